This design comes from an exercise in tuning for small area, a short achievable clock period and few clock cycles per item on the open sky130 flow, not from production work.
At most, simulation tests tie the RTL to the original design; equivalence was not proved.
Order is by start time. A run may have started before the one above it ended, and the first run may already hold edits.
Not every run is shown, and edits may drop behaviour that the tests do not exercise.
The RTL of runs 2 to 11, 14 to 19, 21, 22, 26 and 28 was laid out without a check of its function.
Power is estimated from default activity; no workload was simulated.

[design/flow/design.v]
package htok_pkg;
  localparam int HOLD_DEPTH_DEF = 8;
  localparam int HOLD_LIMIT     = 10;
  localparam int MATCH_DEPTH    = 6;
  localparam int PRE_MAX        = 10;
  localparam int TAIL_MAX       = 4;
  localparam int QUEUE_DEPTH    = 4;
  localparam int EV_W           = 13;                     
  localparam int DESC_W         = 4 + 4 + PRE_MAX*8 + 3 + TAIL_MAX*EV_W;
  localparam logic [7:0] CH_NUL   = 8'h00;
  localparam logic [7:0] CH_TAB   = 8'h09;
  localparam logic [7:0] CH_LF    = 8'h0A;
  localparam logic [7:0] CH_FF    = 8'h0C;
  localparam logic [7:0] CH_CR    = 8'h0D;
  localparam logic [7:0] CH_SP    = 8'h20;
  localparam logic [7:0] CH_BANG  = 8'h21;
  localparam logic [7:0] CH_DQ    = 8'h22;
  localparam logic [7:0] CH_SQ    = 8'h27;
  localparam logic [7:0] CH_DASH  = 8'h2D;
  localparam logic [7:0] CH_SLASH = 8'h2F;
  localparam logic [7:0] CH_LT    = 8'h3C;
  localparam logic [7:0] CH_EQ    = 8'h3D;
  localparam logic [7:0] CH_GT    = 8'h3E;
  localparam logic [7:0] CH_UC_A  = 8'h41;
  localparam logic [7:0] CH_UC_Z  = 8'h5A;
  localparam logic [7:0] CH_LC_A  = 8'h61;
  localparam logic [7:0] CH_LC_Z  = 8'h7A;
  localparam logic [7:0] CASE_BIT = 8'h20;
  typedef enum logic [3:0] {
    EV_TEXT          = 4'd0,
    EV_TEXT_END      = 4'd1,
    EV_START_BEGIN   = 4'd2,
    EV_END_BEGIN     = 4'd3,
    EV_NAME          = 4'd4,
    EV_ANAME         = 4'd5,
    EV_AVALUE        = 4'd6,
    EV_ATTR_KEEP     = 4'd7,
    EV_ATTR_DROP     = 4'd8,
    EV_TAG_END       = 4'd9,
    EV_TAG_ABORT     = 4'd10,
    EV_COMMENT       = 4'd11,
    EV_COMMENT_END   = 4'd12,
    EV_DOCTYPE       = 4'd13,
    EV_DOCTYPE_END   = 4'd14
  } ev_kind_t;
  typedef enum logic [4:0] {
    PS_DATA            = 5'd0,
    PS_TAG_OPEN        = 5'd1,
    PS_TAG_NAME        = 5'd2,
    PS_END_TAG_OPEN    = 5'd3,
    PS_SELF_CLOSING    = 5'd4,
    PS_BEFORE_ANAME    = 5'd5,
    PS_ANAME           = 5'd6,
    PS_AFTER_ANAME     = 5'd7,
    PS_BEFORE_AVALUE   = 5'd8,
    PS_VALUE_DQ        = 5'd9,
    PS_VALUE_SQ        = 5'd10,
    PS_VALUE_UNQ       = 5'd11,
    PS_AFTER_VALUE_Q   = 5'd12,
    PS_AFTER_VALUE_UNQ = 5'd13,
    PS_MARKUP          = 5'd14,
    PS_COMMENT         = 5'd15,
    PS_DOCTYPE         = 5'd16
  } ps_t;
  typedef enum logic [1:0] {
    PRE_NONE   = 2'd0,
    PRE_MARKUP = 2'd1,
    PRE_HELD   = 2'd2,
    PRE_DASH   = 2'd3
  } pre_src_t;
  typedef struct packed {
    logic [7:0] in_byte;
    logic       in_last;
  } in_item_t;
  typedef struct packed {
    logic [3:0] event_kind;
    logic [7:0] event_byte;
    logic       self_closing;
    logic       out_last;
  } out_item_t;
  typedef struct packed {
    ev_kind_t   kind;
    logic [7:0] ebyte;
    logic       sc;
  } ev_t;
  typedef struct packed {
    logic [3:0]                    pre_n;
    ev_kind_t                      pre_kind;
    logic [PRE_MAX-1:0][7:0]       pre_bytes;
    logic [2:0]                    tl_n;
    logic [TAIL_MAX-1:0][12:0]     tl;      
  } desc_t;
  function automatic int hold_cap(int depth);
    if (depth < 1) hold_cap = 1;
    else if (depth > HOLD_LIMIT) hold_cap = HOLD_LIMIT;
    else hold_cap = depth;
  endfunction
  function automatic logic [12:0] mk_ev(logic [3:0] kind, logic [7:0] b, logic sc);
    mk_ev = {kind, b, sc};
  endfunction
endpackage
module htok_front #(
  parameter int HOLD_DEPTH = htok_pkg::HOLD_DEPTH_DEF
) (
  input  logic     clk,
  input  logic     rst,
  input  logic     byte_valid,
  output logic     byte_stall,
  input  logic [8:0] byte_item,                   
  output logic     push,
  output logic [htok_pkg::DESC_W-1:0] push_desc,   
  input  logic     q_full
);
  localparam int HOLD_CAP = htok_pkg::hold_cap(HOLD_DEPTH);
  localparam int HCW      = $clog2(HOLD_CAP + 1);
  localparam int HIW      = (HOLD_CAP > 1) ? $clog2(HOLD_CAP) : 1;
  localparam int MAX_PASS = 4;
  htok_pkg::ps_t            parse_state, parse_state_next;
  logic [2:0]     match_count, match_count_next;
  logic [1:0]     dash_run, dash_run_next;
  logic           text_pending, text_pending_next;
  logic           attr_name_pending, attr_name_pending_next;
  logic           attr_value_pending, attr_value_pending_next;
  logic           doctype_started, doctype_started_next;
  logic [HCW-1:0] held_count, held_count_next;
  logic [htok_pkg::MATCH_DEPTH-1:0][7:0] match_bytes, match_bytes_next;
  logic [HOLD_CAP-1:0][7:0]             held_space, held_space_next;
  logic [7:0] c;
  logic       accept;
  logic       again, do_store, do_drop, fin, fin_sc, do_flush;
  logic [2:0] tn;
  htok_pkg::pre_src_t   pre_src;
  logic [3:0]                           d_pre_n;
  logic [3:0]                           d_pre_kind;
  logic [htok_pkg::PRE_MAX-1:0][7:0]    d_pre_bytes;
  logic [htok_pkg::TAIL_MAX-1:0][12:0]  d_tl;
  function automatic logic is_ws(logic [7:0] b);
    is_ws = (b == htok_pkg::CH_SP) || (b == htok_pkg::CH_TAB) || (b == htok_pkg::CH_LF) || (b == htok_pkg::CH_CR) || (b == htok_pkg::CH_FF);
  endfunction
  function automatic logic is_alpha(logic [7:0] b);
    is_alpha = ((b >= htok_pkg::CH_UC_A) && (b <= htok_pkg::CH_UC_Z)) || ((b >= htok_pkg::CH_LC_A) && (b <= htok_pkg::CH_LC_Z));
  endfunction
  function automatic logic [7:0] dt_char(logic [2:0] i);
    logic [7:0] r;
    case (i)
      3'd0:    r = 8'h64;
      3'd1:    r = 8'h6F;
      3'd2:    r = 8'h63;
      3'd3:    r = 8'h74;
      3'd4:    r = 8'h79;
      3'd5:    r = 8'h70;
      3'd6:    r = 8'h65;
      default: r = htok_pkg::CH_NUL;
    endcase
    dt_char = r;
  endfunction
  assign c          = byte_item[8:1];
  assign byte_stall = q_full;
  assign accept     = byte_valid && !q_full;
  always_comb begin
    parse_state_next        = parse_state;
    match_count_next        = match_count;
    dash_run_next           = dash_run;
    text_pending_next       = text_pending;
    attr_name_pending_next  = attr_name_pending;
    attr_value_pending_next = attr_value_pending;
    doctype_started_next    = doctype_started;
    held_count_next         = held_count;
    match_bytes_next        = match_bytes;
    held_space_next         = held_space;
    d_pre_n     = '0;
    d_pre_kind  = '0;
    d_pre_bytes = '0;
    d_tl        = '0;
    tn       = '0;
    pre_src  = htok_pkg::PRE_NONE;
    again    = 1'b1;
    do_store = 1'b0;
    do_drop  = 1'b0;
    fin      = 1'b0;
    fin_sc   = 1'b0;
    do_flush = 1'b0;
    for (int pass = 0; pass < MAX_PASS; pass++) begin
      if (again) begin
        again    = 1'b0;
        do_store = 1'b0;
        do_drop  = 1'b0;
        fin      = 1'b0;
        fin_sc   = 1'b0;
        do_flush = 1'b0;
        case (parse_state_next)
          htok_pkg::PS_DATA: begin
            if (c == htok_pkg::CH_LT) begin
              if (text_pending_next) begin
                d_tl[tn[1:0]] = htok_pkg::mk_ev(htok_pkg::EV_TEXT_END, htok_pkg::CH_NUL, 1'b0);
                tn = tn + 3'd1;
              end
              text_pending_next = 1'b0;
              parse_state_next  = htok_pkg::PS_TAG_OPEN;
            end else begin
              d_tl[tn[1:0]] = htok_pkg::mk_ev(htok_pkg::EV_TEXT, c, 1'b0);
              tn = tn + 3'd1;
              text_pending_next = 1'b1;
            end
          end
          htok_pkg::PS_TAG_OPEN: begin
            if (pass == 0) begin
              if (c == htok_pkg::CH_SLASH) begin
                parse_state_next = htok_pkg::PS_END_TAG_OPEN;
              end else if (is_alpha(c)) begin
                attr_name_pending_next  = 1'b0;
                attr_value_pending_next = 1'b0;
                d_tl[tn[1:0]] = htok_pkg::mk_ev(htok_pkg::EV_START_BEGIN, c, 1'b0);
                tn = tn + 3'd1;
                parse_state_next = htok_pkg::PS_TAG_NAME;
              end else if (c == htok_pkg::CH_BANG) begin
                match_count_next = '0;
                parse_state_next = htok_pkg::PS_MARKUP;
              end else begin
                d_tl[tn[1:0]] = htok_pkg::mk_ev(htok_pkg::EV_TEXT, htok_pkg::CH_LT, 1'b0);
                tn = tn + 3'd1;
                text_pending_next = 1'b1;
                parse_state_next  = htok_pkg::PS_DATA;
                again = 1'b1;
              end
            end
          end
          htok_pkg::PS_TAG_NAME: begin
            if (pass == 0) begin
              if (is_ws(c)) begin
                parse_state_next = htok_pkg::PS_BEFORE_ANAME;
              end else if (c == htok_pkg::CH_SLASH) begin
                parse_state_next = htok_pkg::PS_SELF_CLOSING;
              end else if (c == htok_pkg::CH_GT) begin
                fin = 1'b1;
              end else begin
                d_tl[tn[1:0]] = htok_pkg::mk_ev(htok_pkg::EV_NAME, c, 1'b0);
                tn = tn + 3'd1;
              end
            end
          end
          htok_pkg::PS_END_TAG_OPEN: begin
            if (pass == 0) begin
              if (is_alpha(c)) begin
                attr_name_pending_next  = 1'b0;
                attr_value_pending_next = 1'b0;
                d_tl[tn[1:0]] = htok_pkg::mk_ev(htok_pkg::EV_END_BEGIN, c, 1'b0);
                tn = tn + 3'd1;
                parse_state_next = htok_pkg::PS_TAG_NAME;
              end else begin
                parse_state_next = htok_pkg::PS_DATA;
              end
            end
          end
          htok_pkg::PS_SELF_CLOSING: begin
            if (pass == 0) begin
              if (c == htok_pkg::CH_GT) begin
                fin    = 1'b1;
                fin_sc = 1'b1;
              end else begin
                parse_state_next = htok_pkg::PS_BEFORE_ANAME;
                again = 1'b1;
              end
            end
          end
          htok_pkg::PS_BEFORE_ANAME: begin
            if (!is_ws(c)) begin
              if (c == htok_pkg::CH_SLASH || c == htok_pkg::CH_GT) begin
                parse_state_next = htok_pkg::PS_AFTER_ANAME;
              end else begin
                do_drop = 1'b1;
                parse_state_next = htok_pkg::PS_ANAME;
              end
              again = 1'b1;
            end
          end
          htok_pkg::PS_ANAME: begin
            if (is_ws(c) || c == htok_pkg::CH_SLASH || c == htok_pkg::CH_GT) begin
              parse_state_next = htok_pkg::PS_AFTER_ANAME;
              again = 1'b1;
            end else if (c == htok_pkg::CH_EQ) begin
              parse_state_next = htok_pkg::PS_BEFORE_AVALUE;
            end else begin
              d_tl[tn[1:0]] = htok_pkg::mk_ev(htok_pkg::EV_ANAME, c, 1'b0);
              tn = tn + 3'd1;
              attr_name_pending_next = 1'b1;
            end
          end
          htok_pkg::PS_AFTER_ANAME: begin
            if (!is_ws(c)) begin
              if (c == htok_pkg::CH_SLASH) begin
                parse_state_next = htok_pkg::PS_SELF_CLOSING;
              end else if (c == htok_pkg::CH_EQ) begin
                parse_state_next = htok_pkg::PS_BEFORE_AVALUE;
              end else if (c == htok_pkg::CH_GT) begin
                do_store = 1'b1;
                fin      = 1'b1;
              end else begin
                do_store = 1'b1;
                parse_state_next = htok_pkg::PS_ANAME;
                again = 1'b1;
              end
            end
          end
          htok_pkg::PS_BEFORE_AVALUE: begin
            if (pass == 0) begin
              if (!is_ws(c)) begin
                if (c == htok_pkg::CH_DQ) begin
                  parse_state_next = htok_pkg::PS_VALUE_DQ;
                end else if (c == htok_pkg::CH_SQ) begin
                  parse_state_next = htok_pkg::PS_VALUE_SQ;
                end else if (c == htok_pkg::CH_GT) begin
                  do_store = 1'b1;
                  fin      = 1'b1;
                end else begin
                  parse_state_next = htok_pkg::PS_VALUE_UNQ;
                  again = 1'b1;
                end
              end
            end
          end
          htok_pkg::PS_VALUE_DQ, htok_pkg::PS_VALUE_SQ: begin
            if (pass == 0) begin
              if (c == ((parse_state_next == htok_pkg::PS_VALUE_DQ) ? htok_pkg::CH_DQ : htok_pkg::CH_SQ)) begin
                do_store = 1'b1;
                parse_state_next = htok_pkg::PS_AFTER_VALUE_Q;
              end else begin
                d_tl[tn[1:0]] = htok_pkg::mk_ev(htok_pkg::EV_AVALUE, c, 1'b0);
                tn = tn + 3'd1;
                attr_value_pending_next = 1'b1;
              end
            end
          end
          htok_pkg::PS_VALUE_UNQ: begin
            if (is_ws(c)) begin
              do_store = 1'b1;
              parse_state_next = htok_pkg::PS_AFTER_VALUE_UNQ;
            end else if (c == htok_pkg::CH_GT) begin
              do_store = 1'b1;
              fin      = 1'b1;
            end else if (c != htok_pkg::CH_NUL) begin
              d_tl[tn[1:0]] = htok_pkg::mk_ev(htok_pkg::EV_AVALUE, c, 1'b0);
              tn = tn + 3'd1;
              attr_value_pending_next = 1'b1;
            end
          end
          htok_pkg::PS_AFTER_VALUE_Q, htok_pkg::PS_AFTER_VALUE_UNQ: begin
            if (pass == 0) begin
              if (is_ws(c)) begin
                parse_state_next = htok_pkg::PS_BEFORE_ANAME;
              end else if (c == htok_pkg::CH_SLASH) begin
                parse_state_next = htok_pkg::PS_SELF_CLOSING;
              end else if (c == htok_pkg::CH_GT) begin
                fin = 1'b1;
              end else begin
                parse_state_next = htok_pkg::PS_BEFORE_ANAME;
                again = 1'b1;
              end
            end
          end
          htok_pkg::PS_MARKUP: begin
            if (pass == 0) begin
              if (match_count_next == 3'd0) begin
                if (c == htok_pkg::CH_DASH || (c | htok_pkg::CASE_BIT) == dt_char(3'd0)) begin
                  match_bytes_next[0] = c;
                  match_count_next    = 3'd1;
                end else begin
                  do_flush = 1'b1;
                end
              end else if (match_bytes_next[0] == htok_pkg::CH_DASH) begin
                if (c == htok_pkg::CH_DASH) begin
                  match_count_next = '0;
                  dash_run_next    = '0;
                  parse_state_next = htok_pkg::PS_COMMENT;
                end else begin
                  do_flush = 1'b1;
                end
              end else if ((c | htok_pkg::CASE_BIT) == dt_char(match_count_next)) begin
                if (match_count_next == 3'(htok_pkg::MATCH_DEPTH)) begin
                  match_count_next     = '0;
                  held_count_next      = '0;
                  doctype_started_next = 1'b0;
                  parse_state_next     = htok_pkg::PS_DOCTYPE;
                end else begin
                  match_bytes_next[match_count_next] = c;
                  match_count_next = match_count_next + 3'd1;
                end
              end else begin
                do_flush = 1'b1;
              end
            end
          end
          htok_pkg::PS_COMMENT: begin
            if (pass == 0) begin
              if (c == htok_pkg::CH_DASH) begin
                if (dash_run_next != 2'd2) begin
                  dash_run_next = dash_run_next + 2'd1;
                end else begin
                  d_tl[tn[1:0]] = htok_pkg::mk_ev(htok_pkg::EV_COMMENT, htok_pkg::CH_DASH, 1'b0);
                  tn = tn + 3'd1;
                end
              end else if (c == htok_pkg::CH_GT && dash_run_next == 2'd2) begin
                d_tl[tn[1:0]] = htok_pkg::mk_ev(htok_pkg::EV_COMMENT_END, htok_pkg::CH_NUL, 1'b0);
                tn = tn + 3'd1;
                dash_run_next    = '0;
                parse_state_next = htok_pkg::PS_DATA;
              end else begin
                pre_src       = htok_pkg::PRE_DASH;
                d_pre_n       = 4'(dash_run_next);
                dash_run_next = '0;
                d_tl[tn[1:0]] = htok_pkg::mk_ev(htok_pkg::EV_COMMENT, c, 1'b0);
                tn = tn + 3'd1;
              end
            end
          end
          htok_pkg::PS_DOCTYPE: begin
            if (pass == 0) begin
              if (c == htok_pkg::CH_GT) begin
                d_tl[tn[1:0]] = htok_pkg::mk_ev(htok_pkg::EV_DOCTYPE_END, htok_pkg::CH_NUL, 1'b0);
                tn = tn + 3'd1;
                held_count_next      = '0;
                doctype_started_next = 1'b0;
                parse_state_next     = htok_pkg::PS_DATA;
              end else if (is_ws(c)) begin
                if (doctype_started_next) begin
                  if (held_count_next == HCW'(HOLD_CAP)) begin
                    d_tl[tn[1:0]] = htok_pkg::mk_ev(htok_pkg::EV_DOCTYPE, held_space[0], 1'b0);
                    tn = tn + 3'd1;
                    for (int i = 0; i < HOLD_CAP - 1; i++) begin
                      held_space_next[i] = held_space[i+1];
                    end
                    held_space_next[HOLD_CAP-1] = c;
                  end else begin
                    held_space_next[held_count_next[HIW-1:0]] = c;
                    held_count_next = held_count_next + 1'b1;
                  end
                end
              end else begin
                pre_src         = htok_pkg::PRE_HELD;
                d_pre_n         = 4'(held_count_next);
                held_count_next = '0;
                d_tl[tn[1:0]] = htok_pkg::mk_ev(htok_pkg::EV_DOCTYPE, c, 1'b0);
                tn = tn + 3'd1;
                doctype_started_next = 1'b1;
              end
            end
          end
          default: begin
            parse_state_next = htok_pkg::PS_DATA;
            again = 1'b1;
          end
        endcase
        if (do_store) begin
          if (attr_name_pending_next) begin
            d_tl[tn[1:0]] = htok_pkg::mk_ev(htok_pkg::EV_ATTR_KEEP, htok_pkg::CH_NUL, 1'b0);
            tn = tn + 3'd1;
          end else if (attr_value_pending_next) begin
            d_tl[tn[1:0]] = htok_pkg::mk_ev(htok_pkg::EV_ATTR_DROP, htok_pkg::CH_NUL, 1'b0);
            tn = tn + 3'd1;
          end
          attr_name_pending_next  = 1'b0;
          attr_value_pending_next = 1'b0;
        end
        if (do_drop || fin) begin
          if (attr_name_pending_next || attr_value_pending_next) begin
            d_tl[tn[1:0]] = htok_pkg::mk_ev(htok_pkg::EV_ATTR_DROP, htok_pkg::CH_NUL, 1'b0);
            tn = tn + 3'd1;
          end
          attr_name_pending_next  = 1'b0;
          attr_value_pending_next = 1'b0;
        end
        if (fin) begin
          d_tl[tn[1:0]] = htok_pkg::mk_ev(htok_pkg::EV_TAG_END, htok_pkg::CH_NUL, fin_sc);
          tn = tn + 3'd1;
          parse_state_next = htok_pkg::PS_DATA;
        end
        if (do_flush) begin
          pre_src           = htok_pkg::PRE_MARKUP;
          d_pre_n           = 4'(match_count_next) + 4'd2;
          text_pending_next = 1'b1;
          match_count_next  = '0;
          parse_state_next  = htok_pkg::PS_DATA;
          again = 1'b1;
        end
      end
    end
    if (byte_item[0]) begin
      if (((parse_state_next == htok_pkg::PS_TAG_NAME) ||
          (parse_state_next == htok_pkg::PS_SELF_CLOSING) ||
          (parse_state_next == htok_pkg::PS_BEFORE_ANAME) ||
          (parse_state_next == htok_pkg::PS_ANAME) ||
          (parse_state_next == htok_pkg::PS_AFTER_ANAME) ||
          (parse_state_next == htok_pkg::PS_BEFORE_AVALUE) ||
          (parse_state_next == htok_pkg::PS_VALUE_DQ) ||
          (parse_state_next == htok_pkg::PS_VALUE_SQ) ||
          (parse_state_next == htok_pkg::PS_VALUE_UNQ) ||
          (parse_state_next == htok_pkg::PS_AFTER_VALUE_Q) ||
          (parse_state_next == htok_pkg::PS_AFTER_VALUE_UNQ))) begin
        if (attr_name_pending_next || attr_value_pending_next) begin
          d_tl[tn[1:0]] = htok_pkg::mk_ev(htok_pkg::EV_ATTR_DROP, htok_pkg::CH_NUL, 1'b0);
          tn = tn + 3'd1;
        end
        d_tl[tn[1:0]] = htok_pkg::mk_ev(htok_pkg::EV_TAG_ABORT, htok_pkg::CH_NUL, 1'b0);
        tn = tn + 3'd1;
      end else if (parse_state_next == htok_pkg::PS_MARKUP) begin
        pre_src           = htok_pkg::PRE_MARKUP;
        d_pre_n           = 4'(match_count_next) + 4'd2;
        text_pending_next = 1'b1;
      end else if (parse_state_next == htok_pkg::PS_COMMENT) begin
        if (dash_run_next != 2'd0) begin
          pre_src = htok_pkg::PRE_DASH;
          d_pre_n = 4'(dash_run_next);
        end
        d_tl[tn[1:0]] = htok_pkg::mk_ev(htok_pkg::EV_COMMENT_END, htok_pkg::CH_NUL, 1'b0);
        tn = tn + 3'd1;
      end else if (parse_state_next == htok_pkg::PS_DOCTYPE) begin
        d_tl[tn[1:0]] = htok_pkg::mk_ev(htok_pkg::EV_DOCTYPE_END, htok_pkg::CH_NUL, 1'b0);
        tn = tn + 3'd1;
      end
      if (text_pending_next) begin
        d_tl[tn[1:0]] = htok_pkg::mk_ev(htok_pkg::EV_TEXT_END, htok_pkg::CH_NUL, 1'b0);
        tn = tn + 3'd1;
      end
      parse_state_next        = htok_pkg::PS_DATA;
      match_count_next        = '0;
      dash_run_next           = '0;
      text_pending_next       = 1'b0;
      attr_name_pending_next  = 1'b0;
      attr_value_pending_next = 1'b0;
      doctype_started_next    = 1'b0;
      held_count_next         = '0;
    end
    case (pre_src)
      htok_pkg::PRE_MARKUP: begin
        d_pre_kind     = htok_pkg::EV_TEXT;
        d_pre_bytes[0] = htok_pkg::CH_LT;
        d_pre_bytes[1] = htok_pkg::CH_BANG;
        for (int i = 0; i < htok_pkg::MATCH_DEPTH; i++) begin
          d_pre_bytes[i+2] = match_bytes_next[i];
        end
      end
      htok_pkg::PRE_HELD: begin
        d_pre_kind = htok_pkg::EV_DOCTYPE;
        for (int i = 0; i < HOLD_CAP; i++) begin
          d_pre_bytes[i] = held_space[i];
        end
      end
      htok_pkg::PRE_DASH: begin
        d_pre_kind = htok_pkg::EV_COMMENT;
        for (int i = 0; i < htok_pkg::PRE_MAX; i++) begin
          d_pre_bytes[i] = htok_pkg::CH_DASH;
        end
      end
      default: begin
        d_pre_kind = htok_pkg::EV_TEXT;
      end
    endcase
  end
  assign push      = accept && ((d_pre_n != 4'd0) || (tn != 3'd0));
  assign push_desc = {d_pre_n, d_pre_kind, d_pre_bytes, tn, d_tl};
  always_ff @(posedge clk) begin
    if (rst) begin
      parse_state        <= htok_pkg::PS_DATA;
      match_count        <= '0;
      dash_run           <= '0;
      text_pending       <= 1'b0;
      attr_name_pending  <= 1'b0;
      attr_value_pending <= 1'b0;
      doctype_started    <= 1'b0;
      held_count         <= '0;
    end else if (accept) begin
      parse_state        <= parse_state_next;
      match_count        <= match_count_next;
      dash_run           <= dash_run_next;
      text_pending       <= text_pending_next;
      attr_name_pending  <= attr_name_pending_next;
      attr_value_pending <= attr_value_pending_next;
      doctype_started    <= doctype_started_next;
      held_count         <= held_count_next;
    end
  end
  always_ff @(posedge clk) begin
    if (accept) begin
      match_bytes <= match_bytes_next;
      held_space  <= held_space_next;
    end
  end
endmodule
module htok_queue (
  input  logic  clk,
  input  logic  rst,
  input  logic  push,
  input  logic [htok_pkg::DESC_W-1:0] push_desc,
  output logic  full,
  input  logic  pop,
  output logic  head_valid,
  output logic [htok_pkg::DESC_W-1:0] head
);
  localparam int QAW = $clog2(htok_pkg::QUEUE_DEPTH);
  localparam int QCW = $clog2(htok_pkg::QUEUE_DEPTH + 1);
  logic [htok_pkg::DESC_W-1:0] entries [htok_pkg::QUEUE_DEPTH];
  logic [QAW-1:0] wr_ptr;
  logic [QAW-1:0] rd_ptr;
  logic [QCW-1:0] count;
  assign full       = (count == QCW'(htok_pkg::QUEUE_DEPTH));
  assign head_valid = (count != '0);
  assign head       = entries[rd_ptr];
  always_ff @(posedge clk) begin
    if (rst) begin
      wr_ptr <= '0;
      rd_ptr <= '0;
      count  <= '0;
    end else begin
      if (push) begin
        wr_ptr <= wr_ptr + 1'b1;
      end
      if (pop) begin
        rd_ptr <= rd_ptr + 1'b1;
      end
      if (push && !pop) begin
        count <= count + 1'b1;
      end else if (pop && !push) begin
        count <= count - 1'b1;
      end
    end
  end
  always_ff @(posedge clk) begin
    if (push) begin
      entries[wr_ptr] <= push_desc;
    end
  end
endmodule
module htok_back (
  input  logic      clk,
  input  logic      rst,
  input  logic      head_valid,
  input  logic [htok_pkg::DESC_W-1:0] head,    
  output logic      pop,
  output logic      event_valid,
  input  logic      event_stall,
  output logic [13:0] event_item              
);
  localparam int PB_LSB = 3 + htok_pkg::TAIL_MAX * htok_pkg::EV_W;
  localparam int TL_W   = htok_pkg::TAIL_MAX * htok_pkg::EV_W;
  logic [3:0]                            h_pre_n;
  logic [3:0]                            h_pre_kind;
  logic [htok_pkg::PRE_MAX*8-1:0]        h_pre_bytes;
  logic [2:0]                            h_tl_n;
  logic [TL_W-1:0]                       h_tl;
  assign h_pre_n     = head[htok_pkg::DESC_W-1 -: 4];
  assign h_pre_kind  = head[htok_pkg::DESC_W-5 -: 4];
  assign h_pre_bytes = head[PB_LSB +: htok_pkg::PRE_MAX*8];
  assign h_tl_n      = head[TL_W +: 3];
  assign h_tl        = head[TL_W-1:0];
  logic [3:0]  idx;
  logic [3:0]  total;
  logic [3:0]  tidx;
  logic        load;
  logic        is_end;
  logic [12:0] tail_ev;                       
  logic [13:0] next_item;
  assign load    = head_valid && (!event_valid || !event_stall);
  assign total   = h_pre_n + 4'(h_tl_n);
  assign is_end  = (idx == total - 4'd1);
  assign pop     = load && is_end;
  assign tidx    = idx - h_pre_n;
  assign tail_ev = h_tl[tidx[1:0]*htok_pkg::EV_W +: htok_pkg::EV_W];
  always_comb begin
    if (idx < h_pre_n) begin
      next_item[13:10] = h_pre_kind;
      next_item[9:2]   = h_pre_bytes[idx*8 +: 8];
      next_item[1]     = 1'b0;
    end else begin
      next_item[13:1]  = tail_ev;
    end
    next_item[0] = is_end;
  end
  always_ff @(posedge clk) begin
    if (rst) begin
      event_valid <= 1'b0;
      idx         <= '0;
    end else if (load) begin
      event_valid <= 1'b1;
      idx         <= is_end ? 4'd0 : idx + 4'd1;
    end else if (!event_stall) begin
      event_valid <= 1'b0;
    end
  end
  always_ff @(posedge clk) begin
    if (load) begin
      event_item <= next_item;
    end
  end
endmodule
module html_markup_tokenizer_unit #(
  parameter int HOLD_DEPTH = htok_pkg::HOLD_DEPTH_DEF
) (
  input  logic      clk,
  input  logic      rst,
  input  logic        byte_valid,
  output logic        byte_stall,
  input  logic [8:0]  byte_item,    
  output logic        event_valid,
  input  logic        event_stall,
  output logic [13:0] event_item    
);
  logic  push;
  logic [htok_pkg::DESC_W-1:0] push_desc;
  logic  q_full;
  logic  pop;
  logic  head_valid;
  logic [htok_pkg::DESC_W-1:0] head;
  htok_front #(
    .HOLD_DEPTH(HOLD_DEPTH)
  ) u_front (
    .clk        (clk),
    .rst        (rst),
    .byte_valid (byte_valid),
    .byte_stall (byte_stall),
    .byte_item  (byte_item),
    .push       (push),
    .push_desc  (push_desc),
    .q_full     (q_full)
  );
  htok_queue u_queue (
    .clk        (clk),
    .rst        (rst),
    .push       (push),
    .push_desc  (push_desc),
    .full       (q_full),
    .pop        (pop),
    .head_valid (head_valid),
    .head       (head)
  );
  htok_back u_back (
    .clk         (clk),
    .rst         (rst),
    .head_valid  (head_valid),
    .head        (head),
    .pop         (pop),
    .event_valid (event_valid),
    .event_stall (event_stall),
    .event_item  (event_item)
  );
endmodule
[design/flow/run.sh]
#!/bin/bash
# synth_recipe.tcl (not shown) runs the flow's synth.tcl, then flattens the netlist and writes it again
# the make line also repeats each setting of config.mk as NAME=value (left out here)
make -C /OpenROAD-flow-scripts/flow DESIGN_CONFIG=/design/flow/config.mk WORK_HOME=/design/flow/orfs CLKGATE_MAP_FILE= SYNTH_SCRIPT=/design/flow/synth_recipe.tcl finish
[design/flow/config.mk]
export PLATFORM = sky130hd
export DESIGN_NAME = html_markup_tokenizer_unit
export DESIGN_NICKNAME = html_markup_tokenizer_unit
export VERILOG_FILES = /design/flow/design.v
export SDC_FILE = /design/flow/constraint.sdc
export NUM_CORES = 4
export LEC_CHECK = 0
export CAP_MARGIN = 20
export CORE_MARGIN = 2
export CORE_UTILIZATION = 40
export SLEW_MARGIN = 20
[design/flow/constraint.sdc]
create_clock -name core_clock -period 11.5 [get_ports {clk}]
set_input_delay 2.3000 -clock core_clock [delete_from_list [all_inputs] [get_ports {clk}]]
set_output_delay 2.3000 -clock core_clock [all_outputs]
set_load 0.01 [all_outputs]
==> reports/metrics.cfg, run 1 <==
[outcome]
outcome=complete, no violations

[layout]
final_area_mm2=0.0382
diodes=0
multi_input_area_mm2=0.0127
final-seq-area_mm2=0.0196
areaGrowthSynthToFinish_pct=16.2
nNetsFinal=2768
fillers=7226
drive_above_1_share_pct=20.3

[synthesis]
yosysMostFrequentCell=edfxtp_1
ys_warn_count=3
synth_cell_types=96
synth_flop_cell=edfxtp_1
synthTopCellsByCount=edfxtp_1, nand2_1, o21ai_0
yosysTopAreaCell=edfxtp_1
ys_ff_latch=662
syn_area_mm2=0.0328
netlist_instances=2495
synth_nets=2586
synth_edf_count=630
syn_area_per_cell_um2=13.2
ys_seq_area_share_pct=59.6
async_flop_share_pct=0
synth.top_cell.area_share_pct=57.6
synthTopCellsByArea=edfxtp_1, mux4_2, nand2_1

[critical_path]
worstSetupStartpointType=primary input
path_buf_inv=5
r2r-end=u_queue.count[2]
ff2ff_setup_slack_ps=1360
endpoint_kind=flip-flop
regToRegStartpoint=u_front.held_count[1]
cp.depth=48
cp_slowest_cell=clkdlybuf4s50_1
critPathRequiredTime_ps=12030
cp.arrival_ps=11660
critical_path_class=in -> reg
slowest_delay_ps=430
critPathTopFamily=adder cells
path_max_fanout=10
rr_worst_depth=48

[grt]
antenna_found_initial=1
met3_usage_pct=5.28
grt_use_total_pct=22.4
grt_max_degree=120
grt_use_met2_pct=34.4
top_usage_layer=met2
grt_pass1_wl_um=143000
grt_use_met1_pct=31.5
gr-total-overflow=0
grt_pass1_vias=22200

[routing]
wl_per_cell_um=25.3
drtIter0Drc=2747
drc=0
drtPass1Iterations=6
drtAntennaViolNets=0
vias=22700
routed_wl_um=96100
routed_via_density=5.98

[min_path]
min_path_type=reg -> reg
hold_path_startpoint=u_back.event_valid
hold-path-cell-count=2
hold_end=u_back.event_valid

[timing]
min_period_over_period_pct=96.8
finalClockSkew_ps=29.8
finalMaxSlewViolations=0
clock.fmax_mhz=89.9
tightestPinTransition_ps=1110
fin_setup_tns_ps=0
period_minus_slack_ps=11130
maxSlewHeadroom_pct=25.0
hold_violations=0
final-setup-viol-count=0

[pwr]
p_leak_nw=13.5
power_density_mw_per_mm2=165
peakVddDrop_uv=103

[cts]
cts_max_level=3
cts_root_buffer=clkbuf_16
cts_tree=built
numCtsBuffers=67
cts.path.max_buffers=3
clock_latency_ps=610
clk_transition_reported_paths_ps=60
clock-sinks=662

[floorplan]
coreArea_mm2=0.0817
start_util_pct=40.2
die_w_um=291
die_h_um=291
row_count=105
pin_count=29
die-area_mm2=0.0844

[placed_design]
dpl.hpwl_um=68300
gp_congestion=0.982
placed_area_mm2=0.0359
place.port_buffers=28

[job]
drv_cap=0

==> per-stage QoR <==
| stage | cells | setup WS (ps) | power, mW | hold slack (ps) | utilization, % |
|---|---|---|---|---|---|
| 2_1_floorplan | 2495 | 4.01 | 3.81 | 457 | - |
| 3_3_place_gp | 3666 | -379 | 4.25 | 469 | 43.9 |
| 3_5_place_dp | 3666 | -514 | 4.28 | 490 | 43.9 |
| 4_1_cts | 3782 | 79.1 | 6.36 | 498 | 46.4 |
| 5_1_grt | 3794 | -61.4 | 6.54 | 536 | 46.7 |
| 6_report | 3794 | 371 | 6.30 | 487 | 46.7 |
==> how the worst max path moves through the flow <==
stage	from	endpoint
4_1_cts	byte_item[5]	u_queue.count[2]
2_1_floorplan	byte_item[7]	u_queue.entries[0][0]
3_5_place_dp	byte_item[5]	u_queue.count[2]
5_1_grt	byte_item[5]	u_queue.count[2]
3_3_place_gp	byte_item[5]	u_queue.count[2]
6_report	byte_item[5]	u_queue.count[2]
==> worst register-to-register path: cells and delay by family, from the launching register on <==
family | cells | cell delay [ps]
adder cells (fa/ha/maj) | 14 | 3560
AND/OR/NAND/NOR | 14 | 2790
AO/OA/AOI/OAI | 12 | 2220
flip-flops | 1 | 400
buffers and inverters | 4 | 370
multiplexers | 2 | 370
XOR/XNOR | 2 | 370
==> cell type report <==
cell class	count	area share (%)
inverters	71	0.699
clock buffers	83	4.75
repair buffers	252	5.79
flip-flops and latches	662	51.3
multi-input cells	1623	33.3
clock inverters	33	0.702
well taps	1070	3.51
==> report_power, final <==
part | switching (mW) | leakage [nW] | total [mW] | internal, mW
sequential | 0.0735 | 6.34 | 2.97 | 2.89
clock | 0.879 | 1.02 | 2.08 | 1.21
combinational | 0.670 | 6.18 | 1.25 | 0.581
==> placed cells by master, fill, tap and decap left out, types with 19 or more instances in the layout <==
master | synthesis | layout
a21oi_1 | 84 | 81
a22o_1 | 37 | 37
a22oi_1 | 74 | 73
a31oi_1 | 19 | 19
and2_1 | 38 | 34
and3_1 | 31 | 30
buf_4 | 1 | 202
clkbuf_16 | 0 | 70
clkdlybuf4s50_1 | 0 | 25
dfxtp_1 | 32 | 30
edfxtp_1 | 630 | 630
ha_1 | 75 | 67
inv_1 | 69 | 67
mux2i_1 | 22 | 21
mux4_2 | 152 | 152
nand2_1 | 318 | 316
nand2b_1 | 22 | 22
nand3_1 | 59 | 59
nand4_1 | 24 | 24
nor2_1 | 131 | 129
nor3_1 | 43 | 40
o21ai_0 | 188 | 184
==> registers in the layout (all words and copies together) (netlist names), named ones only <==
signal,cells
u_front.match_bytes,48
u_back.idx,4
u_front.attr_name_pending,1
u_front.held_count,4
u_front.text_pending,1
u_front.dash_run,2
u_back.event_item,14
u_queue.entries,504
u_front.parse_state,5
u_front.held_space,64
u_queue.rd_ptr,2
u_front.doctype_started,1
u_front.match_count,3
u_queue.count,3
u_back.event_valid,1
u_front.attr_value_pending,1
u_queue.wr_ptr,2
==> routing by layer <==
layer	routed length, um	vias to the layer above
li1	-	10100
met1	41900	11500
met5	13	-
met2	43500	963
met4	2390	2
met3	8310	141
==> logic make-up after synthesis <==
group / count (synthesis) / synth area share, %
AOI/OAI and AO/OA: 567 / 11.4
muxes: 177 / 11.2
adders and majority gates: 78 / 3.04
DFF: 662 / 59.6
buffers and inverters: 210 / 2.53
and+or+nand+nor: 772 / 11.5
xor gates and xnor gates: 29 / 0.819
==> what timing repair did <==
item / CTS / global route
endpoints found under the setup margin: 0 / 511
gates resized for setup: 0 / 27
hold buffers: 0 / 0
setup buffers: 0 / 11
Testbench counts, summed over its fixed seeds: cycles 35,315, events 31,895.
==> inputs of run 2 (changes only) <==
==> design/flow/design.v (replaced) <==
package htok_pkg;
  localparam logic [3:0] EV_TEXT        = 4'd0;
  localparam logic [3:0] EV_TEXT_END    = 4'd1;
  localparam logic [3:0] EV_START_BEGIN = 4'd2;
  localparam logic [3:0] EV_END_BEGIN   = 4'd3;
  localparam logic [3:0] EV_NAME        = 4'd4;
  localparam logic [3:0] EV_ANAME       = 4'd5;
  localparam logic [3:0] EV_AVALUE      = 4'd6;
  localparam logic [3:0] EV_ATTR_KEEP   = 4'd7;
  localparam logic [3:0] EV_ATTR_DROP   = 4'd8;
  localparam logic [3:0] EV_TAG_END     = 4'd9;
  localparam logic [3:0] EV_TAG_ABORT   = 4'd10;
  localparam logic [3:0] EV_COMMENT     = 4'd11;
  localparam logic [3:0] EV_COMMENT_END = 4'd12;
  localparam logic [3:0] EV_DOCTYPE     = 4'd13;
  localparam logic [3:0] EV_DOCTYPE_END = 4'd14;
endpackage
module html_markup_tokenizer_unit (
  input  logic        clk,
  input  logic        rst,
  input  logic        byte_valid,
  output logic        byte_stall,
  input  logic [8:0]  byte_item,    
  output logic        event_valid,
  input  logic        event_stall,
  output logic [13:0] event_item    
);
  localparam logic [4:0] S_DATA     = 5'd0;
  localparam logic [4:0] S_TAG_OPEN = 5'd1;
  localparam logic [4:0] S_TAG_NAME = 5'd2;
  localparam logic [4:0] S_END_OPEN = 5'd3;
  localparam logic [4:0] S_SELF_CL  = 5'd4;
  localparam logic [4:0] S_BA       = 5'd5;    
  localparam logic [4:0] S_ANAME    = 5'd6;
  localparam logic [4:0] S_AA       = 5'd7;    
  localparam logic [4:0] S_BAV      = 5'd8;    
  localparam logic [4:0] S_VDQ      = 5'd9;
  localparam logic [4:0] S_VSQ      = 5'd10;
  localparam logic [4:0] S_VUNQ     = 5'd11;
  localparam logic [4:0] S_AV       = 5'd12;   
  localparam logic [4:0] S_MARKUP   = 5'd13;
  localparam logic [4:0] S_COMMENT  = 5'd14;
  localparam logic [4:0] S_DOCTYPE  = 5'd15;
  localparam logic [4:0] S_R_FIN0   = 5'd16;   
  localparam logic [4:0] S_R_FIN1   = 5'd17;   
  localparam logic [4:0] S_R_ANAME  = 5'd18;   
  localparam logic [4:0] S_R_FLUSH  = 5'd19;   
  localparam logic [4:0] S_R_DASH   = 5'd20;   
  localparam logic [4:0] S_R_HELD   = 5'd21;   
  logic [4:0] st;
  logic       tp;           
  logic       anp, avp;     
  logic [2:0] mc;           
  logic       md;           
  logic [5:0] mu;           
  logic [1:0] dash;         
  logic [3:0] hc;           
  logic [7:0][2:0] hs;      
  logic       started;      
  logic       pend;         
  logic       cl;           
  logic [7:0] cb;
  logic       cbl;
  logic [7:0] x;
  logic       xl;
  logic       out_free, go;
  assign x          = pend ? cb : byte_item[8:1];
  assign xl         = pend ? cbl : byte_item[0];
  assign byte_stall = pend;
  assign out_free   = !event_valid || !event_stall;
  assign go         = (pend || byte_valid) && out_free;
  logic [7:0] xf;
  logic is_ws, is_al, is_lt, is_gt, is_sl, is_eq, is_dq, is_sq, is_bang, is_dash, is_nul;
  assign xf      = x | 8'h20;
  assign is_ws   = (x == 8'h20) || (x == 8'h09) || (x == 8'h0A) || (x == 8'h0C) || (x == 8'h0D);
  assign is_al   = (xf >= 8'h61) && (xf <= 8'h7A);
  assign is_lt   = (x == 8'h3C);
  assign is_gt   = (x == 8'h3E);
  assign is_sl   = (x == 8'h2F);
  assign is_eq   = (x == 8'h3D);
  assign is_dq   = (x == 8'h22);
  assign is_sq   = (x == 8'h27);
  assign is_bang = (x == 8'h21);
  assign is_dash = (x == 8'h2D);
  assign is_nul  = (x == 8'h00);
  function automatic logic [7:0] dt_char(input logic [2:0] i);
    case (i)
      3'd0:    dt_char = 8'h64;
      3'd1:    dt_char = 8'h6F;
      3'd2:    dt_char = 8'h63;
      3'd3:    dt_char = 8'h74;
      3'd4:    dt_char = 8'h79;
      3'd5:    dt_char = 8'h70;
      3'd6:    dt_char = 8'h65;
      default: dt_char = 8'h00;
    endcase
  endfunction
  logic [2:0] h_old;
  logic [7:0] h_old_b;
  always_comb begin
    case (hc)
      4'd1:    h_old = hs[0];
      4'd2:    h_old = hs[1];
      4'd3:    h_old = hs[2];
      4'd4:    h_old = hs[3];
      4'd5:    h_old = hs[4];
      4'd6:    h_old = hs[5];
      4'd7:    h_old = hs[6];
      default: h_old = hs[7];
    endcase
  end
  assign h_old_b = (h_old == 3'd0) ? 8'h20 : {5'b00001, h_old};
  logic [2:0] fpos;
  logic [7:0] f_byte;
  assign fpos = hc[2:0] - 3'd2;
  always_comb begin
    if (hc == 4'd1)  f_byte = 8'h21;
    else if (md)     f_byte = 8'h2D;
    else             f_byte = dt_char(fpos) & ~{2'b00, mu[fpos], 5'b00000};
  end
  logic [4:0] n_st;
  logic       n_tp, n_anp, n_avp, n_md, n_started, n_cl, n_pend;
  logic [2:0] n_mc;
  logic [5:0] n_mu;
  logic [1:0] n_dash;
  logic [3:0] n_hc;
  logic       h_push;
  logic       emit, esc, cont, more, finish;
  logic [3:0] ek;
  logic [7:0] eb;
  logic       do_fin, fin_sc, fin_store, do_an, an_store;
  logic       pending;
  logic       tag_state;
  assign pending = anp || avp;
  always_comb begin
    n_st      = st;
    n_tp      = tp;
    n_anp     = anp;
    n_avp     = avp;
    n_mc      = mc;
    n_md      = md;
    n_mu      = mu;
    n_dash    = dash;
    n_hc      = hc;
    n_started = started;
    n_cl      = cl;
    h_push    = 1'b0;
    emit      = 1'b0;
    ek        = htok_pkg::EV_TEXT;
    eb        = 8'h00;
    esc       = 1'b0;
    cont      = 1'b0;
    finish    = 1'b0;
    do_fin    = 1'b0;
    fin_sc    = 1'b0;
    fin_store = 1'b0;
    do_an     = 1'b0;
    an_store  = 1'b0;
    tag_state = (st == S_TAG_NAME) || (st == S_SELF_CL) || (st == S_BA) || (st == S_ANAME) ||
                (st == S_AA) || (st == S_BAV) || (st == S_VDQ) || (st == S_VSQ) ||
                (st == S_VUNQ) || (st == S_AV);
    if (cl) begin
      if (tag_state) begin
        emit = 1'b1;
        if (pending) begin
          ek    = htok_pkg::EV_ATTR_DROP;
          n_anp = 1'b0;
          n_avp = 1'b0;
        end else begin
          ek     = htok_pkg::EV_TAG_ABORT;
          finish = 1'b1;
        end
      end else begin
        case (st)
          S_MARKUP: begin
            emit = 1'b1;
            ek   = htok_pkg::EV_TEXT;
            eb   = 8'h3C;
            n_st = S_R_FLUSH;
            n_hc = 4'd1;
          end
          S_R_FLUSH: begin
            emit = 1'b1;
            ek   = htok_pkg::EV_TEXT;
            eb   = f_byte;
            if (hc == {1'b0, mc} + 4'd1) begin
              n_st = S_DATA;
              n_tp = 1'b1;
              n_hc = 4'd0;
            end else begin
              n_hc = hc + 4'd1;
            end
          end
          S_COMMENT: begin
            emit = 1'b1;
            if (dash != 2'd0) begin
              ek     = htok_pkg::EV_COMMENT;
              eb     = 8'h2D;
              n_dash = dash - 2'd1;
            end else begin
              ek     = htok_pkg::EV_COMMENT_END;
              finish = 1'b1;
            end
          end
          S_DOCTYPE: begin
            emit   = 1'b1;
            ek     = htok_pkg::EV_DOCTYPE_END;
            finish = 1'b1;
          end
          S_DATA: begin
            emit   = 1'b1;
            ek     = htok_pkg::EV_TEXT_END;
            finish = 1'b1;
          end
          default: begin
            finish = 1'b1;
          end
        endcase
      end
    end else begin
      case (st)
        S_DATA: begin
          if (is_lt) begin
            if (tp) begin
              emit = 1'b1;
              ek   = htok_pkg::EV_TEXT_END;
            end
            n_tp = 1'b0;
            n_st = S_TAG_OPEN;
          end else begin
            emit = 1'b1;
            ek   = htok_pkg::EV_TEXT;
            eb   = x;
            n_tp = 1'b1;
          end
        end
        S_TAG_OPEN: begin
          if (is_sl) begin
            n_st = S_END_OPEN;
          end else if (is_al) begin
            n_anp = 1'b0;
            n_avp = 1'b0;
            emit  = 1'b1;
            ek    = htok_pkg::EV_START_BEGIN;
            eb    = x;
            n_st  = S_TAG_NAME;
          end else if (is_bang) begin
            n_mc = 3'd0;
            n_st = S_MARKUP;
          end else begin
            emit = 1'b1;
            ek   = htok_pkg::EV_TEXT;
            eb   = 8'h3C;
            n_tp = 1'b1;
            n_st = S_DATA;
            cont = 1'b1;
          end
        end
        S_TAG_NAME: begin
          if (is_ws) begin
            n_st = S_BA;
          end else if (is_sl) begin
            n_st = S_SELF_CL;
          end else if (is_gt) begin
            do_fin = 1'b1;
          end else begin
            emit = 1'b1;
            ek   = htok_pkg::EV_NAME;
            eb   = x;
          end
        end
        S_END_OPEN: begin
          if (is_al) begin
            n_anp = 1'b0;
            n_avp = 1'b0;
            emit  = 1'b1;
            ek    = htok_pkg::EV_END_BEGIN;
            eb    = x;
            n_st  = S_TAG_NAME;
          end else begin
            n_st = S_DATA;
          end
        end
        S_SELF_CL, S_BA: begin
          if (st == S_SELF_CL && is_gt) begin
            do_fin = 1'b1;
            fin_sc = 1'b1;
          end else if (is_ws) begin
            n_st = S_BA;
          end else if (is_sl) begin
            n_st = S_SELF_CL;
          end else if (is_gt) begin
            do_fin    = 1'b1;
            fin_store = 1'b1;
          end else begin
            do_an = 1'b1;
          end
        end
        S_ANAME: begin
          if (is_ws) begin
            n_st = S_AA;
          end else if (is_sl) begin
            n_st = S_SELF_CL;
          end else if (is_gt) begin
            do_fin    = 1'b1;
            fin_store = 1'b1;
          end else if (is_eq) begin
            n_st = S_BAV;
          end else begin
            emit  = 1'b1;
            ek    = htok_pkg::EV_ANAME;
            eb    = x;
            n_anp = 1'b1;
          end
        end
        S_AA: begin
          if (is_ws) begin
            n_st = S_AA;
          end else if (is_sl) begin
            n_st = S_SELF_CL;
          end else if (is_eq) begin
            n_st = S_BAV;
          end else if (is_gt) begin
            do_fin    = 1'b1;
            fin_store = 1'b1;
          end else begin
            do_an    = 1'b1;
            an_store = 1'b1;
          end
        end
        S_BAV: begin
          if (is_ws) begin
            n_st = S_BAV;
          end else if (is_dq) begin
            n_st = S_VDQ;
          end else if (is_sq) begin
            n_st = S_VSQ;
          end else if (is_gt) begin
            do_fin    = 1'b1;
            fin_store = 1'b1;
          end else begin
            n_st = S_VUNQ;
            if (!is_nul) begin
              emit  = 1'b1;
              ek    = htok_pkg::EV_AVALUE;
              eb    = x;
              n_avp = 1'b1;
            end
          end
        end
        S_VDQ, S_VSQ: begin
          if ((st == S_VDQ) ? is_dq : is_sq) begin
            if (pending) begin
              emit = 1'b1;
              ek   = anp ? htok_pkg::EV_ATTR_KEEP : htok_pkg::EV_ATTR_DROP;
            end
            n_anp = 1'b0;
            n_avp = 1'b0;
            n_st  = S_AV;
          end else begin
            emit  = 1'b1;
            ek    = htok_pkg::EV_AVALUE;
            eb    = x;
            n_avp = 1'b1;
          end
        end
        S_VUNQ: begin
          if (is_ws) begin
            if (pending) begin
              emit = 1'b1;
              ek   = anp ? htok_pkg::EV_ATTR_KEEP : htok_pkg::EV_ATTR_DROP;
            end
            n_anp = 1'b0;
            n_avp = 1'b0;
            n_st  = S_AV;
          end else if (is_gt) begin
            do_fin    = 1'b1;
            fin_store = 1'b1;
          end else if (!is_nul) begin
            emit  = 1'b1;
            ek    = htok_pkg::EV_AVALUE;
            eb    = x;
            n_avp = 1'b1;
          end
        end
        S_AV: begin
          if (is_ws) begin
            n_st = S_BA;
          end else if (is_sl) begin
            n_st = S_SELF_CL;
          end else if (is_gt) begin
            do_fin = 1'b1;
          end else begin
            do_an = 1'b1;
          end
        end
        S_MARKUP: begin
          if (mc == 3'd0 && (is_dash || xf == 8'h64)) begin
            n_md    = is_dash;
            n_mu[0] = !x[5];
            n_mc    = 3'd1;
          end else if (mc != 3'd0 && md && is_dash) begin
            n_mc   = 3'd0;
            n_dash = 2'd0;
            n_st   = S_COMMENT;
          end else if (mc != 3'd0 && !md && xf == dt_char(mc)) begin
            if (mc == 3'd6) begin
              n_mc      = 3'd0;
              n_hc      = 4'd0;
              n_started = 1'b0;
              n_st      = S_DOCTYPE;
            end else begin
              n_mu[mc] = !x[5];
              n_mc     = mc + 3'd1;
            end
          end else begin
            emit = 1'b1;
            ek   = htok_pkg::EV_TEXT;
            eb   = 8'h3C;
            n_st = S_R_FLUSH;
            n_hc = 4'd1;
            cont = 1'b1;
          end
        end
        S_R_FLUSH: begin
          emit = 1'b1;
          ek   = htok_pkg::EV_TEXT;
          eb   = f_byte;
          cont = 1'b1;
          if (hc == {1'b0, mc} + 4'd1) begin
            n_st = S_DATA;
            n_tp = 1'b1;
            n_hc = 4'd0;
            n_mc = 3'd0;
          end else begin
            n_hc = hc + 4'd1;
          end
        end
        S_COMMENT: begin
          if (is_dash) begin
            if (dash != 2'd2) begin
              n_dash = dash + 2'd1;
            end else begin
              emit = 1'b1;
              ek   = htok_pkg::EV_COMMENT;
              eb   = 8'h2D;
            end
          end else if (is_gt && dash == 2'd2) begin
            emit   = 1'b1;
            ek     = htok_pkg::EV_COMMENT_END;
            n_dash = 2'd0;
            n_st   = S_DATA;
          end else if (dash != 2'd0) begin
            emit   = 1'b1;
            ek     = htok_pkg::EV_COMMENT;
            eb     = 8'h2D;
            n_dash = dash - 2'd1;
            n_st   = S_R_DASH;
            cont   = 1'b1;
          end else begin
            emit = 1'b1;
            ek   = htok_pkg::EV_COMMENT;
            eb   = x;
          end
        end
        S_R_DASH: begin
          emit = 1'b1;
          ek   = htok_pkg::EV_COMMENT;
          if (dash != 2'd0) begin
            eb     = 8'h2D;
            n_dash = dash - 2'd1;
            cont   = 1'b1;
          end else begin
            eb   = x;
            n_st = S_COMMENT;
          end
        end
        S_DOCTYPE: begin
          if (is_gt) begin
            emit      = 1'b1;
            ek        = htok_pkg::EV_DOCTYPE_END;
            n_hc      = 4'd0;
            n_started = 1'b0;
            n_st      = S_DATA;
          end else if (is_ws) begin
            if (started) begin
              h_push = 1'b1;
              if (hc == 4'd8) begin
                emit = 1'b1;
                ek   = htok_pkg::EV_DOCTYPE;
                eb   = h_old_b;
              end else begin
                n_hc = hc + 4'd1;
              end
            end
          end else if (hc != 4'd0) begin
            emit = 1'b1;
            ek   = htok_pkg::EV_DOCTYPE;
            eb   = h_old_b;
            n_hc = hc - 4'd1;
            n_st = S_R_HELD;
            cont = 1'b1;
          end else begin
            emit      = 1'b1;
            ek        = htok_pkg::EV_DOCTYPE;
            eb        = x;
            n_started = 1'b1;
          end
        end
        S_R_HELD: begin
          emit = 1'b1;
          ek   = htok_pkg::EV_DOCTYPE;
          if (hc != 4'd0) begin
            eb   = h_old_b;
            n_hc = hc - 4'd1;
            cont = 1'b1;
          end else begin
            eb        = x;
            n_started = 1'b1;
            n_st      = S_DOCTYPE;
          end
        end
        S_R_FIN0, S_R_FIN1: begin
          emit = 1'b1;
          ek   = htok_pkg::EV_TAG_END;
          esc  = (st == S_R_FIN1);
          n_st = S_DATA;
        end
        S_R_ANAME: begin
          emit  = 1'b1;
          ek    = htok_pkg::EV_ANAME;
          eb    = x;
          n_anp = 1'b1;
          n_st  = S_ANAME;
        end
        default: begin
          n_st = S_DATA;
          cont = 1'b1;
        end
      endcase
      if (do_fin) begin
        emit  = 1'b1;
        n_anp = 1'b0;
        n_avp = 1'b0;
        if (pending) begin
          ek   = (fin_store && anp) ? htok_pkg::EV_ATTR_KEEP : htok_pkg::EV_ATTR_DROP;
          n_st = fin_sc ? S_R_FIN1 : S_R_FIN0;
          cont = 1'b1;
        end else begin
          ek   = htok_pkg::EV_TAG_END;
          esc  = fin_sc;
          n_st = S_DATA;
        end
      end
      if (do_an) begin
        n_anp = 1'b0;
        n_avp = 1'b0;
        if (pending) begin
          emit = 1'b1;
          ek   = (an_store && anp) ? htok_pkg::EV_ATTR_KEEP : htok_pkg::EV_ATTR_DROP;
          if (is_eq) begin
            n_st = S_BAV;
          end else begin
            n_st = S_R_ANAME;
            cont = 1'b1;
          end
        end else if (is_eq) begin
          n_st = S_BAV;
        end else begin
          emit  = 1'b1;
          ek    = htok_pkg::EV_ANAME;
          eb    = x;
          n_anp = 1'b1;
          n_st  = S_ANAME;
        end
      end
    end
    more   = cont;
    n_pend = cont;
    if (cl) begin
      more   = !finish;
      n_pend = !finish;
    end else if (!cont && xl) begin
      if (n_st == S_TAG_OPEN || n_st == S_END_OPEN || (n_st == S_DATA && !n_tp)) begin
        finish = 1'b1;
      end else begin
        more   = 1'b1;
        n_pend = 1'b1;
        n_cl   = 1'b1;
      end
    end
    if (finish) begin
      n_st      = S_DATA;
      n_tp      = 1'b0;
      n_anp     = 1'b0;
      n_avp     = 1'b0;
      n_mc      = 3'd0;
      n_dash    = 2'd0;
      n_hc      = 4'd0;
      n_started = 1'b0;
      n_cl      = 1'b0;
    end
  end
  always_ff @(posedge clk) begin
    if (rst) begin
      st          <= S_DATA;
      tp          <= 1'b0;
      anp         <= 1'b0;
      avp         <= 1'b0;
      mc          <= 3'd0;
      dash        <= 2'd0;
      hc          <= 4'd0;
      started     <= 1'b0;
      cl          <= 1'b0;
      pend        <= 1'b0;
      event_valid <= 1'b0;
    end else begin
      if (go) begin
        st      <= n_st;
        tp      <= n_tp;
        anp     <= n_anp;
        avp     <= n_avp;
        mc      <= n_mc;
        dash    <= n_dash;
        hc      <= n_hc;
        started <= n_started;
        cl      <= n_cl;
        pend    <= n_pend;
      end else if (byte_valid) begin
        pend <= 1'b1;
      end
      if (go && emit) begin
        event_valid <= 1'b1;
      end else if (!event_stall) begin
        event_valid <= 1'b0;
      end
    end
  end
  always_ff @(posedge clk) begin
    if (!pend) begin
      cb  <= byte_item[8:1];
      cbl <= byte_item[0];
    end
    if (go) begin
      md <= n_md;
      mu <= n_mu;
      if (h_push) begin
        hs <= {hs[6:0], x[2:0]};
      end
    end
    if (go && emit) begin
      event_item <= {ek, eb, esc, !more};
    end
  end
endmodule
==> reports/metrics.cfg, run 2 <==
[outcome]
outcome=complete, no violations

[grt]
grt_use_total_pct=29.6  ; +7.2 points
grt_pass1_vias=6445  ; -71%
gr-total-overflow=0  ; unchanged
antenna_found_initial=0  ; -1
grt_pass1_wl_um=40100  ; -72%
grt_max_degree=50  ; -58%

[timing]
clock.fmax_mhz=143  ; +59%
rsz0062_at_grt=false
fin_setup_tns_ps=0  ; unchanged
tightestPinTransition_ps=1070  ; -44.3 ps
min_period_over_period_pct=60.7  ; -36 points
period_minus_slack_ps=6980  ; -4150 ps
finalClockSkew_ps=12.2  ; -17.6 ps
hold_violations=0  ; unchanged
final-setup-viol-count=0  ; unchanged
maxSlewHeadroom_pct=26.9  ; +1.9 points
finalMaxSlewViolations=0  ; unchanged

[layout]
reg_top3=hs (24), event_item (14), cb (8)
largest_reg_flops=24  ; -95%
fin_util_pct=44.9  ; -1.8 points
layout_commonest_cell=nor2_1
nNetsFinal=876  ; -68%
diodes=0  ; unchanged
final_cell_mix=nor2_1, nand2_1, o21ai_0
areaGrowthSynthToFinish_pct=10.8
regMostFlops=hs
drive_above_1_share_pct=7.06  ; -13 points

[synthesis]
ys_ff_latch=75  ; -89%
synth_flop_cell=edfxtp_1
yosysTopAreaCell=edfxtp_1
synth.top_cell.area_share_pct=20.3  ; -37 points
ys_seq_area_share_pct=29.4  ; -30 points
ys_warn_count=1  ; -2
synthTopCellsByArea=edfxtp_1, dfxtp_1, o21ai_0
synth_edf_count=45  ; -93%
synthTopCellsByCount=nor2_1, nand2_1, o21ai_0
syn_area_mm2=0.00665  ; -80%
syn_area_per_cell_um2=7.80  ; -41%
synth_nets=883  ; -66%
yosysMostFrequentCell=nor2_1
synth_cell_types=85  ; -11%
netlist_instances=852  ; -66%
async_flop_share_pct=0  ; unchanged

[cts]
postCtsSetupRepairBufs=0  ; unchanged
cts.path.max_buffers=2  ; -1
clock-sinks=75  ; -89%
cts_tree=built
numCtsBuffers=9  ; -87%
clk_transition_reported_paths_ps=70  ; about the same
cts_resized=0  ; unchanged
cts_max_level=3  ; unchanged
clock_latency_ps=360  ; -250 ps
ctsHoldBuffers=0  ; unchanged
cts_root_buffer=clkbuf_16

[critical_path]
crit_path_cell_trace=clkdlybuf4s50_1 -> or3_1 -> a222oi_1 -> nand2_1 -> a31oi_1 -> o32ai_1 -> nor4b_1 -> o21ai_0 -> o2111ai_1 -> a21oi_1 -> o41ai_2
critPathTopFamily=compound AO/OA/AOI/OAI gates
critical_path_class=in -> reg
path_buf_inv=1  ; -4
cp_slowest_cell=a222oi_1
slowest_delay_ps=960  ; +530 ps
cp.arrival_ps=7240  ; -4420 ps
critPathRequiredTime_ps=11760  ; -270 ps
path_max_fanout=11  ; +1
worstSetupStartpointType=primary input
endpoint_kind=flip-flop

[floorplan]
start_util_pct=40.5  ; +0.32 points
pin_count=29  ; unchanged
coreArea_mm2=0.0164  ; -80%
die_h_um=133  ; -54%
die_w_um=133  ; -54%
die-area_mm2=0.0177  ; -79%
row_count=47  ; -55%

[pwr]
pwr-share-clk_pct=23.2  ; -9.9 points
p_comb_share_pct=47.5  ; +28 points
p_int_mw=0.711  ; -85%
p_leak_nw=2.55  ; -81%
peakVddDrop_uv=85.8  ; -16%
p_switching_mw=0.548  ; -66%
share_seq_of_total_power_pct=29.4  ; -18 points
power_density_mw_per_mm2=171  ; +3.5%
p_sw_share_pct=43.5  ; +18 points

[routing]
vias=7218  ; -68%
wl_per_cell_um=24.5  ; -3.2%
routed_wl_um=26200  ; -73%
drtIter0Drc=994  ; -64%
drtAntennaViolNets=0  ; unchanged
drc=0  ; unchanged
drtPass1Iterations=6  ; unchanged
routed_via_density=6.75  ; +13%

[job]
drv_cap=0  ; unchanged

[placed_design]
gp_congestion=0.978  ; -0.39%
dpl.hpwl_um=19600  ; -71%
place.port_buffers=28  ; unchanged

[min_path]
min_path_type=reg -> reg

-- run 2: worst paths after layout --
kind,from,endpoint,slack (ps),depth (start not counted)
setup / recovery,byte_item[7],started,4520,11
hold / removal,hs[17],hs[20],450,0
setup reg to reg,pend,started,6130,11
hold reg to reg,hs[17],hs[20],450,0
-- run 2: stage by stage --
stage	area (um2)	power, mW	setup WS (ps)	cells	hold slack, ps
2_1_floorplan	6650	0.755	6200	852	426
3_3_place_gp	7050	0.955	4330	1054	431
3_5_place_dp	7050	0.951	4380	1054	435
4_1_cts	7350	1.24	4730	1070	447
5_1_grt	7370	1.32	4180	1070	455
6_report	7370	1.26	4520	1070	447
-- run 2: layout make-up --
cell class / instances / area, um2
Fill cell: 1635 / 9040
Multi-Input combinational cell: 687 / 4350
Sequential cell: 75 / 1950
Timing Repair Buffer: 38 / 355
Tap cell: 220 / 275
Clock buffer: 9 / 225
Inverter: 34 / 128
Clock inverter: 7 / 76.3
-- run 2: power groups by stage --
stage / logic [mW] / registers [mW] / clock network [mW]
finish: 0.598 / 0.370 / 0.292
global route: 0.641 / 0.375 / 0.306
CTS: 0.578 / 0.370 / 0.296
detailed placement: 0.576 / 0.376 / 0
global placement: 0.579 / 0.376 / 0
floorplan: 0.373 / 0.381 / 0
-- run 2: cell families (layout without fill, tap and decap cells) --
family                   count (synthesis)  count (layout)  synth area share (%)
adder cells (fa/ha/maj)                 18              18                  3.39
AO/OA/AOI/OAI                          307             307                  31.7
flip-flops                              75              75                  29.4
XOR/XNOR                                 9               9                  1.19
multiplexers                            15              15                  2.58
AND/OR/NAND/NOR                        338             338                  26.3
buffers and inverters                   90              88                  5.42
-- run 2: layer usage --
layer	wire length, um	track usage, %	up-vias
met4	984	9.86	0
met3	2790	6.28	66
li1	-	-	3262
met5	0	0	-
met2	11200	44.3	456
met1	11300	42.3	3434
==> inputs of run 3 (changes only) <==
--- a/design/flow/config.mk
+++ b/design/flow/config.mk
@@ -6,4 +6,5 @@
 export NUM_CORES = 4
 export LEC_CHECK = 0
+export ABC_CLOCK_PERIOD_IN_PS = 3000
 export CAP_MARGIN = 20
 export CORE_MARGIN = 2
==> reports/metrics.cfg, run 3 <==
[outcome]
outcome=complete, no violations

[placed_design]
place.port_buffers=28  ; unchanged
gp_congestion=0.978  ; unchanged
dp_worst_setup_slack_ps=4380  ; unchanged
dpl.hpwl_um=19600  ; unchanged

[grt]
gr-total-overflow=0  ; unchanged
grt_pass1_vias=6445  ; unchanged
grt_use_total_pct=29.6  ; unchanged
grt_pass1_wl_um=40100  ; unchanged
antenna_found_initial=0  ; unchanged
grt_max_degree=50  ; unchanged

[routing]
routed_wl_um=26200  ; unchanged
drtIter0Drc=994  ; unchanged
vias=7218  ; unchanged
routed_via_density=6.75  ; unchanged
drtAntennaViolNets=0  ; unchanged
drtPass1Iterations=6  ; unchanged
wl_per_cell_um=24.5  ; unchanged
drc=0  ; unchanged

[layout]
diodes=0  ; unchanged
multi_input_area_mm2=0.00435  ; unchanged
layout_commonest_cell=nor2_1
nNetsFinal=876  ; unchanged
regMostFlops=hs
largest_reg_flops=24  ; unchanged
reg_top3=hs (24), event_item (14), cb (8)
final_cell_mix=nor2_1, nand2_1, o21ai_0
fillers=1635  ; unchanged
drive_above_1_share_pct=7.06  ; unchanged
areaGrowthSynthToFinish_pct=10.8  ; unchanged
final-seq-area_mm2=0.00195  ; unchanged

[timing]
fin_setup_tns_ps=0  ; unchanged
finalClockSkew_ps=12.2  ; unchanged
clock.fmax_mhz=143  ; unchanged
maxSlewHeadroom_pct=26.9  ; unchanged
final.setup.worst_slack_ps=4520  ; unchanged
period_minus_slack_ps=6980  ; unchanged
rsz0062_at_grt=false
final-setup-viol-count=0  ; unchanged
hold_violations=0  ; unchanged
tightestPinTransition_ps=1070  ; unchanged
finalMaxSlewViolations=0  ; unchanged
min_period_over_period_pct=60.7  ; unchanged

[cts]
clock-sinks=75  ; unchanged
numCtsBuffers=9  ; unchanged
cts_max_level=3  ; unchanged
clk_transition_reported_paths_ps=70  ; about the same
ctsHoldBuffers=0  ; unchanged
cts_resized=0  ; unchanged
postCtsSetupRepairBufs=0  ; unchanged
cts_root_buffer=clkbuf_16
cts.path.max_buffers=2  ; unchanged
cts_tree=built
clock_latency_ps=360  ; about the same

[min_path]
hold-path-cell-count=0  ; unchanged
min_path_type=reg -> reg
hold_end=hs[20]
hold_path_startpoint=hs[17]

[synthesis]
syn_area_per_cell_um2=7.80  ; unchanged
synth_flop_cell=edfxtp_1
yosysTopAreaCell=edfxtp_1
syn_area_mm2=0.00665  ; unchanged
synthTopCellsByArea=edfxtp_1, dfxtp_1, o21ai_0
yosysMostFrequentCell=nor2_1
ys_ff_latch=75  ; unchanged
synth.top_cell.area_share_pct=20.3  ; unchanged
synth_nets=883  ; unchanged
synth_edf_count=45  ; unchanged
ys_seq_area_share_pct=29.4  ; unchanged
netlist_instances=852  ; unchanged
synth_cell_types=85  ; unchanged
async_flop_share_pct=0  ; unchanged
synthTopCellsByCount=nor2_1, nand2_1, o21ai_0
ys_warn_count=1  ; unchanged

[pwr]
power_density_mw_per_mm2=171  ; unchanged
p_leak_nw=2.55  ; unchanged
peakVddDrop_uv=85.8  ; unchanged

[floorplan]
row_count=47  ; unchanged
die-area_mm2=0.0177  ; unchanged
start_util_pct=40.5  ; unchanged
die_w_um=133  ; unchanged
coreArea_mm2=0.0164  ; unchanged
die_h_um=133  ; unchanged
pin_count=29  ; unchanged

[critical_path]
ff2ff_setup_slack_ps=6130  ; about the same
critical_path_class=in -> reg
cp.arrival_ps=7240  ; about the same
endpoint_kind=flip-flop
rr_worst_depth=11  ; unchanged
path_max_fanout=11  ; unchanged
r2r-end=started
worstSetupStartpointType=primary input
regToRegStartpoint=pend
critPathRequiredTime_ps=11760  ; about the same

[job]
drv_cap=0  ; unchanged

==> run 3: cell families (layout without fill, tap and decap cells) <==
logic type / after synthesis / count (layout) / synth area share, %
compound gates: 307 / 307 / 31.7
xor+xnor: 9 / 9 / 1.19
fa+ha+maj: 18 / 18 / 3.39
buf+inv: 90 / 88 / 5.42
flops: 75 / 75 / 29.4
mux: 15 / 15 / 2.58
simple gates: 338 / 338 / 26.3
==> run 3: worst max-delay path: stages <==
cell and delay, ps:
clkdlybuf4s50_1 460, or3_1 480, a222oi_1 960, nand2_1 430, a31oi_1 270, o32ai_1 120
nor4b_1 590, o21ai_0 280, o2111ai_1 780, a21oi_1 310, o41ai_2 240
==> run 3: worst max path at each step <==
stage	start	end	slack, ps	cells past startpoint
finish	byte_item[7]	started	4520	11
global route	byte_item[1]	started	4180	12
CTS	byte_item[7]	started	4730	11
detailed placement	byte_item[7]	started	4380	11
global placement	byte_item[7]	started	4330	11
floorplan	byte_item[7]	event_item[5]	6200	11
==> run 3: area by class of cell <==
class,instances,area share [%]
Clock inverter,7,1.04
Clock buffer,9,3.06
Tap cell,220,3.74
Inverter,34,1.73
Timing Repair Buffer,38,4.82
Multi-Input combinational cell,687,59.1
Sequential cell,75,26.5
==> run 3: metrics by stage <==
| stage | area, um2 | utilization (%) | hold slack, ps | power, mW | cells |
|---|---|---|---|---|---|
| 3_5_place_dp | 7050 | 43.0 | 435 | 0.951 | 1054 |
| 4_1_cts | 7350 | 44.8 | 447 | 1.24 | 1070 |
| 6_report | 7370 | 44.9 | 447 | 1.26 | 1070 |
| 3_3_place_gp | 7050 | 43.0 | 431 | 0.955 | 1054 |
| 2_1_floorplan | 6650 | - | 426 | 0.755 | 852 |
| 5_1_grt | 7370 | 44.9 | 455 | 1.32 | 1070 |
==> run 3: report_power, final <==
| part | leakage, nW | internal [mW] | switching (mW) |
|---|---|---|---|
| registers | 0.648 | 0.341 | 0.0291 |
| logic | 1.75 | 0.216 | 0.382 |
| clock network | 0.149 | 0.155 | 0.137 |
| total | 2.55 | 0.711 | 0.548 |
==> run 3: layer usage <==
metal,up-vias,wire length [um],GRT usage (%)
met1,3434,11300,42.3
met4,0,984,9.86
met2,456,11200,44.3
met3,66,2790,6.28
met5,-,0,0
li1,3262,-,-
==> inputs of run 4 (changes only) <==
--- a/design/flow/config.mk
+++ b/design/flow/config.mk
@@ -10,3 +10,4 @@
 export CORE_MARGIN = 2
 export CORE_UTILIZATION = 40
+export SETUP_SLACK_MARGIN = 5
 export SLEW_MARGIN = 20
==> reports/metrics.cfg, run 4 <==
[critical_path]
ff2ff_setup_slack_ps=6860  ; +730 ps
worstSetupStartpointType=primary input
r2r-end=started
cp-startpoint=byte_item[7]
endpoint_kind=flip-flop
rr_worst_depth=12  ; +1
cp.arrival_ps=6510  ; -730 ps
regToRegStartpoint=pend
critPathRequiredTime_ps=11760  ; about the same
cp-endpoint=started
critical_path_class=in -> reg
path_max_fanout=11  ; unchanged

[layout]
fin_cells=1074  ; +0.37%
diodes=0  ; unchanged
nNetsFinal=880  ; +0.46%
reg_top3=hs (24), event_item (14), cb (8)
final_cell_mix=nor2_1, nand2_1, o21ai_0
regMostFlops=hs
areaGrowthSynthToFinish_pct=11.7
fin_util_pct=45.3  ; +0.36 points
layout_commonest_cell=nor2_1
largest_reg_flops=24  ; unchanged
drive_above_1_share_pct=7.85  ; +0.79 points

[routing]
drc=0  ; unchanged
top_layer_used=met4
m1WireLength_um=11400  ; +0.58%
routed_via_density=6.68  ; -1.0%
routed_wl_um=26300  ; +0.37%
wl_per_cell_um=24.5  ; about the same
vias=7172  ; -0.64%
dr_wl_met3_um=2740  ; -1.9%
drtPass1Iterations=5  ; -1
drtIter0Drc=1012  ; +1.8%
route.met2.wl_um=11200  ; +0.66%
drtAntennaViolNets=0  ; unchanged

[pwr]
p_leak_nw=2.57  ; +1.1%
power_mw=1.27  ; +0.49%
peakVddDrop_uv=85.5  ; -0.30%
power_density_mw_per_mm2=170  ; -0.31%

[placed_design]
dp.cells=1054  ; unchanged
dp_worst_setup_slack_ps=4380  ; unchanged
place.port_buffers=28  ; unchanged
gp_congestion=0.978  ; unchanged
dpl.hpwl_um=19600  ; unchanged

[min_path]
min_path_type=reg -> reg

[grt]
grt_use_total_pct=29.6  ; +0.065 points
antenna_found_initial=0  ; unchanged
grt_max_degree=50  ; unchanged
gr-total-overflow=0  ; unchanged
grt_pass1_wl_um=40100  ; about the same
grt_pass1_vias=6429  ; -0.25%

[cts]
ctsHoldBuffers=0  ; unchanged
clock-sinks=75  ; unchanged
cts_max_level=3  ; unchanged
numCtsBuffers=9  ; unchanged
clk_transition_reported_paths_ps=70  ; about the same
cts_tree=built
cts_root_buffer=clkbuf_16
cts.path.max_buffers=2  ; unchanged
clock_latency_ps=360  ; about the same

[synthesis]
synth_cell_types=85  ; unchanged
yosysMostFrequentCell=nor2_1
syn_area_per_cell_um2=7.80  ; unchanged
async_flop_share_pct=0  ; unchanged
synth_flop_cell=edfxtp_1
netlist_instances=852  ; unchanged
syn_area_mm2=0.00665  ; unchanged
yosysTopAreaCell=edfxtp_1
synth.top_cell.area_share_pct=20.3  ; unchanged
synthTopCellsByArea=edfxtp_1, dfxtp_1, o21ai_0
ys_seq_area_share_pct=29.4  ; unchanged
synth_edf_count=45  ; unchanged
ys_warn_count=1  ; unchanged
synthTopCellsByCount=nor2_1, nand2_1, o21ai_0
ys_ff_latch=75  ; unchanged
synth_nets=883  ; unchanged

[timing]
tightestPinTransition_ps=1050  ; -16.0 ps
min_period_over_period_pct=54.4  ; -6.4 points
finalClockSkew_ps=12.7  ; +0.475 ps
hold_violations=0  ; unchanged
final.setup.worst_slack_ps=5250  ; +732 ps
rsz0062_at_grt=true
clock.fmax_mhz=160  ; +12%
fin_setup_tns_ps=0  ; unchanged
period_minus_slack_ps=6250  ; -732 ps
finalMaxSlewViolations=0  ; unchanged
maxSlewHeadroom_pct=29.2  ; +2.3 points
final-setup-viol-count=0  ; unchanged

[floorplan]
die-area_mm2=0.0177  ; unchanged
die_w_um=133  ; unchanged
die_h_um=133  ; unchanged
row_count=47  ; unchanged
coreArea_mm2=0.0164  ; unchanged
pin_count=29  ; unchanged
start_util_pct=40.5  ; unchanged

[outcome]
outcome=complete, no violations

[job]
drv_cap=0  ; unchanged

[run 4: cell counts after synthesis]
Identical to the previous run, type by type.
[run 4: area by class of cell]
type                            count  area [um2]
Timing Repair Buffer               42         385
Tap cell                          220         275
Sequential cell                    75        1950
Inverter                           34         128
Clock buffer                        9         225
Clock inverter                      7        76.3
Fill cell                        1638        8980
Multi-Input combinational cell    687        4380
[run 4: layer usage]
layer,up-vias,global-route usage [%]
met1,3419,42.4
li1,3269,-
met2,423,44.5
met3,61,6.32
met4,0,9.74
met5,-,0
[run 4: repair_timing]
item	CTS	global route
pin swaps	1	1
gates resized for setup	1	3
setup buffers	2	2
setup endpoints to repair	16	37
[run 4: worst min-delay path by stage]
stage | depth (start not counted) | end | startpoint
6_report | 0 | hs[20] | hs[17]
5_1_grt | 0 | hs[20] | hs[17]
3_3_place_gp | 0 | hs[10] | hs[7]
3_5_place_dp | 0 | hs[9] | hs[6]
2_1_floorplan | 0 | hs[6] | hs[3]
4_1_cts | 0 | hs[20] | hs[17]
[run 4: kinds of logic after synthesis]
logic type / count (synthesis) / share of synthesized area, %
and+or+nand+nor: 338 / 26.3
xor gates and xnor gates: 9 / 1.19
DFF: 75 / 29.4
buffers and inverters: 90 / 5.42
adders and majority gates: 18 / 3.39
muxes: 15 / 2.58
AOI/OAI and AO/OA: 307 / 31.7
[run 4: where the power goes]
part           switching [mW]  total (mW)  internal [mW]  leakage [nW]
clock network           0.137       0.292          0.155         0.149
registers              0.0293       0.370          0.341         0.648
logic                   0.384       0.604          0.219          1.78
total                   0.551        1.27          0.715          2.57
[run 4: worst max-delay path, cell delays in order]
cell and delay (ps):
clkdlybuf4s50_1 460, or3_1 480, a22oi_1 330, nand2_1 310
inv_2 230, a31oi_1 200, or4_1 610, nor4b_2 420
o21ai_0 290, o2111ai_4 430, a21oi_1 230, o41ai_2 220
[run 4: through the flow]
stage                     hold WS (ps)  instance area, um2
after floorplan                    426                6650
after global placement             431                7050
after detailed placement           435                7050
after CTS                          447                7370
after global routing               455                7420
final                              446                7420
==> inputs of run 5 (changes only) <==
--- a/design/flow/design.v
+++ b/design/flow/design.v
@@ -58,16 +58,12 @@
   logic [7:0][2:0] hs;      
   logic       started;      
-  logic       pend;         
+  logic       ir_v, sk_v;
   logic       cl;           
-  logic [7:0] cb;
-  logic       cbl;
-  logic [7:0] x;
-  logic       xl;
-  logic       out_free, go;
-  assign x          = pend ? cb : byte_item[8:1];
-  assign xl         = pend ? cbl : byte_item[0];
-  assign byte_stall = pend;
+  logic [7:0] x, sk;
+  logic       xl, skl;
+  logic       out_free, go, consume;
+  assign byte_stall = sk_v;
   assign out_free   = !event_valid || !event_stall;
-  assign go         = (pend || byte_valid) && out_free;
+  assign go         = ir_v && out_free;
   logic [7:0] xf;
   logic is_ws, is_al, is_lt, is_gt, is_sl, is_eq, is_dq, is_sq, is_bang, is_dash, is_nul;
@@ -121,4 +117,5 @@
   logic [4:0] n_st;
   logic       n_tp, n_anp, n_avp, n_md, n_started, n_cl, n_pend;
+  logic       clos_empty;
   logic [2:0] n_mc;
   logic [5:0] n_mu;
@@ -134,4 +131,19 @@
   assign pending = anp || avp;
   always_comb begin
+    case (st)
+      S_DATA:     clos_empty = is_lt;
+      S_TAG_OPEN: clos_empty = is_sl;
+      S_END_OPEN: clos_empty = !is_al;
+      S_TAG_NAME: clos_empty = is_gt;
+      S_SELF_CL:  clos_empty = is_gt;
+      S_BA, S_ANAME, S_AA, S_BAV, S_VUNQ: clos_empty = is_gt && !pending;
+      S_AV:       clos_empty = is_gt && !pending;
+      S_COMMENT:  clos_empty = is_gt && dash == 2'd2;
+      S_DOCTYPE:  clos_empty = is_gt;
+      S_R_FIN0, S_R_FIN1: clos_empty = 1'b1;
+      default:    clos_empty = 1'b0;
+    endcase
+  end
+  always_comb begin
     n_st      = st;
     n_tp      = tp;
@@ -582,5 +594,5 @@
       n_pend = !finish;
     end else if (!cont && xl) begin
-      if (n_st == S_TAG_OPEN || n_st == S_END_OPEN || (n_st == S_DATA && !n_tp)) begin
+      if (clos_empty) begin
         finish = 1'b1;
       end else begin
@@ -602,4 +614,5 @@
     end
   end
+  assign consume = go && !n_pend;
   always_ff @(posedge clk) begin
     if (rst) begin
@@ -613,5 +626,6 @@
       started     <= 1'b0;
       cl          <= 1'b0;
-      pend        <= 1'b0;
+      ir_v        <= 1'b0;
+      sk_v        <= 1'b0;
       event_valid <= 1'b0;
     end else begin
@@ -626,7 +640,10 @@
         started <= n_started;
         cl      <= n_cl;
-        pend    <= n_pend;
-      end else if (byte_valid) begin
-        pend <= 1'b1;
+      end
+      if (!ir_v || consume) begin
+        ir_v <= sk_v || byte_valid;
+        sk_v <= 1'b0;
+      end else if (byte_valid && !sk_v) begin
+        sk_v <= 1'b1;
       end
       if (go && emit) begin
@@ -638,7 +655,11 @@
   end
   always_ff @(posedge clk) begin
-    if (!pend) begin
-      cb  <= byte_item[8:1];
-      cbl <= byte_item[0];
+    if (!ir_v || consume) begin
+      x  <= sk_v ? sk : byte_item[8:1];
+      xl <= sk_v ? skl : byte_item[0];
+    end
+    if (!sk_v) begin
+      sk  <= byte_item[8:1];
+      skl <= byte_item[0];
     end
     if (go) begin
--- a/design/flow/config.mk
+++ b/design/flow/config.mk
@@ -6,5 +6,4 @@
 export NUM_CORES = 4
 export LEC_CHECK = 0
-export ABC_CLOCK_PERIOD_IN_PS = 3000
 export CAP_MARGIN = 20
 export CORE_MARGIN = 2
==> reports/metrics.cfg, run 5 <==
[outcome]
outcome=complete, no violations

[cts]
cts_root_buffer=clkbuf_16
cts.path.max_buffers=2  ; unchanged
clock_latency_ps=360  ; about the same
cts_max_level=3  ; unchanged
ctsHoldBuffers=0  ; unchanged
cts_resized=0  ; -1
clock-sinks=85  ; +13%
postCtsSetupRepairBufs=0  ; -2
cts_tree=built
clk_transition_reported_paths_ps=70  ; about the same
numCtsBuffers=9  ; unchanged

[floorplan]
pin_count=29  ; unchanged
coreArea_mm2=0.0174  ; +5.8%
row_count=48  ; +2.1%
die_h_um=137  ; +3.4%
start_util_pct=41.0  ; +0.49 points
die_w_um=137  ; +3.4%
die-area_mm2=0.0189  ; +6.8%

[layout]
reg_top3=hs (24), event_item (14)
nNetsFinal=895  ; +1.7%
layout_commonest_cell=nor2_1
areaGrowthSynthToFinish_pct=10.6
largest_reg_flops=24  ; unchanged
final_cell_mix=nor2_1, nand2_1, o21ai_0, edfxtp_1, a21oi_1
diodes=0  ; unchanged
drive_above_1_share_pct=9.43  ; +1.6 points
fillers=1733  ; +5.8%
regMostFlops=hs

[routing]
drc=0  ; unchanged
routed_via_density=6.62  ; -0.93%
drtAntennaViolNets=0  ; unchanged
drtIter0Drc=1083  ; +7.0%
drtPass1Iterations=5  ; unchanged
wl_per_cell_um=23.8  ; -2.9%
routed_wl_um=26100  ; -0.97%
vias=7244  ; +1.0%

[synthesis]
synthTopCellsByArea=edfxtp_1, dfxtp_1, nor2_1
yosysTopAreaCell=edfxtp_1
synth_cell_types=91  ; +7.1%
async_flop_share_pct=0  ; unchanged
netlist_instances=866  ; +1.6%
synth.top_cell.area_share_pct=22.8  ; +2.5 points
ys_seq_area_share_pct=31.5  ; +2.1 points
synth_nets=896  ; +1.5%
syn_area_per_cell_um2=8.22  ; +5.3%
ys_warn_count=1  ; unchanged
synthTopCellsByCount=nor2_1, nand2_1, edfxtp_1, o21ai_0, a21oi_1
yosysMostFrequentCell=nor2_1
synth_flop_cell=edfxtp_1
syn_area_mm2=0.00712  ; +7.1%
ys_ff_latch=85  ; +13%
synth_edf_count=54  ; +20%

[min_path]
hold_path_startpoint=hs[6]
hold-path-cell-count=0  ; unchanged
min_path_type=reg -> reg
hold_end=hs[9]

[placed_design]
dpl.hpwl_um=19000  ; -3.1%
place.port_buffers=28  ; unchanged
gp_congestion=1.02  ; +4.0%

[timing]
tightestPinTransition_ps=1120  ; +63.8 ps
rsz0062_at_grt=false
period_minus_slack_ps=4330  ; -1920 ps
clock.fmax_mhz=231  ; +44%
finalClockSkew_ps=11.4  ; -1.23 ps
fin_setup_tns_ps=0  ; unchanged
final-setup-viol-count=0  ; unchanged
hold_violations=0  ; unchanged
finalMaxSlewViolations=0  ; unchanged
maxSlewHeadroom_pct=25.1  ; -4.1 points
min_period_over_period_pct=37.6  ; -17 points

[critical_path]
critPathTopFamily=compound AO/OA/AOI/OAI gates
ff2ff_setup_slack_ps=7170  ; +310 ps
cp.depth=7  ; -5
rr_worst_depth=7  ; -5
r2r-end=x[3]
critical_path_class=reg -> reg
slowest_delay_ps=1060  ; +450 ps
cp.arrival_ps=4310  ; -2200 ps
worstSetupStartpointType=flip-flop
path_max_fanout=26  ; +15
critPathRequiredTime_ps=11480  ; -280 ps
regToRegStartpoint=x[0]
path_buf_inv=0  ; -2
crit_path_cell_trace=nor2_1 -> or3_1 -> a21o_1 -> a221oi_4 -> and4_1 -> a32oi_1 -> o21ai_1
endpoint_kind=flip-flop
cp_slowest_cell=edfxtp_1

[pwr]
p_switching_mw=0.300  ; -45%
power_density_mw_per_mm2=112  ; -35%
power_mw=0.878  ; -31%
p_sw_share_pct=34.2  ; -9.3 points
pwr-share-clk_pct=34.6  ; +12 points
p_int_mw=0.578  ; -19%
p_leak_nw=2.58  ; +0.33%
share_seq_of_total_power_pct=41.9  ; +13 points
p_comb_share_pct=23.5  ; -24 points
peakVddDrop_uv=79.4  ; -7.2%

[job]
drv_cap=0  ; unchanged

[grt]
antenna_found_initial=0  ; unchanged
grt_pass1_vias=6681  ; +3.9%
grt_pass1_wl_um=39700  ; -1.0%
grt_use_total_pct=28.3  ; -1.4 points
grt_max_degree=43  ; -14%
gr-total-overflow=0  ; unchanged

[run 5: changes by cell type after synthesis, moves of 5 or more]
cell      change
and2_1       -11
inv_1         -9
nand2b_1      +7
clkbuf_1     -14
edfxtp_1      +9
o21ai_0      -14
o22ai_1       -5
a21oi_1      -14
a222oi_1      -5
a211oi_1      +8
nor3_1       +16
buf_2        +18
mux2_2        +7
[run 5: layout make-up]
cell class / count / area [um2] / share of cell area, %
clock buffers: 9 / 225 / 2.86
clock inverters: 7 / 81.3 / 1.03
inverters: 26 / 97.6 / 1.24
multi-input cells: 697 / 4520 / 57.5
flip-flops and latches: 85 / 2240 / 28.5
well taps: 225 / 282 / 3.58
repair buffers: 46 / 419 / 5.33
[run 5: worst max-delay path by stage]
stage,end,from
2_1_floorplan,hs[0],event_stall
3_3_place_gp,hs[17],event_stall
3_5_place_dp,hs[11],event_stall
4_1_cts,hs[3],event_stall
5_1_grt,x[3],x[0]
6_report,x[3],x[0]
[run 5: logic make-up after synthesis]
| group | after synthesis | share of synthesized area (%) |
|---|---|---|
| XOR/XNOR | 12 | 1.48 |
| AO/OA/AOI/OAI | 278 | 27.9 |
| multiplexers | 21 | 3.38 |
| AND/OR/NAND/NOR | 369 | 27.8 |
| buffers and inverters | 84 | 4.96 |
| flip-flops | 85 | 31.5 |
| adder cells (fa/ha/maj) | 17 | 2.99 |
[run 5: metal layers]
layer	wire [um]	vias to the layer above	GRT usage, %
met4	1130	0	13.0
met5	0	-	0
li1	-	3323	-
met2	10800	426	40.0
met3	2850	82	7.58
met1	11300	3413	39.9
[run 5: power by group through the flow]
| stage | Combinational, mW | Clock (mW) | Sequential [mW] |
|---|---|---|---|
| 2_1_floorplan | 0.137 | 0 | 0.364 |
| 3_3_place_gp | 0.201 | 0 | 0.374 |
| 3_5_place_dp | 0.200 | 0 | 0.374 |
| 4_1_cts | 0.201 | 0.310 | 0.367 |
| 5_1_grt | 0.221 | 0.322 | 0.370 |
| 6_report | 0.206 | 0.304 | 0.368 |
[run 5: per-stage QoR]
stage | setup slack, ps | hold WS, ps | instance area, um2 | cells | utilization [%]
after floorplan | 7760 | 419 | 7120 | 866 | -
after global placement | 6860 | 427 | 7550 | 1078 | 43.5
after detailed placement | 6790 | 434 | 7550 | 1078 | 43.5
after CTS | 7190 | 453 | 7860 | 1094 | 45.3
after global routing | 7010 | 465 | 7870 | 1095 | 45.3
final | 7170 | 445 | 7870 | 1095 | 45.3
==> inputs of run 6 (changes only) <==
--- a/design/flow/design.v
+++ b/design/flow/design.v
@@ -137,6 +137,5 @@
       S_TAG_NAME: clos_empty = is_gt;
       S_SELF_CL:  clos_empty = is_gt;
-      S_BA, S_ANAME, S_AA, S_BAV, S_VUNQ: clos_empty = is_gt && !pending;
-      S_AV:       clos_empty = is_gt && !pending;
+      S_BA, S_ANAME, S_AA, S_BAV, S_VUNQ, S_AV: clos_empty = is_gt;
       S_COMMENT:  clos_empty = is_gt && dash == 2'd2;
       S_DOCTYPE:  clos_empty = is_gt;
@@ -181,4 +180,5 @@
         end else begin
           ek     = htok_pkg::EV_TAG_ABORT;
+          n_st   = S_DATA;
           finish = 1'b1;
         end
@@ -200,4 +200,5 @@
               n_tp = 1'b1;
               n_hc = 4'd0;
+              n_mc = 3'd0;
             end else begin
               n_hc = hc + 4'd1;
@@ -212,4 +213,5 @@
             end else begin
               ek     = htok_pkg::EV_COMMENT_END;
+              n_st   = S_DATA;
               finish = 1'b1;
             end
@@ -217,13 +219,18 @@
           S_DOCTYPE: begin
             emit   = 1'b1;
-            ek     = htok_pkg::EV_DOCTYPE_END;
-            finish = 1'b1;
+            ek        = htok_pkg::EV_DOCTYPE_END;
+            n_st      = S_DATA;
+            n_hc      = 4'd0;
+            n_started = 1'b0;
+            finish    = 1'b1;
           end
           S_DATA: begin
             emit   = 1'b1;
             ek     = htok_pkg::EV_TEXT_END;
+            n_tp   = 1'b0;
             finish = 1'b1;
           end
           default: begin
+            n_st   = S_DATA;
             finish = 1'b1;
           end
@@ -593,7 +600,10 @@
       more   = !finish;
       n_pend = !finish;
+      if (finish) begin
+        n_cl = 1'b0;
+      end
     end else if (!cont && xl) begin
       if (clos_empty) begin
-        finish = 1'b1;
+        n_st = S_DATA;
       end else begin
         more   = 1'b1;
@@ -602,15 +612,4 @@
       end
     end
-    if (finish) begin
-      n_st      = S_DATA;
-      n_tp      = 1'b0;
-      n_anp     = 1'b0;
-      n_avp     = 1'b0;
-      n_mc      = 3'd0;
-      n_dash    = 2'd0;
-      n_hc      = 4'd0;
-      n_started = 1'b0;
-      n_cl      = 1'b0;
-    end
   end
   assign consume = go && !n_pend;
==> reports/metrics.cfg, run 6 <==
[layout]
regMostFlops=hs
areaGrowthSynthToFinish_pct=11.7
final_cell_mix=nand2_1, nor2_1, a21oi_1
final-seq-area_mm2=0.00224  ; unchanged
multi_input_area_mm2=0.00410  ; -9.4%
drive_above_1_share_pct=7.63  ; -1.8 points
diodes=0  ; unchanged
layout_commonest_cell=nand2_1
fillers=1622  ; -6.4%
final_area_mm2=0.00742  ; -5.7%
nNetsFinal=852  ; -4.8%
reg_top3=hs (24), event_item (14)
largest_reg_flops=24  ; unchanged

[synthesis]
yosysTopAreaCell=edfxtp_1
synthTopCellsByArea=edfxtp_1, dfxtp_1, a21oi_1
async_flop_share_pct=0  ; unchanged
ys_seq_area_share_pct=33.7  ; +2.2 points
synth_flop_cell=edfxtp_1
ys_ff_latch=85  ; unchanged
ys_warn_count=1  ; unchanged
synthTopCellsByCount=nand2_1, nor2_1, a21oi_1
yosysMostFrequentCell=nand2_1
synth_cell_types=77  ; -15%
synth_nets=853  ; -4.8%
synth.top_cell.area_share_pct=24.4  ; +1.6 points
netlist_instances=822  ; -5.1%
syn_area_per_cell_um2=8.09  ; -1.6%
syn_area_mm2=0.00665  ; -6.6%
synth_edf_count=54  ; unchanged

[critical_path]
slowest_delay_ps=630  ; -430 ps
endpoint_kind=flip-flop
path_max_fanout=14  ; -46%
critPathRequiredTime_ps=11740  ; +260 ps
cp_slowest_cell=a21oi_1
crit_path_cell_trace=clkdlybuf4s50_1 -> nand2_1 -> nand2_1 -> a21oi_1 -> o211ai_1 -> a211oi_1 -> o31ai_1 -> nor3_1 -> a211oi_1
path_buf_inv=1  ; +1
worstSetupStartpointType=primary input
critPathTopFamily=compound AO/OA/AOI/OAI gates
critical_path_class=in -> reg
cp.arrival_ps=5250  ; +940 ps

[floorplan]
die-area_mm2=0.0177  ; -6.4%
row_count=47  ; -2.1%
die_h_um=133  ; -3.2%
coreArea_mm2=0.0164  ; -5.5%
start_util_pct=40.5  ; -0.47 points
die_w_um=133  ; -3.2%
pin_count=29  ; unchanged

[pwr]
p_comb_share_pct=10.9  ; -13 points
p_switching_mw=0.201  ; -33%
peakVddDrop_uv=84.1  ; +5.9%
pwr-share-clk_pct=42.8  ; +8.2 points
p_int_mw=0.562  ; -2.8%
p_leak_nw=2.52  ; -2.6%
power_mw=0.763  ; -13%
power_density_mw_per_mm2=103  ; -7.9%
share_seq_of_total_power_pct=46.3  ; +4.4 points
p_sw_share_pct=26.4  ; -7.8 points

[routing]
drtIter0Drc=938  ; -13%
routed_wl_um=26900  ; +3.3%
drtAntennaViolNets=0  ; unchanged
drtPass1Iterations=7  ; +2
drc=0  ; unchanged
routed_via_density=6.80  ; +2.7%
vias=7108  ; -1.9%
wl_per_cell_um=25.7  ; +8.1%

[placed_design]
dpl.hpwl_um=19800  ; +4.1%
place.port_buffers=28  ; unchanged
gp_congestion=0.989  ; -2.7%
placed_area_mm2=0.00709  ; -6.1%
dp_worst_setup_slack_ps=6320  ; -469 ps

[cts]
cts_tree=built
clk_transition_reported_paths_ps=70  ; about the same
numCtsBuffers=9  ; unchanged
clock-sinks=85  ; unchanged
cts_max_level=3  ; unchanged
ctsHoldBuffers=0  ; unchanged
cts.path.max_buffers=2  ; unchanged
cts_root_buffer=clkbuf_16
cts_resized=0  ; unchanged
postCtsSetupRepairBufs=0  ; unchanged
clock_latency_ps=360  ; about the same

[timing]
maxSlewHeadroom_pct=34.8  ; +9.7 points
period_minus_slack_ps=5010  ; +683 ps
hold_violations=0  ; unchanged
min_period_over_period_pct=43.6  ; +5.9 points
tightestPinTransition_ps=975  ; -143 ps
final.setup.worst_slack_ps=6490  ; -683 ps
finalClockSkew_ps=8.49  ; -2.95 ps
finalMaxSlewViolations=0  ; unchanged
final-setup-viol-count=0  ; unchanged
fin_setup_tns_ps=0  ; unchanged
clock.fmax_mhz=200  ; -14%
rsz0062_at_grt=false
holdWs_ps=454  ; +8.37 ps

[job]
drv_cap=0  ; unchanged

[min_path]
min_path_type=reg -> reg

[grt]
gr-total-overflow=0  ; unchanged
grt_pass1_vias=6708  ; +0.40%
antenna_found_initial=1  ; +1
grt_use_total_pct=30.4  ; +2.1 points
grt_pass1_wl_um=40500  ; +1.9%
grt_max_degree=38  ; -12%

[outcome]
outcome=complete, no violations

-- run 6: changes by cell type after synthesis, sizes merged, moves of 8 or more --
| cell | change |
|---|---|
| clkbuf | +13 |
| a211oi | -8 |
| and2 | +11 |
| buf | -16 |
| a21oi | +13 |
| nand2b | -11 |
| nor3 | -15 |
-- run 6: power groups by stage --
stage          registers (mW)  logic (mW)  clock network, mW
2_1_floorplan           0.349      0.0541                  0
3_3_place_gp            0.359      0.0798                  0
3_5_place_dp            0.359      0.0800                  0
4_1_cts                 0.353      0.0804              0.328
5_1_grt                 0.354      0.0876              0.342
6_report                0.353      0.0831              0.326
-- run 6: final timing paths --
kind,start,to,slack (ps),cells after the start
setup / recovery,event_stall,hc[0],6490,9
hold / removal,hs[14],hs[17],450,0
setup reg to reg,x[5],x[3],7300,8
hold reg to reg,hs[14],hs[17],450,0
-- run 6: worst register-to-register path: stages, from the launching register on --
cell and delay, ps:
edfxtp_1 780, nor4b_2 540, nand4_1 550, a21oi_1 490, nor2_1 120, a221oi_1 670, a21oi_1 260, o21ai_0 230
buf_4 250
-- run 6: metal layers --
metal  GRT usage [%]  vias to the layer above  routed length (um)
met5               0                        -                   0
met4            13.3                        0                1140
met3            8.81                       99                3010
met2            45.6                      474               11700
met1            40.7                     3382               11100
li1                -                     3153                   -
-- run 6: kinds of logic after synthesis --
| logic type | after synthesis | share of synthesized area (%) |
|---|---|---|
| flops | 85 | 33.7 |
| compound gates | 278 | 28.0 |
| mux | 13 | 2.35 |
| xor+xnor | 11 | 1.66 |
| fa+ha+maj | 18 | 3.39 |
| simple gates | 337 | 25.9 |
| buf+inv | 80 | 4.93 |
-- run 6: per-stage QoR --
step	cells	util (%)
2_1_floorplan	822	-
3_3_place_gp	1030	43.2
3_5_place_dp	1030	43.2
4_1_cts	1046	45.2
5_1_grt	1046	45.3
6_report	1046	45.3
-- run 6: layout make-up --
type                    instances  share of cell area [%]
flip-flops and latches         85                    30.2
well taps                     220                    3.71
repair buffers                 43                    5.29
clock inverters                 6                    1.26
multi-input cells             657                    55.2
inverters                      25                    1.26
clock buffers                  10                    3.08
==> inputs of run 7 (changes only) <==
==> design/flow/flow/run.sh (new file) <==
#!/bin/bash
bash standard.sh SETUP_SLACK_MARGIN=7.5 finish > standard.log 2>&1
==> design/flow/standard.sh (new file) <==
#!/bin/bash
# synth_recipe.tcl (not shown) runs the flow's synth.tcl, then flattens the netlist and writes it again
# the make line also repeats each setting of config.mk as NAME=value (left out here)
make -C /OpenROAD-flow-scripts/flow DESIGN_CONFIG=/design/flow/config.mk WORK_HOME=/design/flow/orfs CLKGATE_MAP_FILE= SYNTH_SCRIPT=/design/flow/synth_recipe.tcl "${@:-finish}"
removed: design/flow/run.sh
==> reports/metrics.cfg, run 7 <==
[critical_path]
critPathTopFamily=compound AO/OA/AOI/OAI gates
cp-startpoint=event_stall
regToRegStartpoint=st[2]
cp.depth=10  ; +1
crit_path_cell_trace=clkdlybuf4s50_1 -> nand2_1 -> nand2_4 -> a21oi_4 -> o211ai_1 -> a211oi_2 -> buf_4 -> o31ai_1 -> nor3_1 -> a211oi_1
critical_path_class=in -> reg
endpoint_kind=flip-flop
worstSetupStartpointType=primary input
cp.arrival_ps=4160  ; -1090 ps
slowest_delay_ps=400  ; -230 ps
cp_slowest_cell=clkdlybuf4s50_1
path_buf_inv=2  ; +1
cp-endpoint=hc[0]
r2r-end=event_item[6]
critPathRequiredTime_ps=11740  ; about the same
path_max_fanout=12  ; -2
rr_worst_depth=7  ; -1
ff2ff_setup_slack_ps=7580  ; +280 ps

[grt]
antenna_found_initial=1  ; unchanged
gr-total-overflow=0  ; unchanged
grt_pass1_wl_um=39500  ; -2.4%
grt_use_total_pct=29.1  ; -1.3 points
grt_pass1_vias=6621  ; -1.3%
grt_max_degree=38  ; unchanged

[cts]
cts_tree=built
clk_transition_reported_paths_ps=70  ; about the same
clock-sinks=85  ; unchanged
numCtsBuffers=9  ; unchanged
cts.path.max_buffers=2  ; unchanged
cts_root_buffer=clkbuf_16
clock_latency_ps=360  ; about the same
cts_max_level=3  ; unchanged

[outcome]
outcome=complete, no violations

[routing]
top_layer_used=met4
m1WireLength_um=10500  ; -4.8%
routed_via_density=6.84  ; +0.65%
drtPass1Iterations=6  ; -1
dr_wl_met3_um=3200  ; +6.0%
drc=0  ; unchanged
drtIter0Drc=993  ; +5.9%
route.met2.wl_um=11200  ; -4.4%
drtAntennaViolNets=0  ; unchanged
routed_wl_um=26200  ; -2.8%
vias=7243  ; +1.9%
wl_per_cell_um=24.7  ; -4.0%

[timing]
tightestPinTransition_ps=1010  ; +36.5 ps
rsz0062_at_grt=false
hold_violations=0  ; unchanged
final-setup-viol-count=0  ; unchanged
min_period_over_period_pct=34.1  ; -9.5 points
period_minus_slack_ps=3920  ; -1090 ps
finalClockSkew_ps=12.0  ; +3.48 ps
clock.fmax_mhz=255  ; +28%
maxSlewHeadroom_pct=31.7  ; -3.1 points
final.setup.worst_slack_ps=7580  ; +1090 ps
fin_setup_tns_ps=0  ; unchanged
finalMaxSlewViolations=0  ; unchanged

[synthesis]
synth_nets=853  ; unchanged
syn_area_per_cell_um2=8.09  ; unchanged
synthTopCellsByCount=nand2_1, nor2_1, a21oi_1
async_flop_share_pct=0  ; unchanged
yosysMostFrequentCell=nand2_1
ys_ff_latch=85  ; unchanged
synth_cell_types=77  ; unchanged
synthTopCellsByArea=edfxtp_1, dfxtp_1, a21oi_1
netlist_instances=822  ; unchanged
yosysTopAreaCell=edfxtp_1
synth_flop_cell=edfxtp_1
syn_area_mm2=0.00665  ; unchanged
synth.top_cell.area_share_pct=24.4  ; unchanged
ys_seq_area_share_pct=33.7  ; unchanged
synth_edf_count=54  ; unchanged
ys_warn_count=1  ; unchanged

[layout]
final_cell_mix=nand2_1, nor2_1, a21oi_1
fillers=1597  ; -1.5%
reg_top3=hs (24), event_item (14)
areaGrowthSynthToFinish_pct=13.8
regMostFlops=hs
largest_reg_flops=24  ; unchanged
drive_above_1_share_pct=9.79  ; +2.2 points
nNetsFinal=864  ; +1.4%
layout_commonest_cell=nand2_1

[floorplan]
start_util_pct=40.5  ; unchanged
die_h_um=133  ; unchanged
row_count=47  ; unchanged
coreArea_mm2=0.0164  ; unchanged
die_w_um=133  ; unchanged
die-area_mm2=0.0177  ; unchanged
pin_count=29  ; unchanged

[pwr]
power_density_mw_per_mm2=99.7  ; -2.9%
p_leak_nw=2.58  ; +2.6%
peakVddDrop_uv=73.7  ; -12%

[job]
drv_cap=0  ; unchanged

[placed_design]
gp_congestion=1.03  ; +4.1%
place.port_buffers=28  ; unchanged
dp_worst_setup_slack_ps=6470  ; +149 ps
dpl.hpwl_um=19000  ; -3.9%

[min_path]
hold-path-cell-count=0  ; unchanged
min_path_type=reg -> reg

[run 7: cell counts after synthesis]
No cell type changed its count.
[run 7: stage by stage]
stage | instances | utilization (%) | hold WS (ps) | power [mW] | cell area, um2
after global routing | 1058 | 46.1 | 463 | 0.777 | 7560
after floorplan | 822 | - | 426 | 0.403 | 6650
final | 1059 | 46.1 | 453 | 0.754 | 7560
after detailed placement | 1030 | 43.2 | 436 | 0.438 | 7090
after global placement | 1030 | 43.2 | 432 | 0.437 | 7090
after CTS | 1046 | 45.4 | 456 | 0.748 | 7450
[run 7: layout make-up]
type,count,area (um2),area share [%]
antenna,1,2.50,0.0331
clock inverter,7,92.6,1.22
tap,220,275,3.64
sequential,85,2240,29.6
inverter,25,93.8,1.24
multi-input combinational,657,4140,54.8
timing repair buffer,55,489,6.47
clock buffer,9,225,2.98
[run 7: cells by family (layout without fill, tap and decap cells)]
logic type	after synthesis	count (layout)	synth area share [%]
other	0	1	0
flip-flops	85	85	33.7
multiplexers	13	13	2.35
adder cells (fa/ha/maj)	18	18	3.39
buffers and inverters	80	96	4.93
AND/OR/NAND/NOR	337	337	25.9
XOR/XNOR	11	11	1.66
AO/OA/AOI/OAI	278	278	28.0
[run 7: routing by layer]
metal / GRT usage, % / vias to the layer above
met5: 0 / -
met3: 9.00 / 127
met1: 39.5 / 3414
li1: - / 3165
met4: 13.1 / 0
met2: 42.6 / 537
[run 7: worst min-delay path by stage]
stage,from,end,slack [ps]
floorplan,hs[3],hs[6],430
global placement,hs[16],hs[19],430
detailed placement,hs[13],hs[16],440
CTS,hs[7],hs[10],460
global route,hs[7],hs[10],460
finish,hs[13],hs[16],450
[run 7: report_power, final]
group	internal (mW)	leakage, nW	switching, mW
sequential	0.336	0.742	0.0164
clock	0.174	0.149	0.137
combinational	0.0378	1.69	0.0533
[run 7: repair_timing]
action | in CTS | in global routing
endpoints found under the hold margin | 0 | 0
gates cloned | 0 | 0
resized for setup | 8 | 2
pin swaps | 0 | 3
setup buffers | 0 | 12
hold buffers | 0 | 0
endpoints found under the setup margin | 31 | 33
[run 7: worst register-to-register path, cell delays in order (launching register included)]
cell      delay (ps)
dfxtp_1          870
nand2b_1         470
nor2_2           560
a32o_1           250
nand3_1          360
o211ai_1         350
nor4_2           120
nor3b_4          570
==> inputs of run 8 (changes only) <==
==> design/flow/flow/run.sh (replaced) <==
#!/bin/bash
bash standard.sh SETUP_SLACK_MARGIN=8.0 finish > standard.log 2>&1
==> reports/metrics.cfg, run 8 <==
[outcome]
outcome=complete, no violations

[routing]
routed_via_density=6.72  ; -1.7%
drtPass1Iterations=10  ; +4
drc=0  ; unchanged
routed_wl_um=27300  ; +4.4%
wl_per_cell_um=25.4  ; +2.8%
drtAntennaViolNets=0  ; unchanged
vias=7225  ; -0.25%
drtIter0Drc=1107  ; +11%

[timing]
final.setup.worst_slack_ps=8000  ; +419 ps
hold_violations=0  ; unchanged
fin_setup_tns_ps=0  ; unchanged
clock.fmax_mhz=285  ; +12%
final-setup-viol-count=0  ; unchanged
maxSlewHeadroom_pct=43.7  ; +12 points
period_minus_slack_ps=3500  ; -419 ps
finalMaxSlewViolations=0  ; unchanged
tightestPinTransition_ps=839  ; -172 ps
rsz0062_at_grt=true
min_period_over_period_pct=30.5  ; -3.6 points
holdWs_ps=456  ; +2.94 ps
finalClockSkew_ps=12.4  ; +0.389 ps

[synthesis]
ys_seq_area_share_pct=33.7  ; unchanged
synth_flop_cell=edfxtp_1
synthTopCellsByArea=edfxtp_1, dfxtp_1, a21oi_1
yosysTopAreaCell=edfxtp_1
synthTopCellsByCount=nand2_1, nor2_1, a21oi_1
synth.top_cell.area_share_pct=24.4  ; unchanged
syn_area_per_cell_um2=8.09  ; unchanged
synth_cell_types=77  ; unchanged
ys_ff_latch=85  ; unchanged
synth_edf_count=54  ; unchanged
syn_area_mm2=0.00665  ; unchanged
ys_warn_count=1  ; unchanged
synth_nets=853  ; unchanged
yosysMostFrequentCell=nand2_1
async_flop_share_pct=0  ; unchanged
netlist_instances=822  ; unchanged

[cts]
cts.path.max_buffers=2  ; unchanged
cts_tree=built
clk_transition_reported_paths_ps=70  ; about the same
cts_max_level=3  ; unchanged
cts_root_buffer=clkbuf_16
clock-sinks=85  ; unchanged
numCtsBuffers=9  ; unchanged
clock_latency_ps=360  ; about the same

[layout]
regMostFlops=hs
areaGrowthSynthToFinish_pct=16.9
drive_above_1_share_pct=14.2  ; +4.4 points
reg_top3=hs (24), event_item (14)
diodes=0  ; -1
final_cell_mix=nand2_1, nor2_1, a21oi_1
nNetsFinal=881  ; +2.0%
final_area_mm2=0.00777  ; +2.8%
largest_reg_flops=24  ; unchanged
layout_commonest_cell=nand2_1
fillers=1626  ; +1.8%

[critical_path]
path_max_fanout=7  ; -5
critical_path_class=reg -> reg
worstSetupStartpointType=flip-flop
cp.arrival_ps=3590  ; -570 ps
critPathRequiredTime_ps=11590  ; -150 ps
endpoint_kind=flip-flop

[pwr]
peakVddDrop_uv=81.6  ; +11%
power_density_mw_per_mm2=96.9  ; -2.8%
power_mw=0.754  ; -0.11%
p_leak_nw=2.72  ; +5.2%

[placed_design]
gp_congestion=1.02  ; -0.85%
placed_area_mm2=0.00711  ; +0.32%
place.port_buffers=28  ; unchanged
dp_worst_setup_slack_ps=6910  ; +439 ps
dpl.hpwl_um=19700  ; +3.7%

[grt]
gr-total-overflow=0  ; unchanged
grt_max_degree=39  ; +2.6%
antenna_found_initial=0  ; -1
grt_pass1_vias=6755  ; +2.0%
grt_pass1_wl_um=41500  ; +5.2%
grt_use_total_pct=30.9  ; +1.8 points

[floorplan]
die-area_mm2=0.0177  ; unchanged
die_h_um=133  ; unchanged
row_count=47  ; unchanged
coreArea_mm2=0.0164  ; unchanged
pin_count=29  ; unchanged
die_w_um=133  ; unchanged
start_util_pct=40.5  ; unchanged

[job]
drv_cap=0  ; unchanged

[min_path]
min_path_type=reg -> reg

==> run 8: cell counts after synthesis <==
No cell type changed its count.
==> run 8: kinds of logic (layout without fill, tap and decap cells) <==
group | Yosys count | after routing | synth area share (%)
buf+inv | 80 | 112 | 4.93
fa+ha+maj | 18 | 18 | 3.39
compound gates | 278 | 278 | 28.0
simple gates | 337 | 338 | 25.9
mux | 13 | 13 | 2.35
flops | 85 | 85 | 33.7
xor+xnor | 11 | 11 | 1.66
==> run 8: path summary, 6_finish.rpt <==
| path | start | cells after the start | slack, ps | end |
|---|---|---|---|---|
| max reg2reg | x[7] | 8 | 8000 | event_item[6] |
| min reg2reg | hs[3] | 0 | 460 | hs[6] |
| max | x[7] | 8 | 8000 | event_item[6] |
| min | hs[3] | 0 | 460 | hs[6] |
==> run 8: critical path, cell delays in order, from the launching register on <==
cell	delay [ps]
edfxtp_1	550
or4b_4	620
or3_1	510
a21oi_1	170
or3_2	190
a21boi_1	80
or3b_4	420
nand3b_1	240
a311o_1	450
==> run 8: metal layers <==
layer | vias to the layer above | part of all wire, % | GRT usage, %
met4 | 0 | 4.9 | 13.1
met3 | 116 | 11 | 8.43
met2 | 512 | 43 | 46.5
met1 | 3402 | 41 | 41.7
li1 | 3195 | - | -
met5 | - | 0 | 0
==> run 8: through the flow <==
stage	util (%)	std cells
6_report	47.4	1075
5_1_grt	47.4	1075
4_1_cts	46.6	1066
3_5_place_dp	43.4	1029
3_3_place_gp	43.4	1029
2_1_floorplan	-	822
==> run 8: area by class of cell <==
cell class	instances	area [um2]	share of cell area (%)
Clock inverter	7	75.1	0.966
Tap cell	220	275	3.54
Sequential cell	85	2250	28.9
Timing Repair Buffer	71	603	7.76
Multi-Input combinational cell	658	4250	54.7
Inverter	25	93.8	1.21
Clock buffer	9	225	2.90
==> run 8: report_power, final <==
| part | internal (mW) | total [mW] | switching, mW |
|---|---|---|---|
| logic | 0.0420 | 0.106 | 0.0641 |
| clock network | 0.154 | 0.303 | 0.149 |
| registers | 0.335 | 0.344 | 0.00886 |
==> run 8: what timing repair did <==
action	in CTS	in global routing
hold buffers	0	0
endpoints found under the setup margin	95	78
setup buffers	20	9
gates cloned	1	0
pin swaps	7	5
gates resized for setup	34	20
==> inputs of run 9 (changes only) <==
==> design/flow/flow/run.sh (replaced) <==
#!/bin/bash
bash standard.sh SETUP_SLACK_MARGIN=8.5 finish > standard.log 2>&1
==> reports/metrics.cfg, run 9 <==
[layout]
nNetsFinal=966  ; +9.6%
reg_top3=hs (24), event_item (14)
layout_commonest_cell=buf_4
areaGrowthSynthToFinish_pct=38.0
largest_reg_flops=24  ; unchanged
regMostFlops=hs
final_cell_mix=buf_4, nand2_1, nor2_1
final_area_mm2=0.00918  ; +18%
diodes=0  ; unchanged
drive_above_1_share_pct=33.0  ; +19 points

[floorplan]
die-area_mm2=0.0177  ; unchanged
start_util_pct=40.5  ; unchanged
coreArea_mm2=0.0164  ; unchanged
die_w_um=133  ; unchanged
row_count=47  ; unchanged
die_h_um=133  ; unchanged
pin_count=29  ; unchanged

[pwr]
share_seq_of_total_power_pct=41.7  ; -4.0 points
pwr-share-clk_pct=39.2  ; -1.0 points
p_switching_mw=0.223  ; +0.48%
p_int_mw=0.598  ; +13%
peakVddDrop_uv=91.4  ; +12%
power_mw=0.821  ; +9.0%
p_sw_share_pct=27.1  ; -2.3 points
power_density_mw_per_mm2=89.5  ; -7.7%
p_leak_nw=3.31  ; +22%
p_comb_share_pct=19.1  ; +5.0 points

[grt]
antenna_found_initial=0  ; unchanged
grt_use_total_pct=33.4  ; +2.5 points
grt_max_degree=39  ; unchanged
grt_pass1_wl_um=45100  ; +8.5%
gr-total-overflow=0  ; unchanged
grt_pass1_vias=7518  ; +11%

[synthesis]
synth_flop_cell=edfxtp_1
synth_comb_area_leader=compound AO/OA/AOI/OAI gates
yosysTopAreaCell=edfxtp_1
synth_xor_area_share_pct=1.66  ; unchanged
yosysMostFrequentCell=nand2_1
synth-adder-area-share_pct=3.39  ; unchanged
ys_seq_area_share_pct=33.7  ; unchanged
ys_ff_latch=85  ; unchanged
async_flop_share_pct=0  ; unchanged
synth_mux_area_share_pct=2.35  ; unchanged
synth.top_cell.area_share_pct=24.4  ; unchanged
synth_edf_count=54  ; unchanged
synthTopCellsByCount=nand2_1, nor2_1, a21oi_1
synthTopCellsByArea=edfxtp_1, dfxtp_1, a21oi_1
synth_cell_types=77  ; unchanged
syn_area_mm2=0.00665  ; unchanged
synth_nets=853  ; unchanged
ys_warn_count=1  ; unchanged
synth_compound_area_share_pct=28.0  ; unchanged
synth_simple_gate_area_share_pct=25.9  ; unchanged
netlist_instances=822  ; unchanged
syn_area_per_cell_um2=8.09  ; unchanged

[critical_path]
r2r-end=anp
rr_worst_depth=12  ; +4
crit_top_cell=nand2_8
ff2ff_setup_slack_ps=8240  ; +240 ps
slowest_delay_ps=200  ; -420 ps
endpoint_kind=flip-flop
critPathRequiredTime_ps=11750  ; +160 ps
cp.arrival_ps=3550  ; -40 ps
path_max_fanout=5  ; -2
critical_path_class=in -> reg
regToRegStartpoint=x[4]
cp_slowest_cell=a211oi_2
crit_path_cell_trace=buf_8 -> nand2_8 -> nand2_8 -> a21oi_4 -> o211ai_1 -> a211oi_2 -> buf_4 -> o31ai_2 -> a22oi_2 -> nor2_1
worstSetupStartpointType=primary input

[routing]
wl_per_cell_um=26.6  ; +4.8%
vias=8020  ; +11%
m1WireLength_um=11900  ; +6.6%
drtIter0Drc=1380  ; +25%
drtAntennaViolNets=0  ; unchanged
routed_via_density=6.91  ; +2.9%
drtPass1Iterations=9  ; -1
drc=0  ; unchanged
dr_wl_met3_um=3730  ; +21%
route.met2.wl_um=13300  ; +13%
routed_wl_um=30900  ; +13%
top_layer_used=met4

[cts]
numCtsBuffers=9  ; unchanged
cts_tree=built
clk_transition_reported_paths_ps=70  ; about the same
clock-sinks=85  ; unchanged
ctsHoldBuffers=0  ; unchanged
cts_max_level=3  ; unchanged
cts_root_buffer=clkbuf_16
cts.path.max_buffers=2  ; unchanged
clock_latency_ps=350  ; about the same

[timing]
finalMaxSlewViolations=0  ; unchanged
min_period_over_period_pct=28.7  ; -1.7 points
tightestPinTransition_ps=897  ; +58.5 ps
fin_setup_tns_ps=0  ; unchanged
hold_violations=0  ; unchanged
rsz0062_at_grt=true
maxSlewHeadroom_pct=39.8  ; -3.9 points
period_minus_slack_ps=3300  ; -200 ps
clock.fmax_mhz=303  ; +6.0%
final-setup-viol-count=0  ; unchanged
finalClockSkew_ps=14.7  ; +2.30 ps
holdWs_ps=449  ; -6.24 ps

[placed_design]
placed_area_mm2=0.00717  ; +0.74%
dpl.hpwl_um=19900  ; +1.2%
place.port_buffers=28  ; unchanged
gp_congestion=1.04  ; +2.3%

[min_path]
hold_end=hs[15]
min_path_type=reg -> reg
hold_path_startpoint=hs[12]
hold-path-cell-count=0  ; unchanged

[outcome]
outcome=complete, no violations

[job]
drv_cap=0  ; unchanged

[run 9: cell count changes in the layout (fill, tap and decap cells not counted), sizes merged]
| cell | before | now |
|---|---|---|
| inv | 28 | 25 |
| clkdlybuf4s50 | 11 | 10 |
| clkbuf | 10 | 11 |
| dlygate4sd2 | 16 | 1 |
| clkinv | 3 | 1 |
| bufbuf | 0 | 1 |
| buf | 43 | 142 |
| bufinv | 0 | 2 |
| clkinvlp | 1 | 4 |
[run 9: power by group through the flow]
| stage | clock (mW) | sequential [mW] | combinational (mW) |
|---|---|---|---|
| 5_1_grt | 0.342 | 0.343 | 0.160 |
| 3_5_place_dp | 0 | 0.360 | 0.0795 |
| 3_3_place_gp | 0 | 0.359 | 0.0796 |
| 2_1_floorplan | 0 | 0.349 | 0.0563 |
| 6_report | 0.322 | 0.343 | 0.157 |
| 4_1_cts | 0.327 | 0.342 | 0.129 |
[run 9: worst max-delay path: cells and delay by family]
kind                   cells  cell delay [ps]
buffers and inverters      2              250
AND/OR/NAND/NOR            3              200
AO/OA/AOI/OAI              5              790
[run 9: area by class of cell]
type / count / area [um2]
clock inverter: 7 / 105
tap: 220 / 275
fill: 1491 / 7230
multi-input combinational: 658 / 4850
timing repair buffer: 156 / 1360
sequential: 85 / 2260
clock buffer: 9 / 225
inverter: 25 / 105
[run 9: worst max-delay path by stage]
stage / startpoint / end / slack [ps] / cells past startpoint
final: event_stall / hc[1] / 8200 / 10
after global routing: event_stall / hc[1] / 8170 / 10
after CTS: event_stall / hc[3] / 8260 / 10
after detailed placement: event_stall / hc[1] / 7100 / 9
after global placement: event_stall / hc[1] / 7130 / 9
after floorplan: event_stall / hc[1] / 8030 / 8
[run 9: kinds of logic (layout without fill, tap and decap cells)]
logic type | count (synthesis) | in the layout
DFF | 85 | 85
AOI/OAI and AO/OA | 278 | 278
and+or+nand+nor | 337 | 338
adders and majority gates | 18 | 18
buffers and inverters | 80 | 197
muxes | 13 | 13
xor gates and xnor gates | 11 | 11
[run 9: repair_timing]
action,in CTS,in global routing
setup buffers,74,37
gates cloned,2,2
pin swaps,39,40
endpoints found under the setup margin,105,104
gates resized for setup,156,97
[run 9: per-stage QoR]
step	worst slack [ps]	std cells	utilization (%)
6_report	8200	1160	55.9
5_1_grt	8170	1160	55.9
4_1_cts	8260	1121	51.3
3_5_place_dp	7100	1029	43.7
3_3_place_gp	7130	1029	43.7
2_1_floorplan	8030	822	-
[run 9: metal layers]
layer  track usage (%)  up-vias
li1                  -     3372
met1              43.2     3787
met2              50.3      672
met3              9.50      189
met4              18.5        0
met5                 0        -
==> inputs of run 10 (changes only) <==
--- a/design/flow/design.v
+++ b/design/flow/design.v
@@ -48,4 +48,10 @@
   localparam logic [4:0] S_R_DASH   = 5'd20;   
   localparam logic [4:0] S_R_HELD   = 5'd21;   
+  localparam logic [4:0] S_C_TAG     = 5'd24;  
+  localparam logic [4:0] S_C_MARKUP  = 5'd25;  
+  localparam logic [4:0] S_C_FLUSH   = 5'd26;
+  localparam logic [4:0] S_C_DATA    = 5'd27;  
+  localparam logic [4:0] S_C_COMMENT = 5'd28;  
+  localparam logic [4:0] S_C_DOCTYPE = 5'd29;  
   logic [4:0] st;
   logic       tp;           
@@ -59,5 +65,4 @@
   logic       started;      
   logic       ir_v, sk_v;
-  logic       cl;           
   logic [7:0] x, sk;
   logic       xl, skl;
@@ -116,5 +121,5 @@
   end
   logic [4:0] n_st;
-  logic       n_tp, n_anp, n_avp, n_md, n_started, n_cl, n_pend;
+  logic       n_tp, n_anp, n_avp, n_md, n_started, n_pend;
   logic       clos_empty;
   logic [2:0] n_mc;
@@ -155,5 +160,4 @@
     n_hc      = hc;
     n_started = started;
-    n_cl      = cl;
     h_push    = 1'b0;
     emit      = 1'b0;
@@ -168,74 +172,4 @@
     do_an     = 1'b0;
     an_store  = 1'b0;
-    tag_state = (st == S_TAG_NAME) || (st == S_SELF_CL) || (st == S_BA) || (st == S_ANAME) ||
-                (st == S_AA) || (st == S_BAV) || (st == S_VDQ) || (st == S_VSQ) ||
-                (st == S_VUNQ) || (st == S_AV);
-    if (cl) begin
-      if (tag_state) begin
-        emit = 1'b1;
-        if (pending) begin
-          ek    = htok_pkg::EV_ATTR_DROP;
-          n_anp = 1'b0;
-          n_avp = 1'b0;
-        end else begin
-          ek     = htok_pkg::EV_TAG_ABORT;
-          n_st   = S_DATA;
-          finish = 1'b1;
-        end
-      end else begin
-        case (st)
-          S_MARKUP: begin
-            emit = 1'b1;
-            ek   = htok_pkg::EV_TEXT;
-            eb   = 8'h3C;
-            n_st = S_R_FLUSH;
-            n_hc = 4'd1;
-          end
-          S_R_FLUSH: begin
-            emit = 1'b1;
-            ek   = htok_pkg::EV_TEXT;
-            eb   = f_byte;
-            if (hc == {1'b0, mc} + 4'd1) begin
-              n_st = S_DATA;
-              n_tp = 1'b1;
-              n_hc = 4'd0;
-              n_mc = 3'd0;
-            end else begin
-              n_hc = hc + 4'd1;
-            end
-          end
-          S_COMMENT: begin
-            emit = 1'b1;
-            if (dash != 2'd0) begin
-              ek     = htok_pkg::EV_COMMENT;
-              eb     = 8'h2D;
-              n_dash = dash - 2'd1;
-            end else begin
-              ek     = htok_pkg::EV_COMMENT_END;
-              n_st   = S_DATA;
-              finish = 1'b1;
-            end
-          end
-          S_DOCTYPE: begin
-            emit   = 1'b1;
-            ek        = htok_pkg::EV_DOCTYPE_END;
-            n_st      = S_DATA;
-            n_hc      = 4'd0;
-            n_started = 1'b0;
-            finish    = 1'b1;
-          end
-          S_DATA: begin
-            emit   = 1'b1;
-            ek     = htok_pkg::EV_TEXT_END;
-            n_tp   = 1'b0;
-            finish = 1'b1;
-          end
-          default: begin
-            n_st   = S_DATA;
-            finish = 1'b1;
-          end
-        endcase
-      end
-    end else begin
       case (st)
         S_DATA: begin
@@ -442,5 +376,5 @@
           end
         end
-        S_R_FLUSH: begin
+        S_R_FLUSH, S_C_FLUSH: begin
           emit = 1'b1;
           ek   = htok_pkg::EV_TEXT;
@@ -448,5 +382,5 @@
           cont = 1'b1;
           if (hc == {1'b0, mc} + 4'd1) begin
-            n_st = S_DATA;
+            n_st = (st == S_C_FLUSH) ? S_C_DATA : S_DATA;
             n_tp = 1'b1;
             n_hc = 4'd0;
@@ -553,4 +487,49 @@
           n_st  = S_ANAME;
         end
+        S_C_TAG: begin
+          emit = 1'b1;
+          if (pending) begin
+            ek    = htok_pkg::EV_ATTR_DROP;
+            n_anp = 1'b0;
+            n_avp = 1'b0;
+            cont  = 1'b1;
+          end else begin
+            ek   = htok_pkg::EV_TAG_ABORT;
+            n_st = S_DATA;
+          end
+        end
+        S_C_MARKUP: begin
+          emit = 1'b1;
+          ek   = htok_pkg::EV_TEXT;
+          eb   = 8'h3C;
+          n_st = S_C_FLUSH;
+          n_hc = 4'd1;
+          cont = 1'b1;
+        end
+        S_C_COMMENT: begin
+          emit = 1'b1;
+          if (dash != 2'd0) begin
+            ek     = htok_pkg::EV_COMMENT;
+            eb     = 8'h2D;
+            n_dash = dash - 2'd1;
+            cont   = 1'b1;
+          end else begin
+            ek   = htok_pkg::EV_COMMENT_END;
+            n_st = S_DATA;
+          end
+        end
+        S_C_DOCTYPE: begin
+          emit      = 1'b1;
+          ek        = htok_pkg::EV_DOCTYPE_END;
+          n_st      = S_DATA;
+          n_hc      = 4'd0;
+          n_started = 1'b0;
+        end
+        S_C_DATA: begin
+          emit = 1'b1;
+          ek   = htok_pkg::EV_TEXT_END;
+          n_tp = 1'b0;
+          n_st = S_DATA;
+        end
         default: begin
           n_st = S_DATA;
@@ -594,14 +573,7 @@
         end
       end
-    end
     more   = cont;
     n_pend = cont;
-    if (cl) begin
-      more   = !finish;
-      n_pend = !finish;
-      if (finish) begin
-        n_cl = 1'b0;
-      end
-    end else if (!cont && xl) begin
+    if (!cont && xl && !(st[4] && st[3])) begin
       if (clos_empty) begin
         n_st = S_DATA;
@@ -609,5 +581,11 @@
         more   = 1'b1;
         n_pend = 1'b1;
-        n_cl   = 1'b1;
+        case (n_st)
+          S_MARKUP:  n_st = S_C_MARKUP;
+          S_COMMENT: n_st = S_C_COMMENT;
+          S_DOCTYPE: n_st = S_C_DOCTYPE;
+          S_DATA:    n_st = S_C_DATA;
+          default:   n_st = S_C_TAG;
+        endcase
       end
     end
@@ -624,5 +602,4 @@
       hc          <= 4'd0;
       started     <= 1'b0;
-      cl          <= 1'b0;
       ir_v        <= 1'b0;
       sk_v        <= 1'b0;
@@ -638,5 +615,4 @@
         hc      <= n_hc;
         started <= n_started;
-        cl      <= n_cl;
       end
       if (!ir_v || consume) begin
==> design/flow/flow/run.sh (replaced) <==
#!/bin/bash
set -euo pipefail
here=$PWD
sed "s|\$::env(SCRIPTS_DIR)/synth.tcl|$here/synth_custom.tcl|" synth_recipe.tcl > synth_recipe_custom.tcl
sed "s|^  log_cmd abc {\*}\$abc_args|  set abc_args [lreplace \$abc_args 1 1 $here/flow/area.abc]\n  log_cmd abc {*}\$abc_args|" \
  "$FLOW_HOME/scripts/synth.tcl" > synth_custom.tcl
grep -q "flow/area.abc" synth_custom.tcl
grep -q "synth_custom.tcl" synth_recipe_custom.tcl
bash standard.sh SYNTH_SCRIPT="$here/synth_recipe_custom.tcl" SETUP_SLACK_MARGIN=8.0 \
  "BUFFER_PORTS_ARGS=-buffer_cell sky130_fd_sc_hd__buf_2" finish > standard.log 2>&1
==> design/flow/flow/area.abc (new file) <==
strash
ifraig
scorr
dc2
strash
&get -n
&st
&syn4
&dch -f
&nf -R 1000
&put
==> reports/metrics.cfg, run 10 <==
[routing]
vias=6491  ; -19%
drc=0  ; unchanged
drtIter0Drc=942  ; -32%
routed_via_density=6.62  ; -4.3%
wl_per_cell_um=24.6  ; -7.5%
routed_wl_um=24200  ; -22%
drtAntennaViolNets=0  ; unchanged
drtPass1Iterations=8  ; -1

[layout]
fin_util_pct=51.3  ; -4.7 points
final_area_mm2=0.00711  ; -22%
fin_cells=981  ; -15%
fillers=1351  ; -9.4%
reg_top3=hs (24), event_item (14)
areaGrowthSynthToFinish_pct=25.5
largest_reg_flops=24  ; unchanged
nNetsFinal=825  ; -15%
final_cell_mix=nand2_1, nor2_1, edfxtp_1
multi_input_area_mm2=0.00376  ; -23%
drive_above_1_share_pct=19.8  ; -13 points
layout_commonest_cell=nand2_1
regMostFlops=hs
final-seq-area_mm2=0.00223  ; -1.3%

[synthesis]
synth_nets=743  ; -13%
synth_simple_gate_area_share_pct=30.7  ; +4.8 points
yosysTopAreaCell=edfxtp_1
synth_flop_cell=edfxtp_1
synthTopCellsByCount=nand2_1, nor2_1, edfxtp_1, nand3_1, o21ai_0
synth_xor_area_share_pct=1.39  ; -0.27 points
async_flop_share_pct=0  ; unchanged
yosysMostFrequentCell=nand2_1
ys_seq_area_share_pct=39.2  ; +5.5 points
synth-adder-area-share_pct=3.75  ; +0.36 points
synth_comb_area_leader=simple AND/OR/NAND/NOR gates
ys_warn_count=1  ; unchanged
syn_area_per_cell_um2=7.95  ; -1.7%
synth_edf_count=54  ; unchanged
synth_mux_area_share_pct=2.54  ; +0.19 points
syn_area_mm2=0.00567  ; -15%
netlist_instances=713  ; -13%
synth.top_cell.area_share_pct=28.6  ; +4.2 points
synthTopCellsByArea=edfxtp_1, dfxtp_1, nand2_1
synth_cell_types=55  ; -29%
synth_compound_area_share_pct=20.9  ; -7.1 points
ys_ff_latch=84  ; -1.2%

[timing]
hold_violations=0  ; unchanged
finalMaxSlewViolations=0  ; unchanged
rsz0062_at_grt=true
final.setup.worst_slack_ps=7920  ; -280 ps
maxSlewHeadroom_pct=25.2  ; -15 points
final-setup-viol-count=0  ; unchanged
holdWs_ps=454  ; +4.22 ps
period_minus_slack_ps=3580  ; +280 ps
fin_setup_tns_ps=0  ; unchanged
clock.fmax_mhz=279  ; -7.8%
tightestPinTransition_ps=1110  ; +217 ps
min_period_over_period_pct=31.2  ; +2.4 points
finalClockSkew_ps=14.7  ; +0.0748 ps

[critical_path]
cp-startpoint=x[4]
rr_worst_depth=13  ; +1
critPathRequiredTime_ps=11800  ; +50 ps
endpoint_kind=flip-flop
cp_slowest_cell=edfxtp_1
slowest_delay_ps=580  ; +380 ps
r2r-end=st[0]
ff2ff_setup_slack_ps=7920  ; -320 ps
crit_top_cell=nand4_1
worstSetupStartpointType=flip-flop
path_max_fanout=6  ; +1
crit_path_cell_trace=nand4_1 -> or3_1 -> nor2_1 -> buf_6 -> a21oi_1 -> a221oi_1 -> nand2_1 -> a21oi_2 -> nand4_1 -> a21oi_4 -> nand4_1 -> o31ai_2 -> o221a_1
cp.arrival_ps=3880  ; +330 ps
regToRegStartpoint=x[4]
critical_path_class=reg -> reg

[grt]
grt_pass1_vias=5974  ; -21%
grt_max_degree=27  ; -31%
grt_use_met2_pct=48.1  ; -2.2 points
grt_use_met1_pct=43.6  ; +0.39 points
grt_use_total_pct=32.1  ; -1.3 points
met3_usage_pct=8.67  ; -0.83 points
antenna_found_initial=1  ; +1
top_usage_layer=met2
grt_pass1_wl_um=35900  ; -20%
gr-total-overflow=0  ; unchanged

[placed_design]
dpl.hpwl_um=17600  ; -12%
place.port_buffers=28  ; unchanged
gp_congestion=1.05  ; +0.56%
dp_worst_setup_slack_ps=7150  ; +48.9 ps
dp.cells=931  ; -9.5%
placed_area_mm2=0.00616  ; -14%

[cts]
cts_root_buffer=clkbuf_16
cts_tree=built
cts.path.max_buffers=2  ; unchanged
clock_latency_ps=370  ; +20 ps
clock-sinks=84  ; -1.2%
cts_max_level=3  ; unchanged
numCtsBuffers=9  ; unchanged
clk_transition_reported_paths_ps=70  ; about the same

[floorplan]
pin_count=29  ; unchanged
die_h_um=123  ; -7.4%
coreArea_mm2=0.0139  ; -15%
start_util_pct=40.9  ; +0.33 points
row_count=43  ; -8.5%
die-area_mm2=0.0151  ; -14%
die_w_um=123  ; -7.4%

[min_path]
hold_end=hs[23]
min_path_type=reg -> reg
hold-path-cell-count=0  ; unchanged
hold_path_startpoint=hs[20]

[outcome]
outcome=complete, no violations

[pwr]
power_mw=0.898  ; +9.4%
peakVddDrop_uv=88.3  ; -3.3%
power_density_mw_per_mm2=126  ; +41%
p_leak_nw=2.59  ; -22%

[job]
drv_cap=0  ; unchanged

[run 10: cells by family after synthesis]
| family | after synthesis |
|---|---|
| AOI/OAI and AO/OA | 189 |
| xor gates and xnor gates | 9 |
| adders and majority gates | 17 |
| buffers and inverters | 22 |
| DFF | 84 |
| muxes | 12 |
| and+or+nand+nor | 380 |
[run 10: worst max-delay path by stage]
stage / end / cells after the start / slack (ps)
floorplan: hs[0] / 3 / 7820
detailed placement: x[1] / 16 / 7150
global route: st[0] / 13 / 7890
finish: st[0] / 13 / 7920
CTS: st[0] / 13 / 7990
global placement: x[0] / 15 / 7260
[run 10: worst max-delay path: cells and delay by family, from the launching register on]
family / cells / cell delay (ps)
compound gates: 6 / 1500
buf+inv: 1 / 160
flops: 1 / 580
simple gates: 6 / 1290
[run 10: final cells by class]
type	instances	area share [%]
diodes	1	0.0352
repair buffers	71	6.74
inverters	22	1.30
well taps	180	3.17
clock buffers	9	3.17
multi-input cells	607	52.8
clock inverters	7	1.42
flip-flops and latches	84	31.4
[run 10: power breakdown]
| part | internal, mW | leakage (nW) | switching [mW] |
|---|---|---|---|
| Clock | 0.194 | 0.160 | 0.139 |
| Sequential | 0.343 | 0.739 | 0.0117 |
| Combinational | 0.0700 | 1.69 | 0.141 |
| Total | 0.606 | 2.59 | 0.292 |
[run 10: what timing repair did]
| item | 4_1_cts | 5_1_grt |
|---|---|---|
| endpoints found under the setup margin | 42 | 33 |
| setup buffers | 24 | 9 |
| pin swaps | 13 | 7 |
| hold buffers | 0 | 0 |
| resized for setup | 43 | 49 |
[run 10: layer usage]
layer	part of all wire, %	vias to the layer above
li1	-	2874
met1	40	3055
met2	43	463
met3	12	97
met4	4.5	2
met5	0.19	-
==> inputs of run 11 (changes only) <==
--- a/design/flow/flow/run.sh
+++ b/design/flow/flow/run.sh
@@ -7,4 +7,4 @@
 grep -q "flow/area.abc" synth_custom.tcl
 grep -q "synth_custom.tcl" synth_recipe_custom.tcl
-bash standard.sh SYNTH_SCRIPT="$here/synth_recipe_custom.tcl" SETUP_SLACK_MARGIN=8.0 \
+bash standard.sh SETUP_SLACK_MARGIN=8.0 \
   "BUFFER_PORTS_ARGS=-buffer_cell sky130_fd_sc_hd__buf_2" finish > standard.log 2>&1
==> reports/metrics.cfg, run 11 <==
[outcome]
outcome=complete, no violations

[synthesis]
syn_area_mm2=0.00666  ; +17%
synthTopCellsByArea=edfxtp_1, dfxtp_1, nand2_1
yosysTopAreaCell=edfxtp_1
synth.top_cell.area_share_pct=24.4  ; -4.2 points
ys_warn_count=1  ; unchanged
ys_ff_latch=84  ; unchanged
syn_area_per_cell_um2=8.18  ; +2.9%
async_flop_share_pct=0  ; unchanged
synth_cell_types=91  ; +65%
synth_flop_cell=edfxtp_1
ys_seq_area_share_pct=33.4  ; -5.8 points
synth_nets=844  ; +14%
synth_edf_count=54  ; unchanged
yosysMostFrequentCell=nand2_1
netlist_instances=814  ; +14%
synthTopCellsByCount=nand2_1, nor2_1, a21oi_1

[layout]
areaGrowthSynthToFinish_pct=15.7
diodes=0  ; -1
final_cell_mix=nand2_1, nor2_1, a21oi_1
largest_reg_flops=24  ; unchanged
reg_top3=hs (24), event_item (14)
drive_above_1_share_pct=20.1  ; +0.34 points
fin_util_pct=47.0  ; -4.3 points
nNetsFinal=871  ; +5.6%
layout_commonest_cell=nand2_1
regMostFlops=hs

[grt]
grt_max_degree=54  ; +100%
grt_pass1_vias=6359  ; +6.4%
grt_use_total_pct=28.6  ; -3.5 points
gr-total-overflow=0  ; unchanged
antenna_found_initial=0  ; -1
grt_pass1_wl_um=38800  ; +7.9%

[floorplan]
die-area_mm2=0.0177  ; +17%
row_count=47  ; +9.3%
die_h_um=133  ; +8.1%
coreArea_mm2=0.0164  ; +18%
pin_count=29  ; unchanged
die_w_um=133  ; +8.1%
start_util_pct=40.6  ; -0.27 points

[pwr]
pwr-share-clk_pct=28.9  ; -8.1 points
peakVddDrop_uv=96.7  ; +9.4%
power_density_mw_per_mm2=129  ; +1.9%
p_sw_share_pct=37.8  ; +5.3 points
p_comb_share_pct=34.8  ; +11 points
p_leak_nw=2.77  ; +6.9%
p_int_mw=0.617  ; +1.8%
share_seq_of_total_power_pct=36.4  ; -3.1 points
p_switching_mw=0.375  ; +28%

[min_path]
hold-path-cell-count=0  ; unchanged
hold_path_startpoint=hs[4]
min_path_type=reg -> reg
hold_end=hs[7]

[cts]
cts_root_buffer=clkbuf_16
cts.path.max_buffers=2  ; unchanged
cts_max_level=3  ; unchanged
cts_tree=built
clk_transition_reported_paths_ps=70  ; about the same
ctsHoldBuffers=0  ; unchanged
clock-sinks=84  ; unchanged
clock_latency_ps=350  ; -20 ps
numCtsBuffers=9  ; unchanged

[timing]
final.setup.worst_slack_ps=8050  ; +132 ps
tightestPinTransition_ps=887  ; -227 ps
finalMaxSlewViolations=0  ; unchanged
min_period_over_period_pct=30.0  ; -1.1 points
period_minus_slack_ps=3450  ; -132 ps
maxSlewHeadroom_pct=40.2  ; +15 points
rsz0062_at_grt=true
finalClockSkew_ps=9.97  ; -4.76 ps
holdWs_ps=454  ; +0.450 ps
clock.fmax_mhz=290  ; +3.8%
hold_violations=0  ; unchanged
fin_setup_tns_ps=0  ; unchanged
final-setup-viol-count=0  ; unchanged

[critical_path]
worstSetupStartpointType=flip-flop
endpoint_kind=flip-flop
path_max_fanout=7  ; +1
critical_path_class=reg -> reg
cp.arrival_ps=3720  ; -160 ps
critPathRequiredTime_ps=11770  ; -30 ps
regToRegStartpoint=x[7]
ff2ff_setup_slack_ps=8050  ; +130 ps
r2r-end=st[0]
rr_worst_depth=9  ; -4

[routing]
vias=7161  ; +10%
wl_per_cell_um=24.1  ; -2.3%
routed_wl_um=25700  ; +6.2%
drtIter0Drc=1208  ; +28%
drtPass1Iterations=7  ; -1
routed_via_density=6.72  ; +1.5%
drc=0  ; unchanged
drtAntennaViolNets=0  ; unchanged

[placed_design]
dp_worst_setup_slack_ps=7310  ; +166 ps
place.port_buffers=28  ; unchanged
gp_congestion=1.06  ; +1.3%
dpl.hpwl_um=17900  ; +1.6%

[job]
drv_cap=0  ; unchanged

run 11: changes by cell type in the layout (fill, tap and decap cells not counted), sizes merged, moves of 7 or more:
| cell | previous run | this run |
|---|---|---|
| nor2b | 8 | 16 |
| inv | 5 | 35 |
| clkinv | 22 | 0 |
| nor3b | 1 | 9 |
| a211o | 0 | 8 |
| nor2 | 101 | 66 |
| a21oi | 51 | 63 |
| and3 | 4 | 11 |
| a21o | 0 | 7 |
| nand3 | 54 | 34 |
| nand2 | 115 | 83 |
| a22oi | 1 | 9 |
| a211oi | 6 | 18 |
run 11: cells by family after synthesis:
logic type	Yosys count	synth area share (%)
AOI/OAI and AO/OA	260	26.8
DFF	84	33.4
adders and majority gates	17	3.19
xor gates and xnor gates	7	0.921
muxes	17	2.93
and+or+nand+nor	342	27.3
buffers and inverters	87	5.41
run 11: final cells by class:
type / count / area [um2]
fill: 1591 / 8700
multi-input combinational: 643 / 4310
sequential: 84 / 2230
timing repair buffer: 72 / 474
tap: 220 / 275
clock buffer: 9 / 225
inverter: 31 / 124
clock inverter: 7 / 65.1
run 11: metrics by stage:
| step | std cells | power, mW | cell area, um2 |
|---|---|---|---|
| after floorplan | 814 | 0.561 | 6690 |
| after global placement | 1017 | 0.663 | 6940 |
| after detailed placement | 1017 | 0.657 | 6940 |
| after CTS | 1049 | 0.961 | 7450 |
| after global routing | 1066 | 1.03 | 7700 |
| final | 1066 | 0.992 | 7700 |
run 11: critical path: stages, from the launching register on:
cell      delay (ps)
edfxtp_1         530
or3_1            500
nor4_2           410
or2_2            280
o31ai_1          170
a211o_1          410
or4_4            490
a211oi_2         210
o211ai_1         130
a221oi_2         240
run 11: power groups by stage:
stage	Clock, mW	Combinational (mW)	Sequential (mW)
after floorplan	0	0.193	0.368
after global placement	0	0.284	0.379
after detailed placement	0	0.277	0.379
after CTS	0.293	0.303	0.365
after global routing	0.303	0.359	0.362
final	0.286	0.345	0.361
run 11: what timing repair did:
| item | in CTS | in global routing |
|---|---|---|
| setup endpoints to repair | 74 | 77 |
| resized for setup | 19 | 33 |
| setup buffers | 16 | 17 |
| gates cloned | 0 | 0 |
| pin swaps | 2 | 3 |
run 11: how the worst max path moves through the flow:
stage / from / to / cells after the start
floorplan: event_stall / mc[1] / 6
global placement: event_stall / mu[4] / 5
detailed placement: event_stall / mu[3] / 5
CTS: event_stall / mu[5] / 5
global route: st[2] / st[1] / 10
finish: x[7] / st[0] / 9
run 11: layer usage:
| metal | track usage, % | wire length, um | vias up | part of all wire (%) |
|---|---|---|---|---|
| met1 | 40.5 | 10700 | 3345 | 42 |
| met4 | 12.4 | 1180 | 0 | 4.6 |
| met2 | 40.3 | 10600 | 554 | 41 |
| li1 | - | - | 3149 | - |
| met3 | 8.51 | 3170 | 113 | 12 |
| met5 | 0 | 0 | - | 0 |
==> inputs of run 12 (changes only) <==
--- a/design/flow/design.v
+++ b/design/flow/design.v
@@ -163,5 +163,4 @@
     emit      = 1'b0;
     ek        = htok_pkg::EV_TEXT;
-    eb        = 8'h00;
     esc       = 1'b0;
     cont      = 1'b0;
@@ -184,5 +183,4 @@
             emit = 1'b1;
             ek   = htok_pkg::EV_TEXT;
-            eb   = x;
             n_tp = 1'b1;
           end
@@ -196,5 +194,4 @@
             emit  = 1'b1;
             ek    = htok_pkg::EV_START_BEGIN;
-            eb    = x;
             n_st  = S_TAG_NAME;
           end else if (is_bang) begin
@@ -204,5 +201,4 @@
             emit = 1'b1;
             ek   = htok_pkg::EV_TEXT;
-            eb   = 8'h3C;
             n_tp = 1'b1;
             n_st = S_DATA;
@@ -220,5 +216,4 @@
             emit = 1'b1;
             ek   = htok_pkg::EV_NAME;
-            eb   = x;
           end
         end
@@ -229,5 +224,4 @@
             emit  = 1'b1;
             ek    = htok_pkg::EV_END_BEGIN;
-            eb    = x;
             n_st  = S_TAG_NAME;
           end else begin
@@ -263,5 +257,4 @@
             emit  = 1'b1;
             ek    = htok_pkg::EV_ANAME;
-            eb    = x;
             n_anp = 1'b1;
           end
@@ -297,5 +290,4 @@
               emit  = 1'b1;
               ek    = htok_pkg::EV_AVALUE;
-              eb    = x;
               n_avp = 1'b1;
             end
@@ -314,5 +306,4 @@
             emit  = 1'b1;
             ek    = htok_pkg::EV_AVALUE;
-            eb    = x;
             n_avp = 1'b1;
           end
@@ -333,5 +324,4 @@
             emit  = 1'b1;
             ek    = htok_pkg::EV_AVALUE;
-            eb    = x;
             n_avp = 1'b1;
           end
@@ -370,5 +360,4 @@
             emit = 1'b1;
             ek   = htok_pkg::EV_TEXT;
-            eb   = 8'h3C;
             n_st = S_R_FLUSH;
             n_hc = 4'd1;
@@ -379,5 +368,4 @@
           emit = 1'b1;
           ek   = htok_pkg::EV_TEXT;
-          eb   = f_byte;
           cont = 1'b1;
           if (hc == {1'b0, mc} + 4'd1) begin
@@ -397,5 +385,4 @@
               emit = 1'b1;
               ek   = htok_pkg::EV_COMMENT;
-              eb   = 8'h2D;
             end
           end else if (is_gt && dash == 2'd2) begin
@@ -407,5 +394,4 @@
             emit   = 1'b1;
             ek     = htok_pkg::EV_COMMENT;
-            eb     = 8'h2D;
             n_dash = dash - 2'd1;
             n_st   = S_R_DASH;
@@ -414,5 +400,4 @@
             emit = 1'b1;
             ek   = htok_pkg::EV_COMMENT;
-            eb   = x;
           end
         end
@@ -421,9 +406,7 @@
           ek   = htok_pkg::EV_COMMENT;
           if (dash != 2'd0) begin
-            eb     = 8'h2D;
             n_dash = dash - 2'd1;
             cont   = 1'b1;
           end else begin
-            eb   = x;
             n_st = S_COMMENT;
           end
@@ -442,5 +425,4 @@
                 emit = 1'b1;
                 ek   = htok_pkg::EV_DOCTYPE;
-                eb   = h_old_b;
               end else begin
                 n_hc = hc + 4'd1;
@@ -450,5 +432,4 @@
             emit = 1'b1;
             ek   = htok_pkg::EV_DOCTYPE;
-            eb   = h_old_b;
             n_hc = hc - 4'd1;
             n_st = S_R_HELD;
@@ -457,5 +438,4 @@
             emit      = 1'b1;
             ek        = htok_pkg::EV_DOCTYPE;
-            eb        = x;
             n_started = 1'b1;
           end
@@ -465,9 +445,7 @@
           ek   = htok_pkg::EV_DOCTYPE;
           if (hc != 4'd0) begin
-            eb   = h_old_b;
             n_hc = hc - 4'd1;
             cont = 1'b1;
           end else begin
-            eb        = x;
             n_started = 1'b1;
             n_st      = S_DOCTYPE;
@@ -483,5 +461,4 @@
           emit  = 1'b1;
           ek    = htok_pkg::EV_ANAME;
-          eb    = x;
           n_anp = 1'b1;
           n_st  = S_ANAME;
@@ -502,5 +479,4 @@
           emit = 1'b1;
           ek   = htok_pkg::EV_TEXT;
-          eb   = 8'h3C;
           n_st = S_C_FLUSH;
           n_hc = 4'd1;
@@ -511,5 +487,4 @@
           if (dash != 2'd0) begin
             ek     = htok_pkg::EV_COMMENT;
-            eb     = 8'h2D;
             n_dash = dash - 2'd1;
             cont   = 1'b1;
@@ -568,5 +543,4 @@
           emit  = 1'b1;
           ek    = htok_pkg::EV_ANAME;
-          eb    = x;
           n_anp = 1'b1;
           n_st  = S_ANAME;
@@ -591,4 +565,21 @@
     end
   end
+  logic [7:0] src;
+  logic       byte_ev;
+  always_comb begin
+    case (st)
+      S_TAG_OPEN:                      src = is_al ? x : 8'h3C;
+      S_MARKUP, S_C_MARKUP:            src = 8'h3C;
+      S_R_FLUSH, S_C_FLUSH:            src = f_byte;
+      S_COMMENT, S_R_DASH, S_C_COMMENT: src = (dash != 2'd0) ? 8'h2D : x;
+      S_DOCTYPE, S_R_HELD:             src = (hc != 4'd0) ? h_old_b : x;
+      default:                         src = x;
+    endcase
+  end
+  assign byte_ev = (ek == htok_pkg::EV_TEXT) || (ek == htok_pkg::EV_START_BEGIN) ||
+                   (ek == htok_pkg::EV_END_BEGIN) || (ek == htok_pkg::EV_NAME) ||
+                   (ek == htok_pkg::EV_ANAME) || (ek == htok_pkg::EV_AVALUE) ||
+                   (ek == htok_pkg::EV_COMMENT) || (ek == htok_pkg::EV_DOCTYPE);
+  assign eb = byte_ev ? src : 8'h00;
   assign consume = go && !n_pend;
   always_ff @(posedge clk) begin
--- a/design/flow/flow/run.sh
+++ b/design/flow/flow/run.sh
@@ -7,4 +7,4 @@
 grep -q "flow/area.abc" synth_custom.tcl
 grep -q "synth_custom.tcl" synth_recipe_custom.tcl
-bash standard.sh SETUP_SLACK_MARGIN=8.0 \
+bash standard.sh SYNTH_SCRIPT="$here/synth_recipe_custom.tcl" SETUP_SLACK_MARGIN=8.0 \
   "BUFFER_PORTS_ARGS=-buffer_cell sky130_fd_sc_hd__buf_2" finish > standard.log 2>&1
==> reports/metrics.cfg, run 12 <==
[outcome]
outcome=complete, no violations

[synthesis]
syn_area_per_cell_um2=8.13  ; -0.67%
synth_edf_count=54  ; unchanged
ys_warn_count=1  ; unchanged
yosysMostFrequentCell=nor2_1
synth_nets=714  ; -15%
synthTopCellsByCount=nor2_1, nand2_1, edfxtp_1
async_flop_share_pct=0  ; unchanged
synthTopCellsByArea=edfxtp_1, dfxtp_1, nor2_1
netlist_instances=686  ; -16%
yosysTopAreaCell=edfxtp_1
synth_cell_types=57  ; -37%
ys_seq_area_share_pct=39.9  ; +6.5 points
syn_area_mm2=0.00557  ; -16%
synth_flop_cell=edfxtp_1
synth.top_cell.area_share_pct=29.1  ; +4.7 points
ys_ff_latch=84  ; unchanged

[routing]
routed_wl_um=23000  ; -10%
routed_via_density=6.53  ; -2.7%
drtAntennaViolNets=0  ; unchanged
drtPass1Iterations=7  ; unchanged
drc=0  ; unchanged
vias=6293  ; -12%
drtIter0Drc=975  ; -19%
wl_per_cell_um=23.9  ; -0.86%

[critical_path]
r2r-end=x[2]
path_max_fanout=6  ; -1
critical_path_class=reg -> reg
ff2ff_setup_slack_ps=7930  ; -120 ps
endpoint_kind=flip-flop
rr_worst_depth=15  ; +6
critPathRequiredTime_ps=11590  ; -180 ps
path_buf_inv=2  ; +2
cp_slowest_cell=edfxtp_1
regToRegStartpoint=x[6]
worstSetupStartpointType=flip-flop
slowest_delay_ps=460  ; -70 ps
crit_path_cell_trace=nor3b_2 -> nor2b_4 -> buf_4 -> a32oi_2 -> clkdlybuf4s15_2 -> o21ai_2 -> nor2_1 -> nor3_4 -> nand4_1 -> a21oi_2 -> nand3_2 -> nor4b_4 -> nor2b_2 -> nand2_2 -> nand2_4
cp.arrival_ps=3660  ; -60 ps
critPathTopFamily=simple AND/OR/NAND/NOR gates

[layout]
largest_reg_flops=24  ; unchanged
fillers=1316  ; -17%
diodes=0  ; unchanged
layout_commonest_cell=nor2_1
final_cell_mix=nor2_1, nand2_1, edfxtp_1
areaGrowthSynthToFinish_pct=27.4
reg_top3=hs (24), event_item (14)
nNetsFinal=806  ; -7.5%
final_area_mm2=0.00710  ; -7.8%
drive_above_1_share_pct=22.6  ; +2.5 points
regMostFlops=hs

[cts]
clk_transition_reported_paths_ps=70  ; about the same
cts_root_buffer=clkbuf_16
cts_max_level=3  ; unchanged
clock-sinks=84  ; unchanged
clock_latency_ps=360  ; about the same
ctsHoldBuffers=0  ; unchanged
numCtsBuffers=9  ; unchanged
cts_tree=built
cts.path.max_buffers=2  ; unchanged

[timing]
hold_violations=0  ; unchanged
finalMaxSlewViolations=0  ; unchanged
tightestPinTransition_ps=898  ; +11.0 ps
fin_setup_tns_ps=0  ; unchanged
min_period_over_period_pct=31.0  ; +1.0 points
clock.fmax_mhz=280  ; -3.3%
maxSlewHeadroom_pct=40.1  ; -0.11 points
final.setup.worst_slack_ps=7930  ; -118 ps
holdWs_ps=441  ; -12.7 ps
finalClockSkew_ps=14.0  ; +3.99 ps
final-setup-viol-count=0  ; unchanged
period_minus_slack_ps=3570  ; +118 ps
rsz0062_at_grt=true

[min_path]
hold_end=hs[6]
hold_path_startpoint=hs[3]
min_path_type=reg -> reg
hold-path-cell-count=0  ; unchanged

[placed_design]
placed_area_mm2=0.00606  ; -13%
gp_congestion=0.998  ; -6.2%
dp_worst_setup_slack_ps=7060  ; -249 ps
place.port_buffers=28  ; unchanged
dpl.hpwl_um=16300  ; -8.9%

[floorplan]
die-area_mm2=0.0149  ; -16%
die_h_um=122  ; -8.3%
pin_count=29  ; unchanged
start_util_pct=40.6  ; +0.044 points
die_w_um=122  ; -8.3%
coreArea_mm2=0.0137  ; -16%
row_count=43  ; -8.5%

[grt]
grt_use_total_pct=30.8  ; +2.2 points
grt_max_degree=25  ; -54%
grt_pass1_wl_um=34300  ; -12%
grt_pass1_vias=5773  ; -9.2%
gr-total-overflow=0  ; unchanged
antenna_found_initial=0  ; unchanged

[pwr]
p_leak_nw=2.56  ; -7.5%
power_density_mw_per_mm2=127  ; -1.1%
peakVddDrop_uv=111  ; +15%

[job]
drv_cap=0  ; unchanged

run 12: changes by cell type in the layout (fill, tap and decap cells not counted), sizes merged, moves of 8 or more:
cell,before,now
nor2b,16,7
a21oi,63,50
o21ai,54,45
inv,35,4
a211o,8,0
nor2,66,118
clkinv,0,18
a211oi,18,9
a22oi,9,1
a31oi,7,17
run 12: through the flow:
step	instances	power, mW	util, %
floorplan	686	0.469	-
global placement	907	0.542	44.2
detailed placement	907	0.540	44.2
CTS	936	0.876	48.5
global route	963	0.938	51.7
finish	963	0.904	51.7
run 12: final cells by class:
class	instances	area [um2]	share of cell area, %
Timing Repair Buffer	80	538	7.58
Sequential cell	84	2240	31.6
Inverter	19	83.8	1.18
Tap cell	180	225	3.17
Multi-Input combinational cell	584	3690	52.0
Clock inverter	7	95.1	1.34
Clock buffer	9	225	3.17
run 12: report_power, final:
group	switching [mW]	internal, mW
combinational	0.144	0.0790
sequential	0.0153	0.344
clock	0.147	0.175
total	0.306	0.598
run 12: metal layers:
metal	GRT usage (%)	vias to the layer above	wire [um]
met5	0.694	-	0
met4	13.0	0	1010
met3	5.99	77	2330
met2	46.4	423	9920
met1	43.1	2999	9720
li1	-	2794	-
run 12: logic make-up (layout without fill, tap and decap cells):
| logic type | Yosys count | in the layout | synth area share, % |
|---|---|---|---|
| multiplexers | 11 | 11 | 2.40 |
| AO/OA/AOI/OAI | 185 | 185 | 21.4 |
| buffers and inverters | 19 | 115 | 1.28 |
| XOR/XNOR | 11 | 11 | 1.73 |
| flip-flops | 84 | 84 | 39.9 |
| AND/OR/NAND/NOR | 361 | 362 | 30.0 |
| adder cells (fa/ha/maj) | 15 | 15 | 3.37 |
run 12: worst max-delay path by stage:
stage / start / cells after the start / slack (ps) / endpoint
2_1_floorplan: event_stall / 3 / 8000 / hs[0]
3_3_place_gp: mc[0] / 17 / 7110 / x[6]
3_5_place_dp: mc[0] / 18 / 7060 / sk_v
4_1_cts: sk_v / 1 / 7980 / byte_stall
5_1_grt: x[6] / 16 / 7830 / x[2]
6_report: x[6] / 15 / 7930 / x[2]
run 12: worst register-to-register path: cells and delay by family, from the launching register on:
kind	cells	cell delay [ps]
simple gates	10	1850
compound gates	3	530
buf+inv	2	480
flops	1	460
run 12: timing repair:
action                                  in CTS  in global routing
cloned                                       1                  1
gates resized for setup                     55                 60
setup buffers                               12                 26
endpoints found under the setup margin      81                 48
pin swaps                                   10                 19
Testbench counts for the RTL of run 12, summed over its fixed seeds: cycles 35,554, events 31,895.
==> inputs of run 13 (changes only) <==
--- a/design/flow/config.mk
+++ b/design/flow/config.mk
@@ -9,4 +9,5 @@
 export CORE_MARGIN = 2
 export CORE_UTILIZATION = 40
+export CTS_BUF_LIST = sky130_fd_sc_hd__clkbuf_8
 export SETUP_SLACK_MARGIN = 5
 export SLEW_MARGIN = 20
==> reports/metrics.cfg, run 13 <==
[outcome]
outcome=complete, no violations

[cts]
cts_tree=built
numCtsBuffers=9  ; unchanged
clock_latency_ps=400  ; +40 ps
clk_transition_reported_paths_ps=100  ; +30 ps
clock-sinks=84  ; unchanged
cts_max_level=3  ; unchanged
cts.path.max_buffers=2  ; unchanged
cts_root_buffer=clkbuf_8

[synthesis]
syn_area_mm2=0.00557  ; unchanged
synthTopCellsByArea=edfxtp_1, dfxtp_1, nor2_1
synth_nets=714  ; unchanged
netlist_instances=686  ; unchanged
synth_flop_cell=edfxtp_1
synth_cell_types=57  ; unchanged
async_flop_share_pct=0  ; unchanged
ys_seq_area_share_pct=39.9  ; unchanged
yosysMostFrequentCell=nor2_1
yosysTopAreaCell=edfxtp_1
ys_ff_latch=84  ; unchanged
syn_area_per_cell_um2=8.13  ; unchanged
ys_warn_count=1  ; unchanged
synth.top_cell.area_share_pct=29.1  ; unchanged
synth_edf_count=54  ; unchanged
synthTopCellsByCount=nor2_1, nand2_1, edfxtp_1

[layout]
reg_top3=hs (24), event_item (14)
diodes=0  ; unchanged
final-seq-area_mm2=0.00224  ; -0.11%
layout_commonest_cell=nor2_1
fillers=1337  ; +1.6%
drive_above_1_share_pct=20.3  ; -2.3 points
nNetsFinal=803  ; -0.37%
multi_input_area_mm2=0.00359  ; -2.7%
final_cell_mix=nor2_1, nand2_1, edfxtp_1
areaGrowthSynthToFinish_pct=23.3
largest_reg_flops=24  ; unchanged
regMostFlops=hs

[routing]
drc=0  ; unchanged
drtPass1Iterations=6  ; -1
wl_per_cell_um=23.6  ; -1.2%
routed_wl_um=22600  ; -1.5%
routed_via_density=6.43  ; -1.6%
drtIter0Drc=905  ; -7.2%
vias=6175  ; -1.9%
drtAntennaViolNets=0  ; unchanged

[grt]
gr-total-overflow=0  ; unchanged
antenna_found_initial=0  ; unchanged
grt_max_degree=25  ; unchanged
grt_use_total_pct=30.6  ; -0.23 points
grt_pass1_wl_um=33900  ; -1.1%
grt_pass1_vias=5745  ; -0.49%

[placed_design]
dpl.hpwl_um=16300  ; unchanged
place.port_buffers=28  ; unchanged
gp_congestion=0.998  ; unchanged
dp_worst_setup_slack_ps=7060  ; unchanged

[floorplan]
pin_count=29  ; unchanged
die-area_mm2=0.0149  ; unchanged
start_util_pct=40.6  ; unchanged
row_count=43  ; unchanged
die_w_um=122  ; unchanged
die_h_um=122  ; unchanged
coreArea_mm2=0.0137  ; unchanged

[critical_path]
path_max_fanout=6  ; unchanged
endpoint_kind=flip-flop
rr_worst_depth=17  ; +2
cp.arrival_ps=3810  ; +150 ps
worstSetupStartpointType=flip-flop
slowest_delay_ps=430  ; -30 ps
critical_path_class=reg -> reg
cp_slowest_cell=or3_4
critPathRequiredTime_ps=11630  ; +40 ps
crit_path_cell_trace=clkinvlp_4 -> ha_4 -> nor2_4 -> nor2_2 -> xor2_1 -> nor4_1 -> o2111ai_1 -> or3_4 -> and3_4 -> nor3_4 -> nand4_1 -> a21oi_2 -> nand3_2 -> nor4b_4 -> nor2b_2 -> nand2_2 -> nand2_4

[min_path]
min_path_type=reg -> reg
hold-path-cell-count=0  ; unchanged

[timing]
clock.fmax_mhz=272  ; -2.8%
fin_setup_tns_ps=0  ; unchanged
final.setup.worst_slack_ps=7830  ; -103 ps
rsz0062_at_grt=true
min_period_over_period_pct=31.9  ; +0.89 points
hold_violations=0  ; unchanged
maxSlewHeadroom_pct=37.4  ; -2.7 points
finalMaxSlewViolations=0  ; unchanged
period_minus_slack_ps=3670  ; +103 ps
finalClockSkew_ps=21.0  ; +7.02 ps
final-setup-viol-count=0  ; unchanged
tightestPinTransition_ps=939  ; +41.2 ps

[pwr]
power_density_mw_per_mm2=120  ; -6.0%
p_leak_nw=2.49  ; -3.0%
peakVddDrop_uv=104  ; -6.0%

[job]
drv_cap=0  ; unchanged

==> run 13: final cells by class <==
| type | instances | share of cell area, % |
|---|---|---|
| multi-input cells | 584 | 52.2 |
| clock inverters | 7 | 1.38 |
| well taps | 180 | 3.28 |
| inverters | 19 | 1.15 |
| repair buffers | 77 | 7.59 |
| flip-flops and latches | 84 | 32.6 |
| clock buffers | 9 | 1.80 |
==> run 13: cell families after synthesis <==
logic type,count (synthesis),synth area share (%)
xor gates and xnor gates,11,1.73
buffers and inverters,19,1.28
AOI/OAI and AO/OA,185,21.4
muxes,11,2.40
DFF,84,39.9
adders and majority gates,15,3.37
and+or+nand+nor,361,30.0
==> run 13: final timing paths <==
check             start     to  slack (ps)
hold reg to reg   hs[3]  hs[6]         450
setup reg to reg  mc[1]   x[2]        7830
hold / removal    hs[3]  hs[6]         450
setup / recovery  mc[1]   x[2]        7830
==> run 13: through the flow <==
stage / cells / cell area, um2 / total power, mW / hold WS (ps) / util, %
floorplan: 686 / 5600 / 0.469 / 418 / -
global placement: 907 / 6060 / 0.542 / 425 / 44.2
detailed placement: 907 / 6060 / 0.540 / 433 / 44.2
CTS: 939 / 6570 / 0.801 / 449 / 47.9
global route: 960 / 6880 / 0.855 / 455 / 50.1
finish: 960 / 6880 / 0.823 / 449 / 50.1
==> run 13: timing repair <==
| action | 4_1_cts | 5_1_grt |
|---|---|---|
| pin swaps | 4 | 18 |
| endpoints found under the setup margin | 80 | 34 |
| hold buffers | 0 | 0 |
| setup buffers | 16 | 19 |
| gates resized for setup | 48 | 39 |
| cloned | 0 | 2 |
==> run 13: worst max-delay path, delay by kind of cell (launching register included) <==
| kind | cells | cell delay [ps] |
|---|---|---|
| DFF | 1 | 370 |
| xor gates and xnor gates | 1 | 140 |
| adders and majority gates | 1 | 200 |
| buffers and inverters | 1 | 110 |
| and+or+nand+nor | 12 | 2260 |
| AOI/OAI and AO/OA | 2 | 320 |
==> run 13: metal layers <==
layer | part of all wire, % | track usage [%] | vias to the layer above
met2 | 43 | 45.4 | 418
li1 | - | - | 2779
met5 | 0 | 0.694 | -
met3 | 11 | 6.60 | 84
met1 | 42 | 43.0 | 2894
met4 | 4.2 | 12.8 | 0
==> run 13: power breakdown <==
part           switching [mW]  leakage, nW  internal, mW
clock                   0.139        0.104         0.107
sequential             0.0158        0.744         0.344
combinational           0.140         1.64        0.0773
total                   0.295         2.49         0.528
==> inputs of run 14 (changes only) <==
--- a/design/flow/design.v
+++ b/design/flow/design.v
@@ -38,5 +38,5 @@
   localparam logic [4:0] S_VSQ      = 5'd10;
   localparam logic [4:0] S_VUNQ     = 5'd11;
-  localparam logic [4:0] S_AV       = 5'd12;   
+  localparam logic [4:0] S_TEXT     = 5'd12;   
   localparam logic [4:0] S_MARKUP   = 5'd13;
   localparam logic [4:0] S_COMMENT  = 5'd14;
@@ -55,5 +55,4 @@
   localparam logic [4:0] S_C_DOCTYPE = 5'd29;  
   logic [4:0] st;
-  logic       tp;           
   logic       anp, avp;     
   logic [2:0] mc;           
@@ -121,11 +120,9 @@
   end
   logic [4:0] n_st;
-  logic       n_tp, n_anp, n_avp, n_md, n_started, n_pend;
+  logic       n_anp, n_avp, n_started, n_pend;
   logic       clos_empty;
   logic [2:0] n_mc;
-  logic [5:0] n_mu;
   logic [1:0] n_dash;
   logic [3:0] n_hc;
-  logic       h_push;
   logic       emit, esc, cont, more, finish;
   logic [3:0] ek;
@@ -137,10 +134,10 @@
   always_comb begin
     case (st)
-      S_DATA:     clos_empty = is_lt;
+      S_DATA, S_TEXT: clos_empty = is_lt;
       S_TAG_OPEN: clos_empty = is_sl;
       S_END_OPEN: clos_empty = !is_al;
       S_TAG_NAME: clos_empty = is_gt;
       S_SELF_CL:  clos_empty = is_gt;
-      S_BA, S_ANAME, S_AA, S_BAV, S_VUNQ, S_AV: clos_empty = is_gt;
+      S_BA, S_ANAME, S_AA, S_BAV, S_VUNQ: clos_empty = is_gt;
       S_COMMENT:  clos_empty = is_gt && dash == 2'd2;
       S_DOCTYPE:  clos_empty = is_gt;
@@ -151,14 +148,10 @@
   always_comb begin
     n_st      = st;
-    n_tp      = tp;
     n_anp     = anp;
     n_avp     = avp;
     n_mc      = mc;
-    n_md      = md;
-    n_mu      = mu;
     n_dash    = dash;
     n_hc      = hc;
     n_started = started;
-    h_push    = 1'b0;
     emit      = 1'b0;
     ek        = htok_pkg::EV_TEXT;
@@ -172,16 +165,15 @@
     an_store  = 1'b0;
       case (st)
-        S_DATA: begin
+        S_DATA, S_TEXT: begin
           if (is_lt) begin
-            if (tp) begin
+            if (st == S_TEXT) begin
               emit = 1'b1;
               ek   = htok_pkg::EV_TEXT_END;
             end
-            n_tp = 1'b0;
             n_st = S_TAG_OPEN;
           end else begin
             emit = 1'b1;
             ek   = htok_pkg::EV_TEXT;
-            n_tp = 1'b1;
+            n_st = S_TEXT;
           end
         end
@@ -201,6 +193,5 @@
             emit = 1'b1;
             ek   = htok_pkg::EV_TEXT;
-            n_tp = 1'b1;
-            n_st = S_DATA;
+            n_st = S_TEXT;
             cont = 1'b1;
           end
@@ -302,5 +293,5 @@
             n_anp = 1'b0;
             n_avp = 1'b0;
-            n_st  = S_AV;
+            n_st  = S_BA;
           end else begin
             emit  = 1'b1;
@@ -317,5 +308,5 @@
             n_anp = 1'b0;
             n_avp = 1'b0;
-            n_st  = S_AV;
+            n_st  = S_BA;
           end else if (is_gt) begin
             do_fin    = 1'b1;
@@ -327,19 +318,6 @@
           end
         end
-        S_AV: begin
-          if (is_ws) begin
-            n_st = S_BA;
-          end else if (is_sl) begin
-            n_st = S_SELF_CL;
-          end else if (is_gt) begin
-            do_fin = 1'b1;
-          end else begin
-            do_an = 1'b1;
-          end
-        end
         S_MARKUP: begin
           if (mc == 3'd0 && (is_dash || xf == 8'h64)) begin
-            n_md    = is_dash;
-            n_mu[0] = !x[5];
             n_mc    = 3'd1;
           end else if (mc != 3'd0 && md && is_dash) begin
@@ -354,5 +332,4 @@
               n_st      = S_DOCTYPE;
             end else begin
-              n_mu[mc] = !x[5];
               n_mc     = mc + 3'd1;
             end
@@ -370,6 +347,5 @@
           cont = 1'b1;
           if (hc == {1'b0, mc} + 4'd1) begin
-            n_st = (st == S_C_FLUSH) ? S_C_DATA : S_DATA;
-            n_tp = 1'b1;
+            n_st = (st == S_C_FLUSH) ? S_C_DATA : S_TEXT;
             n_hc = 4'd0;
             n_mc = 3'd0;
@@ -421,5 +397,4 @@
           end else if (is_ws) begin
             if (started) begin
-              h_push = 1'b1;
               if (hc == 4'd8) begin
                 emit = 1'b1;
@@ -504,5 +479,4 @@
           emit = 1'b1;
           ek   = htok_pkg::EV_TEXT_END;
-          n_tp = 1'b0;
           n_st = S_DATA;
         end
@@ -559,5 +533,5 @@
           S_COMMENT: n_st = S_C_COMMENT;
           S_DOCTYPE: n_st = S_C_DOCTYPE;
-          S_DATA:    n_st = S_C_DATA;
+          S_TEXT:    n_st = S_C_DATA;
           default:   n_st = S_C_TAG;
         endcase
@@ -586,5 +560,4 @@
     if (rst) begin
       st          <= S_DATA;
-      tp          <= 1'b0;
       anp         <= 1'b0;
       avp         <= 1'b0;
@@ -599,5 +572,4 @@
       if (go) begin
         st      <= n_st;
-        tp      <= n_tp;
         anp     <= n_anp;
         avp     <= n_avp;
@@ -630,7 +602,11 @@
     end
     if (go) begin
-      md <= n_md;
-      mu <= n_mu;
-      if (h_push) begin
+      if (st == S_MARKUP) begin
+        if (mc == 3'd0) begin
+          md <= is_dash;
+        end
+        mu[mc] <= !x[5];
+      end
+      if (st == S_DOCTYPE && is_ws) begin
         hs <= {hs[6:0], x[2:0]};
       end
--- a/design/flow/flow/run.sh
+++ b/design/flow/flow/run.sh
@@ -7,4 +7,4 @@
 grep -q "flow/area.abc" synth_custom.tcl
 grep -q "synth_custom.tcl" synth_recipe_custom.tcl
-bash standard.sh SYNTH_SCRIPT="$here/synth_recipe_custom.tcl" SETUP_SLACK_MARGIN=8.0 \
+bash standard.sh SYNTH_SCRIPT="$here/synth_recipe_custom.tcl" SETUP_SLACK_MARGIN=7.5 \
   "BUFFER_PORTS_ARGS=-buffer_cell sky130_fd_sc_hd__buf_2" finish > standard.log 2>&1
==> reports/metrics.cfg, run 14 <==
[placed_design]
gp_congestion=1.00  ; +0.31%
place.port_buffers=28  ; unchanged
dpl.hpwl_um=15600  ; -4.3%
dp_worst_setup_slack_ps=6570  ; -489 ps
dp.cells=871  ; -4.0%

[pwr]
peakVddDrop_uv=96.8  ; -7.1%
p_leak_nw=2.39  ; -3.8%
power_density_mw_per_mm2=133  ; +11%
power_mw=0.866  ; +5.2%

[synthesis]
synth_flop_cell=edfxtp_1
yosysMostFrequentCell=nor2_1
netlist_instances=660  ; -3.8%
ys_ff_latch=83  ; -1.2%
async_flop_share_pct=0  ; unchanged
yosysTopAreaCell=edfxtp_1
synth.top_cell.area_share_pct=29.5  ; +0.37 points
synthTopCellsByArea=edfxtp_1, dfxtp_1, nor2_1
synth_nets=691  ; -3.2%
syn_area_per_cell_um2=8.34  ; +2.6%
synthTopCellsByCount=nor2_1, nand2_1, edfxtp_1
synth_edf_count=54  ; unchanged
synth_cell_types=54  ; -5.3%
ys_seq_area_share_pct=40.0  ; +0.14 points
syn_area_mm2=0.00550  ; -1.3%
ys_warn_count=1  ; unchanged

[layout]
layout_commonest_cell=nor2_1
final_cell_mix=nor2_1, nand2_1, edfxtp_1
fin_cells=915  ; -4.7%
reg_top3=hs (24), event_item (14)
drive_above_1_share_pct=15.6  ; -4.7 points
regMostFlops=hs
largest_reg_flops=24  ; unchanged
areaGrowthSynthToFinish_pct=18.6
nNetsFinal=765  ; -4.7%
diodes=0  ; unchanged

[cts]
clock_latency_ps=380  ; -20 ps
cts_max_level=3  ; unchanged
ctsHoldBuffers=0  ; unchanged
cts_root_buffer=clkbuf_8
cts_tree=built
clk_transition_reported_paths_ps=100  ; about the same
cts.path.max_buffers=2  ; unchanged
numCtsBuffers=9  ; unchanged
clock-sinks=83  ; -1.2%

[grt]
antenna_found_initial=1  ; +1
grt_pass1_vias=5574  ; -3.0%
grt_max_degree=25  ; unchanged
gr-total-overflow=0  ; unchanged
grt_use_total_pct=29.1  ; -1.5 points
grt_pass1_wl_um=32300  ; -4.8%

[timing]
final-setup-viol-count=0  ; unchanged
rsz0062_at_grt=true
tightestPinTransition_ps=1110  ; +167 ps
min_period_over_period_pct=33.9  ; +1.9 points
finalClockSkew_ps=19.7  ; -1.33 ps
hold_violations=0  ; unchanged
fin_setup_tns_ps=0  ; unchanged
final.setup.worst_slack_ps=7600  ; -222 ps
finalMaxSlewViolations=0  ; unchanged
maxSlewHeadroom_pct=26.0  ; -11 points
period_minus_slack_ps=3900  ; +222 ps
holdWs_ps=463  ; +14.4 ps
clock.fmax_mhz=257  ; -5.7%

[routing]
routed_wl_um=21100  ; -6.9%
drtAntennaViolNets=0  ; unchanged
routed_via_density=6.49  ; +0.84%
drtIter0Drc=669  ; -26%
drc=0  ; unchanged
wl_per_cell_um=23.0  ; -2.4%
vias=5935  ; -3.9%
drtPass1Iterations=5  ; -1

[critical_path]
ff2ff_setup_slack_ps=7600  ; -220 ps
path_max_fanout=22  ; +16
endpoint_kind=flip-flop
critPathRequiredTime_ps=11800  ; +170 ps
rr_worst_depth=16  ; -1
worstSetupStartpointType=flip-flop
cp.arrival_ps=4190  ; +380 ps
critical_path_class=reg -> reg

[floorplan]
die_w_um=121  ; -0.61%
die_h_um=121  ; -0.61%
start_util_pct=41.2  ; +0.61 points
coreArea_mm2=0.0133  ; -2.7%
row_count=42  ; -2.3%
die-area_mm2=0.0147  ; -1.2%
pin_count=29  ; unchanged

[outcome]
outcome=complete, no violations

[min_path]
min_path_type=reg -> reg
hold-path-cell-count=0  ; unchanged

[job]
drv_cap=0  ; unchanged

## run 14: changes by cell type after synthesis, sizes merged, moves of 7 or more
cell,delta
a211oi,+7
and2,-7
nand2b,+7
nand3,+7
nor2,-20
or3,-8
## run 14: logic make-up after synthesis
| logic type | after synthesis | share of synthesized area (%) |
|---|---|---|
| and+or+nand+nor | 334 | 28.4 |
| AOI/OAI and AO/OA | 188 | 22.3 |
| DFF | 83 | 40.0 |
| adders and majority gates | 18 | 4.09 |
| buffers and inverters | 16 | 1.09 |
| muxes | 13 | 2.82 |
| xor gates and xnor gates | 8 | 1.27 |
## run 14: final timing paths
kind              endpoint   from
setup / recovery     st[2]  st[4]
hold / removal       hs[4]  hs[1]
setup reg to reg     st[2]  st[4]
hold reg to reg      hs[4]  hs[1]
## run 14: routing by layer
layer | up-vias | global-route usage [%] | part of all wire, %
met5 | - | 0 | 0.047
met2 | 326 | 42.2 | 43
met1 | 2865 | 41.7 | 44
met4 | 2 | 10.3 | 3.0
met3 | 54 | 7.66 | 9.5
li1 | 2688 | - | -
## run 14: worst max-delay path, cell delays in order (launching register included)
cell,delay (ps)
dfxtp_1,330
buf_4,280
nand2_1,330
nor2_1,550
nand2_1,300
o21ai_0,160
buf_4,190
and2_0,210
a21o_1,200
nor3_1,80
nand4_1,180
a21oi_1,100
o21ai_0,380
nor2_1,110
nor3_1,160
o21ai_0,100
a21oi_1,140
## run 14: what timing repair did
item | CTS | global route
gates resized for setup | 25 | 18
pin swaps | 1 | 7
setup buffers | 10 | 17
setup endpoints to repair | 42 | 45
## run 14: power breakdown
part | internal, mW | leakage [nW] | switching (mW)
logic | 0.0941 | 1.54 | 0.176
registers | 0.348 | 0.745 | 0.0246
clock network | 0.104 | 0.105 | 0.119
## run 14: stage by stage
step | utilization (%) | cell area (um2)
2_1_floorplan | - | 5510
3_3_place_gp | 44.5 | 5930
3_5_place_dp | 44.5 | 5930
4_1_cts | 47.4 | 6330
5_1_grt | 48.9 | 6530
6_report | 48.9 | 6530
## run 14: area by class of cell
| class | count | area [um2] |
|---|---|---|
| repair buffers | 63 | 410 |
| fillers | 1325 | 6820 |
| multi-input cells | 561 | 3420 |
| clock inverters | 7 | 78.8 |
| well taps | 176 | 220 |
| inverters | 16 | 61.3 |
| clock buffers | 9 | 124 |
| flip-flops and latches | 83 | 2210 |
==> inputs of run 15 (changes only) <==
--- a/design/flow/flow/run.sh
+++ b/design/flow/flow/run.sh
@@ -7,4 +7,4 @@
 grep -q "flow/area.abc" synth_custom.tcl
 grep -q "synth_custom.tcl" synth_recipe_custom.tcl
-bash standard.sh SYNTH_SCRIPT="$here/synth_recipe_custom.tcl" SETUP_SLACK_MARGIN=7.5 \
+bash standard.sh SYNTH_SCRIPT="$here/synth_recipe_custom.tcl" SETUP_SLACK_MARGIN=7.0 \
   "BUFFER_PORTS_ARGS=-buffer_cell sky130_fd_sc_hd__buf_2" finish > standard.log 2>&1
==> reports/metrics.cfg, run 15 <==
[layout]
final_area_mm2=0.00629  ; -3.6%
reg_top3=hs (24), event_item (14)
areaGrowthSynthToFinish_pct=14.3
final_cell_mix=nor2_1, nand2_1, edfxtp_1
nNetsFinal=741  ; -3.1%
largest_reg_flops=24  ; unchanged
fin_cells=891  ; -2.6%
layout_commonest_cell=nor2_1
fillers=1342  ; +1.3%
regMostFlops=hs
drive_above_1_share_pct=10.6  ; -4.9 points
diodes=0  ; unchanged

[timing]
finalMaxSlewViolations=0  ; unchanged
fin_setup_tns_ps=0  ; unchanged
min_period_over_period_pct=36.8  ; +2.9 points
period_minus_slack_ps=4230  ; +332 ps
clock.fmax_mhz=237  ; -7.9%
final-setup-viol-count=0  ; unchanged
finalClockSkew_ps=18.5  ; -1.13 ps
rsz0062_at_grt=false
maxSlewHeadroom_pct=25.8  ; -0.25 points
tightestPinTransition_ps=1110  ; +3.66 ps
hold_violations=0  ; unchanged

[floorplan]
row_count=42  ; unchanged
die-area_mm2=0.0147  ; unchanged
start_util_pct=41.2  ; unchanged
die_h_um=121  ; unchanged
coreArea_mm2=0.0133  ; unchanged
pin_count=29  ; unchanged
die_w_um=121  ; unchanged

[synthesis]
ys_seq_area_share_pct=40.0  ; unchanged
yosysMostFrequentCell=nor2_1
yosysTopAreaCell=edfxtp_1
synth.top_cell.area_share_pct=29.5  ; unchanged
netlist_instances=660  ; unchanged
synth_nets=691  ; unchanged
async_flop_share_pct=0  ; unchanged
synthTopCellsByArea=edfxtp_1, dfxtp_1, nor2_1
synth_flop_cell=edfxtp_1
syn_area_per_cell_um2=8.34  ; unchanged
synth_edf_count=54  ; unchanged
syn_area_mm2=0.00550  ; unchanged
synthTopCellsByCount=nor2_1, nand2_1, edfxtp_1
ys_ff_latch=83  ; unchanged
ys_warn_count=1  ; unchanged
synth_cell_types=54  ; unchanged

[placed_design]
gp_congestion=1.00  ; unchanged
place.port_buffers=28  ; unchanged
dp.cells=871  ; unchanged
placed_area_mm2=0.00593  ; unchanged
dpl.hpwl_um=15600  ; unchanged

[cts]
numCtsBuffers=9  ; unchanged
clk_transition_reported_paths_ps=100  ; about the same
cts_root_buffer=clkbuf_8
cts_max_level=3  ; unchanged
clock-sinks=83  ; unchanged
cts_tree=built
cts.path.max_buffers=2  ; unchanged
clock_latency_ps=380  ; about the same

[pwr]
p_comb_share_pct=28.2  ; -3.0 points
p_sw_share_pct=37.1  ; +0.23 points
share_seq_of_total_power_pct=45.3  ; +2.2 points
p_int_mw=0.528  ; -3.3%
peakVddDrop_uv=96.7  ; -0.11%
pwr-share-clk_pct=26.4  ; +0.6 points
p_leak_nw=2.26  ; -5.5%
p_switching_mw=0.312  ; -2.4%
power_density_mw_per_mm2=134  ; +0.69%

[min_path]
hold-path-cell-count=0  ; unchanged
hold_path_startpoint=hs[1]
hold_end=hs[4]
min_path_type=reg -> reg

[routing]
vias=5811  ; -2.1%
drtAntennaViolNets=0  ; unchanged
routed_via_density=6.52  ; +0.55%
wl_per_cell_um=23.2  ; +1.0%
routed_wl_um=20700  ; -1.7%
drc=0  ; unchanged
drtIter0Drc=753  ; +13%
drtPass1Iterations=5  ; unchanged

[job]
drv_cap=0  ; unchanged

[grt]
grt_use_total_pct=28.7  ; -0.37 points
gr-total-overflow=0  ; unchanged
antenna_found_initial=1  ; unchanged
grt_pass1_vias=5444  ; -2.3%
grt_max_degree=25  ; unchanged
grt_pass1_wl_um=31800  ; -1.4%

[critical_path]
worstSetupStartpointType=flip-flop
cp.arrival_ps=4280  ; +90 ps
rr_worst_depth=15  ; -1
path_max_fanout=16  ; -27%
regToRegStartpoint=x[0]
critPathRequiredTime_ps=11560  ; -240 ps
r2r-end=x[2]
ff2ff_setup_slack_ps=7270  ; -330 ps
critical_path_class=reg -> reg
endpoint_kind=flip-flop

[outcome]
outcome=complete, no violations

-- run 15: cell type report --
cell class | count | area [um2] | area share [%]
Tap cell | 176 | 220 | 3.50
Timing Repair Buffer | 39 | 230 | 3.66
Clock buffer | 9 | 124 | 1.97
Clock inverter | 7 | 78.8 | 1.25
Multi-Input combinational cell | 561 | 3370 | 53.6
Inverter | 16 | 61.3 | 0.974
Sequential cell | 83 | 2210 | 35.1
-- run 15: repair_timing --
action	CTS	global route
hold buffers	0	0
hold endpoints to repair	0	0
endpoints found under the setup margin	24	24
gates resized for setup	9	15
gates cloned	0	0
setup buffers	0	3
-- run 15: layer usage --
| layer | wire, um | GRT usage, % | vias up |
|---|---|---|---|
| li1 | - | - | 2646 |
| met1 | 9490 | 41.6 | 2817 |
| met2 | 8940 | 41.6 | 296 |
| met3 | 1780 | 7.05 | 50 |
| met4 | 499 | 9.84 | 2 |
| met5 | 10 | 0 | - |
-- run 15: worst max path at each step --
stage	start	end	slack, ps	depth (start not counted)
floorplan	event_stall	hs[0]	7500	3
global placement	x[5]	event_item[9]	6770	14
detailed placement	x[2]	x[5]	6570	13
CTS	mc[1]	sk_v	7090	17
global route	mc[2]	sk_v	7020	16
finish	x[0]	x[2]	7270	15
-- run 15: power by group through the flow --
stage               Sequential (mW)  Clock, mW  Combinational [mW]
global placement              0.385          0               0.225
global route                  0.383      0.237               0.255
finish                        0.381      0.222               0.237
detailed placement            0.384          0               0.221
CTS                           0.379      0.229               0.224
floorplan                     0.382          0               0.132
-- run 15: worst max-delay path, cell delays in order (launching register included) --
cell and delay (ps):
edfxtp_1 780, nor2_1 130, xnor2_1 150, a32oi_1 220, buf_4 250, nand2b_1 200, nor3_1 500, a32o_1 360
nand2_1 170, a21oi_1 350, nor4_4 100, nand3_2 150, nor3_2 80, nor2b_1 160, nand2_1 80, nand2_2 210
-- run 15: kinds of logic (layout without fill, tap and decap cells) --
family	count (synthesis)	after routing	share of synthesized area (%)
buffers and inverters	16	71	1.09
adders and majority gates	18	18	4.09
xor gates and xnor gates	8	8	1.27
muxes	13	13	2.82
AOI/OAI and AO/OA	188	188	22.3
and+or+nand+nor	334	334	28.4
DFF	83	83	40.0
-- run 15: metrics by stage --
step / hold WS (ps) / total power, mW / utilization (%) / setup WS (ps)
after CTS: 461 / 0.831 / 46.3 / 7090
after floorplan: 418 / 0.514 / - / 7500
after detailed placement: 436 / 0.605 / 44.5 / 6570
final: 463 / 0.840 / 47.1 / 7270
after global placement: 434 / 0.610 / 44.5 / 6770
after global routing: 476 / 0.874 / 47.1 / 7020
==> inputs of run 16 (changes only) <==
--- a/design/flow/design.v
+++ b/design/flow/design.v
@@ -612,5 +612,5 @@
       end
     end
-    if (go && emit) begin
+    if (out_free) begin
       event_item <= {ek, eb, esc, !more};
     end
--- a/design/flow/flow/run.sh
+++ b/design/flow/flow/run.sh
@@ -7,4 +7,4 @@
 grep -q "flow/area.abc" synth_custom.tcl
 grep -q "synth_custom.tcl" synth_recipe_custom.tcl
-bash standard.sh SYNTH_SCRIPT="$here/synth_recipe_custom.tcl" SETUP_SLACK_MARGIN=7.0 \
+bash standard.sh SYNTH_SCRIPT="$here/synth_recipe_custom.tcl" SETUP_SLACK_MARGIN=7.5 \
   "BUFFER_PORTS_ARGS=-buffer_cell sky130_fd_sc_hd__buf_2" finish > standard.log 2>&1
==> reports/metrics.cfg, run 16 <==
[layout]
areaGrowthSynthToFinish_pct=16.0
fin_cells=913  ; +2.5%
diodes=0  ; unchanged
final_area_mm2=0.00635  ; +0.89%
reg_top3=hs (24), event_item (14)
drive_above_1_share_pct=13.0  ; +2.4 points
final_cell_mix=nand2_1, nor2_1, edfxtp_1
largest_reg_flops=24  ; unchanged
nNetsFinal=763  ; +3.0%
fin_util_pct=47.8  ; +0.61 points
layout_commonest_cell=nand2_1
regMostFlops=hs

[floorplan]
die_h_um=121  ; -0.28%
row_count=42  ; unchanged
start_util_pct=41.2  ; -0.072 points
die_w_um=121  ; -0.28%
pin_count=29  ; unchanged
die-area_mm2=0.0146  ; -0.55%
coreArea_mm2=0.0133  ; -0.39%

[timing]
period_minus_slack_ps=3860  ; -363 ps
fin_setup_tns_ps=0  ; unchanged
final-setup-viol-count=0  ; unchanged
tightestPinTransition_ps=849  ; -261 ps
clock.fmax_mhz=259  ; +9.4%
min_period_over_period_pct=33.6  ; -3.2 points
rsz0062_at_grt=true
hold_violations=0  ; unchanged
finalMaxSlewViolations=0  ; unchanged
maxSlewHeadroom_pct=43.2  ; +17 points
holdWs_ps=473  ; +9.62 ps
finalClockSkew_ps=28.2  ; +9.69 ps
final.setup.worst_slack_ps=7640  ; +363 ps

[placed_design]
gp_congestion=1.04  ; +3.7%
dp_worst_setup_slack_ps=6730  ; +152 ps
place.port_buffers=28  ; unchanged
placed_area_mm2=0.00589  ; -0.76%
dp.cells=880  ; +1.0%
dpl.hpwl_um=13600  ; -13%

[cts]
cts.path.max_buffers=2  ; unchanged
clock_latency_ps=400  ; +20 ps
cts_root_buffer=clkbuf_8
cts_tree=built
cts_max_level=3  ; unchanged
clk_transition_reported_paths_ps=110  ; about the same
clock-sinks=83  ; unchanged
ctsHoldBuffers=0  ; unchanged
numCtsBuffers=9  ; unchanged

[routing]
vias=5780  ; -0.53%
drc=0  ; unchanged
wl_per_cell_um=20.4  ; -12%
drtIter0Drc=992  ; +32%
drtAntennaViolNets=0  ; unchanged
drtPass1Iterations=6  ; +1
routed_via_density=6.33  ; -2.9%
routed_wl_um=18600  ; -10%

[critical_path]
worstSetupStartpointType=flip-flop
critPathRequiredTime_ps=11700  ; +140 ps
crit_path_cell_trace=xor2_1 -> nor2_1 -> o21ai_0 -> nand2_1 -> o31ai_1 -> o211ai_1 -> nor3_1 -> nor2_1 -> o21ai_1 -> a21oi_4 -> nor2b_2 -> and2_0
path_max_fanout=18  ; +2
cp_slowest_cell=o21ai_0
cp.arrival_ps=4060  ; -220 ps
critPathTopFamily=compound AO/OA/AOI/OAI gates
endpoint_kind=flip-flop
critical_path_class=reg -> reg
path_buf_inv=0  ; -1
crit_top_cell=nor2_1
slowest_delay_ps=640  ; -140 ps

[synthesis]
synth.top_cell.area_share_pct=29.6  ; +0.17 points
ys_ff_latch=83  ; unchanged
netlist_instances=670  ; +1.5%
synth_edf_count=54  ; unchanged
synth_flop_cell=edfxtp_1
async_flop_share_pct=0  ; unchanged
syn_area_mm2=0.00547  ; -0.57%
synthTopCellsByCount=nand2_1, nor2_1, edfxtp_1
syn_area_per_cell_um2=8.17  ; -2.1%
yosysTopAreaCell=edfxtp_1
synth_cell_types=51  ; -5.6%
synthTopCellsByArea=edfxtp_1, dfxtp_1, nand2_1
ys_seq_area_share_pct=40.2  ; +0.23 points
yosysMostFrequentCell=nand2_1
ys_warn_count=1  ; unchanged
synth_nets=701  ; +1.4%

[pwr]
p_switching_mw=0.310  ; -0.67%
share_seq_of_total_power_pct=43.7  ; -1.6 points
peakVddDrop_uv=88.7  ; -8.3%
p_int_mw=0.548  ; +3.8%
power_mw=0.858  ; +2.1%
p_leak_nw=2.38  ; +5.1%
pwr-share-clk_pct=26.1  ; -0.3 points
p_comb_share_pct=30.2  ; +2.0 points
p_sw_share_pct=36.1  ; -1.0 points
power_density_mw_per_mm2=135  ; +1.2%

[grt]
grt_pass1_wl_um=28800  ; -9.4%
grt_use_met1_pct=35.1  ; -6.5 points
gr-total-overflow=0  ; unchanged
antenna_found_initial=0  ; -1
grt_max_degree=26  ; +4.0%
met3_usage_pct=7.71  ; +0.66 points
grt_use_total_pct=25.7  ; -3.1 points
top_usage_layer=met2
grt_pass1_vias=5318  ; -2.3%
grt_use_met2_pct=37.0  ; -4.6 points

[job]
drv_cap=0  ; unchanged

[min_path]
min_path_type=reg -> reg

[outcome]
outcome=complete, no violations

-- run 16: changes by cell type in the layout (fill, tap and decap cells not counted), sizes merged, moves of 5 or more --
cell / change
a211oi: -9
nor4: -5
nand2: +18
or2: +5
buf: +11
o22ai: +5
a21oi: -5
a31oi: -11
a22o: +5
o21ai: +12
-- run 16: cells by family after synthesis --
logic type | share of synthesized area [%]
multiplexers | 2.45
flip-flops | 40.2
AND/OR/NAND/NOR | 29.7
adder cells (fa/ha/maj) | 4.12
XOR/XNOR | 1.76
buffers and inverters | 1.30
AO/OA/AOI/OAI | 20.4
-- run 16: repair_timing --
item                                    4_1_cts  5_1_grt
setup buffers                                 2       14
pin swaps                                     1        7
gates cloned                                  1        0
endpoints found under the setup margin       54       29
hold endpoints to repair                      0        0
gates resized for setup                      16       26
-- run 16: worst paths after layout --
check	start	to	slack, ps	cells past startpoint
setup / recovery	st[1]	event_item[9]	7640	12
hold / removal	hs[3]	hs[6]	470	0
setup reg to reg	st[1]	event_item[9]	7640	12
hold reg to reg	hs[3]	hs[6]	470	0
-- run 16: metal layers --
| metal | up-vias | routed length [um] |
|---|---|---|
| li1 | 2640 | - |
| met1 | 2676 | 7790 |
| met2 | 396 | 7910 |
| met3 | 68 | 2150 |
| met4 | 0 | 740 |
| met5 | - | 0 |
-- run 16: layout make-up --
cell class / instances / area (um2)
fill: 1282 / 6950
multi-input combinational: 569 / 3340
sequential: 83 / 2210
timing repair buffer: 50 / 305
tap: 176 / 220
clock buffer: 9 / 124
clock inverter: 7 / 77.6
inverter: 19 / 71.3
-- run 16: power by group through the flow --
stage | registers (mW) | logic (mW) | clock network, mW
floorplan | 0.398 | 0.123 | 0
global placement | 0.384 | 0.223 | 0
detailed placement | 0.385 | 0.219 | 0
CTS | 0.378 | 0.228 | 0.226
global route | 0.379 | 0.279 | 0.239
finish | 0.375 | 0.259 | 0.224
==> inputs of run 17 (changes only) <==
--- a/design/flow/design.v
+++ b/design/flow/design.v
@@ -111,11 +111,9 @@
   end
   assign h_old_b = (h_old == 3'd0) ? 8'h20 : {5'b00001, h_old};
-  logic [2:0] fpos;
   logic [7:0] f_byte;
-  assign fpos = hc[2:0] - 3'd2;
   always_comb begin
-    if (hc == 4'd1)  f_byte = 8'h21;
-    else if (md)     f_byte = 8'h2D;
-    else             f_byte = dt_char(fpos) & ~{2'b00, mu[fpos], 5'b00000};
+    if (hc[3])     f_byte = 8'h21;
+    else if (md)   f_byte = 8'h2D;
+    else           f_byte = dt_char(hc[2:0]) & ~{2'b00, mu[hc[2:0]], 5'b00000};
   end
   logic [4:0] n_st;
@@ -338,5 +336,5 @@
             ek   = htok_pkg::EV_TEXT;
             n_st = S_R_FLUSH;
-            n_hc = 4'd1;
+            n_hc = 4'd8;
             cont = 1'b1;
           end
@@ -346,10 +344,10 @@
           ek   = htok_pkg::EV_TEXT;
           cont = 1'b1;
-          if (hc == {1'b0, mc} + 4'd1) begin
+          if (hc[3] ? (mc == 3'd0) : (hc[2:0] + 3'd1 == mc)) begin
             n_st = (st == S_C_FLUSH) ? S_C_DATA : S_TEXT;
             n_hc = 4'd0;
             n_mc = 3'd0;
           end else begin
-            n_hc = hc + 4'd1;
+            n_hc = hc[3] ? 4'd0 : hc + 4'd1;
           end
         end
@@ -455,5 +453,5 @@
           ek   = htok_pkg::EV_TEXT;
           n_st = S_C_FLUSH;
-          n_hc = 4'd1;
+          n_hc = 4'd8;
           cont = 1'b1;
         end
==> reports/metrics.cfg, run 17 <==
[routing]
routed_via_density=6.44  ; +1.7%
drtIter0Drc=735  ; -26%
drc=0  ; unchanged
wl_per_cell_um=22.3  ; +9.6%
vias=6011  ; +4.0%
routed_wl_um=20900  ; +12%
drtAntennaViolNets=0  ; unchanged
drtPass1Iterations=9  ; +3

[layout]
layout_commonest_cell=nand2_1
final_cell_mix=nand2_1, nor2_1, edfxtp_1
regMostFlops=hs
areaGrowthSynthToFinish_pct=18.5
reg_top3=hs (24), event_item (14)
drive_above_1_share_pct=15.7  ; +2.7 points
nNetsFinal=784  ; +2.8%
largest_reg_flops=24  ; unchanged
diodes=0  ; unchanged

[synthesis]
synth_nets=714  ; +1.9%
synth_flop_cell=edfxtp_1
async_flop_share_pct=0  ; unchanged
synthTopCellsByArea=edfxtp_1, dfxtp_1, nor2_1
synth_edf_count=54  ; unchanged
syn_area_mm2=0.00552  ; +0.78%
syn_area_per_cell_um2=8.08  ; -1.1%
synth_cell_types=53  ; +3.9%
synth.top_cell.area_share_pct=29.4  ; -0.23 points
yosysTopAreaCell=edfxtp_1
ys_seq_area_share_pct=39.9  ; -0.31 points
yosysMostFrequentCell=nor2_1
netlist_instances=683  ; +1.9%
ys_ff_latch=83  ; unchanged
synthTopCellsByCount=nor2_1, nand2_1, a21oi_1, edfxtp_1, nand3_1
ys_warn_count=1  ; unchanged

[placed_design]
dp_worst_setup_slack_ps=6350  ; -373 ps
place.port_buffers=28  ; unchanged
gp_congestion=1.08  ; +4.2%
dpl.hpwl_um=15300  ; +13%

[timing]
finalMaxSlewViolations=0  ; unchanged
fin_setup_tns_ps=0  ; unchanged
final.setup.worst_slack_ps=7560  ; -75.2 ps
final-setup-viol-count=0  ; unchanged
clock.fmax_mhz=254  ; -1.9%
rsz0062_at_grt=false
maxSlewHeadroom_pct=30.9  ; -12 points
period_minus_slack_ps=3940  ; +75.2 ps
hold_violations=0  ; unchanged
finalClockSkew_ps=32.7  ; +4.52 ps
min_period_over_period_pct=34.3  ; +0.65 points
tightestPinTransition_ps=1030  ; +184 ps

[cts]
clk_transition_reported_paths_ps=100  ; about the same
clock_latency_ps=410  ; about the same
cts.path.max_buffers=2  ; unchanged
cts_tree=built
numCtsBuffers=9  ; unchanged
cts_root_buffer=clkbuf_8
clock-sinks=83  ; unchanged
cts_max_level=3  ; unchanged

[critical_path]
endpoint_kind=flip-flop
critPathRequiredTime_ps=11830  ; +130 ps
path_max_fanout=18  ; unchanged
cp.arrival_ps=4270  ; +210 ps
rr_worst_depth=15  ; +3
worstSetupStartpointType=primary input
critical_path_class=in -> reg
regToRegStartpoint=x[7]
r2r-end=event_item[2]
ff2ff_setup_slack_ps=7630  ; about the same

[grt]
grt_pass1_vias=5542  ; +4.2%
grt_use_total_pct=28.5  ; +2.8 points
grt_max_degree=25  ; -3.8%
antenna_found_initial=0  ; unchanged
grt_pass1_wl_um=31500  ; +9.2%
gr-total-overflow=0  ; unchanged

[floorplan]
start_util_pct=41.3  ; +0.16 points
die_h_um=121  ; +0.38%
die-area_mm2=0.0147  ; +0.75%
row_count=42  ; unchanged
coreArea_mm2=0.0133  ; +0.39%
pin_count=29  ; unchanged
die_w_um=121  ; +0.38%

[min_path]
hold-path-cell-count=0  ; unchanged
hold_end=hs[15]
hold_path_startpoint=hs[12]
min_path_type=reg -> reg

[pwr]
power_mw=0.915  ; +6.6%
power_density_mw_per_mm2=140  ; +3.6%
p_leak_nw=2.40  ; +0.76%
peakVddDrop_uv=90.8  ; +2.3%

[outcome]
outcome=complete, no violations

[job]
drv_cap=0  ; unchanged

## run 17: changes by cell type after synthesis, sizes merged, moves of 4 or more
cell | previous run | this run
a21oi | 41 | 54
and3 | 8 | 12
nand3 | 36 | 49
nor2 | 98 | 106
nor3 | 34 | 28
o211ai | 8 | 4
o21ai | 51 | 44
## run 17: worst max-delay path, cell delays in order
cell,delay (ps)
buf_2,90
nand2_1,50
buf_4,270
nand2_1,310
a31oi_1,330
nand3_1,220
nor4_1,460
a22o_1,220
## run 17: what timing repair did
item | CTS | global route
hold buffers | 0 | 0
setup buffers | 12 | 9
endpoints found under the setup margin | 28 | 26
gates cloned | 0 | 1
pin swaps | 2 | 5
gates resized for setup | 30 | 34
## run 17: kinds of logic after synthesis
family / count (synthesis) / share of synthesized area, %
simple gates: 361 / 29.9
fa+ha+maj: 18 / 4.08
flops: 83 / 39.9
compound gates: 185 / 21.2
buf+inv: 17 / 1.16
mux: 12 / 2.61
xor+xnor: 7 / 1.11
## run 17: stage by stage
stage | area (um2) | util [%] | hold slack, ps | cells
global placement | 5960 | 44.6 | 432 | 896
finish | 6540 | 49.0 | 464 | 934
CTS | 6350 | 47.6 | 465 | 924
floorplan | 5530 | - | 427 | 683
detailed placement | 5960 | 44.6 | 441 | 896
global route | 6540 | 49.0 | 480 | 934
## run 17: layout make-up
type / instances / area [um2]
timing repair buffer: 58 / 365
clock buffer: 9 / 124
tap: 176 / 220
multi-input combinational: 584 / 3460
sequential: 83 / 2210
clock inverter: 7 / 81.3
fill: 1329 / 6810
inverter: 17 / 68.8
## run 17: worst max path at each step
stage / cells after the start / startpoint / endpoint / slack, ps
floorplan: 5 / event_stall / hc[2] / 7520
CTS: 14 / x[2] / event_item[7] / 7500
detailed placement: 18 / mc[0] / x[5] / 6350
global route: 19 / mc[0] / x[2] / 7440
finish: 8 / event_stall / mc[1] / 7560
global placement: 18 / mc[0] / x[1] / 6240
## run 17: per-layer routing
| layer | global-route usage, % | vias up | part of all wire [%] |
|---|---|---|---|
| met5 | 0 | - | 0 |
| met2 | 39.9 | 387 | 41 |
| met3 | 10.3 | 98 | 11 |
| met1 | 39.5 | 2807 | 43 |
| met4 | 12.0 | 0 | 4.1 |
| li1 | - | 2719 | - |
## run 17: report_power, final
part	leakage (nW)	internal, mW	switching, mW	total (mW)
registers	0.772	0.356	0.0215	0.377
clock network	0.102	0.104	0.129	0.234
logic	1.52	0.105	0.199	0.304
total	2.40	0.565	0.350	0.915
==> inputs of run 18 (changes only) <==
--- a/design/flow/design.v
+++ b/design/flow/design.v
@@ -111,9 +111,11 @@
   end
   assign h_old_b = (h_old == 3'd0) ? 8'h20 : {5'b00001, h_old};
+  logic [2:0] fpos;
   logic [7:0] f_byte;
+  assign fpos = hc[2:0] - 3'd2;
   always_comb begin
-    if (hc[3])     f_byte = 8'h21;
-    else if (md)   f_byte = 8'h2D;
-    else           f_byte = dt_char(hc[2:0]) & ~{2'b00, mu[hc[2:0]], 5'b00000};
+    if (hc == 4'd1)  f_byte = 8'h21;
+    else if (md)     f_byte = 8'h2D;
+    else             f_byte = dt_char(fpos) & ~{2'b00, mu[fpos], 5'b00000};
   end
   logic [4:0] n_st;
@@ -130,4 +132,16 @@
   logic       tag_state;
   assign pending = anp || avp;
+  logic [4:0] cl_target;
+  always_comb begin
+    case (st)
+      S_DATA, S_TEXT:      cl_target = S_C_DATA;
+      S_TAG_OPEN:          cl_target = is_bang ? S_C_MARKUP : S_C_TAG;
+      S_MARKUP:            cl_target = (mc != 3'd0 && md && is_dash) ? S_C_COMMENT :
+                                       (mc == 3'd6) ? S_C_DOCTYPE : S_C_MARKUP;
+      S_COMMENT, S_R_DASH: cl_target = S_C_COMMENT;
+      S_DOCTYPE, S_R_HELD: cl_target = S_C_DOCTYPE;
+      default:             cl_target = S_C_TAG;
+    endcase
+  end
   always_comb begin
     case (st)
@@ -336,5 +350,5 @@
             ek   = htok_pkg::EV_TEXT;
             n_st = S_R_FLUSH;
-            n_hc = 4'd8;
+            n_hc = 4'd1;
             cont = 1'b1;
           end
@@ -344,10 +358,10 @@
           ek   = htok_pkg::EV_TEXT;
           cont = 1'b1;
-          if (hc[3] ? (mc == 3'd0) : (hc[2:0] + 3'd1 == mc)) begin
+          if (hc == {1'b0, mc} + 4'd1) begin
             n_st = (st == S_C_FLUSH) ? S_C_DATA : S_TEXT;
             n_hc = 4'd0;
             n_mc = 3'd0;
           end else begin
-            n_hc = hc[3] ? 4'd0 : hc + 4'd1;
+            n_hc = hc + 4'd1;
           end
         end
@@ -453,5 +467,5 @@
           ek   = htok_pkg::EV_TEXT;
           n_st = S_C_FLUSH;
-          n_hc = 4'd8;
+          n_hc = 4'd1;
           cont = 1'b1;
         end
@@ -527,11 +541,5 @@
         more   = 1'b1;
         n_pend = 1'b1;
-        case (n_st)
-          S_MARKUP:  n_st = S_C_MARKUP;
-          S_COMMENT: n_st = S_C_COMMENT;
-          S_DOCTYPE: n_st = S_C_DOCTYPE;
-          S_TEXT:    n_st = S_C_DATA;
-          default:   n_st = S_C_TAG;
-        endcase
+        n_st   = cl_target;
       end
     end
==> reports/metrics.cfg, run 18 <==
[synthesis]
synth.top_cell.area_share_pct=29.8  ; +0.42 points
synthTopCellsByCount=nand2_1, nor2_1, edfxtp_1
synthTopCellsByArea=edfxtp_1, dfxtp_1, nand2_1
synth_edf_count=54  ; unchanged
synth_flop_cell=edfxtp_1
async_flop_share_pct=0  ; unchanged
ys_warn_count=1  ; unchanged
syn_area_per_cell_um2=8.30  ; +2.8%
synth_cell_types=52  ; -1.9%
netlist_instances=655  ; -4.1%
synth_nets=685  ; -4.1%
syn_area_mm2=0.00544  ; -1.4%
ys_seq_area_share_pct=40.5  ; +0.57 points
ys_ff_latch=83  ; unchanged
yosysMostFrequentCell=nand2_1
yosysTopAreaCell=edfxtp_1

[floorplan]
pin_count=29  ; unchanged
row_count=42  ; unchanged
die_h_um=121  ; -0.68%
die_w_um=121  ; -0.68%
coreArea_mm2=0.0132  ; -0.79%
start_util_pct=41.1  ; -0.26 points
die-area_mm2=0.0145  ; -1.4%

[timing]
holdWs_ps=448  ; -15.8 ps
period_minus_slack_ps=3900  ; -44.5 ps
min_period_over_period_pct=33.9  ; -0.39 points
final-setup-viol-count=0  ; unchanged
maxSlewHeadroom_pct=43.5  ; +13 points
hold_violations=0  ; unchanged
finalClockSkew_ps=17.4  ; -15.3 ps
tightestPinTransition_ps=825  ; -207 ps
rsz0062_at_grt=true
finalMaxSlewViolations=0  ; unchanged
fin_setup_tns_ps=0  ; unchanged
final.setup.worst_slack_ps=7600  ; +44.5 ps
clock.fmax_mhz=257  ; +1.1%

[critical_path]
endpoint_kind=flip-flop
path_buf_inv=1  ; -1
critPathRequiredTime_ps=11820  ; about the same
cp_slowest_cell=edfxtp_1
critical_path_class=reg -> reg
path_max_fanout=10  ; -8
cp-startpoint=x[1]
slowest_delay_ps=580  ; +120 ps
cp.arrival_ps=4210  ; -60 ps
critPathTopFamily=compound AO/OA/AOI/OAI gates
regToRegStartpoint=x[1]
worstSetupStartpointType=flip-flop
crit_path_cell_trace=buf_4 -> nor2b_1 -> nand4_1 -> a32oi_1 -> nand2_1 -> nand4b_1 -> a31oi_1 -> o21ai_0 -> a21oi_1 -> o21ai_2 -> nor3_1 -> nand2b_1 -> a41oi_1 -> a211o_1

[pwr]
power_density_mw_per_mm2=155  ; +11%
p_leak_nw=2.31  ; -3.6%
peakVddDrop_uv=123  ; +35%
power_mw=0.990  ; +8.2%

[cts]
cts_max_level=3  ; unchanged
clock-sinks=83  ; unchanged
clk_transition_reported_paths_ps=90  ; about the same
cts_tree=built
cts.path.max_buffers=2  ; unchanged
ctsHoldBuffers=0  ; unchanged
numCtsBuffers=9  ; unchanged
clock_latency_ps=390  ; -20 ps
cts_root_buffer=clkbuf_8

[placed_design]
gp_congestion=1.03  ; -4.5%
dp_worst_setup_slack_ps=6720  ; +370 ps
dp.cells=868  ; -3.1%
dpl.hpwl_um=14100  ; -7.6%
placed_area_mm2=0.00587  ; -1.4%
place.port_buffers=28  ; unchanged

[grt]
grt_max_degree=30  ; +20%
grt_use_total_pct=27.1  ; -1.5 points
grt_pass1_wl_um=30200  ; -4.2%
antenna_found_initial=0  ; unchanged
gr-total-overflow=0  ; unchanged
grt_pass1_vias=5352  ; -3.4%

[layout]
drive_above_1_share_pct=14.1  ; -1.6 points
fillers=1305  ; -1.8%
fin_cells=908  ; -2.8%
layout_commonest_cell=nand2_1
nNetsFinal=758  ; -3.3%
multi_input_area_mm2=0.00330  ; -4.7%
reg_top3=hs (24), event_item (14)
final_cell_mix=nand2_1, nor2_1, edfxtp_1
largest_reg_flops=24  ; unchanged
regMostFlops=hs
areaGrowthSynthToFinish_pct=17.4
final-seq-area_mm2=0.00221  ; -0.17%
diodes=0  ; unchanged
fin_util_pct=48.2  ; -0.75 points
final_area_mm2=0.00638  ; -2.3%

[routing]
drtIter0Drc=882  ; +20%
drtAntennaViolNets=0  ; unchanged
routed_wl_um=19500  ; -6.4%
drc=0  ; unchanged
routed_via_density=6.46  ; +0.43%
vias=5869  ; -2.4%
drtPass1Iterations=7  ; -2
wl_per_cell_um=21.5  ; -3.8%

[outcome]
outcome=complete, no violations

[job]
drv_cap=0  ; unchanged

[min_path]
hold_path_startpoint=hs[1]
min_path_type=reg -> reg

-- run 18: cell types whose count changed after synthesis, moves of 6 or more --
cell / delta
a21oi_1: -9
nand3_1: -8
nand4_1: +9
nand2_1: -7
nor3_1: +9
nor2_1: -18
nand2b_1: -6
-- run 18: per-layer routing --
layer	up-vias	GRT usage, %	part of all wire, %
li1	2658	-	-
met1	2755	37.6	42
met2	397	38.6	43
met3	59	9.95	12
met4	0	9.38	2.9
met5	-	0	0
-- run 18: cell families after synthesis --
group	count (synthesis)	share of synthesized area [%]
adder cells (fa/ha/maj)	17	3.91
flip-flops	83	40.5
XOR/XNOR	10	1.61
AO/OA/AOI/OAI	176	20.9
multiplexers	12	2.44
AND/OR/NAND/NOR	340	29.4
buffers and inverters	17	1.17
-- run 18: worst reg2reg max path, delay by kind of cell, from the launching register on --
family	cells	cell delay, ps
flip-flops	1	580
buffers and inverters	1	190
AO/OA/AOI/OAI	7	1580
AND/OR/NAND/NOR	6	1480
-- run 18: path summary, 6_finish.rpt --
check / to / slack, ps / depth (start not counted)
min: hs[4] / 450 / 0
max: st[4] / 7600 / 14
max reg2reg: st[4] / 7600 / 14
min reg2reg: hs[4] / 450 / 0
-- run 18: what timing repair did --
action,in CTS,in global routing
setup buffers,5,20
pin swaps,1,2
resized for setup,15,19
endpoints found under the setup margin,59,25
endpoints found under the hold margin,0,0
-- run 18: where the power goes --
group | internal [mW] | total, mW | switching (mW)
Clock | 0.102 | 0.225 | 0.122
Combinational | 0.132 | 0.353 | 0.222
Sequential | 0.366 | 0.412 | 0.0454
Total | 0.600 | 0.990 | 0.389
-- run 18: cell type report --
type	instances	share of cell area [%]
Timing Repair Buffer	62	6.19
Clock inverter	6	1.14
Sequential cell	83	34.6
Tap cell	176	3.45
Clock buffer	9	1.94
Inverter	17	0.999
Multi-Input combinational cell	555	51.7
==> inputs of run 19 (changes only) <==
--- a/design/flow/config.mk
+++ b/design/flow/config.mk
@@ -10,4 +10,5 @@
 export CORE_UTILIZATION = 40
 export CTS_BUF_LIST = sky130_fd_sc_hd__clkbuf_8
+export PLACE_DENSITY = 0.75
 export SETUP_SLACK_MARGIN = 5
 export SLEW_MARGIN = 20
==> reports/metrics.cfg, run 19 <==
[cts]
clk_transition_reported_paths_ps=100  ; about the same
numCtsBuffers=9  ; unchanged
cts_tree=built
clock_latency_ps=380  ; about the same
cts.path.max_buffers=2  ; unchanged
cts_max_level=3  ; unchanged
ctsHoldBuffers=0  ; unchanged
cts_root_buffer=clkbuf_8
clock-sinks=83  ; unchanged

[synthesis]
syn_area_mm2=0.00544  ; unchanged
synthTopCellsByCount=nand2_1, nor2_1, edfxtp_1
ys_warn_count=1  ; unchanged
synth_cell_types=52  ; unchanged
synth_nets=685  ; unchanged
synth.top_cell.area_share_pct=29.8  ; unchanged
yosysTopAreaCell=edfxtp_1
ys_ff_latch=83  ; unchanged
yosysMostFrequentCell=nand2_1
synth_flop_cell=edfxtp_1
syn_area_per_cell_um2=8.30  ; unchanged
ys_seq_area_share_pct=40.5  ; unchanged
synthTopCellsByArea=edfxtp_1, dfxtp_1, nand2_1
async_flop_share_pct=0  ; unchanged
netlist_instances=655  ; unchanged
synth_edf_count=54  ; unchanged

[routing]
drtPass1Iterations=6  ; -1
drc=0  ; unchanged
drtAntennaViolNets=0  ; unchanged
drtIter0Drc=1002  ; +14%
routed_wl_um=17600  ; -9.9%
wl_per_cell_um=19.4  ; -9.8%
vias=5858  ; -0.19%
routed_via_density=6.46  ; about the same

[critical_path]
cp_slowest_cell=edfxtp_1
worstSetupStartpointType=flip-flop
critical_path_class=reg -> reg
critPathRequiredTime_ps=11800  ; -20 ps
endpoint_kind=flip-flop
cp.arrival_ps=4140  ; -70 ps
slowest_delay_ps=570  ; about the same
path_max_fanout=11  ; +1
crit_path_cell_trace=nor3_4 -> and3_2 -> nand4_1 -> and2_4 -> nand2_1 -> a21oi_1 -> nand3_1 -> nor2_4 -> o21ai_1 -> nor4b_4 -> and3_2 -> nand4_1 -> and2_0 -> nand2_1 -> nand2_4 -> nor3_1

[timing]
finalMaxSlewViolations=0  ; unchanged
final.setup.worst_slack_ps=7660  ; +52.5 ps
holdWs_ps=444  ; -3.70 ps
min_period_over_period_pct=33.4  ; -0.46 points
final-setup-viol-count=0  ; unchanged
fin_setup_tns_ps=0  ; unchanged
finalClockSkew_ps=17.1  ; -0.370 ps
tightestPinTransition_ps=882  ; +56.3 ps
hold_violations=0  ; unchanged
clock.fmax_mhz=260  ; +1.4%
rsz0062_at_grt=false
maxSlewHeadroom_pct=40.8  ; -2.8 points
period_minus_slack_ps=3840  ; -52.5 ps

[job]
drv_cap=0  ; unchanged

[placed_design]
dpl.hpwl_um=12400  ; -12%
place.port_buffers=28  ; unchanged
dp.cells=867  ; -0.12%
placed_area_mm2=0.00587  ; -0.13%
gp_congestion=1.06  ; +2.1%
dp_worst_setup_slack_ps=6970  ; +252 ps

[grt]
grt_use_total_pct=23.9  ; -3.2 points
gr-total-overflow=0  ; unchanged
grt_pass1_vias=5128  ; -4.2%
grt_max_degree=30  ; unchanged
grt_pass1_wl_um=27300  ; -9.4%
antenna_found_initial=0  ; unchanged
met3_usage_pct=7.31  ; -2.6 points
top_usage_layer=met1
grt_use_met2_pct=33.6  ; -5.0 points
grt_use_met1_pct=33.7  ; -3.9 points

[layout]
layout_commonest_cell=nand2_1
largest_reg_flops=24  ; unchanged
diodes=0  ; unchanged
final_cell_mix=nand2_1, nor2_1, edfxtp_1
drive_above_1_share_pct=13.8  ; -0.25 points
regMostFlops=hs
areaGrowthSynthToFinish_pct=17.5  ; about the same
fin_cells=907  ; -0.11%
fin_util_pct=48.2  ; about the same
reg_top3=hs (24), event_item (14)
final_area_mm2=0.00639  ; about the same
nNetsFinal=756  ; -0.26%
fillers=1307  ; +0.15%

[floorplan]
die_h_um=121  ; unchanged
die_w_um=121  ; unchanged
pin_count=29  ; unchanged
start_util_pct=41.1  ; unchanged
row_count=42  ; unchanged
die-area_mm2=0.0145  ; unchanged
coreArea_mm2=0.0132  ; unchanged

[pwr]
power_mw=0.999  ; +0.92%
power_density_mw_per_mm2=156  ; +0.86%
p_leak_nw=2.31  ; +0.11%
peakVddDrop_uv=102  ; -17%

[outcome]
outcome=complete, no violations

[min_path]
min_path_type=reg -> reg

run 19: changes by cell type in the layout (fill, tap and decap cells not counted), moves of 2 or more:
| cell | delta |
|---|---|
| nand2_2 | +2 |
| dfxtp_1 | +2 |
| dfxtp_2 | -3 |
| buf_4 | -3 |
run 19: worst max-delay path, delay by kind of cell (launching register included):
family	cells	cell delay, ps
compound gates	2	300
flops	1	570
simple gates	14	2890
run 19: cell type report:
cell class / count / area [um2] / area share [%]
Multi-Input combinational cell: 555 / 3290 / 51.4
Inverter: 17 / 63.8 / 0.999
Timing Repair Buffer: 60 / 378 / 5.91
Clock buffer: 9 / 124 / 1.94
Tap cell: 176 / 220 / 3.45
Clock inverter: 7 / 106 / 1.66
Sequential cell: 83 / 2210 / 34.6
run 19: final timing paths:
check                           depth (start not counted)  endpoint  slack, ps  startpoint
worst max register to register                         16      sk_v       7660        x[4]
worst min register to register                          0     hs[6]        440       hs[3]
worst min-delay path                                    0     hs[6]        440       hs[3]
worst max-delay path                                   16      sk_v       7660        x[4]
run 19: cells by family (layout without fill, tap and decap cells):
family                     Yosys count  in the layout  share of synthesized area (%)
buffers and inverters               17             93                           1.17
AOI/OAI and AO/OA                  176            176                           20.9
DFF                                 83             83                           40.5
and+or+nand+nor                    340            340                           29.4
adders and majority gates           17             17                           3.91
xor gates and xnor gates            10             10                           1.61
muxes                               12             12                           2.44
run 19: per-layer routing:
layer,vias to the layer above,wire (um)
li1,2661,-
met1,2637,7330
met2,476,7200
met3,84,2280
met4,0,767
met5,-,0
run 19: report_power, final:
part	internal, mW	switching, mW	total [mW]
Clock	0.126	0.116	0.242
Combinational	0.133	0.222	0.355
Sequential	0.366	0.0365	0.402
run 19: what timing repair did:
action	4_1_cts	5_1_grt
pin swaps	0	5
setup endpoints to repair	53	32
setup buffers	0	24
gates resized for setup	11	24
gates cloned	0	0
==> inputs of run 20 (changes only) <==
==> design/flow/design.v: back to that of run 12 <==
--- a/design/flow/config.mk
+++ b/design/flow/config.mk
@@ -10,5 +10,4 @@
 export CORE_UTILIZATION = 40
 export CTS_BUF_LIST = sky130_fd_sc_hd__clkbuf_8
-export PLACE_DENSITY = 0.75
 export SETUP_SLACK_MARGIN = 5
 export SLEW_MARGIN = 20
==> reports/metrics.cfg, run 20 <==
[placed_design]
dpl.hpwl_um=15600  ; +26%
dp.cells=903  ; +4.2%
place.port_buffers=28  ; unchanged
gp_congestion=1.02  ; -2.9%
placed_area_mm2=0.00601  ; +2.5%

[layout]
regMostFlops=hs
final_area_mm2=0.00638  ; -0.20%
fin_util_pct=46.5  ; -1.8 points
largest_reg_flops=24  ; unchanged
areaGrowthSynthToFinish_pct=14.4
final_cell_mix=nor2_1, nand2_1, edfxtp_1
diodes=0  ; unchanged
fin_cells=927  ; +2.2%
fillers=1394  ; +6.7%
reg_top3=hs (24), event_item (14)
drive_above_1_share_pct=11.0  ; -2.8 points
nNetsFinal=770  ; +1.9%
layout_commonest_cell=nor2_1

[timing]
hold_violations=0  ; unchanged
clock.fmax_mhz=262  ; +0.79%
tightestPinTransition_ps=865  ; -17.0 ps
maxSlewHeadroom_pct=40.9  ; +0.092 points
min_period_over_period_pct=33.2  ; -0.26 points
finalMaxSlewViolations=0  ; unchanged
fin_setup_tns_ps=0  ; unchanged
rsz0062_at_grt=true
finalClockSkew_ps=15.2  ; -1.90 ps
period_minus_slack_ps=3810  ; -30.2 ps
final-setup-viol-count=0  ; unchanged

[critical_path]
critPathRequiredTime_ps=11580  ; -220 ps
worstSetupStartpointType=flip-flop
endpoint_kind=flip-flop
slowest_delay_ps=540  ; -30 ps
critical_path_class=reg -> reg
critPathTopFamily=simple AND/OR/NAND/NOR gates
cp.arrival_ps=3890  ; -250 ps
path_max_fanout=22  ; +11
path_buf_inv=1  ; +1
ff2ff_setup_slack_ps=7690  ; +30 ps
cp_slowest_cell=nor2b_1
crit_path_cell_trace=buf_4 -> nor2b_1 -> and2_0 -> nand3_1 -> nand2_1 -> o21ai_1 -> nor2_1 -> nor3_4 -> nand4_1 -> a21oi_2 -> nand3_2 -> nor4b_4 -> nor2b_1 -> nand2_1 -> nand2_4

[outcome]
outcome=complete, no violations

[synthesis]
synth_cell_types=57  ; +9.6%
ys_ff_latch=84  ; +1.2%
ys_seq_area_share_pct=39.9  ; -0.63 points
synth_edf_count=54  ; unchanged
yosysMostFrequentCell=nor2_1
synth.top_cell.area_share_pct=29.1  ; -0.73 points
yosysTopAreaCell=edfxtp_1
syn_area_mm2=0.00557  ; +2.5%
synth_nets=714  ; +4.2%
async_flop_share_pct=0  ; unchanged
synth_flop_cell=edfxtp_1
synthTopCellsByCount=nor2_1, nand2_1, edfxtp_1
netlist_instances=686  ; +4.7%
ys_warn_count=1  ; unchanged
synthTopCellsByArea=edfxtp_1, dfxtp_1, nor2_1
syn_area_per_cell_um2=8.13  ; -2.1%

[grt]
antenna_found_initial=0  ; unchanged
grt_pass1_vias=5590  ; +9.0%
grt_use_total_pct=28.5  ; +4.6 points
gr-total-overflow=0  ; unchanged
grt_pass1_wl_um=32000  ; +17%
grt_max_degree=25  ; -17%

[routing]
drtIter0Drc=682  ; -32%
drc=0  ; unchanged
routed_wl_um=20800  ; +18%
routed_via_density=6.40  ; -0.94%
vias=5931  ; +1.2%
wl_per_cell_um=22.5  ; +16%
drtPass1Iterations=6  ; unchanged
drtAntennaViolNets=0  ; unchanged

[job]
drv_cap=0  ; unchanged

[pwr]
p_comb_share_pct=24.1  ; -11 points
p_switching_mw=0.257  ; -31%
pwr-share-clk_pct=28.2  ; +4.0 points
p_int_mw=0.507  ; -19%
power_density_mw_per_mm2=120  ; -23%
p_leak_nw=2.28  ; -1.4%
peakVddDrop_uv=83.1  ; -19%
p_sw_share_pct=33.6  ; -3.9 points
share_seq_of_total_power_pct=47.6  ; +7.3 points
power_mw=0.764  ; -24%

[cts]
clock-sinks=84  ; +1.2%
clk_transition_reported_paths_ps=90  ; about the same
cts.path.max_buffers=2  ; unchanged
cts_tree=built
numCtsBuffers=9  ; unchanged
cts_max_level=3  ; unchanged
clock_latency_ps=380  ; about the same
cts_root_buffer=clkbuf_8

[floorplan]
die_w_um=122  ; +1.2%
pin_count=29  ; unchanged
die_h_um=122  ; +1.2%
coreArea_mm2=0.0137  ; +3.6%
start_util_pct=40.6  ; -0.43 points
row_count=43  ; +2.4%
die-area_mm2=0.0149  ; +2.4%

[min_path]
min_path_type=reg -> reg

run 20: final timing paths:
path,startpoint,end,depth (start not counted)
worst max-delay path,st[0],x[6],15
worst min-delay path,hs[4],hs[7],0
worst max register to register,st[0],x[6],15
worst min register to register,hs[4],hs[7],0
run 20: repair_timing:
action	CTS	global route
pin swaps	0	4
resized for setup	15	14
hold buffers	0	0
setup buffers	0	7
setup endpoints to repair	25	24
run 20: metal layers:
| metal | share of wire (%) | vias to the layer above | track usage [%] | wire length, um |
|---|---|---|---|---|
| met3 | 9.3 | 55 | 6.88 | 1940 |
| met4 | 3.5 | 0 | 11.9 | 730 |
| met2 | 43 | 328 | 43.6 | 9040 |
| li1 | - | 2715 | - | - |
| met5 | 0 | - | 0 | 0 |
| met1 | 44 | 2833 | 38.6 | 9110 |
run 20: stage by stage:
step / hold WS [ps] / setup WS [ps]
after floorplan: 418 / 7710
after global placement: 425 / 6920
after detailed placement: 427 / 6680
after CTS: 453 / 7500
after global routing: 456 / 7500
final: 451 / 7690
run 20: worst register-to-register path, cell delays in order (launching register included):
cell and delay, ps:
dfxtp_1 310, buf_4 270, nor2b_1 560, and2_0 490, nand3_1 290, nand2_1 200, o21ai_1 170, nor2_1 250
nor3_4 90, nand4_1 120, a21oi_2 60, nand3_2 160, nor4b_4 60, nor2b_1 210, nand2_1 120, nand2_4 160
run 20: final cells by class:
cell class | count | area (um2) | share of cell area (%)
clock buffer | 9 | 124 | 1.94
clock inverter | 7 | 77.6 | 1.22
multi-input combinational | 583 | 3380 | 52.9
inverter | 19 | 72.6 | 1.14
sequential | 84 | 2230 | 35.0
tap | 180 | 225 | 3.53
timing repair buffer | 45 | 272 | 4.26
run 20: cells by family (layout without fill, tap and decap cells):
| kind of cell | after synthesis | after routing | share of synthesized area, % |
|---|---|---|---|
| AND/OR/NAND/NOR | 361 | 361 | 30.0 |
| AO/OA/AOI/OAI | 185 | 185 | 21.4 |
| flip-flops | 84 | 84 | 39.9 |
| buffers and inverters | 19 | 80 | 1.28 |
| adder cells (fa/ha/maj) | 15 | 15 | 3.37 |
| XOR/XNOR | 11 | 11 | 1.73 |
| multiplexers | 11 | 11 | 2.40 |
run 20: power by group through the flow:
stage	clock [mW]	sequential [mW]	combinational, mW
detailed placement	0	0.371	0.163
CTS	0.223	0.364	0.167
global placement	0	0.371	0.165
floorplan	0	0.373	0.0943
global route	0.232	0.366	0.198
finish	0.216	0.364	0.184
Testbench counts for the RTL of run 20, summed over its fixed seeds: cycles 35,554, events 31,895.
==> inputs of run 21 (changes only) <==
--- a/design/flow/design.v
+++ b/design/flow/design.v
@@ -38,5 +38,5 @@
   localparam logic [4:0] S_VSQ      = 5'd10;
   localparam logic [4:0] S_VUNQ     = 5'd11;
-  localparam logic [4:0] S_AV       = 5'd12;   
+  localparam logic [4:0] S_TEXT     = 5'd12;   
   localparam logic [4:0] S_MARKUP   = 5'd13;
   localparam logic [4:0] S_COMMENT  = 5'd14;
@@ -55,5 +55,4 @@
   localparam logic [4:0] S_C_DOCTYPE = 5'd29;  
   logic [4:0] st;
-  logic       tp;           
   logic       anp, avp;     
   logic [2:0] mc;           
@@ -71,18 +70,15 @@
   assign out_free   = !event_valid || !event_stall;
   assign go         = ir_v && out_free;
-  logic [7:0] xf;
-  logic is_ws, is_al, is_lt, is_gt, is_sl, is_eq, is_dq, is_sq, is_bang, is_dash, is_nul;
-  assign xf      = x | 8'h20;
-  assign is_ws   = (x == 8'h20) || (x == 8'h09) || (x == 8'h0A) || (x == 8'h0C) || (x == 8'h0D);
-  assign is_al   = (xf >= 8'h61) && (xf <= 8'h7A);
-  assign is_lt   = (x == 8'h3C);
-  assign is_gt   = (x == 8'h3E);
-  assign is_sl   = (x == 8'h2F);
-  assign is_eq   = (x == 8'h3D);
-  assign is_dq   = (x == 8'h22);
-  assign is_sq   = (x == 8'h27);
-  assign is_bang = (x == 8'h21);
-  assign is_dash = (x == 8'h2D);
-  assign is_nul  = (x == 8'h00);
+  logic [7:0] nx, xf, nxf;
+  logic [11:0] ncls, cls;
+  logic is_ws, is_al, is_lt, is_gt, is_sl, is_eq, is_dq, is_sq, is_bang, is_dash, is_nul, is_d;
+  assign nx   = sk_v ? sk : byte_item[8:1];
+  assign nxf  = nx | 8'h20;
+  assign ncls = {(nx == 8'h20) || (nx == 8'h09) || (nx == 8'h0A) || (nx == 8'h0C) || (nx == 8'h0D),
+                 (nxf >= 8'h61) && (nxf <= 8'h7A),
+                 nx == 8'h3C, nx == 8'h3E, nx == 8'h2F, nx == 8'h3D, nx == 8'h22, nx == 8'h27,
+                 nx == 8'h21, nx == 8'h2D, nx == 8'h00, nxf == 8'h64};
+  assign {is_ws, is_al, is_lt, is_gt, is_sl, is_eq, is_dq, is_sq, is_bang, is_dash, is_nul, is_d} = cls;
+  assign xf   = x | 8'h20;
   function automatic logic [7:0] dt_char(input logic [2:0] i);
     case (i)
@@ -121,11 +117,9 @@
   end
   logic [4:0] n_st;
-  logic       n_tp, n_anp, n_avp, n_md, n_started, n_pend;
+  logic       n_anp, n_avp, n_started, n_pend;
   logic       clos_empty;
   logic [2:0] n_mc;
-  logic [5:0] n_mu;
   logic [1:0] n_dash;
   logic [3:0] n_hc;
-  logic       h_push;
   logic       emit, esc, cont, more, finish;
   logic [3:0] ek;
@@ -135,12 +129,24 @@
   logic       tag_state;
   assign pending = anp || avp;
+  logic [4:0] cl_target;
   always_comb begin
     case (st)
-      S_DATA:     clos_empty = is_lt;
+      S_DATA, S_TEXT:      cl_target = S_C_DATA;
+      S_TAG_OPEN:          cl_target = is_bang ? S_C_MARKUP : S_C_TAG;
+      S_MARKUP:            cl_target = (mc != 3'd0 && md && is_dash) ? S_C_COMMENT :
+                                       (mc == 3'd6) ? S_C_DOCTYPE : S_C_MARKUP;
+      S_COMMENT, S_R_DASH: cl_target = S_C_COMMENT;
+      S_DOCTYPE, S_R_HELD: cl_target = S_C_DOCTYPE;
+      default:             cl_target = S_C_TAG;
+    endcase
+  end
+  always_comb begin
+    case (st)
+      S_DATA, S_TEXT: clos_empty = is_lt;
       S_TAG_OPEN: clos_empty = is_sl;
       S_END_OPEN: clos_empty = !is_al;
       S_TAG_NAME: clos_empty = is_gt;
       S_SELF_CL:  clos_empty = is_gt;
-      S_BA, S_ANAME, S_AA, S_BAV, S_VUNQ, S_AV: clos_empty = is_gt;
+      S_BA, S_ANAME, S_AA, S_BAV, S_VUNQ: clos_empty = is_gt;
       S_COMMENT:  clos_empty = is_gt && dash == 2'd2;
       S_DOCTYPE:  clos_empty = is_gt;
@@ -151,14 +157,10 @@
   always_comb begin
     n_st      = st;
-    n_tp      = tp;
     n_anp     = anp;
     n_avp     = avp;
     n_mc      = mc;
-    n_md      = md;
-    n_mu      = mu;
     n_dash    = dash;
     n_hc      = hc;
     n_started = started;
-    h_push    = 1'b0;
     emit      = 1'b0;
     ek        = htok_pkg::EV_TEXT;
@@ -172,16 +174,15 @@
     an_store  = 1'b0;
       case (st)
-        S_DATA: begin
+        S_DATA, S_TEXT: begin
           if (is_lt) begin
-            if (tp) begin
+            if (st == S_TEXT) begin
               emit = 1'b1;
               ek   = htok_pkg::EV_TEXT_END;
             end
-            n_tp = 1'b0;
             n_st = S_TAG_OPEN;
           end else begin
             emit = 1'b1;
             ek   = htok_pkg::EV_TEXT;
-            n_tp = 1'b1;
+            n_st = S_TEXT;
           end
         end
@@ -201,6 +202,5 @@
             emit = 1'b1;
             ek   = htok_pkg::EV_TEXT;
-            n_tp = 1'b1;
-            n_st = S_DATA;
+            n_st = S_TEXT;
             cont = 1'b1;
           end
@@ -302,5 +302,5 @@
             n_anp = 1'b0;
             n_avp = 1'b0;
-            n_st  = S_AV;
+            n_st  = S_BA;
           end else begin
             emit  = 1'b1;
@@ -317,5 +317,5 @@
             n_anp = 1'b0;
             n_avp = 1'b0;
-            n_st  = S_AV;
+            n_st  = S_BA;
           end else if (is_gt) begin
             do_fin    = 1'b1;
@@ -327,19 +327,6 @@
           end
         end
-        S_AV: begin
-          if (is_ws) begin
-            n_st = S_BA;
-          end else if (is_sl) begin
-            n_st = S_SELF_CL;
-          end else if (is_gt) begin
-            do_fin = 1'b1;
-          end else begin
-            do_an = 1'b1;
-          end
-        end
         S_MARKUP: begin
-          if (mc == 3'd0 && (is_dash || xf == 8'h64)) begin
-            n_md    = is_dash;
-            n_mu[0] = !x[5];
+          if (mc == 3'd0 && (is_dash || is_d)) begin
             n_mc    = 3'd1;
           end else if (mc != 3'd0 && md && is_dash) begin
@@ -354,5 +341,4 @@
               n_st      = S_DOCTYPE;
             end else begin
-              n_mu[mc] = !x[5];
               n_mc     = mc + 3'd1;
             end
@@ -370,6 +356,5 @@
           cont = 1'b1;
           if (hc == {1'b0, mc} + 4'd1) begin
-            n_st = (st == S_C_FLUSH) ? S_C_DATA : S_DATA;
-            n_tp = 1'b1;
+            n_st = (st == S_C_FLUSH) ? S_C_DATA : S_TEXT;
             n_hc = 4'd0;
             n_mc = 3'd0;
@@ -421,5 +406,4 @@
           end else if (is_ws) begin
             if (started) begin
-              h_push = 1'b1;
               if (hc == 4'd8) begin
                 emit = 1'b1;
@@ -504,5 +488,4 @@
           emit = 1'b1;
           ek   = htok_pkg::EV_TEXT_END;
-          n_tp = 1'b0;
           n_st = S_DATA;
         end
@@ -555,11 +538,5 @@
         more   = 1'b1;
         n_pend = 1'b1;
-        case (n_st)
-          S_MARKUP:  n_st = S_C_MARKUP;
-          S_COMMENT: n_st = S_C_COMMENT;
-          S_DOCTYPE: n_st = S_C_DOCTYPE;
-          S_DATA:    n_st = S_C_DATA;
-          default:   n_st = S_C_TAG;
-        endcase
+        n_st   = cl_target;
       end
     end
@@ -586,5 +563,4 @@
     if (rst) begin
       st          <= S_DATA;
-      tp          <= 1'b0;
       anp         <= 1'b0;
       avp         <= 1'b0;
@@ -599,5 +575,4 @@
       if (go) begin
         st      <= n_st;
-        tp      <= n_tp;
         anp     <= n_anp;
         avp     <= n_avp;
@@ -622,5 +597,6 @@
   always_ff @(posedge clk) begin
     if (!ir_v || consume) begin
-      x  <= sk_v ? sk : byte_item[8:1];
+      x   <= nx;
+      cls <= ncls;
       xl <= sk_v ? skl : byte_item[0];
     end
@@ -630,11 +606,15 @@
     end
     if (go) begin
-      md <= n_md;
-      mu <= n_mu;
-      if (h_push) begin
+      if (st == S_MARKUP) begin
+        if (mc == 3'd0) begin
+          md <= is_dash;
+        end
+        mu[mc] <= !x[5];
+      end
+      if (st == S_DOCTYPE && is_ws) begin
         hs <= {hs[6:0], x[2:0]};
       end
     end
-    if (go && emit) begin
+    if (out_free) begin
       event_item <= {ek, eb, esc, !more};
     end
--- a/design/flow/flow/run.sh
+++ b/design/flow/flow/run.sh
@@ -7,4 +7,4 @@
 grep -q "flow/area.abc" synth_custom.tcl
 grep -q "synth_custom.tcl" synth_recipe_custom.tcl
-bash standard.sh SYNTH_SCRIPT="$here/synth_recipe_custom.tcl" SETUP_SLACK_MARGIN=7.5 \
+bash standard.sh SYNTH_SCRIPT="$here/synth_recipe_custom.tcl" SETUP_SLACK_MARGIN=8.0 \
   "BUFFER_PORTS_ARGS=-buffer_cell sky130_fd_sc_hd__buf_2" finish > standard.log 2>&1
--- a/design/flow/config.mk
+++ b/design/flow/config.mk
@@ -10,4 +10,5 @@
 export CORE_UTILIZATION = 40
 export CTS_BUF_LIST = sky130_fd_sc_hd__clkbuf_8
+export PLACE_DENSITY = 0.75
 export SETUP_SLACK_MARGIN = 5
 export SLEW_MARGIN = 20
==> reports/metrics.cfg, run 21 <==
[grt]
grt_pass1_vias=5500  ; -1.6%
antenna_found_initial=0  ; unchanged
grt_use_total_pct=27.2  ; -1.4 points
grt_pass1_wl_um=31000  ; -3.2%
grt_max_degree=25  ; unchanged
gr-total-overflow=0  ; unchanged

[critical_path]
cp.depth=14  ; -1
rr_worst_depth=14  ; -1
crit_path_cell_trace=buf_4 -> nor3_1 -> nand3_1 -> nand2_1 -> nor3_2 -> and4_4 -> a221oi_4 -> nand2b_4 -> buf_4 -> o21bai_1 -> a21oi_2 -> buf_6 -> a21oi_2 -> a21o_1
cp.arrival_ps=3750  ; -140 ps
ff2ff_setup_slack_ps=7900  ; +210 ps
slowest_delay_ps=810  ; +270 ps
cp_slowest_cell=nor3_1
critical_path_class=reg -> reg
path_buf_inv=3  ; +2
endpoint_kind=flip-flop
critPathRequiredTime_ps=11650  ; +70 ps
critPathTopFamily=simple AND/OR/NAND/NOR gates
path_max_fanout=15  ; -32%
worstSetupStartpointType=flip-flop

[synthesis]
synth_flop_cell=edfxtp_1
synth_nets=689  ; -3.5%
synth_edf_count=66  ; +22%
synthTopCellsByCount=nand2_1, nor2_1, edfxtp_1
syn_area_mm2=0.00573  ; +2.9%
ys_warn_count=1  ; unchanged
yosysTopAreaCell=edfxtp_1
syn_area_per_cell_um2=8.68  ; +6.8%
synthTopCellsByArea=edfxtp_1, dfxtp_1, nand2_1
ys_seq_area_share_pct=44.7  ; +4.8 points
netlist_instances=661  ; -3.6%
yosysMostFrequentCell=nand2_1
ys_ff_latch=95  ; +13%
synth_cell_types=54  ; -5.3%
synth.top_cell.area_share_pct=34.6  ; +5.5 points
async_flop_share_pct=0  ; unchanged

[routing]
drc=0  ; unchanged
routed_via_density=6.46  ; +0.93%
vias=5986  ; +0.93%
drtPass1Iterations=6  ; unchanged
routed_wl_um=20500  ; -1.6%
drtIter0Drc=855  ; +25%
drtAntennaViolNets=0  ; unchanged
wl_per_cell_um=22.1  ; -1.6%

[floorplan]
die_h_um=124  ; +1.4%
coreArea_mm2=0.0139  ; +1.6%
pin_count=29  ; unchanged
die_w_um=124  ; +1.4%
row_count=43  ; unchanged
die-area_mm2=0.0153  ; +2.8%
start_util_pct=41.2  ; +0.52 points

[timing]
hold_violations=0  ; unchanged
clock.fmax_mhz=277  ; +5.8%
min_period_over_period_pct=31.3  ; -1.8 points
rsz0062_at_grt=true
maxSlewHeadroom_pct=29.9  ; -11 points
finalClockSkew_ps=18.5  ; +3.33 ps
tightestPinTransition_ps=1040  ; +179 ps
finalMaxSlewViolations=0  ; unchanged
period_minus_slack_ps=3600  ; -209 ps
final-setup-viol-count=0  ; unchanged
fin_setup_tns_ps=0  ; unchanged

[layout]
drive_above_1_share_pct=21.2  ; +10 points
final_cell_mix=nand2_1, nor2_1, edfxtp_1
final-seq-area_mm2=0.00259  ; +16%
final_area_mm2=0.00703  ; +10%
diodes=0  ; unchanged
layout_commonest_cell=nand2_1
fillers=1341  ; -3.8%
areaGrowthSynthToFinish_pct=22.6
nNetsFinal=770  ; unchanged
reg_top3=hs (24), event_item (14), cls (12)
regMostFlops=hs
largest_reg_flops=24  ; unchanged
multi_input_area_mm2=0.00340  ; +0.85%

[placed_design]
place.port_buffers=28  ; unchanged
placed_area_mm2=0.00617  ; +2.6%
gp_congestion=1.08  ; +5.2%
dpl.hpwl_um=14500  ; -7.4%

[cts]
cts_max_level=3  ; unchanged
clock_latency_ps=400  ; +20 ps
clock-sinks=95  ; +13%
cts_root_buffer=clkbuf_8
cts.path.max_buffers=2  ; unchanged
ctsHoldBuffers=0  ; unchanged
numCtsBuffers=9  ; unchanged
clk_transition_reported_paths_ps=110  ; +20 ps
cts_tree=built

[outcome]
outcome=complete, no violations

[pwr]
peakVddDrop_uv=112  ; +34%
p_leak_nw=2.55  ; +12%
power_density_mw_per_mm2=160  ; +34%

[job]
drv_cap=0  ; unchanged

[min_path]
min_path_type=reg -> reg
hold-path-cell-count=0  ; unchanged

[run 21: cell count changes in the layout (fill, tap and decap cells not counted), moves of 6 or more]
cell / before / now
a21oi_1: 49 / 43
a22o_1: 2 / 8
and2_0: 12 / 4
buf_4: 16 / 37
dfxtp_1: 26 / 18
dfxtp_4: 1 / 7
edfxtp_1: 54 / 66
mux2_1: 9 / 2
nand4_1: 9 / 15
nor2_1: 115 / 72
nor3_1: 39 / 26
or3_1: 9 / 3
[run 21: final cells by class]
class / count / share of cell area [%]
multi-input cells: 542 / 48.4
well taps: 180 / 3.20
inverters: 24 / 1.42
flip-flops and latches: 95 / 36.9
clock inverters: 7 / 1.23
repair buffers: 70 / 7.03
clock buffers: 9 / 1.76
[run 21: per-layer routing]
| metal | global-route usage, % | share of wire (%) | up-vias |
|---|---|---|---|
| li1 | - | - | 2702 |
| met1 | 37.0 | 41 | 2764 |
| met2 | 40.0 | 43 | 434 |
| met3 | 6.91 | 12 | 86 |
| met4 | 13.4 | 4.4 | 0 |
| met5 | 0 | 0 | - |
[run 21: where the power goes]
group	switching, mW	total, mW	internal [mW]
combinational	0.250	0.414	0.164
clock	0.133	0.238	0.105
sequential	0.0510	0.475	0.424
total	0.434	1.13	0.693
[run 21: metrics by stage]
| stage | util [%] | cells | hold WS, ps | power, mW | worst slack, ps |
|---|---|---|---|---|---|
| global route | 50.4 | 927 | 475 | 1.18 | 7810 |
| finish | 50.4 | 927 | 456 | 1.13 | 7900 |
| detailed placement | 44.3 | 872 | 432 | 0.776 | 7010 |
| global placement | 44.3 | 872 | 434 | 0.784 | 6970 |
| CTS | 48.6 | 915 | 457 | 1.07 | 8000 |
| floorplan | - | 661 | 418 | 0.655 | 8000 |
[run 21: worst paths after layout]
| check | start | to |
|---|---|---|
| hold reg to reg | hs[4] | hs[7] |
| setup / recovery | st[3] | event_item[3] |
| setup reg to reg | st[3] | event_item[3] |
| hold / removal | hs[4] | hs[7] |
[run 21: logic make-up (layout without fill, tap and decap cells)]
family | count (synthesis) | after routing | share of synthesized area [%]
mux | 10 | 10 | 2.05
fa+ha+maj | 15 | 15 | 3.27
compound gates | 184 | 184 | 20.4
simple gates | 325 | 325 | 26.8
flops | 95 | 95 | 44.7
xor+xnor | 8 | 8 | 1.22
buf+inv | 24 | 110 | 1.57
[run 21: timing repair]
action,CTS,global route
endpoints found under the setup margin,38,70
cloned,0,1
pin swaps,14,14
setup buffers,27,11
gates resized for setup,52,36
==> inputs of run 22 (changes only) <==
--- a/design/flow/design.v
+++ b/design/flow/design.v
@@ -70,15 +70,18 @@
   assign out_free   = !event_valid || !event_stall;
   assign go         = ir_v && out_free;
-  logic [7:0] nx, xf, nxf;
-  logic [11:0] ncls, cls;
-  logic is_ws, is_al, is_lt, is_gt, is_sl, is_eq, is_dq, is_sq, is_bang, is_dash, is_nul, is_d;
-  assign nx   = sk_v ? sk : byte_item[8:1];
-  assign nxf  = nx | 8'h20;
-  assign ncls = {(nx == 8'h20) || (nx == 8'h09) || (nx == 8'h0A) || (nx == 8'h0C) || (nx == 8'h0D),
-                 (nxf >= 8'h61) && (nxf <= 8'h7A),
-                 nx == 8'h3C, nx == 8'h3E, nx == 8'h2F, nx == 8'h3D, nx == 8'h22, nx == 8'h27,
-                 nx == 8'h21, nx == 8'h2D, nx == 8'h00, nxf == 8'h64};
-  assign {is_ws, is_al, is_lt, is_gt, is_sl, is_eq, is_dq, is_sq, is_bang, is_dash, is_nul, is_d} = cls;
-  assign xf   = x | 8'h20;
+  logic [7:0] xf;
+  logic is_ws, is_al, is_lt, is_gt, is_sl, is_eq, is_dq, is_sq, is_bang, is_dash, is_nul;
+  assign xf      = x | 8'h20;
+  assign is_ws   = (x == 8'h20) || (x == 8'h09) || (x == 8'h0A) || (x == 8'h0C) || (x == 8'h0D);
+  assign is_al   = (xf >= 8'h61) && (xf <= 8'h7A);
+  assign is_lt   = (x == 8'h3C);
+  assign is_gt   = (x == 8'h3E);
+  assign is_sl   = (x == 8'h2F);
+  assign is_eq   = (x == 8'h3D);
+  assign is_dq   = (x == 8'h22);
+  assign is_sq   = (x == 8'h27);
+  assign is_bang = (x == 8'h21);
+  assign is_dash = (x == 8'h2D);
+  assign is_nul  = (x == 8'h00);
   function automatic logic [7:0] dt_char(input logic [2:0] i);
     case (i)
@@ -149,5 +152,5 @@
       S_SELF_CL:  clos_empty = is_gt;
       S_BA, S_ANAME, S_AA, S_BAV, S_VUNQ: clos_empty = is_gt;
-      S_COMMENT:  clos_empty = is_gt && dash == 2'd2;
+      S_COMMENT:  clos_empty = is_gt && dash[1];
       S_DOCTYPE:  clos_empty = is_gt;
       S_R_FIN0, S_R_FIN1: clos_empty = 1'b1;
@@ -328,5 +331,5 @@
         end
         S_MARKUP: begin
-          if (mc == 3'd0 && (is_dash || is_d)) begin
+          if (mc == 3'd0 && (is_dash || xf == 8'h64)) begin
             n_mc    = 3'd1;
           end else if (mc != 3'd0 && md && is_dash) begin
@@ -365,19 +368,19 @@
         S_COMMENT: begin
           if (is_dash) begin
-            if (dash != 2'd2) begin
-              n_dash = dash + 2'd1;
+            if (!dash[1]) begin
+              n_dash = {dash[0], 1'b1};
             end else begin
               emit = 1'b1;
               ek   = htok_pkg::EV_COMMENT;
             end
-          end else if (is_gt && dash == 2'd2) begin
+          end else if (is_gt && dash[1]) begin
             emit   = 1'b1;
             ek     = htok_pkg::EV_COMMENT_END;
             n_dash = 2'd0;
             n_st   = S_DATA;
-          end else if (dash != 2'd0) begin
+          end else if (dash[0]) begin
             emit   = 1'b1;
             ek     = htok_pkg::EV_COMMENT;
-            n_dash = dash - 2'd1;
+            n_dash = {1'b0, dash[1]};
             n_st   = S_R_DASH;
             cont   = 1'b1;
@@ -390,6 +393,6 @@
           emit = 1'b1;
           ek   = htok_pkg::EV_COMMENT;
-          if (dash != 2'd0) begin
-            n_dash = dash - 2'd1;
+          if (dash[0]) begin
+            n_dash = {1'b0, dash[1]};
             cont   = 1'b1;
           end else begin
@@ -469,7 +472,7 @@
         S_C_COMMENT: begin
           emit = 1'b1;
-          if (dash != 2'd0) begin
+          if (dash[0]) begin
             ek     = htok_pkg::EV_COMMENT;
-            n_dash = dash - 2'd1;
+            n_dash = {1'b0, dash[1]};
             cont   = 1'b1;
           end else begin
@@ -549,5 +552,5 @@
       S_MARKUP, S_C_MARKUP:            src = 8'h3C;
       S_R_FLUSH, S_C_FLUSH:            src = f_byte;
-      S_COMMENT, S_R_DASH, S_C_COMMENT: src = (dash != 2'd0) ? 8'h2D : x;
+      S_COMMENT, S_R_DASH, S_C_COMMENT: src = (dash[0]) ? 8'h2D : x;
       S_DOCTYPE, S_R_HELD:             src = (hc != 4'd0) ? h_old_b : x;
       default:                         src = x;
@@ -597,6 +600,5 @@
   always_ff @(posedge clk) begin
     if (!ir_v || consume) begin
-      x   <= nx;
-      cls <= ncls;
+      x  <= sk_v ? sk : byte_item[8:1];
       xl <= sk_v ? skl : byte_item[0];
     end
--- a/design/flow/flow/run.sh
+++ b/design/flow/flow/run.sh
@@ -7,4 +7,4 @@
 grep -q "flow/area.abc" synth_custom.tcl
 grep -q "synth_custom.tcl" synth_recipe_custom.tcl
-bash standard.sh SYNTH_SCRIPT="$here/synth_recipe_custom.tcl" SETUP_SLACK_MARGIN=8.0 \
+bash standard.sh SYNTH_SCRIPT="$here/synth_recipe_custom.tcl" SETUP_SLACK_MARGIN=7.5 \
   "BUFFER_PORTS_ARGS=-buffer_cell sky130_fd_sc_hd__buf_2" finish > standard.log 2>&1
==> reports/metrics.cfg, run 22 <==
[outcome]
outcome=complete, no violations

[cts]
clk_transition_reported_paths_ps=90  ; -20 ps
numCtsBuffers=9  ; unchanged
clock_latency_ps=390  ; about the same
cts.path.max_buffers=2  ; unchanged
cts_tree=built
ctsHoldBuffers=0  ; unchanged
cts_max_level=3  ; unchanged
cts_root_buffer=clkbuf_8
clock-sinks=83  ; -13%

[grt]
grt_pass1_wl_um=28800  ; -7.2%
grt_pass1_vias=5108  ; -7.1%
antenna_found_initial=0  ; unchanged
grt_max_degree=25  ; unchanged
gr-total-overflow=0  ; unchanged
grt_use_total_pct=25.9  ; -1.3 points

[critical_path]
cp.depth=9  ; -5
critPathRequiredTime_ps=11780  ; +130 ps
regToRegStartpoint=x[2]
cp_slowest_cell=nor3_1
crit_path_cell_trace=buf_2 -> nand2_4 -> nand2_2 -> nor2b_1 -> nand2_1 -> nor3_1 -> nor2_1 -> a31o_1 -> a22o_1
path_buf_inv=1  ; -2
critPathTopFamily=simple AND/OR/NAND/NOR gates
endpoint_kind=flip-flop
slowest_delay_ps=410  ; -400 ps
path_max_fanout=17  ; +2
cp-endpoint=hc[1]
r2r-end=x[1]
worstSetupStartpointType=primary input
cp-startpoint=event_stall
critical_path_class=in -> reg
rr_worst_depth=15  ; +1
ff2ff_setup_slack_ps=7570  ; -330 ps
cp.arrival_ps=4230  ; +480 ps

[timing]
tightestPinTransition_ps=1010  ; -35.1 ps
rsz0062_at_grt=true
hold_violations=0  ; unchanged
finalClockSkew_ps=13.2  ; -5.34 ps
min_period_over_period_pct=34.3  ; +3.0 points
final-setup-viol-count=0  ; unchanged
fin_setup_tns_ps=0  ; unchanged
period_minus_slack_ps=3950  ; +343 ps
clock.fmax_mhz=253  ; -8.7%
maxSlewHeadroom_pct=32.1  ; +2.3 points
finalMaxSlewViolations=0  ; unchanged

[floorplan]
row_count=42  ; -2.3%
pin_count=29  ; unchanged
die_h_um=120  ; -3.1%
die_w_um=120  ; -3.1%
die-area_mm2=0.0144  ; -6.1%
coreArea_mm2=0.0132  ; -5.3%
start_util_pct=40.7  ; -0.44 points

[layout]
fin_util_pct=49.6  ; -0.82 points
areaGrowthSynthToFinish_pct=21.9
diodes=0  ; unchanged
drive_above_1_share_pct=19.1  ; -2.0 points
largest_reg_flops=24  ; unchanged
nNetsFinal=758  ; -1.6%
regMostFlops=hs
reg_top3=hs (24), event_item (14)
final_cell_mix=nand2_1, nor2_1, edfxtp_1

[synthesis]
yosysTopAreaCell=edfxtp_1
synth_edf_count=54  ; -18%
synthTopCellsByCount=nor2_1, nand2_1, edfxtp_1, o21ai_0, a21oi_1
ys_ff_latch=83  ; -13%
syn_area_per_cell_um2=8.31  ; -4.2%
synthTopCellsByArea=edfxtp_1, dfxtp_1, nor2_1
synth_flop_cell=edfxtp_1
synth_nets=671  ; -2.6%
synth_cell_types=51  ; -5.6%
ys_warn_count=1  ; unchanged
async_flop_share_pct=0  ; unchanged
syn_area_mm2=0.00537  ; -6.3%
yosysMostFrequentCell=nor2_1
netlist_instances=646  ; -2.3%
synth.top_cell.area_share_pct=30.2  ; -4.4 points
ys_seq_area_share_pct=41.0  ; -3.7 points

[routing]
drtPass1Iterations=8  ; +2
routed_wl_um=19100  ; -6.7%
routed_via_density=6.38  ; -1.3%
drc=0  ; unchanged
vias=5828  ; -2.6%
drtIter0Drc=1032  ; +21%
drtAntennaViolNets=0  ; unchanged
wl_per_cell_um=20.9  ; -5.4%

[pwr]
p_comb_share_pct=33.7  ; -3.1 points
p_switching_mw=0.326  ; -25%
power_density_mw_per_mm2=134  ; -16%
p_int_mw=0.552  ; -20%
share_seq_of_total_power_pct=43.4  ; +1.3 points
pwr-share-clk_pct=22.8  ; +1.7 points
p_leak_nw=2.37  ; -7.0%
p_sw_share_pct=37.1  ; -1.3 points
peakVddDrop_uv=101  ; -9.8%

[job]
drv_cap=0  ; unchanged

[placed_design]
place.port_buffers=28  ; unchanged
gp_congestion=1.02  ; -5.2%
dpl.hpwl_um=13400  ; -7.0%

[min_path]
hold-path-cell-count=0  ; unchanged
hold_path_startpoint=hs[6]
min_path_type=reg -> reg

==> run 22: cell count changes after synthesis, moves of 5 or more <==
| cell | before | now |
|---|---|---|
| o31ai_1 | 2 | 7 |
| edfxtp_1 | 66 | 54 |
| nand2b_1 | 5 | 18 |
| nor4_1 | 8 | 14 |
| clkinv_1 | 24 | 19 |
| nand3_1 | 35 | 29 |
| nor2b_1 | 6 | 11 |
| mux2_1 | 4 | 10 |
| o21ai_0 | 48 | 54 |
| a221oi_1 | 7 | 2 |
| nand2_1 | 94 | 83 |
==> run 22: repair_timing <==
item | CTS | global route
setup buffers | 12 | 31
cloned | 0 | 0
gates resized for setup | 34 | 30
pin swaps | 5 | 14
setup endpoints to repair | 54 | 23
==> run 22: cell type report <==
class	instances	area (um2)
clock buffer	9	124
inverter	19	75.1
clock inverter	7	61.3
timing repair buffer	76	512
tap	176	220
multi-input combinational	544	3330
sequential	83	2220
fill	1270	6650
==> run 22: power groups by stage <==
stage	combinational [mW]	clock, mW	sequential, mW
after floorplan	0.131	0	0.400
after global placement	0.224	0	0.393
after detailed placement	0.221	0	0.393
after CTS	0.252	0.207	0.384
after global routing	0.317	0.217	0.384
final	0.296	0.200	0.381
==> run 22: worst min-delay path by stage <==
stage	end	slack [ps]
after floorplan	hs[9]	420
after global placement	hs[9]	430
after detailed placement	hs[6]	440
after CTS	hs[9]	450
after global routing	hs[6]	480
final	hs[9]	450
==> run 22: routing by layer <==
layer | up-vias | wire length (um) | global-route usage (%)
met2 | 406 | 8050 | 36.9
met4 | 0 | 710 | 9.85
met5 | - | 0 | 0
li1 | 2638 | - | -
met1 | 2710 | 7990 | 37.0
met3 | 74 | 2360 | 7.60
==> run 22: logic make-up (layout without fill, tap and decap cells) <==
group | after synthesis | count (layout) | synth area share [%]
buf+inv | 19 | 111 | 1.33
mux | 14 | 14 | 3.08
fa+ha+maj | 12 | 12 | 2.80
flops | 83 | 83 | 41.0
xor+xnor | 9 | 9 | 1.47
compound gates | 190 | 190 | 22.2
simple gates | 319 | 319 | 28.1
==> run 22: metrics by stage <==
step           hold WS [ps]  cell area, um2  total power [mW]  instances  setup WS [ps]
2_1_floorplan           418            5410             0.531        646           7510
3_3_place_gp            429            5800             0.617        854           6520
3_5_place_dp            439            5800             0.614        854           6500
4_1_cts                 452            6200             0.843        882           7510
5_1_grt                 477            6540             0.919        914           7390
6_report                449            6540             0.878        914           7550
==> inputs of run 23 (changes only) <==
==> design/flow/design.v: back to that of run 12 <==
==> reports/metrics.cfg, run 23 <==
[timing]
tightestPinTransition_ps=1060  ; +52.9 ps
fin_setup_tns_ps=0  ; unchanged
rsz0062_at_grt=false
final-setup-viol-count=0  ; unchanged
min_period_over_period_pct=33.8  ; -0.47 points
hold_violations=0  ; unchanged
finalMaxSlewViolations=0  ; unchanged
finalClockSkew_ps=16.4  ; +3.21 ps
final.setup.worst_slack_ps=7610  ; +54.3 ps
maxSlewHeadroom_pct=29.0  ; -3.1 points
period_minus_slack_ps=3890  ; -54.3 ps
clock.fmax_mhz=257  ; +1.4%

[routing]
wl_per_cell_um=20.9  ; -0.12%
drtPass1Iterations=7  ; -1
routed_wl_um=19300  ; +1.1%
drtAntennaViolNets=0  ; unchanged
routed_via_density=6.46  ; +1.2%
drc=0  ; unchanged
vias=5971  ; +2.5%
drtIter0Drc=1016  ; -1.6%

[floorplan]
pin_count=29  ; unchanged
die_h_um=122  ; +1.8%
start_util_pct=40.6  ; -0.084 points
row_count=43  ; +2.4%
die-area_mm2=0.0149  ; +3.7%
coreArea_mm2=0.0137  ; +4.0%
die_w_um=122  ; +1.8%

[synthesis]
syn_area_mm2=0.00557  ; +3.8%
synth_nets=714  ; +6.4%
ys_warn_count=1  ; unchanged
synth.top_cell.area_share_pct=29.1  ; -1.1 points
synthTopCellsByArea=edfxtp_1, dfxtp_1, nor2_1
ys_ff_latch=84  ; +1.2%
netlist_instances=686  ; +6.2%
synth_flop_cell=edfxtp_1
synth_edf_count=54  ; unchanged
synth_cell_types=57  ; +12%
ys_seq_area_share_pct=39.9  ; -1.1 points
yosysMostFrequentCell=nor2_1
synthTopCellsByCount=nor2_1, nand2_1, edfxtp_1
async_flop_share_pct=0  ; unchanged
syn_area_per_cell_um2=8.13  ; -2.3%
yosysTopAreaCell=edfxtp_1

[layout]
nNetsFinal=768  ; +1.3%
largest_reg_flops=24  ; unchanged
final_cell_mix=nor2_1, nand2_1, edfxtp_1
diodes=0  ; unchanged
regMostFlops=hs
reg_top3=hs (24), event_item (14)
fillers=1339  ; +5.4%
layout_commonest_cell=nor2_1
drive_above_1_share_pct=10.9  ; -8.2 points
areaGrowthSynthToFinish_pct=13.9

[pwr]
peakVddDrop_uv=99.5  ; -1.2%
p_leak_nw=2.25  ; -5.1%
power_density_mw_per_mm2=119  ; -12%
power_mw=0.754  ; -14%

[cts]
cts_tree=built
clock-sinks=84  ; +1.2%
cts_max_level=3  ; unchanged
clk_transition_reported_paths_ps=90  ; about the same
numCtsBuffers=9  ; unchanged
clock_latency_ps=380  ; about the same
cts.path.max_buffers=2  ; unchanged
cts_root_buffer=clkbuf_8

[grt]
grt_pass1_wl_um=30000  ; +4.3%
grt_pass1_vias=5439  ; +6.5%
gr-total-overflow=0  ; unchanged
grt_use_total_pct=26.4  ; +0.50 points
grt_max_degree=25  ; unchanged
antenna_found_initial=0  ; unchanged

[job]
drv_cap=0  ; unchanged

[placed_design]
dp_worst_setup_slack_ps=6860  ; +356 ps
gp_congestion=1.09  ; +6.9%
place.port_buffers=28  ; unchanged
dpl.hpwl_um=14200  ; +5.5%

[critical_path]
endpoint_kind=flip-flop
worstSetupStartpointType=flip-flop
critPathRequiredTime_ps=11580  ; -200 ps
path_max_fanout=18  ; +1
critical_path_class=reg -> reg
cp.arrival_ps=3970  ; -260 ps

[min_path]
min_path_type=reg -> reg

[outcome]
outcome=complete, no violations

run 23: changes by cell type after synthesis, sizes merged, moves of 4 or more:
cell and delta:
nor2 +32, nand2b -12, o21ai -9, and2 +8, nor3 +6, o22ai -6
or3 +6, and3 +5, a22o -4, nand2 +4, nand3 +4, nor2b -4
o2111ai +4
run 23: report_power, final:
part,total [mW],switching (mW),internal (mW)
sequential,0.365,0.0199,0.345
clock,0.212,0.111,0.101
combinational,0.177,0.118,0.0591
run 23: worst paths after layout:
path | from | endpoint | slack, ps | depth (start not counted)
worst max register to register | st[3] | x[0] | 7610 | 16
worst min-delay path | hs[7] | hs[10] | 450 | 0
worst min register to register | hs[7] | hs[10] | 450 | 0
worst max-delay path | st[3] | x[0] | 7610 | 16
run 23: logic make-up (layout without fill, tap and decap cells):
group                      count (synthesis)  in the layout  synth area share [%]
buffers and inverters                     19             78                  1.28
and+or+nand+nor                          361            361                  30.0
AOI/OAI and AO/OA                        185            185                  21.4
muxes                                     11             11                  2.40
adders and majority gates                 15             15                  3.37
xor gates and xnor gates                  11             11                  1.73
DFF                                       84             84                  39.9
run 23: worst max-delay path, cell delays in order, from the launching register on:
cell and delay (ps):
dfxtp_1 320, buf_4 250, clkinv_1 390, or2_0 410, nor2_1 330, nand2_1 260, nand2_1 190, o21ai_0 220
nor2_1 300, nor3_4 90, nand4_1 120, a21oi_2 60, nand3_2 120, nor4b_4 70, nor2b_1 190, nand2_1 110
nand2_4 150
run 23: what timing repair did:
| action | in CTS | in global routing |
|---|---|---|
| setup endpoints to repair | 24 | 62 |
| pin swaps | 0 | 3 |
| hold buffers | 0 | 0 |
| gates resized for setup | 11 | 17 |
| setup buffers | 0 | 5 |
run 23: area by class of cell:
cell class                      count  area [um2]  share of cell area, %
Multi-Input combinational cell    583        3370                   53.1
Sequential cell                    84        2230                   35.1
Timing Repair Buffer               43         253                   3.98
Tap cell                          180         225                   3.55
Clock buffer                        9         124                   1.95
Clock inverter                      7        73.8                   1.16
Inverter                           19        71.3                   1.12
run 23: stage by stage:
| stage | util (%) | instance area, um2 | std cells | hold WS (ps) |
|---|---|---|---|---|
| 3_5_place_dp | 43.9 | 6020 | 904 | 433 |
| 3_3_place_gp | 43.9 | 6020 | 904 | 427 |
| 6_report | 46.3 | 6350 | 925 | 450 |
| 4_1_cts | 45.7 | 6260 | 920 | 450 |
| 2_1_floorplan | - | 5570 | 686 | 418 |
| 5_1_grt | 46.3 | 6350 | 925 | 474 |
run 23: routing by layer:
| metal | vias to the layer above | GRT usage, % | part of all wire [%] |
|---|---|---|---|
| met3 | 95 | 7.82 | 13 |
| met2 | 448 | 37.5 | 41 |
| met5 | - | 0 | 0 |
| li1 | 2712 | - | - |
| met1 | 2716 | 37.2 | 42 |
| met4 | 0 | 11.2 | 4.8 |
Testbench counts for the RTL of run 23, summed over its fixed seeds: cycles 35,554, events 31,895.
==> inputs of run 24 (changes only) <==
--- a/design/flow/flow/run.sh
+++ b/design/flow/flow/run.sh
@@ -7,4 +7,4 @@
 grep -q "flow/area.abc" synth_custom.tcl
 grep -q "synth_custom.tcl" synth_recipe_custom.tcl
-bash standard.sh SYNTH_SCRIPT="$here/synth_recipe_custom.tcl" SETUP_SLACK_MARGIN=7.5 \
+bash standard.sh SYNTH_SCRIPT="$here/synth_recipe_custom.tcl" SETUP_SLACK_MARGIN=7.75 \
   "BUFFER_PORTS_ARGS=-buffer_cell sky130_fd_sc_hd__buf_2" finish > standard.log 2>&1
--- a/design/flow/config.mk
+++ b/design/flow/config.mk
@@ -10,5 +10,4 @@
 export CORE_UTILIZATION = 40
 export CTS_BUF_LIST = sky130_fd_sc_hd__clkbuf_8
-export PLACE_DENSITY = 0.75
 export SETUP_SLACK_MARGIN = 5
 export SLEW_MARGIN = 20
==> reports/metrics.cfg, run 24 <==
[grt]
grt_use_total_pct=29.8  ; +3.4 points
antenna_found_initial=0  ; unchanged
grt_pass1_wl_um=33300  ; +11%
gr-total-overflow=0  ; unchanged
grt_max_degree=25  ; unchanged
met3_usage_pct=8.75  ; +0.94 points
grt_pass1_vias=5679  ; +4.4%
grt_use_met1_pct=41.0  ; +3.8 points
top_usage_layer=met2
grt_use_met2_pct=43.4  ; +5.9 points

[timing]
fin_setup_tns_ps=0  ; unchanged
min_period_over_period_pct=32.1  ; -1.7 points
period_minus_slack_ps=3700  ; -196 ps
maxSlewHeadroom_pct=31.6  ; +2.6 points
final-setup-viol-count=0  ; unchanged
clock.fmax_mhz=271  ; +5.3%
finalMaxSlewViolations=0  ; unchanged
tightestPinTransition_ps=1030  ; -35.8 ps
finalClockSkew_ps=25.6  ; +9.26 ps
holdWs_ps=453  ; +3.67 ps
final.setup.worst_slack_ps=7800  ; +196 ps
hold_violations=0  ; unchanged
rsz0062_at_grt=true

[synthesis]
async_flop_share_pct=0  ; unchanged
synth_flop_cell=edfxtp_1
yosysTopAreaCell=edfxtp_1
synth_edf_count=54  ; unchanged
syn_area_mm2=0.00557  ; unchanged
synth_nets=714  ; unchanged
synth_cell_types=57  ; unchanged
synthTopCellsByCount=nor2_1, nand2_1, edfxtp_1
netlist_instances=686  ; unchanged
ys_seq_area_share_pct=39.9  ; unchanged
synthTopCellsByArea=edfxtp_1, dfxtp_1, nor2_1
ys_ff_latch=84  ; unchanged
synth.top_cell.area_share_pct=29.1  ; unchanged
ys_warn_count=1  ; unchanged
syn_area_per_cell_um2=8.13  ; unchanged
yosysMostFrequentCell=nor2_1

[floorplan]
die_w_um=122  ; unchanged
die-area_mm2=0.0149  ; unchanged
pin_count=29  ; unchanged
die_h_um=122  ; unchanged
coreArea_mm2=0.0137  ; unchanged
start_util_pct=40.6  ; unchanged
row_count=43  ; unchanged

[placed_design]
dp_worst_setup_slack_ps=6780  ; -77.0 ps
dp.cells=904  ; unchanged
placed_area_mm2=0.00603  ; +0.10%
gp_congestion=1.09  ; -0.19%
place.port_buffers=28  ; unchanged
dpl.hpwl_um=16300  ; +15%

[layout]
final-seq-area_mm2=0.00223  ; +0.22%
areaGrowthSynthToFinish_pct=20.1
final_cell_mix=nor2_1, nand2_1, edfxtp_1
drive_above_1_share_pct=17.2  ; +6.3 points
nNetsFinal=792  ; +3.1%
reg_top3=hs (24), event_item (14)
diodes=0  ; unchanged
largest_reg_flops=24  ; unchanged
fillers=1383  ; +3.3%
regMostFlops=hs
layout_commonest_cell=nor2_1
final_area_mm2=0.00669  ; +5.4%
multi_input_area_mm2=0.00353  ; +4.6%
fin_util_pct=48.8  ; +2.5 points
fin_cells=949  ; +2.6%

[critical_path]
cp.arrival_ps=3950  ; -20 ps
cp_slowest_cell=or3_4
critPathRequiredTime_ps=11750  ; +170 ps
crit_path_cell_trace=buf_4 -> ha_4 -> nor2_2 -> nor2_1 -> xor2_1 -> nor4_1 -> o2111ai_1 -> or3_4 -> buf_4 -> and2_0 -> a21oi_1 -> nor4b_1 -> nand2_1 -> a21o_1 -> nor3_1 -> a31oi_1 -> o21a_1 -> nor3_2
cp-startpoint=mc[1]
critical_path_class=reg -> reg
endpoint_kind=flip-flop
crit_top_cell=buf_4
slowest_delay_ps=410  ; about the same
critPathTopFamily=simple AND/OR/NAND/NOR gates
worstSetupStartpointType=flip-flop
path_max_fanout=5  ; -13
path_buf_inv=2  ; unchanged
regToRegStartpoint=mc[1]

[cts]
ctsHoldBuffers=0  ; unchanged
clock-sinks=84  ; unchanged
cts.path.max_buffers=2  ; unchanged
cts_max_level=3  ; unchanged
numCtsBuffers=9  ; unchanged
clk_transition_reported_paths_ps=110  ; +20 ps
cts_root_buffer=clkbuf_8
clock_latency_ps=400  ; +20 ps
cts_tree=built

[routing]
drc=0  ; unchanged
drtPass1Iterations=7  ; unchanged
drtAntennaViolNets=0  ; unchanged
vias=6059  ; +1.5%
wl_per_cell_um=23.4  ; +12%
drtIter0Drc=607  ; -40%
routed_wl_um=22200  ; +15%
routed_via_density=6.38  ; -1.1%

[pwr]
p_leak_nw=2.42  ; +7.5%
power_mw=0.792  ; +5.0%
power_density_mw_per_mm2=118  ; -0.36%
peakVddDrop_uv=91.0  ; -8.6%

[job]
drv_cap=0  ; unchanged

[min_path]
hold_path_startpoint=hs[4]
min_path_type=reg -> reg

[outcome]
outcome=complete, no violations

-- run 24: final timing paths --
check | slack [ps] | depth (start not counted) | end
setup / recovery | 7800 | 18 | st[0]
setup reg to reg | 7800 | 18 | st[0]
hold reg to reg | 450 | 0 | hs[7]
hold / removal | 450 | 0 | hs[7]
-- run 24: worst register-to-register path, stage by stage (launching register included) --
cell	delay [ps]
dfxtp_4	360
buf_4	150
ha_4	180
nor2_2	130
nor2_1	80
xor2_1	150
nor4_1	300
o2111ai_1	180
or3_4	410
buf_4	150
and2_0	170
a21oi_1	410
nor4b_1	110
nand2_1	90
a21o_1	180
nor3_1	70
a31oi_1	240
o21a_1	170
nor3_2	50
-- run 24: cell families after synthesis --
kind of cell / count (synthesis) / synth area share, %
and+or+nand+nor: 361 / 30.0
AOI/OAI and AO/OA: 185 / 21.4
DFF: 84 / 39.9
buffers and inverters: 19 / 1.28
adders and majority gates: 15 / 3.37
xor gates and xnor gates: 11 / 1.73
muxes: 11 / 2.40
-- run 24: power breakdown --
part | switching [mW] | leakage, nW | internal, mW
clock | 0.138 | 0.103 | 0.0867
combinational | 0.133 | 1.57 | 0.0729
sequential | 0.0165 | 0.743 | 0.344
-- run 24: metal layers --
layer	vias up	routed length, um
met5	-	0
met4	0	901
met3	75	2120
met2	346	9560
met1	2889	9610
li1	2749	-
-- run 24: area by class of cell --
cell class | count | share of cell area, %
sequential | 84 | 33.4
inverter | 19 | 1.12
clock buffer | 9 | 1.85
multi-input combinational | 584 | 52.7
clock inverter | 7 | 1.21
timing repair buffer | 66 | 6.36
tap | 180 | 3.36
-- run 24: timing repair --
item / 4_1_cts / 5_1_grt
gates cloned: 0 / 1
setup buffers: 1 / 27
endpoints found under the setup margin: 64 / 63
pin swaps: 1 / 11
gates resized for setup: 29 / 37
==> inputs of run 25 (changes only) <==
--- a/design/flow/flow/run.sh
+++ b/design/flow/flow/run.sh
@@ -7,4 +7,4 @@
 grep -q "flow/area.abc" synth_custom.tcl
 grep -q "synth_custom.tcl" synth_recipe_custom.tcl
-bash standard.sh SYNTH_SCRIPT="$here/synth_recipe_custom.tcl" SETUP_SLACK_MARGIN=7.75 \
+bash standard.sh SYNTH_SCRIPT="$here/synth_recipe_custom.tcl" SETUP_SLACK_MARGIN=7.25 \
   "BUFFER_PORTS_ARGS=-buffer_cell sky130_fd_sc_hd__buf_2" finish > standard.log 2>&1
==> reports/metrics.cfg, run 25 <==
[grt]
grt_max_degree=25  ; unchanged
antenna_found_initial=0  ; unchanged
grt_pass1_vias=5593  ; -1.5%
gr-total-overflow=0  ; unchanged
grt_use_total_pct=28.5  ; -1.3 points
grt_pass1_wl_um=32000  ; -3.8%

[floorplan]
pin_count=29  ; unchanged
die-area_mm2=0.0149  ; unchanged
row_count=43  ; unchanged
start_util_pct=40.6  ; unchanged
die_w_um=122  ; unchanged
die_h_um=122  ; unchanged
coreArea_mm2=0.0137  ; unchanged

[cts]
numCtsBuffers=9  ; unchanged
cts_max_level=3  ; unchanged
cts_root_buffer=clkbuf_8
clock-sinks=84  ; unchanged
ctsHoldBuffers=0  ; unchanged
cts_tree=built
clock_latency_ps=380  ; -20 ps
cts.path.max_buffers=2  ; unchanged
clk_transition_reported_paths_ps=90  ; -20 ps

[synthesis]
synth.top_cell.area_share_pct=29.1  ; unchanged
synth_edf_count=54  ; unchanged
syn_area_mm2=0.00557  ; unchanged
synth_nets=714  ; unchanged
synthTopCellsByCount=nor2_1, nand2_1, edfxtp_1
synthTopCellsByArea=edfxtp_1, dfxtp_1, nor2_1
synth_flop_cell=edfxtp_1
ys_seq_area_share_pct=39.9  ; unchanged
yosysMostFrequentCell=nor2_1
synth_cell_types=57  ; unchanged
yosysTopAreaCell=edfxtp_1
ys_warn_count=1  ; unchanged
ys_ff_latch=84  ; unchanged
async_flop_share_pct=0  ; unchanged
syn_area_per_cell_um2=8.13  ; unchanged
netlist_instances=686  ; unchanged

[placed_design]
dp.cells=903  ; -0.11%
gp_congestion=1.02  ; -6.0%
dpl.hpwl_um=15600  ; -4.1%
place.port_buffers=28  ; unchanged

[critical_path]
rr_worst_depth=15  ; -3
worstSetupStartpointType=flip-flop
regToRegStartpoint=x[0]
r2r-end=event_item[5]
critPathRequiredTime_ps=11590  ; -160 ps
ff2ff_setup_slack_ps=7460  ; -340 ps
endpoint_kind=flip-flop
cp.arrival_ps=4130  ; +180 ps
path_max_fanout=12  ; +7
critical_path_class=reg -> reg

[min_path]
hold_path_startpoint=hs[4]
hold_end=hs[7]
min_path_type=reg -> reg
hold-path-cell-count=0  ; unchanged

[layout]
fillers=1393  ; +0.72%
fin_cells=923  ; -2.7%
diodes=0  ; unchanged
reg_top3=hs (24), event_item (14)
final-seq-area_mm2=0.00223  ; -0.28%
regMostFlops=hs
final_cell_mix=nor2_1, nand2_1, edfxtp_1
largest_reg_flops=24  ; unchanged
drive_above_1_share_pct=9.69  ; -7.5 points
layout_commonest_cell=nor2_1
areaGrowthSynthToFinish_pct=13.2
nNetsFinal=766  ; -3.3%
multi_input_area_mm2=0.00334  ; -5.2%

[timing]
finalClockSkew_ps=15.4  ; -10.3 ps
min_period_over_period_pct=35.1  ; +3.0 points
fin_setup_tns_ps=0  ; unchanged
finalMaxSlewViolations=0  ; unchanged
tightestPinTransition_ps=875  ; -151 ps
clock.fmax_mhz=248  ; -8.5%
period_minus_slack_ps=4040  ; +344 ps
rsz0062_at_grt=true
holdWs_ps=451  ; -2.07 ps
maxSlewHeadroom_pct=40.2  ; +8.6 points
hold_violations=0  ; unchanged
final-setup-viol-count=0  ; unchanged

[job]
drv_cap=0  ; unchanged

[routing]
drtPass1Iterations=5  ; -2
vias=5898  ; -2.7%
routed_wl_um=20700  ; -6.8%
drtAntennaViolNets=0  ; unchanged
drtIter0Drc=704  ; +16%
wl_per_cell_um=22.4  ; -4.2%
drc=0  ; unchanged
routed_via_density=6.39  ; about the same

[pwr]
power_density_mw_per_mm2=120  ; +1.4%
peakVddDrop_uv=83.5  ; -8.3%
p_leak_nw=2.24  ; -7.2%

[outcome]
outcome=complete, no violations

==> run 25: changes by cell type in the layout (fill, tap and decap cells not counted), moves of 3 or more <==
| cell | delta |
|---|---|
| buf_4 | -26 |
| clkinv_1 | +3 |
| clkinv_4 | +3 |
| dfxtp_1 | +3 |
| nand2_1 | +3 |
| nor2_1 | +4 |
| nor2_2 | -4 |
| nor3_1 | +5 |
| nor3_2 | -4 |
==> run 25: what timing repair did <==
item                                    CTS  global route
endpoints found under the setup margin   16            23
gates resized for setup                   6            10
pin swaps                                 0             1
setup buffers                             0             3
==> run 25: worst max-delay path: stages (launching register included) <==
cell and delay, ps:
edfxtp_1 670, nor2_1 100, xnor2_1 170, a32oi_1 270
buf_4 260, nand2_1 150, nor2_1 330, nand3_1 170
and2_0 240, nor2_1 350, nand2_1 140, nand2_1 140
or3_1 120, a21oi_1 70, nor3_2 460, a31oi_1 120
==> run 25: stage by stage <==
step / setup slack, ps / utilization, % / power (mW) / instance area, um2
2_1_floorplan: 7710 / - / 0.467 / 5570
3_3_place_gp: 6920 / 43.8 / 0.536 / 6010
3_5_place_dp: 6680 / 43.8 / 0.534 / 6010
4_1_cts: 7260 / 45.5 / 0.753 / 6240
5_1_grt: 7250 / 46.0 / 0.788 / 6310
6_report: 7460 / 46.0 / 0.757 / 6310
==> run 25: how the worst max path moves through the flow <==
stage               cells past startpoint            end  startpoint  slack [ps]
finish                                 15  event_item[5]        x[0]        7460
global route                           14  event_item[4]        x[5]        7250
CTS                                    18           sk_v       mc[0]        7260
detailed placement                     18           sk_v       mc[0]        6680
global placement                       17           x[5]       mc[0]        6920
floorplan                              17           x[0]       mc[0]        7710
==> run 25: per-layer routing <==
metal / up-vias / global-route usage (%) / wire (um)
li1: 2702 / - / -
met1: 2845 / 38.7 / 9130
met2: 305 / 43.1 / 9040
met3: 46 / 7.12 / 1840
met4: 0 / 12.2 / 681
met5: - / 0 / 0
==> run 25: logic make-up (layout without fill, tap and decap cells) <==
kind of cell / after synthesis / after routing / share of synthesized area, %
mux: 11 / 11 / 2.40
flops: 84 / 84 / 39.9
xor+xnor: 11 / 11 / 1.73
buf+inv: 19 / 76 / 1.28
simple gates: 361 / 361 / 30.0
compound gates: 185 / 185 / 21.4
fa+ha+maj: 15 / 15 / 3.37
==> run 25: layout make-up <==
| type | count | share of cell area [%] |
|---|---|---|
| flip-flops and latches | 84 | 35.3 |
| clock buffers | 9 | 1.96 |
| well taps | 180 | 3.57 |
| inverters | 19 | 1.13 |
| clock inverters | 7 | 1.23 |
| multi-input cells | 583 | 53.0 |
| repair buffers | 41 | 3.83 |
==> run 25: where the power goes <==
group	switching [mW]	internal [mW]
Clock	0.115	0.101
Sequential	0.0195	0.344
Combinational	0.120	0.0571
Total	0.254	0.503
==> inputs of run 26 (changes only) <==
--- a/design/flow/design.v
+++ b/design/flow/design.v
@@ -62,5 +62,6 @@
   logic [1:0] dash;         
   logic [3:0] hc;           
-  logic [7:0][2:0] hs;      
+  logic [3:0][2:0] hh;      
+  logic [7:0][2:0] hs;
   logic       started;      
   logic       ir_v, sk_v;
@@ -97,4 +98,5 @@
     endcase
   endfunction
+  assign hs = {hh, {md, dash}, mc, mu[5:3], mu[2:0]};
   logic [2:0] h_old;
   logic [7:0] h_old_b;
@@ -602,6 +604,11 @@
         anp     <= n_anp;
         avp     <= n_avp;
-        mc      <= n_mc;
-        dash    <= n_dash;
+        if (h_push) begin
+          mc   <= mu[5:3];
+          dash <= mc[1:0];
+        end else begin
+          mc   <= n_mc;
+          dash <= n_dash;
+        end
         hc      <= n_hc;
         started <= n_started;
@@ -630,8 +637,11 @@
     end
     if (go) begin
-      md <= n_md;
-      mu <= n_mu;
       if (h_push) begin
-        hs <= {hs[6:0], x[2:0]};
+        hh <= {hh[2:0], md, dash};
+        md <= mc[2];
+        mu <= {mu[2:0], x[2:0]};
+      end else begin
+        md <= n_md;
+        mu <= n_mu;
       end
     end
--- a/design/flow/flow/run.sh
+++ b/design/flow/flow/run.sh
@@ -7,4 +7,4 @@
 grep -q "flow/area.abc" synth_custom.tcl
 grep -q "synth_custom.tcl" synth_recipe_custom.tcl
-bash standard.sh SYNTH_SCRIPT="$here/synth_recipe_custom.tcl" SETUP_SLACK_MARGIN=7.25 \
+bash standard.sh SYNTH_SCRIPT="$here/synth_recipe_custom.tcl" SETUP_SLACK_MARGIN=7.5 \
   "BUFFER_PORTS_ARGS=-buffer_cell sky130_fd_sc_hd__buf_2" finish > standard.log 2>&1
==> reports/metrics.cfg, run 26 <==
[synthesis]
synth_nets=702  ; -1.7%
syn_area_per_cell_um2=7.85  ; -3.3%
synth_mux_area_share_pct=3.12  ; +0.72 points
synth_comb_area_leader=simple AND/OR/NAND/NOR gates
ys_ff_latch=72  ; -14%
ys_warn_count=1  ; unchanged
async_flop_share_pct=0  ; unchanged
synth_simple_gate_area_share_pct=30.9  ; +0.92 points
synth_cell_types=57  ; unchanged
synthTopCellsByArea=edfxtp_1, dfxtp_1, nand2_1
yosysTopAreaCell=edfxtp_1
synthTopCellsByCount=nand2_1, nor2_1, a21oi_1
synth_edf_count=42  ; -22%
syn_area_mm2=0.00529  ; -5.0%
synth_flop_cell=edfxtp_1
yosysMostFrequentCell=nand2_1
netlist_instances=674  ; -1.7%
ys_seq_area_share_pct=35.2  ; -4.7 points
synth_xor_area_share_pct=1.49  ; -0.24 points
synth_compound_area_share_pct=24.7  ; +3.3 points
synth-adder-area-share_pct=3.55  ; +0.18 points
synth.top_cell.area_share_pct=23.8  ; -5.3 points

[timing]
hold_violations=0  ; unchanged
tightestPinTransition_ps=1050  ; +177 ps
finalMaxSlewViolations=0  ; unchanged
final.setup.worst_slack_ps=7510  ; +50.1 ps
clock.fmax_mhz=251  ; +1.3%
period_minus_slack_ps=3990  ; -50.1 ps
fin_setup_tns_ps=0  ; unchanged
final-setup-viol-count=0  ; unchanged
rsz0062_at_grt=true
finalClockSkew_ps=13.9  ; -1.51 ps
maxSlewHeadroom_pct=29.7  ; -10 points
min_period_over_period_pct=34.7  ; -0.44 points

[floorplan]
coreArea_mm2=0.0131  ; -4.6%
die-area_mm2=0.0142  ; -4.9%
start_util_pct=40.5  ; -0.17 points
die_h_um=119  ; -2.5%
pin_count=29  ; unchanged
row_count=42  ; -2.3%
die_w_um=119  ; -2.5%

[job]
drv_cap=0  ; unchanged

[pwr]
p_leak_nw=2.26  ; +0.97%
peakVddDrop_uv=92.9  ; +11%
power_density_mw_per_mm2=117  ; -2.6%

[critical_path]
crit_path_cell_trace=clkinv_1 -> ha_1 -> xor2_1 -> nor3_1 -> o22ai_1 -> nor4_1 -> o31ai_1 -> a21o_1 -> o31ai_4 -> a21oi_1 -> a211oi_1
path_max_fanout=8  ; -4
worstSetupStartpointType=flip-flop
critical_path_class=reg -> reg
cp_slowest_cell=nor3_1
slowest_delay_ps=630  ; -40 ps
critPathRequiredTime_ps=11780  ; +190 ps
endpoint_kind=flip-flop
cp.arrival_ps=4270  ; +140 ps

[cts]
clock_latency_ps=370  ; about the same
cts_tree=built
clk_transition_reported_paths_ps=80  ; about the same
clock-sinks=72  ; -14%
cts.path.max_buffers=2  ; unchanged
cts_max_level=3  ; unchanged
numCtsBuffers=9  ; unchanged
cts_root_buffer=clkbuf_8

[routing]
drtIter0Drc=942  ; +34%
drtAntennaViolNets=0  ; unchanged
routed_via_density=6.58  ; +2.9%
vias=6084  ; +3.2%
routed_wl_um=21500  ; +4.0%
wl_per_cell_um=23.2  ; +3.7%
drc=0  ; unchanged
drtPass1Iterations=6  ; +1

[grt]
grt_pass1_wl_um=32500  ; +1.5%
grt_max_degree=22  ; -12%
grt_pass1_vias=5453  ; -2.5%
gr-total-overflow=0  ; unchanged
antenna_found_initial=0  ; unchanged
grt_use_total_pct=30.2  ; +1.7 points

[layout]
layout_commonest_cell=nand2_1
final-seq-area_mm2=0.00187  ; -16%
reg_top3=event_item (14), hh (12)
drive_above_1_share_pct=15.8  ; +6.1 points
final_cell_mix=nand2_1, nor2_1, a21oi_1
diodes=0  ; unchanged
regMostFlops=event_item
fillers=1291  ; -7.3%
multi_input_area_mm2=0.00358  ; +7.1%
largest_reg_flops=14  ; -42%
areaGrowthSynthToFinish_pct=19.4
nNetsFinal=772  ; +0.78%

[placed_design]
place.port_buffers=28  ; unchanged
dpl.hpwl_um=16000  ; +2.5%
gp_congestion=1.00  ; -2.4%
dp_worst_setup_slack_ps=6560  ; -112 ps

[min_path]
min_path_type=reg -> reg

[outcome]
outcome=complete, no violations

run 26: cell types whose count changed after synthesis, moves of 5 or more:
cell,before,now
and3_1,9,3
edfxtp_1,54,42
nand2b_1,6,11
nand3_1,33,40
o22ai_1,3,8
a21o_1,3,8
nor2_1,118,97
nand2_1,87,98
o211ai_1,6,11
o21ai_0,45,38
and2_0,13,8
a41oi_1,2,7
run 26: logic make-up (layout without fill, tap and decap cells):
group	Yosys count	count (layout)
xor gates and xnor gates	9	9
muxes	14	14
AOI/OAI and AO/OA	197	197
adders and majority gates	15	15
and+or+nand+nor	351	351
buffers and inverters	16	91
DFF	72	72
run 26: path summary, 6_finish.rpt:
kind                            depth (start not counted)    end  start  slack, ps
worst max-delay path                                   11  st[1]  mc[1]       7510
worst min-delay path                                    1  sk[7]  sk[7]        460
worst min register to register                          1  sk[7]  sk[7]        460
worst max register to register                         11  st[1]  mc[1]       7510
run 26: cell type report:
class                           instances  share of cell area (%)
Multi-Input combinational cell        586                    56.7
Sequential cell                        72                    29.6
Timing Repair Buffer                   59                    5.90
Tap cell                              176                    3.48
Clock buffer                           11                    2.39
Inverter                               16                   0.970
Clock inverter                          5                   0.950
run 26: routing by layer:
layer,part of all wire [%],vias to the layer above,global-route usage (%),wire (um)
met2,43,407,43.0,9150
met5,0,-,0,0
met3,12,63,9.91,2570
met1,42,2876,42.8,9060
li1,-,2738,-,-
met4,3.4,0,10.5,728
run 26: timing repair:
item                       4_1_cts  5_1_grt
setup buffers                    5       17
setup endpoints to repair       39       45
resized for setup               21       36
hold buffers                     0        0
cloned                           0        0
pin swaps                        3        8
run 26: report_power, final:
group	internal (mW)	total (mW)	switching (mW)	leakage, nW
clock network	0.114	0.216	0.102	0.111
registers	0.298	0.314	0.0166	0.648
logic	0.0735	0.208	0.135	1.51
run 26: worst max-delay path: cells and delay by family (launching register included):
family,cells,cell delay [ps]
xor gates and xnor gates,1,190
AOI/OAI and AO/OA,6,1340
and+or+nand+nor,2,1250
DFF,1,440
buffers and inverters,1,210
adders and majority gates,1,460
run 26: stage by stage:
stage | util (%) | power, mW | instance area, um2 | cells | hold WS (ps)
2_1_floorplan | - | 0.427 | 5290 | 674 | 422
3_3_place_gp | 43.8 | 0.495 | 5730 | 887 | 433
3_5_place_dp | 43.8 | 0.493 | 5730 | 887 | 440
4_1_cts | 46.3 | 0.720 | 6050 | 908 | 467
5_1_grt | 48.3 | 0.769 | 6320 | 925 | 480
6_report | 48.3 | 0.738 | 6320 | 925 | 463
==> inputs of run 27 (changes only) <==
--- a/design/flow/design.v
+++ b/design/flow/design.v
@@ -62,6 +62,5 @@
   logic [1:0] dash;         
   logic [3:0] hc;           
-  logic [3:0][2:0] hh;      
-  logic [7:0][2:0] hs;
+  logic [7:0][2:0] hs;      
   logic       started;      
   logic       ir_v, sk_v;
@@ -98,5 +97,4 @@
     endcase
   endfunction
-  assign hs = {hh, {md, dash}, mc, mu[5:3], mu[2:0]};
   logic [2:0] h_old;
   logic [7:0] h_old_b;
@@ -604,11 +602,6 @@
         anp     <= n_anp;
         avp     <= n_avp;
-        if (h_push) begin
-          mc   <= mu[5:3];
-          dash <= mc[1:0];
-        end else begin
-          mc   <= n_mc;
-          dash <= n_dash;
-        end
+        mc      <= n_mc;
+        dash    <= n_dash;
         hc      <= n_hc;
         started <= n_started;
@@ -637,11 +630,8 @@
     end
     if (go) begin
+      md <= n_md;
+      mu <= n_mu;
       if (h_push) begin
-        hh <= {hh[2:0], md, dash};
-        md <= mc[2];
-        mu <= {mu[2:0], x[2:0]};
-      end else begin
-        md <= n_md;
-        mu <= n_mu;
+        hs <= {hs[6:0], x[2:0]};
       end
     end
==> reports/metrics.cfg, run 27 <==
[critical_path]
regToRegStartpoint=st[0]
critical_path_class=reg -> reg
cp.arrival_ps=3890  ; -380 ps
worstSetupStartpointType=flip-flop
endpoint_kind=flip-flop
ff2ff_setup_slack_ps=7690  ; +180 ps
rr_worst_depth=15  ; +4
critPathRequiredTime_ps=11580  ; -200 ps
r2r-end=x[6]
path_max_fanout=22  ; +14

[layout]
multi_input_area_mm2=0.00338  ; -5.8%
fillers=1394  ; +8.0%
reg_top3=hs (24), event_item (14)
fin_cells=927  ; +0.22%
drive_above_1_share_pct=11.0  ; -4.8 points
largest_reg_flops=24  ; +10
areaGrowthSynthToFinish_pct=14.4
fin_util_pct=46.5  ; -1.8 points
layout_commonest_cell=nor2_1
final-seq-area_mm2=0.00223  ; +19%
diodes=0  ; unchanged
regMostFlops=hs
final_cell_mix=nor2_1, nand2_1, edfxtp_1
nNetsFinal=770  ; -0.26%

[floorplan]
coreArea_mm2=0.0137  ; +4.8%
row_count=43  ; +2.4%
die_h_um=122  ; +2.5%
pin_count=29  ; unchanged
die_w_um=122  ; +2.5%
start_util_pct=40.6  ; +0.17 points
die-area_mm2=0.0149  ; +5.1%

[synthesis]
synth_nets=714  ; +1.7%
synthTopCellsByCount=nor2_1, nand2_1, edfxtp_1
ys_seq_area_share_pct=39.9  ; +4.7 points
ys_warn_count=1  ; unchanged
yosysMostFrequentCell=nor2_1
synth.top_cell.area_share_pct=29.1  ; +5.3 points
synth_cell_types=57  ; unchanged
ys_ff_latch=84  ; +17%
async_flop_share_pct=0  ; unchanged
syn_area_per_cell_um2=8.13  ; +3.5%
synthTopCellsByArea=edfxtp_1, dfxtp_1, nor2_1
syn_area_mm2=0.00557  ; +5.3%
yosysTopAreaCell=edfxtp_1
netlist_instances=686  ; +1.8%
synth_flop_cell=edfxtp_1
synth_edf_count=54  ; +29%

[pwr]
peakVddDrop_uv=83.1  ; -11%
p_int_mw=0.507  ; +4.5%
p_leak_nw=2.28  ; +0.68%
p_switching_mw=0.257  ; +1.5%
p_comb_share_pct=24.1  ; -4.1 points
pwr-share-clk_pct=28.2  ; -1.0 points
share_seq_of_total_power_pct=47.6  ; +5.0 points
power_density_mw_per_mm2=120  ; +2.6%
p_sw_share_pct=33.6  ; -0.67 points

[placed_design]
gp_congestion=1.02  ; +2.5%
place.port_buffers=28  ; unchanged
dp.cells=903  ; +1.8%
dpl.hpwl_um=15600  ; -2.5%

[cts]
clock-sinks=84  ; +17%
numCtsBuffers=9  ; unchanged
cts_tree=built
clock_latency_ps=380  ; about the same
cts_root_buffer=clkbuf_8
cts_max_level=3  ; unchanged
cts.path.max_buffers=2  ; unchanged
clk_transition_reported_paths_ps=90  ; about the same
ctsHoldBuffers=0  ; unchanged

[timing]
tightestPinTransition_ps=865  ; -187 ps
clock.fmax_mhz=262  ; +4.6%
fin_setup_tns_ps=0  ; unchanged
finalClockSkew_ps=15.2  ; +1.30 ps
finalMaxSlewViolations=0  ; unchanged
hold_violations=0  ; unchanged
final-setup-viol-count=0  ; unchanged
maxSlewHeadroom_pct=40.9  ; +11 points
rsz0062_at_grt=true
period_minus_slack_ps=3810  ; -177 ps
min_period_over_period_pct=33.2  ; -1.5 points

[grt]
grt_max_degree=25  ; +14%
gr-total-overflow=0  ; unchanged
grt_use_total_pct=28.5  ; -1.7 points
antenna_found_initial=0  ; unchanged
grt_pass1_vias=5590  ; +2.5%
grt_pass1_wl_um=32000  ; -1.4%

[job]
drv_cap=0  ; unchanged

[routing]
wl_per_cell_um=22.5  ; -3.4%
drtIter0Drc=682  ; -28%
routed_wl_um=20800  ; -3.2%
routed_via_density=6.40  ; -2.7%
drtAntennaViolNets=0  ; unchanged
drtPass1Iterations=6  ; unchanged
vias=5931  ; -2.5%
drc=0  ; unchanged

[min_path]
hold_path_startpoint=hs[4]
min_path_type=reg -> reg
hold-path-cell-count=0  ; -1
hold_end=hs[7]

[outcome]
outcome=complete, no violations

## run 27: cell count changes after synthesis, sizes merged, moves of 5 or more
cell | before | now
a21o | 8 | 3
a41oi | 7 | 2
and2 | 8 | 13
and3 | 3 | 9
edfxtp | 42 | 54
nand2 | 98 | 87
nand2b | 11 | 6
nand3 | 40 | 33
nor2 | 97 | 118
o211ai | 11 | 6
o21ai | 38 | 45
o22ai | 8 | 3
## run 27: how the worst max path moves through the flow
stage	startpoint	to	slack, ps	depth (start not counted)
floorplan	mc[0]	x[0]	7710	17
finish	st[0]	x[6]	7690	15
CTS	mc[0]	sk_v	7500	18
global placement	mc[0]	x[5]	6920	17
global route	mc[0]	sk_v	7500	18
detailed placement	mc[0]	sk_v	6680	18
## run 27: power groups by stage
stage	clock network (mW)	logic (mW)	registers [mW]
floorplan	0	0.0943	0.373
global placement	0	0.165	0.371
detailed placement	0	0.163	0.371
CTS	0.223	0.167	0.364
global route	0.232	0.198	0.366
finish	0.216	0.184	0.364
## run 27: per-stage QoR
step	setup slack (ps)	hold WS [ps]	cell area, um2	total power [mW]
5_1_grt	7500	456	6380	0.796
3_3_place_gp	6920	425	6010	0.536
6_report	7690	451	6380	0.764
4_1_cts	7500	453	6270	0.754
2_1_floorplan	7710	418	5570	0.467
3_5_place_dp	6680	427	6010	0.534
## run 27: area by class of cell
type                    instances  share of cell area (%)
inverters                      19                    1.14
clock buffers                   9                    1.94
flip-flops and latches         84                    35.0
repair buffers                 45                    4.26
multi-input cells             583                    52.9
clock inverters                 7                    1.22
well taps                     180                    3.53
## run 27: per-layer routing
metal	vias to the layer above	track usage (%)	part of all wire, %
li1	2715	-	-
met1	2833	38.6	44
met2	328	43.6	43
met3	55	6.88	9.3
met4	0	11.9	3.5
met5	-	0	0
## run 27: critical path: stages, from the launching register on
cell	delay, ps
dfxtp_1	310
buf_4	270
nor2b_1	540
and2_0	490
nand3_1	290
nand2_1	200
o21ai_1	170
nor2_1	250
nor3_4	80
nand4_1	120
a21oi_2	60
nand3_2	150
nor4b_4	60
nor2b_1	210
nand2_1	120
nand2_4	160
## run 27: logic make-up (layout without fill, tap and decap cells)
group | Yosys count | in the layout | synth area share, %
buffers and inverters | 19 | 80 | 1.28
muxes | 11 | 11 | 2.40
AOI/OAI and AO/OA | 185 | 185 | 21.4
DFF | 84 | 84 | 39.9
and+or+nand+nor | 361 | 361 | 30.0
xor gates and xnor gates | 11 | 11 | 1.73
adders and majority gates | 15 | 15 | 3.37
## run 27: repair_timing
item | in CTS | in global routing
gates resized for setup | 15 | 14
setup buffers | 0 | 7
endpoints found under the setup margin | 25 | 24
pin swaps | 0 | 4
Testbench counts for the RTL of run 27, summed over its fixed seeds: cycles 35,554, events 31,895.
==> inputs of run 28 (changes only) <==
--- a/design/flow/design.v
+++ b/design/flow/design.v
@@ -38,5 +38,5 @@
   localparam logic [4:0] S_VSQ      = 5'd10;
   localparam logic [4:0] S_VUNQ     = 5'd11;
-  localparam logic [4:0] S_AV       = 5'd12;   
+  localparam logic [4:0] S_TEXT     = 5'd12;   
   localparam logic [4:0] S_MARKUP   = 5'd13;
   localparam logic [4:0] S_COMMENT  = 5'd14;
@@ -55,5 +55,4 @@
   localparam logic [4:0] S_C_DOCTYPE = 5'd29;  
   logic [4:0] st;
-  logic       tp;           
   logic       anp, avp;     
   logic [2:0] mc;           
@@ -62,5 +61,6 @@
   logic [1:0] dash;         
   logic [3:0] hc;           
-  logic [7:0][2:0] hs;      
+  logic [3:0][2:0] hh;      
+  logic [7:0][2:0] hs;
   logic       started;      
   logic       ir_v, sk_v;
@@ -97,4 +97,5 @@
     endcase
   endfunction
+  assign hs = {hh, {md, dash}, mc, mu[5:3], mu[2:0]};
   logic [2:0] h_old;
   logic [7:0] h_old_b;
@@ -121,5 +122,5 @@
   end
   logic [4:0] n_st;
-  logic       n_tp, n_anp, n_avp, n_md, n_started, n_pend;
+  logic       n_anp, n_avp, n_md, n_started, n_pend;
   logic       clos_empty;
   logic [2:0] n_mc;
@@ -137,11 +138,11 @@
   always_comb begin
     case (st)
-      S_DATA:     clos_empty = is_lt;
+      S_DATA, S_TEXT: clos_empty = is_lt;
       S_TAG_OPEN: clos_empty = is_sl;
       S_END_OPEN: clos_empty = !is_al;
       S_TAG_NAME: clos_empty = is_gt;
       S_SELF_CL:  clos_empty = is_gt;
-      S_BA, S_ANAME, S_AA, S_BAV, S_VUNQ, S_AV: clos_empty = is_gt;
-      S_COMMENT:  clos_empty = is_gt && dash == 2'd2;
+      S_BA, S_ANAME, S_AA, S_BAV, S_VUNQ: clos_empty = is_gt;
+      S_COMMENT:  clos_empty = is_gt && dash[1];
       S_DOCTYPE:  clos_empty = is_gt;
       S_R_FIN0, S_R_FIN1: clos_empty = 1'b1;
@@ -151,5 +152,4 @@
   always_comb begin
     n_st      = st;
-    n_tp      = tp;
     n_anp     = anp;
     n_avp     = avp;
@@ -172,16 +172,15 @@
     an_store  = 1'b0;
       case (st)
-        S_DATA: begin
+        S_DATA, S_TEXT: begin
           if (is_lt) begin
-            if (tp) begin
+            if (st == S_TEXT) begin
               emit = 1'b1;
               ek   = htok_pkg::EV_TEXT_END;
             end
-            n_tp = 1'b0;
             n_st = S_TAG_OPEN;
           end else begin
             emit = 1'b1;
             ek   = htok_pkg::EV_TEXT;
-            n_tp = 1'b1;
+            n_st = S_TEXT;
           end
         end
@@ -201,6 +200,5 @@
             emit = 1'b1;
             ek   = htok_pkg::EV_TEXT;
-            n_tp = 1'b1;
-            n_st = S_DATA;
+            n_st = S_TEXT;
             cont = 1'b1;
           end
@@ -302,5 +300,5 @@
             n_anp = 1'b0;
             n_avp = 1'b0;
-            n_st  = S_AV;
+            n_st  = S_BA;
           end else begin
             emit  = 1'b1;
@@ -317,5 +315,5 @@
             n_anp = 1'b0;
             n_avp = 1'b0;
-            n_st  = S_AV;
+            n_st  = S_BA;
           end else if (is_gt) begin
             do_fin    = 1'b1;
@@ -327,15 +325,4 @@
           end
         end
-        S_AV: begin
-          if (is_ws) begin
-            n_st = S_BA;
-          end else if (is_sl) begin
-            n_st = S_SELF_CL;
-          end else if (is_gt) begin
-            do_fin = 1'b1;
-          end else begin
-            do_an = 1'b1;
-          end
-        end
         S_MARKUP: begin
           if (mc == 3'd0 && (is_dash || xf == 8'h64)) begin
@@ -370,6 +357,5 @@
           cont = 1'b1;
           if (hc == {1'b0, mc} + 4'd1) begin
-            n_st = (st == S_C_FLUSH) ? S_C_DATA : S_DATA;
-            n_tp = 1'b1;
+            n_st = (st == S_C_FLUSH) ? S_C_DATA : S_TEXT;
             n_hc = 4'd0;
             n_mc = 3'd0;
@@ -380,19 +366,19 @@
         S_COMMENT: begin
           if (is_dash) begin
-            if (dash != 2'd2) begin
-              n_dash = dash + 2'd1;
+            if (!dash[1]) begin
+              n_dash = {dash[0], 1'b1};
             end else begin
               emit = 1'b1;
               ek   = htok_pkg::EV_COMMENT;
             end
-          end else if (is_gt && dash == 2'd2) begin
+          end else if (is_gt && dash[1]) begin
             emit   = 1'b1;
             ek     = htok_pkg::EV_COMMENT_END;
             n_dash = 2'd0;
             n_st   = S_DATA;
-          end else if (dash != 2'd0) begin
+          end else if (dash[0]) begin
             emit   = 1'b1;
             ek     = htok_pkg::EV_COMMENT;
-            n_dash = dash - 2'd1;
+            n_dash = {1'b0, dash[1]};
             n_st   = S_R_DASH;
             cont   = 1'b1;
@@ -405,6 +391,6 @@
           emit = 1'b1;
           ek   = htok_pkg::EV_COMMENT;
-          if (dash != 2'd0) begin
-            n_dash = dash - 2'd1;
+          if (dash[0]) begin
+            n_dash = {1'b0, dash[1]};
             cont   = 1'b1;
           end else begin
@@ -485,7 +471,7 @@
         S_C_COMMENT: begin
           emit = 1'b1;
-          if (dash != 2'd0) begin
+          if (dash[0]) begin
             ek     = htok_pkg::EV_COMMENT;
-            n_dash = dash - 2'd1;
+            n_dash = {1'b0, dash[1]};
             cont   = 1'b1;
           end else begin
@@ -504,5 +490,4 @@
           emit = 1'b1;
           ek   = htok_pkg::EV_TEXT_END;
-          n_tp = 1'b0;
           n_st = S_DATA;
         end
@@ -559,5 +544,5 @@
           S_COMMENT: n_st = S_C_COMMENT;
           S_DOCTYPE: n_st = S_C_DOCTYPE;
-          S_DATA:    n_st = S_C_DATA;
+          S_TEXT:    n_st = S_C_DATA;
           default:   n_st = S_C_TAG;
         endcase
@@ -572,5 +557,5 @@
       S_MARKUP, S_C_MARKUP:            src = 8'h3C;
       S_R_FLUSH, S_C_FLUSH:            src = f_byte;
-      S_COMMENT, S_R_DASH, S_C_COMMENT: src = (dash != 2'd0) ? 8'h2D : x;
+      S_COMMENT, S_R_DASH, S_C_COMMENT: src = (dash[0]) ? 8'h2D : x;
       S_DOCTYPE, S_R_HELD:             src = (hc != 4'd0) ? h_old_b : x;
       default:                         src = x;
@@ -586,5 +571,4 @@
     if (rst) begin
       st          <= S_DATA;
-      tp          <= 1'b0;
       anp         <= 1'b0;
       avp         <= 1'b0;
@@ -599,9 +583,13 @@
       if (go) begin
         st      <= n_st;
-        tp      <= n_tp;
         anp     <= n_anp;
         avp     <= n_avp;
-        mc      <= n_mc;
-        dash    <= n_dash;
+        if (h_push) begin
+          mc   <= mu[5:3];
+          dash <= mc[1:0];
+        end else begin
+          mc   <= n_mc;
+          dash <= n_dash;
+        end
         hc      <= n_hc;
         started <= n_started;
@@ -630,11 +618,14 @@
     end
     if (go) begin
-      md <= n_md;
-      mu <= n_mu;
       if (h_push) begin
-        hs <= {hs[6:0], x[2:0]};
+        hh <= {hh[2:0], md, dash};
+        md <= mc[2];
+        mu <= {mu[2:0], x[2:0]};
+      end else begin
+        md <= n_md;
+        mu <= n_mu;
       end
     end
-    if (go && emit) begin
+    if (out_free) begin
       event_item <= {ek, eb, esc, !more};
     end
==> reports/metrics.cfg, run 28 <==
[outcome]
outcome=complete, no violations

[synthesis]
synth_simple_gate_area_share_pct=29.2  ; -0.72 points
async_flop_share_pct=0  ; unchanged
synth_mux_area_share_pct=2.75  ; +0.35 points
syn_area_per_cell_um2=7.75  ; -4.6%
synth_xor_area_share_pct=1.99  ; +0.26 points
synth.top_cell.area_share_pct=23.9  ; -5.2 points
syn_area_mm2=0.00528  ; -5.3%
synth-adder-area-share_pct=2.84  ; -0.52 points
ys_seq_area_share_pct=34.9  ; -5.0 points
ys_warn_count=1  ; unchanged
synthTopCellsByArea=edfxtp_1, dfxtp_1, nand2_1
synth_comb_area_leader=simple AND/OR/NAND/NOR gates
synth_flop_cell=edfxtp_1
synth_compound_area_share_pct=26.7  ; +5.3 points
synth_nets=706  ; -1.1%
ys_ff_latch=71  ; -15%
synthTopCellsByCount=nand2_1, nor2_1, a21oi_1
synth_edf_count=42  ; -22%
synth_cell_types=57  ; unchanged
yosysTopAreaCell=edfxtp_1
netlist_instances=681  ; -0.73%
yosysMostFrequentCell=nand2_1

[grt]
grt_pass1_vias=5718  ; +2.3%
grt_use_total_pct=31.2  ; +2.6 points
antenna_found_initial=0  ; unchanged
gr-total-overflow=0  ; unchanged
grt_pass1_wl_um=33700  ; +5.3%
grt_max_degree=23  ; -8.0%

[routing]
wl_per_cell_um=23.4  ; +4.2%
routed_via_density=6.64  ; +3.8%
drtIter0Drc=841  ; +23%
drtAntennaViolNets=0  ; unchanged
drc=0  ; unchanged
vias=6234  ; +5.1%
routed_wl_um=22000  ; +5.5%
drtPass1Iterations=6  ; unchanged

[pwr]
pwr-share-clk_pct=27.5  ; -0.7 points
p_leak_nw=2.44  ; +6.9%
power_mw=0.883  ; +16%
share_seq_of_total_power_pct=39.0  ; -8.6 points
power_density_mw_per_mm2=136  ; +14%
p_switching_mw=0.323  ; +26%
p_comb_share_pct=33.5  ; +9.4 points
p_int_mw=0.560  ; +10%
p_sw_share_pct=36.6  ; +3.0 points
peakVddDrop_uv=95.1  ; +15%

[min_path]
hold_path_startpoint=hh[2]
hold_end=hh[5]
hold-path-cell-count=0  ; unchanged
min_path_type=reg -> reg

[cts]
cts_max_level=3  ; unchanged
cts.path.max_buffers=2  ; unchanged
clk_transition_reported_paths_ps=80  ; about the same
clock-sinks=71  ; -15%
cts_root_buffer=clkbuf_8
clock_latency_ps=390  ; about the same
cts_tree=built
numCtsBuffers=9  ; unchanged

[timing]
finalMaxSlewViolations=0  ; unchanged
maxSlewHeadroom_pct=29.4  ; -11 points
rsz0062_at_grt=true
fin_setup_tns_ps=0  ; unchanged
min_period_over_period_pct=34.5  ; +1.4 points
period_minus_slack_ps=3970  ; +160 ps
hold_violations=0  ; unchanged
clock.fmax_mhz=252  ; -4.0%
final.setup.worst_slack_ps=7530  ; -160 ps
finalClockSkew_ps=19.6  ; +4.42 ps
final-setup-viol-count=0  ; unchanged
tightestPinTransition_ps=1030  ; +167 ps
holdWs_ps=458  ; +6.63 ps

[layout]
fin_cells=939  ; +1.3%
drive_above_1_share_pct=17.9  ; +6.9 points
fillers=1240  ; -11%
areaGrowthSynthToFinish_pct=22.8
nNetsFinal=787  ; +2.2%
largest_reg_flops=14  ; -42%
diodes=0  ; unchanged
layout_commonest_cell=nand2_1
reg_top3=event_item (14), hh (12)
regMostFlops=event_item
final_cell_mix=nand2_1, nor2_1, a21oi_1

[floorplan]
die_w_um=119  ; -2.6%
coreArea_mm2=0.0128  ; -6.9%
pin_count=29  ; unchanged
start_util_pct=41.3  ; +0.70 points
die_h_um=119  ; -2.6%
row_count=41  ; -4.7%
die-area_mm2=0.0141  ; -5.1%

[critical_path]
rr_worst_depth=17  ; +2
worstSetupStartpointType=flip-flop
critPathTopFamily=simple AND/OR/NAND/NOR gates
critical_path_class=reg -> reg
critPathRequiredTime_ps=11600  ; +20 ps
crit_path_cell_trace=nand2_4 -> nor3_2 -> nand3_2 -> nor2_2 -> a21oi_1 -> nor2b_1 -> a211oi_1 -> o21ai_0 -> nor2_1 -> nand3_1 -> a211oi_2 -> and3_4 -> clkinv_1 -> nor3_2 -> nor2b_1 -> nand2_1 -> nand2_4
ff2ff_setup_slack_ps=7530  ; -160 ps
slowest_delay_ps=510  ; -30 ps
path_buf_inv=1  ; unchanged
endpoint_kind=flip-flop
cp_slowest_cell=edfxtp_1
cp.arrival_ps=4070  ; +180 ps
path_max_fanout=11  ; -50%
regToRegStartpoint=x[2]
r2r-end=x[1]

[placed_design]
gp_congestion=1.04  ; +1.9%
dpl.hpwl_um=16200  ; +4.1%
dp.cells=889  ; -1.6%
dp_worst_setup_slack_ps=6500  ; -180 ps
place.port_buffers=28  ; unchanged

[job]
drv_cap=0  ; unchanged

## run 28: worst register-to-register path, delay by kind of cell, from the launching register on
family                 cells  cell delay, ps
and+or+nand+nor           12            2180
DFF                        1             510
AOI/OAI and AO/OA          4             910
buffers and inverters      1             110
## run 28: cells by family (layout without fill, tap and decap cells)
logic type | Yosys count | after routing
simple gates | 337 | 337
compound gates | 215 | 215
flops | 71 | 71
buf+inv | 22 | 108
fa+ha+maj | 12 | 12
xor+xnor | 12 | 12
mux | 12 | 12
## run 28: power by group through the flow
stage / Sequential [mW] / Combinational (mW) / Clock [mW]
6_report: 0.344 / 0.295 / 0.243
5_1_grt: 0.348 / 0.314 / 0.257
4_1_cts: 0.341 / 0.266 / 0.247
3_5_place_dp: 0.352 / 0.240 / 0
3_3_place_gp: 0.351 / 0.244 / 0
2_1_floorplan: 0.350 / 0.138 / 0
## run 28: layer usage
layer  vias to the layer above  wire (um)  global-route usage (%)  share of wire, %
li1                       2782          -                       -                 -
met1                      2947       9270                    44.7                42
met2                       453       9540                    46.6                43
met3                        52       2650                    6.94                12
met4                         0        516                    9.97               2.3
met5                         -          0                       0                 0
## run 28: worst max-delay path by stage
stage               start       endpoint  slack [ps]  cells past startpoint
CTS                  x[2]  event_item[8]        7470                     17
global placement    mc[0]           x[2]        6560                     19
global route        mc[0]           x[3]        7380                     19
detailed placement   x[2]  event_item[8]        6500                     18
floorplan            x[2]  event_item[6]        7560                     18
finish               x[2]           x[1]        7530                     17
## run 28: layout make-up
type,instances,area [um2],area share [%]
multi-input cells,588,3610,55.7
clock buffers,9,124,1.91
clock inverters,7,114,1.76
repair buffers,70,472,7.28
flip-flops and latches,71,1860,28.6
well taps,172,215,3.32
inverters,22,92.6,1.43
## run 28: per-stage QoR
stage / utilization [%] / instance area [um2]
global placement: 44.6 / 5690
CTS: 48.3 / 6170
global route: 50.8 / 6480
detailed placement: 44.6 / 5690
finish: 50.8 / 6480
floorplan: - / 5280
## run 28: repair_timing
action	in CTS	in global routing
setup buffers	13	21
endpoints found under the setup margin	54	31
hold buffers	0	0
pin swaps	2	12
resized for setup	45	34
==> inputs of run 29 (changes only) <==
==> design/flow/design.v: back to that of run 12 <==
==> design/flow/flow/area.abc (replaced) <==
strash
ifraig
scorr
dc2
strash
&get -n
&st
&syn4
&dch -f
&if -g -K 6
&synch2
&nf -R 1000
&put
==> reports/metrics.cfg, run 29 <==
[pwr]
peakVddDrop_uv=76.8  ; -19%
p_switching_mw=0.283  ; -12%
p_sw_share_pct=35.6  ; -0.99 points
p_int_mw=0.512  ; -8.5%
power_density_mw_per_mm2=123  ; -9.8%
pwr-share-clk_pct=30.5  ; +3.0 points
p_comb_share_pct=23.9  ; -9.6 points
share_seq_of_total_power_pct=45.6  ; +6.6 points
power_mw=0.795  ; -9.9%
p_leak_nw=2.23  ; -8.3%

[floorplan]
die-area_mm2=0.0152  ; +7.3%
pin_count=29  ; unchanged
die_w_um=123  ; +3.6%
die_h_um=123  ; +3.6%
start_util_pct=40.9  ; -0.41 points
coreArea_mm2=0.0139  ; +8.7%
row_count=43  ; +4.9%

[layout]
regMostFlops=hs
drive_above_1_share_pct=9.93  ; -7.9 points
reg_top3=hs (24), event_item (14)
fillers=1425  ; +15%
diodes=0  ; unchanged
layout_commonest_cell=nor2_1
final_cell_mix=nor2_1, nand2_1, edfxtp_1
final_area_mm2=0.00648  ; about the same
nNetsFinal=788  ; +0.13%
areaGrowthSynthToFinish_pct=14.1
largest_reg_flops=24  ; +10

[cts]
numCtsBuffers=9  ; unchanged
cts_max_level=3  ; unchanged
clock-sinks=84  ; +18%
cts.path.max_buffers=2  ; unchanged
clk_transition_reported_paths_ps=110  ; +30 ps
cts_tree=built
cts_root_buffer=clkbuf_8
clock_latency_ps=400  ; about the same

[placed_design]
place.port_buffers=28  ; unchanged
placed_area_mm2=0.00614  ; +7.8%
gp_congestion=1.05  ; +0.34%
dp_worst_setup_slack_ps=6810  ; +311 ps
dpl.hpwl_um=16500  ; +1.4%

[synthesis]
synthTopCellsByCount=nor2_1, nand2_1, edfxtp_1
synth_nets=731  ; +3.5%
ys_ff_latch=84  ; +18%
yosysTopAreaCell=edfxtp_1
synthTopCellsByArea=edfxtp_1, dfxtp_1, nor2_1
ys_seq_area_share_pct=39.1  ; +4.2 points
ys_warn_count=1  ; unchanged
synth.top_cell.area_share_pct=28.6  ; +4.7 points
async_flop_share_pct=0  ; unchanged
synth_flop_cell=edfxtp_1
netlist_instances=703  ; +3.2%
syn_area_per_cell_um2=8.08  ; +4.2%
syn_area_mm2=0.00568  ; +7.6%
yosysMostFrequentCell=nor2_1
synth_cell_types=58  ; +1.8%
synth_edf_count=54  ; +29%

[timing]
finalMaxSlewViolations=0  ; unchanged
clock.fmax_mhz=258  ; +2.4%
rsz0062_at_grt=false
period_minus_slack_ps=3880  ; -93.0 ps
min_period_over_period_pct=33.7  ; -0.81 points
fin_setup_tns_ps=0  ; unchanged
finalClockSkew_ps=28.6  ; +8.98 ps
final-setup-viol-count=0  ; unchanged
hold_violations=0  ; unchanged
final.setup.worst_slack_ps=7620  ; +93.0 ps
maxSlewHeadroom_pct=44.9  ; +15 points
tightestPinTransition_ps=821  ; -211 ps
holdWs_ps=467  ; +9.67 ps

[routing]
drtIter0Drc=919  ; +9.3%
route.met2.wl_um=9190  ; -3.6%
drtAntennaViolNets=0  ; unchanged
routed_wl_um=21800  ; -0.81%
drtPass1Iterations=6  ; unchanged
routed_via_density=6.54  ; -1.4%
wl_per_cell_um=23.1  ; -1.4%
m1WireLength_um=9290  ; +0.30%
drc=0  ; unchanged
top_layer_used=met4
dr_wl_met3_um=2420  ; -8.5%
vias=6185  ; -0.79%

[grt]
grt_max_degree=31  ; +35%
grt_pass1_vias=5824  ; +1.9%
antenna_found_initial=1  ; +1
grt_use_total_pct=29.8  ; -1.3 points
gr-total-overflow=0  ; unchanged
grt_pass1_wl_um=33600  ; -0.33%

[min_path]
min_path_type=reg -> reg
hold-path-cell-count=0  ; unchanged

[critical_path]
rr_worst_depth=13  ; -4
endpoint_kind=flip-flop
worstSetupStartpointType=primary input
cp.arrival_ps=4150  ; +80 ps
critPathRequiredTime_ps=11770  ; +170 ps
critical_path_class=in -> reg
path_max_fanout=9  ; -2

[job]
drv_cap=0  ; unchanged

[outcome]
outcome=complete, no violations

==> run 29: repair_timing <==
action                                  4_1_cts  5_1_grt
resized for setup                            11        9
setup buffers                                 2        5
endpoints found under the setup margin       61       35
hold buffers                                  0        0
==> run 29: cell families after synthesis <==
| logic type | after synthesis | share of synthesized area (%) |
|---|---|---|
| and+or+nand+nor | 358 | 29.1 |
| buffers and inverters | 21 | 1.39 |
| AOI/OAI and AO/OA | 201 | 22.7 |
| DFF | 84 | 39.1 |
| adders and majority gates | 15 | 3.30 |
| muxes | 12 | 2.53 |
| xor gates and xnor gates | 12 | 1.85 |
==> run 29: per-stage QoR <==
step,std cells,utilization [%]
6_report,945,46.7
5_1_grt,945,46.7
3_5_place_dp,922,44.2
2_1_floorplan,703,-
4_1_cts,940,46.2
3_3_place_gp,922,44.2
==> run 29: worst max-delay path, cell delays in order <==
cell	delay (ps)
buf_2	100
nand2_1	80
and2_0	520
nand3_1	150
a21oi_1	480
o21ai_0	230
a22oi_1	220
nor2_1	60
==> run 29: final timing paths <==
kind	from	end	slack, ps
max	event_stall	hc[0]	7620
min	hs[17]	hs[20]	470
max reg2reg	x[5]	event_item[3]	7630
min reg2reg	hs[17]	hs[20]	470
==> run 29: final cells by class <==
type	count	area (um2)	share of cell area [%]
Clock inverter	7	88.8	1.37
Inverter	21	78.8	1.22
Multi-Input combinational cell	598	3460	53.4
Sequential cell	84	2220	34.3
Tap cell	180	225	3.48
Timing Repair Buffer	46	275	4.25
Clock buffer	9	124	1.91
==> run 29: power groups by stage <==
stage          sequential, mW  clock [mW]  combinational (mW)
3_5_place_dp            0.371           0               0.167
4_1_cts                 0.363       0.246               0.177
2_1_floorplan           0.375           0              0.0961
3_3_place_gp            0.371           0               0.171
6_report                0.363       0.243               0.190
5_1_grt                 0.365       0.259               0.204
==> run 29: per-layer routing <==
layer	GRT usage [%]	up-vias
met5	0	-
met4	13.6	0
met2	43.2	391
met3	7.70	73
li1	-	2802
met1	41.5	2919
Testbench counts for the RTL of run 29, summed over its fixed seeds: cycles 35,554, events 31,895.
==> inputs of run 30 (changes only) <==
==> design/flow/flow/area.abc (replaced) <==
strash
ifraig
scorr
dc2
strash
&get -n
&st
&syn4
&dch -f
&nf -R 1000
&put
--- a/design/flow/config.mk
+++ b/design/flow/config.mk
@@ -10,4 +10,5 @@
 export CORE_UTILIZATION = 40
 export CTS_BUF_LIST = sky130_fd_sc_hd__clkbuf_8
+export CTS_CLUSTER_SIZE = 30
 export SETUP_SLACK_MARGIN = 5
 export SLEW_MARGIN = 20
==> reports/metrics.cfg, run 30 <==
[outcome]
outcome=complete, no violations

[synthesis]
yosysTopAreaCell=edfxtp_1
synth.top_cell.area_share_pct=29.1  ; +0.54 points
synth_cell_types=57  ; -1.7%
synth_edf_count=54  ; unchanged
ys_warn_count=1  ; unchanged
synthTopCellsByCount=nor2_1, nand2_1, edfxtp_1
syn_area_per_cell_um2=8.13  ; +0.58%
async_flop_share_pct=0  ; unchanged
ys_seq_area_share_pct=39.9  ; +0.74 points
ys_ff_latch=84  ; unchanged
yosysMostFrequentCell=nor2_1
netlist_instances=686  ; -2.4%
synthTopCellsByArea=edfxtp_1, dfxtp_1, nor2_1
syn_area_mm2=0.00557  ; -1.9%
synth_nets=714  ; -2.3%
synth_flop_cell=edfxtp_1

[floorplan]
coreArea_mm2=0.0137  ; -1.2%
start_util_pct=40.6  ; -0.28 points
die-area_mm2=0.0149  ; -1.8%
row_count=43  ; unchanged
die_w_um=122  ; -0.90%
die_h_um=122  ; -0.90%
pin_count=29  ; unchanged

[layout]
final_cell_mix=nor2_1, nand2_1, edfxtp_1
diodes=0  ; unchanged
largest_reg_flops=24  ; unchanged
fin_util_pct=46.5  ; -0.20 points
regMostFlops=hs
layout_commonest_cell=nor2_1
areaGrowthSynthToFinish_pct=14.4
drive_above_1_share_pct=11.0  ; +1.0 points
nNetsFinal=770  ; -2.3%
reg_top3=hs (24), event_item (14)

[grt]
grt_max_degree=25  ; -19%
grt_pass1_wl_um=32000  ; -4.7%
grt_pass1_vias=5590  ; -4.0%
grt_use_total_pct=28.5  ; -1.3 points
gr-total-overflow=0  ; unchanged
antenna_found_initial=0  ; -1

[cts]
cts_max_level=3  ; unchanged
cts_root_buffer=clkbuf_8
clock_latency_ps=380  ; -20 ps
clock-sinks=84  ; unchanged
cts_tree=built
numCtsBuffers=9  ; unchanged
cts.path.max_buffers=2  ; unchanged
clk_transition_reported_paths_ps=90  ; -20 ps

[timing]
period_minus_slack_ps=3810  ; -66.6 ps
fin_setup_tns_ps=0  ; unchanged
clock.fmax_mhz=262  ; +1.7%
min_period_over_period_pct=33.2  ; -0.58 points
maxSlewHeadroom_pct=40.9  ; -4.0 points
rsz0062_at_grt=true
final-setup-viol-count=0  ; unchanged
finalMaxSlewViolations=0  ; unchanged
finalClockSkew_ps=15.2  ; -13.4 ps
hold_violations=0  ; unchanged
tightestPinTransition_ps=865  ; +44.0 ps

[critical_path]
r2r-end=x[6]
cp-endpoint=x[6]
critPathRequiredTime_ps=11580  ; -190 ps
slowest_delay_ps=540  ; +20 ps
worstSetupStartpointType=flip-flop
cp.arrival_ps=3890  ; -260 ps
path_max_fanout=22  ; +13
crit_path_cell_trace=buf_4 -> nor2b_1 -> and2_0 -> nand3_1 -> nand2_1 -> o21ai_1 -> nor2_1 -> nor3_4 -> nand4_1 -> a21oi_2 -> nand3_2 -> nor4b_4 -> nor2b_1 -> nand2_1 -> nand2_4
critical_path_class=reg -> reg
rr_worst_depth=15  ; +2
ff2ff_setup_slack_ps=7690  ; +60 ps
cp-startpoint=st[0]
cp_slowest_cell=nor2b_1
regToRegStartpoint=st[0]
endpoint_kind=flip-flop

[routing]
routed_wl_um=20800  ; -4.4%
drc=0  ; unchanged
drtIter0Drc=682  ; -26%
vias=5931  ; -4.1%
routed_via_density=6.40  ; -2.2%
drtAntennaViolNets=0  ; unchanged
drtPass1Iterations=6  ; unchanged
wl_per_cell_um=22.5  ; -2.6%

[pwr]
peakVddDrop_uv=83.1  ; +8.2%
power_density_mw_per_mm2=120  ; -2.4%
p_leak_nw=2.28  ; +2.1%

[placed_design]
dpl.hpwl_um=15600  ; -5.3%
gp_congestion=1.02  ; -2.2%
place.port_buffers=28  ; unchanged

[job]
drv_cap=0  ; unchanged

[min_path]
min_path_type=reg -> reg

==> run 30: how the worst min path moves through the flow <==
stage / from / slack (ps) / endpoint / depth (start not counted)
floorplan: hs[11] / 420 / hs[14] / 0
global placement: hs[4] / 420 / hs[7] / 0
detailed placement: hs[5] / 430 / hs[8] / 0
CTS: hs[4] / 450 / hs[7] / 0
global route: hs[4] / 460 / hs[7] / 0
finish: hs[4] / 450 / hs[7] / 0
==> run 30: worst max-delay path, delay by kind of cell (launching register included) <==
kind            cells  cell delay, ps
simple gates       12            2670
flops               1             310
buf+inv             1             270
compound gates      2             230
==> run 30: metrics by stage <==
step	cell area, um2	std cells	worst slack [ps]	total power, mW	hold WS (ps)
floorplan	5570	686	7710	0.467	418
global placement	6010	903	6920	0.536	425
detailed placement	6010	903	6680	0.534	427
CTS	6270	919	7500	0.754	453
global route	6380	927	7500	0.796	456
finish	6380	927	7690	0.764	451
==> run 30: layout make-up <==
type,instances,area [um2]
fill,1394,7340
sequential,84,2230
inverter,19,72.6
clock buffer,9,124
tap,180,225
multi-input combinational,583,3380
clock inverter,7,77.6
timing repair buffer,45,272
==> run 30: kinds of logic (layout without fill, tap and decap cells) <==
kind of cell | Yosys count | count (layout) | share of synthesized area (%)
mux | 11 | 11 | 2.40
simple gates | 361 | 361 | 30.0
xor+xnor | 11 | 11 | 1.73
fa+ha+maj | 15 | 15 | 3.37
flops | 84 | 84 | 39.9
compound gates | 185 | 185 | 21.4
buf+inv | 19 | 80 | 1.28
==> run 30: report_power, final <==
part           switching [mW]  internal, mW  total (mW)
registers              0.0196         0.344       0.364
logic                   0.123        0.0615       0.184
clock network           0.114         0.101       0.216
total                   0.257         0.507       0.764
==> run 30: metal layers <==
layer  wire [um]  global-route usage (%)
met3        1940                    6.88
met1        9110                    38.6
met5           0                       0
met4         730                    11.9
met2        9040                    43.6
==> run 30: timing repair <==
item,4_1_cts,5_1_grt
setup endpoints to repair,25,24
pin swaps,0,4
hold buffers,0,0
resized for setup,15,14
setup buffers,0,7
==> inputs of run 31 (changes only) <==
--- a/design/flow/flow/run.sh
+++ b/design/flow/flow/run.sh
@@ -8,3 +8,3 @@
 grep -q "synth_custom.tcl" synth_recipe_custom.tcl
 bash standard.sh SYNTH_SCRIPT="$here/synth_recipe_custom.tcl" SETUP_SLACK_MARGIN=7.5 \
-  "BUFFER_PORTS_ARGS=-buffer_cell sky130_fd_sc_hd__buf_2" finish > standard.log 2>&1
+  "BUFFER_PORTS_ARGS=-buffer_cell sky130_fd_sc_hd__buf_1" finish > standard.log 2>&1
--- a/design/flow/config.mk
+++ b/design/flow/config.mk
@@ -10,5 +10,4 @@
 export CORE_UTILIZATION = 40
 export CTS_BUF_LIST = sky130_fd_sc_hd__clkbuf_8
-export CTS_CLUSTER_SIZE = 30
 export SETUP_SLACK_MARGIN = 5
 export SLEW_MARGIN = 20
==> reports/metrics.cfg, run 31 <==
[routing]
routed_wl_um=21500  ; +3.1%
drtAntennaViolNets=0  ; unchanged
drc=0  ; unchanged
routed_via_density=6.45  ; +0.81%
drtPass1Iterations=6  ; unchanged
drtIter0Drc=738  ; +8.2%
wl_per_cell_um=23.2  ; +3.1%
vias=5979  ; +0.81%

[placed_design]
dpl.hpwl_um=16000  ; +2.3%
dp_worst_setup_slack_ps=6800  ; +127 ps
gp_congestion=0.989  ; -3.5%
place.port_buffers=28  ; unchanged
placed_area_mm2=0.00600  ; -0.23%
dp.cells=905  ; +0.22%

[timing]
holdWs_ps=455  ; +3.53 ps
tightestPinTransition_ps=1110  ; +246 ps
maxSlewHeadroom_pct=25.4  ; -15 points
finalMaxSlewViolations=0  ; unchanged
clock.fmax_mhz=251  ; -4.5%
hold_violations=0  ; unchanged
final-setup-viol-count=0  ; unchanged
rsz0062_at_grt=false
min_period_over_period_pct=34.7  ; +1.6 points
fin_setup_tns_ps=0  ; unchanged
finalClockSkew_ps=12.0  ; -3.18 ps
period_minus_slack_ps=3990  ; +179 ps
final.setup.worst_slack_ps=7510  ; -179 ps

[cts]
cts_max_level=3  ; unchanged
cts_tree=built
ctsHoldBuffers=0  ; unchanged
clk_transition_reported_paths_ps=90  ; about the same
clock_latency_ps=380  ; about the same
cts_root_buffer=clkbuf_8
clock-sinks=84  ; unchanged
cts.path.max_buffers=2  ; unchanged
numCtsBuffers=9  ; unchanged

[synthesis]
ys_seq_area_share_pct=39.9  ; unchanged
yosysMostFrequentCell=nor2_1
ys_ff_latch=84  ; unchanged
synth_flop_cell=edfxtp_1
synth_nets=714  ; unchanged
synth_cell_types=57  ; unchanged
yosysTopAreaCell=edfxtp_1
synth_edf_count=54  ; unchanged
syn_area_mm2=0.00557  ; unchanged
synthTopCellsByArea=edfxtp_1, dfxtp_1, nor2_1
async_flop_share_pct=0  ; unchanged
ys_warn_count=1  ; unchanged
netlist_instances=686  ; unchanged
syn_area_per_cell_um2=8.13  ; unchanged
synth.top_cell.area_share_pct=29.1  ; unchanged
synthTopCellsByCount=nor2_1, nand2_1, edfxtp_1

[floorplan]
die_h_um=122  ; unchanged
die_w_um=122  ; unchanged
die-area_mm2=0.0149  ; unchanged
row_count=43  ; unchanged
start_util_pct=40.6  ; unchanged
coreArea_mm2=0.0137  ; unchanged
pin_count=29  ; unchanged

[pwr]
power_density_mw_per_mm2=125  ; +4.0%
power_mw=0.796  ; +4.2%
peakVddDrop_uv=90.8  ; +9.3%
p_leak_nw=2.20  ; -3.4%

[layout]
areaGrowthSynthToFinish_pct=14.7
fin_cells=927  ; unchanged
drive_above_1_share_pct=7.76  ; -3.2 points
reg_top3=hs (24), event_item (14)
final_cell_mix=nor2_1, nand2_1, edfxtp_1
final_area_mm2=0.00639  ; +0.24%
diodes=0  ; unchanged
fin_util_pct=46.6  ; +0.11 points
regMostFlops=hs
largest_reg_flops=24  ; unchanged
layout_commonest_cell=nor2_1
fillers=1399  ; +0.36%
nNetsFinal=770  ; unchanged

[grt]
grt_pass1_vias=5561  ; -0.52%
grt_pass1_wl_um=32800  ; +2.4%
gr-total-overflow=0  ; unchanged
grt_max_degree=25  ; unchanged
top_usage_layer=met2
grt_use_met2_pct=44.0  ; +0.35 points
antenna_found_initial=1  ; +1
met3_usage_pct=7.68  ; +0.80 points
grt_use_met1_pct=40.8  ; +2.2 points
grt_use_total_pct=29.4  ; +0.89 points

[critical_path]
crit_path_cell_trace=nor2_1 -> nand2_1 -> nor2_1 -> nor3_1 -> nand3_1 -> o31ai_1 -> a31oi_1 -> o21ai_0 -> nor3_1 -> o211ai_1 -> a21oi_1 -> and2_0 -> a31oi_1 -> o21a_1 -> nor3_1
rr_worst_depth=15  ; unchanged
critPathRequiredTime_ps=11750  ; +170 ps
cp_slowest_cell=nor3_1
cp.depth=15  ; unchanged
path_buf_inv=0  ; -1
worstSetupStartpointType=flip-flop
critical_path_class=reg -> reg
cp.arrival_ps=4240  ; +350 ps
crit_top_cell=nor3_1
slowest_delay_ps=910  ; +370 ps
endpoint_kind=flip-flop
critPathTopFamily=simple AND/OR/NAND/NOR gates
path_max_fanout=10  ; -55%

[min_path]
hold-path-cell-count=0  ; unchanged
min_path_type=reg -> reg

[job]
drv_cap=0  ; unchanged

[outcome]
outcome=complete, no violations

==> run 31: layout make-up <==
class	instances	area [um2]	area share, %
flip-flops and latches	84	2230	34.9
clock inverters	7	105	1.64
multi-input cells	583	3400	53.2
clock buffers	9	124	1.94
repair buffers	45	233	3.64
inverters	19	75.1	1.17
well taps	180	225	3.52
==> run 31: kinds of logic (layout without fill, tap and decap cells) <==
group                      Yosys count  count (layout)  share of synthesized area (%)
buffers and inverters               19              80                           1.28
adders and majority gates           15              15                           3.37
xor gates and xnor gates            11              11                           1.73
muxes                               11              11                           2.40
AOI/OAI and AO/OA                  185             185                           21.4
DFF                                 84              84                           39.9
and+or+nand+nor                    361             361                           30.0
==> run 31: routing by layer <==
metal	vias up	part of all wire (%)
met1	2836	44
met4	0	3.5
met3	65	10
met5	-	0
met2	360	43
li1	2718	-
==> run 31: final timing paths <==
kind	to	slack, ps	from
worst min-delay path	hs[7]	450	hs[4]
worst max-delay path	st[0]	7510	x[1]
worst min register to register	hs[7]	450	hs[4]
worst max register to register	st[0]	7510	x[1]
==> run 31: power by group <==
group          leakage (nW)  internal, mW  switching, mW  total [mW]
clock network         0.113         0.126          0.123       0.249
registers             0.742         0.344         0.0174       0.362
logic                  1.35        0.0569          0.129       0.186
==> run 31: worst register-to-register path, cell delays in order (launching register included) <==
cell and delay (ps):
edfxtp_1 740, nor2_1 210, nand2_1 150, nor2_1 60, nor3_1 910, nand3_1 350, o31ai_1 150, a31oi_1 60
o21ai_0 150, nor3_1 140, o211ai_1 170, a21oi_1 170, and2_0 190, a31oi_1 210, o21a_1 160, nor3_1 50
==> run 31: what timing repair did <==
action	in CTS	in global routing
setup endpoints to repair	24	24
setup buffers	0	6
pin swaps	0	2
resized for setup	12	17

[separate check: timing with driven ports]
Ports are ideal in the flow. The routed layouts listed here were re-timed in OpenROAD.
Step 1, drivers: a clkbuf_16 drives clk and a buf_2 each remaining input, both assumed.
Step 2 also shifts input and output timing later by t, the mid clock arrival at the registers, as if the neighbouring blocks saw the same clock.
Three values: no drivers, after step 1, after step 2; two values: the first two.
run | shift t [ns] | slack for setup (ns) | hold WS [ns] | worst setup path at the end | latest minus earliest clock arrival (ns)
run 1 | 0.649 | 0.371 / 0.404 / -0.245 | 0.487 / 0.487 / 0.487 | input to register | 0.031 / 0.030
run 2 | 0.397 | 4.517 / 4.541 / 4.144 | 0.447 / 0.447 / 0.447 | input to register | 0.013 / 0.013
run 3 | 0.397 | 4.517 / 4.541 / 4.144 | 0.447 / 0.447 / 0.447 | input to register | 0.013 / 0.013
run 4 | 0.399 | 5.249 / 5.272 / 4.874 | 0.446 / 0.446 / 0.446 | input to register | 0.013 / 0.013
run 5 | 0.403 | 7.173 / 7.173 / 7.114 | 0.445 / 0.445 / 0.445 | input to register | 0.012 / 0.012
run 6 | 0.405 | 6.490 / 6.507 / 6.101 | 0.454 / 0.454 / 0.454 | input to register | 0.009 / 0.009
run 7 | 0.399 | 7.577 / 7.579 / 7.194 | 0.453 / 0.453 / 0.453 | input to register | 0.012 / 0.012
run 8 | 0.401 | 7.995 / 7.995 / 7.742 | 0.456 / 0.456 / 0.456 | input to register | 0.012 / 0.012
run 9 | 0.391 | 8.195 / 8.194 / 7.804 | 0.449 / 0.449 / 0.449 | input to register | 0.015 / 0.015
run 10 | 0.404 | 7.915 / 7.915 / 7.701 | 0.454 / 0.454 / 0.454 | input to register | 0.015 / 0.014
run 11 | 0.394 | 8.047 / 8.047 / 7.765 | 0.454 / 0.454 / 0.454 | input to register | 0.010 / 0.010
run 12 | 0.395 | 7.929 / 7.929 / 7.656 | 0.441 / 0.441 / 0.441 | input to register | 0.015 / 0.014
run 13 | 0.426 | 7.827 / 7.827 / 7.452 | 0.449 / 0.449 / 0.449 | input to register | 0.021 / 0.021
run 14 | 0.408 | 7.605 / 7.605 / 7.254 | 0.463 / 0.463 / 0.463 | input to register | 0.019 / 0.020
run 15 | 0.405 | 7.273 / 7.273 / 6.984 | 0.463 / 0.463 / 0.463 | input to register | 0.019 / 0.019
run 16 | 0.426 | 7.635 / 7.635 / 7.281 | 0.473 / 0.473 / 0.473 | input to register | 0.029 / 0.028
run 17 | 0.428 | 7.560 / 7.579 / 7.150 | 0.464 / 0.464 / 0.464 | input to register | 0.032 / 0.033
run 18 | 0.417 | 7.605 / 7.605 / 7.367 | 0.448 / 0.448 / 0.448 | input to register | 0.017 / 0.018
run 19 | 0.406 | 7.657 / 7.657 / 7.337 | 0.444 / 0.444 / 0.444 | input to register | 0.017 / 0.017
run 20 | 0.411 | 7.687 / 7.687 / 7.432 | 0.451 / 0.451 / 0.451 | input to register | 0.015 / 0.015
run 21 | 0.427 | 7.896 / 7.896 / 7.690 | 0.456 / 0.456 / 0.456 | input to register | 0.018 / 0.019
run 22 | 0.413 | 7.554 / 7.565 / 7.157 | 0.449 / 0.449 / 0.449 | input to register | 0.013 / 0.014
run 23 | 0.406 | 7.608 / 7.608 / 7.230 | 0.450 / 0.450 / 0.450 | input to register | 0.016 / 0.017
run 24 | 0.428 | 7.804 / 7.804 / 7.461 | 0.453 / 0.453 / 0.453 | input to register | 0.026 / 0.026
run 25 | 0.413 | 7.460 / 7.460 / 7.433 | 0.451 / 0.451 / 0.451 | input to register | 0.016 / 0.015
run 26 | 0.401 | 7.510 / 7.510 / 7.372 | 0.463 / 0.463 / 0.463 | input to register | 0.014 / 0.014
run 27 | 0.411 | 7.687 / 7.687 / 7.432 | 0.451 / 0.451 / 0.451 | input to register | 0.015 / 0.015
run 28 | 0.415 | 7.528 / 7.528 / 7.242 | 0.458 / 0.458 / 0.458 | input to register | 0.019 / 0.019
run 29 | 0.430 | 7.621 / 7.635 / 7.208 | 0.467 / 0.467 / 0.467 | input to register | 0.028 / 0.029
run 30 | 0.411 | 7.687 / 7.687 / 7.432 | 0.451 / 0.451 / 0.451 | input to register | 0.015 / 0.015
run 31 | 0.413 | 7.508 / 7.508 / 7.460 | 0.455 / 0.455 / 0.455 | input to register | 0.012 / 0.012
Met with ideal ports but missed after step 2: setup timing in run 1. The setup slack of run 1, which loses most, moves by +0.033 ns with the drivers and by -0.616 ns with both steps.
